From an optimization exercise on the open Yosys and OpenROAD flow, aimed at small area; shortcuts taken in it are not production practice.
At most, simulation tests tie the RTL to the original design; equivalence was not proved.
The runs stand in the order in which they began. Some may have run side by side, so a run need not build on the results above it, and the first need not be the original design.
Some runs may be left out. An edit can pass the tests and still lose a function that they never use.
Function not checked in runs 4, 6 to 9, 16, 17, 21, 22, 25, 26, 28, 32, 34 and 39: the RTL went through the layout flow alone.

## flow/config.mk

```make
export PLATFORM = sky130hd
export DESIGN_NAME = axis_xgmii_tx
export DESIGN_NICKNAME = axis_xgmii_tx
export VERILOG_FILES = /design/flow/design.v
export SDC_FILE = /design/flow/constraint.sdc
export NUM_CORES = 4
export LEC_CHECK = 0
export CAP_MARGIN = 20
export CORE_MARGIN = 2
export CORE_UTILIZATION = 40
export SETUP_SLACK_MARGIN = 0.2
export SLEW_MARGIN = 20
```

## flow/constraint.sdc

```tcl
create_clock -name core_clock -period 9.0 [get_ports {clk}]
set_input_delay 1.8000 -clock core_clock [delete_from_list [all_inputs] [get_ports {clk}]]
set_output_delay 1.8000 -clock core_clock [all_outputs]
set_load 0.01 [all_outputs]
```

## flow/design.v

```verilog
package xgmii_tx_pkg;
    typedef logic [63:0] xgmii_data_t;    
    typedef logic [7:0]  xgmii_ctrl_t;    
    typedef logic [63:0] beat_data_t;
    typedef logic [7:0]  beat_keep_t;
    typedef logic [31:0] crc_t;
    typedef logic [3:0]  byte_cnt_t;      
    typedef enum logic [2:0] {
        st_idle,     
        st_data,     
        st_tail,     
        st_term,     
        st_gap       
    } tx_state_e;
    localparam logic [7:0] xgmii_idle   = 8'h07;
    localparam logic [7:0] xgmii_start  = 8'hfb;
    localparam logic [7:0] xgmii_term   = 8'hfd;
    localparam logic [7:0] xgmii_error  = 8'hfe;
    localparam logic [7:0] eth_preamble = 8'h55;
    localparam logic [7:0] eth_sfd      = 8'hd5;
    localparam xgmii_data_t idle_word_d  = {8{xgmii_idle}};
    localparam xgmii_ctrl_t idle_word_c  = 8'hff;
    localparam xgmii_data_t start_word_d = {eth_sfd, {6{eth_preamble}}, xgmii_start};
    localparam xgmii_ctrl_t start_word_c = 8'h01;
    localparam xgmii_ctrl_t err_word_c   = 8'h81;   
    localparam crc_t crc_preset = 32'hffff_ffff;
    localparam crc_t crc_poly   = 32'hedb8_8320;   
    function automatic crc_t crc32_byte(crc_t crc, logic [7:0] b);
        logic [31:0] c;
        c = crc ^ {24'h0, b};
        for (int i = 0; i < 8; i++) begin
            if (c[0]) begin
                c = (c >> 1) ^ crc_poly;
            end else begin
                c = c >> 1;
            end
        end
        crc32_byte = c;
    endfunction
    function automatic crc_t crc_rev(crc_t crc);
        logic [31:0] r;
        for (int i = 0; i < 32; i++) begin
            r[i] = crc[31-i];
        end
        crc_rev = r;
    endfunction
endpackage
module crc32_d64 (
    input  logic                     clk,
    input  logic                     rst,
    input  xgmii_tx_pkg::beat_data_t beat_i,
    input  logic                     beat_en_i,
    input  logic                     clear_i,
    input  xgmii_tx_pkg::byte_cnt_t  cnt_i,
    output xgmii_tx_pkg::crc_t       fcs_o
);
    xgmii_tx_pkg::crc_t run_q;           
    xgmii_tx_pkg::crc_t part_q [8];      
    xgmii_tx_pkg::crc_t chain  [9];
    logic [2:0]         sel;
    always_comb begin
        chain[0] = xgmii_tx_pkg::crc_rev(run_q);
        for (int i = 0; i < 8; i++) begin
            chain[i+1] = xgmii_tx_pkg::crc32_byte(chain[i], beat_i[8*i +: 8]);
        end
    end
    always_ff @(posedge clk) begin
        if (rst) begin
            run_q <= xgmii_tx_pkg::crc_preset;
        end else if (clear_i) begin
            run_q <= xgmii_tx_pkg::crc_preset;    
        end else if (beat_en_i) begin
            run_q <= xgmii_tx_pkg::crc_rev(chain[8]);
        end
    end
    always_ff @(posedge clk) begin
        if (beat_en_i) begin
            for (int i = 0; i < 8; i++) begin
                part_q[i] <= xgmii_tx_pkg::crc_rev(chain[i+1]);
            end
        end
    end
    assign sel   = cnt_i[2:0] - 3'd1;
    assign fcs_o = ~xgmii_tx_pkg::crc_rev(part_q[sel]);    
endmodule
module xgmii_tail_pack (
    input  xgmii_tx_pkg::beat_data_t  beat_i,
    input  xgmii_tx_pkg::byte_cnt_t   cnt_i,
    input  xgmii_tx_pkg::crc_t        fcs_i,
    output xgmii_tx_pkg::xgmii_data_t tail_d_o,
    output xgmii_tx_pkg::xgmii_ctrl_t tail_c_o,
    output xgmii_tx_pkg::xgmii_data_t term_d_o,
    output xgmii_tx_pkg::xgmii_ctrl_t term_c_o
);
    always_comb begin
        tail_d_o = xgmii_tx_pkg::idle_word_d;
        tail_c_o = xgmii_tx_pkg::idle_word_c;
        term_d_o = xgmii_tx_pkg::idle_word_d;
        term_c_o = xgmii_tx_pkg::idle_word_c;
        case (cnt_i)
            4'd8: begin
                tail_d_o = beat_i;
                tail_c_o = 8'h00;
                term_d_o = {{3{xgmii_tx_pkg::xgmii_idle}}, xgmii_tx_pkg::xgmii_term, fcs_i};
                term_c_o = 8'hf0;
            end
            4'd7: begin
                tail_d_o = {fcs_i[7:0], beat_i[55:0]};
                tail_c_o = 8'h00;
                term_d_o = {{4{xgmii_tx_pkg::xgmii_idle}}, xgmii_tx_pkg::xgmii_term,
                            fcs_i[31:8]};
                term_c_o = 8'hf8;
            end
            4'd6: begin
                tail_d_o = {fcs_i[15:0], beat_i[47:0]};
                tail_c_o = 8'h00;
                term_d_o = {{5{xgmii_tx_pkg::xgmii_idle}}, xgmii_tx_pkg::xgmii_term,
                            fcs_i[31:16]};
                term_c_o = 8'hfc;
            end
            4'd5: begin
                tail_d_o = {fcs_i[23:0], beat_i[39:0]};
                tail_c_o = 8'h00;
                term_d_o = {{6{xgmii_tx_pkg::xgmii_idle}}, xgmii_tx_pkg::xgmii_term,
                            fcs_i[31:24]};
                term_c_o = 8'hfe;
            end
            4'd4: begin
                tail_d_o = {fcs_i, beat_i[31:0]};
                tail_c_o = 8'h00;
                term_d_o = {{7{xgmii_tx_pkg::xgmii_idle}}, xgmii_tx_pkg::xgmii_term};
                term_c_o = 8'hff;    
            end
            4'd3: begin
                tail_d_o = {xgmii_tx_pkg::xgmii_term, fcs_i, beat_i[23:0]};
                tail_c_o = 8'h80;
            end
            4'd2: begin
                tail_d_o = {xgmii_tx_pkg::xgmii_idle, xgmii_tx_pkg::xgmii_term,
                            fcs_i, beat_i[15:0]};
                tail_c_o = 8'hc0;
            end
            4'd1: begin
                tail_d_o = {{2{xgmii_tx_pkg::xgmii_idle}}, xgmii_tx_pkg::xgmii_term,
                            fcs_i, beat_i[7:0]};
                tail_c_o = 8'he0;
            end
            default: begin
                tail_c_o = xgmii_tx_pkg::idle_word_c;    
            end
        endcase
    end
endmodule
module tx_frame_ctrl (
    input  logic                      clk,
    input  logic                      rst,
    input  xgmii_tx_pkg::beat_data_t  tdata_i,
    input  xgmii_tx_pkg::beat_keep_t  tkeep_i,
    input  logic                      tvalid_i,
    input  logic                      tlast_i,
    input  logic                      tuser_i,
    input  xgmii_tx_pkg::crc_t        fcs_i,
    input  xgmii_tx_pkg::xgmii_data_t tail_d_i,
    input  xgmii_tx_pkg::xgmii_ctrl_t tail_c_i,
    input  xgmii_tx_pkg::xgmii_data_t term_d_i,
    input  xgmii_tx_pkg::xgmii_ctrl_t term_c_i,
    output logic                      tready_o,
    output xgmii_tx_pkg::beat_data_t  beat_o,
    output logic                      beat_en_o,
    output logic                      clear_o,
    output xgmii_tx_pkg::byte_cnt_t   cnt_o,
    output xgmii_tx_pkg::xgmii_data_t xgmii_d_o,
    output xgmii_tx_pkg::xgmii_ctrl_t xgmii_c_o
);
    xgmii_tx_pkg::tx_state_e   state_q;
    xgmii_tx_pkg::beat_data_t  hold_q;      
    xgmii_tx_pkg::beat_keep_t  keep_q;
    logic                      err_q;       
    logic                      tready_q;
    xgmii_tx_pkg::xgmii_data_t xd_q;
    xgmii_tx_pkg::xgmii_ctrl_t xc_q;
    logic                      accept;
    xgmii_tx_pkg::byte_cnt_t   cnt;
    xgmii_tx_pkg::xgmii_data_t err_d;
    assign accept = tvalid_i & tready_q;
    always_comb begin
        cnt = '0;
        for (int i = 0; i < 8; i++) begin
            cnt = cnt + xgmii_tx_pkg::byte_cnt_t'(keep_q[i]);
        end
    end
    assign err_d = {xgmii_tx_pkg::xgmii_term, hold_q[55:8], xgmii_tx_pkg::xgmii_error};
    always_ff @(posedge clk) begin
        if (accept) begin
            hold_q <= tdata_i;
            keep_q <= tkeep_i;
        end
    end
    always_ff @(posedge clk) begin
        if (rst) begin
            state_q  <= xgmii_tx_pkg::st_gap;    
            tready_q <= 1'b0;
            err_q    <= 1'b0;
            xd_q     <= xgmii_tx_pkg::idle_word_d;
            xc_q     <= xgmii_tx_pkg::idle_word_c;
        end else begin
            if (accept) begin
                err_q <= tuser_i;
                if (tlast_i) begin
                    tready_q <= 1'b0;    
                end
            end
            case (state_q)
                xgmii_tx_pkg::st_idle: begin
                    xd_q <= xgmii_tx_pkg::idle_word_d;
                    xc_q <= xgmii_tx_pkg::idle_word_c;
                    if (accept) begin
                        xd_q    <= xgmii_tx_pkg::start_word_d;
                        xc_q    <= xgmii_tx_pkg::start_word_c;
                        state_q <= tlast_i ? xgmii_tx_pkg::st_tail : xgmii_tx_pkg::st_data;
                    end
                end
                xgmii_tx_pkg::st_data: begin
                    xd_q <= hold_q;    
                    xc_q <= 8'h00;
                    if (accept && tlast_i) begin
                        state_q <= xgmii_tx_pkg::st_tail;
                    end
                end
                xgmii_tx_pkg::st_tail: begin
                    if (err_q) begin
                        xd_q    <= err_d;
                        xc_q    <= xgmii_tx_pkg::err_word_c;
                        state_q <= xgmii_tx_pkg::st_gap;    
                    end else begin
                        xd_q <= tail_d_i;
                        xc_q <= tail_c_i;
                        if (cnt < 4'd4) begin
                            state_q <= xgmii_tx_pkg::st_gap;    
                        end else begin
                            state_q <= xgmii_tx_pkg::st_term;
                        end
                    end
                end
                xgmii_tx_pkg::st_term: begin
                    xd_q    <= term_d_i;
                    xc_q    <= term_c_i;
                    state_q <= xgmii_tx_pkg::st_gap;
                end
                xgmii_tx_pkg::st_gap: begin
                    xd_q     <= xgmii_tx_pkg::idle_word_d;
                    xc_q     <= xgmii_tx_pkg::idle_word_c;
                    tready_q <= 1'b1;
                    state_q  <= xgmii_tx_pkg::st_idle;
                end
                default: begin
                    tready_q <= 1'b0;
                    state_q  <= xgmii_tx_pkg::st_gap;
                end
            endcase
        end
    end
    assign tready_o  = tready_q;
    assign beat_o    = hold_q;
    assign beat_en_o = accept;
    assign clear_o   = (state_q == xgmii_tx_pkg::st_tail);    
    assign cnt_o     = cnt;
    assign xgmii_d_o = xd_q;
    assign xgmii_c_o = xc_q;
endmodule
module axis_xgmii_tx (
    input  logic                      clk,
    input  logic                      rst,
    input  xgmii_tx_pkg::beat_data_t  tdata_i,
    input  xgmii_tx_pkg::beat_keep_t  tkeep_i,
    input  logic                      tvalid_i,
    input  logic                      tlast_i,
    input  logic                      tuser_i,
    output logic                      tready_o,
    output xgmii_tx_pkg::xgmii_data_t xgmii_d_o,
    output xgmii_tx_pkg::xgmii_ctrl_t xgmii_c_o
);
    xgmii_tx_pkg::beat_data_t  beat_held;
    logic                      beat_en;
    logic                      clear;
    xgmii_tx_pkg::byte_cnt_t   cnt;
    xgmii_tx_pkg::crc_t        fcs;
    xgmii_tx_pkg::xgmii_data_t tail_d;
    xgmii_tx_pkg::xgmii_ctrl_t tail_c;
    xgmii_tx_pkg::xgmii_data_t term_d;
    xgmii_tx_pkg::xgmii_ctrl_t term_c;
    tx_frame_ctrl ctrl0 (
        .clk       (clk),
        .rst       (rst),
        .tdata_i   (tdata_i),
        .tkeep_i   (tkeep_i),
        .tvalid_i  (tvalid_i),
        .tlast_i   (tlast_i),
        .tuser_i   (tuser_i),
        .fcs_i     (fcs),
        .tail_d_i  (tail_d),
        .tail_c_i  (tail_c),
        .term_d_i  (term_d),
        .term_c_i  (term_c),
        .tready_o  (tready_o),
        .beat_o    (beat_held),
        .beat_en_o (beat_en),
        .clear_o   (clear),
        .cnt_o     (cnt),
        .xgmii_d_o (xgmii_d_o),
        .xgmii_c_o (xgmii_c_o)
    );
    crc32_d64 crc0 (
        .clk       (clk),
        .rst       (rst),
        .beat_i    (tdata_i),
        .beat_en_i (beat_en),
        .clear_i   (clear),
        .cnt_i     (cnt),
        .fcs_o     (fcs)
    );
    xgmii_tail_pack tail0 (
        .beat_i   (beat_held),
        .cnt_i    (cnt),
        .fcs_i    (fcs),
        .tail_d_o (tail_d),
        .tail_c_o (tail_c),
        .term_d_o (term_d),
        .term_c_o (term_c)
    );
endmodule
```

## flow/run.sh

```bash
#!/bin/bash
# synth_recipe.tcl (not shown) runs the flow's synth.tcl, then flattens the netlist and writes it again
# the make line also repeats each setting of config.mk as NAME=value (left out here)
make -C /OpenROAD-flow-scripts/flow DESIGN_CONFIG=/design/flow/config.mk WORK_HOME=/design/flow/orfs CLKGATE_MAP_FILE= SYNTH_SCRIPT=/design/flow/synth_recipe.tcl finish
```

==> results.yml, run 1 <==
placement:
  hpwl_mm: 97.1
  place_ws_ns: -0.352
  placedCellCount: 3568
  placed_area_sq_mm: 0.0322
  io_buffers: 149
  routabilityCongestion: 1.01
clock_network:
  clkSinkCount: 437
  cts_setup_buffers: 0
  clkSlewWorstSetupHoldPaths_ns: 0.06
  h-tree-depth: 2
  numCtsBuffers: 51
  cts_tree: "built"
  cts_resized: 0
  cts_root_buffer: "clkbuf_16"
  clk_latency_ns: 0.63
  clockBufferDepth: 3
  ctsHoldBuffers: 0
finish:
  fin_area_sq_mm: 0.0340
  synthToLayoutAreaGrowth_pct: 19.9
  layout.nets: 2765
  register_area_sq_mm: 0.0120
  multiInputGateArea_sq_mm: 0.0157
  layout-drive-gt1-share: 0.161
  finalNonFillerCells: 3667
  fill_cells: 6375
logic_synthesis:
  synthTopCellsByCount: "xnor2_1 (361), edfxtp_1 (328), nand2_1 (204), nor2_1 (197), a21oi_1 (136)"
  netlist_area_sq_mm: 0.0283
  ys_ff_latch: 437
  ys_dominant_reg_cell: "edfxtp_1"
  synth_cells: 2405
  synth.area.top_cells: "edfxtp_1 (35%), xnor2_1 (11%), xnor3_1 (9.4%)"
  avgSynthCellArea_sq_um: 11.8
  ys_types: 69
  synth_top_area_frac: 0.348
  ys.warnings.count: 5
  synth-seq-area-share: 0.425
  synth_edf_count: 328
  async_flop_share: 0
  synth.most_common_cell: "xnor2_1"
  synth_top_cell_by_area: "edfxtp_1"
critical_path:
  critPathLaunchType: "primary input"
  arrival_ns: 9.21
  critPathCaptureType: "flop"
  worst-r2r-setup-slack_ns: 1.52
  worstPathRequired_ns: 9.53
  worstRegToRegCells: 17
  endpoint: "crc0.run_q[24]"
  rr_endpoint: "crc0.run_q[24]"
  worst-path-max-fanout: 5
  startpoint: "tdata_i[7]"
  r2r_start: "crc0.run_q[25]"
  criticalPathCategory: "primary input to flop"
routing:
  drc: 0
  vias: 22035
  vias_per_cell: 6.01
  drtIter0Drc: 3297
  wl_per_cell_um: 33.7
  firstDrtPassIters: 6
  ant_nets: 0
  finalWirelength_mm: 124
sta:
  fmax_mhz: 115
  finalHoldViolations: 0
  rsz0062_at_grt: "no"
  hold_slack_ns: 0.440
  final.min_clock_period_ns: 8.68
  finClkSkew_ns: 0.0366
  worst_slack_ns: 0.321
  slew_headroom: 0.175
  worstMarginPinSlew_ns: 1.23
  setup_viol: 0
  fin_crit_sh: 0.964
  finalMaxSlewViolations: 0
grt:
  grt_first_pass_wirelength_mm: 171
  antenna_found_initial: 17
  grtUsageTotal: 0.334
  overflow: 0
  grt_pass1_vias: 21130
  grt_start_max_net_pins: 147
job:
  drv_cap: 0
die:
  io_pins: 150
  dieArea_sq_mm: 0.0730
  core_area_sq_mm: 0.0700
  rows: 97
  die_h_um: 270
  initial_utilization: 0.405
  die_w_um: 270
min_path:
  hold_path_class: "flop to flop"
status:
  run_status: "no timing/DRC/antenna violations"
==> how the worst min path moves through the flow <==
stage | from | end | slack, ns | depth (start not counted)
2_1_floorplan | crc0.run_q[4] | crc0.run_q[4] | 0.44 | 2
3_3_place_gp | ctrl0.xc_q[2] | ctrl0.xc_q[2] | 0.43 | 2
3_5_place_dp | ctrl0.xc_q[2] | ctrl0.xc_q[2] | 0.44 | 2
4_1_cts | ctrl0.xc_q[2] | ctrl0.xc_q[2] | 0.45 | 2
5_1_grt | ctrl0.xd_q[36] | ctrl0.xd_q[36] | 0.47 | 2
6_report | ctrl0.xc_q[2] | ctrl0.xc_q[2] | 0.44 | 2
==> critical path, cell delays in order <==
cell and delay (ns):
clkdlybuf4s50_1 0.60, xnor2_2 0.45, xnor2_4 0.18, xnor2_1 0.59, xnor3_1 0.71, xnor2_2 0.26, xnor3_2 0.51, xnor3_1 0.49
xnor3_1 0.55, xnor3_2 0.47, xnor3_1 0.52, xnor3_1 0.52, xor3_4 0.45, xor2_4 0.31, xor2_1 0.12, xnor2_1 0.39
nand2_1 0.14, nand3_1 0.13
==> cells in the final DEF, fill, tap and decap left out, types with 30 or more instances in the layout <==
cell type        synthesis  routed
inv_1                   36      35
a21oi_1                136     134
o21ai_0                128     128
xnor2_2                 35      38
xnor3_1                118     117
a221oi_1                35      35
xor2_1                 121     120
o221ai_1                30      30
edfxtp_1               328     328
xnor2_1                361     358
nor2_1                 197     195
clkbuf_16                0      52
nor3_1                  38      36
dfxtp_1                109     108
nand2_1                204     204
o22ai_1                 34      34
clkdlybuf4s50_1          0     148
buf_4                    4     197
==> final cells by class <==
type / count / area share
Inverter: 39 / 0.00453
Clock buffer: 58 / 0.0398
Timing Repair Buffer: 353 / 0.0909
Tap cell: 940 / 0.0346
Clock inverter: 37 / 0.0126
Sequential cell: 437 / 0.354
Multi-Input combinational cell: 1799 / 0.463
Antenna cell: 4 / 0.000295
==> flip-flops by register name, summed over array words and instances (netlist names) <==
signal	cells
ctrl0.keep_q	8
crc0.run_q	32
ctrl0.err_q	1
crc0.part_q	256
ctrl0.xd_q	64
ctrl0.xc_q	8
ctrl0.tready_q	1
ctrl0.state_q	3
ctrl0.hold_q	64
==> logic make-up (layout without fill, tap and decap cells) <==
logic type | count (synthesis) | in the layout | synth area share
AOI/OAI and AO/OA | 532 | 532 | 0.122
xor gates and xnor gates | 714 | 714 | 0.329
adders and majority gates | 7 | 7 | 0.00415
buffers and inverters | 169 | 487 | 0.0234
DFF | 437 | 437 | 0.425
muxes | 37 | 37 | 0.0228
other | 0 | 4 | 0
and+or+nand+nor | 509 | 509 | 0.0740
==> stage by stage <==
| step | setup TNS [ns] | util |
|---|---|---|
| 6_report | 0 | 0.485 |
| 3_3_place_gp | -1.42 | 0.459 |
| 3_5_place_dp | -1.75 | 0.459 |
| 4_1_cts | 0 | 0.485 |
| 5_1_grt | 0 | 0.485 |
| 2_1_floorplan | 0 | - |
==> per-layer routing <==
layer | wire (um) | GRT usage
met2 | 55600 | 0.523
met1 | 46500 | 0.432
met3 | 12100 | 0.0590
met5 | 58 | 0
met4 | 9500 | 0.205
Power of run 1 is not shown: default switching activity piles up to over one toggle a cycle in this logic, so the estimate is an artifact.
==> run 2: changes to the inputs <==
==> flow/design.v (replaced) <==
package xgmii_tx_pkg;
    localparam logic [7:0] xgmii_idle   = 8'h07;
    localparam logic [7:0] xgmii_start  = 8'hfb;
    localparam logic [7:0] xgmii_term   = 8'hfd;
    localparam logic [7:0] xgmii_error  = 8'hfe;
    localparam logic [7:0] eth_preamble = 8'h55;
    localparam logic [7:0] eth_sfd      = 8'hd5;
    localparam logic [31:0] crc_poly = 32'hedb8_8320;   
    function automatic logic [31:0] crc32_byte(logic [31:0] crc, logic [7:0] b);
        logic [31:0] c;
        c = crc ^ {24'h0, b};
        for (int i = 0; i < 8; i++) begin
            if (c[0]) begin
                c = (c >> 1) ^ crc_poly;
            end else begin
                c = c >> 1;
            end
        end
        crc32_byte = c;
    endfunction
endpackage
module crc32_d64 (
    input  logic [31:0] inv_i,     
    input  logic [63:0] beat_i,
    input  logic        last_i,
    input  logic [7:0]  keep_i,    
    output logic [31:0] inv_o
);
    logic [31:0] chain [9];
    logic [31:0] rot   [9];
    always_comb begin
        chain[0] = ~inv_i;
        for (int i = 0; i < 8; i++) begin
            chain[i+1] = xgmii_tx_pkg::crc32_byte(chain[i], beat_i[8*i +: 8]);
        end
        for (int n = 1; n <= 8; n++) begin
            for (int p = 0; p < 4; p++) begin
                rot[n][8*p +: 8] = ~chain[n][8*((p - n) & 3) +: 8];
            end
        end
        rot[0] = '0;
        inv_o = ~chain[8];
        if (last_i) begin
            inv_o = rot[8];
            for (int n = 1; n < 8; n++) begin
                if (keep_i[n-1] && !keep_i[n]) inv_o = rot[n];
            end
        end
    end
endmodule
module xgmii_tail_pack (
    input  logic        start_i,
    input  logic        data_i,
    input  logic        tail_i,
    input  logic        term_i,
    input  logic        err_i,
    input  logic [7:0]  keep_i,
    input  logic [63:0] beat_i,    
    input  logic [31:0] fcs_i,     
    output logic [63:0] d_o,
    output logic [7:0]  c_o
);
    logic [8:0] kx;    
    always_comb begin
        kx = {keep_i, 1'b1};
        for (int j = 0; j < 8; j++) begin
            d_o[8*j +: 8] = xgmii_tx_pkg::xgmii_idle;
            c_o[j]        = 1'b1;
            if (start_i) begin
                d_o[8*j +: 8] = (j == 0) ? xgmii_tx_pkg::xgmii_start :
                                (j == 7) ? xgmii_tx_pkg::eth_sfd : xgmii_tx_pkg::eth_preamble;
                c_o[j]        = (j == 0);
            end
            if (data_i) begin
                d_o[8*j +: 8] = beat_i[8*j +: 8];
                c_o[j]        = 1'b0;
            end
            if (tail_i) begin
                if (err_i) begin
                    d_o[8*j +: 8] = (j == 0) ? xgmii_tx_pkg::xgmii_error :
                                    (j == 7) ? xgmii_tx_pkg::xgmii_term : beat_i[8*j +: 8];
                    c_o[j]        = (j == 0) || (j == 7);
                end else if (keep_i[j]) begin
                    d_o[8*j +: 8] = beat_i[8*j +: 8];
                    c_o[j]        = 1'b0;
                end else if (j < 4 || keep_i[j-4]) begin
                    d_o[8*j +: 8] = fcs_i[8*(j%4) +: 8];
                    c_o[j]        = 1'b0;
                end else if (kx[j-4]) begin
                    d_o[8*j +: 8] = xgmii_tx_pkg::xgmii_term;
                end
            end
            if (term_i) begin
                if (j < 4 && keep_i[j+4]) begin
                    d_o[8*j +: 8] = fcs_i[8*(j%4) +: 8];
                    c_o[j]        = 1'b0;
                end else if (j < 5 && kx[j+4]) begin
                    d_o[8*j +: 8] = xgmii_tx_pkg::xgmii_term;
                end
            end
        end
    end
endmodule
module tx_frame_ctrl (
    input  logic clk,
    input  logic rst,
    input  logic tvalid_i,
    input  logic tlast_i,
    input  logic err_i,
    input  logic long_i,      
    output logic tready_o,
    output logic start_o,     
    output logic data_o,      
    output logic last_o,      
    output logic tail_o,      
    output logic term_o       
);
    logic accept;
    assign accept = tvalid_i & tready_o;
    always_ff @(posedge clk) begin
        if (rst) begin
            tready_o <= 1'b0;
            start_o  <= 1'b0;
            data_o   <= 1'b0;
            last_o   <= 1'b0;
            tail_o   <= 1'b0;
            term_o   <= 1'b0;
        end else begin
            start_o <= accept & ~(start_o | data_o);
            data_o  <= accept & (start_o | data_o);
            last_o  <= accept & tlast_i;
            tail_o  <= last_o;
            term_o  <= tail_o & ~err_i & long_i;
            if (tready_o) begin
                tready_o <= ~(accept & tlast_i);
            end else begin
                tready_o <= ~(last_o | (tail_o & ~err_i & long_i));
            end
        end
    end
endmodule
module axis_xgmii_tx (
    input  logic        clk,
    input  logic        rst,
    input  logic [63:0] tdata_i,
    input  logic [7:0]  tkeep_i,
    input  logic        tvalid_i,
    input  logic        tlast_i,
    input  logic        tuser_i,
    output logic        tready_o,
    output logic [63:0] xgmii_d_o,
    output logic [7:0]  xgmii_c_o
);
    logic [63:0] d1_q;      
    logic [63:0] d2_q;      
    logic [31:0] crc_q;     
    logic [31:0] crc_d;
    logic [7:0]  keep_q;
    logic        err_q;
    logic        start, data, last, tail, term;
    tx_frame_ctrl ctrl0 (
        .clk      (clk),
        .rst      (rst),
        .tvalid_i (tvalid_i),
        .tlast_i  (tlast_i),
        .err_i    (err_q),
        .long_i   (keep_q[3]),
        .tready_o (tready_o),
        .start_o  (start),
        .data_o   (data),
        .last_o   (last),
        .tail_o   (tail),
        .term_o   (term)
    );
    crc32_d64 crc0 (
        .inv_i  (crc_q),
        .beat_i (d1_q),
        .last_i (last),
        .keep_i (keep_q),
        .inv_o  (crc_d)
    );
    xgmii_tail_pack pack0 (
        .start_i (start),
        .data_i  (data),
        .tail_i  (tail),
        .term_i  (term),
        .err_i   (err_q),
        .keep_i  (keep_q),
        .beat_i  (d2_q),
        .fcs_i   (crc_q),
        .d_o     (xgmii_d_o),
        .c_o     (xgmii_c_o)
    );
    always_ff @(posedge clk) begin
        d1_q <= tdata_i;
        d2_q <= d1_q;
    end
    always_ff @(posedge clk) begin
        if (tready_o) begin
            keep_q <= tkeep_i;
            err_q  <= tuser_i;
        end
    end
    always_ff @(posedge clk) begin
        if (start | data) begin
            crc_q <= crc_d;
        end else if (!(tail | term)) begin
            crc_q <= '0;
        end
    end
endmodule
==> results.yml, run 2 <==
sta:
  rsz0062_at_grt: "no"
  finClkSkew_ns: 0.0370
  setup_viol: 0
  fmax_mhz: 116
  finalHoldViolations: 0
  fin_crit_sh: 0.957
  worstMarginPinSlew_ns: 1.09
  slew_headroom: 0.270
  setup_tns_ns: 0
  final.min_clock_period_ns: 8.62
  finalMaxSlewViolations: 0
critical_path:
  slowest_delay_ns: 0.76
  worstPathRequired_ns: 9.20
  critPathCaptureType: "flop"
  criticalPathCategory: "flop to flop"
  worst-path-stages: 18
  crit_chain: "xnor2_4 -> xnor3_2 -> xnor3_2 -> xnor2_2 -> xnor3_1 -> xnor2_1 -> xnor2_1 -> xnor2_1 -> xnor2_1 -> xor2_2 -> buf_4 -> xnor3_1 -> xor2_2 -> xor2_2 -> o21ai_0 -> o211ai_1 -> a311oi_1 -> nor3_1"
  worst-path-max-fanout: 10
  crit_path_frequent_cell: "xnor2_1"
  crit_family: "XOR/XNOR gates"
  crit_buf_inv: 1
  worstRegToRegCells: 18
  arrival_ns: 8.82
  cp_slowest_cell: "xnor3_1"
  critPathLaunchType: "flop"
finish:
  finalNonFillerCells: 2469
  synthToLayoutAreaGrowth_pct: 16.8
  final_common_cell: "xnor2_1"
  top_regs: "d1_q: 64 flops, d2_q: 64 flops, crc_q: 32 flops"
  register_area_sq_mm: 0.00391
  layout-drive-gt1-share: 0.0914
  fill_cells: 4041
  final_cell_mix: "xnor2_1 (374), clkdlybuf4s50_1 (149), xnor3_1 (138)"
  multiInputGateArea_sq_mm: 0.0133
  layout.nets: 1946
logic_synthesis:
  synth_cells: 1731
  synth.most_common_cell: "xnor2_1"
  synthTopCellsByCount: "xnor2_1 (375), xnor3_1 (140), dfxtp_1 (134), xor2_1 (129), a21oi_1 (115)"
  ys.warnings.count: 21
  synth_top_cell_by_area: "xnor2_1"
  ys_types: 61
  synth_mux_area_frac: 0.000638
  synth_compound_area_frac: 0.148
  yosys.area_share.simple: 0.0767
  synth_comb_area_leader: "XOR/XNOR gates"
  netlist_area_sq_mm: 0.0176
  synth-xor-area-share: 0.529
  synth.area.top_cells: "xnor2_1 (19%), xnor3_1 (18%), dfxtp_1 (15%)"
  synth_top_area_frac: 0.186
  synth-seq-area-share: 0.222
  avgSynthCellArea_sq_um: 10.2
  synth_edf_count: 41
  ys_dominant_reg_cell: "dfxtp_1"
  ys_ff_latch: 175
  async_flop_share: 0
  synth_fa_ha_area_frac: 0
die:
  die_h_um: 214
  initial_utilization: 0.408
  core_area_sq_mm: 0.0433
  io_pins: 150
  rows: 76
  die_w_um: 214
  dieArea_sq_mm: 0.0458
grt:
  overflow: 0
  grtUsageTotal: 0.341
  grt_first_pass_wirelength_mm: 111
  antenna_found_initial: 11
  grt_start_max_net_pins: 54
  grt_pass1_vias: 14487
routing:
  firstDrtPassIters: 7
  finalWirelength_mm: 79.5
  ant_nets: 0
  drtIter0Drc: 2105
  met2_length_mm: 33.6
  wl_met3_mm: 9.34
  vias: 15047
  vias_per_cell: 6.09
  wl_per_cell_um: 32.2
  drc: 0
  dr.max_layer_used: "met5"
  drt-met1-wl_mm: 31.5
clock_network:
  cts_root_buffer: "clkbuf_16"
  clkSinkCount: 175
  h-tree-depth: 4
  numCtsBuffers: 17
  clkSlewWorstSetupHoldPaths_ns: 0.09
  cts_tree: "built"
  clockBufferDepth: 2
  ctsHoldBuffers: 0
  clk_latency_ns: 0.51
status:
  run_status: "no timing/DRC/antenna violations"
placement:
  io_buffers: 149
  placedCellCount: 2435
  hpwl_mm: 63.3
  routabilityCongestion: 1.06
min_path:
  hold_path_class: "flop to flop"
  hold_depth: 0
job:
  drv_cap: 0
==> run 2: layer usage <==
metal / up-vias / track usage
met5: - / 0
met4: 8 / 0.186
met3: 251 / 0.0987
met2: 1160 / 0.506
met1: 7241 / 0.448
li1: 6387 / -
==> run 2: cell type report <==
class | instances | area share
multi-input combinational | 1450 | 0.647
sequential | 175 | 0.190
timing repair buffer | 215 | 0.0964
tap | 585 | 0.0355
clock buffer | 17 | 0.0206
clock inverter | 15 | 0.00814
inverter | 10 | 0.00182
antenna | 2 | 0.000243
==> run 2: path summary, 6_finish.rpt <==
path / slack (ns) / endpoint / startpoint
worst min register to register: 0.36 / d2_q[54] / d1_q[54]
worst max-delay path: 0.38 / crc_q[31] / crc_q[0]
worst max register to register: 0.38 / crc_q[31] / crc_q[0]
worst min-delay path: 0.36 / d2_q[54] / d1_q[54]
==> run 2: logic make-up after synthesis <==
kind of cell | after synthesis
XOR/XNOR | 727
AND/OR/NAND/NOR | 309
flip-flops | 175
buffers and inverters | 106
AO/OA/AOI/OAI | 413
multiplexers | 1
==> run 2: repair_timing <==
action | in CTS | in global routing
gates resized for setup | 1 | 2
endpoints found under the setup margin | 1 | 4
setup buffers | 0 | 0
==> run 2: per-stage QoR <==
| step | area [sq um] | hold slack (ns) | util | worst slack, ns |
|---|---|---|---|---|
| after detailed placement | 20000 | 0.343 | 0.462 | 0.211 |
| after global routing | 20600 | 0.367 | 0.476 | 0.258 |
| after floorplan | 17600 | 0.326 | - | 1.76 |
| final | 20600 | 0.360 | 0.476 | 0.384 |
| after global placement | 20000 | 0.350 | 0.462 | 0.433 |
| after CTS | 20600 | 0.362 | 0.476 | 0.352 |
Power of run 2 is left out for the same reason.
==> run 3: changes to the inputs <==
==> flow/design.v (replaced) <==
package xgmii_tx_pkg;
    localparam logic [7:0] xgmii_idle   = 8'h07;
    localparam logic [7:0] xgmii_start  = 8'hfb;
    localparam logic [7:0] xgmii_term   = 8'hfd;
    localparam logic [7:0] xgmii_error  = 8'hfe;
    localparam logic [7:0] eth_preamble = 8'h55;
    localparam logic [7:0] eth_sfd      = 8'hd5;
    localparam logic [31:0] crc_poly = 32'hedb8_8320;   
    function automatic logic [31:0] crc32_byte(logic [31:0] crc, logic [7:0] b);
        logic [31:0] c;
        c = crc ^ {24'h0, b};
        for (int i = 0; i < 8; i++) begin
            if (c[0]) begin
                c = (c >> 1) ^ crc_poly;
            end else begin
                c = c >> 1;
            end
        end
        crc32_byte = c;
    endfunction
endpackage
module crc32_step (
    input  logic [31:0] c_i,
    input  logic [7:0]  b_i,
    output logic [31:0] c_o
);
    assign c_o = ~xgmii_tx_pkg::crc32_byte(~c_i, b_i);
endmodule
module crc32_d64 (
    input  logic [31:0] inv_i,     
    input  logic [63:0] beat_i,
    input  logic [7:0]  sel_i,     
    input  logic        hold_i,
    output logic [31:0] inv_o
);
    logic [31:0] chain [9];
    logic [31:0] rot   [9];
    assign chain[0] = inv_i;
    for (genvar i = 0; i < 8; i++) begin : g_step
        crc32_step step (
            .c_i (chain[i]),
            .b_i (beat_i[8*i +: 8]),
            .c_o (chain[i+1])
        );
    end
    always_comb begin
        rot[0] = '0;
        for (int n = 1; n <= 8; n++) begin
            for (int p = 0; p < 4; p++) begin
                rot[n][8*p +: 8] = chain[n][8*((p - n) & 3) +: 8];
            end
        end
        inv_o = {32{hold_i}} & inv_i;
        for (int n = 1; n <= 8; n++) begin
            inv_o = inv_o | ({32{sel_i[n-1]}} & rot[n]);
        end
    end
endmodule
module xgmii_tail_pack (
    input  logic        start_i,
    input  logic        data_i,
    input  logic        tail_i,
    input  logic        term_i,
    input  logic        err_i,
    input  logic [7:0]  keep_i,
    input  logic [63:0] beat_i,    
    input  logic [31:0] fcs_i,     
    output logic [63:0] d_o,
    output logic [7:0]  c_o
);
    logic       tail_ok, tail_err;
    logic [7:0] sel_d, sel_r, is_t, is_i;
    logic [7:0] ch [8];
    assign tail_ok  = tail_i & ~err_i;
    assign tail_err = tail_i & err_i;
    always_comb begin
        for (int j = 0; j < 8; j++) begin
            sel_d[j] = data_i | (tail_ok & keep_i[j]) | (tail_err && j >= 1 && j <= 6);
            sel_r[j] = tail_ok & ~keep_i[j] & ((j < 4) ? 1'b1 : keep_i[(j+4)%8]);
            if (j < 4) sel_r[j] = sel_r[j] | (term_i & keep_i[j+4]);
            if (j < 4) begin
                is_t[j] = term_i & keep_i[j+3] & ~keep_i[(j+4)%8];
            end else if (j == 4) begin
                is_t[j] = term_i & keep_i[7];
            end else begin
                is_t[j] = tail_ok & keep_i[j-5] & ~keep_i[j-4];
            end
            if (j == 7) is_t[j] = is_t[j] | tail_err;
            is_i[j] = ~(sel_d[j] | sel_r[j] | is_t[j] | start_i | (tail_err && j == 0));
        end
        for (int j = 0; j < 8; j++) begin
            ch[j] = ({8{is_i[j]}} & xgmii_tx_pkg::xgmii_idle) |
                    ({8{is_t[j]}} & xgmii_tx_pkg::xgmii_term);
        end
        ch[0] = ch[0] | ({8{start_i}} & xgmii_tx_pkg::xgmii_start) |
                        ({8{tail_err}} & xgmii_tx_pkg::xgmii_error);
        for (int j = 1; j < 7; j++) ch[j] = ch[j] | ({8{start_i}} & xgmii_tx_pkg::eth_preamble);
        ch[7] = ch[7] | ({8{start_i}} & xgmii_tx_pkg::eth_sfd);
        for (int j = 0; j < 8; j++) begin
            d_o[8*j +: 8] = ({8{sel_d[j]}} & beat_i[8*j +: 8]) |
                            ({8{sel_r[j]}} & fcs_i[8*(j%4) +: 8]) | ch[j];
            c_o[j]        = ~(sel_d[j] | sel_r[j] | (start_i && j != 0));
        end
    end
endmodule
module tx_frame_ctrl (
    input  logic       clk,
    input  logic       rst,
    input  logic       tvalid_i,
    input  logic       tlast_i,
    input  logic       err_i,
    input  logic [7:0] keep_i,
    output logic       tready_o,
    output logic       start_o,     
    output logic       data_o,      
    output logic       tail_o,      
    output logic       term_o,      
    output logic [7:0] sel_o,       
    output logic       hold_o       
);
    logic accept;
    logic last;      
    logic beat;      
    logic more;      
    assign accept = tvalid_i & tready_o;
    assign beat   = start_o | data_o;
    assign more   = tail_o & ~err_i & keep_i[3];
    always_ff @(posedge clk) begin
        if (rst) begin
            tready_o <= 1'b0;
            start_o  <= 1'b0;
            data_o   <= 1'b0;
            last     <= 1'b0;
            tail_o   <= 1'b0;
            term_o   <= 1'b0;
        end else begin
            start_o <= accept & ~beat;
            data_o  <= accept & beat;
            last    <= accept & tlast_i;
            tail_o  <= last;
            term_o  <= more;
            if (tready_o) begin
                tready_o <= ~(accept & tlast_i);
            end else begin
                tready_o <= ~(last | more);
            end
        end
    end
    always_comb begin
        for (int k = 0; k < 7; k++) begin
            sel_o[k] = beat & last & keep_i[k] & ~keep_i[k+1];
        end
        sel_o[7] = beat & (~last | keep_i[7]);
    end
    assign hold_o = tail_o | term_o;
endmodule
module axis_xgmii_tx (
    input  logic        clk,
    input  logic        rst,
    input  logic [63:0] tdata_i,
    input  logic [7:0]  tkeep_i,
    input  logic        tvalid_i,
    input  logic        tlast_i,
    input  logic        tuser_i,
    output logic        tready_o,
    output logic [63:0] xgmii_d_o,
    output logic [7:0]  xgmii_c_o
);
    logic [63:0] d1_q;      
    logic [63:0] d2_q;      
    logic [31:0] crc_q;     
    logic [31:0] crc_d;
    logic [7:0]  keep_q;
    logic        err_q;
    logic        start, data, tail, term, hold;
    logic [7:0]  sel;
    tx_frame_ctrl ctrl0 (
        .clk      (clk),
        .rst      (rst),
        .tvalid_i (tvalid_i),
        .tlast_i  (tlast_i),
        .err_i    (err_q),
        .keep_i   (keep_q),
        .tready_o (tready_o),
        .start_o  (start),
        .data_o   (data),
        .tail_o   (tail),
        .term_o   (term),
        .sel_o    (sel),
        .hold_o   (hold)
    );
    crc32_d64 crc0 (
        .inv_i  (crc_q),
        .beat_i (d1_q),
        .sel_i  (sel),
        .hold_i (hold),
        .inv_o  (crc_d)
    );
    xgmii_tail_pack pack0 (
        .start_i (start),
        .data_i  (data),
        .tail_i  (tail),
        .term_i  (term),
        .err_i   (err_q),
        .keep_i  (keep_q),
        .beat_i  (d2_q),
        .fcs_i   (crc_q),
        .d_o     (xgmii_d_o),
        .c_o     (xgmii_c_o)
    );
    always_ff @(posedge clk) begin
        d1_q  <= tdata_i;
        d2_q  <= d1_q;
        crc_q <= crc_d;
    end
    always_ff @(posedge clk) begin
        if (tready_o) begin
            keep_q <= tkeep_i;
            err_q  <= tuser_i;
        end
    end
endmodule
--- a/flow/config.mk
+++ b/flow/config.mk
@@ -10,3 +10,4 @@
 export CORE_UTILIZATION = 40
 export SETUP_SLACK_MARGIN = 0.2
 export SLEW_MARGIN = 20
+export SYNTH_HIERARCHICAL = 1
==> results.yml, run 3 <==
routing:
  vias_per_cell: 5.73
  wl_per_cell_um: 28.7
  ant_nets: 0
  drtIter0Drc: 1360
  firstDrtPassIters: 9
  finalWirelength_mm: 54.2
  drc: 0
  vias: 10797
critical_path:
  arrival_ns: 8.88
  worst-path-max-fanout: 5
  crit_path_frequent_cell: "xnor2_1"
  cp_slowest_cell: "dfxtp_1"
  criticalPathCategory: "flop to flop"
  worstPathRequired_ns: 9.35
  critPathLaunchType: "flop"
  critPathCaptureType: "flop"
  slowest_delay_ns: 0.48
sta:
  setup_viol: 0
  finalMaxSlewViolations: 0
  finalHoldViolations: 0
  finClkSkew_ns: 0.0260
  worst_slack_ns: 0.470
  slew_headroom: 0.422
  fin_crit_sh: 0.948
  rsz0062_at_grt: "yes"
  final.min_clock_period_ns: 8.53
  setup_tns_ns: 0
  fmax_mhz: 117
  worstMarginPinSlew_ns: 0.867
  hold_slack_ns: 0.369
logic_synthesis:
  synth.area.top_cells: "dfxtp_1 (27%), xnor2_1 (24%), xor2_1 (5.6%)"
  synth_top_area_frac: 0.265
  ys_types: 54
  netlist_area_sq_mm: 0.0125
  avgSynthCellArea_sq_um: 11.2
  synth_cells: 1123
  synth_edf_count: 9
  ys_ff_latch: 175
  synth.most_common_cell: "xnor2_1"
  ys.warnings.count: 16
  ys_dominant_reg_cell: "dfxtp_1"
  synth-seq-area-share: 0.287
  synth_top_cell_by_area: "dfxtp_1"
  synthTopCellsByCount: "xnor2_1 (344), dfxtp_1 (166), xor2_1 (80), a22oi_1 (55), xnor2_2 (40)"
  async_flop_share: 0
die:
  core_area_sq_mm: 0.0307
  rows: 64
  initial_utilization: 0.408
  dieArea_sq_mm: 0.0328
  die_h_um: 181
  die_w_um: 181
  io_pins: 150
clock_network:
  clkSinkCount: 175
  clkSlewWorstSetupHoldPaths_ns: 0.08
  cts_tree: "built"
  h-tree-depth: 4
  clk_latency_ns: 0.47
  numCtsBuffers: 17
  ctsHoldBuffers: 0
  clockBufferDepth: 2
  cts_root_buffer: "clkbuf_16"
finish:
  n_antenna_cell: 0
  register_area_sq_mm: 0.00359
  layout.nets: 1552
  layout-drive-gt1-share: 0.294
  final_cell_mix: "xnor2_1 (305), buf_4 (225), dfxtp_1 (165)"
  synthToLayoutAreaGrowth_pct: 36.6
  fill_cells: 2763
  multiInputGateArea_sq_mm: 0.00912
  top_regs: "d1_q: 64 flops, d2_q: 64 flops, crc_q: 32 flops"
  final_common_cell: "xnor2_1"
grt:
  grt_first_pass_wirelength_mm: 74.8
  overflow: 0
  grtUsageTotal: 0.325
  antenna_found_initial: 0
  grt_start_max_net_pins: 33
  grt_pass1_vias: 10561
min_path:
  hold_path_class: "flop to flop"
status:
  run_status: "no timing/DRC/antenna violations"
placement:
  io_buffers: 149
  hpwl_mm: 43.1
  routabilityCongestion: 0.990
  place_ws_ns: -0.147
job:
  drv_cap: 0
run 3: changes by cell type after synthesis, moves of 35 or more:
cell,previous run,this run
clkbuf_1,77,18
a21oi_1,115,8
o21ai_0,108,10
nor2_1,103,14
nand2_1,108,31
a22oi_1,10,55
a222oi_1,0,35
xnor3_1,140,8
xor2_1,129,80
run 3: layout make-up:
class / count / area share
Multi-Input combinational cell: 889 / 0.532
Sequential cell: 175 / 0.210
Timing Repair Buffer: 379 / 0.191
Tap cell: 396 / 0.0289
Clock buffer: 21 / 0.0287
Clock inverter: 11 / 0.00606
Inverter: 13 / 0.00285
run 3: logic make-up after synthesis:
| logic type | Yosys count | share of synthesized area |
|---|---|---|
| and+or+nand+nor | 126 | 0.0558 |
| AOI/OAI and AO/OA | 226 | 0.167 |
| DFF | 175 | 0.287 |
| muxes | 1 | 0.000898 |
| buffers and inverters | 59 | 0.0229 |
| xor gates and xnor gates | 536 | 0.467 |
run 3: per-stage QoR:
step / cell area [sq um] / utilization / instances
2_1_floorplan: 12600 / - / 1123
3_3_place_gp: 16100 / 0.522 / 1837
3_5_place_dp: 16100 / 0.522 / 1837
4_1_cts: 16800 / 0.546 / 1870
5_1_grt: 17100 / 0.557 / 1884
6_report: 17100 / 0.557 / 1884
run 3: modules after synthesis (local to each module, per instance):
module / cells / times used / area [sq um]
axis_xgmii_tx: 169 / 1 / 3470
crc32_d64: 187 / 1 / 1600
xgmii_tail_pack: 193 / 1 / 1310
crc32_step: 68 / 8 / 736
tx_frame_ctrl: 30 / 1 / 275
run 3: final timing paths:
path | cells after the start | endpoint | slack, ns | from
min reg2reg | 0 | d2_q[20] | 0.37 | d1_q[20]
min | 0 | d2_q[20] | 0.37 | d1_q[20]
max | 40 | crc_q[22] | 0.47 | crc_q[0]
max reg2reg | 40 | crc_q[22] | 0.47 | crc_q[0]
run 3: timing repair:
action	in CTS	in global routing
pin swaps	1	9
setup endpoints to repair	23	26
setup buffers	1	14
endpoints found under the hold margin	0	0
gates resized for setup	14	29
run 3: per-layer routing:
metal	routed length, um	up-vias	track usage
met5	60	-	0.0133
met4	3060	2	0.182
met3	4630	144	0.0706
met2	24100	646	0.502
met1	22300	5270	0.422
li1	-	4735	-
run 3: critical path, delay by kind of cell, from the launching register on:
| family | cells | cell delay [ns] |
|---|---|---|
| XOR/XNOR | 27 | 5.52 |
| buffers and inverters | 11 | 1.99 |
| flip-flops | 1 | 0.48 |
| AO/OA/AOI/OAI | 1 | 0.30 |
| AND/OR/NAND/NOR | 1 | 0.07 |
Power of run 3 is left out for the same reason.
==> run 4: changes to the inputs <==
--- a/flow/design.v
+++ b/flow/design.v
@@ -19,12 +19,113 @@
         crc32_byte = c;
     endfunction
 endpackage
+module crc_xor2 (
+    input  logic a_i,
+    input  logic b_i,
+    output logic y_o
+);
+    assign y_o = a_i ^ b_i;
+endmodule
+module crc_xnor2 (
+    input  logic a_i,
+    input  logic b_i,
+    output logic y_o
+);
+    assign y_o = ~(a_i ^ b_i);
+endmodule
+module crc_aoi222 (
+    input  logic a1_i, a2_i, b1_i, b2_i, c1_i, c2_i,
+    output logic y_o
+);
+    assign y_o = ~((a1_i & a2_i) | (b1_i & b2_i) | (c1_i & c2_i));
+endmodule
+module crc_nand3 (
+    input  logic a_i, b_i, c_i,
+    output logic y_o
+);
+    assign y_o = ~(a_i & b_i & c_i);
+endmodule
 module crc32_step (
     input  logic [31:0] c_i,
     input  logic [7:0]  b_i,
     output logic [31:0] c_o
 );
-    assign c_o = ~xgmii_tx_pkg::crc32_byte(~c_i, b_i);
+    logic r12_33, r13_35, r14_37, r14_38, r15_40, r15_41, r16_43, r16_44, r17_46, r17_47, r18_49, r18_50, r19_52, r26_60, r2_17, r3_19, r4_21, r4_22, r7_26, r8_28, t10, t11, t12, t13, t14, t15, t16, t17, t18, t19, t20, t21, t22, t8, t9, x0, x1, x2, x3, x4, x5, x6, x7;
+    crc_xor2 g_x0 (.a_i(c_i[0]), .b_i(b_i[0]), .y_o(x0));
+    crc_xor2 g_x1 (.a_i(c_i[1]), .b_i(b_i[1]), .y_o(x1));
+    crc_xor2 g_x2 (.a_i(c_i[2]), .b_i(b_i[2]), .y_o(x2));
+    crc_xor2 g_x3 (.a_i(c_i[3]), .b_i(b_i[3]), .y_o(x3));
+    crc_xor2 g_x4 (.a_i(c_i[4]), .b_i(b_i[4]), .y_o(x4));
+    crc_xor2 g_x5 (.a_i(c_i[5]), .b_i(b_i[5]), .y_o(x5));
+    crc_xor2 g_x6 (.a_i(c_i[6]), .b_i(b_i[6]), .y_o(x6));
+    crc_xor2 g_x7 (.a_i(c_i[7]), .b_i(b_i[7]), .y_o(x7));
+    crc_xor2 g0 (.a_i(x0), .b_i(x1), .y_o(t8));
+    crc_xor2 g1 (.a_i(x2), .b_i(x5), .y_o(t9));
+    crc_xor2 g2 (.a_i(x3), .b_i(x6), .y_o(t10));
+    crc_xor2 g3 (.a_i(x4), .b_i(x7), .y_o(t11));
+    crc_xor2 g4 (.a_i(x4), .b_i(x5), .y_o(t12));
+    crc_xnor2 g5 (.a_i(x1), .b_i(x7), .y_o(t13));
+    crc_xor2 g6 (.a_i(x6), .b_i(t8), .y_o(t14));
+    crc_xor2 g7 (.a_i(t9), .b_i(t10), .y_o(t15));
+    crc_xor2 g8 (.a_i(t10), .b_i(t11), .y_o(t16));
+    crc_xor2 g9 (.a_i(x0), .b_i(x3), .y_o(t17));
+    crc_xor2 g10 (.a_i(x1), .b_i(x3), .y_o(t18));
+    crc_xor2 g11 (.a_i(x0), .b_i(x6), .y_o(t19));
+    crc_xor2 g12 (.a_i(t11), .b_i(t18), .y_o(t20));
+    crc_xor2 g13 (.a_i(t9), .b_i(t11), .y_o(t21));
+    crc_xnor2 g14 (.a_i(x7), .b_i(t14), .y_o(t22));
+    crc_xnor2 g15 (.a_i(c_i[8]), .b_i(x2), .y_o(c_o[0]));
+    crc_xor2 g16 (.a_i(c_i[9]), .b_i(t17), .y_o(c_o[1]));
+    crc_xor2 g17 (.a_i(c_i[10]), .b_i(x4), .y_o(r2_17));
+    crc_xnor2 g18 (.a_i(t8), .b_i(r2_17), .y_o(c_o[2]));
+    crc_xor2 g19 (.a_i(c_i[11]), .b_i(x1), .y_o(r3_19));
+    crc_xnor2 g20 (.a_i(t9), .b_i(r3_19), .y_o(c_o[3]));
+    crc_xor2 g21 (.a_i(c_i[12]), .b_i(x0), .y_o(r4_21));
+    crc_xor2 g22 (.a_i(x2), .b_i(t10), .y_o(r4_22));
+    crc_xor2 g23 (.a_i(r4_21), .b_i(r4_22), .y_o(c_o[4]));
+    crc_xor2 g24 (.a_i(c_i[13]), .b_i(t20), .y_o(c_o[5]));
+    crc_xor2 g25 (.a_i(c_i[14]), .b_i(t12), .y_o(c_o[6]));
+    crc_xor2 g26 (.a_i(c_i[15]), .b_i(x5), .y_o(r7_26));
+    crc_xnor2 g27 (.a_i(t19), .b_i(r7_26), .y_o(c_o[7]));
+    crc_xor2 g28 (.a_i(c_i[16]), .b_i(x6), .y_o(r8_28));
+    crc_xor2 g29 (.a_i(t13), .b_i(r8_28), .y_o(c_o[8]));
+    crc_xnor2 g30 (.a_i(c_i[17]), .b_i(x7), .y_o(c_o[9]));
+    crc_xnor2 g31 (.a_i(c_i[18]), .b_i(x2), .y_o(c_o[10]));
+    crc_xnor2 g32 (.a_i(c_i[19]), .b_i(x3), .y_o(c_o[11]));
+    crc_xor2 g33 (.a_i(c_i[20]), .b_i(x0), .y_o(r12_33));
+    crc_xor2 g34 (.a_i(x4), .b_i(r12_33), .y_o(c_o[12]));
+    crc_xor2 g35 (.a_i(c_i[21]), .b_i(x5), .y_o(r13_35));
+    crc_xnor2 g36 (.a_i(t8), .b_i(r13_35), .y_o(c_o[13]));
+    crc_xor2 g37 (.a_i(c_i[22]), .b_i(x1), .y_o(r14_37));
+    crc_xor2 g38 (.a_i(x2), .b_i(x6), .y_o(r14_38));
+    crc_xnor2 g39 (.a_i(r14_37), .b_i(r14_38), .y_o(c_o[14]));
+    crc_xor2 g40 (.a_i(c_i[23]), .b_i(x2), .y_o(r15_40));
+    crc_xor2 g41 (.a_i(x3), .b_i(x7), .y_o(r15_41));
+    crc_xnor2 g42 (.a_i(r15_40), .b_i(r15_41), .y_o(c_o[15]));
+    crc_xor2 g43 (.a_i(c_i[24]), .b_i(x2), .y_o(r16_43));
+    crc_xor2 g44 (.a_i(x4), .b_i(t17), .y_o(r16_44));
+    crc_xor2 g45 (.a_i(r16_43), .b_i(r16_44), .y_o(c_o[16]));
+    crc_xor2 g46 (.a_i(c_i[25]), .b_i(x3), .y_o(r17_46));
+    crc_xor2 g47 (.a_i(t8), .b_i(t12), .y_o(r17_47));
+    crc_xnor2 g48 (.a_i(r17_46), .b_i(r17_47), .y_o(c_o[17]));
+    crc_xor2 g49 (.a_i(c_i[26]), .b_i(x4), .y_o(r18_49));
+    crc_xor2 g50 (.a_i(t9), .b_i(r18_49), .y_o(r18_50));
+    crc_xor2 g51 (.a_i(t14), .b_i(r18_50), .y_o(c_o[18]));
+    crc_xor2 g52 (.a_i(c_i[27]), .b_i(t13), .y_o(r19_52));
+    crc_xnor2 g53 (.a_i(t15), .b_i(r19_52), .y_o(c_o[19]));
+    crc_xor2 g54 (.a_i(c_i[28]), .b_i(t16), .y_o(c_o[20]));
+    crc_xor2 g55 (.a_i(c_i[29]), .b_i(t21), .y_o(c_o[21]));
+    crc_xor2 g56 (.a_i(c_i[30]), .b_i(t15), .y_o(c_o[22]));
+    crc_xor2 g57 (.a_i(c_i[31]), .b_i(t16), .y_o(c_o[23]));
+    crc_xor2 g58 (.a_i(x0), .b_i(t21), .y_o(c_o[24]));
+    crc_xnor2 g59 (.a_i(t8), .b_i(t15), .y_o(c_o[25]));
+    crc_xor2 g60 (.a_i(x2), .b_i(t8), .y_o(r26_60));
+    crc_xor2 g61 (.a_i(t16), .b_i(r26_60), .y_o(c_o[26]));
+    crc_xor2 g62 (.a_i(x5), .b_i(t20), .y_o(c_o[27]));
+    crc_xnor2 g63 (.a_i(t19), .b_i(t12), .y_o(c_o[28]));
+    crc_xnor2 g64 (.a_i(x5), .b_i(t22), .y_o(c_o[29]));
+    assign c_o[30] = t22;
+    assign c_o[31] = t13;
 endmodule
 module crc32_d64 (
     input  logic [31:0] inv_i,     
@@ -35,6 +136,7 @@
 );
     logic [31:0] chain [9];
     logic [31:0] rot   [9];
+    logic [31:0] p0, p1, p2;
     assign chain[0] = inv_i;
     for (genvar i = 0; i < 8; i++) begin : g_step
         crc32_step step (
@@ -50,11 +152,22 @@
                 rot[n][8*p +: 8] = chain[n][8*((p - n) & 3) +: 8];
             end
         end
-        inv_o = {32{hold_i}} & inv_i;
-        for (int n = 1; n <= 8; n++) begin
-            inv_o = inv_o | ({32{sel_i[n-1]}} & rot[n]);
-        end
-    end
+    end
+    for (genvar b = 0; b < 32; b++) begin : g_sel
+        crc_aoi222 s0 (.a1_i(sel_i[0]), .a2_i(rot[1][b]), .b1_i(sel_i[1]), .b2_i(rot[2][b]),
+                       .c1_i(sel_i[2]), .c2_i(rot[3][b]), .y_o(p0[b]));
+        crc_aoi222 s1 (.a1_i(sel_i[3]), .a2_i(rot[4][b]), .b1_i(sel_i[4]), .b2_i(rot[5][b]),
+                       .c1_i(sel_i[5]), .c2_i(rot[6][b]), .y_o(p1[b]));
+        crc_aoi222 s2 (.a1_i(sel_i[6]), .a2_i(rot[7][b]), .b1_i(sel_i[7]), .b2_i(rot[8][b]),
+                       .c1_i(hold_i),   .c2_i(inv_i[b]),  .y_o(p2[b]));
+        crc_nand3  s3 (.a_i(p0[b]), .b_i(p1[b]), .c_i(p2[b]), .y_o(inv_o[b]));
+    end
+endmodule
+module xgmii_ao221 (
+    input  logic a1_i, a2_i, b1_i, b2_i, c1_i,
+    output logic y_o
+);
+    assign y_o = (a1_i & a2_i) | (b1_i & b2_i) | c1_i;
 endmodule
 module xgmii_tail_pack (
     input  logic        start_i,
@@ -97,62 +210,56 @@
         for (int j = 1; j < 7; j++) ch[j] = ch[j] | ({8{start_i}} & xgmii_tx_pkg::eth_preamble);
         ch[7] = ch[7] | ({8{start_i}} & xgmii_tx_pkg::eth_sfd);
         for (int j = 0; j < 8; j++) begin
-            d_o[8*j +: 8] = ({8{sel_d[j]}} & beat_i[8*j +: 8]) |
-                            ({8{sel_r[j]}} & fcs_i[8*(j%4) +: 8]) | ch[j];
-            c_o[j]        = ~(sel_d[j] | sel_r[j] | (start_i && j != 0));
+            c_o[j] = ~(sel_d[j] | sel_r[j] | (start_i && j != 0));
+        end
+    end
+    for (genvar j = 0; j < 8; j++) begin : g_lane
+        for (genvar b = 0; b < 8; b++) begin : g_bit
+            xgmii_ao221 o (.a1_i(sel_d[j]), .a2_i(beat_i[8*j+b]), .b1_i(sel_r[j]),
+                           .b2_i(fcs_i[8*(j%4)+b]), .c1_i(ch[j][b]), .y_o(d_o[8*j+b]));
         end
     end
 endmodule
 module tx_frame_ctrl (
-    input  logic       clk,
     input  logic       rst,
     input  logic       tvalid_i,
     input  logic       tlast_i,
     input  logic       err_i,
     input  logic [7:0] keep_i,
+    input  logic       tready_i,
+    input  logic       start_i,     
+    input  logic       data_i,      
+    input  logic       last_i,      
+    input  logic       tail_i,      
+    input  logic       term_i,      
     output logic       tready_o,
-    output logic       start_o,     
-    output logic       data_o,      
-    output logic       tail_o,      
-    output logic       term_o,      
+    output logic       start_o,
+    output logic       data_o,
+    output logic       last_o,
+    output logic       tail_o,
+    output logic       term_o,
     output logic [7:0] sel_o,       
     output logic       hold_o       
 );
     logic accept;
-    logic last;      
     logic beat;      
     logic more;      
-    assign accept = tvalid_i & tready_o;
-    assign beat   = start_o | data_o;
-    assign more   = tail_o & ~err_i & keep_i[3];
-    always_ff @(posedge clk) begin
-        if (rst) begin
-            tready_o <= 1'b0;
-            start_o  <= 1'b0;
-            data_o   <= 1'b0;
-            last     <= 1'b0;
-            tail_o   <= 1'b0;
-            term_o   <= 1'b0;
-        end else begin
-            start_o <= accept & ~beat;
-            data_o  <= accept & beat;
-            last    <= accept & tlast_i;
-            tail_o  <= last;
-            term_o  <= more;
-            if (tready_o) begin
-                tready_o <= ~(accept & tlast_i);
-            end else begin
-                tready_o <= ~(last | more);
-            end
-        end
-    end
+    assign accept = tvalid_i & tready_i;
+    assign beat   = start_i | data_i;
+    assign more   = tail_i & ~err_i & keep_i[3];
+    assign start_o  = ~rst & accept & ~beat;
+    assign data_o   = ~rst & accept & beat;
+    assign last_o   = ~rst & accept & tlast_i;
+    assign tail_o   = ~rst & last_i;
+    assign term_o   = ~rst & more;
+    assign tready_o = ~rst & (tready_i ? ~(accept & tlast_i) : ~(last_i | more));
     always_comb begin
         for (int k = 0; k < 7; k++) begin
-            sel_o[k] = beat & last & keep_i[k] & ~keep_i[k+1];
-        end
-        sel_o[7] = beat & (~last | keep_i[7]);
-    end
-    assign hold_o = tail_o | term_o;
+            sel_o[k] = beat & last_i & keep_i[k] & ~keep_i[k+1];
+        end
+        sel_o[7] = beat & (~last_i | keep_i[7]);
+    end
+    assign hold_o = tail_i | term_i;
 endmodule
 module axis_xgmii_tx (
     input  logic        clk,
@@ -170,22 +277,30 @@
     logic [63:0] d2_q;      
     logic [31:0] crc_q;     
     logic [31:0] crc_d;
-    logic [7:0]  keep_q;
+    logic [7:1]  keep_q;    
     logic        err_q;
-    logic        start, data, tail, term, hold;
+    logic        tready_q, start_q, data_q, last_q, tail_q, term_q;
+    logic        tready_d, start_d, data_d, last_d, tail_d, term_d;
+    logic        hold;
     logic [7:0]  sel;
     tx_frame_ctrl ctrl0 (
-        .clk      (clk),
         .rst      (rst),
         .tvalid_i (tvalid_i),
         .tlast_i  (tlast_i),
         .err_i    (err_q),
-        .keep_i   (keep_q),
-        .tready_o (tready_o),
-        .start_o  (start),
-        .data_o   (data),
-        .tail_o   (tail),
-        .term_o   (term),
+        .keep_i   ({keep_q, 1'b1}),
+        .tready_i (tready_q),
+        .start_i  (start_q),
+        .data_i   (data_q),
+        .last_i   (last_q),
+        .tail_i   (tail_q),
+        .term_i   (term_q),
+        .tready_o (tready_d),
+        .start_o  (start_d),
+        .data_o   (data_d),
+        .last_o   (last_d),
+        .tail_o   (tail_d),
+        .term_o   (term_d),
         .sel_o    (sel),
         .hold_o   (hold)
     );
@@ -197,25 +312,32 @@
         .inv_o  (crc_d)
     );
     xgmii_tail_pack pack0 (
-        .start_i (start),
-        .data_i  (data),
-        .tail_i  (tail),
-        .term_i  (term),
+        .start_i (start_q),
+        .data_i  (data_q),
+        .tail_i  (tail_q),
+        .term_i  (term_q),
         .err_i   (err_q),
-        .keep_i  (keep_q),
+        .keep_i  ({keep_q, 1'b1}),
         .beat_i  (d2_q),
         .fcs_i   (crc_q),
         .d_o     (xgmii_d_o),
         .c_o     (xgmii_c_o)
     );
+    assign tready_o = tready_q;
     always_ff @(posedge clk) begin
-        d1_q  <= tdata_i;
-        d2_q  <= d1_q;
-        crc_q <= crc_d;
+        d1_q     <= tdata_i;
+        d2_q     <= d1_q;
+        crc_q    <= crc_d;
+        tready_q <= tready_d;
+        start_q  <= start_d;
+        data_q   <= data_d;
+        last_q   <= last_d;
+        tail_q   <= tail_d;
+        term_q   <= term_d;
     end
     always_ff @(posedge clk) begin
-        if (tready_o) begin
-            keep_q <= tkeep_i;
+        if (tready_q) begin
+            keep_q <= tkeep_i[7:1];
             err_q  <= tuser_i;
         end
     end
--- a/flow/config.mk
+++ b/flow/config.mk
@@ -8,6 +8,7 @@
 export CAP_MARGIN = 20
 export CORE_MARGIN = 2
 export CORE_UTILIZATION = 40
+export GPL_TIMING_DRIVEN = 0
 export SETUP_SLACK_MARGIN = 0.2
 export SLEW_MARGIN = 20
 export SYNTH_HIERARCHICAL = 1
==> results.yml, run 4 <==
status:
  run_status: "finished with violations"
  violatedChecks: "negative setup slack"
grt:
  grt_pass1_vias: 10466
  grtUsageTotal: 0.364
  overflow: 0
  antenna_found_initial: 1
  grt_first_pass_wirelength_mm: 74.7
  grt_start_max_net_pins: 33
logic_synthesis:
  ys_ff_latch: 174
  synth_edf_count: 8
  synthTopCellsByCount: "xor2_1 (448), dfxtp_1 (166), xnor2_1 (136), a222oi_1 (96), a221o_1 (64)"
  synth_top_area_frac: 0.347
  ys.warnings.count: 16
  netlist_area_sq_mm: 0.0113
  ys_types: 39
  ys_dominant_reg_cell: "dfxtp_1"
  synth-seq-area-share: 0.316
  avgSynthCellArea_sq_um: 10.4
  synth.most_common_cell: "xor2_1"
  synth_top_cell_by_area: "xor2_1"
  synth.area.top_cells: "xor2_1 (35%), dfxtp_1 (29%), xnor2_1 (11%)"
  synth_cells: 1090
  async_flop_share: 0
sta:
  final.min_clock_period_ns: 9.01
  finalMaxSlewViolations: 0
  finClkSkew_ns: 0.0111
  setup_viol: 1
  fmax_mhz: 111
  setup_tns_ns: -0.0124
  worst_slack_ns: -0.0124
  worstMarginPinSlew_ns: 1.14
  slew_headroom: 0.232
  finalHoldViolations: 0
  fin_crit_sh: 1.00
  rsz0062_at_grt: "yes"
clock_network:
  clockBufferDepth: 2
  numCtsBuffers: 17
  clkSlewWorstSetupHoldPaths_ns: 0.07
  clk_latency_ns: 0.46
  cts_root_buffer: "clkbuf_16"
  clkSinkCount: 174
  h-tree-depth: 4
  cts_tree: "built"
critical_path:
  cp_slowest_cell: "a222oi_1"
  worstPathRequired_ns: 9.32
  crit_path_frequent_cell: "xor2_4"
  arrival_ns: 9.34
  critPathLaunchType: "flop"
  criticalPathCategory: "flop to flop"
  worst-path-max-fanout: 6
  slowest_delay_ns: 0.49
  critPathCaptureType: "flop"
finish:
  final_common_cell: "xor2_1"
  synthToLayoutAreaGrowth_pct: 71.5
  n_antenna_cell: 0
  layout.nets: 1582
  final_cell_mix: "xor2_1 (266), buf_4 (196), dfxtp_1 (151)"
  finalNonFillerCells: 1896
  layout-drive-gt1-share: 0.354
  top_regs: "d1_q: 64 flops, d2_q: 64 flops, crc_q: 32 flops"
placement:
  hpwl_mm: 39.3
  routabilityCongestion: 0.981
  placedCellCount: 1633
  io_buffers: 148
routing:
  drtIter0Drc: 1914
  vias: 11175
  wl_per_cell_um: 29.0
  ant_nets: 0
  drc: 0
  finalWirelength_mm: 55.0
  firstDrtPassIters: 9
  vias_per_cell: 5.89
min_path:
  hold_path_class: "flop to flop"
die:
  die_w_um: 172
  io_pins: 150
  initial_utilization: 0.406
  die_h_um: 172
  rows: 61
  core_area_sq_mm: 0.0278
  dieArea_sq_mm: 0.0296
job:
  drv_cap: 0
run 4: kinds of logic after synthesis:
| logic type | count (synthesis) | synth area share |
|---|---|---|
| buf+inv | 28 | 0.0154 |
| other cells | 1 | 0.000332 |
| compound gates | 192 | 0.160 |
| simple gates | 111 | 0.0557 |
| xor+xnor | 584 | 0.453 |
| flops | 174 | 0.316 |
run 4: worst max-delay path: cells and delay by family, from the launching register on:
family / cells / cell delay [ns]
XOR/XNOR: 29 / 6.71
flip-flops: 1 / 0.43
buffers and inverters: 7 / 1.05
AND/OR/NAND/NOR: 1 / 0.13
AO/OA/AOI/OAI: 1 / 0.49
run 4: modules after synthesis, one instance, submodules excluded, a selection:
module	area, sq um	flops+latches
xgmii_tail_pack	552	0
crc_nand3	5.00	0
crc_aoi222	10.0	0
crc_xor2	8.76	0
axis_xgmii_tx	3570	174
xgmii_ao221	10.0	0
crc_xnor2	8.76	0
tx_frame_ctrl	176	0
crc32_step	15.0	0
run 4: metrics by stage:
stage	hold slack [ns]	cell area, sq um	setup WS (ns)	util
3_3_place_gp	0.356	14100	-3.35	0.508
5_1_grt	0.403	19400	-0.238	0.697
2_1_floorplan	0.349	12200	-0.237	-
3_5_place_dp	0.358	14400	-3.19	0.517
6_report	0.390	19400	-0.0124	0.697
4_1_cts	0.392	18100	0.200	0.652
run 4: path summary, 6_finish.rpt:
path                  from         to  slack [ns]  cells past startpoint
setup reg to reg  crc_q[5]  crc_q[21]       -0.01                     38
hold / removal    d1_q[31]   d2_q[31]        0.39                      0
setup / recovery  crc_q[5]  crc_q[21]       -0.01                     38
hold reg to reg   d1_q[31]   d2_q[31]        0.39                      0
run 4: what timing repair did:
action | CTS | global route
setup endpoints to repair | 32 | 30
pin swaps | 88 | 84
gates resized for setup | 177 | 83
hold buffers | 0 | 0
hold endpoints to repair | 0 | 0
setup buffers | 148 | 83
run 4: area by class of cell:
class                   count  area [sq um]
inverters                   4          15.0
multi-input cells         892         10600
plain buffers              24           163
repair buffers            392          3910
flip-flops and latches    174          3600
clock buffers              17           425
fillers                  1944          8420
well taps                 378           473
clock inverters            15           183
run 4: per-layer routing:
metal,global-route usage,up-vias,part of all wire
li1,-,4679,-
met2,0.535,776,0.43
met3,0.0675,165,0.097
met1,0.496,5555,0.40
met4,0.220,0,0.074
met5,0,-,0
Power of run 4 is left out for the same reason.
==> run 5: changes to the inputs <==
==> flow/design.v: back to that of run 3 <==
==> results.yml, run 5 <==
min_path:
  whs_endpoint: "d2_q[15]"
  hold_depth: 0
  min_from: "d1_q[15]"
  hold_path_class: "flop to flop"
logic_synthesis:
  synthTopCellsByCount: "xnor2_1 (344), dfxtp_1 (166), xor2_1 (80), a22oi_1 (55), xnor2_2 (40)"
  ys_ff_latch: 175
  ys_types: 54
  ys.warnings.count: 16
  ys_dominant_reg_cell: "dfxtp_1"
  synth.area.top_cells: "dfxtp_1 (27%), xnor2_1 (24%), xor2_1 (5.6%)"
  netlist_area_sq_mm: 0.0125
  synth.most_common_cell: "xnor2_1"
  synth_edf_count: 9
  synth_top_cell_by_area: "dfxtp_1"
  synth-seq-area-share: 0.287
  avgSynthCellArea_sq_um: 11.2
  synth_cells: 1123
  async_flop_share: 0
  synth_top_area_frac: 0.265
critical_path:
  slowest_delay_ns: 0.49
  crit_buf_inv: 5
  crit_family: "XOR/XNOR gates"
  critPathLaunchType: "flop"
  criticalPathCategory: "flop to flop"
  rr_endpoint: "crc_q[20]"
  worstRegToRegCells: 35
  arrival_ns: 9.01
  worst-r2r-setup-slack_ns: 0.33
  worstPathRequired_ns: 9.34
  r2r_start: "crc_q[1]"
  critPathCaptureType: "flop"
  worst-path-max-fanout: 6
  cp_slowest_cell: "xnor3_2"
die:
  die_w_um: 181
  io_pins: 150
  dieArea_sq_mm: 0.0328
  initial_utilization: 0.408
  rows: 64
  die_h_um: 181
  core_area_sq_mm: 0.0307
job:
  drv_cap: 0
routing:
  dr.max_layer_used: "met4"
  drtIter0Drc: 1391
  wl_per_cell_um: 29.8
  firstDrtPassIters: 10
  ant_nets: 0
  vias_per_cell: 5.92
  vias: 10966
  drc: 0
  wl_met3_mm: 4.89
  met2_length_mm: 24.2
  finalWirelength_mm: 55.3
  drt-met1-wl_mm: 22.4
clock_network:
  clkSinkCount: 175
  ctsHoldBuffers: 0
  cts_tree: "built"
  clkSlewWorstSetupHoldPaths_ns: 0.08
  cts_root_buffer: "clkbuf_16"
  numCtsBuffers: 17
  clk_latency_ns: 0.46
  clockBufferDepth: 2
  h-tree-depth: 4
sta:
  finalHoldViolations: 0
  final.min_clock_period_ns: 8.67
  finClkSkew_ns: 0.0196
  rsz0062_at_grt: "no"
  worstMarginPinSlew_ns: 1.08
  setup_viol: 0
  fin_crit_sh: 0.963
  finalMaxSlewViolations: 0
  fmax_mhz: 115
  slew_headroom: 0.276
placement:
  routabilityCongestion: 0.975
  placed_area_sq_mm: 0.0146
  io_buffers: 149
  hpwl_mm: 41.8
finish:
  n_antenna_cell: 0
  layout.nets: 1520
  final_common_cell: "xnor2_1"
  layout-drive-gt1-share: 0.308
  final_cell_mix: "xnor2_1 (249), dfxtp_1 (159), clkdlybuf4s50_1 (149)"
  synthToLayoutAreaGrowth_pct: 46.1
  top_regs: "d1_q: 64 flops, d2_q: 64 flops, crc_q: 32 flops"
  fin_area_sq_mm: 0.0183
grt:
  grt_start_max_net_pins: 18
  grt_pass1_vias: 10762
  grt_first_pass_wirelength_mm: 76.7
  overflow: 0
  grtUsageTotal: 0.333
  antenna_found_initial: 0
status:
  run_status: "no timing/DRC/antenna violations"
==> run 5: cell count changes in the layout (fill, tap and decap cells not counted), moves of 28 or more <==
cell / previous run / this run
xor2_2: 66 / 19
xnor2_4: 9 / 77
buf_4: 196 / 134
a22o_1: 1 / 32
xor2_1: 266 / 74
xor2_4: 116 / 19
xnor2_2: 18 / 66
a22oi_1: 0 / 55
a221oi_2: 0 / 29
a221o_1: 64 / 36
xnor2_1: 109 / 249
a222oi_1: 96 / 35
==> run 5: layout make-up <==
type / instances / area (sq um)
plain buffers: 46 / 238
fillers: 2547 / 12400
well taps: 396 / 495
multi-input cells: 889 / 10400
clock buffers: 19 / 453
flip-flops and latches: 175 / 3600
inverters: 13 / 48.8
repair buffers: 301 / 2900
clock inverters: 13 / 169
==> run 5: worst register-to-register path, delay by kind of cell (launching register included) <==
family | cells | cell delay [ns]
compound gates | 1 | 0.36
xor+xnor | 28 | 6.97
buf+inv | 5 | 0.78
simple gates | 1 | 0.12
flops | 1 | 0.37
==> run 5: routing by layer <==
layer  up-vias  track usage
met5         -            0
met4         0        0.202
met2       728        0.507
li1       4689            -
met3       162       0.0528
met1      5387        0.445
==> run 5: logic make-up (layout without fill, tap and decap cells) <==
logic type,count (synthesis),in the layout,share of synthesized area
flip-flops,175,175,0.287
buffers and inverters,59,392,0.0229
multiplexers,1,1,0.000898
AND/OR/NAND/NOR,126,126,0.0558
AO/OA/AOI/OAI,226,226,0.167
XOR/XNOR,536,536,0.467
==> run 5: worst max-delay path by stage <==
stage	startpoint	endpoint	slack, ns	depth (start not counted)
global placement	crc_q[0]	crc_q[20]	-4.36	29
global route	crc_q[4]	crc_q[20]	0.08	34
CTS	crc_q[0]	crc_q[20]	0.16	33
floorplan	d1_q[0]	crc_q[20]	0.22	29
detailed placement	crc_q[0]	crc_q[20]	-3.70	29
finish	crc_q[1]	crc_q[20]	0.33	35
==> run 5: what timing repair did <==
item	4_1_cts	5_1_grt
pin swaps	60	34
resized for setup	144	41
setup buffers	111	41
setup endpoints to repair	32	27
==> run 5: per-stage QoR <==
stage	utilization	TNS [ns]	hold slack, ns	std cells	setup WS (ns)
6_report	0.596	0	0.384	1852	0.334
5_1_grt	0.596	0	0.402	1852	0.0788
4_1_cts	0.573	0	0.384	1811	0.159
3_5_place_dp	0.475	-97.48	0.367	1668	-3.70
3_3_place_gp	0.474	-116.14	0.366	1668	-4.36
2_1_floorplan	-	0	0.350	1123	0.218
==> run 5: per-module statistics from Yosys, one instance, submodules excluded <==
module,cell area (sq um),cells
axis_xgmii_tx,3470,169
crc32_step,736,68
crc32_d64,1600,187
tx_frame_ctrl,275,30
xgmii_tail_pack,1310,193
Power of run 5 is left out for the same reason.
==> run 6: changes to the inputs <==
--- a/flow/design.v
+++ b/flow/design.v
@@ -19,6 +19,18 @@
         crc32_byte = c;
     endfunction
 endpackage
+module crc_aoi222 (
+    input  logic a1_i, a2_i, b1_i, b2_i, c1_i, c2_i,
+    output logic y_o
+);
+    assign y_o = ~((a1_i & a2_i) | (b1_i & b2_i) | (c1_i & c2_i));
+endmodule
+module crc_nand3 (
+    input  logic a_i, b_i, c_i,
+    output logic y_o
+);
+    assign y_o = ~(a_i & b_i & c_i);
+endmodule
 module crc32_step (
     input  logic [31:0] c_i,
     input  logic [7:0]  b_i,
@@ -35,6 +47,7 @@
 );
     logic [31:0] chain [9];
     logic [31:0] rot   [9];
+    logic [31:0] p0, p1, p2;
     assign chain[0] = inv_i;
     for (genvar i = 0; i < 8; i++) begin : g_step
         crc32_step step (
@@ -50,11 +63,22 @@
                 rot[n][8*p +: 8] = chain[n][8*((p - n) & 3) +: 8];
             end
         end
-        inv_o = {32{hold_i}} & inv_i;
-        for (int n = 1; n <= 8; n++) begin
-            inv_o = inv_o | ({32{sel_i[n-1]}} & rot[n]);
-        end
-    end
+    end
+    for (genvar b = 0; b < 32; b++) begin : g_sel
+        crc_aoi222 s0 (.a1_i(sel_i[0]), .a2_i(rot[1][b]), .b1_i(sel_i[1]), .b2_i(rot[2][b]),
+                       .c1_i(sel_i[2]), .c2_i(rot[3][b]), .y_o(p0[b]));
+        crc_aoi222 s1 (.a1_i(sel_i[3]), .a2_i(rot[4][b]), .b1_i(sel_i[4]), .b2_i(rot[5][b]),
+                       .c1_i(sel_i[5]), .c2_i(rot[6][b]), .y_o(p1[b]));
+        crc_aoi222 s2 (.a1_i(sel_i[6]), .a2_i(rot[7][b]), .b1_i(sel_i[7]), .b2_i(rot[8][b]),
+                       .c1_i(hold_i),   .c2_i(inv_i[b]),  .y_o(p2[b]));
+        crc_nand3  s3 (.a_i(p0[b]), .b_i(p1[b]), .c_i(p2[b]), .y_o(inv_o[b]));
+    end
+endmodule
+module xgmii_ao221 (
+    input  logic a1_i, a2_i, b1_i, b2_i, c1_i,
+    output logic y_o
+);
+    assign y_o = (a1_i & a2_i) | (b1_i & b2_i) | c1_i;
 endmodule
 module xgmii_tail_pack (
     input  logic        start_i,
@@ -97,62 +121,56 @@
         for (int j = 1; j < 7; j++) ch[j] = ch[j] | ({8{start_i}} & xgmii_tx_pkg::eth_preamble);
         ch[7] = ch[7] | ({8{start_i}} & xgmii_tx_pkg::eth_sfd);
         for (int j = 0; j < 8; j++) begin
-            d_o[8*j +: 8] = ({8{sel_d[j]}} & beat_i[8*j +: 8]) |
-                            ({8{sel_r[j]}} & fcs_i[8*(j%4) +: 8]) | ch[j];
-            c_o[j]        = ~(sel_d[j] | sel_r[j] | (start_i && j != 0));
+            c_o[j] = ~(sel_d[j] | sel_r[j] | (start_i && j != 0));
+        end
+    end
+    for (genvar j = 0; j < 8; j++) begin : g_lane
+        for (genvar b = 0; b < 8; b++) begin : g_bit
+            xgmii_ao221 o (.a1_i(sel_d[j]), .a2_i(beat_i[8*j+b]), .b1_i(sel_r[j]),
+                           .b2_i(fcs_i[8*(j%4)+b]), .c1_i(ch[j][b]), .y_o(d_o[8*j+b]));
         end
     end
 endmodule
 module tx_frame_ctrl (
-    input  logic       clk,
     input  logic       rst,
     input  logic       tvalid_i,
     input  logic       tlast_i,
     input  logic       err_i,
     input  logic [7:0] keep_i,
+    input  logic       tready_i,
+    input  logic       start_i,     
+    input  logic       data_i,      
+    input  logic       last_i,      
+    input  logic       tail_i,      
+    input  logic       term_i,      
     output logic       tready_o,
-    output logic       start_o,     
-    output logic       data_o,      
-    output logic       tail_o,      
-    output logic       term_o,      
+    output logic       start_o,
+    output logic       data_o,
+    output logic       last_o,
+    output logic       tail_o,
+    output logic       term_o,
     output logic [7:0] sel_o,       
     output logic       hold_o       
 );
     logic accept;
-    logic last;      
     logic beat;      
     logic more;      
-    assign accept = tvalid_i & tready_o;
-    assign beat   = start_o | data_o;
-    assign more   = tail_o & ~err_i & keep_i[3];
-    always_ff @(posedge clk) begin
-        if (rst) begin
-            tready_o <= 1'b0;
-            start_o  <= 1'b0;
-            data_o   <= 1'b0;
-            last     <= 1'b0;
-            tail_o   <= 1'b0;
-            term_o   <= 1'b0;
-        end else begin
-            start_o <= accept & ~beat;
-            data_o  <= accept & beat;
-            last    <= accept & tlast_i;
-            tail_o  <= last;
-            term_o  <= more;
-            if (tready_o) begin
-                tready_o <= ~(accept & tlast_i);
-            end else begin
-                tready_o <= ~(last | more);
-            end
-        end
-    end
+    assign accept = tvalid_i & tready_i;
+    assign beat   = start_i | data_i;
+    assign more   = tail_i & ~err_i & keep_i[3];
+    assign start_o  = ~rst & accept & ~beat;
+    assign data_o   = ~rst & accept & beat;
+    assign last_o   = ~rst & accept & tlast_i;
+    assign tail_o   = ~rst & last_i;
+    assign term_o   = ~rst & more;
+    assign tready_o = ~rst & (tready_i ? ~(accept & tlast_i) : ~(last_i | more));
     always_comb begin
         for (int k = 0; k < 7; k++) begin
-            sel_o[k] = beat & last & keep_i[k] & ~keep_i[k+1];
-        end
-        sel_o[7] = beat & (~last | keep_i[7]);
-    end
-    assign hold_o = tail_o | term_o;
+            sel_o[k] = beat & last_i & keep_i[k] & ~keep_i[k+1];
+        end
+        sel_o[7] = beat & (~last_i | keep_i[7]);
+    end
+    assign hold_o = tail_i | term_i;
 endmodule
 module axis_xgmii_tx (
     input  logic        clk,
@@ -170,22 +188,30 @@
     logic [63:0] d2_q;      
     logic [31:0] crc_q;     
     logic [31:0] crc_d;
-    logic [7:0]  keep_q;
+    logic [7:1]  keep_q;    
     logic        err_q;
-    logic        start, data, tail, term, hold;
+    logic        tready_q, start_q, data_q, last_q, tail_q, term_q;
+    logic        tready_d, start_d, data_d, last_d, tail_d, term_d;
+    logic        hold;
     logic [7:0]  sel;
     tx_frame_ctrl ctrl0 (
-        .clk      (clk),
         .rst      (rst),
         .tvalid_i (tvalid_i),
         .tlast_i  (tlast_i),
         .err_i    (err_q),
-        .keep_i   (keep_q),
-        .tready_o (tready_o),
-        .start_o  (start),
-        .data_o   (data),
-        .tail_o   (tail),
-        .term_o   (term),
+        .keep_i   ({keep_q, 1'b1}),
+        .tready_i (tready_q),
+        .start_i  (start_q),
+        .data_i   (data_q),
+        .last_i   (last_q),
+        .tail_i   (tail_q),
+        .term_i   (term_q),
+        .tready_o (tready_d),
+        .start_o  (start_d),
+        .data_o   (data_d),
+        .last_o   (last_d),
+        .tail_o   (tail_d),
+        .term_o   (term_d),
         .sel_o    (sel),
         .hold_o   (hold)
     );
@@ -197,25 +223,32 @@
         .inv_o  (crc_d)
     );
     xgmii_tail_pack pack0 (
-        .start_i (start),
-        .data_i  (data),
-        .tail_i  (tail),
-        .term_i  (term),
+        .start_i (start_q),
+        .data_i  (data_q),
+        .tail_i  (tail_q),
+        .term_i  (term_q),
         .err_i   (err_q),
-        .keep_i  (keep_q),
+        .keep_i  ({keep_q, 1'b1}),
         .beat_i  (d2_q),
         .fcs_i   (crc_q),
         .d_o     (xgmii_d_o),
         .c_o     (xgmii_c_o)
     );
+    assign tready_o = tready_q;
     always_ff @(posedge clk) begin
-        d1_q  <= tdata_i;
-        d2_q  <= d1_q;
-        crc_q <= crc_d;
+        d1_q     <= tdata_i;
+        d2_q     <= d1_q;
+        crc_q    <= crc_d;
+        tready_q <= tready_d;
+        start_q  <= start_d;
+        data_q   <= data_d;
+        last_q   <= last_d;
+        tail_q   <= tail_d;
+        term_q   <= term_d;
     end
     always_ff @(posedge clk) begin
-        if (tready_o) begin
-            keep_q <= tkeep_i;
+        if (tready_q) begin
+            keep_q <= tkeep_i[7:1];
             err_q  <= tuser_i;
         end
     end
==> flow/flow/run.sh (new file) <==
#!/bin/bash
# Layout: the standard flow (standard synthesis unchanged), with the input and
# output port buffers made of the smallest plain buffer cell.
set -euo pipefail
export BUFFER_PORTS_ARGS="-buffer_cell sky130_fd_sc_hd__buf_1"
bash standard.sh > standard_flow.log 2>&1
==> flow/standard.sh (new file) <==
#!/bin/bash
# synth_recipe.tcl (not shown) runs the flow's synth.tcl, then flattens the netlist and writes it again
# the make line also repeats each setting of config.mk as NAME=value (left out here)
make -C /OpenROAD-flow-scripts/flow DESIGN_CONFIG=/design/flow/config.mk WORK_HOME=/design/flow/orfs CLKGATE_MAP_FILE= SYNTH_SCRIPT=/design/flow/synth_recipe.tcl "${@:-finish}"
removed: flow/run.sh
==> results.yml, run 6 <==
critical_path:
  cp_slowest_cell: "xnor2_1"
  criticalPathCategory: "flop to flop"
  critPathLaunchType: "flop"
  worstPathRequired_ns: 9.33
  worst-path-max-fanout: 6
  arrival_ns: 9.05
  slowest_delay_ns: 0.64
  crit_path_frequent_cell: "xnor2_2"
  critPathCaptureType: "flop"
clock_network:
  clk_latency_ns: 0.46
  numCtsBuffers: 17
  cts_root_buffer: "clkbuf_16"
  clockBufferDepth: 2
  clkSlewWorstSetupHoldPaths_ns: 0.08
  cts_tree: "built"
  h-tree-depth: 4
  clkSinkCount: 174
  ctsHoldBuffers: 0
placement:
  routabilityCongestion: 0.986
  placedCellCount: 1588
  hpwl_mm: 36.6
  placed_area_sq_mm: 0.0133
  io_buffers: 148
die:
  core_area_sq_mm: 0.0295
  rows: 63
  die_w_um: 177
  dieArea_sq_mm: 0.0313
  initial_utilization: 0.405
  io_pins: 150
  die_h_um: 177
routing:
  drtIter0Drc: 1947
  dr.max_layer_used: "met4"
  vias: 10623
  met2_length_mm: 21.6
  firstDrtPassIters: 10
  finalWirelength_mm: 48.9
  vias_per_cell: 5.93
  ant_nets: 0
  wl_met3_mm: 5.76
  drt-met1-wl_mm: 18.4
  drc: 0
  wl_per_cell_um: 27.3
job:
  drv_cap: 0
sta:
  finalHoldViolations: 0
  setup_viol: 0
  slew_headroom: 0.268
  fmax_mhz: 115
  worstMarginPinSlew_ns: 1.09
  finClkSkew_ns: 0.0164
  rsz0062_at_grt: "yes"
  finalMaxSlewViolations: 0
  final.min_clock_period_ns: 8.72
  fin_crit_sh: 0.969
logic_synthesis:
  avgSynthCellArea_sq_um: 11.6
  synth.area.top_cells: "dfxtp_1 (28%), xnor2_1 (25%), a222oi_1 (8.0%)"
  ys_types: 45
  synthTopCellsByCount: "xnor2_1 (344), dfxtp_1 (166), a222oi_1 (96), xor2_1 (80), a221o_1 (64)"
  ys.warnings.count: 17
  synth-seq-area-share: 0.298
  synth_top_cell_by_area: "dfxtp_1"
  ys_dominant_reg_cell: "dfxtp_1"
  synth_cells: 1034
  netlist_area_sq_mm: 0.0119
  synth.most_common_cell: "xnor2_1"
  async_flop_share: 0
  ys_ff_latch: 174
  synth_edf_count: 8
  synth_top_area_frac: 0.278
min_path:
  hold_path_class: "flop to flop"
grt:
  antenna_found_initial: 2
  grt_first_pass_wirelength_mm: 67.6
  overflow: 0
  grt_pass1_vias: 9727
  grt_start_max_net_pins: 33
  grtUsageTotal: 0.306
finish:
  fin_area_sq_mm: 0.0167
  top_regs: "d1_q: 64 flops, d2_q: 64 flops, crc_q: 32 flops"
  layout-drive-gt1-share: 0.304
  synthToLayoutAreaGrowth_pct: 40.2
  final_cell_mix: "xnor2_1 (254), dfxtp_1 (159), buf_4 (150)"
  layout.nets: 1462
  final_common_cell: "xnor2_1"
  finalNonFillerCells: 1790
  fill_cells: 2502
status:
  run_status: "no timing/DRC/antenna violations"
## run 6: layout make-up
class                           count  area (sq um)  share of cell area
Multi-Input combinational cell    844          9760               0.583
Sequential cell                   174          3570               0.213
Timing Repair Buffer              328          2240               0.134
Tap cell                          390           488              0.0291
Clock buffer                       17           425              0.0254
Clock inverter                     15           164             0.00979
Inverter                           12          45.0             0.00269
Buffer                              8          38.8             0.00232
Antenna cell                        2          5.00            0.000299
## run 6: worst paths after layout
| path | start | to | slack [ns] | depth (start not counted) |
|---|---|---|---|---|
| min | d1_q[14] | d2_q[14] | 0.39 | 0 |
| max | crc_q[7] | crc_q[14] | 0.28 | 35 |
| max reg2reg | crc_q[7] | crc_q[14] | 0.28 | 35 |
| min reg2reg | d1_q[14] | d2_q[14] | 0.39 | 0 |
## run 6: cell families after synthesis
group / synth area share
compound gates: 0.151
xor+xnor: 0.490
buf+inv: 0.00702
flops: 0.298
other cells: 0.000314
simple gates: 0.0527
## run 6: modules after synthesis (local to each module, per instance), excerpt
| module | area (sq um) | flip-flops and latches | cells | times used |
|---|---|---|---|---|
| xgmii_tail_pack | 552 | 0 | 99 | 1 |
| crc_aoi222 | 10.0 | 0 | 1 | 96 |
| axis_xgmii_tx | 3570 | 174 | 175 | 1 |
| crc_nand3 | 5.00 | 0 | 1 | 32 |
| xgmii_ao221 | 10.0 | 0 | 1 | 64 |
| crc32_step | 736 | 0 | 68 | 8 |
## run 6: routing by layer
| metal | GRT usage | vias to the layer above |
|---|---|---|
| met5 | 0 | - |
| met4 | 0.178 | 0 |
| met3 | 0.0644 | 137 |
| met2 | 0.463 | 742 |
| met1 | 0.402 | 5215 |
| li1 | - | 4529 |
## run 6: timing repair
item / 4_1_cts / 5_1_grt
pin swaps: 53 / 43
setup endpoints to repair: 32 / 27
gates resized for setup: 113 / 44
gates cloned: 0 / 0
setup buffers: 98 / 70
## run 6: metrics by stage
| step | worst slack, ns | hold slack [ns] | TNS [ns] | util |
|---|---|---|---|---|
| after floorplan | 0.206 | 0.350 | 0 | - |
| after global placement | -3.46 | 0.362 | -95.26 | 0.442 |
| after detailed placement | -2.91 | 0.363 | -79.45 | 0.450 |
| after CTS | 0.200 | 0.390 | 0 | 0.537 |
| after global routing | 0.0619 | 0.400 | 0 | 0.568 |
| final | 0.283 | 0.391 | 0 | 0.568 |
## run 6: critical path: cells and delay by family, from the launching register on
| family | cells | cell delay, ns |
|---|---|---|
| AOI/OAI and AO/OA | 1 | 0.43 |
| xor gates and xnor gates | 26 | 6.42 |
| DFF | 1 | 0.38 |
| buffers and inverters | 7 | 1.18 |
| and+or+nand+nor | 1 | 0.14 |
Power of run 6 is left out for the same reason.
==> run 7: changes to the inputs <==
--- a/flow/design.v
+++ b/flow/design.v
@@ -38,6 +38,15 @@
 );
     assign c_o = ~xgmii_tx_pkg::crc32_byte(~c_i, b_i);
 endmodule
+module crc32_step2 (
+    input  logic [31:0] c_i,
+    input  logic [15:0] b_i,
+    output logic [31:0] c1_o,
+    output logic [31:0] c2_o
+);
+    assign c1_o = ~xgmii_tx_pkg::crc32_byte(~c_i, b_i[7:0]);
+    assign c2_o = ~xgmii_tx_pkg::crc32_byte(xgmii_tx_pkg::crc32_byte(~c_i, b_i[7:0]), b_i[15:8]);
+endmodule
 module crc32_d64 (
     input  logic [31:0] inv_i,     
     input  logic [63:0] beat_i,
@@ -49,11 +58,12 @@
     logic [31:0] rot   [9];
     logic [31:0] p0, p1, p2;
     assign chain[0] = inv_i;
-    for (genvar i = 0; i < 8; i++) begin : g_step
-        crc32_step step (
-            .c_i (chain[i]),
-            .b_i (beat_i[8*i +: 8]),
-            .c_o (chain[i+1])
+    for (genvar i = 0; i < 8; i += 2) begin : g_step
+        crc32_step2 step (
+            .c_i  (chain[i]),
+            .b_i  (beat_i[8*i +: 16]),
+            .c1_o (chain[i+1]),
+            .c2_o (chain[i+2])
         );
     end
     always_comb begin
==> results.yml, run 7 <==
status:
  run_status: "no timing/DRC/antenna violations"
die:
  io_pins: 150
  initial_utilization: 0.408
  rows: 66
  die_h_um: 186
  core_area_sq_mm: 0.0326
  dieArea_sq_mm: 0.0347
  die_w_um: 186
logic_synthesis:
  async_flop_share: 0
  synth_cells: 1070
  ys_types: 47
  synth-seq-area-share: 0.268
  ys_ff_latch: 174
  synth_edf_count: 8
  synth_top_area_frac: 0.250
  avgSynthCellArea_sq_um: 12.4
  ys.warnings.count: 17
  synthTopCellsByCount: "xnor2_1 (304), dfxtp_1 (166), xor2_1 (104), a222oi_1 (96), a221o_1 (64)"
  netlist_area_sq_mm: 0.0133
  synth.most_common_cell: "xnor2_1"
  synth.area.top_cells: "dfxtp_1 (25%), xnor2_1 (20%), xnor3_1 (8.8%)"
  synth_top_cell_by_area: "dfxtp_1"
  ys_dominant_reg_cell: "dfxtp_1"
finish:
  final_cell_mix: "xnor2_1 (284), dfxtp_1 (162), buf_1 (148)"
  layout-drive-gt1-share: 0.196
  final_common_cell: "xnor2_1"
  synthToLayoutAreaGrowth_pct: 21.1
  layout.nets: 1366
  top_regs: "d1_q: 64 flops, d2_q: 64 flops, crc_q: 32 flops"
  n_antenna_cell: 0
routing:
  drtIter0Drc: 2005
  vias: 10299
  firstDrtPassIters: 9
  finalWirelength_mm: 50.5
  drc: 0
  ant_nets: 0
  vias_per_cell: 5.91
  wl_per_cell_um: 29.0
sta:
  worst_slack_ns: 0.265
  finalMaxSlewViolations: 0
  worstMarginPinSlew_ns: 1.05
  finalHoldViolations: 0
  fin_crit_sh: 0.971
  finClkSkew_ns: 0.0135
  final.min_clock_period_ns: 8.73
  setup_tns_ns: 0
  rsz0062_at_grt: "no"
  fmax_mhz: 114
  slew_headroom: 0.294
  setup_viol: 0
grt:
  antenna_found_initial: 1
  grt_start_max_net_pins: 33
  grtUsageTotal: 0.288
  grt_first_pass_wirelength_mm: 71.6
  grt_pass1_vias: 9743
  overflow: 0
clock_network:
  cts_root_buffer: "clkbuf_16"
  h-tree-depth: 4
  clockBufferDepth: 2
  cts_tree: "built"
  clk_latency_ns: 0.45
  clkSinkCount: 174
  ctsHoldBuffers: 0
  numCtsBuffers: 17
  clkSlewWorstSetupHoldPaths_ns: 0.07
placement:
  io_buffers: 148
  place_ws_ns: -1.00
  routabilityCongestion: 0.980
  hpwl_mm: 39.8
critical_path:
  startpoint: "crc_q[3]"
  arrival_ns: 9.04
  worstRegToRegCells: 24
  endpoint: "crc_q[26]"
  worst-r2r-setup-slack_ns: 0.27
  rr_endpoint: "crc_q[26]"
  critPathLaunchType: "flop"
  critPathCaptureType: "flop"
  worstPathRequired_ns: 9.31
  criticalPathCategory: "flop to flop"
  r2r_start: "crc_q[3]"
  worst-path-max-fanout: 6
min_path:
  hold_path_class: "flop to flop"
job:
  drv_cap: 0
run 7: how the worst min path moves through the flow:
| stage | from | end | slack, ns | depth (start not counted) |
|---|---|---|---|---|
| after global routing | d1_q[27] | d2_q[27] | 0.37 | 0 |
| after detailed placement | d1_q[27] | d2_q[27] | 0.36 | 0 |
| after global placement | d1_q[45] | d2_q[45] | 0.36 | 0 |
| final | d1_q[27] | d2_q[27] | 0.37 | 0 |
| after CTS | d1_q[41] | d2_q[41] | 0.36 | 0 |
| after floorplan | d1_q[25] | d2_q[25] | 0.33 | 0 |
run 7: logic make-up after synthesis:
kind of cell | share of synthesized area
buffers and inverters | 0.00631
DFF | 0.268
xor gates and xnor gates | 0.542
and+or+nand+nor | 0.0473
other | 0.000282
AOI/OAI and AO/OA | 0.136
run 7: modules after synthesis (local to each module, per instance), excerpt:
| module | copies in the design | flops+latches | cell area [sq um] |
|---|---|---|---|
| crc_aoi222 | 96 | 0 | 10.0 |
| xgmii_ao221 | 64 | 0 | 10.0 |
| axis_xgmii_tx | 1 | 174 | 3570 |
| crc32_step2 | 4 | 0 | 1810 |
| tx_frame_ctrl | 1 | 0 | 176 |
| crc_nand3 | 32 | 0 | 5.00 |
run 7: stage by stage:
| step | area [sq um] | hold slack [ns] | util | std cells |
|---|---|---|---|---|
| 3_5_place_dp | 14600 | 0.356 | 0.447 | 1672 |
| 2_1_floorplan | 13300 | 0.332 | - | 1074 |
| 3_3_place_gp | 14400 | 0.357 | 0.442 | 1664 |
| 5_1_grt | 16100 | 0.369 | 0.494 | 1744 |
| 4_1_cts | 15800 | 0.364 | 0.483 | 1724 |
| 6_report | 16100 | 0.365 | 0.494 | 1744 |
run 7: layer usage:
layer / wire length, um / share of wire / GRT usage
met4: 2490 / 0.049 / 0.145
met5: 0 / 0 / 0
met3: 4830 / 0.096 / 0.0515
met1: 20700 / 0.41 / 0.394
met2: 22400 / 0.44 / 0.438
run 7: repair_timing:
item | CTS | global route
gates resized for setup | 51 | 28
setup endpoints to repair | 32 | 24
setup buffers | 20 | 20
pin swaps | 12 | 13
run 7: layout make-up:
class	count	area [sq um]
Sequential cell	174	3570
Buffer	8	38.8
Clock inverter	10	153
Inverter	12	45.0
Tap cell	442	553
Timing Repair Buffer	196	991
Clock buffer	22	464
Fill cell	2870	16500
Multi-Input combinational cell	880	10300
run 7: critical path: stages (launching register included):
cell	delay (ns)
dfxtp_1	0.41
xnor2_4	0.41
xor3_2	0.53
xnor3_2	0.38
xnor3_2	0.52
xor2_4	0.21
xnor2_4	0.30
buf_4	0.20
buf_4	0.21
xnor2_2	0.16
xnor2_1	0.57
xor2_1	0.27
xnor2_1	0.39
xor3_1	0.30
xnor3_2	0.34
xor2_4	0.40
xnor2_4	0.22
xor2_2	0.37
xnor2_4	0.22
xnor3_2	0.63
xor3_2	0.32
xnor3_2	0.48
xnor2_1	0.15
a222oi_1	0.46
nand3_1	0.13
Power of run 7 is left out for the same reason.
==> run 8: changes to the inputs <==
--- a/flow/design.v
+++ b/flow/design.v
@@ -38,15 +38,6 @@
 );
     assign c_o = ~xgmii_tx_pkg::crc32_byte(~c_i, b_i);
 endmodule
-module crc32_step2 (
-    input  logic [31:0] c_i,
-    input  logic [15:0] b_i,
-    output logic [31:0] c1_o,
-    output logic [31:0] c2_o
-);
-    assign c1_o = ~xgmii_tx_pkg::crc32_byte(~c_i, b_i[7:0]);
-    assign c2_o = ~xgmii_tx_pkg::crc32_byte(xgmii_tx_pkg::crc32_byte(~c_i, b_i[7:0]), b_i[15:8]);
-endmodule
 module crc32_d64 (
     input  logic [31:0] inv_i,     
     input  logic [63:0] beat_i,
@@ -58,12 +49,11 @@
     logic [31:0] rot   [9];
     logic [31:0] p0, p1, p2;
     assign chain[0] = inv_i;
-    for (genvar i = 0; i < 8; i += 2) begin : g_step
-        crc32_step2 step (
-            .c_i  (chain[i]),
-            .b_i  (beat_i[8*i +: 16]),
-            .c1_o (chain[i+1]),
-            .c2_o (chain[i+2])
+    for (genvar i = 0; i < 8; i++) begin : g_step
+        crc32_step step (
+            .c_i (chain[i]),
+            .b_i (beat_i[8*i +: 8]),
+            .c_o (chain[i+1])
         );
     end
     always_comb begin
==> flow/flow/run.sh (replaced) <==
#!/bin/bash
# Layout: the standard flow (standard synthesis unchanged), with the port buffers made of
# the smallest plain buffer, timing repair by sizing only, and downsizing where slack allows.
set -euo pipefail
export BUFFER_PORTS_ARGS="-buffer_cell sky130_fd_sc_hd__buf_1"
export SETUP_MOVE_SEQUENCE="unbuffer,sizeup,swap"
export RECOVER_POWER=100
bash standard.sh > standard_flow.log 2>&1
==> results.yml, run 8 <==
status:
  run_status: "finished with violations"
  violatedChecks: "negative setup slack"
logic_synthesis:
  synth.most_common_cell: "xnor2_1"
  synthTopCellsByCount: "xnor2_1 (344), dfxtp_1 (166), a222oi_1 (96), xor2_1 (80), a221o_1 (64)"
  netlist_area_sq_mm: 0.0119
  ys_dominant_reg_cell: "dfxtp_1"
  avgSynthCellArea_sq_um: 11.6
  ys.warnings.count: 17
  ys_types: 45
  async_flop_share: 0
  synth_cells: 1034
  synth_edf_count: 8
  synth_top_cell_by_area: "dfxtp_1"
  ys_ff_latch: 174
  synth_top_area_frac: 0.278
  synth-seq-area-share: 0.298
  synth.area.top_cells: "dfxtp_1 (28%), xnor2_1 (25%), a222oi_1 (8.0%)"
die:
  dieArea_sq_mm: 0.0313
  initial_utilization: 0.405
  io_pins: 150
  die_h_um: 177
  core_area_sq_mm: 0.0295
  die_w_um: 177
  rows: 63
routing:
  vias: 9798
  finalWirelength_mm: 46.8
  ant_nets: 0
  vias_per_cell: 6.05
  firstDrtPassIters: 7
  drtIter0Drc: 2024
  drc: 0
  wl_per_cell_um: 28.9
grt:
  overflow: 0
  grt_first_pass_wirelength_mm: 66.3
  grt_pass1_vias: 9366
  grt_start_max_net_pins: 33
  antenna_found_initial: 0
  grtUsageTotal: 0.301
min_path:
  min_from: "d1_q[32]"
  hold_path_class: "flop to flop"
  hold_depth: 0
finish:
  finalNonFillerCells: 1620
  final_cell_mix: "xnor2_1 (240), dfxtp_1 (158), buf_1 (148)"
  synthToLayoutAreaGrowth_pct: 32.3
  n_antenna_cell: 0
  top_regs: "d1_q: 64 flops, d2_q: 64 flops, crc_q: 32 flops"
  layout-drive-gt1-share: 0.215
  fin_area_sq_mm: 0.0158
  final_common_cell: "xnor2_1"
  layout.nets: 1294
sta:
  worst_slack_ns: -0.410
  fin_crit_sh: 1.05
  finalHoldViolations: 0
  fmax_mhz: 106
  slew_headroom: 0.274
  finClkSkew_ns: 0.0158
  rsz0062_at_grt: "yes"
  worstMarginPinSlew_ns: 1.08
  finalMaxSlewViolations: 0
  setup_tns_ns: -4.01
  setup_viol: 19
  final.min_clock_period_ns: 9.41
critical_path:
  worst-r2r-setup-slack_ns: -0.41
  crit_family: "XOR/XNOR gates"
  arrival_ns: 9.72
  criticalPathCategory: "flop to flop"
  crit_buf_inv: 0
  worstPathRequired_ns: 9.31
  worst-path-stages: 30
  slowest_delay_ns: 0.53
  worst-path-max-fanout: 6
  startpoint: "crc_q[7]"
  worstRegToRegCells: 30
  critPathLaunchType: "flop"
  r2r_start: "crc_q[7]"
  critPathCaptureType: "flop"
  crit_path_frequent_cell: "xnor2_4"
  cp_slowest_cell: "xnor3_2"
job:
  drv_cap: 0
placement:
  placedCellCount: 1588
  placed_area_sq_mm: 0.0133
  io_buffers: 148
  place_ws_ns: -2.91
  routabilityCongestion: 0.986
  hpwl_mm: 36.6
clock_network:
  h-tree-depth: 4
  clkSinkCount: 174
  cts_root_buffer: "clkbuf_16"
  numCtsBuffers: 17
  ctsHoldBuffers: 0
  clkSlewWorstSetupHoldPaths_ns: 0.08
  cts_tree: "built"
  clk_latency_ns: 0.46
  clockBufferDepth: 2
[run 8: worst paths after layout]
check | end
hold reg to reg | d2_q[32]
hold / removal | d2_q[32]
setup reg to reg | crc_q[23]
setup / recovery | crc_q[23]
[run 8: cell families after synthesis]
group / count (synthesis) / share of synthesized area
buf+inv: 20 / 0.00702
simple gates: 111 / 0.0527
other cells: 1 / 0.000314
compound gates: 192 / 0.151
flops: 174 / 0.298
xor+xnor: 536 / 0.490
[run 8: cell type report]
class	count	area, sq um
buffer	8	33.8
clock buffer	17	425
clock inverter	15	164
fill	2578	13700
inverter	12	45.0
multi-input combinational	844	10300
sequential	174	3580
tap	390	488
timing repair buffer	160	726
[run 8: worst reg2reg max path, delay by kind of cell (launching register included)]
family                    cells  cell delay (ns)
xor gates and xnor gates     28             8.47
and+or+nand+nor               1             0.11
DFF                           1             0.41
AOI/OAI and AO/OA             1             0.27
[run 8: per-stage QoR]
stage | hold slack (ns) | utilization
CTS | 0.394 | 0.530
global placement | 0.362 | 0.442
global route | 0.401 | 0.536
floorplan | 0.350 | -
detailed placement | 0.363 | 0.450
finish | 0.392 | 0.536
[run 8: repair_timing]
action / CTS / global route
setup endpoints to repair: 32 / 32
pin swaps: 94 / 31
hold endpoints to repair: 0 / 0
setup buffers: 0 / 0
gates cloned: 0 / 0
resized for setup: 198 / 20
[run 8: routing by layer]
metal,up-vias,part of all wire,wire length (um),track usage
met4,0,0.058,2730,0.167
li1,4220,-,-,-
met2,652,0.44,20600,0.451
met1,4808,0.40,18500,0.401
met3,118,0.11,4930,0.0666
met5,-,0,0,0
[run 8: modules after synthesis, one instance, submodules excluded, excerpt]
| module | flops+latches | cell area, sq um |
|---|---|---|
| crc_nand3 | 0 | 5.00 |
| axis_xgmii_tx | 174 | 3570 |
| xgmii_tail_pack | 0 | 552 |
| tx_frame_ctrl | 0 | 176 |
| crc_aoi222 | 0 | 10.0 |
| crc32_step | 0 | 736 |
Power of run 8 is left out for the same reason.
==> run 9: changes to the inputs <==
==> flow/flow/run.sh (replaced) <==
#!/bin/bash
# Layout: the standard flow (standard synthesis unchanged), with the port buffers made of
# the smallest plain buffer and downsizing where slack allows.
set -euo pipefail
export BUFFER_PORTS_ARGS="-buffer_cell sky130_fd_sc_hd__buf_1"
export RECOVER_POWER=100
bash standard.sh > standard_flow.log 2>&1
--- a/flow/config.mk
+++ b/flow/config.mk
@@ -9,6 +9,6 @@
 export CORE_MARGIN = 2
 export CORE_UTILIZATION = 40
 export GPL_TIMING_DRIVEN = 0
-export SETUP_SLACK_MARGIN = 0.2
+export SETUP_SLACK_MARGIN = 0.05
 export SLEW_MARGIN = 20
 export SYNTH_HIERARCHICAL = 1
==> results.yml, run 9 <==
clock_network:
  numCtsBuffers: 17
  h-tree-depth: 4
  clk_latency_ns: 0.46
  clkSlewWorstSetupHoldPaths_ns: 0.07
  cts_root_buffer: "clkbuf_16"
  clockBufferDepth: 2
  cts_tree: "built"
  clkSinkCount: 174
logic_synthesis:
  synth_top_cell_by_area: "dfxtp_1"
  yosys.area_share.simple: 0.0527
  synth_compound_area_frac: 0.151
  synth_mux_area_frac: 0
  synthTopCellsByCount: "xnor2_1 (344), dfxtp_1 (166), a222oi_1 (96), xor2_1 (80), a221o_1 (64)"
  ys.warnings.count: 17
  synth_edf_count: 8
  ys_types: 45
  synth.area.top_cells: "dfxtp_1 (28%), xnor2_1 (25%), a222oi_1 (8.0%)"
  synth_top_area_frac: 0.278
  synth-seq-area-share: 0.298
  synth.most_common_cell: "xnor2_1"
  synth_fa_ha_area_frac: 0
  async_flop_share: 0
  synth-xor-area-share: 0.490
  netlist_area_sq_mm: 0.0119
  ys_ff_latch: 174
  synth_cells: 1034
  synth_comb_area_leader: "XOR/XNOR gates"
  ys_dominant_reg_cell: "dfxtp_1"
  avgSynthCellArea_sq_um: 11.6
grt:
  overflow: 0
  grtUsageTotal: 0.311
  grt_first_pass_wirelength_mm: 68.9
  antenna_found_initial: 1
  grt_pass1_vias: 9852
  grt_start_max_net_pins: 33
routing:
  ant_nets: 0
  finalWirelength_mm: 49.5
  drc: 0
  vias: 10539
  wl_per_cell_um: 28.0
  firstDrtPassIters: 9
  vias_per_cell: 5.96
  drtIter0Drc: 1916
job:
  drv_cap: 0
die:
  die_h_um: 177
  core_area_sq_mm: 0.0295
  initial_utilization: 0.405
  dieArea_sq_mm: 0.0313
  io_pins: 150
  rows: 63
  die_w_um: 177
sta:
  fmax_mhz: 115
  fin_crit_sh: 0.968
  finalMaxSlewViolations: 0
  finClkSkew_ns: 0.0106
  worstMarginPinSlew_ns: 1.07
  slew_headroom: 0.282
  finalHoldViolations: 0
  setup_viol: 0
  final.min_clock_period_ns: 8.71
finish:
  layout-drive-gt1-share: 0.283
  synthToLayoutAreaGrowth_pct: 38.7
  final_cell_mix: "xnor2_1 (259), dfxtp_1 (158), buf_1 (148)"
  fin_area_sq_mm: 0.0166
  top_regs: "d1_q: 64 flops, d2_q: 64 flops, crc_q: 32 flops"
  layout.nets: 1440
  fill_cells: 2512
  final_common_cell: "xnor2_1"
critical_path:
  critPathLaunchType: "flop"
  slowest_delay_ns: 0.44
  worstPathRequired_ns: 9.31
  critPathCaptureType: "flop"
  worst-r2r-setup-slack_ns: 0.29
  criticalPathCategory: "flop to flop"
  arrival_ns: 9.03
  cp_slowest_cell: "dfxtp_1"
  worst-path-max-fanout: 6
  crit_path_frequent_cell: "xnor2_2"
placement:
  hpwl_mm: 36.5
  placed_area_sq_mm: 0.0132
  routabilityCongestion: 0.993
  io_buffers: 148
status:
  run_status: "no timing/DRC/antenna violations"
min_path:
  hold_path_class: "flop to flop"
-- run 9: cell families (layout without fill, tap and decap cells) --
kind of cell    Yosys count  count (layout)
flops                   174             174
compound gates          192             192
xor+xnor                536             536
buf+inv                  20             358
other cells               1               6
simple gates            111             111
-- run 9: final cells by class --
type | instances | area [sq um] | area share
Multi-Input combinational cell | 844 | 9730 | 0.587
Sequential cell | 174 | 3570 | 0.216
Inverter | 12 | 45.0 | 0.00272
Timing Repair Buffer | 306 | 2100 | 0.127
Clock buffer | 20 | 478 | 0.0289
Antenna cell | 1 | 2.50 | 0.000151
Tap cell | 390 | 488 | 0.0295
Clock inverter | 12 | 115 | 0.00695
Buffer | 8 | 33.8 | 0.00204
-- run 9: metrics by stage --
step / utilization / TNS [ns] / instances / hold WS, ns / setup slack [ns]
CTS: 0.531 / 0 / 1707 / 0.393 / 0.0520
detailed placement: 0.448 / -92.47 / 1587 / 0.363 / -3.49
global route: 0.562 / -0.0239 / 1766 / 0.404 / -0.0208
floorplan: - / 0 / 1038 / 0.350 / 0.0506
finish: 0.562 / 0 / 1767 / 0.391 / 0.287
global placement: 0.441 / -107.60 / 1576 / 0.358 / -3.92
-- run 9: path summary, 6_finish.rpt --
| kind | startpoint | to | cells past startpoint |
|---|---|---|---|
| setup / recovery | d1_q[1] | crc_q[23] | 35 |
| hold / removal | d1_q[8] | d2_q[8] | 0 |
| setup reg to reg | d1_q[1] | crc_q[23] | 35 |
| hold reg to reg | d1_q[8] | d2_q[8] | 0 |
-- run 9: routing by layer --
| metal | vias to the layer above | GRT usage | share of wire |
|---|---|---|---|
| met5 | - | 0 | 0 |
| met2 | 761 | 0.471 | 0.44 |
| li1 | 4499 | - | - |
| met4 | 0 | 0.169 | 0.060 |
| met3 | 115 | 0.0606 | 0.10 |
| met1 | 5164 | 0.418 | 0.40 |
-- run 9: worst max-delay path, delay by kind of cell, from the launching register on --
family,cells,cell delay [ns]
XOR/XNOR,28,6.91
buffers and inverters,5,0.83
flip-flops,1,0.44
AO/OA/AOI/OAI,1,0.23
AND/OR/NAND/NOR,1,0.11
-- run 9: modules after synthesis (local to each module, per instance), a selection --
module | flops+latches | times used | cells
crc_nand3 | 0 | 32 | 1
axis_xgmii_tx | 174 | 1 | 175
tx_frame_ctrl | 0 | 1 | 24
crc_aoi222 | 0 | 96 | 1
crc32_step | 0 | 8 | 68
xgmii_ao221 | 0 | 64 | 1
xgmii_tail_pack | 0 | 1 | 99
-- run 9: timing repair --
| action | CTS | global route |
|---|---|---|
| cloned | 0 | 0 |
| resized for setup | 107 | 50 |
| setup buffers | 88 | 59 |
| hold buffers | 0 | 0 |
| pin swaps | 47 | 31 |
| setup endpoints to repair | 32 | 26 |
Power of run 9 is left out for the same reason.
==> run 10: changes to the inputs <==
--- a/flow/design.v
+++ b/flow/design.v
@@ -19,6 +19,20 @@
         crc32_byte = c;
     endfunction
 endpackage
+module crc_xor2 (
+    input  logic a_i,
+    input  logic b_i,
+    output logic y_o
+);
+    assign y_o = a_i ^ b_i;
+endmodule
+module crc_xnor2 (
+    input  logic a_i,
+    input  logic b_i,
+    output logic y_o
+);
+    assign y_o = ~(a_i ^ b_i);
+endmodule
 module crc_aoi222 (
     input  logic a1_i, a2_i, b1_i, b2_i, c1_i, c2_i,
     output logic y_o
@@ -32,11 +46,187 @@
     assign y_o = ~(a_i & b_i & c_i);
 endmodule
 module crc32_step (
-    input  logic [31:0] c_i,
-    input  logic [7:0]  b_i,
-    output logic [31:0] c_o
+    input  logic [7:0]  x_i,     
+    input  logic [7:0]  xn_i,    
+    input  logic [31:8] c_i,     
+    input  logic [7:0]  n_i,     
+    output logic [7:0]  x_o,     
+    output logic [7:0]  xn_o,    
+    output logic [31:0] c_o      
+);
+    logic a_p03, a_p01, a_r2, a_p12, a_r3, a_p26, a_r4, a_p13, a_p47, a_r5, a_p45, a_p56, a_r7, b_q8, b_q9, b_q10, b_q11, b_q12, b_q13, b_q14, b_q15, b_q16, b_q17, b_q18, b_q19, b_q20, b_q21, b_s13_0, b_s13_1, b_s15_0, b_s17_0, b_s17_1, b_s18_0, b_s19_0, b_s19_1, b_s21_0, b_s22_0, b_s27_0, e0, e1, e2, e3, e4, e5, e6, e7;
+    crc_xor2 u0 (.a_i(x_i[0]), .b_i(x_i[3]), .y_o(a_p03));
+    crc_xor2 u1 (.a_i(x_i[0]), .b_i(x_i[1]), .y_o(a_p01));
+    crc_xor2 u2 (.a_i(a_p01), .b_i(x_i[4]), .y_o(a_r2));
+    crc_xor2 u3 (.a_i(x_i[1]), .b_i(x_i[2]), .y_o(a_p12));
+    crc_xor2 u4 (.a_i(a_p12), .b_i(x_i[5]), .y_o(a_r3));
+    crc_xor2 u5 (.a_i(x_i[2]), .b_i(x_i[6]), .y_o(a_p26));
+    crc_xor2 u6 (.a_i(a_p03), .b_i(a_p26), .y_o(a_r4));
+    crc_xor2 u7 (.a_i(x_i[1]), .b_i(x_i[3]), .y_o(a_p13));
+    crc_xor2 u8 (.a_i(x_i[4]), .b_i(x_i[7]), .y_o(a_p47));
+    crc_xor2 u9 (.a_i(a_p13), .b_i(a_p47), .y_o(a_r5));
+    crc_xor2 u10 (.a_i(x_i[4]), .b_i(x_i[5]), .y_o(a_p45));
+    crc_xor2 u11 (.a_i(x_i[5]), .b_i(x_i[6]), .y_o(a_p56));
+    crc_xor2 u12 (.a_i(a_p56), .b_i(x_i[0]), .y_o(a_r7));
+    crc_xor2 u13 (.a_i(xn_i[1]), .b_i(xn_i[6]), .y_o(b_q8));
+    crc_xor2 u14 (.a_i(xn_i[0]), .b_i(xn_i[4]), .y_o(b_q9));
+    crc_xor2 u15 (.a_i(xn_i[2]), .b_i(xn_i[3]), .y_o(b_q10));
+    crc_xor2 u16 (.a_i(xn_i[5]), .b_i(xn_i[7]), .y_o(b_q11));
+    crc_xor2 u17 (.a_i(xn_i[0]), .b_i(b_q8), .y_o(b_q12));
+    crc_xor2 u18 (.a_i(xn_i[3]), .b_i(xn_i[4]), .y_o(b_q13));
+    crc_xor2 u19 (.a_i(xn_i[5]), .b_i(b_q9), .y_o(b_q14));
+    crc_xor2 u20 (.a_i(xn_i[2]), .b_i(b_q8), .y_o(b_q15));
+    crc_xor2 u21 (.a_i(xn_i[2]), .b_i(b_q11), .y_o(b_q16));
+    crc_xor2 u22 (.a_i(xn_i[5]), .b_i(b_q10), .y_o(b_q17));
+    crc_xor2 u23 (.a_i(xn_i[6]), .b_i(xn_i[7]), .y_o(b_q18));
+    crc_xor2 u24 (.a_i(xn_i[7]), .b_i(b_q8), .y_o(b_q19));
+    crc_xor2 u25 (.a_i(b_q9), .b_i(b_q10), .y_o(b_q20));
+    crc_xor2 u26 (.a_i(b_q13), .b_i(b_q18), .y_o(b_q21));
+    crc_xor2 u27 (.a_i(xn_i[0]), .b_i(xn_i[1]), .y_o(b_s13_0));
+    crc_xor2 u28 (.a_i(xn_i[5]), .b_i(b_s13_0), .y_o(b_s13_1));
+    crc_xor2 u29 (.a_i(xn_i[7]), .b_i(b_q10), .y_o(b_s15_0));
+    crc_xor2 u30 (.a_i(xn_i[1]), .b_i(xn_i[3]), .y_o(b_s17_0));
+    crc_xor2 u31 (.a_i(b_q14), .b_i(b_s17_0), .y_o(b_s17_1));
+    crc_xor2 u32 (.a_i(b_q14), .b_i(b_q15), .y_o(b_s18_0));
+    crc_xor2 u33 (.a_i(b_q8), .b_i(b_q10), .y_o(b_s19_0));
+    crc_xor2 u34 (.a_i(b_q11), .b_i(b_s19_0), .y_o(b_s19_1));
+    crc_xor2 u35 (.a_i(xn_i[4]), .b_i(b_q16), .y_o(b_s21_0));
+    crc_xor2 u36 (.a_i(xn_i[6]), .b_i(b_q17), .y_o(b_s22_0));
+    crc_xor2 u37 (.a_i(b_q9), .b_i(b_q16), .y_o(c_o[24]));
+    crc_xnor2 u38 (.a_i(b_q12), .b_i(b_q17), .y_o(c_o[25]));
+    crc_xor2 u39 (.a_i(b_q19), .b_i(b_q20), .y_o(c_o[26]));
+    crc_xor2 u40 (.a_i(xn_i[1]), .b_i(b_q11), .y_o(b_s27_0));
+    crc_xor2 u41 (.a_i(b_q13), .b_i(b_s27_0), .y_o(c_o[27]));
+    crc_xnor2 u42 (.a_i(xn_i[6]), .b_i(b_q14), .y_o(c_o[28]));
+    crc_xor2 u43 (.a_i(b_q11), .b_i(b_q12), .y_o(c_o[29]));
+    crc_xnor2 u44 (.a_i(xn_i[7]), .b_i(b_q12), .y_o(c_o[30]));
+    crc_xnor2 u45 (.a_i(xn_i[1]), .b_i(xn_i[7]), .y_o(c_o[31]));
+    crc_xnor2 u46 (.a_i(c_i[16]), .b_i(b_q19), .y_o(c_o[8]));
+    crc_xnor2 u47 (.a_i(c_i[17]), .b_i(xn_i[7]), .y_o(c_o[9]));
+    crc_xnor2 u48 (.a_i(c_i[18]), .b_i(xn_i[2]), .y_o(c_o[10]));
+    crc_xnor2 u49 (.a_i(c_i[19]), .b_i(xn_i[3]), .y_o(c_o[11]));
+    crc_xor2 u50 (.a_i(c_i[20]), .b_i(b_q9), .y_o(c_o[12]));
+    crc_xnor2 u51 (.a_i(c_i[21]), .b_i(b_s13_1), .y_o(c_o[13]));
+    crc_xnor2 u52 (.a_i(c_i[22]), .b_i(b_q15), .y_o(c_o[14]));
+    crc_xnor2 u53 (.a_i(c_i[23]), .b_i(b_s15_0), .y_o(c_o[15]));
+    crc_xor2 u54 (.a_i(c_i[24]), .b_i(b_q20), .y_o(c_o[16]));
+    crc_xnor2 u55 (.a_i(c_i[25]), .b_i(b_s17_1), .y_o(c_o[17]));
+    crc_xor2 u56 (.a_i(c_i[26]), .b_i(b_s18_0), .y_o(c_o[18]));
+    crc_xor2 u57 (.a_i(c_i[27]), .b_i(b_s19_1), .y_o(c_o[19]));
+    crc_xor2 u58 (.a_i(c_i[28]), .b_i(b_q21), .y_o(c_o[20]));
+    crc_xor2 u59 (.a_i(c_i[29]), .b_i(b_s21_0), .y_o(c_o[21]));
+    crc_xor2 u60 (.a_i(c_i[30]), .b_i(b_s22_0), .y_o(c_o[22]));
+    crc_xor2 u61 (.a_i(c_i[31]), .b_i(b_q21), .y_o(c_o[23]));
+    crc_xor2 u62 (.a_i(c_i[8]), .b_i(n_i[0]), .y_o(e0));
+    crc_xnor2 u63 (.a_i(e0), .b_i(x_i[2]), .y_o(x_o[0]));
+    crc_xnor2 u64 (.a_i(e0), .b_i(x_i[2]), .y_o(xn_o[0]));
+    crc_xor2 u65 (.a_i(xn_o[0]), .b_i(n_i[0]), .y_o(c_o[0]));
+    crc_xor2 u66 (.a_i(c_i[9]), .b_i(n_i[1]), .y_o(e1));
+    crc_xor2 u67 (.a_i(e1), .b_i(a_p03), .y_o(x_o[1]));
+    crc_xor2 u68 (.a_i(e1), .b_i(a_p03), .y_o(xn_o[1]));
+    crc_xor2 u69 (.a_i(xn_o[1]), .b_i(n_i[1]), .y_o(c_o[1]));
+    crc_xor2 u70 (.a_i(c_i[10]), .b_i(n_i[2]), .y_o(e2));
+    crc_xnor2 u71 (.a_i(e2), .b_i(a_r2), .y_o(x_o[2]));
+    crc_xnor2 u72 (.a_i(e2), .b_i(a_r2), .y_o(xn_o[2]));
+    crc_xor2 u73 (.a_i(xn_o[2]), .b_i(n_i[2]), .y_o(c_o[2]));
+    crc_xor2 u74 (.a_i(c_i[11]), .b_i(n_i[3]), .y_o(e3));
+    crc_xnor2 u75 (.a_i(e3), .b_i(a_r3), .y_o(x_o[3]));
+    crc_xnor2 u76 (.a_i(e3), .b_i(a_r3), .y_o(xn_o[3]));
+    crc_xor2 u77 (.a_i(xn_o[3]), .b_i(n_i[3]), .y_o(c_o[3]));
+    crc_xor2 u78 (.a_i(c_i[12]), .b_i(n_i[4]), .y_o(e4));
+    crc_xor2 u79 (.a_i(e4), .b_i(a_r4), .y_o(x_o[4]));
+    crc_xor2 u80 (.a_i(e4), .b_i(a_r4), .y_o(xn_o[4]));
+    crc_xor2 u81 (.a_i(xn_o[4]), .b_i(n_i[4]), .y_o(c_o[4]));
+    crc_xor2 u82 (.a_i(c_i[13]), .b_i(n_i[5]), .y_o(e5));
+    crc_xor2 u83 (.a_i(e5), .b_i(a_r5), .y_o(x_o[5]));
+    crc_xor2 u84 (.a_i(e5), .b_i(a_r5), .y_o(xn_o[5]));
+    crc_xor2 u85 (.a_i(xn_o[5]), .b_i(n_i[5]), .y_o(c_o[5]));
+    crc_xor2 u86 (.a_i(c_i[14]), .b_i(n_i[6]), .y_o(e6));
+    crc_xor2 u87 (.a_i(e6), .b_i(a_p45), .y_o(x_o[6]));
+    crc_xor2 u88 (.a_i(e6), .b_i(a_p45), .y_o(xn_o[6]));
+    crc_xor2 u89 (.a_i(xn_o[6]), .b_i(n_i[6]), .y_o(c_o[6]));
+    crc_xor2 u90 (.a_i(c_i[15]), .b_i(n_i[7]), .y_o(e7));
+    crc_xnor2 u91 (.a_i(e7), .b_i(a_r7), .y_o(x_o[7]));
+    crc_xnor2 u92 (.a_i(e7), .b_i(a_r7), .y_o(xn_o[7]));
+    crc_xor2 u93 (.a_i(xn_o[7]), .b_i(n_i[7]), .y_o(c_o[7]));
+endmodule
+module crc32_step_last (
+    input  logic [7:0]  x_i,     
+    input  logic [7:0]  xn_i,    
+    input  logic [31:8] c_i,     
+    output logic [31:0] c_o      
 );
-    assign c_o = ~xgmii_tx_pkg::crc32_byte(~c_i, b_i);
+    logic a_p03, a_p01, a_r2, a_p12, a_r3, a_p26, a_r4, a_p13, a_p47, a_r5, a_p45, a_p56, a_r7, b_q8, b_q9, b_q10, b_q11, b_q12, b_q13, b_q14, b_q15, b_q16, b_q17, b_q18, b_q19, b_q20, b_q21, b_s13_0, b_s13_1, b_s15_0, b_s17_0, b_s17_1, b_s18_0, b_s19_0, b_s19_1, b_s21_0, b_s22_0, b_s27_0;
+    crc_xor2 u0 (.a_i(x_i[0]), .b_i(x_i[3]), .y_o(a_p03));
+    crc_xor2 u1 (.a_i(x_i[0]), .b_i(x_i[1]), .y_o(a_p01));
+    crc_xor2 u2 (.a_i(a_p01), .b_i(x_i[4]), .y_o(a_r2));
+    crc_xor2 u3 (.a_i(x_i[1]), .b_i(x_i[2]), .y_o(a_p12));
+    crc_xor2 u4 (.a_i(a_p12), .b_i(x_i[5]), .y_o(a_r3));
+    crc_xor2 u5 (.a_i(x_i[2]), .b_i(x_i[6]), .y_o(a_p26));
+    crc_xor2 u6 (.a_i(a_p03), .b_i(a_p26), .y_o(a_r4));
+    crc_xor2 u7 (.a_i(x_i[1]), .b_i(x_i[3]), .y_o(a_p13));
+    crc_xor2 u8 (.a_i(x_i[4]), .b_i(x_i[7]), .y_o(a_p47));
+    crc_xor2 u9 (.a_i(a_p13), .b_i(a_p47), .y_o(a_r5));
+    crc_xor2 u10 (.a_i(x_i[4]), .b_i(x_i[5]), .y_o(a_p45));
+    crc_xor2 u11 (.a_i(x_i[5]), .b_i(x_i[6]), .y_o(a_p56));
+    crc_xor2 u12 (.a_i(a_p56), .b_i(x_i[0]), .y_o(a_r7));
+    crc_xor2 u13 (.a_i(xn_i[1]), .b_i(xn_i[6]), .y_o(b_q8));
+    crc_xor2 u14 (.a_i(xn_i[0]), .b_i(xn_i[4]), .y_o(b_q9));
+    crc_xor2 u15 (.a_i(xn_i[2]), .b_i(xn_i[3]), .y_o(b_q10));
+    crc_xor2 u16 (.a_i(xn_i[5]), .b_i(xn_i[7]), .y_o(b_q11));
+    crc_xor2 u17 (.a_i(xn_i[0]), .b_i(b_q8), .y_o(b_q12));
+    crc_xor2 u18 (.a_i(xn_i[3]), .b_i(xn_i[4]), .y_o(b_q13));
+    crc_xor2 u19 (.a_i(xn_i[5]), .b_i(b_q9), .y_o(b_q14));
+    crc_xor2 u20 (.a_i(xn_i[2]), .b_i(b_q8), .y_o(b_q15));
+    crc_xor2 u21 (.a_i(xn_i[2]), .b_i(b_q11), .y_o(b_q16));
+    crc_xor2 u22 (.a_i(xn_i[5]), .b_i(b_q10), .y_o(b_q17));
+    crc_xor2 u23 (.a_i(xn_i[6]), .b_i(xn_i[7]), .y_o(b_q18));
+    crc_xor2 u24 (.a_i(xn_i[7]), .b_i(b_q8), .y_o(b_q19));
+    crc_xor2 u25 (.a_i(b_q9), .b_i(b_q10), .y_o(b_q20));
+    crc_xor2 u26 (.a_i(b_q13), .b_i(b_q18), .y_o(b_q21));
+    crc_xor2 u27 (.a_i(xn_i[0]), .b_i(xn_i[1]), .y_o(b_s13_0));
+    crc_xor2 u28 (.a_i(xn_i[5]), .b_i(b_s13_0), .y_o(b_s13_1));
+    crc_xor2 u29 (.a_i(xn_i[7]), .b_i(b_q10), .y_o(b_s15_0));
+    crc_xor2 u30 (.a_i(xn_i[1]), .b_i(xn_i[3]), .y_o(b_s17_0));
+    crc_xor2 u31 (.a_i(b_q14), .b_i(b_s17_0), .y_o(b_s17_1));
+    crc_xor2 u32 (.a_i(b_q14), .b_i(b_q15), .y_o(b_s18_0));
+    crc_xor2 u33 (.a_i(b_q8), .b_i(b_q10), .y_o(b_s19_0));
+    crc_xor2 u34 (.a_i(b_q11), .b_i(b_s19_0), .y_o(b_s19_1));
+    crc_xor2 u35 (.a_i(xn_i[4]), .b_i(b_q16), .y_o(b_s21_0));
+    crc_xor2 u36 (.a_i(xn_i[6]), .b_i(b_q17), .y_o(b_s22_0));
+    crc_xor2 u37 (.a_i(b_q9), .b_i(b_q16), .y_o(c_o[24]));
+    crc_xnor2 u38 (.a_i(b_q12), .b_i(b_q17), .y_o(c_o[25]));
+    crc_xor2 u39 (.a_i(b_q19), .b_i(b_q20), .y_o(c_o[26]));
+    crc_xor2 u40 (.a_i(xn_i[1]), .b_i(b_q11), .y_o(b_s27_0));
+    crc_xor2 u41 (.a_i(b_q13), .b_i(b_s27_0), .y_o(c_o[27]));
+    crc_xnor2 u42 (.a_i(xn_i[6]), .b_i(b_q14), .y_o(c_o[28]));
+    crc_xor2 u43 (.a_i(b_q11), .b_i(b_q12), .y_o(c_o[29]));
+    crc_xnor2 u44 (.a_i(xn_i[7]), .b_i(b_q12), .y_o(c_o[30]));
+    crc_xnor2 u45 (.a_i(xn_i[1]), .b_i(xn_i[7]), .y_o(c_o[31]));
+    crc_xnor2 u46 (.a_i(c_i[16]), .b_i(b_q19), .y_o(c_o[8]));
+    crc_xnor2 u47 (.a_i(c_i[17]), .b_i(xn_i[7]), .y_o(c_o[9]));
+    crc_xnor2 u48 (.a_i(c_i[18]), .b_i(xn_i[2]), .y_o(c_o[10]));
+    crc_xnor2 u49 (.a_i(c_i[19]), .b_i(xn_i[3]), .y_o(c_o[11]));
+    crc_xor2 u50 (.a_i(c_i[20]), .b_i(b_q9), .y_o(c_o[12]));
+    crc_xnor2 u51 (.a_i(c_i[21]), .b_i(b_s13_1), .y_o(c_o[13]));
+    crc_xnor2 u52 (.a_i(c_i[22]), .b_i(b_q15), .y_o(c_o[14]));
+    crc_xnor2 u53 (.a_i(c_i[23]), .b_i(b_s15_0), .y_o(c_o[15]));
+    crc_xor2 u54 (.a_i(c_i[24]), .b_i(b_q20), .y_o(c_o[16]));
+    crc_xnor2 u55 (.a_i(c_i[25]), .b_i(b_s17_1), .y_o(c_o[17]));
+    crc_xor2 u56 (.a_i(c_i[26]), .b_i(b_s18_0), .y_o(c_o[18]));
+    crc_xor2 u57 (.a_i(c_i[27]), .b_i(b_s19_1), .y_o(c_o[19]));
+    crc_xor2 u58 (.a_i(c_i[28]), .b_i(b_q21), .y_o(c_o[20]));
+    crc_xor2 u59 (.a_i(c_i[29]), .b_i(b_s21_0), .y_o(c_o[21]));
+    crc_xor2 u60 (.a_i(c_i[30]), .b_i(b_s22_0), .y_o(c_o[22]));
+    crc_xor2 u61 (.a_i(c_i[31]), .b_i(b_q21), .y_o(c_o[23]));
+    crc_xnor2 u62 (.a_i(c_i[8]), .b_i(x_i[2]), .y_o(c_o[0]));
+    crc_xor2 u63 (.a_i(c_i[9]), .b_i(a_p03), .y_o(c_o[1]));
+    crc_xnor2 u64 (.a_i(c_i[10]), .b_i(a_r2), .y_o(c_o[2]));
+    crc_xnor2 u65 (.a_i(c_i[11]), .b_i(a_r3), .y_o(c_o[3]));
+    crc_xor2 u66 (.a_i(c_i[12]), .b_i(a_r4), .y_o(c_o[4]));
+    crc_xor2 u67 (.a_i(c_i[13]), .b_i(a_r5), .y_o(c_o[5]));
+    crc_xor2 u68 (.a_i(c_i[14]), .b_i(a_p45), .y_o(c_o[6]));
+    crc_xnor2 u69 (.a_i(c_i[15]), .b_i(a_r7), .y_o(c_o[7]));
 endmodule
 module crc32_d64 (
     input  logic [31:0] inv_i,     
@@ -48,14 +238,30 @@
     logic [31:0] chain [9];
     logic [31:0] rot   [9];
     logic [31:0] p0, p1, p2;
+    logic [7:0]  x  [8];     
+    logic [7:0]  xn [8];     
     assign chain[0] = inv_i;
-    for (genvar i = 0; i < 8; i++) begin : g_step
+    for (genvar j = 0; j < 8; j++) begin : g_x0
+        crc_xor2 u  (.a_i(inv_i[j]), .b_i(beat_i[j]), .y_o(x[0][j]));
+        crc_xor2 un (.a_i(inv_i[j]), .b_i(beat_i[j]), .y_o(xn[0][j]));
+    end
+    for (genvar i = 0; i < 7; i++) begin : g_step
         crc32_step step (
-            .c_i (chain[i]),
-            .b_i (beat_i[8*i +: 8]),
-            .c_o (chain[i+1])
+            .x_i  (x[i]),
+            .xn_i (xn[i]),
+            .c_i  (chain[i][31:8]),
+            .n_i  (beat_i[8*(i+1) +: 8]),
+            .x_o  (x[i+1]),
+            .xn_o (xn[i+1]),
+            .c_o  (chain[i+1])
         );
     end
+    crc32_step_last step7 (
+        .x_i  (x[7]),
+        .xn_i (xn[7]),
+        .c_i  (chain[7][31:8]),
+        .c_o  (chain[8])
+    );
     always_comb begin
         rot[0] = '0;
         for (int n = 1; n <= 8; n++) begin
--- a/flow/config.mk
+++ b/flow/config.mk
@@ -8,6 +8,7 @@
 export CAP_MARGIN = 20
 export CORE_MARGIN = 2
 export CORE_UTILIZATION = 40
+export CTS_BUF_LIST = sky130_fd_sc_hd__clkbuf_8
 export GPL_TIMING_DRIVEN = 0
 export SETUP_SLACK_MARGIN = 0.05
 export SLEW_MARGIN = 20
==> results.yml, run 10 <==
grt:
  overflow: 0
  grt_first_pass_wirelength_mm: 69.5
  grt_pass1_vias: 10400
  antenna_found_initial: 0
  grt_start_max_net_pins: 33
  grtUsageTotal: 0.291
logic_synthesis:
  synth_cells: 1234
  synth_mux_area_frac: 0
  synth_compound_area_frac: 0.144
  synth.area.top_cells: "xor2_1 (41%), dfxtp_1 (26%), xnor2_1 (11%)"
  ys.warnings.count: 18
  yosys.area_share.simple: 0.0501
  ys_types: 39
  synth_top_cell_by_area: "xor2_1"
  synth-xor-area-share: 0.518
  avgSynthCellArea_sq_um: 10.2
  async_flop_share: 0
  synth-seq-area-share: 0.283
  synth.most_common_cell: "xor2_1"
  synthTopCellsByCount: "xor2_1 (588), dfxtp_1 (166), xnor2_1 (156), a222oi_1 (96), a221o_1 (64)"
  synth_fa_ha_area_frac: 0
  synth_edf_count: 8
  ys_dominant_reg_cell: "dfxtp_1"
  synth_top_area_frac: 0.410
  netlist_area_sq_mm: 0.0126
  synth_comb_area_leader: "XOR/XNOR gates"
  ys_ff_latch: 174
die:
  rows: 64
  die_w_um: 181
  io_pins: 150
  die_h_um: 181
  core_area_sq_mm: 0.0307
  dieArea_sq_mm: 0.0329
  initial_utilization: 0.409
finish:
  fill_cells: 2924
  layout.nets: 1510
  register_area_sq_mm: 0.00356
  top_regs: "d1_q: 64 flops, d2_q: 64 flops, crc_q: 32 flops"
  fin_util: 0.498
  synthToLayoutAreaGrowth_pct: 21.7
  multiInputGateArea_sq_mm: 0.00998
  fin_area_sq_mm: 0.0153
  n_antenna_cell: 0
  layout-drive-gt1-share: 0.133
  final_cell_mix: "xor2_1 (495), dfxtp_1 (165), buf_1 (148)"
  final_common_cell: "xor2_1"
sta:
  fin_crit_sh: 0.964
  finalMaxSlewViolations: 9
  finClkSkew_ns: 0.0268
  setup_viol: 0
  finalHoldViolations: 0
  worstMarginPinSlew_ns: 1.60
  slew_headroom: -0.0797
  final.min_clock_period_ns: 8.68
  hold_slack_ns: 0.392
  fmax_mhz: 115
status:
  run_status: "finished with violations"
  violatedChecks: "max-capacitance violations, max-slew violations"
min_path:
  hold_path_class: "flop to flop"
  hold_depth: 0
routing:
  drtIter0Drc: 1541
  ant_nets: 0
  vias: 10614
  vias_per_cell: 5.76
  wl_per_cell_um: 26.3
  drc: 0
  finalWirelength_mm: 48.4
  firstDrtPassIters: 9
critical_path:
  criticalPathCategory: "flop to flop"
  critPathLaunchType: "flop"
  critPathCaptureType: "flop"
  worstRegToRegCells: 26
  worst-path-max-fanout: 5
  arrival_ns: 9.07
  worstPathRequired_ns: 9.40
placement:
  io_buffers: 148
  placed_area_sq_mm: 0.0139
  hpwl_mm: 38.1
  routabilityCongestion: 0.985
clock_network:
  clockBufferDepth: 2
  clkSinkCount: 174
  cts_root_buffer: "clkbuf_8"
  h-tree-depth: 4
  cts_tree: "built"
  numCtsBuffers: 17
  clkSlewWorstSetupHoldPaths_ns: 0.10
  clk_latency_ns: 0.52
job:
  drv_cap: 1
==> run 10: changes by cell type after synthesis, sizes merged <==
cell / change
xor2: +476
xnor2: -236
xnor3: -16
xor3: -16
inv: -8
==> run 10: stage by stage <==
stage          std cells  setup slack [ns]  setup TNS (ns)
2_1_floorplan       1238              1.35               0
6_report            1842             0.324               0
4_1_cts             1826            0.0543               0
3_3_place_gp        1782             -1.11          -10.44
5_1_grt             1842           -0.0459         -0.0459
3_5_place_dp        1793             -1.08           -9.45
==> run 10: what timing repair did <==
action,4_1_cts,5_1_grt
hold endpoints to repair,0,0
gates resized for setup,58,65
setup buffers,1,16
hold buffers,0,0
pin swaps,5,9
cloned,0,0
endpoints found under the setup margin,22,23
==> run 10: logic make-up (layout without fill, tap and decap cells) <==
group | Yosys count | in the layout
flops | 174 | 174
compound gates | 192 | 192
simple gates | 111 | 111
xor+xnor | 744 | 744
other cells | 1 | 5
buf+inv | 12 | 220
==> run 10: critical path, stage by stage (launching register included) <==
cell      delay (ns)
dfxtp_1         0.56
xor2_2          0.32
xor2_2          0.32
xor2_2          0.31
xor2_2          0.35
xor2_1          0.29
xor2_2          0.33
xor2_2          0.34
xor2_1          0.37
xor2_2          0.43
xor2_2          0.32
xor2_1          0.30
xnor2_1         0.21
xor2_1          0.16
xnor2_1         0.53
xor2_1          0.24
xor2_1          0.38
xnor2_2         0.24
xor2_1          0.22
xor2_1          0.21
xnor2_2         0.45
xor2_2          0.39
xor2_1          0.30
xor2_1          0.47
xor2_1          0.14
a222oi_1        0.24
nand3_1         0.12
==> run 10: layer usage <==
layer	global-route usage	routed length, um
met1	0.404	20900
met2	0.437	20800
met3	0.0478	4270
met4	0.146	2410
met5	0	0
==> run 10: cell type report <==
class / count / share of cell area
Multi-Input combinational cell: 1052 / 0.653
Buffer: 8 / 0.00221
Sequential cell: 174 / 0.233
Clock inverter: 12 / 0.00564
Timing Repair Buffer: 176 / 0.0551
Tap cell: 396 / 0.0324
Inverter: 4 / 0.000981
Clock buffer: 20 / 0.0180
==> run 10: worst paths after layout <==
kind	start	to	slack (ns)
worst min register to register	d1_q[55]	d2_q[55]	0.39
worst min-delay path	d1_q[55]	d2_q[55]	0.39
worst max-delay path	crc_q[0]	crc_q[22]	0.32
worst max register to register	crc_q[0]	crc_q[22]	0.32
==> run 10: modules after synthesis, one instance, submodules excluded, excerpt <==
module           cells inside  flip-flops and latches  cell area [sq um]  copies in the design
crc_nand3                   1                       0               5.00                    32
xgmii_tail_pack            99                       0                552                     1
crc_aoi222                  1                       0               10.0                    96
xgmii_ao221                 1                       0               10.0                    64
crc_xnor2                   1                       0               8.76                   156
tx_frame_ctrl              24                       0                176                     1
crc_xor2                    1                       0               8.76                   588
axis_xgmii_tx             175                     174               3570                     1
Power of run 10 is left out for the same reason.
==> run 11: changes to the inputs <==
--- a/flow/config.mk
+++ b/flow/config.mk
@@ -7,7 +7,7 @@
 export LEC_CHECK = 0
 export CAP_MARGIN = 20
 export CORE_MARGIN = 2
-export CORE_UTILIZATION = 40
+export CORE_UTILIZATION = 60
 export CTS_BUF_LIST = sky130_fd_sc_hd__clkbuf_8
 export GPL_TIMING_DRIVEN = 0
 export SETUP_SLACK_MARGIN = 0.05
==> results.yml, run 11 <==
routing:
  wl_per_cell_um: 27.1
  finalWirelength_mm: 46.6
  drtIter0Drc: 1950
  firstDrtPassIters: 9
  vias_per_cell: 6.47
  vias: 11108
  drc: 0
  ant_nets: 0
grt:
  grt_start_max_net_pins: 33
  grt_pass1_vias: 10462
  grtUsageTotal: 0.411
  overflow: 0
  antenna_found_initial: 0
  grt_first_pass_wirelength_mm: 66.4
logic_synthesis:
  ys_types: 39
  avgSynthCellArea_sq_um: 10.2
  synth_comb_area_leader: "XOR/XNOR gates"
  synth_top_cell_by_area: "xor2_1"
  synth_top_area_frac: 0.410
  async_flop_share: 0
  synth-seq-area-share: 0.283
  synth.most_common_cell: "xor2_1"
  yosys.area_share.simple: 0.0501
  ys_ff_latch: 174
  synth_compound_area_frac: 0.144
  synth.area.top_cells: "xor2_1 (41%), dfxtp_1 (26%), xnor2_1 (11%)"
  synth_fa_ha_area_frac: 0
  synth_edf_count: 8
  synth-xor-area-share: 0.518
  synth_mux_area_frac: 0
  ys_dominant_reg_cell: "dfxtp_1"
  netlist_area_sq_mm: 0.0126
  synth_cells: 1234
  ys.warnings.count: 18
  synthTopCellsByCount: "xor2_1 (588), dfxtp_1 (166), xnor2_1 (156), a222oi_1 (96), a221o_1 (64)"
clock_network:
  cts_root_buffer: "clkbuf_8"
  clk_latency_ns: 0.49
  clkSlewWorstSetupHoldPaths_ns: 0.12
  clkSinkCount: 174
  numCtsBuffers: 17
  ctsHoldBuffers: 0
  h-tree-depth: 4
  clockBufferDepth: 2
  cts_tree: "built"
sta:
  hold_slack_ns: 0.400
  fin_crit_sh: 0.979
  finalMaxSlewViolations: 0
  finClkSkew_ns: 0.0191
  setup_viol: 0
  setup_tns_ns: 0
  slew_headroom: 0.193
  finalHoldViolations: 0
  final.min_clock_period_ns: 8.81
  worstMarginPinSlew_ns: 1.20
  fmax_mhz: 114
critical_path:
  arrival_ns: 9.17
  worstRegToRegCells: 25
  r2r_start: "crc_q[1]"
  critPathCaptureType: "flop"
  rr_endpoint: "crc_q[18]"
  worst-path-max-fanout: 5
  criticalPathCategory: "flop to flop"
  worstPathRequired_ns: 9.36
  critPathLaunchType: "flop"
  startpoint: "crc_q[1]"
  endpoint: "crc_q[18]"
  worst-r2r-setup-slack_ns: 0.19
finish:
  final_common_cell: "xor2_1"
  n_antenna_cell: 0
  final_cell_mix: "xor2_1 (514), dfxtp_1 (166), buf_1 (148)"
  layout-drive-gt1-share: 0.126
  top_regs: "d1_q: 64 flops, d2_q: 64 flops, crc_q: 32 flops"
  layout.nets: 1513
  synthToLayoutAreaGrowth_pct: 19.9
die:
  core_area_sq_mm: 0.0204
  rows: 52
  initial_utilization: 0.615
  dieArea_sq_mm: 0.0221
  die_w_um: 149
  die_h_um: 149
  io_pins: 150
status:
  run_status: "no timing/DRC/antenna violations"
min_path:
  hold_path_class: "flop to flop"
placement:
  routabilityCongestion: 1.00
  hpwl_mm: 35.7
  io_buffers: 148
job:
  drv_cap: 0
[run 11: cell counts after synthesis]
No cell type changed its count.
[run 11: layer usage]
metal	global-route usage	up-vias	part of all wire
met5	0	-	0
met4	0.240	0	0.071
met3	0.0749	167	0.12
met2	0.606	830	0.42
met1	0.563	5350	0.39
li1	-	4761	-
[run 11: what timing repair did]
action	in CTS	in global routing
pin swaps	0	10
resized for setup	40	62
setup buffers	0	17
endpoints found under the setup margin	20	28
[run 11: per-stage QoR]
stage               cell area, sq um  cells   util  worst slack, ns
floorplan                      12600   1238      -             1.35
global placement               13500   1656  0.660           -0.932
detailed placement             13800   1670  0.674           -0.526
CTS                            14500   1701  0.709           0.0448
global route                   15100   1718  0.738          -0.0282
finish                         15100   1718  0.738            0.193
[run 11: cells by family (layout without fill, tap and decap cells)]
kind of cell    Yosys count  count (layout)
buf+inv                  12             222
flops                   174             174
compound gates          192             192
simple gates            111             111
xor+xnor                744             744
other cells               1               5
[run 11: worst min-delay path by stage]
stage               cells after the start     start        to
finish                                  0   d1_q[3]   d2_q[3]
floorplan                               0   d1_q[0]   d2_q[0]
CTS                                     0   d1_q[3]   d2_q[3]
detailed placement                      0   d1_q[3]   d2_q[3]
global placement                        0  d1_q[25]  d2_q[25]
global route                            0   d1_q[3]   d2_q[3]
[run 11: Yosys stat by module (local to each module, per instance), excerpt]
| module | area [sq um] | times used |
|---|---|---|
| tx_frame_ctrl | 176 | 1 |
| xgmii_ao221 | 10.0 | 64 |
| crc_nand3 | 5.00 | 32 |
| axis_xgmii_tx | 3570 | 1 |
| crc_xor2 | 8.76 | 588 |
| crc_aoi222 | 10.0 | 96 |
| crc_xnor2 | 8.76 | 156 |
| xgmii_tail_pack | 552 | 1 |
[run 11: worst max-delay path: stages (launching register included)]
cell and delay (ns):
dfxtp_1 0.57, xor2_1 0.37, xor2_1 0.24, xor2_1 0.17, xnor2_2 0.57, xor2_1 0.71, xor2_1 0.19, xnor2_1 0.32
xor2_1 0.36, xnor2_1 0.19, xor2_1 0.27, xor2_2 0.38, xor2_2 0.34, xor2_1 0.41, xor2_2 0.42, xor2_2 0.33
xor2_1 0.44, xnor2_1 0.22, xor2_1 0.36, xor2_2 0.35, xor2_2 0.40, xor2_1 0.42, xor2_1 0.14, xor2_1 0.18
a222oi_1 0.22, nand3_1 0.11
[run 11: cell type report]
type,count,area [sq um]
plain buffers,8,33.8
flip-flops and latches,174,3560
clock inverters,14,174
well taps,270,338
inverters,4,15.0
multi-input cells,1052,9830
repair buffers,179,877
clock buffers,17,234
fillers,1566,5360
Power of run 11 is left out for the same reason.
==> run 12: changes to the inputs <==
==> flow/flow/run.sh (replaced) <==
#!/bin/bash
# Layout: the standard flow (standard synthesis unchanged), with the input and
# output port buffers made of the smallest plain buffer cell.
set -euo pipefail
export BUFFER_PORTS_ARGS="-buffer_cell sky130_fd_sc_hd__buf_1"
bash standard.sh > standard_flow.log 2>&1
--- a/flow/config.mk
+++ b/flow/config.mk
@@ -7,7 +7,7 @@
 export LEC_CHECK = 0
 export CAP_MARGIN = 20
 export CORE_MARGIN = 2
-export CORE_UTILIZATION = 60
+export CORE_UTILIZATION = 40
 export CTS_BUF_LIST = sky130_fd_sc_hd__clkbuf_8
 export GPL_TIMING_DRIVEN = 0
 export SETUP_SLACK_MARGIN = 0.05
==> results.yml, run 12 <==
logic_synthesis:
  synth_top_cell_by_area: "xor2_1"
  ys.warnings.count: 18
  ys_types: 39
  synth.most_common_cell: "xor2_1"
  synthTopCellsByCount: "xor2_1 (588), dfxtp_1 (166), xnor2_1 (156), a222oi_1 (96), a221o_1 (64)"
  synth.area.top_cells: "xor2_1 (41%), dfxtp_1 (26%), xnor2_1 (11%)"
  netlist_area_sq_mm: 0.0126
  avgSynthCellArea_sq_um: 10.2
  async_flop_share: 0
  synth_cells: 1234
  ys_dominant_reg_cell: "dfxtp_1"
  synth_edf_count: 8
  ys_ff_latch: 174
  synth-seq-area-share: 0.283
  synth_top_area_frac: 0.410
grt:
  grt_pass1_vias: 10400
  overflow: 0
  grtUsageTotal: 0.291
  grt_first_pass_wirelength_mm: 69.5
  grt_start_max_net_pins: 33
  antenna_found_initial: 0
critical_path:
  worstPathRequired_ns: 9.40
  critPathCaptureType: "flop"
  worst-r2r-setup-slack_ns: 0.35
  slowest_delay_ns: 0.61
  worst-path-max-fanout: 5
  crit_path_frequent_cell: "xor2_1"
  criticalPathCategory: "flop to flop"
  arrival_ns: 9.05
  cp_slowest_cell: "dfxtp_1"
  critPathLaunchType: "flop"
placement:
  placed_area_sq_mm: 0.0139
  routabilityCongestion: 0.985
  hpwl_mm: 38.1
  io_buffers: 148
die:
  die_h_um: 181
  die_w_um: 181
  rows: 64
  dieArea_sq_mm: 0.0329
  core_area_sq_mm: 0.0307
  io_pins: 150
  initial_utilization: 0.409
routing:
  finalWirelength_mm: 48.4
  vias: 10605
  wl_per_cell_um: 26.3
  firstDrtPassIters: 6
  met2_length_mm: 20.9
  ant_nets: 0
  wl_met3_mm: 4.09
  vias_per_cell: 5.75
  drt-met1-wl_mm: 21.1
  drtIter0Drc: 1488
  drc: 0
  dr.max_layer_used: "met4"
finish:
  register_area_sq_mm: 0.00356
  layout-drive-gt1-share: 0.136
  multiInputGateArea_sq_mm: 0.0100
  top_regs: "d1_q: 64 flops, d2_q: 64 flops, crc_q: 32 flops"
  final_cell_mix: "xor2_1 (494), dfxtp_1 (165), buf_1 (148)"
  synthToLayoutAreaGrowth_pct: 21.9
  fin_area_sq_mm: 0.0153
  final_common_cell: "xor2_1"
  fill_cells: 2918
  layout.nets: 1510
clock_network:
  h-tree-depth: 4
  clk_latency_ns: 0.52
  cts_tree: "built"
  cts_root_buffer: "clkbuf_8"
  clockBufferDepth: 2
  numCtsBuffers: 17
  clkSlewWorstSetupHoldPaths_ns: 0.10
  clkSinkCount: 174
sta:
  final.min_clock_period_ns: 8.65
  finClkSkew_ns: 0.0272
  finalMaxSlewViolations: 0
  worstMarginPinSlew_ns: 0.982
  fin_crit_sh: 0.961
  rsz0062_at_grt: "no"
  finalHoldViolations: 0
  hold_slack_ns: 0.395
  setup_viol: 0
  slew_headroom: 0.338
  fmax_mhz: 116
  setup_tns_ns: 0
job:
  drv_cap: 0
status:
  run_status: "no timing/DRC/antenna violations"
min_path:
  hold_path_class: "flop to flop"
-- run 12: critical path, delay by kind of cell, from the launching register on --
family                    cells  cell delay (ns)
DFF                           1             0.61
AOI/OAI and AO/OA             1             0.24
buffers and inverters         1             0.19
xor gates and xnor gates     24             7.37
and+or+nand+nor               1             0.12
-- run 12: path summary, 6_finish.rpt --
check / from / endpoint / depth (start not counted)
max: crc_q[1] / crc_q[22] / 27
min: d1_q[49] / d2_q[49] / 0
max reg2reg: crc_q[1] / crc_q[22] / 27
min reg2reg: d1_q[49] / d2_q[49] / 0
-- run 12: final cells by class --
type,count,share of cell area
Multi-Input combinational cell,1052,0.653
Tap cell,396,0.0323
Antenna cell,1,0.000163
Sequential cell,174,0.233
Buffer,8,0.00253
Timing Repair Buffer,176,0.0550
Clock buffer,20,0.0180
Clock inverter,12,0.00563
Inverter,4,0.000980
-- run 12: through the flow --
step / utilization / instances / worst slack [ns]
finish: 0.498 / 1843 / 0.348
detailed placement: 0.451 / 1793 / -1.08
floorplan: - / 1238 / 1.35
global placement: 0.444 / 1782 / -1.11
CTS: 0.478 / 1826 / 0.0543
global route: 0.498 / 1842 / 0.0218
-- run 12: kinds of logic after synthesis --
group | share of synthesized area
xor gates and xnor gates | 0.518
DFF | 0.283
AOI/OAI and AO/OA | 0.144
buffers and inverters | 0.00428
other | 0.000298
and+or+nand+nor | 0.0501
-- run 12: what timing repair did --
item                                    4_1_cts  5_1_grt
hold buffers                                  0        0
pin swaps                                     5        9
endpoints found under the setup margin       22       23
setup buffers                                 1       16
gates resized for setup                      58       65
hold endpoints to repair                      0        0
-- run 12: modules after synthesis (local to each module, per instance), excerpt --
module           flip-flops and latches  times used
axis_xgmii_tx                       174           1
xgmii_ao221                           0          64
crc_xor2                              0         588
tx_frame_ctrl                         0           1
crc_nand3                             0          32
xgmii_tail_pack                       0           1
crc_xnor2                             0         156
crc_aoi222                            0          96
-- run 12: routing by layer --
metal / track usage / vias up
li1: - / 4729
met1: 0.404 / 5201
met2: 0.437 / 576
met3: 0.0478 / 99
met4: 0.146 / 0
met5: 0 / -
Power of run 12 is left out for the same reason.
==> run 13: changes to the inputs <==
--- a/flow/config.mk
+++ b/flow/config.mk
@@ -7,9 +7,9 @@
 export LEC_CHECK = 0
 export CAP_MARGIN = 20
 export CORE_MARGIN = 2
-export CORE_UTILIZATION = 40
+export CORE_UTILIZATION = 50
 export CTS_BUF_LIST = sky130_fd_sc_hd__clkbuf_8
 export GPL_TIMING_DRIVEN = 0
-export SETUP_SLACK_MARGIN = 0.05
+export SETUP_SLACK_MARGIN = 0.1
 export SLEW_MARGIN = 20
 export SYNTH_HIERARCHICAL = 1
==> results.yml, run 13 <==
finish:
  fill_cells: 2205
  synthToLayoutAreaGrowth_pct: 20.1
  fin_util: 0.605
  final_common_cell: "xor2_1"
  layout-drive-gt1-share: 0.122
  final_cell_mix: "xor2_1 (517), dfxtp_1 (166), buf_1 (148)"
  layout.nets: 1510
  n_antenna_cell: 0
  top_regs: "d1_q: 64 flops, d2_q: 64 flops, crc_q: 32 flops"
clock_network:
  clkSlewWorstSetupHoldPaths_ns: 0.11
  numCtsBuffers: 17
  h-tree-depth: 4
  cts_tree: "built"
  cts_root_buffer: "clkbuf_8"
  clk_latency_ns: 0.48
  ctsHoldBuffers: 0
  clockBufferDepth: 2
  clkSinkCount: 174
logic_synthesis:
  async_flop_share: 0
  synth.area.top_cells: "xor2_1 (41%), dfxtp_1 (26%), xnor2_1 (11%)"
  synth_edf_count: 8
  synth_cells: 1234
  ys_dominant_reg_cell: "dfxtp_1"
  ys_ff_latch: 174
  synthTopCellsByCount: "xor2_1 (588), dfxtp_1 (166), xnor2_1 (156), a222oi_1 (96), a221o_1 (64)"
  avgSynthCellArea_sq_um: 10.2
  ys_types: 39
  ys.warnings.count: 18
  synth_top_cell_by_area: "xor2_1"
  synth_top_area_frac: 0.410
  synth-seq-area-share: 0.283
  netlist_area_sq_mm: 0.0126
  synth.most_common_cell: "xor2_1"
routing:
  finalWirelength_mm: 47.1
  drtIter0Drc: 1731
  firstDrtPassIters: 7
  vias: 10760
  drc: 0
  ant_nets: 0
  wl_per_cell_um: 26.5
  vias_per_cell: 6.06
sta:
  setup_viol: 0
  finClkSkew_ns: 0.0231
  rsz0062_at_grt: "yes"
  slew_headroom: 0.271
  hold_slack_ns: 0.394
  finalMaxSlewViolations: 0
  worstMarginPinSlew_ns: 1.08
  fmax_mhz: 114
  finalHoldViolations: 0
  fin_crit_sh: 0.978
  worst_slack_ns: 0.201
  final.min_clock_period_ns: 8.80
critical_path:
  criticalPathCategory: "flop to flop"
  crit_path_frequent_cell: "xor2_1"
  crit_family: "XOR/XNOR gates"
  cp_slowest_cell: "xnor2_2"
  critPathLaunchType: "flop"
  arrival_ns: 9.12
  slowest_delay_ns: 0.68
  crit_buf_inv: 0
  worstPathRequired_ns: 9.32
  critPathCaptureType: "flop"
  worst-path-max-fanout: 8
grt:
  grt_start_max_net_pins: 33
  overflow: 0
  grt_pass1_vias: 10280
  grtUsageTotal: 0.350
  antenna_found_initial: 0
  grt_first_pass_wirelength_mm: 66.7
status:
  run_status: "no timing/DRC/antenna violations"
die:
  die_w_um: 163
  rows: 58
  initial_utilization: 0.504
  io_pins: 150
  dieArea_sq_mm: 0.0264
  die_h_um: 163
  core_area_sq_mm: 0.0250
placement:
  hpwl_mm: 37.0
  routabilityCongestion: 0.953
  place_ws_ns: -0.585
  io_buffers: 148
job:
  drv_cap: 0
min_path:
  hold_path_class: "flop to flop"
==> run 13: logic make-up (layout without fill, tap and decap cells) <==
logic type | after synthesis | count (layout) | share of synthesized area
AO/OA/AOI/OAI | 192 | 192 | 0.144
flip-flops | 174 | 174 | 0.283
AND/OR/NAND/NOR | 111 | 111 | 0.0501
buffers and inverters | 12 | 220 | 0.00428
XOR/XNOR | 744 | 744 | 0.518
other | 1 | 5 | 0.000298
==> run 13: timing repair <==
| action | 4_1_cts | 5_1_grt |
|---|---|---|
| endpoints found under the hold margin | 0 | 0 |
| resized for setup | 45 | 49 |
| setup buffers | 1 | 11 |
| setup endpoints to repair | 21 | 29 |
| pin swaps | 2 | 4 |
| cloned | 0 | 0 |
==> run 13: Yosys stat by module, one instance, submodules excluded, excerpt <==
module	cells	cell area [sq um]	flip-flops and latches
axis_xgmii_tx	175	3570	174
crc_aoi222	1	10.0	0
crc_nand3	1	5.00	0
crc_xnor2	1	8.76	0
crc_xor2	1	8.76	0
tx_frame_ctrl	24	176	0
xgmii_ao221	1	10.0	0
xgmii_tail_pack	99	552	0
==> run 13: routing by layer <==
metal | vias up | routed length (um) | global-route usage
met2 | 671 | 20300 | 0.522
met4 | 0 | 3000 | 0.199
met1 | 5197 | 19200 | 0.483
met3 | 129 | 4680 | 0.0540
met5 | - | 0 | 0
li1 | 4763 | - | -
==> run 13: final timing paths <==
path | start | to | slack [ns] | cells after the start
max | crc_q[3] | crc_q[22] | 0.20 | 25
min | d1_q[12] | d2_q[12] | 0.39 | 0
max reg2reg | crc_q[3] | crc_q[22] | 0.20 | 25
min reg2reg | d1_q[12] | d2_q[12] | 0.39 | 0
==> run 13: stage by stage <==
step                      std cells  cell area, sq um  setup TNS, ns
final                          1776             15100              0
after global placement         1716             13600         -11.58
after detailed placement       1732             13900          -5.53
after global routing           1776             15100         -0.209
after CTS                      1765             14600              0
after floorplan                1238             12600              0
==> run 13: final cells by class <==
type | count | area (sq um) | area share
inverters | 4 | 15.0 | 0.000994
repair buffers | 176 | 881 | 0.0583
flip-flops and latches | 174 | 3560 | 0.236
clock buffers | 17 | 234 | 0.0155
well taps | 330 | 413 | 0.0273
multi-input cells | 1052 | 9800 | 0.649
clock inverters | 15 | 154 | 0.0102
plain buffers | 8 | 38.8 | 0.00257
==> run 13: worst reg2reg max path: cells and delay by family, from the launching register on <==
family	cells	cell delay, ns
compound gates	1	0.22
xor+xnor	23	7.73
flops	1	0.58
simple gates	1	0.11
Power of run 13 is left out for the same reason.
==> run 14: changes to the inputs <==
--- a/flow/config.mk
+++ b/flow/config.mk
@@ -7,9 +7,9 @@
 export LEC_CHECK = 0
 export CAP_MARGIN = 20
 export CORE_MARGIN = 2
-export CORE_UTILIZATION = 50
+export CORE_UTILIZATION = 40
 export CTS_BUF_LIST = sky130_fd_sc_hd__clkbuf_8
-export GPL_TIMING_DRIVEN = 0
-export SETUP_SLACK_MARGIN = 0.1
+export GPL_TIMING_DRIVEN = 1
+export SETUP_SLACK_MARGIN = 0.05
 export SLEW_MARGIN = 20
 export SYNTH_HIERARCHICAL = 1
==> results.yml, run 14 <==
finish:
  layout-drive-gt1-share: 0.106
  final_common_cell: "xor2_1"
  fill_cells: 3010
  final_cell_mix: "xor2_1 (580), dfxtp_1 (166), xnor2_1 (153)"
  synthToLayoutAreaGrowth_pct: 18.8
  top_regs: "d1_q: 64 flops, d2_q: 64 flops, crc_q: 32 flops"
  layout.nets: 1577
  register_area_sq_mm: 0.00356
  multiInputGateArea_sq_mm: 0.00909
  n_antenna_cell: 0
grt:
  grt_start_max_net_pins: 33
  overflow: 0
  antenna_found_initial: 0
  grt_use_met3: 0.0591
  use_met1: 0.402
  busiest_layer: "met2"
  grt_first_pass_wirelength_mm: 70.1
  grt_pass1_vias: 10659
  met2_usage: 0.428
  grtUsageTotal: 0.290
critical_path:
  rr_endpoint: "crc_q[18]"
  arrival_ns: 8.96
  worst-path-stages: 27
  r2r_start: "crc_q[3]"
  crit_buf_inv: 2
  slowest_delay_ns: 0.65
  cp_slowest_cell: "xor2_1"
  criticalPathCategory: "flop to flop"
  crit_path_frequent_cell: "xor2_1"
  worst-r2r-setup-slack_ns: 0.42
  critPathLaunchType: "flop"
  worstRegToRegCells: 27
  crit_family: "XOR/XNOR gates"
  worstPathRequired_ns: 9.38
  worst-path-max-fanout: 4
  critPathCaptureType: "flop"
min_path:
  min_from: "d1_q[10]"
  whs_endpoint: "d2_q[10]"
  hold_path_class: "flop to flop"
  hold_depth: 0
die:
  io_pins: 150
  dieArea_sq_mm: 0.0329
  die_w_um: 181
  die_h_um: 181
  rows: 64
  initial_utilization: 0.409
  core_area_sq_mm: 0.0307
placement:
  hpwl_mm: 38.0
  routabilityCongestion: 1.02
  io_buffers: 148
logic_synthesis:
  synth.area.top_cells: "xor2_1 (41%), dfxtp_1 (26%), xnor2_1 (11%)"
  synth_cells: 1234
  netlist_area_sq_mm: 0.0126
  synth_edf_count: 8
  synth_top_cell_by_area: "xor2_1"
  synth_top_area_frac: 0.410
  synthTopCellsByCount: "xor2_1 (588), dfxtp_1 (166), xnor2_1 (156), a222oi_1 (96), a221o_1 (64)"
  synth-seq-area-share: 0.283
  async_flop_share: 0
  ys_dominant_reg_cell: "dfxtp_1"
  ys_types: 39
  synth.most_common_cell: "xor2_1"
  ys_ff_latch: 174
  avgSynthCellArea_sq_um: 10.2
  ys.warnings.count: 18
sta:
  fin_crit_sh: 0.953
  final.min_clock_period_ns: 8.58
  setup_viol: 0
  setup_tns_ns: 0
  slew_headroom: 0.300
  finalHoldViolations: 0
  worstMarginPinSlew_ns: 1.04
  fmax_mhz: 117
  finClkSkew_ns: 0.0234
  finalMaxSlewViolations: 0
  rsz0062_at_grt: "no"
job:
  drv_cap: 0
clock_network:
  cts_root_buffer: "clkbuf_8"
  ctsHoldBuffers: 0
  numCtsBuffers: 17
  clkSinkCount: 174
  clkSlewWorstSetupHoldPaths_ns: 0.12
  cts_tree: "built"
  h-tree-depth: 4
  clockBufferDepth: 2
  clk_latency_ns: 0.51
routing:
  wl_per_cell_um: 25.3
  vias: 11022
  firstDrtPassIters: 9
  drc: 0
  drtIter0Drc: 1603
  finalWirelength_mm: 48.3
  ant_nets: 0
  vias_per_cell: 5.77
status:
  run_status: "no timing/DRC/antenna violations"
-- run 14: final cells by class --
| type | count | share of cell area |
|---|---|---|
| Multi-Input combinational cell | 1052 | 0.609 |
| Sequential cell | 174 | 0.239 |
| Timing Repair Buffer | 251 | 0.0890 |
| Tap cell | 396 | 0.0332 |
| Clock buffer | 17 | 0.0157 |
| Clock inverter | 15 | 0.0137 |
| Inverter | 4 | 0.00101 |
-- run 14: Yosys stat by module (local to each module, per instance), a selection --
module / area, sq um / copies in the design / cells
crc_aoi222: 10.0 / 96 / 1
xgmii_tail_pack: 552 / 1 / 99
crc_xnor2: 8.76 / 156 / 1
tx_frame_ctrl: 176 / 1 / 24
crc_nand3: 5.00 / 32 / 1
axis_xgmii_tx: 3570 / 1 / 175
crc_xor2: 8.76 / 588 / 1
xgmii_ao221: 10.0 / 64 / 1
-- run 14: how the worst max path moves through the flow --
stage,from,end,slack [ns]
after global routing,crc_q[1],crc_q[21],0.06
final,crc_q[3],crc_q[18],0.42
after floorplan,crc_q[1],crc_q[21],1.35
after global placement,crc_q[1],crc_q[23],0.54
after detailed placement,crc_q[3],crc_q[20],0.62
after CTS,crc_q[1],crc_q[21],0.52
-- run 14: what timing repair did --
| action | CTS | global route |
|---|---|---|
| gates resized for setup | 0 | 10 |
| setup endpoints to repair | 0 | 9 |
| hold endpoints to repair | 0 | 0 |
| setup buffers | 0 | 0 |
-- run 14: cell families (layout without fill, tap and decap cells) --
logic type,count (synthesis),in the layout,share of synthesized area
xor+xnor,744,744,0.518
compound gates,192,192,0.144
flops,174,174,0.283
simple gates,111,111,0.0501
buf+inv,12,287,0.00428
other cells,1,5,0.000298
-- run 14: worst reg2reg max path: stages, from the launching register on --
cell	delay, ns
dfxtp_1	0.46
xor2_1	0.35
xor2_1	0.37
xor2_1	0.28
xor2_1	0.43
xor2_1	0.23
xor2_1	0.49
xor2_2	0.39
xor2_1	0.29
xnor2_1	0.23
xor2_1	0.38
xor2_1	0.30
xor2_1	0.28
xor2_1	0.65
xor2_1	0.27
xor2_1	0.48
xnor2_1	0.20
xnor2_1	0.29
xor2_1	0.41
xor2_1	0.25
xor2_1	0.18
buf_4	0.17
xor2_1	0.25
xor2_1	0.26
buf_4	0.17
xor2_1	0.06
a222oi_1	0.22
nand3_1	0.12
-- run 14: metal layers --
layer,up-vias,wire length (um)
li1,4946,-
met1,5330,20600
met2,647,20400
met3,99,4900
met4,0,2410
met5,-,0
-- run 14: metrics by stage --
stage | util | std cells | instance area (sq um) | hold slack, ns | setup slack, ns
after floorplan | - | 1238 | 12600 | 0.373 | 1.35
after global placement | 0.469 | 1877 | 14400 | 0.383 | 0.542
after detailed placement | 0.469 | 1877 | 14400 | 0.387 | 0.625
after CTS | 0.483 | 1909 | 14900 | 0.380 | 0.518
after global routing | 0.486 | 1909 | 14900 | 0.404 | 0.0569
final | 0.486 | 1909 | 14900 | 0.378 | 0.422
Power of run 14 is left out for the same reason.
==> run 15: changes to the inputs <==
--- a/flow/config.mk
+++ b/flow/config.mk
@@ -7,7 +7,7 @@
 export LEC_CHECK = 0
 export CAP_MARGIN = 20
 export CORE_MARGIN = 2
-export CORE_UTILIZATION = 40
+export CORE_UTILIZATION = 68
 export CTS_BUF_LIST = sky130_fd_sc_hd__clkbuf_8
 export GPL_TIMING_DRIVEN = 1
 export SETUP_SLACK_MARGIN = 0.05
==> results.yml, run 15 <==
min_path:
  hold_path_class: "flop to flop"
critical_path:
  worst-path-max-fanout: 5
  arrival_ns: 9.03
  worstPathRequired_ns: 9.35
  critPathLaunchType: "flop"
  criticalPathCategory: "flop to flop"
  critPathCaptureType: "flop"
  worst-r2r-setup-slack_ns: 0.32
logic_synthesis:
  synth-seq-area-share: 0.283
  synth.most_common_cell: "xor2_1"
  synth_top_cell_by_area: "xor2_1"
  synth.area.top_cells: "xor2_1 (41%), dfxtp_1 (26%), xnor2_1 (11%)"
  ys_types: 39
  ys.warnings.count: 18
  synth_cells: 1234
  netlist_area_sq_mm: 0.0126
  ys_dominant_reg_cell: "dfxtp_1"
  synth_top_area_frac: 0.410
  async_flop_share: 0
  synthTopCellsByCount: "xor2_1 (588), dfxtp_1 (166), xnor2_1 (156), a222oi_1 (96), a221o_1 (64)"
  synth_edf_count: 8
  avgSynthCellArea_sq_um: 10.2
  ys_ff_latch: 174
finish:
  synthToLayoutAreaGrowth_pct: 15.9
  fill_cells: 1232
  top_regs: "d1_q: 64 flops, d2_q: 64 flops, crc_q: 32 flops"
  multiInputGateArea_sq_mm: 0.00916
  layout-drive-gt1-share: 0.0981
  register_area_sq_mm: 0.00356
  final_common_cell: "xor2_1"
  n_antenna_cell: 0
  final_cell_mix: "xor2_1 (575), dfxtp_1 (166), xnor2_1 (150)"
  layout.nets: 1553
grt:
  grt_pass1_vias: 10826
  grt_start_max_net_pins: 33
  grtUsageTotal: 0.458
  antenna_found_initial: 0
  overflow: 0
  grt_first_pass_wirelength_mm: 67.0
die:
  rows: 49
  initial_utilization: 0.698
  die_h_um: 140
  core_area_sq_mm: 0.0180
  io_pins: 150
  die_w_um: 140
  dieArea_sq_mm: 0.0196
sta:
  rsz0062_at_grt: "no"
  fmax_mhz: 115
  worstMarginPinSlew_ns: 1.12
  finClkSkew_ns: 0.0174
  slew_headroom: 0.251
  setup_viol: 0
  fin_crit_sh: 0.964
  final.min_clock_period_ns: 8.68
  finalHoldViolations: 0
  setup_tns_ns: 0
  finalMaxSlewViolations: 0
placement:
  io_buffers: 148
  routabilityCongestion: 1.04
  hpwl_mm: 34.8
clock_network:
  h-tree-depth: 4
  clk_latency_ns: 0.48
  numCtsBuffers: 17
  clkSlewWorstSetupHoldPaths_ns: 0.11
  cts_tree: "built"
  clkSinkCount: 174
  clockBufferDepth: 2
  cts_root_buffer: "clkbuf_8"
  cts_setup_buffers: 0
routing:
  ant_nets: 0
  vias_per_cell: 6.61
  drtIter0Drc: 2085
  finalWirelength_mm: 45.9
  vias: 11356
  wl_per_cell_um: 26.7
  drc: 0
  firstDrtPassIters: 8
job:
  drv_cap: 0
status:
  run_status: "no timing/DRC/antenna violations"
[run 15: changes by cell type in the layout (fill, tap and decap cells not counted), sizes merged]
| cell | change |
|---|---|
| clkinvlp | +1 |
| buf | -24 |
| clkbuf | +1 |
| clkinv | +3 |
| inv | -2 |
| bufinv | -3 |
[run 15: cell type report]
class | count | share of cell area
Clock buffer | 18 | 0.0170
Clock inverter | 14 | 0.0102
Inverter | 4 | 0.00103
Multi-Input combinational cell | 1052 | 0.629
Sequential cell | 174 | 0.245
Tap cell | 229 | 0.0197
Timing Repair Buffer | 227 | 0.0788
[run 15: cell families after synthesis]
group	Yosys count	synth area share
buf+inv	12	0.00428
compound gates	192	0.144
other cells	1	0.000298
xor+xnor	744	0.518
simple gates	111	0.0501
flops	174	0.283
[run 15: critical path, cell delays in order, from the launching register on]
cell	delay, ns
dfxtp_1	0.56
xor2_1	0.42
xor2_1	0.26
xor2_1	0.31
xor2_1	0.46
xor2_1	0.38
xnor2_1	0.26
xor2_1	0.36
xor2_1	0.29
xor2_1	0.45
xor2_1	0.30
xor2_2	0.33
xor2_2	0.35
xor2_1	0.39
xnor2_1	0.24
xor2_1	0.26
xor2_1	0.40
xor2_1	0.38
xor2_1	0.33
xor2_1	0.31
xor2_2	0.36
buf_4	0.19
xor2_1	0.27
xor2_1	0.13
xor2_1	0.18
a222oi_1	0.25
nand3_1	0.13
[run 15: worst paths after layout]
check	start	end	cells after the start
min reg2reg	d1_q[47]	d2_q[47]	0
min	d1_q[47]	d2_q[47]	0
max reg2reg	crc_q[4]	crc_q[18]	26
max	crc_q[4]	crc_q[18]	26
[run 15: modules after synthesis, one instance, submodules excluded, excerpt]
module           cells inside  cell area, sq um  copies in the design  flops+latches
crc_aoi222                  1              10.0                    96              0
tx_frame_ctrl              24               176                     1              0
xgmii_ao221                 1              10.0                    64              0
axis_xgmii_tx             175              3570                     1            174
crc_xnor2                   1              8.76                   156              0
xgmii_tail_pack            99               552                     1              0
crc_xor2                    1              8.76                   588              0
crc_nand3                   1              5.00                    32              0
[run 15: per-stage QoR]
| step | hold slack (ns) | cell area [sq um] | std cells | util | worst slack, ns |
|---|---|---|---|---|---|
| floorplan | 0.373 | 12600 | 1238 | - | 1.35 |
| global placement | 0.383 | 14000 | 1686 | 0.778 | 0.546 |
| detailed placement | 0.388 | 14000 | 1686 | 0.778 | 0.295 |
| CTS | 0.405 | 14400 | 1718 | 0.800 | 0.216 |
| global route | 0.411 | 14600 | 1718 | 0.808 | 0.0368 |
| finish | 0.404 | 14600 | 1718 | 0.808 | 0.325 |
[run 15: per-layer routing]
metal / share of wire / wire, um / GRT usage / vias up
met1: 0.37 / 17000 / 0.591 / 5414
met5: 0 / 0 / 0 / -
met3: 0.13 / 6090 / 0.127 / 158
met4: 0.063 / 2880 / 0.255 / 0
met2: 0.43 / 20000 / 0.692 / 896
li1: - / - / - / 4888
[run 15: timing repair]
item                                   CTS  global route
endpoints found under the hold margin    0             0
resized for setup                        0            19
hold buffers                             0             0
setup endpoints to repair                0            20
Power of run 15 is left out for the same reason.
==> run 16: changes to the inputs <==
--- a/flow/design.v
+++ b/flow/design.v
@@ -299,33 +299,36 @@
     output logic [7:0]  c_o
 );
     logic       tail_ok, tail_err;
-    logic [7:0] sel_d, sel_r, is_t, is_i;
-    logic [7:0] ch [8];
+    logic [8:0] k;                   
+    logic [7:0] sel_d, sel_r;        
+    logic [7:0] is_t;                
+    logic [7:0] is_i;                
+    logic [7:0] ch [8];              
     assign tail_ok  = tail_i & ~err_i;
     assign tail_err = tail_i & err_i;
+    assign k        = {1'b0, keep_i};
     always_comb begin
         for (int j = 0; j < 8; j++) begin
-            sel_d[j] = data_i | (tail_ok & keep_i[j]) | (tail_err && j >= 1 && j <= 6);
-            sel_r[j] = tail_ok & ~keep_i[j] & ((j < 4) ? 1'b1 : keep_i[(j+4)%8]);
-            if (j < 4) sel_r[j] = sel_r[j] | (term_i & keep_i[j+4]);
-            if (j < 4) begin
-                is_t[j] = term_i & keep_i[j+3] & ~keep_i[(j+4)%8];
-            end else if (j == 4) begin
-                is_t[j] = term_i & keep_i[7];
-            end else begin
-                is_t[j] = tail_ok & keep_i[j-5] & ~keep_i[j-4];
-            end
-            if (j == 7) is_t[j] = is_t[j] | tail_err;
-            is_i[j] = ~(sel_d[j] | sel_r[j] | is_t[j] | start_i | (tail_err && j == 0));
+            if (j == 0)      sel_d[j] = data_i | tail_ok;
+            else if (j == 7) sel_d[j] = data_i | (tail_ok & k[7]);
+            else             sel_d[j] = data_i | tail_err | (tail_ok & k[j]);
+            if (j == 0)      sel_r[j] = term_i & k[4];
+            else if (j < 4)  sel_r[j] = (tail_ok & ~k[j]) | (term_i & k[j+4]);
+            else             sel_r[j] = tail_ok & ~k[j] & k[j-4];
+            if (j < 4)       is_t[j] = term_i & k[j+3] & ~k[j+4];
+            else if (j == 4) is_t[j] = term_i & k[7];
+            else if (j < 7)  is_t[j] = tail_ok & k[j-5] & ~k[j-4];
+            else             is_t[j] = (tail_ok & k[2] & ~k[3]) | tail_err;
+            is_i[j] = ~(sel_d[j] | sel_r[j] | is_t[j] | start_i | (j == 0 && tail_err));
         end
-        for (int j = 0; j < 8; j++) begin
-            ch[j] = ({8{is_i[j]}} & xgmii_tx_pkg::xgmii_idle) |
-                    ({8{is_t[j]}} & xgmii_tx_pkg::xgmii_term);
+        ch[0] = ({8{is_i[0]}} & xgmii_tx_pkg::xgmii_idle) | ({8{is_t[0]}} & xgmii_tx_pkg::xgmii_term) |
+                ({8{tail_err}} & xgmii_tx_pkg::xgmii_error) | ({8{start_i}} & xgmii_tx_pkg::xgmii_start);
+        for (int j = 1; j < 7; j++) begin
+            ch[j] = ({8{is_i[j]}} & xgmii_tx_pkg::xgmii_idle) | ({8{is_t[j]}} & xgmii_tx_pkg::xgmii_term) |
+                    ({8{start_i}} & xgmii_tx_pkg::eth_preamble);
         end
-        ch[0] = ch[0] | ({8{start_i}} & xgmii_tx_pkg::xgmii_start) |
-                        ({8{tail_err}} & xgmii_tx_pkg::xgmii_error);
-        for (int j = 1; j < 7; j++) ch[j] = ch[j] | ({8{start_i}} & xgmii_tx_pkg::eth_preamble);
-        ch[7] = ch[7] | ({8{start_i}} & xgmii_tx_pkg::eth_sfd);
+        ch[7] = ({8{is_i[7]}} & xgmii_tx_pkg::xgmii_idle) | ({8{is_t[7]}} & xgmii_tx_pkg::xgmii_term) |
+                ({8{start_i}} & xgmii_tx_pkg::eth_sfd);
         for (int j = 0; j < 8; j++) begin
             c_o[j] = ~(sel_d[j] | sel_r[j] | (start_i && j != 0));
         end
--- a/flow/config.mk
+++ b/flow/config.mk
@@ -7,7 +7,7 @@
 export LEC_CHECK = 0
 export CAP_MARGIN = 20
 export CORE_MARGIN = 2
-export CORE_UTILIZATION = 68
+export CORE_UTILIZATION = 55
 export CTS_BUF_LIST = sky130_fd_sc_hd__clkbuf_8
 export GPL_TIMING_DRIVEN = 1
 export SETUP_SLACK_MARGIN = 0.05
==> results.yml, run 16 <==
status:
  run_status: "no timing/DRC/antenna violations"
sta:
  fin_crit_sh: 0.955
  finClkSkew_ns: 0.0199
  slew_headroom: 0.244
  rsz0062_at_grt: "no"
  worstMarginPinSlew_ns: 1.13
  finalHoldViolations: 0
  fmax_mhz: 116
  final.min_clock_period_ns: 8.60
  finalMaxSlewViolations: 0
  setup_viol: 0
  setup_tns_ns: 0
finish:
  synthToLayoutAreaGrowth_pct: 16.6
  fill_cells: 1991
  fin_util: 0.651
  layout-drive-gt1-share: 0.102
  layout.nets: 1559
  final_common_cell: "xor2_1"
  multiInputGateArea_sq_mm: 0.00908
  n_antenna_cell: 0
  top_regs: "d1_q: 64 flops, d2_q: 64 flops, crc_q: 32 flops"
  final_cell_mix: "xor2_1 (582), dfxtp_1 (166), xnor2_1 (151)"
  register_area_sq_mm: 0.00356
routing:
  drc: 0
  vias_per_cell: 6.18
  drt-met1-wl_mm: 19.6
  vias: 11006
  firstDrtPassIters: 7
  wl_per_cell_um: 26.5
  ant_nets: 0
  wl_met3_mm: 4.70
  dr.max_layer_used: "met4"
  drtIter0Drc: 1707
  finalWirelength_mm: 47.2
  met2_length_mm: 20.3
die:
  die_w_um: 155
  initial_utilization: 0.558
  dieArea_sq_mm: 0.0241
  io_pins: 150
  rows: 55
  core_area_sq_mm: 0.0225
  die_h_um: 155
grt:
  antenna_found_initial: 0
  grt_pass1_vias: 10397
  overflow: 0
  grtUsageTotal: 0.386
  grt_start_max_net_pins: 33
  grt_first_pass_wirelength_mm: 67.3
logic_synthesis:
  synth.area.top_cells: "xor2_1 (41%), dfxtp_1 (26%), xnor2_1 (11%)"
  async_flop_share: 0
  synthTopCellsByCount: "xor2_1 (588), dfxtp_1 (166), xnor2_1 (156), a222oi_1 (96), a221o_1 (64)"
  synth_mux_area_frac: 0
  synth_top_area_frac: 0.410
  ys.warnings.count: 18
  synth_top_cell_by_area: "xor2_1"
  netlist_area_sq_mm: 0.0126
  synth_edf_count: 8
  synth_cells: 1230
  synth_fa_ha_area_frac: 0
  synth_comb_area_leader: "XOR/XNOR gates"
  synth-seq-area-share: 0.284
  ys_ff_latch: 174
  ys_dominant_reg_cell: "dfxtp_1"
  synth_compound_area_frac: 0.142
  avgSynthCellArea_sq_um: 10.2
  ys_types: 38
  yosys.area_share.simple: 0.0514
  synth.most_common_cell: "xor2_1"
  synth-xor-area-share: 0.519
min_path:
  hold_path_class: "flop to flop"
  min_from: "d1_q[47]"
critical_path:
  critPathCaptureType: "flop"
  arrival_ns: 8.95
  critPathLaunchType: "flop"
  r2r_start: "crc_q[7]"
  worst-path-max-fanout: 5
  worstPathRequired_ns: 9.35
  startpoint: "crc_q[7]"
  criticalPathCategory: "flop to flop"
clock_network:
  h-tree-depth: 4
  cts_setup_buffers: 0
  clockBufferDepth: 2
  cts_root_buffer: "clkbuf_8"
  clkSlewWorstSetupHoldPaths_ns: 0.12
  clk_latency_ns: 0.48
  cts_tree: "built"
  clkSinkCount: 174
  numCtsBuffers: 17
job:
  drv_cap: 0
placement:
  io_buffers: 148
  routabilityCongestion: 0.964
  hpwl_mm: 37.0
## run 16: layer usage
layer  global-route usage  vias to the layer above
li1                     -                     4901
met1                0.531                     5261
met2                0.581                      746
met3               0.0660                       98
met4                0.197                        0
met5                    0                        -
## run 16: what timing repair did
| action | in CTS | in global routing |
|---|---|---|
| hold buffers | 0 | 0 |
| gates resized for setup | 0 | 11 |
| endpoints found under the setup margin | 0 | 11 |
## run 16: worst paths after layout
| path | to | slack [ns] | cells after the start |
|---|---|---|---|
| max | crc_q[18] | 0.40 | 27 |
| min | d2_q[47] | 0.40 | 0 |
| max reg2reg | crc_q[18] | 0.40 | 27 |
| min reg2reg | d2_q[47] | 0.40 | 0 |
## run 16: layout make-up
type	count	area share
well taps	285	0.0243
inverters	5	0.00128
repair buffers	237	0.0836
flip-flops and latches	174	0.243
clock buffers	17	0.0160
multi-input cells	1047	0.620
clock inverters	15	0.0117
## run 16: cells by family (layout without fill, tap and decap cells)
logic type,Yosys count,count (layout)
flip-flops,174,174
AO/OA/AOI/OAI,187,187
buffers and inverters,12,274
XOR/XNOR,744,744
AND/OR/NAND/NOR,112,112
other,1,4
## run 16: per-stage QoR
stage | hold WS [ns] | instances | worst slack [ns] | instance area, sq um
after floorplan | 0.373 | 1233 | 1.35 | 12600
after global placement | 0.385 | 1748 | 0.652 | 14200
after detailed placement | 0.383 | 1748 | 0.493 | 14200
after CTS | 0.399 | 1780 | 0.400 | 14600
after global routing | 0.410 | 1780 | 0.0533 | 14600
final | 0.398 | 1780 | 0.402 | 14600
## run 16: critical path: stages (launching register included)
cell      delay [ns]
dfxtp_1         0.58
xor2_1          0.24
xor2_1          0.19
xor2_1          0.31
xor2_1          0.46
xor2_1          0.21
xor2_1          0.39
xnor2_1         0.19
xor2_1          0.20
xor2_1          0.35
xor2_1          0.44
xor2_1          0.41
xor2_1          0.39
xor2_1          0.23
xor2_1          0.28
xor2_1          0.45
xor2_1          0.21
xor2_1          0.40
xor2_1          0.37
xor2_1          0.30
xor2_1          0.32
xor2_1          0.41
buf_4           0.21
xor2_1          0.26
xor2_1          0.12
xor2_1          0.18
a222oi_1        0.23
nand3_1         0.11
## run 16: per-module statistics from Yosys, one instance, submodules excluded, a selection
module	cell area, sq um	times used	flops+latches
crc_xnor2	8.76	156	0
axis_xgmii_tx	3570	1	174
tx_frame_ctrl	176	1	0
crc_aoi222	10.0	96	0
crc_xor2	8.76	588	0
xgmii_tail_pack	539	1	0
xgmii_ao221	10.0	64	0
crc_nand3	5.00	32	0
Power of run 16 is left out for the same reason.
==> run 17: changes to the inputs <==
--- a/flow/config.mk
+++ b/flow/config.mk
@@ -10,6 +10,6 @@
 export CORE_UTILIZATION = 55
 export CTS_BUF_LIST = sky130_fd_sc_hd__clkbuf_8
 export GPL_TIMING_DRIVEN = 1
-export SETUP_SLACK_MARGIN = 0.05
+export SETUP_SLACK_MARGIN = 0.0
 export SLEW_MARGIN = 20
 export SYNTH_HIERARCHICAL = 1
==> results.yml, run 17 <==
clock_network:
  cts_tree: "built"
  cts_resized: 0
  numCtsBuffers: 17
  cts_root_buffer: "clkbuf_8"
  h-tree-depth: 4
  clk_latency_ns: 0.48
  cts_setup_buffers: 0
  clkSinkCount: 174
  clockBufferDepth: 2
  ctsHoldBuffers: 0
  clkSlewWorstSetupHoldPaths_ns: 0.11
routing:
  drtIter0Drc: 1671
  firstDrtPassIters: 12
  vias: 11048
  drc: 0
  finalWirelength_mm: 47.1
  vias_per_cell: 6.21
  ant_nets: 0
  wl_per_cell_um: 26.5
critical_path:
  critPathCaptureType: "flop"
  worst-r2r-setup-slack_ns: 0.33
  arrival_ns: 9.02
  worstPathRequired_ns: 9.35
  worstRegToRegCells: 27
  critPathLaunchType: "flop"
  worst-path-max-fanout: 4
  criticalPathCategory: "flop to flop"
finish:
  layout.nets: 1559
  fill_cells: 1992
  register_area_sq_mm: 0.00356
  final_common_cell: "xor2_1"
  final_cell_mix: "xor2_1 (584), dfxtp_1 (166), xnor2_1 (153)"
  top_regs: "d1_q: 64 flops, d2_q: 64 flops, crc_q: 32 flops"
  multiInputGateArea_sq_mm: 0.00905
  synthToLayoutAreaGrowth_pct: 16.4
  layout-drive-gt1-share: 0.0990
  n_antenna_cell: 0
logic_synthesis:
  async_flop_share: 0
  synth_cells: 1230
  ys.warnings.count: 18
  synthTopCellsByCount: "xor2_1 (588), dfxtp_1 (166), xnor2_1 (156), a222oi_1 (96), a221o_1 (64)"
  synth.most_common_cell: "xor2_1"
  synth.area.top_cells: "xor2_1 (41%), dfxtp_1 (26%), xnor2_1 (11%)"
  synth-seq-area-share: 0.284
  synth_top_area_frac: 0.410
  synth_edf_count: 8
  ys_ff_latch: 174
  ys_types: 38
  avgSynthCellArea_sq_um: 10.2
  synth_top_cell_by_area: "xor2_1"
  netlist_area_sq_mm: 0.0126
  ys_dominant_reg_cell: "dfxtp_1"
grt:
  antenna_found_initial: 0
  grt_pass1_vias: 10397
  overflow: 0
  grt_start_max_net_pins: 33
  grt_first_pass_wirelength_mm: 67.3
  grtUsageTotal: 0.386
die:
  core_area_sq_mm: 0.0225
  rows: 55
  die_h_um: 155
  initial_utilization: 0.558
  dieArea_sq_mm: 0.0241
  io_pins: 150
  die_w_um: 155
sta:
  finalHoldViolations: 0
  final.min_clock_period_ns: 8.67
  setup_viol: 0
  worstMarginPinSlew_ns: 1.13
  slew_headroom: 0.243
  finClkSkew_ns: 0.0203
  fin_crit_sh: 0.963
  fmax_mhz: 115
  finalMaxSlewViolations: 0
  rsz0062_at_grt: "no"
  setup_tns_ns: 0
placement:
  hpwl_mm: 37.0
  routabilityCongestion: 0.964
  io_buffers: 148
min_path:
  hold_depth: 0
  hold_path_class: "flop to flop"
status:
  run_status: "no timing/DRC/antenna violations"
job:
  drv_cap: 0
==> run 17: cell counts after synthesis <==
Identical to the previous run, type by type.
==> run 17: kinds of logic (layout without fill, tap and decap cells) <==
| logic type | after synthesis | count (layout) | synth area share |
|---|---|---|---|
| xor gates and xnor gates | 744 | 744 | 0.519 |
| buffers and inverters | 12 | 274 | 0.00428 |
| AOI/OAI and AO/OA | 187 | 187 | 0.142 |
| and+or+nand+nor | 112 | 112 | 0.0514 |
| other | 1 | 4 | 0.000299 |
| DFF | 174 | 174 | 0.284 |
==> run 17: final timing paths <==
check               to     start
max          crc_q[18]  crc_q[1]
min           d2_q[47]  d1_q[47]
max reg2reg  crc_q[18]  crc_q[1]
min reg2reg   d2_q[47]  d1_q[47]
==> run 17: layout make-up <==
class / count / share of cell area
inverters: 5 / 0.00128
repair buffers: 237 / 0.0837
flip-flops and latches: 174 / 0.244
multi-input cells: 1047 / 0.619
clock buffers: 17 / 0.0160
clock inverters: 15 / 0.0117
well taps: 285 / 0.0244
==> run 17: per-layer routing <==
layer  part of all wire  track usage  vias to the layer above
met5                  0            0                        -
met4              0.056        0.197                        0
met3              0.098       0.0660                      106
met2               0.43        0.581                      728
met1               0.42        0.531                     5313
li1                   -            -                     4901
==> run 17: metrics by stage <==
stage | area [sq um] | instances | hold slack, ns | util | worst slack [ns]
6_report | 14600 | 1780 | 0.398 | 0.649 | 0.329
5_1_grt | 14600 | 1780 | 0.410 | 0.649 | 0.00787
4_1_cts | 14600 | 1780 | 0.399 | 0.647 | 0.400
3_5_place_dp | 14200 | 1748 | 0.383 | 0.629 | 0.493
3_3_place_gp | 14200 | 1748 | 0.385 | 0.629 | 0.652
2_1_floorplan | 12600 | 1233 | 0.373 | - | 1.35
==> run 17: per-module statistics from Yosys (local to each module, per instance), a selection <==
module           cell area [sq um]  cells  times used  flip-flops and latches
axis_xgmii_tx                 3570    175           1                     174
xgmii_tail_pack                539     95           1                       0
tx_frame_ctrl                  176     24           1                       0
crc_aoi222                    10.0      1          96                       0
xgmii_ao221                   10.0      1          64                       0
crc_xnor2                     8.76      1         156                       0
crc_xor2                      8.76      1         588                       0
crc_nand3                     5.00      1          32                       0
==> run 17: worst max-delay path: stages, from the launching register on <==
cell and delay, ns:
dfxtp_1 0.44, xor2_1 0.34, xor2_1 0.21, xor2_1 0.34, xnor2_2 0.25, xor2_1 0.24, xor2_1 0.34, xor2_1 0.39
xor2_1 0.22, xor2_1 0.34, xor2_1 0.45, xor2_1 0.19, xnor2_1 0.52, xor2_1 0.40, xor2_1 0.30, xor2_1 0.45
xor2_1 0.21, xor2_1 0.41, xor2_1 0.37, xor2_1 0.30, xor2_1 0.33, xor2_1 0.39, buf_4 0.21, xor2_1 0.26
xor2_1 0.12, xor2_1 0.18, a222oi_1 0.23, nand3_1 0.11
Power of run 17 is left out for the same reason.
==> run 18: changes to the inputs <==
==> flow/design.v: back to that of run 10 <==
--- a/flow/config.mk
+++ b/flow/config.mk
@@ -10,6 +10,6 @@
 export CORE_UTILIZATION = 55
 export CTS_BUF_LIST = sky130_fd_sc_hd__clkbuf_8
 export GPL_TIMING_DRIVEN = 1
-export SETUP_SLACK_MARGIN = 0.0
+export SETUP_SLACK_MARGIN = 0.05
 export SLEW_MARGIN = 20
 export SYNTH_HIERARCHICAL = 1
==> results.yml, run 18 <==
critical_path:
  critPathLaunchType: "flop"
  worst-r2r-setup-slack_ns: 0.43
  worstPathRequired_ns: 9.36
  crit_family: "XOR/XNOR gates"
  criticalPathCategory: "flop to flop"
  worst-path-max-fanout: 7
  r2r_start: "crc_q[4]"
  cp_slowest_cell: "dfxtp_1"
  slowest_delay_ns: 0.52
  rr_endpoint: "crc_q[8]"
  worstRegToRegCells: 26
  crit_path_frequent_cell: "xor2_1"
  arrival_ns: 8.93
  critPathCaptureType: "flop"
  crit_buf_inv: 1
placement:
  hpwl_mm: 36.6
  io_buffers: 148
  placed_area_sq_mm: 0.0141
  routabilityCongestion: 1.03
die:
  die_w_um: 155
  dieArea_sq_mm: 0.0241
  io_pins: 150
  initial_utilization: 0.557
  rows: 55
  die_h_um: 155
  core_area_sq_mm: 0.0226
logic_synthesis:
  synth_top_area_frac: 0.410
  ys_dominant_reg_cell: "dfxtp_1"
  synth_edf_count: 8
  synthTopCellsByCount: "xor2_1 (588), dfxtp_1 (166), xnor2_1 (156), a222oi_1 (96), a221o_1 (64)"
  netlist_area_sq_mm: 0.0126
  ys_ff_latch: 174
  synth.area.top_cells: "xor2_1 (41%), dfxtp_1 (26%), xnor2_1 (11%)"
  async_flop_share: 0
  synth.most_common_cell: "xor2_1"
  synth_cells: 1234
  ys_types: 39
  synth_top_cell_by_area: "xor2_1"
  avgSynthCellArea_sq_um: 10.2
  ys.warnings.count: 18
  synth-seq-area-share: 0.283
routing:
  ant_nets: 0
  dr.max_layer_used: "met4"
  firstDrtPassIters: 7
  met2_length_mm: 20.2
  finalWirelength_mm: 47.0
  drc: 0
  vias_per_cell: 6.14
  vias: 10915
  wl_met3_mm: 4.33
  wl_per_cell_um: 26.4
  drt-met1-wl_mm: 20.0
  drtIter0Drc: 1824
status:
  run_status: "no timing/DRC/antenna violations"
finish:
  layout.nets: 1557
  fin_area_sq_mm: 0.0146
  final_cell_mix: "xor2_1 (585), dfxtp_1 (166), xnor2_1 (154)"
  top_regs: "d1_q: 64 flops, d2_q: 64 flops, crc_q: 32 flops"
  final_common_cell: "xor2_1"
  fin_util: 0.646
  layout-drive-gt1-share: 0.0911
  synthToLayoutAreaGrowth_pct: 15.9
clock_network:
  cts_setup_buffers: 0
  cts_resized: 0
  cts_root_buffer: "clkbuf_8"
  clkSinkCount: 174
  clockBufferDepth: 2
  clk_latency_ns: 0.48
  clkSlewWorstSetupHoldPaths_ns: 0.11
  h-tree-depth: 4
  ctsHoldBuffers: 0
  cts_tree: "built"
  numCtsBuffers: 17
grt:
  overflow: 0
  antenna_found_initial: 0
  grt_pass1_vias: 10172
  grt_first_pass_wirelength_mm: 66.8
  grtUsageTotal: 0.383
  grt_start_max_net_pins: 33
min_path:
  hold_path_class: "flop to flop"
  min_from: "d1_q[25]"
  hold_depth: 0
  whs_endpoint: "d2_q[25]"
sta:
  fin_crit_sh: 0.953
  fmax_mhz: 117
  rsz0062_at_grt: "yes"
  worstMarginPinSlew_ns: 1.17
  final.min_clock_period_ns: 8.57
  finClkSkew_ns: 0.0160
  finalHoldViolations: 0
  finalMaxSlewViolations: 0
  setup_tns_ns: 0
  setup_viol: 0
  slew_headroom: 0.217
job:
  drv_cap: 0
==> run 18: cell types whose count changed in the layout (fill, tap and decap cells not counted), sizes merged, moves of 2 or more <==
cell / delta
buf: -6
o21ai: +4
clkinv: -2
inv: -2
nand3b: -2
nor2: +2
==> run 18: cell families (layout without fill, tap and decap cells) <==
| family | after synthesis | after routing | synth area share |
|---|---|---|---|
| simple gates | 111 | 111 | 0.0501 |
| buf+inv | 12 | 267 | 0.00428 |
| xor+xnor | 744 | 744 | 0.518 |
| other cells | 1 | 6 | 0.000298 |
| compound gates | 192 | 192 | 0.144 |
| flops | 174 | 174 | 0.283 |
==> run 18: worst reg2reg max path, cell delays in order, from the launching register on <==
cell	delay, ns
dfxtp_1	0.52
xor2_1	0.42
xor2_1	0.23
xor2_1	0.38
xor2_1	0.40
xor2_1	0.18
xnor2_1	0.42
xor2_1	0.38
xor2_1	0.29
xor2_1	0.42
xor2_1	0.22
xor2_1	0.50
xor2_1	0.48
xor2_1	0.21
xor2_1	0.26
xnor2_1	0.20
xor2_1	0.20
xor2_1	0.34
xor2_1	0.41
xor2_1	0.22
xor2_1	0.30
xnor2_1	0.20
buf_4	0.26
xor2_1	0.49
xnor2_1	0.15
a222oi_1	0.26
nand3_1	0.11
==> run 18: how the worst max path moves through the flow <==
stage | startpoint | end | slack, ns | depth (start not counted)
after floorplan | crc_q[1] | crc_q[21] | 1.35 | 26
after global placement | crc_q[2] | crc_q[20] | 0.73 | 27
after detailed placement | d1_q[2] | crc_q[23] | 0.64 | 27
after CTS | d1_q[2] | crc_q[23] | 0.55 | 27
after global routing | crc_q[6] | crc_q[20] | 0.04 | 28
final | crc_q[4] | crc_q[8] | 0.43 | 26
==> run 18: area by class of cell <==
class,count,area [sq um]
antenna,1,2.50
clock buffer,18,248
clock inverter,14,169
fill,1931,7990
inverter,4,15.0
multi-input combinational,1052,9040
sequential,174,3560
tap,285,357
timing repair buffer,231,1180
==> run 18: per-layer routing <==
layer	up-vias	global-route usage
li1	4924	-
met1	5238	0.541
met2	656	0.582
met3	97	0.0432
met4	0	0.187
met5	-	0
==> run 18: per-stage QoR <==
step	setup WS [ns]	hold slack (ns)	cells
after global placement	0.732	0.380	1746
after global routing	0.0445	0.408	1778
after detailed placement	0.636	0.386	1746
final	0.427	0.408	1779
after CTS	0.551	0.402	1778
after floorplan	1.35	0.373	1238
==> run 18: modules after synthesis, one instance, submodules excluded, excerpt <==
| module | area, sq um | flip-flops and latches | copies in the design | cells inside |
|---|---|---|---|---|
| crc_aoi222 | 10.0 | 0 | 96 | 1 |
| crc_xnor2 | 8.76 | 0 | 156 | 1 |
| xgmii_tail_pack | 552 | 0 | 1 | 99 |
| crc_xor2 | 8.76 | 0 | 588 | 1 |
| tx_frame_ctrl | 176 | 0 | 1 | 24 |
| axis_xgmii_tx | 3570 | 174 | 1 | 175 |
| xgmii_ao221 | 10.0 | 0 | 64 | 1 |
| crc_nand3 | 5.00 | 0 | 32 | 1 |
Power of run 18 is left out for the same reason.
==> run 19: changes to the inputs <==
==> flow/flow/run.sh (replaced) <==
#!/bin/bash
# Layout: the standard flow (standard synthesis unchanged), with the input and
# output port buffers made of the smallest plain buffer cell, and timing-driven global
# placement keeping only the resizer changes made once the placement has spread out.
set -euo pipefail
export BUFFER_PORTS_ARGS="-buffer_cell sky130_fd_sc_hd__buf_1"
export GPL_KEEP_OVERFLOW=0
bash standard.sh > standard_flow.log 2>&1
==> results.yml, run 19 <==
critical_path:
  rr_endpoint: "crc_q[18]"
  critPathLaunchType: "flop"
  worst-path-max-fanout: 6
  arrival_ns: 9.08
  worstRegToRegCells: 26
  r2r_start: "crc_q[1]"
  worst-r2r-setup-slack_ns: 0.28
  critPathCaptureType: "flop"
  worstPathRequired_ns: 9.36
  criticalPathCategory: "flop to flop"
logic_synthesis:
  synth_cells: 1234
  synth_top_cell_by_area: "xor2_1"
  synth_edf_count: 8
  avgSynthCellArea_sq_um: 10.2
  synth_top_area_frac: 0.410
  netlist_area_sq_mm: 0.0126
  synth.most_common_cell: "xor2_1"
  ys_ff_latch: 174
  synth.area.top_cells: "xor2_1 (41%), dfxtp_1 (26%), xnor2_1 (11%)"
  ys_types: 39
  async_flop_share: 0
  synth-seq-area-share: 0.283
  ys_dominant_reg_cell: "dfxtp_1"
  synthTopCellsByCount: "xor2_1 (588), dfxtp_1 (166), xnor2_1 (156), a222oi_1 (96), a221o_1 (64)"
  ys.warnings.count: 18
finish:
  fin_area_sq_mm: 0.0150
  fill_cells: 1884
  final_common_cell: "xor2_1"
  synthToLayoutAreaGrowth_pct: 19.1
  n_antenna_cell: 0
  layout-drive-gt1-share: 0.120
  layout.nets: 1501
  top_regs: "d1_q: 64 flops, d2_q: 64 flops, crc_q: 32 flops"
  final_cell_mix: "xor2_1 (517), dfxtp_1 (165), buf_1 (148)"
  finalNonFillerCells: 1721
  register_area_sq_mm: 0.00356
  multiInputGateArea_sq_mm: 0.00978
placement:
  routabilityCongestion: 1.04
  placed_area_sq_mm: 0.0138
  placedCellCount: 1677
  hpwl_mm: 35.9
  io_buffers: 148
routing:
  wl_per_cell_um: 26.6
  vias_per_cell: 6.20
  finalWirelength_mm: 45.8
  ant_nets: 0
  vias: 10674
  drc: 0
  drtIter0Drc: 1657
  firstDrtPassIters: 9
clock_network:
  clk_latency_ns: 0.49
  clockBufferDepth: 2
  cts_root_buffer: "clkbuf_8"
  clkSinkCount: 174
  h-tree-depth: 4
  numCtsBuffers: 17
  cts_tree: "built"
  clkSlewWorstSetupHoldPaths_ns: 0.11
  ctsHoldBuffers: 0
min_path:
  whs_endpoint: "d2_q[11]"
  min_from: "d1_q[11]"
  hold_path_class: "flop to flop"
  hold_depth: 0
sta:
  finalHoldViolations: 0
  finClkSkew_ns: 0.0160
  fmax_mhz: 115
  slew_headroom: 0.249
  rsz0062_at_grt: "no"
  worstMarginPinSlew_ns: 1.11
  setup_viol: 0
  fin_crit_sh: 0.969
  finalMaxSlewViolations: 0
  final.min_clock_period_ns: 8.72
grt:
  grt_pass1_vias: 9956
  grtUsageTotal: 0.374
  grt_start_max_net_pins: 33
  antenna_found_initial: 0
  grt_first_pass_wirelength_mm: 65.1
  overflow: 0
die:
  die_h_um: 155
  dieArea_sq_mm: 0.0241
  core_area_sq_mm: 0.0226
  die_w_um: 155
  io_pins: 150
  rows: 55
  initial_utilization: 0.557
job:
  drv_cap: 0
status:
  run_status: "no timing/DRC/antenna violations"
## run 19: logic make-up after synthesis
family / Yosys count / share of synthesized area
DFF: 174 / 0.283
buffers and inverters: 12 / 0.00428
AOI/OAI and AO/OA: 192 / 0.144
xor gates and xnor gates: 744 / 0.518
other: 1 / 0.000298
and+or+nand+nor: 111 / 0.0501
## run 19: critical path, cell delays in order (launching register included)
cell      delay, ns
dfxtp_1        0.58
xor2_1         0.37
xor2_1         0.21
xor2_1         0.40
xnor2_2        0.21
xor2_1         0.21
xor2_1         0.18
xnor2_1        0.40
xor2_1         0.42
xor2_1         0.71
xor2_2         0.35
xor2_1         0.42
xnor2_1        0.26
xor2_1         0.34
xor2_2         0.40
xor2_2         0.34
xor2_1         0.48
xnor2_1        0.22
xor2_1         0.33
xor2_2         0.16
buf_4          0.17
xor2_2         0.38
xor2_1         0.37
xor2_1         0.13
xor2_1         0.18
a222oi_1       0.24
nand3_1        0.11
## run 19: worst max path at each step
stage,startpoint,endpoint,slack (ns),cells past startpoint
6_report,crc_q[1],crc_q[18],0.28,26
5_1_grt,crc_q[1],crc_q[21],0.03,26
4_1_cts,crc_q[0],crc_q[21],0.04,26
3_5_place_dp,crc_q[2],crc_q[21],-0.56,25
3_3_place_gp,crc_q[2],crc_q[21],-0.86,23
2_1_floorplan,crc_q[1],crc_q[21],1.35,26
## run 19: per-layer routing
metal  share of wire  track usage  up-vias  routed length (um)
met5               0            0        -                   0
met2            0.43        0.557      694               19600
li1                -            -     4730                   -
met3            0.11       0.0799      109                5020
met1            0.40        0.512     5141               18500
met4           0.058        0.193        0                2660
## run 19: modules after synthesis (local to each module, per instance), a selection
module / times used / cells inside / flip-flops and latches
xgmii_tail_pack: 1 / 99 / 0
crc_aoi222: 96 / 1 / 0
crc_nand3: 32 / 1 / 0
crc_xnor2: 156 / 1 / 0
xgmii_ao221: 64 / 1 / 0
axis_xgmii_tx: 1 / 175 / 174
crc_xor2: 588 / 1 / 0
tx_frame_ctrl: 1 / 24 / 0
## run 19: final cells by class
type | count | share of cell area
multi-input cells | 1052 | 0.653
flip-flops and latches | 174 | 0.238
clock inverters | 14 | 0.0117
well taps | 285 | 0.0238
repair buffers | 175 | 0.0566
inverters | 4 | 0.00100
clock buffers | 17 | 0.0156
## run 19: timing repair
item / 4_1_cts / 5_1_grt
cloned: 0 / 0
setup endpoints to repair: 21 / 25
gates resized for setup: 38 / 55
hold endpoints to repair: 0 / 0
setup buffers: 0 / 13
pin swaps: 0 / 9
## run 19: stage by stage
stage / setup slack, ns / hold slack (ns) / TNS, ns / utilization
4_1_cts: 0.0364 / 0.407 / 0 / 0.640
3_3_place_gp: -0.857 / 0.390 / -10.83 / 0.596
3_5_place_dp: -0.563 / 0.394 / -6.31 / 0.609
5_1_grt: 0.0295 / 0.404 / 0 / 0.663
6_report: 0.276 / 0.407 / 0 / 0.663
2_1_floorplan: 1.35 / 0.373 / 0 / -
Power of run 19 is left out for the same reason.
==> run 20: changes to the inputs <==
--- a/flow/flow/run.sh
+++ b/flow/flow/run.sh
@@ -4,5 +4,5 @@
 # placement keeping only the resizer changes made once the placement has spread out.
 set -euo pipefail
 export BUFFER_PORTS_ARGS="-buffer_cell sky130_fd_sc_hd__buf_1"
-export GPL_KEEP_OVERFLOW=0
+export GPL_KEEP_OVERFLOW=0.3
 bash standard.sh > standard_flow.log 2>&1
==> results.yml, run 20 <==
logic_synthesis:
  netlist_area_sq_mm: 0.0126
  synth.most_common_cell: "xor2_1"
  synthTopCellsByCount: "xor2_1 (588), dfxtp_1 (166), xnor2_1 (156), a222oi_1 (96), a221o_1 (64)"
  ys_types: 39
  synth_cells: 1234
  synth_top_area_frac: 0.410
  synth-seq-area-share: 0.283
  synth.area.top_cells: "xor2_1 (41%), dfxtp_1 (26%), xnor2_1 (11%)"
  ys.warnings.count: 18
  ys_dominant_reg_cell: "dfxtp_1"
  synth_top_cell_by_area: "xor2_1"
  synth_edf_count: 8
  avgSynthCellArea_sq_um: 10.2
  async_flop_share: 0
  ys_ff_latch: 174
grt:
  antenna_found_initial: 0
  grt_pass1_vias: 10525
  grt_start_max_net_pins: 33
  grt_first_pass_wirelength_mm: 67.5
  grtUsageTotal: 0.384
  overflow: 0
clock_network:
  cts_setup_buffers: 0
  clkSlewWorstSetupHoldPaths_ns: 0.12
  ctsHoldBuffers: 0
  h-tree-depth: 4
  clockBufferDepth: 2
  clkSinkCount: 174
  cts_resized: 0
  numCtsBuffers: 17
  cts_tree: "built"
  clk_latency_ns: 0.48
  cts_root_buffer: "clkbuf_8"
critical_path:
  slowest_delay_ns: 0.53
  cp_slowest_cell: "dfxtp_1"
  rr_endpoint: "crc_q[18]"
  endpoint: "crc_q[18]"
  worstRegToRegCells: 26
  r2r_start: "crc_q[4]"
  worstPathRequired_ns: 9.36
  crit_path_frequent_cell: "xor2_1"
  critPathLaunchType: "flop"
  startpoint: "crc_q[4]"
  arrival_ns: 8.99
  criticalPathCategory: "flop to flop"
  worst-r2r-setup-slack_ns: 0.37
  critPathCaptureType: "flop"
  worst-path-max-fanout: 5
sta:
  fin_crit_sh: 0.959
  fmax_mhz: 116
  worstMarginPinSlew_ns: 1.28
  finalMaxSlewViolations: 0
  rsz0062_at_grt: "no"
  slew_headroom: 0.146
  setup_viol: 0
  finClkSkew_ns: 0.0242
  final.min_clock_period_ns: 8.63
  setup_tns_ns: 0
  finalHoldViolations: 0
placement:
  hpwl_mm: 37.0
  routabilityCongestion: 1.06
  io_buffers: 148
die:
  dieArea_sq_mm: 0.0241
  io_pins: 150
  die_h_um: 155
  initial_utilization: 0.557
  core_area_sq_mm: 0.0226
  rows: 55
  die_w_um: 155
status:
  run_status: "no timing/DRC/antenna violations"
routing:
  ant_nets: 0
  drtIter0Drc: 1558
  vias_per_cell: 6.16
  drc: 0
  vias: 11194
  firstDrtPassIters: 8
  wl_per_cell_um: 26.1
  finalWirelength_mm: 47.4
finish:
  final_cell_mix: "xor2_1 (586), dfxtp_1 (166), xnor2_1 (153)"
  layout.nets: 1595
  top_regs: "d1_q: 64 flops, d2_q: 64 flops, crc_q: 32 flops"
  layout-drive-gt1-share: 0.114
  synthToLayoutAreaGrowth_pct: 18.2
  final_common_cell: "xor2_1"
job:
  drv_cap: 0
min_path:
  hold_path_class: "flop to flop"
-- run 20: metal layers --
metal | global-route usage | part of all wire | wire [um]
met1 | 0.522 | 0.41 | 19300
met5 | 0 | 0 | 0
met3 | 0.0741 | 0.11 | 5060
met4 | 0.201 | 0.060 | 2850
met2 | 0.578 | 0.42 | 20100
-- run 20: area by class of cell --
class	count	area [sq um]
diodes	1	2.50
clock buffers	17	234
clock inverters	14	166
fillers	2011	7710
inverters	4	15.0
multi-input cells	1052	9060
flip-flops and latches	174	3560
well taps	285	357
repair buffers	269	1460
-- run 20: per-stage QoR --
stage          hold slack [ns]   util  std cells  area [sq um]  worst slack, ns
2_1_floorplan            0.373      -       1238         12600             1.35
3_3_place_gp             0.396  0.639       1784         14400            0.822
3_5_place_dp             0.388  0.639       1784         14400            0.714
4_1_cts                  0.410  0.657       1815         14800            0.638
5_1_grt                  0.420  0.658       1815         14900           0.0438
6_report                 0.410  0.659       1816         14900            0.370
-- run 20: worst min-delay path by stage --
stage,startpoint,cells past startpoint,slack (ns),to
after global placement,d1_q[10],0,0.40,d2_q[10]
after CTS,d1_q[31],0,0.41,d2_q[31]
after floorplan,d1_q[0],0,0.37,d2_q[0]
final,d1_q[55],0,0.41,d2_q[55]
after global routing,d1_q[1],0,0.42,d2_q[1]
after detailed placement,d1_q[31],0,0.39,d2_q[31]
-- run 20: per-module statistics from Yosys (local to each module, per instance), a selection --
module | flip-flops and latches | cell area (sq um)
xgmii_tail_pack | 0 | 552
axis_xgmii_tx | 174 | 3570
crc_xnor2 | 0 | 8.76
crc_aoi222 | 0 | 10.0
crc_nand3 | 0 | 5.00
xgmii_ao221 | 0 | 10.0
tx_frame_ctrl | 0 | 176
crc_xor2 | 0 | 8.76
-- run 20: cells by family (layout without fill, tap and decap cells) --
| logic type | count (synthesis) | in the layout | share of synthesized area |
|---|---|---|---|
| other | 1 | 6 | 0.000298 |
| buffers and inverters | 12 | 304 | 0.00428 |
| and+or+nand+nor | 111 | 111 | 0.0501 |
| xor gates and xnor gates | 744 | 744 | 0.518 |
| DFF | 174 | 174 | 0.283 |
| AOI/OAI and AO/OA | 192 | 192 | 0.144 |
-- run 20: worst max-delay path, delay by kind of cell (launching register included) --
family / cells / cell delay [ns]
XOR/XNOR: 23 / 7.43
AND/OR/NAND/NOR: 1 / 0.11
buffers and inverters: 1 / 0.18
flip-flops: 1 / 0.53
AO/OA/AOI/OAI: 1 / 0.27
Power of run 20 is left out for the same reason.
## Run 21: large edit since run 20, in outline
flow/design.v: 461 -> 591 lines; modules unchanged: 8
  crc32_step: edited, 105 -> 105 lines, not shown
  crc32_step_pre: new, 114 lines, shown in part
  crc32_step_last: edited, 78 -> 82 lines, not shown
  crc32_d64: edited, 52 -> 64 lines
==> module crc32_step_pre as of run 21, first 30 of 114 lines <==
module crc32_step_pre (
    input  logic [7:0]  x_i,     
    input  logic [7:0]  xn_i,    
    input  logic [31:8] c_i,     
    input  logic [7:0]  n_i,     
    output logic [7:0]  x_o,     
    output logic [7:0]  xn_o,    
    output logic [7:0]  xm_o,    
    output logic [31:0] c_o      
);
    logic a_p03, a_p01, a_r2, a_p12, a_r3, a_p26, a_r4, a_p13, a_p47, a_r5, a_p45, a_p56, a_r7, b_q100, b_q101, b_q102, b_q103, b_q104, b_q105, b_q106, b_q107, b_q108, b_q109, b_q110, b_q111, b_q112, b_q113, b_s13_0, b_s13_1, b_s15_0, b_s17_0, b_s17_1, b_s18_0, b_s19_0, b_s19_1, b_s21_0, b_s22_0, b_s27_0, e0, e1, e2, e3, e4, e5, e6, e7;
    crc_xor2 u0 (.a_i(x_i[0]), .b_i(x_i[3]), .y_o(a_p03));
    crc_xor2 u1 (.a_i(x_i[0]), .b_i(x_i[1]), .y_o(a_p01));
    crc_xor2 u2 (.a_i(a_p01), .b_i(x_i[4]), .y_o(a_r2));
    crc_xor2 u3 (.a_i(x_i[1]), .b_i(x_i[2]), .y_o(a_p12));
    crc_xor2 u4 (.a_i(a_p12), .b_i(x_i[5]), .y_o(a_r3));
    crc_xor2 u5 (.a_i(x_i[2]), .b_i(x_i[6]), .y_o(a_p26));
    crc_xor2 u6 (.a_i(a_p03), .b_i(a_p26), .y_o(a_r4));
    crc_xor2 u7 (.a_i(x_i[1]), .b_i(x_i[3]), .y_o(a_p13));
    crc_xor2 u8 (.a_i(x_i[4]), .b_i(x_i[7]), .y_o(a_p47));
    crc_xor2 u9 (.a_i(a_p13), .b_i(a_p47), .y_o(a_r5));
    crc_xor2 u10 (.a_i(x_i[4]), .b_i(x_i[5]), .y_o(a_p45));
    crc_xor2 u11 (.a_i(x_i[5]), .b_i(x_i[6]), .y_o(a_p56));
    crc_xor2 u12 (.a_i(a_p56), .b_i(x_i[0]), .y_o(a_r7));
    crc_xor2 u13 (.a_i(xn_i[1]), .b_i(xn_i[6]), .y_o(b_q100));
    crc_xor2 u14 (.a_i(xn_i[0]), .b_i(xn_i[4]), .y_o(b_q101));
    crc_xor2 u15 (.a_i(xn_i[2]), .b_i(xn_i[3]), .y_o(b_q102));
    crc_xor2 u16 (.a_i(xn_i[5]), .b_i(xn_i[7]), .y_o(b_q103));
    crc_xor2 u17 (.a_i(xn_i[0]), .b_i(b_q100), .y_o(b_q104));
    crc_xor2 u18 (.a_i(xn_i[3]), .b_i(xn_i[4]), .y_o(b_q105));
==> module crc32_d64, changes in run 21 <==
@@ -10,12 +10,13 @@
     logic [31:0] p0, p1, p2;
     logic [7:0]  x  [8];     
     logic [7:0]  xn [8];     
+    logic [7:0]  xm7;        
     assign chain[0] = inv_i;
     for (genvar j = 0; j < 8; j++) begin : g_x0
         crc_xor2 u  (.a_i(inv_i[j]), .b_i(beat_i[j]), .y_o(x[0][j]));
         crc_xor2 un (.a_i(inv_i[j]), .b_i(beat_i[j]), .y_o(xn[0][j]));
     end
-    for (genvar i = 0; i < 7; i++) begin : g_step
+    for (genvar i = 0; i < 6; i++) begin : g_step
         crc32_step step (
             .x_i  (x[i]),
             .xn_i (xn[i]),
@@ -26,9 +27,20 @@
             .c_o  (chain[i+1])
         );
     end
+    crc32_step_pre step6 (
+        .x_i  (x[6]),
+        .xn_i (xn[6]),
+        .c_i  (chain[6][31:8]),
+        .n_i  (beat_i[63:56]),
+        .x_o  (x[7]),
+        .xn_o (xn[7]),
+        .xm_o (xm7),
+        .c_o  (chain[7])
+    );
     crc32_step_last step7 (
         .x_i  (x[7]),
         .xn_i (xn[7]),
+        .xm_i (xm7),
         .c_i  (chain[7][31:8]),
         .c_o  (chain[8])
     );
==> flow/flow/run.sh (replaced) <==
#!/bin/bash
# Layout: the standard flow (standard synthesis unchanged), with the input and
# output port buffers made of the smallest plain buffer cell.
set -euo pipefail
export BUFFER_PORTS_ARGS="-buffer_cell sky130_fd_sc_hd__buf_1"
bash standard.sh > standard_flow.log 2>&1
==> results.yml, run 21 <==
grt:
  grt_start_max_net_pins: 33
  antenna_found_initial: 0
  grt_pass1_vias: 10087
  grt_first_pass_wirelength_mm: 66.6
  grtUsageTotal: 0.381
  overflow: 0
clock_network:
  clockBufferDepth: 2
  h-tree-depth: 4
  clkSlewWorstSetupHoldPaths_ns: 0.11
  clk_latency_ns: 0.48
  cts_tree: "built"
  clkSinkCount: 174
  numCtsBuffers: 17
  cts_root_buffer: "clkbuf_8"
finish:
  synthToLayoutAreaGrowth_pct: 17.0
  layout.nets: 1582
  layout-drive-gt1-share: 0.104
  top_regs: "d1_q: 64 flops, d2_q: 64 flops, crc_q: 32 flops"
  n_antenna_cell: 0
  fin_area_sq_mm: 0.0148
  final_cell_mix: "xor2_1 (584), dfxtp_1 (166), xnor2_1 (157)"
  final_common_cell: "xor2_1"
routing:
  vias_per_cell: 6.11
  drt-met1-wl_mm: 19.6
  finalWirelength_mm: 47.3
  wl_met3_mm: 4.84
  vias: 11004
  dr.max_layer_used: "met4"
  ant_nets: 0
  met2_length_mm: 20.3
  drtIter0Drc: 1751
  drc: 0
  firstDrtPassIters: 9
  wl_per_cell_um: 26.2
status:
  run_status: "no timing/DRC/antenna violations"
critical_path:
  crit_path_frequent_cell: "xor2_1"
  critPathLaunchType: "flop"
  critPathCaptureType: "flop"
  worst-path-max-fanout: 3
  arrival_ns: 8.77
  criticalPathCategory: "flop to flop"
  slowest_delay_ns: 0.46
  cp_slowest_cell: "dfxtp_1"
  worstPathRequired_ns: 9.33
die:
  dieArea_sq_mm: 0.0243
  die_w_um: 156
  io_pins: 150
  rows: 55
  initial_utilization: 0.560
  core_area_sq_mm: 0.0226
  die_h_um: 156
placement:
  hpwl_mm: 37.2
  placed_area_sq_mm: 0.0143
  io_buffers: 148
  place_ws_ns: 0.532
  routabilityCongestion: 1.03
sta:
  worst_slack_ns: 0.567
  rsz0062_at_grt: "no"
  fmax_mhz: 119
  fin_crit_sh: 0.937
  worstMarginPinSlew_ns: 0.999
  setup_tns_ns: 0
  hold_slack_ns: 0.398
  finalMaxSlewViolations: 0
  finalHoldViolations: 0
  finClkSkew_ns: 0.0189
  final.min_clock_period_ns: 8.43
  setup_viol: 0
  slew_headroom: 0.327
logic_synthesis:
  netlist_area_sq_mm: 0.0127
  ys_dominant_reg_cell: "dfxtp_1"
  synth.most_common_cell: "xor2_1"
  synth_cells: 1245
  ys_ff_latch: 174
  synth_top_cell_by_area: "xor2_1"
  synth_top_area_frac: 0.410
  synth-seq-area-share: 0.281
  ys_types: 39
  synthTopCellsByCount: "xor2_1 (593), dfxtp_1 (166), xnor2_1 (161), a222oi_1 (96), a221o_1 (64)"
  async_flop_share: 0
  avgSynthCellArea_sq_um: 10.2
  ys.warnings.count: 18
  synth_edf_count: 8
  synth.area.top_cells: "xor2_1 (41%), dfxtp_1 (26%), xnor2_1 (11%)"
job:
  drv_cap: 0
min_path:
  hold_path_class: "flop to flop"
[run 21: changes by cell type after synthesis, sizes merged]
cell / before / now
xnor2: 156 / 161
xor2: 588 / 593
buf: 4 / 5
[run 21: stage by stage]
stage	cells	utilization
final	1802	0.655
after floorplan	1249	-
after CTS	1802	0.650
after global placement	1771	0.633
after global routing	1802	0.655
after detailed placement	1771	0.633
[run 21: kinds of logic after synthesis]
| family | after synthesis | share of synthesized area |
|---|---|---|
| AND/OR/NAND/NOR | 111 | 0.0497 |
| AO/OA/AOI/OAI | 192 | 0.143 |
| flip-flops | 174 | 0.281 |
| buffers and inverters | 13 | 0.00484 |
| XOR/XNOR | 754 | 0.521 |
| other | 1 | 0.000296 |
[run 21: critical path, delay by kind of cell, from the launching register on]
family          cells  cell delay, ns
xor+xnor           26            7.45
flops               1            0.46
simple gates        1            0.11
compound gates      1            0.24
[run 21: path summary, 6_finish.rpt]
path	startpoint	end	slack, ns	depth (start not counted)
hold reg to reg	d1_q[63]	d2_q[63]	0.40	0
hold / removal	d1_q[63]	d2_q[63]	0.40	0
setup reg to reg	crc_q[0]	crc_q[20]	0.57	28
setup / recovery	crc_q[0]	crc_q[20]	0.57	28
[run 21: final cells by class]
cell class              instances  area, sq um
clock buffers                  17          234
clock inverters                14          153
fillers                      1989         7810
inverters                       4         15.0
multi-input cells            1062         9200
flip-flops and latches        174         3560
well taps                     285          357
repair buffers                246         1300
[run 21: timing repair]
item | in CTS | in global routing
setup buffers | 0 | 0
hold buffers | 0 | 0
endpoints found under the setup margin | 0 | 13
gates resized for setup | 0 | 13
[run 21: Yosys stat by module (local to each module, per instance), excerpt]
module	area, sq um	cells inside
axis_xgmii_tx	3570	175
crc32_step_last	7.51	1
crc_aoi222	10.0	1
crc_nand3	5.00	1
crc_xnor2	8.76	1
crc_xor2	8.76	1
tx_frame_ctrl	176	24
xgmii_ao221	10.0	1
xgmii_tail_pack	552	99
[run 21: layer usage]
layer / global-route usage / vias up
li1: - / 4961
met1: 0.523 / 5232
met2: 0.575 / 707
met3: 0.0753 / 104
met4: 0.183 / 0
met5: 0 / -
Power of run 21 is left out for the same reason.
==> run 22: changes to the inputs <==
==> flow/design.v: back to that of run 16 <==
--- a/flow/config.mk
+++ b/flow/config.mk
@@ -8,7 +8,7 @@
 export CAP_MARGIN = 20
 export CORE_MARGIN = 2
 export CORE_UTILIZATION = 55
-export CTS_BUF_LIST = sky130_fd_sc_hd__clkbuf_8
+export CTS_BUF_LIST = sky130_fd_sc_hd__clkbuf_4 sky130_fd_sc_hd__clkbuf_8
 export GPL_TIMING_DRIVEN = 1
 export SETUP_SLACK_MARGIN = 0.05
 export SLEW_MARGIN = 20
==> results.yml, run 22 <==
logic_synthesis:
  netlist_area_sq_mm: 0.0126
  synth_edf_count: 8
  ys_ff_latch: 174
  synth_cells: 1230
  synth_mux_area_frac: 0
  synth.area.top_cells: "xor2_1 (41%), dfxtp_1 (26%), xnor2_1 (11%)"
  synth_top_cell_by_area: "xor2_1"
  synth_compound_area_frac: 0.142
  synth_top_area_frac: 0.410
  synth_comb_area_leader: "XOR/XNOR gates"
  yosys.area_share.simple: 0.0514
  ys_dominant_reg_cell: "dfxtp_1"
  async_flop_share: 0
  ys_types: 38
  synth-seq-area-share: 0.284
  synthTopCellsByCount: "xor2_1 (588), dfxtp_1 (166), xnor2_1 (156), a222oi_1 (96), a221o_1 (64)"
  avgSynthCellArea_sq_um: 10.2
  synth_fa_ha_area_frac: 0
  synth.most_common_cell: "xor2_1"
  ys.warnings.count: 18
  synth-xor-area-share: 0.519
job:
  drv_cap: 0
clock_network:
  clockBufferDepth: 2
  clkSlewWorstSetupHoldPaths_ns: 0.12
  clkSinkCount: 174
  h-tree-depth: 4
  cts_resized: 0
  clk_latency_ns: 0.48
  cts_tree: "built"
  numCtsBuffers: 17
  cts_root_buffer: "clkbuf_8"
  ctsHoldBuffers: 0
  cts_setup_buffers: 0
critical_path:
  worst-r2r-setup-slack_ns: 0.40
  critPathLaunchType: "flop"
  r2r_start: "crc_q[7]"
  rr_endpoint: "crc_q[18]"
  arrival_ns: 8.95
  critPathCaptureType: "flop"
  worstRegToRegCells: 27
  worst-path-max-fanout: 5
  criticalPathCategory: "flop to flop"
  worstPathRequired_ns: 9.35
  startpoint: "crc_q[7]"
finish:
  fill_cells: 1991
  top_regs: "d1_q: 64 flops, d2_q: 64 flops, crc_q: 32 flops"
  layout-drive-gt1-share: 0.102
  layout.nets: 1559
  final_cell_mix: "xor2_1 (582), dfxtp_1 (166), xnor2_1 (151)"
  final_common_cell: "xor2_1"
  n_antenna_cell: 0
  synthToLayoutAreaGrowth_pct: 16.6
grt:
  antenna_found_initial: 0
  grtUsageTotal: 0.386
  grt_pass1_vias: 10397
  grt_start_max_net_pins: 33
  grt_first_pass_wirelength_mm: 67.3
  overflow: 0
sta:
  hold_slack_ns: 0.398
  final.min_clock_period_ns: 8.60
  finalMaxSlewViolations: 0
  fin_crit_sh: 0.955
  fmax_mhz: 116
  finClkSkew_ns: 0.0199
  finalHoldViolations: 0
  worstMarginPinSlew_ns: 1.13
  setup_viol: 0
  setup_tns_ns: 0
  rsz0062_at_grt: "no"
  slew_headroom: 0.244
placement:
  routabilityCongestion: 0.964
  hpwl_mm: 37.0
  io_buffers: 148
routing:
  drtIter0Drc: 1707
  firstDrtPassIters: 7
  ant_nets: 0
  dr.max_layer_used: "met4"
  finalWirelength_mm: 47.2
  drc: 0
  met2_length_mm: 20.3
  wl_met3_mm: 4.70
  drt-met1-wl_mm: 19.6
  vias_per_cell: 6.18
  wl_per_cell_um: 26.5
  vias: 11006
die:
  initial_utilization: 0.558
  rows: 55
  die_h_um: 155
  die_w_um: 155
  dieArea_sq_mm: 0.0241
  io_pins: 150
  core_area_sq_mm: 0.0225
min_path:
  hold_path_class: "flop to flop"
  hold_depth: 0
  whs_endpoint: "d2_q[47]"
  min_from: "d1_q[47]"
status:
  run_status: "no timing/DRC/antenna violations"
[run 22: cell count changes after synthesis, sizes merged, moves of 2 or more]
cell    delta
buf        -3
nand3b     +2
nor2       -2
o21ai      -4
xnor2      -5
xor2       -5
[run 22: per-stage QoR]
step / worst slack, ns / util / std cells / cell area, sq um
after floorplan: 1.35 / - / 1233 / 12600
after global placement: 0.652 / 0.629 / 1748 / 14200
after detailed placement: 0.493 / 0.629 / 1748 / 14200
after CTS: 0.400 / 0.647 / 1780 / 14600
after global routing: 0.0533 / 0.651 / 1780 / 14600
final: 0.402 / 0.651 / 1780 / 14600
[run 22: Yosys stat by module (local to each module, per instance), a selection]
module           cells  cell area (sq um)  copies in the design
crc_aoi222           1               10.0                    96
crc_xor2             1               8.76                   588
tx_frame_ctrl       24                176                     1
crc_xnor2            1               8.76                   156
crc_nand3            1               5.00                    32
xgmii_ao221          1               10.0                    64
xgmii_tail_pack     95                539                     1
axis_xgmii_tx      175               3570                     1
[run 22: worst max-delay path, cell delays in order (launching register included)]
cell and delay, ns:
dfxtp_1 0.58, xor2_1 0.24, xor2_1 0.19, xor2_1 0.31, xor2_1 0.46, xor2_1 0.21, xor2_1 0.39, xnor2_1 0.19
xor2_1 0.20, xor2_1 0.35, xor2_1 0.44, xor2_1 0.41, xor2_1 0.39, xor2_1 0.23, xor2_1 0.28, xor2_1 0.45
xor2_1 0.21, xor2_1 0.40, xor2_1 0.37, xor2_1 0.30, xor2_1 0.32, xor2_1 0.41, buf_4 0.21, xor2_1 0.26
xor2_1 0.12, xor2_1 0.18, a222oi_1 0.23, nand3_1 0.11
[run 22: worst max-delay path by stage]
stage	cells past startpoint	to	slack, ns
after detailed placement	27	crc_q[18]	0.49
after floorplan	26	crc_q[21]	1.35
after CTS	27	crc_q[18]	0.40
after global routing	27	crc_q[18]	0.05
after global placement	27	crc_q[18]	0.65
final	27	crc_q[18]	0.40
[run 22: area by class of cell]
cell class,instances,area (sq um),area share
clock buffers,17,234,0.0160
clock inverters,15,171,0.0117
inverters,5,18.8,0.00128
multi-input cells,1047,9080,0.620
flip-flops and latches,174,3560,0.243
well taps,285,357,0.0243
repair buffers,237,1220,0.0836
[run 22: logic make-up (layout without fill, tap and decap cells)]
logic type | after synthesis | count (layout)
compound gates | 187 | 187
xor+xnor | 744 | 744
buf+inv | 12 | 274
flops | 174 | 174
other cells | 1 | 4
simple gates | 112 | 112
[run 22: routing by layer]
layer,GRT usage,vias to the layer above
met5,0,-
met4,0.197,0
met3,0.0660,98
met2,0.581,746
met1,0.531,5261
li1,-,4901
Power of run 22 is left out for the same reason.
==> run 23: changes to the inputs <==
==> flow/design.v: back to that of run 10 <==
--- a/flow/config.mk
+++ b/flow/config.mk
@@ -6,9 +6,11 @@
 export NUM_CORES = 4
 export LEC_CHECK = 0
 export CAP_MARGIN = 20
+export CELL_PAD_IN_SITES_DETAIL_PLACEMENT = 0
+export CELL_PAD_IN_SITES_GLOBAL_PLACEMENT = 0
 export CORE_MARGIN = 2
 export CORE_UTILIZATION = 55
-export CTS_BUF_LIST = sky130_fd_sc_hd__clkbuf_4 sky130_fd_sc_hd__clkbuf_8
+export CTS_BUF_LIST = sky130_fd_sc_hd__clkbuf_8
 export GPL_TIMING_DRIVEN = 1
 export SETUP_SLACK_MARGIN = 0.05
 export SLEW_MARGIN = 20
==> results.yml, run 23 <==
status:
  run_status: "no timing/DRC/antenna violations"
finish:
  layout-drive-gt1-share: 0.0911
  register_area_sq_mm: 0.00356
  top_regs: "d1_q: 64 flops, d2_q: 64 flops, crc_q: 32 flops"
  layout.nets: 1557
  final_cell_mix: "xor2_1 (585), dfxtp_1 (166), xnor2_1 (154)"
  fill_cells: 1931
  final_common_cell: "xor2_1"
  multiInputGateArea_sq_mm: 0.00904
  synthToLayoutAreaGrowth_pct: 15.9
  fin_util: 0.646
logic_synthesis:
  ys_types: 39
  ys_ff_latch: 174
  avgSynthCellArea_sq_um: 10.2
  ys.warnings.count: 18
  synth_top_area_frac: 0.410
  synth_cells: 1234
  synth-seq-area-share: 0.283
  async_flop_share: 0
  synth.area.top_cells: "xor2_1 (41%), dfxtp_1 (26%), xnor2_1 (11%)"
  synth.most_common_cell: "xor2_1"
  synthTopCellsByCount: "xor2_1 (588), dfxtp_1 (166), xnor2_1 (156), a222oi_1 (96), a221o_1 (64)"
  ys_dominant_reg_cell: "dfxtp_1"
  synth_edf_count: 8
  netlist_area_sq_mm: 0.0126
  synth_top_cell_by_area: "xor2_1"
critical_path:
  crit_family: "XOR/XNOR gates"
  worstPathRequired_ns: 9.36
  worst-path-max-fanout: 7
  crit_path_frequent_cell: "xor2_1"
  crit_buf_inv: 1
  arrival_ns: 8.93
  criticalPathCategory: "flop to flop"
  critPathLaunchType: "flop"
  critPathCaptureType: "flop"
  cp_slowest_cell: "dfxtp_1"
  slowest_delay_ns: 0.52
clock_network:
  clkSinkCount: 174
  clk_latency_ns: 0.48
  cts_tree: "built"
  clockBufferDepth: 2
  clkSlewWorstSetupHoldPaths_ns: 0.11
  cts_root_buffer: "clkbuf_8"
  h-tree-depth: 4
  cts_setup_buffers: 0
  numCtsBuffers: 17
sta:
  setup_viol: 0
  worst_slack_ns: 0.427
  rsz0062_at_grt: "yes"
  slew_headroom: 0.217
  worstMarginPinSlew_ns: 1.17
  finClkSkew_ns: 0.0160
  finalHoldViolations: 0
  finalMaxSlewViolations: 0
  setup_tns_ns: 0
  final.min_clock_period_ns: 8.57
  fmax_mhz: 117
  hold_slack_ns: 0.408
  fin_crit_sh: 0.953
routing:
  firstDrtPassIters: 7
  finalWirelength_mm: 47.0
  wl_per_cell_um: 26.4
  drtIter0Drc: 1824
  vias_per_cell: 6.14
  vias: 10915
  ant_nets: 0
  drc: 0
grt:
  overflow: 0
  grt_start_max_net_pins: 33
  grt_first_pass_wirelength_mm: 66.8
  antenna_found_initial: 0
  grt_pass1_vias: 10172
  grtUsageTotal: 0.383
die:
  dieArea_sq_mm: 0.0241
  rows: 55
  die_h_um: 155
  io_pins: 150
  initial_utilization: 0.557
  die_w_um: 155
  core_area_sq_mm: 0.0226
placement:
  io_buffers: 148
  place_ws_ns: 0.636
  routabilityCongestion: 1.03
  hpwl_mm: 36.6
min_path:
  hold_path_class: "flop to flop"
job:
  drv_cap: 0
run 23: changes by cell type after synthesis, moves of 2 or more:
| cell | delta |
|---|---|
| or2_2 | -2 |
| and4bb_2 | -2 |
| nor2_1 | +2 |
| clkbuf_1 | -2 |
| nand3b_1 | -2 |
| or2_1 | +2 |
| and4bb_1 | +2 |
| o21ai_0 | +4 |
| buf_2 | +2 |
run 23: through the flow:
step | instances | cell area, sq um
2_1_floorplan | 1238 | 12600
3_3_place_gp | 1746 | 14100
3_5_place_dp | 1746 | 14100
4_1_cts | 1778 | 14500
5_1_grt | 1778 | 14600
6_report | 1779 | 14600
run 23: cells by family (layout without fill, tap and decap cells):
kind of cell    Yosys count  count (layout)  share of synthesized area
other cells               1               6                   0.000298
buf+inv                  12             267                    0.00428
flops                   174             174                      0.283
simple gates            111             111                     0.0501
xor+xnor                744             744                      0.518
compound gates          192             192                      0.144
run 23: layout make-up:
type | instances | share of cell area
Multi-Input combinational cell | 1052 | 0.620
Sequential cell | 174 | 0.244
Timing Repair Buffer | 231 | 0.0809
Tap cell | 285 | 0.0245
Clock buffer | 18 | 0.0170
Clock inverter | 14 | 0.0116
Inverter | 4 | 0.00103
Antenna cell | 1 | 0.000172
run 23: worst register-to-register path: stages, from the launching register on:
cell and delay [ns]:
dfxtp_1 0.52, xor2_1 0.42, xor2_1 0.23, xor2_1 0.38, xor2_1 0.40, xor2_1 0.18
xnor2_1 0.42, xor2_1 0.38, xor2_1 0.29, xor2_1 0.42, xor2_1 0.22, xor2_1 0.50
xor2_1 0.48, xor2_1 0.21, xor2_1 0.26, xnor2_1 0.20, xor2_1 0.20, xor2_1 0.34
xor2_1 0.41, xor2_1 0.22, xor2_1 0.30, xnor2_1 0.20, buf_4 0.26, xor2_1 0.49
xnor2_1 0.15, a222oi_1 0.26, nand3_1 0.11
run 23: Yosys stat by module (local to each module, per instance), a selection:
| module | area (sq um) | cells inside | copies in the design |
|---|---|---|---|
| axis_xgmii_tx | 3570 | 175 | 1 |
| crc_aoi222 | 10.0 | 1 | 96 |
| crc_nand3 | 5.00 | 1 | 32 |
| crc_xnor2 | 8.76 | 1 | 156 |
| crc_xor2 | 8.76 | 1 | 588 |
| tx_frame_ctrl | 176 | 24 | 1 |
| xgmii_ao221 | 10.0 | 1 | 64 |
| xgmii_tail_pack | 552 | 99 | 1 |
run 23: worst paths after layout:
check	from	cells after the start	slack (ns)	end
max reg2reg	crc_q[4]	26	0.43	crc_q[8]
max	crc_q[4]	26	0.43	crc_q[8]
min reg2reg	d1_q[25]	0	0.41	d2_q[25]
min	d1_q[25]	0	0.41	d2_q[25]
run 23: metal layers:
metal	GRT usage	share of wire	vias up
met1	0.541	0.43	5238
met2	0.582	0.43	656
met4	0.187	0.052	0
met3	0.0432	0.092	97
li1	-	-	4924
met5	0	0	-
run 23: timing repair:
item | in CTS | in global routing
resized for setup | 0 | 5
hold buffers | 0 | 0
setup endpoints to repair | 0 | 17
Power of run 23 is left out for the same reason.
==> run 24: changes to the inputs <==
--- a/flow/config.mk
+++ b/flow/config.mk
@@ -12,6 +12,7 @@
 export CORE_UTILIZATION = 55
 export CTS_BUF_LIST = sky130_fd_sc_hd__clkbuf_8
 export GPL_TIMING_DRIVEN = 1
+export PLACE_DENSITY = 0.75
 export SETUP_SLACK_MARGIN = 0.05
 export SLEW_MARGIN = 20
 export SYNTH_HIERARCHICAL = 1
==> results.yml, run 24 <==
status:
  run_status: "no timing/DRC/antenna violations"
grt:
  busiest_layer: "met2"
  grt_first_pass_wirelength_mm: 66.9
  grt_use_met3: 0.0613
  grt_pass1_vias: 10549
  grt_start_max_net_pins: 33
  grtUsageTotal: 0.378
  antenna_found_initial: 0
  use_met1: 0.510
  overflow: 0
  met2_usage: 0.592
clock_network:
  cts_tree: "built"
  clkSinkCount: 174
  clk_latency_ns: 0.49
  h-tree-depth: 4
  cts_setup_buffers: 0
  cts_root_buffer: "clkbuf_8"
  numCtsBuffers: 17
  clockBufferDepth: 2
  clkSlewWorstSetupHoldPaths_ns: 0.12
logic_synthesis:
  ys_dominant_reg_cell: "dfxtp_1"
  async_flop_share: 0
  ys_ff_latch: 174
  synthTopCellsByCount: "xor2_1 (588), dfxtp_1 (166), xnor2_1 (156), a222oi_1 (96), a221o_1 (64)"
  synth_cells: 1234
  synth-seq-area-share: 0.283
  ys_types: 39
  ys.warnings.count: 18
  avgSynthCellArea_sq_um: 10.2
  synth_top_cell_by_area: "xor2_1"
  netlist_area_sq_mm: 0.0126
  synth_edf_count: 8
  synth_top_area_frac: 0.410
  synth.area.top_cells: "xor2_1 (41%), dfxtp_1 (26%), xnor2_1 (11%)"
  synth.most_common_cell: "xor2_1"
die:
  rows: 55
  die_w_um: 155
  dieArea_sq_mm: 0.0241
  die_h_um: 155
  initial_utilization: 0.557
  io_pins: 150
  core_area_sq_mm: 0.0226
critical_path:
  critPathCaptureType: "flop"
  arrival_ns: 8.90
  startpoint: "crc_q[0]"
  r2r_start: "crc_q[0]"
  worst-r2r-setup-slack_ns: 0.42
  cp_slowest_cell: "xnor2_1"
  slowest_delay_ns: 0.76
  endpoint: "crc_q[23]"
  criticalPathCategory: "flop to flop"
  rr_endpoint: "crc_q[23]"
  worst-path-max-fanout: 7
  crit_path_frequent_cell: "xor2_1"
  worstRegToRegCells: 26
  critPathLaunchType: "flop"
  worstPathRequired_ns: 9.32
finish:
  synthToLayoutAreaGrowth_pct: 16.3
  fill_cells: 1870
  multiInputGateArea_sq_mm: 0.00910
  register_area_sq_mm: 0.00356
  final_common_cell: "xor2_1"
  top_regs: "d1_q: 64 flops, d2_q: 64 flops, crc_q: 32 flops"
  layout-drive-gt1-share: 0.0932
  layout.nets: 1555
  final_cell_mix: "xor2_1 (583), dfxtp_1 (166), xnor2_1 (149)"
sta:
  fin_crit_sh: 0.953
  fmax_mhz: 117
  slew_headroom: 0.217
  worstMarginPinSlew_ns: 1.17
  rsz0062_at_grt: "no"
  finalHoldViolations: 0
  final.min_clock_period_ns: 8.58
  setup_viol: 0
  finalMaxSlewViolations: 0
  finClkSkew_ns: 0.0233
  hold_slack_ns: 0.394
  setup_tns_ns: 0
min_path:
  hold_depth: 0
  hold_path_class: "flop to flop"
routing:
  drc: 0
  drtIter0Drc: 1663
  firstDrtPassIters: 8
  vias: 11046
  vias_per_cell: 6.22
  finalWirelength_mm: 46.3
  wl_per_cell_um: 26.0
  ant_nets: 0
placement:
  routabilityCongestion: 1.00
  io_buffers: 148
  hpwl_mm: 36.0
job:
  drv_cap: 0
-- run 24: cell counts after synthesis --
No cell type changed its count.
-- run 24: cell families after synthesis --
| kind of cell | synth area share |
|---|---|
| xor gates and xnor gates | 0.518 |
| other | 0.000298 |
| and+or+nand+nor | 0.0501 |
| AOI/OAI and AO/OA | 0.144 |
| buffers and inverters | 0.00428 |
| DFF | 0.283 |
-- run 24: worst max-delay path, delay by kind of cell, from the launching register on --
family	cells	cell delay, ns
buffers and inverters	1	0.28
and+or+nand+nor	1	0.14
DFF	1	0.49
AOI/OAI and AO/OA	1	0.24
xor gates and xnor gates	23	7.24
-- run 24: routing by layer --
layer / wire, um / vias to the layer above
met5: 0 / -
met4: 2520 / 0
met3: 4750 / 130
met2: 20300 / 724
met1: 18700 / 5292
li1: - / 4900
-- run 24: modules after synthesis, one instance, submodules excluded, a selection --
| module | copies in the design | area, sq um | flops+latches | cells inside |
|---|---|---|---|---|
| xgmii_ao221 | 64 | 10.0 | 0 | 1 |
| crc_aoi222 | 96 | 10.0 | 0 | 1 |
| xgmii_tail_pack | 1 | 552 | 0 | 99 |
| tx_frame_ctrl | 1 | 176 | 0 | 24 |
| axis_xgmii_tx | 1 | 3570 | 174 | 175 |
| crc_xnor2 | 156 | 8.76 | 0 | 1 |
| crc_xor2 | 588 | 8.76 | 0 | 1 |
| crc_nand3 | 32 | 5.00 | 0 | 1 |
-- run 24: how the worst min path moves through the flow --
stage / from / endpoint
after floorplan: d1_q[0] / d2_q[0]
after global placement: d1_q[7] / d2_q[7]
after detailed placement: d1_q[7] / d2_q[7]
after CTS: d1_q[7] / d2_q[7]
after global routing: d1_q[47] / d2_q[47]
final: d1_q[7] / d2_q[7]
-- run 24: cell type report --
| class | count | share of cell area |
|---|---|---|
| Multi-Input combinational cell | 1052 | 0.622 |
| Sequential cell | 174 | 0.244 |
| Timing Repair Buffer | 229 | 0.0795 |
| Tap cell | 285 | 0.0244 |
| Clock buffer | 18 | 0.0169 |
| Clock inverter | 14 | 0.0120 |
| Inverter | 4 | 0.00103 |
| Antenna cell | 1 | 0.000171 |
-- run 24: metrics by stage --
stage | std cells | cell area, sq um | util | setup slack, ns
2_1_floorplan | 1238 | 12600 | - | 1.35
3_3_place_gp | 1744 | 14100 | 0.625 | 0.765
3_5_place_dp | 1744 | 14100 | 0.625 | 0.563
4_1_cts | 1776 | 14500 | 0.644 | 0.494
5_1_grt | 1776 | 14600 | 0.648 | 0.0566
6_report | 1777 | 14600 | 0.648 | 0.420
-- run 24: timing repair --
action	in CTS	in global routing
setup endpoints to repair	0	14
hold buffers	0	0
hold endpoints to repair	0	0
gates resized for setup	0	12
Power of run 24 is left out for the same reason.
==> run 25: changes to the inputs <==
==> flow/design.v: back to that of run 4 <==
==> flow/config.mk (replaced) <==
export PLATFORM = sky130hd
export DESIGN_NAME = axis_xgmii_tx
export DESIGN_NICKNAME = axis_xgmii_tx
export VERILOG_FILES = /design/flow/design.v
export SDC_FILE = /design/flow/constraint.sdc
export NUM_CORES = 4
export LEC_CHECK = 0
export CAP_MARGIN = 20
export CORE_MARGIN = 2
export CORE_UTILIZATION = 55
export CTS_BUF_LIST = sky130_fd_sc_hd__clkbuf_8
export GPL_TIMING_DRIVEN = 1
export SETUP_SLACK_MARGIN = 0.05
export SLEW_MARGIN = 20
export SYNTH_HIERARCHICAL = 1
==> results.yml, run 25 <==
status:
  run_status: "no timing/DRC/antenna violations"
die:
  io_pins: 150
  dieArea_sq_mm: 0.0217
  core_area_sq_mm: 0.0202
  die_h_um: 147
  rows: 52
  die_w_um: 147
  initial_utilization: 0.560
finish:
  fin_area_sq_mm: 0.0155
  layout-drive-gt1-share: 0.297
  final_common_cell: "xor2_1"
  layout.nets: 1550
  final_cell_mix: "xor2_1 (314), buf_4 (234), dfxtp_1 (153)"
  top_regs: "d1_q: 64 flops, d2_q: 64 flops, crc_q: 32 flops"
  synthToLayoutAreaGrowth_pct: 37.3
  n_antenna_cell: 0
clock_network:
  cts_root_buffer: "clkbuf_8"
  clk_latency_ns: 0.48
  h-tree-depth: 4
  clkSinkCount: 174
  ctsHoldBuffers: 0
  clockBufferDepth: 2
  numCtsBuffers: 17
  clkSlewWorstSetupHoldPaths_ns: 0.11
  cts_tree: "built"
critical_path:
  worstRegToRegCells: 37
  critPathLaunchType: "flop"
  rr_endpoint: "crc_q[27]"
  critPathCaptureType: "flop"
  cp_slowest_cell: "dfxtp_4"
  worstPathRequired_ns: 9.35
  r2r_start: "crc_q[4]"
  worst-r2r-setup-slack_ns: 0.23
  worst-path-max-fanout: 7
  arrival_ns: 9.12
  criticalPathCategory: "flop to flop"
  slowest_delay_ns: 0.41
  crit_path_frequent_cell: "xor2_2"
min_path:
  hold_path_class: "flop to flop"
  whs_endpoint: "d2_q[9]"
  hold_depth: 0
  min_from: "d1_q[9]"
logic_synthesis:
  synth_top_area_frac: 0.347
  avgSynthCellArea_sq_um: 10.4
  synthTopCellsByCount: "xor2_1 (448), dfxtp_1 (166), xnor2_1 (136), a222oi_1 (96), a221o_1 (64)"
  synth.most_common_cell: "xor2_1"
  async_flop_share: 0
  synth_cells: 1090
  ys.warnings.count: 16
  synth_edf_count: 8
  netlist_area_sq_mm: 0.0113
  synth-seq-area-share: 0.316
  ys_types: 39
  synth.area.top_cells: "xor2_1 (35%), dfxtp_1 (29%), xnor2_1 (11%)"
  synth_top_cell_by_area: "xor2_1"
  ys_ff_latch: 174
  ys_dominant_reg_cell: "dfxtp_1"
routing:
  drtIter0Drc: 2006
  finalWirelength_mm: 47.1
  ant_nets: 0
  drc: 0
  vias_per_cell: 6.19
  firstDrtPassIters: 11
  vias: 10870
  wl_per_cell_um: 26.8
grt:
  grt_pass1_vias: 10125
  grt_start_max_net_pins: 33
  overflow: 0
  antenna_found_initial: 1
  grtUsageTotal: 0.417
  grt_first_pass_wirelength_mm: 65.2
sta:
  finalHoldViolations: 0
  final.min_clock_period_ns: 8.77
  worstMarginPinSlew_ns: 1.25
  worst_slack_ns: 0.229
  slew_headroom: 0.164
  finalMaxSlewViolations: 0
  fmax_mhz: 114
  finClkSkew_ns: 0.0200
  fin_crit_sh: 0.975
  setup_viol: 0
  hold_slack_ns: 0.372
placement:
  place_ws_ns: -0.0204
  placed_area_sq_mm: 0.0145
  hpwl_mm: 36.8
  routabilityCongestion: 1.03
  io_buffers: 148
job:
  drv_cap: 0
==> run 25: per-module statistics from Yosys, one instance, submodules excluded, a selection <==
module / area (sq um) / flip-flops and latches / cells / copies in the design
crc32_step: 15.0 / 0 / 2 / 8
crc_aoi222: 10.0 / 0 / 1 / 96
crc_nand3: 5.00 / 0 / 1 / 32
crc_xnor2: 8.76 / 0 / 1 / 136
crc_xor2: 8.76 / 0 / 1 / 448
tx_frame_ctrl: 176 / 0 / 24 / 1
xgmii_ao221: 10.0 / 0 / 1 / 64
xgmii_tail_pack: 552 / 0 / 99 / 1
==> run 25: timing repair <==
| item | 4_1_cts | 5_1_grt |
|---|---|---|
| resized for setup | 6 | 55 |
| endpoints found under the setup margin | 18 | 31 |
| pin swaps | 3 | 37 |
| setup buffers | 3 | 22 |
==> run 25: cell families after synthesis <==
family | after synthesis | share of synthesized area
compound gates | 192 | 0.160
xor+xnor | 584 | 0.453
buf+inv | 28 | 0.0154
flops | 174 | 0.316
other cells | 1 | 0.000332
simple gates | 111 | 0.0557
==> run 25: routing by layer <==
| metal | vias up | track usage | wire length, um |
|---|---|---|---|
| met3 | 166 | 0.106 | 6200 |
| met4 | 0 | 0.250 | 3330 |
| met5 | - | 0 | 0 |
| met1 | 5200 | 0.567 | 17900 |
| met2 | 885 | 0.599 | 19700 |
| li1 | 4619 | - | - |
==> run 25: worst max-delay path by stage <==
stage / from / depth (start not counted) / to / slack, ns
2_1_floorplan: crc_q[4] / 32 / crc_q[24] / -0.24
3_3_place_gp: d1_q[5] / 36 / crc_q[29] / 0.14
3_5_place_dp: d1_q[5] / 32 / crc_q[21] / -0.02
4_1_cts: crc_q[0] / 35 / crc_q[22] / 0.05
5_1_grt: crc_q[4] / 37 / crc_q[27] / -0.16
6_report: crc_q[4] / 37 / crc_q[27] / 0.23
==> run 25: layout make-up <==
class | instances | area, sq um
inverters | 4 | 15.0
clock inverters | 15 | 156
flip-flops and latches | 174 | 3580
multi-input cells | 892 | 8830
well taps | 270 | 338
clock buffers | 17 | 234
repair buffers | 384 | 2340
fillers | 1415 | 4660
==> run 25: critical path, delay by kind of cell (launching register included) <==
kind | cells | cell delay, ns
xor+xnor | 28 | 6.36
flops | 1 | 0.41
buf+inv | 7 | 1.40
simple gates | 1 | 0.14
compound gates | 1 | 0.32
==> run 25: metrics by stage <==
stage	std cells	TNS (ns)	util
floorplan	1094	-2.15	-
detailed placement	1699	-0.0204	0.718
global route	1756	-1.77	0.769
finish	1756	0	0.769
CTS	1734	0	0.741
global placement	1699	0	0.718
Power of run 25 is left out for the same reason.
==> run 26: changes to the inputs <==
--- a/flow/design.v
+++ b/flow/design.v
@@ -46,86 +46,188 @@
     assign y_o = ~(a_i & b_i & c_i);
 endmodule
 module crc32_step (
-    input  logic [31:0] c_i,
-    input  logic [7:0]  b_i,
-    output logic [31:0] c_o
+    input  logic [7:0]  x_i,     
+    input  logic [31:8] c_i,     
+    input  logic [7:0]  n_i,     
+    output logic [7:0]  x_o,     
+    output logic [31:0] c_o      
 );
-    logic r12_33, r13_35, r14_37, r14_38, r15_40, r15_41, r16_43, r16_44, r17_46, r17_47, r18_49, r18_50, r19_52, r26_60, r2_17, r3_19, r4_21, r4_22, r7_26, r8_28, t10, t11, t12, t13, t14, t15, t16, t17, t18, t19, t20, t21, t22, t8, t9, x0, x1, x2, x3, x4, x5, x6, x7;
-    crc_xor2 g_x0 (.a_i(c_i[0]), .b_i(b_i[0]), .y_o(x0));
-    crc_xor2 g_x1 (.a_i(c_i[1]), .b_i(b_i[1]), .y_o(x1));
-    crc_xor2 g_x2 (.a_i(c_i[2]), .b_i(b_i[2]), .y_o(x2));
-    crc_xor2 g_x3 (.a_i(c_i[3]), .b_i(b_i[3]), .y_o(x3));
-    crc_xor2 g_x4 (.a_i(c_i[4]), .b_i(b_i[4]), .y_o(x4));
-    crc_xor2 g_x5 (.a_i(c_i[5]), .b_i(b_i[5]), .y_o(x5));
-    crc_xor2 g_x6 (.a_i(c_i[6]), .b_i(b_i[6]), .y_o(x6));
-    crc_xor2 g_x7 (.a_i(c_i[7]), .b_i(b_i[7]), .y_o(x7));
-    crc_xor2 g0 (.a_i(x0), .b_i(x1), .y_o(t8));
-    crc_xor2 g1 (.a_i(x2), .b_i(x5), .y_o(t9));
-    crc_xor2 g2 (.a_i(x3), .b_i(x6), .y_o(t10));
-    crc_xor2 g3 (.a_i(x4), .b_i(x7), .y_o(t11));
-    crc_xor2 g4 (.a_i(x4), .b_i(x5), .y_o(t12));
-    crc_xnor2 g5 (.a_i(x1), .b_i(x7), .y_o(t13));
-    crc_xor2 g6 (.a_i(x6), .b_i(t8), .y_o(t14));
-    crc_xor2 g7 (.a_i(t9), .b_i(t10), .y_o(t15));
-    crc_xor2 g8 (.a_i(t10), .b_i(t11), .y_o(t16));
-    crc_xor2 g9 (.a_i(x0), .b_i(x3), .y_o(t17));
-    crc_xor2 g10 (.a_i(x1), .b_i(x3), .y_o(t18));
-    crc_xor2 g11 (.a_i(x0), .b_i(x6), .y_o(t19));
-    crc_xor2 g12 (.a_i(t11), .b_i(t18), .y_o(t20));
-    crc_xor2 g13 (.a_i(t9), .b_i(t11), .y_o(t21));
-    crc_xnor2 g14 (.a_i(x7), .b_i(t14), .y_o(t22));
-    crc_xnor2 g15 (.a_i(c_i[8]), .b_i(x2), .y_o(c_o[0]));
-    crc_xor2 g16 (.a_i(c_i[9]), .b_i(t17), .y_o(c_o[1]));
-    crc_xor2 g17 (.a_i(c_i[10]), .b_i(x4), .y_o(r2_17));
-    crc_xnor2 g18 (.a_i(t8), .b_i(r2_17), .y_o(c_o[2]));
-    crc_xor2 g19 (.a_i(c_i[11]), .b_i(x1), .y_o(r3_19));
-    crc_xnor2 g20 (.a_i(t9), .b_i(r3_19), .y_o(c_o[3]));
-    crc_xor2 g21 (.a_i(c_i[12]), .b_i(x0), .y_o(r4_21));
-    crc_xor2 g22 (.a_i(x2), .b_i(t10), .y_o(r4_22));
-    crc_xor2 g23 (.a_i(r4_21), .b_i(r4_22), .y_o(c_o[4]));
-    crc_xor2 g24 (.a_i(c_i[13]), .b_i(t20), .y_o(c_o[5]));
-    crc_xor2 g25 (.a_i(c_i[14]), .b_i(t12), .y_o(c_o[6]));
-    crc_xor2 g26 (.a_i(c_i[15]), .b_i(x5), .y_o(r7_26));
-    crc_xnor2 g27 (.a_i(t19), .b_i(r7_26), .y_o(c_o[7]));
-    crc_xor2 g28 (.a_i(c_i[16]), .b_i(x6), .y_o(r8_28));
-    crc_xor2 g29 (.a_i(t13), .b_i(r8_28), .y_o(c_o[8]));
-    crc_xnor2 g30 (.a_i(c_i[17]), .b_i(x7), .y_o(c_o[9]));
-    crc_xnor2 g31 (.a_i(c_i[18]), .b_i(x2), .y_o(c_o[10]));
-    crc_xnor2 g32 (.a_i(c_i[19]), .b_i(x3), .y_o(c_o[11]));
-    crc_xor2 g33 (.a_i(c_i[20]), .b_i(x0), .y_o(r12_33));
-    crc_xor2 g34 (.a_i(x4), .b_i(r12_33), .y_o(c_o[12]));
-    crc_xor2 g35 (.a_i(c_i[21]), .b_i(x5), .y_o(r13_35));
-    crc_xnor2 g36 (.a_i(t8), .b_i(r13_35), .y_o(c_o[13]));
-    crc_xor2 g37 (.a_i(c_i[22]), .b_i(x1), .y_o(r14_37));
-    crc_xor2 g38 (.a_i(x2), .b_i(x6), .y_o(r14_38));
-    crc_xnor2 g39 (.a_i(r14_37), .b_i(r14_38), .y_o(c_o[14]));
-    crc_xor2 g40 (.a_i(c_i[23]), .b_i(x2), .y_o(r15_40));
-    crc_xor2 g41 (.a_i(x3), .b_i(x7), .y_o(r15_41));
-    crc_xnor2 g42 (.a_i(r15_40), .b_i(r15_41), .y_o(c_o[15]));
-    crc_xor2 g43 (.a_i(c_i[24]), .b_i(x2), .y_o(r16_43));
-    crc_xor2 g44 (.a_i(x4), .b_i(t17), .y_o(r16_44));
-    crc_xor2 g45 (.a_i(r16_43), .b_i(r16_44), .y_o(c_o[16]));
-    crc_xor2 g46 (.a_i(c_i[25]), .b_i(x3), .y_o(r17_46));
-    crc_xor2 g47 (.a_i(t8), .b_i(t12), .y_o(r17_47));
-    crc_xnor2 g48 (.a_i(r17_46), .b_i(r17_47), .y_o(c_o[17]));
-    crc_xor2 g49 (.a_i(c_i[26]), .b_i(x4), .y_o(r18_49));
-    crc_xor2 g50 (.a_i(t9), .b_i(r18_49), .y_o(r18_50));
-    crc_xor2 g51 (.a_i(t14), .b_i(r18_50), .y_o(c_o[18]));
-    crc_xor2 g52 (.a_i(c_i[27]), .b_i(t13), .y_o(r19_52));
-    crc_xnor2 g53 (.a_i(t15), .b_i(r19_52), .y_o(c_o[19]));
-    crc_xor2 g54 (.a_i(c_i[28]), .b_i(t16), .y_o(c_o[20]));
-    crc_xor2 g55 (.a_i(c_i[29]), .b_i(t21), .y_o(c_o[21]));
-    crc_xor2 g56 (.a_i(c_i[30]), .b_i(t15), .y_o(c_o[22]));
-    crc_xor2 g57 (.a_i(c_i[31]), .b_i(t16), .y_o(c_o[23]));
-    crc_xor2 g58 (.a_i(x0), .b_i(t21), .y_o(c_o[24]));
-    crc_xnor2 g59 (.a_i(t8), .b_i(t15), .y_o(c_o[25]));
-    crc_xor2 g60 (.a_i(x2), .b_i(t8), .y_o(r26_60));
-    crc_xor2 g61 (.a_i(t16), .b_i(r26_60), .y_o(c_o[26]));
-    crc_xor2 g62 (.a_i(x5), .b_i(t20), .y_o(c_o[27]));
-    crc_xnor2 g63 (.a_i(t19), .b_i(t12), .y_o(c_o[28]));
-    crc_xnor2 g64 (.a_i(x5), .b_i(t22), .y_o(c_o[29]));
-    assign c_o[30] = t22;
-    assign c_o[31] = t13;
+    logic g_t1, g_t2, g_t3, g_t4, g_t5, g_t6, g_t7, g_t8, g_t9, g_t10, g_t11, g_t12, g_t13, g_t14, g_t15, g_t16, g_t17, g_t18, g_t19, g_t20, g_t21, g_t22, g_t23, g_t24, g_t25, g_t26, g_t27, g_t28, g_t29, g_t30, g_t31, g_t32, g_t33, g_t34, g_t35, g_t36, g_t37, g_t38, g_t39, g_t40, g_t41, g_t42, g_t43, g_t44, e0, e1, e2, e3, e4, e5, e6, e7;
+    crc_xor2 u0 (.a_i(x_i[0]), .b_i(x_i[3]), .y_o(g_t1));
+    crc_xor2 u1 (.a_i(x_i[0]), .b_i(x_i[1]), .y_o(g_t2));
+    crc_xor2 u2 (.a_i(g_t2), .b_i(x_i[4]), .y_o(g_t3));
+    crc_xor2 u3 (.a_i(x_i[1]), .b_i(x_i[2]), .y_o(g_t4));
+    crc_xor2 u4 (.a_i(g_t4), .b_i(x_i[5]), .y_o(g_t5));
+    crc_xor2 u5 (.a_i(x_i[2]), .b_i(x_i[6]), .y_o(g_t6));
+    crc_xor2 u6 (.a_i(g_t1), .b_i(g_t6), .y_o(g_t7));
+    crc_xor2 u7 (.a_i(x_i[1]), .b_i(x_i[3]), .y_o(g_t8));
+    crc_xor2 u8 (.a_i(x_i[4]), .b_i(x_i[7]), .y_o(g_t9));
+    crc_xor2 u9 (.a_i(g_t8), .b_i(g_t9), .y_o(g_t10));
+    crc_xor2 u10 (.a_i(x_i[4]), .b_i(x_i[5]), .y_o(g_t11));
+    crc_xor2 u11 (.a_i(x_i[5]), .b_i(x_i[6]), .y_o(g_t12));
+    crc_xor2 u12 (.a_i(g_t12), .b_i(x_i[0]), .y_o(g_t13));
+    crc_xor2 u13 (.a_i(x_i[6]), .b_i(g_t9), .y_o(g_t14));
+    crc_xor2 u14 (.a_i(x_i[5]), .b_i(g_t9), .y_o(g_t15));
+    crc_xnor2 u15 (.a_i(x_i[1]), .b_i(x_i[7]), .y_o(g_t16));
+    crc_xor2 u16 (.a_i(x_i[3]), .b_i(x_i[7]), .y_o(g_t17));
+    crc_xor2 u17 (.a_i(g_t4), .b_i(g_t12), .y_o(g_t18));
+    crc_xor2 u18 (.a_i(x_i[7]), .b_i(g_t2), .y_o(g_t19));
+    crc_xor2 u19 (.a_i(x_i[3]), .b_i(g_t14), .y_o(g_t20));
+    crc_xor2 u20 (.a_i(x_i[2]), .b_i(g_t15), .y_o(g_t21));
+    crc_xor2 u21 (.a_i(x_i[6]), .b_i(g_t16), .y_o(g_t22));
+    crc_xor2 u22 (.a_i(x_i[0]), .b_i(x_i[4]), .y_o(g_t23));
+    crc_xor2 u23 (.a_i(x_i[5]), .b_i(g_t2), .y_o(g_t24));
+    crc_xor2 u24 (.a_i(x_i[6]), .b_i(g_t4), .y_o(g_t25));
+    crc_xor2 u25 (.a_i(x_i[2]), .b_i(g_t17), .y_o(g_t26));
+    crc_xor2 u26 (.a_i(x_i[2]), .b_i(x_i[4]), .y_o(g_t27));
+    crc_xor2 u27 (.a_i(g_t1), .b_i(g_t27), .y_o(g_t28));
+    crc_xor2 u28 (.a_i(x_i[1]), .b_i(g_t1), .y_o(g_t29));
+    crc_xor2 u29 (.a_i(g_t11), .b_i(g_t29), .y_o(g_t30));
+    crc_xor2 u30 (.a_i(g_t2), .b_i(g_t6), .y_o(g_t31));
+    crc_xor2 u31 (.a_i(g_t11), .b_i(g_t31), .y_o(g_t32));
+    crc_xor2 u32 (.a_i(g_t17), .b_i(g_t18), .y_o(g_t33));
+    crc_xor2 u33 (.a_i(x_i[3]), .b_i(x_i[5]), .y_o(g_t34));
+    crc_xor2 u34 (.a_i(g_t6), .b_i(g_t34), .y_o(g_t35));
+    crc_xor2 u35 (.a_i(x_i[0]), .b_i(g_t21), .y_o(g_t36));
+    crc_xnor2 u36 (.a_i(g_t1), .b_i(g_t18), .y_o(g_t37));
+    crc_xor2 u37 (.a_i(g_t1), .b_i(g_t4), .y_o(g_t38));
+    crc_xor2 u38 (.a_i(g_t14), .b_i(g_t38), .y_o(g_t39));
+    crc_xor2 u39 (.a_i(g_t8), .b_i(g_t15), .y_o(g_t40));
+    crc_xor2 u40 (.a_i(x_i[0]), .b_i(x_i[6]), .y_o(g_t41));
+    crc_xnor2 u41 (.a_i(g_t11), .b_i(g_t41), .y_o(g_t42));
+    crc_xor2 u42 (.a_i(g_t12), .b_i(g_t19), .y_o(g_t43));
+    crc_xnor2 u43 (.a_i(x_i[6]), .b_i(g_t19), .y_o(g_t44));
+    crc_xor2 u44 (.a_i(c_i[16]), .b_i(g_t22), .y_o(c_o[8]));
+    crc_xnor2 u45 (.a_i(c_i[17]), .b_i(x_i[7]), .y_o(c_o[9]));
+    crc_xnor2 u46 (.a_i(c_i[18]), .b_i(x_i[2]), .y_o(c_o[10]));
+    crc_xnor2 u47 (.a_i(c_i[19]), .b_i(x_i[3]), .y_o(c_o[11]));
+    crc_xor2 u48 (.a_i(c_i[20]), .b_i(g_t23), .y_o(c_o[12]));
+    crc_xnor2 u49 (.a_i(c_i[21]), .b_i(g_t24), .y_o(c_o[13]));
+    crc_xnor2 u50 (.a_i(c_i[22]), .b_i(g_t25), .y_o(c_o[14]));
+    crc_xnor2 u51 (.a_i(c_i[23]), .b_i(g_t26), .y_o(c_o[15]));
+    crc_xor2 u52 (.a_i(c_i[24]), .b_i(g_t28), .y_o(c_o[16]));
+    crc_xnor2 u53 (.a_i(c_i[25]), .b_i(g_t30), .y_o(c_o[17]));
+    crc_xor2 u54 (.a_i(c_i[26]), .b_i(g_t32), .y_o(c_o[18]));
+    crc_xor2 u55 (.a_i(c_i[27]), .b_i(g_t33), .y_o(c_o[19]));
+    crc_xor2 u56 (.a_i(c_i[28]), .b_i(g_t20), .y_o(c_o[20]));
+    crc_xor2 u57 (.a_i(c_i[29]), .b_i(g_t21), .y_o(c_o[21]));
+    crc_xor2 u58 (.a_i(c_i[30]), .b_i(g_t35), .y_o(c_o[22]));
+    crc_xor2 u59 (.a_i(c_i[31]), .b_i(g_t20), .y_o(c_o[23]));
+    crc_xor2 u60 (.a_i(c_i[8]), .b_i(n_i[0]), .y_o(e0));
+    crc_xnor2 u61 (.a_i(e0), .b_i(x_i[2]), .y_o(x_o[0]));
+    crc_xor2 u62 (.a_i(x_o[0]), .b_i(n_i[0]), .y_o(c_o[0]));
+    crc_xor2 u63 (.a_i(c_i[9]), .b_i(n_i[1]), .y_o(e1));
+    crc_xor2 u64 (.a_i(e1), .b_i(g_t1), .y_o(x_o[1]));
+    crc_xor2 u65 (.a_i(x_o[1]), .b_i(n_i[1]), .y_o(c_o[1]));
+    crc_xor2 u66 (.a_i(c_i[10]), .b_i(n_i[2]), .y_o(e2));
+    crc_xnor2 u67 (.a_i(e2), .b_i(g_t3), .y_o(x_o[2]));
+    crc_xor2 u68 (.a_i(x_o[2]), .b_i(n_i[2]), .y_o(c_o[2]));
+    crc_xor2 u69 (.a_i(c_i[11]), .b_i(n_i[3]), .y_o(e3));
+    crc_xnor2 u70 (.a_i(e3), .b_i(g_t5), .y_o(x_o[3]));
+    crc_xor2 u71 (.a_i(x_o[3]), .b_i(n_i[3]), .y_o(c_o[3]));
+    crc_xor2 u72 (.a_i(c_i[12]), .b_i(n_i[4]), .y_o(e4));
+    crc_xor2 u73 (.a_i(e4), .b_i(g_t7), .y_o(x_o[4]));
+    crc_xor2 u74 (.a_i(x_o[4]), .b_i(n_i[4]), .y_o(c_o[4]));
+    crc_xor2 u75 (.a_i(c_i[13]), .b_i(n_i[5]), .y_o(e5));
+    crc_xor2 u76 (.a_i(e5), .b_i(g_t10), .y_o(x_o[5]));
+    crc_xor2 u77 (.a_i(x_o[5]), .b_i(n_i[5]), .y_o(c_o[5]));
+    crc_xor2 u78 (.a_i(c_i[14]), .b_i(n_i[6]), .y_o(e6));
+    crc_xor2 u79 (.a_i(e6), .b_i(g_t11), .y_o(x_o[6]));
+    crc_xor2 u80 (.a_i(x_o[6]), .b_i(n_i[6]), .y_o(c_o[6]));
+    crc_xor2 u81 (.a_i(c_i[15]), .b_i(n_i[7]), .y_o(e7));
+    crc_xnor2 u82 (.a_i(e7), .b_i(g_t13), .y_o(x_o[7]));
+    crc_xor2 u83 (.a_i(x_o[7]), .b_i(n_i[7]), .y_o(c_o[7]));
+    assign c_o[24] = g_t36;
+    assign c_o[25] = g_t37;
+    assign c_o[26] = g_t39;
+    assign c_o[27] = g_t40;
+    assign c_o[28] = g_t42;
+    assign c_o[29] = g_t43;
+    assign c_o[30] = g_t44;
+    assign c_o[31] = g_t16;
+endmodule
+module crc32_step_last (
+    input  logic [7:0]  x_i,     
+    input  logic [31:8] c_i,     
+    output logic [31:0] c_o      
+);
+    logic g_t1, g_t2, g_t3, g_t4, g_t5, g_t6, g_t7, g_t8, g_t9, g_t10, g_t11, g_t12, g_t13, g_t14, g_t15, g_t16, g_t17, g_t18, g_t19, g_t20, g_t21, g_t22, g_t23, g_t24, g_t25, g_t26, g_t27, g_t28, g_t29, g_t30, g_t31, g_t32, g_t33, g_t34, g_t35, g_t36, g_t37, g_t38, g_t39, g_t40, g_t41, g_t42, g_t43, g_t44;
+    crc_xor2 u0 (.a_i(x_i[0]), .b_i(x_i[3]), .y_o(g_t1));
+    crc_xor2 u1 (.a_i(x_i[0]), .b_i(x_i[1]), .y_o(g_t2));
+    crc_xor2 u2 (.a_i(g_t2), .b_i(x_i[4]), .y_o(g_t3));
+    crc_xor2 u3 (.a_i(x_i[1]), .b_i(x_i[2]), .y_o(g_t4));
+    crc_xor2 u4 (.a_i(g_t4), .b_i(x_i[5]), .y_o(g_t5));
+    crc_xor2 u5 (.a_i(x_i[2]), .b_i(x_i[6]), .y_o(g_t6));
+    crc_xor2 u6 (.a_i(g_t1), .b_i(g_t6), .y_o(g_t7));
+    crc_xor2 u7 (.a_i(x_i[1]), .b_i(x_i[3]), .y_o(g_t8));
+    crc_xor2 u8 (.a_i(x_i[4]), .b_i(x_i[7]), .y_o(g_t9));
+    crc_xor2 u9 (.a_i(g_t8), .b_i(g_t9), .y_o(g_t10));
+    crc_xor2 u10 (.a_i(x_i[4]), .b_i(x_i[5]), .y_o(g_t11));
+    crc_xor2 u11 (.a_i(x_i[5]), .b_i(x_i[6]), .y_o(g_t12));
+    crc_xor2 u12 (.a_i(g_t12), .b_i(x_i[0]), .y_o(g_t13));
+    crc_xor2 u13 (.a_i(x_i[6]), .b_i(g_t9), .y_o(g_t14));
+    crc_xor2 u14 (.a_i(x_i[5]), .b_i(g_t9), .y_o(g_t15));
+    crc_xnor2 u15 (.a_i(x_i[1]), .b_i(x_i[7]), .y_o(g_t16));
+    crc_xor2 u16 (.a_i(x_i[3]), .b_i(x_i[7]), .y_o(g_t17));
+    crc_xor2 u17 (.a_i(g_t4), .b_i(g_t12), .y_o(g_t18));
+    crc_xor2 u18 (.a_i(x_i[7]), .b_i(g_t2), .y_o(g_t19));
+    crc_xor2 u19 (.a_i(x_i[3]), .b_i(g_t14), .y_o(g_t20));
+    crc_xor2 u20 (.a_i(x_i[2]), .b_i(g_t15), .y_o(g_t21));
+    crc_xor2 u21 (.a_i(x_i[6]), .b_i(g_t16), .y_o(g_t22));
+    crc_xor2 u22 (.a_i(x_i[0]), .b_i(x_i[4]), .y_o(g_t23));
+    crc_xor2 u23 (.a_i(x_i[5]), .b_i(g_t2), .y_o(g_t24));
+    crc_xor2 u24 (.a_i(x_i[6]), .b_i(g_t4), .y_o(g_t25));
+    crc_xor2 u25 (.a_i(x_i[2]), .b_i(g_t17), .y_o(g_t26));
+    crc_xor2 u26 (.a_i(x_i[2]), .b_i(x_i[4]), .y_o(g_t27));
+    crc_xor2 u27 (.a_i(g_t1), .b_i(g_t27), .y_o(g_t28));
+    crc_xor2 u28 (.a_i(x_i[1]), .b_i(g_t1), .y_o(g_t29));
+    crc_xor2 u29 (.a_i(g_t11), .b_i(g_t29), .y_o(g_t30));
+    crc_xor2 u30 (.a_i(g_t2), .b_i(g_t6), .y_o(g_t31));
+    crc_xor2 u31 (.a_i(g_t11), .b_i(g_t31), .y_o(g_t32));
+    crc_xor2 u32 (.a_i(g_t17), .b_i(g_t18), .y_o(g_t33));
+    crc_xor2 u33 (.a_i(x_i[3]), .b_i(x_i[5]), .y_o(g_t34));
+    crc_xor2 u34 (.a_i(g_t6), .b_i(g_t34), .y_o(g_t35));
+    crc_xor2 u35 (.a_i(x_i[0]), .b_i(g_t21), .y_o(g_t36));
+    crc_xnor2 u36 (.a_i(g_t1), .b_i(g_t18), .y_o(g_t37));
+    crc_xor2 u37 (.a_i(g_t1), .b_i(g_t4), .y_o(g_t38));
+    crc_xor2 u38 (.a_i(g_t14), .b_i(g_t38), .y_o(g_t39));
+    crc_xor2 u39 (.a_i(g_t8), .b_i(g_t15), .y_o(g_t40));
+    crc_xor2 u40 (.a_i(x_i[0]), .b_i(x_i[6]), .y_o(g_t41));
+    crc_xnor2 u41 (.a_i(g_t11), .b_i(g_t41), .y_o(g_t42));
+    crc_xor2 u42 (.a_i(g_t12), .b_i(g_t19), .y_o(g_t43));
+    crc_xnor2 u43 (.a_i(x_i[6]), .b_i(g_t19), .y_o(g_t44));
+    crc_xor2 u44 (.a_i(c_i[16]), .b_i(g_t22), .y_o(c_o[8]));
+    crc_xnor2 u45 (.a_i(c_i[17]), .b_i(x_i[7]), .y_o(c_o[9]));
+    crc_xnor2 u46 (.a_i(c_i[18]), .b_i(x_i[2]), .y_o(c_o[10]));
+    crc_xnor2 u47 (.a_i(c_i[19]), .b_i(x_i[3]), .y_o(c_o[11]));
+    crc_xor2 u48 (.a_i(c_i[20]), .b_i(g_t23), .y_o(c_o[12]));
+    crc_xnor2 u49 (.a_i(c_i[21]), .b_i(g_t24), .y_o(c_o[13]));
+    crc_xnor2 u50 (.a_i(c_i[22]), .b_i(g_t25), .y_o(c_o[14]));
+    crc_xnor2 u51 (.a_i(c_i[23]), .b_i(g_t26), .y_o(c_o[15]));
+    crc_xor2 u52 (.a_i(c_i[24]), .b_i(g_t28), .y_o(c_o[16]));
+    crc_xnor2 u53 (.a_i(c_i[25]), .b_i(g_t30), .y_o(c_o[17]));
+    crc_xor2 u54 (.a_i(c_i[26]), .b_i(g_t32), .y_o(c_o[18]));
+    crc_xor2 u55 (.a_i(c_i[27]), .b_i(g_t33), .y_o(c_o[19]));
+    crc_xor2 u56 (.a_i(c_i[28]), .b_i(g_t20), .y_o(c_o[20]));
+    crc_xor2 u57 (.a_i(c_i[29]), .b_i(g_t21), .y_o(c_o[21]));
+    crc_xor2 u58 (.a_i(c_i[30]), .b_i(g_t35), .y_o(c_o[22]));
+    crc_xor2 u59 (.a_i(c_i[31]), .b_i(g_t20), .y_o(c_o[23]));
+    crc_xnor2 u60 (.a_i(c_i[8]), .b_i(x_i[2]), .y_o(c_o[0]));
+    crc_xor2 u61 (.a_i(c_i[9]), .b_i(g_t1), .y_o(c_o[1]));
+    crc_xnor2 u62 (.a_i(c_i[10]), .b_i(g_t3), .y_o(c_o[2]));
+    crc_xnor2 u63 (.a_i(c_i[11]), .b_i(g_t5), .y_o(c_o[3]));
+    crc_xor2 u64 (.a_i(c_i[12]), .b_i(g_t7), .y_o(c_o[4]));
+    crc_xor2 u65 (.a_i(c_i[13]), .b_i(g_t10), .y_o(c_o[5]));
+    crc_xor2 u66 (.a_i(c_i[14]), .b_i(g_t11), .y_o(c_o[6]));
+    crc_xnor2 u67 (.a_i(c_i[15]), .b_i(g_t13), .y_o(c_o[7]));
+    assign c_o[24] = g_t36;
+    assign c_o[25] = g_t37;
+    assign c_o[26] = g_t39;
+    assign c_o[27] = g_t40;
+    assign c_o[28] = g_t42;
+    assign c_o[29] = g_t43;
+    assign c_o[30] = g_t44;
+    assign c_o[31] = g_t16;
 endmodule
 module crc32_d64 (
     input  logic [31:0] inv_i,     
@@ -137,14 +239,25 @@
     logic [31:0] chain [9];
     logic [31:0] rot   [9];
     logic [31:0] p0, p1, p2;
+    logic [7:0]  x [8];      
     assign chain[0] = inv_i;
-    for (genvar i = 0; i < 8; i++) begin : g_step
+    for (genvar j = 0; j < 8; j++) begin : g_x0
+        crc_xor2 u (.a_i(inv_i[j]), .b_i(beat_i[j]), .y_o(x[0][j]));
+    end
+    for (genvar i = 0; i < 7; i++) begin : g_step
         crc32_step step (
-            .c_i (chain[i]),
-            .b_i (beat_i[8*i +: 8]),
+            .x_i (x[i]),
+            .c_i (chain[i][31:8]),
+            .n_i (beat_i[8*(i+1) +: 8]),
+            .x_o (x[i+1]),
             .c_o (chain[i+1])
         );
     end
+    crc32_step_last step7 (
+        .x_i (x[7]),
+        .c_i (chain[7][31:8]),
+        .c_o (chain[8])
+    );
     always_comb begin
         rot[0] = '0;
         for (int n = 1; n <= 8; n++) begin
==> results.yml, run 26 <==
placement:
  routabilityCongestion: 1.01
  place_ws_ns: 0.748
  hpwl_mm: 36.4
  io_buffers: 148
critical_path:
  r2r_start: "crc_q[6]"
  worstPathRequired_ns: 9.35
  crit_path_frequent_cell: "xor2_1"
  worst-path-max-fanout: 6
  slowest_delay_ns: 0.45
  cp_slowest_cell: "dfxtp_1"
  criticalPathCategory: "flop to flop"
  rr_endpoint: "crc_q[23]"
  arrival_ns: 8.88
  worst-r2r-setup-slack_ns: 0.46
  critPathLaunchType: "flop"
  worstRegToRegCells: 31
  critPathCaptureType: "flop"
clock_network:
  clkSlewWorstSetupHoldPaths_ns: 0.10
  numCtsBuffers: 17
  cts_root_buffer: "clkbuf_8"
  ctsHoldBuffers: 0
  h-tree-depth: 4
  cts_tree: "built"
  clkSinkCount: 174
  clk_latency_ns: 0.50
  clockBufferDepth: 2
finish:
  synthToLayoutAreaGrowth_pct: 18.8
  layout.nets: 1534
  final_cell_mix: "xor2_1 (508), dfxtp_1 (166), buf_1 (148)"
  top_regs: "d1_q: 64 flops, d2_q: 64 flops, crc_q: 32 flops"
  layout-drive-gt1-share: 0.163
  fin_util: 0.668
  final_common_cell: "xor2_1"
  n_antenna_cell: 0
logic_synthesis:
  synth.most_common_cell: "xor2_1"
  avgSynthCellArea_sq_um: 10.1
  synth_top_area_frac: 0.386
  synth.area.top_cells: "xor2_1 (39%), dfxtp_1 (27%), xnor2_1 (8.5%)"
  synthTopCellsByCount: "xor2_1 (544), dfxtp_1 (166), xnor2_1 (120), a222oi_1 (96), buf_4 (65)"
  ys_types: 39
  synth_cells: 1218
  async_flop_share: 0
  ys.warnings.count: 17
  netlist_area_sq_mm: 0.0124
  synth_edf_count: 8
  synth_top_cell_by_area: "xor2_1"
  synth-seq-area-share: 0.288
  ys_ff_latch: 174
  ys_dominant_reg_cell: "dfxtp_1"
sta:
  finalHoldViolations: 0
  fin_crit_sh: 0.948
  hold_slack_ns: 0.373
  slew_headroom: 0.263
  fmax_mhz: 117
  worst_slack_ns: 0.464
  setup_tns_ns: 0
  worstMarginPinSlew_ns: 1.10
  setup_viol: 0
  final.min_clock_period_ns: 8.54
  rsz0062_at_grt: "no"
  finalMaxSlewViolations: 0
  finClkSkew_ns: 0.0253
grt:
  grt_first_pass_wirelength_mm: 67.8
  grt_start_max_net_pins: 33
  antenna_found_initial: 0
  overflow: 0
  grt_pass1_vias: 10382
  grtUsageTotal: 0.395
routing:
  wl_per_cell_um: 27.0
  firstDrtPassIters: 7
  met2_length_mm: 20.0
  drt-met1-wl_mm: 19.4
  ant_nets: 0
  finalWirelength_mm: 47.2
  dr.max_layer_used: "met4"
  wl_met3_mm: 4.93
  vias_per_cell: 6.13
  vias: 10736
  drc: 0
  drtIter0Drc: 1688
min_path:
  min_from: "d1_q[4]"
  hold_path_class: "flop to flop"
  whs_endpoint: "d2_q[4]"
  hold_depth: 0
die:
  io_pins: 150
  die_h_um: 154
  core_area_sq_mm: 0.0220
  dieArea_sq_mm: 0.0237
  rows: 54
  die_w_um: 154
  initial_utilization: 0.563
job:
  drv_cap: 0
status:
  run_status: "no timing/DRC/antenna violations"
[run 26: changes by cell type in the layout (fill, tap and decap cells not counted), moves of 4 or more]
cell	before	now
dfxtp_1	153	166
xnor2_1	122	102
xnor2_2	14	18
xor2_2	123	36
dfxtp_2	11	0
xor2_4	11	0
buf_4	234	139
xor2_1	314	508
[run 26: worst max-delay path: cells and delay by family (launching register included)]
kind                   cells  cell delay (ns)
flip-flops                 1             0.45
buffers and inverters      5             0.93
XOR/XNOR                  24             6.60
AND/OR/NAND/NOR            1             0.11
AO/OA/AOI/OAI              1             0.28
[run 26: cell families after synthesis]
family,synth area share
xor+xnor,0.471
buf+inv,0.0432
flops,0.288
compound gates,0.146
other cells,0.000304
simple gates,0.0509
[run 26: timing repair]
item / CTS / global route
setup buffers: 0 / 4
endpoints found under the setup margin: 0 / 2
resized for setup: 0 / 2
[run 26: area by class of cell]
type,count,area [sq um]
clock buffers,17,234
multi-input cells,972,8720
repair buffers,288,1620
inverters,4,15.0
fillers,1798,7290
flip-flops and latches,174,3560
clock inverters,15,173
well taps,280,350
[run 26: worst max path at each step]
| stage | from | endpoint | slack [ns] | cells after the start |
|---|---|---|---|---|
| after floorplan | crc_q[1] | crc_q[24] | 0.03 | 29 |
| after global routing | d1_q[2] | crc_q[19] | 0.07 | 31 |
| after global placement | crc_q[6] | crc_q[23] | 0.77 | 30 |
| after CTS | d1_q[3] | crc_q[4] | 0.67 | 31 |
| after detailed placement | crc_q[6] | crc_q[19] | 0.75 | 30 |
| final | crc_q[6] | crc_q[23] | 0.46 | 31 |
[run 26: modules after synthesis (local to each module, per instance), excerpt]
| module | copies in the design | cells inside | area (sq um) | flops+latches |
|---|---|---|---|---|
| crc_nand3 | 32 | 1 | 5.00 | 0 |
| xgmii_tail_pack | 1 | 99 | 552 | 0 |
| axis_xgmii_tx | 1 | 175 | 3570 | 174 |
| xgmii_ao221 | 64 | 1 | 10.0 | 0 |
| crc_xnor2 | 120 | 1 | 8.76 | 0 |
| tx_frame_ctrl | 1 | 24 | 176 | 0 |
| crc_xor2 | 544 | 1 | 8.76 | 0 |
| crc32_step_last | 1 | 8 | 60.1 | 0 |
| crc_aoi222 | 96 | 1 | 10.0 | 0 |
| crc32_step | 7 | 8 | 60.1 | 0 |
[run 26: stage by stage]
step           instances  cell area, sq um
2_1_floorplan       1222             12800
3_3_place_gp        1714             14200
3_5_place_dp        1714             14200
4_1_cts             1746             14600
5_1_grt             1750             14700
6_report            1750             14700
[run 26: per-layer routing]
| layer | up-vias | GRT usage |
|---|---|---|
| met5 | - | 0 |
| met3 | 108 | 0.0755 |
| met2 | 728 | 0.596 |
| li1 | 4737 | - |
| met1 | 5163 | 0.533 |
| met4 | 0 | 0.222 |
Power of run 26 is left out for the same reason.
## Run 27: large edit since run 26, in outline
flow/design.v: 457 -> 445 lines; modules unchanged: 8
  crc32_step: edited, 101 -> 95 lines, shown in part
  crc32_step_last: edited, 83 -> 77 lines, not shown
  crc32_d64: edited, 47 -> 47 lines
==> module crc32_step as of run 27, first 29 of 95 lines <==
module crc32_step (
    input  logic [7:0]  x_i,     
    input  logic [31:8] c_i,     
    input  logic [7:0]  n_i,     
    output logic [7:0]  x_o,     
    output logic [31:0] c_o      
);
    logic a_p03, a_p01, a_r2, a_p12, a_r3, a_p26, a_r4, a_p13, a_p47, a_r5, a_p45, a_p56, a_r7, b_q8, b_q9, b_q10, b_q11, b_q12, b_q13, b_q14, b_q15, b_q16, b_q17, b_q18, b_q19, b_q20, b_q21, b_s13_0, b_s13_1, b_s15_0, b_s17_0, b_s17_1, b_s18_0, b_s19_0, b_s19_1, b_s21_0, b_s22_0, b_s27_0, e0, e1, e2, e3, e4, e5, e6, e7;
    crc_xor2 u0 (.a_i(x_i[0]), .b_i(x_i[3]), .y_o(a_p03));
    crc_xor2 u1 (.a_i(x_i[0]), .b_i(x_i[1]), .y_o(a_p01));
    crc_xor2 u2 (.a_i(a_p01), .b_i(x_i[4]), .y_o(a_r2));
    crc_xor2 u3 (.a_i(x_i[1]), .b_i(x_i[2]), .y_o(a_p12));
    crc_xor2 u4 (.a_i(a_p12), .b_i(x_i[5]), .y_o(a_r3));
    crc_xor2 u5 (.a_i(x_i[2]), .b_i(x_i[6]), .y_o(a_p26));
    crc_xor2 u6 (.a_i(a_p03), .b_i(a_p26), .y_o(a_r4));
    crc_xor2 u7 (.a_i(x_i[1]), .b_i(x_i[3]), .y_o(a_p13));
    crc_xor2 u8 (.a_i(x_i[4]), .b_i(x_i[7]), .y_o(a_p47));
    crc_xor2 u9 (.a_i(a_p13), .b_i(a_p47), .y_o(a_r5));
    crc_xor2 u10 (.a_i(x_i[4]), .b_i(x_i[5]), .y_o(a_p45));
    crc_xor2 u11 (.a_i(x_i[5]), .b_i(x_i[6]), .y_o(a_p56));
    crc_xor2 u12 (.a_i(a_p56), .b_i(x_i[0]), .y_o(a_r7));
    crc_xor2 u13 (.a_i(x_i[1]), .b_i(x_i[6]), .y_o(b_q8));
    crc_xor2 u14 (.a_i(x_i[0]), .b_i(x_i[4]), .y_o(b_q9));
    crc_xor2 u15 (.a_i(x_i[2]), .b_i(x_i[3]), .y_o(b_q10));
    crc_xor2 u16 (.a_i(x_i[5]), .b_i(x_i[7]), .y_o(b_q11));
    crc_xor2 u17 (.a_i(x_i[0]), .b_i(b_q8), .y_o(b_q12));
    crc_xor2 u18 (.a_i(x_i[3]), .b_i(x_i[4]), .y_o(b_q13));
    crc_xor2 u19 (.a_i(x_i[5]), .b_i(b_q9), .y_o(b_q14));
    crc_xor2 u20 (.a_i(x_i[2]), .b_i(b_q8), .y_o(b_q15));
==> module crc32_d64, changes in run 27 <==
@@ -8,24 +8,24 @@
     logic [31:0] chain [9];
     logic [31:0] rot   [9];
     logic [31:0] p0, p1, p2;
-    logic [7:0]  x [8];      
+    logic [7:0]  x  [8];     
     assign chain[0] = inv_i;
     for (genvar j = 0; j < 8; j++) begin : g_x0
-        crc_xor2 u (.a_i(inv_i[j]), .b_i(beat_i[j]), .y_o(x[0][j]));
+        crc_xor2 u  (.a_i(inv_i[j]), .b_i(beat_i[j]), .y_o(x[0][j]));
     end
     for (genvar i = 0; i < 7; i++) begin : g_step
         crc32_step step (
-            .x_i (x[i]),
-            .c_i (chain[i][31:8]),
-            .n_i (beat_i[8*(i+1) +: 8]),
-            .x_o (x[i+1]),
-            .c_o (chain[i+1])
+            .x_i  (x[i]),
+            .c_i  (chain[i][31:8]),
+            .n_i  (beat_i[8*(i+1) +: 8]),
+            .x_o  (x[i+1]),
+            .c_o  (chain[i+1])
         );
     end
     crc32_step_last step7 (
-        .x_i (x[7]),
-        .c_i (chain[7][31:8]),
-        .c_o (chain[8])
+        .x_i  (x[7]),
+        .c_i  (chain[7][31:8]),
+        .c_o  (chain[8])
     );
     always_comb begin
         rot[0] = '0;
==> results.yml, run 27 <==
placement:
  hpwl_mm: 34.5
  routabilityCongestion: 0.968
  io_buffers: 148
  place_ws_ns: 0.487
logic_synthesis:
  avgSynthCellArea_sq_um: 10.3
  ys_types: 39
  ys.warnings.count: 17
  ys_dominant_reg_cell: "dfxtp_1"
  synth_cells: 1170
  synth_top_area_frac: 0.402
  synthTopCellsByCount: "xor2_1 (552), dfxtp_1 (166), xnor2_1 (128), a222oi_1 (96), a221o_1 (64)"
  async_flop_share: 0
  synth-seq-area-share: 0.297
  ys_ff_latch: 174
  synth_edf_count: 8
  synth.area.top_cells: "xor2_1 (40%), dfxtp_1 (28%), xnor2_1 (9.3%)"
  synth_top_cell_by_area: "xor2_1"
  netlist_area_sq_mm: 0.0120
  synth.most_common_cell: "xor2_1"
critical_path:
  crit_family: "XOR/XNOR gates"
  crit_path_frequent_cell: "xor2_1"
  arrival_ns: 8.76
  worst-r2r-setup-slack_ns: 0.57
  worst-path-stages: 25
  critPathLaunchType: "flop"
  crit_buf_inv: 1
  worst-path-max-fanout: 9
  worstPathRequired_ns: 9.33
  worstRegToRegCells: 25
  cp_slowest_cell: "xnor2_2"
  rr_endpoint: "crc_q[26]"
  slowest_delay_ns: 0.77
  r2r_start: "crc_q[4]"
  critPathCaptureType: "flop"
  criticalPathCategory: "flop to flop"
sta:
  finalMaxSlewViolations: 0
  final.min_clock_period_ns: 8.43
  slew_headroom: 0.314
  setup_tns_ns: 0
  rsz0062_at_grt: "no"
  finalHoldViolations: 0
  fin_crit_sh: 0.937
  worst_slack_ns: 0.570
  hold_slack_ns: 0.374
  setup_viol: 0
  worstMarginPinSlew_ns: 1.03
  fmax_mhz: 119
  finClkSkew_ns: 0.0174
die:
  core_area_sq_mm: 0.0216
  die_h_um: 152
  initial_utilization: 0.556
  rows: 54
  die_w_um: 152
  io_pins: 150
  dieArea_sq_mm: 0.0230
grt:
  grt_pass1_vias: 9710
  grt_start_max_net_pins: 33
  grt_first_pass_wirelength_mm: 63.2
  antenna_found_initial: 0
  grtUsageTotal: 0.382
  overflow: 0
routing:
  finalWirelength_mm: 44.7
  vias: 10595
  wl_per_cell_um: 26.0
  drtIter0Drc: 1644
  drc: 0
  ant_nets: 0
  firstDrtPassIters: 12
  vias_per_cell: 6.15
clock_network:
  cts_tree: "built"
  clk_latency_ns: 0.47
  clkSinkCount: 174
  numCtsBuffers: 17
  h-tree-depth: 4
  ctsHoldBuffers: 0
  cts_root_buffer: "clkbuf_8"
  clockBufferDepth: 2
  clkSlewWorstSetupHoldPaths_ns: 0.09
min_path:
  whs_endpoint: "d2_q[0]"
  hold_depth: 0
  hold_path_class: "flop to flop"
  min_from: "d1_q[0]"
finish:
  synthToLayoutAreaGrowth_pct: 19.3
  final_cell_mix: "xor2_1 (541), dfxtp_1 (166), buf_1 (148)"
  layout.nets: 1506
  fin_util: 0.663
  top_regs: "d1_q: 64 flops, d2_q: 64 flops, crc_q: 32 flops"
  final_common_cell: "xor2_1"
  n_antenna_cell: 0
  layout-drive-gt1-share: 0.115
  fill_cells: 1848
status:
  run_status: "no timing/DRC/antenna violations"
job:
  drv_cap: 0
==> run 27: changes by cell type after synthesis, sizes merged <==
| cell | change |
|---|---|
| buf | -64 |
| xnor2 | +8 |
| xor2 | +8 |
==> run 27: per-stage QoR <==
step           instances  area, sq um
2_1_floorplan       1174        12200
3_3_place_gp        1690        13800
3_5_place_dp        1690        13800
4_1_cts             1722        14300
5_1_grt             1722        14300
6_report            1722        14300
==> run 27: worst max-delay path by stage <==
stage	startpoint	to	slack [ns]
floorplan	crc_q[7]	crc_q[21]	0.06
global route	crc_q[2]	crc_q[22]	0.06
finish	crc_q[4]	crc_q[26]	0.57
detailed placement	crc_q[3]	crc_q[22]	0.49
CTS	crc_q[4]	crc_q[22]	0.47
global placement	crc_q[3]	crc_q[22]	0.52
==> run 27: kinds of logic (layout without fill, tap and decap cells) <==
logic type,after synthesis,after routing,synth area share
AND/OR/NAND/NOR,111,111,0.0524
XOR/XNOR,680,680,0.496
other,1,5,0.000312
AO/OA/AOI/OAI,192,192,0.150
flip-flops,174,174,0.297
buffers and inverters,12,280,0.00448
==> run 27: cell type report <==
class	instances	area, sq um	share of cell area
sequential	174	3560	0.249
multi-input combinational	988	8670	0.604
timing repair buffer	244	1280	0.0890
tap	280	350	0.0244
clock buffer	17	234	0.0163
inverter	4	15.0	0.00105
clock inverter	15	231	0.0161
==> run 27: layer usage <==
layer / GRT usage / share of wire / wire, um
met1: 0.535 / 0.42 / 18600
met5: 0 / 0 / 0
met2: 0.585 / 0.44 / 19800
met3: 0.0766 / 0.11 / 4960
met4: 0.135 / 0.032 / 1440
==> run 27: what timing repair did <==
item                       CTS  global route
setup buffers                0             0
gates resized for setup      0             5
setup endpoints to repair    0             6
==> run 27: Yosys stat by module (local to each module, per instance), excerpt <==
module / cells / area [sq um] / flip-flops and latches / copies in the design
crc_xor2: 1 / 8.76 / 0 / 552
xgmii_ao221: 1 / 10.0 / 0 / 64
crc_aoi222: 1 / 10.0 / 0 / 96
axis_xgmii_tx: 175 / 3570 / 174 / 1
crc_xnor2: 1 / 8.76 / 0 / 128
xgmii_tail_pack: 99 / 552 / 0 / 1
Power of run 27 is left out for the same reason.
==> run 28: changes to the inputs <==
==> flow/design.v: back to that of run 6 <==
==> results.yml, run 28 <==
clock_network:
  ctsHoldBuffers: 0
  clkSlewWorstSetupHoldPaths_ns: 0.12
  cts_root_buffer: "clkbuf_8"
  clkSinkCount: 174
  clockBufferDepth: 2
  h-tree-depth: 4
  clk_latency_ns: 0.48
  numCtsBuffers: 17
  cts_tree: "built"
logic_synthesis:
  synthTopCellsByCount: "xnor2_1 (344), dfxtp_1 (166), a222oi_1 (96), xor2_1 (80), a221o_1 (64)"
  avgSynthCellArea_sq_um: 11.6
  synth_cells: 1034
  synth_top_cell_by_area: "dfxtp_1"
  ys_dominant_reg_cell: "dfxtp_1"
  ys.warnings.count: 17
  synth_edf_count: 8
  synth.area.top_cells: "dfxtp_1 (28%), xnor2_1 (25%), a222oi_1 (8.0%)"
  ys_ff_latch: 174
  synth-seq-area-share: 0.298
  netlist_area_sq_mm: 0.0119
  synth.most_common_cell: "xnor2_1"
  async_flop_share: 0
  ys_types: 45
  synth_top_area_frac: 0.278
sta:
  fin_crit_sh: 0.969
  finalMaxSlewViolations: 0
  hold_slack_ns: 0.387
  final.min_clock_period_ns: 8.72
  worstMarginPinSlew_ns: 1.03
  setup_viol: 0
  finalHoldViolations: 0
  slew_headroom: 0.309
  finClkSkew_ns: 0.0180
  fmax_mhz: 115
  rsz0062_at_grt: "yes"
  worst_slack_ns: 0.275
job:
  drv_cap: 0
routing:
  firstDrtPassIters: 8
  drc: 0
  vias: 10085
  finalWirelength_mm: 45.2
  wl_per_cell_um: 27.9
  drtIter0Drc: 1593
  vias_per_cell: 6.23
  ant_nets: 0
die:
  die_h_um: 151
  dieArea_sq_mm: 0.0229
  initial_utilization: 0.565
  io_pins: 150
  core_area_sq_mm: 0.0212
  die_w_um: 151
  rows: 53
placement:
  io_buffers: 148
  hpwl_mm: 35.9
  routabilityCongestion: 1.04
  place_ws_ns: -0.159
critical_path:
  cp_slowest_cell: "xnor2_1"
  r2r_start: "d1_q[0]"
  worstRegToRegCells: 37
  crit_path_frequent_cell: "xnor2_1"
  worstPathRequired_ns: 9.34
  slowest_delay_ns: 0.55
  critPathLaunchType: "flop"
  crit_buf_inv: 7
  rr_endpoint: "crc_q[21]"
  arrival_ns: 9.07
  critPathCaptureType: "flop"
  criticalPathCategory: "flop to flop"
  worst-r2r-setup-slack_ns: 0.28
  crit_family: "XOR/XNOR gates"
  worst-path-max-fanout: 6
finish:
  fin_util: 0.690
  fill_cells: 1708
  top_regs: "d1_q: 64 flops, d2_q: 64 flops, crc_q: 32 flops"
  final_cell_mix: "xnor2_1 (320), dfxtp_1 (166), buf_1 (148)"
  final_common_cell: "xnor2_1"
  n_antenna_cell: 0
  synthToLayoutAreaGrowth_pct: 22.1
  layout-drive-gt1-share: 0.219
  layout.nets: 1409
grt:
  overflow: 0
  antenna_found_initial: 0
  grt_start_max_net_pins: 33
  grtUsageTotal: 0.392
  grt_first_pass_wirelength_mm: 63.0
  grt_pass1_vias: 9293
min_path:
  min_from: "d1_q[42]"
  whs_endpoint: "d2_q[42]"
  hold_path_class: "flop to flop"
  hold_depth: 0
status:
  run_status: "no timing/DRC/antenna violations"
-- run 28: worst register-to-register path: cells and delay by family, from the launching register on --
family          cells  cell delay, ns
compound gates      1            0.24
xor+xnor           28            6.48
buf+inv             7            1.31
flops               1            0.49
simple gates        1            0.07
-- run 28: final cells by class --
class / instances / area (sq um) / share of cell area
Tap cell: 275 / 344 / 0.0236
Clock buffer: 17 / 234 / 0.0160
Sequential cell: 174 / 3560 / 0.244
Clock inverter: 15 / 214 / 0.0147
Multi-Input combinational cell: 844 / 8580 / 0.588
Timing Repair Buffer: 283 / 1610 / 0.110
Inverter: 12 / 45.0 / 0.00309
-- run 28: repair_timing --
| item | CTS | global route |
|---|---|---|
| gates resized for setup | 7 | 21 |
| setup buffers | 2 | 7 |
| pin swaps | 1 | 3 |
| setup endpoints to repair | 14 | 24 |
-- run 28: kinds of logic after synthesis --
logic type                Yosys count  share of synthesized area
xor gates and xnor gates          536                      0.490
DFF                               174                      0.298
buffers and inverters              20                    0.00702
other                               1                   0.000314
AOI/OAI and AO/OA                 192                      0.151
and+or+nand+nor                   111                     0.0527
-- run 28: worst max path at each step --
stage / to / slack (ns) / startpoint / cells after the start
after floorplan: crc_q[20] / 0.05 / crc_q[3] / 30
after global placement: crc_q[19] / -0.14 / crc_q[6] / 32
after detailed placement: crc_q[19] / -0.16 / crc_q[6] / 32
after CTS: crc_q[18] / 0.11 / d1_q[1] / 34
after global routing: crc_q[18] / 0.03 / d1_q[1] / 37
final: crc_q[21] / 0.28 / d1_q[0] / 37
-- run 28: per-module statistics from Yosys, one instance, submodules excluded, excerpt --
| module | cell area [sq um] | flip-flops and latches | cells | copies in the design |
|---|---|---|---|---|
| axis_xgmii_tx | 3570 | 174 | 175 | 1 |
| xgmii_tail_pack | 552 | 0 | 99 | 1 |
| tx_frame_ctrl | 176 | 0 | 24 | 1 |
| crc_aoi222 | 10.0 | 0 | 1 | 96 |
| xgmii_ao221 | 10.0 | 0 | 1 | 64 |
| crc_nand3 | 5.00 | 0 | 1 | 32 |
-- run 28: per-layer routing --
metal  vias to the layer above  share of wire  GRT usage
met2                       713           0.44      0.587
met3                       125           0.11     0.0792
met5                         -              0          0
met1                      4835           0.39      0.532
met4                         0          0.061      0.209
li1                       4412              -          -
-- run 28: through the flow --
stage                     area (sq um)  std cells  TNS (ns)
after CTS                        14400       1613         0
after detailed placement         13800       1579    -0.865
after floorplan                  12000       1038         0
after global placement           13800       1579    -0.618
after global routing             14600       1620         0
final                            14600       1620         0
Power of run 28 is left out for the same reason.
==> run 29: changes to the inputs <==
--- a/flow/design.v
+++ b/flow/design.v
@@ -19,6 +19,20 @@
         crc32_byte = c;
     endfunction
 endpackage
+module crc_xor2 (
+    input  logic a_i,
+    input  logic b_i,
+    output logic y_o
+);
+    assign y_o = a_i ^ b_i;
+endmodule
+module crc_xnor2 (
+    input  logic a_i,
+    input  logic b_i,
+    output logic y_o
+);
+    assign y_o = ~(a_i ^ b_i);
+endmodule
 module crc_aoi222 (
     input  logic a1_i, a2_i, b1_i, b2_i, c1_i, c2_i,
     output logic y_o
@@ -32,11 +46,174 @@
     assign y_o = ~(a_i & b_i & c_i);
 endmodule
 module crc32_step (
-    input  logic [31:0] c_i,
-    input  logic [7:0]  b_i,
-    output logic [31:0] c_o
+    input  logic [7:0]  x_i,     
+    input  logic [31:8] c_i,     
+    input  logic [7:0]  n_i,     
+    output logic [7:0]  x_o,     
+    output logic [31:0] c_o      
+);
+    logic a_p03, a_p01, a_r2, a_p12, a_r3, a_p26, a_r4, a_p13, a_p47, a_r5, a_p45, a_p56, a_r7, b_q8, b_q9, b_q10, b_q11, b_q12, b_q13, b_q14, b_q15, b_q16, b_q17, b_q18, b_q19, b_q20, b_s13_0, b_s15_0, b_s17_0, b_s17_1, b_s18_0, b_s19_0, b_s21_0, b_s21_1, b_s22_0, b_s24_0, b_s25_0, e0, e1, e2, e3, e4, e5, e6, e7;
+    crc_xor2 u0 (.a_i(x_i[0]), .b_i(x_i[3]), .y_o(a_p03));
+    crc_xor2 u1 (.a_i(x_i[0]), .b_i(x_i[1]), .y_o(a_p01));
+    crc_xor2 u2 (.a_i(a_p01), .b_i(x_i[4]), .y_o(a_r2));
+    crc_xor2 u3 (.a_i(x_i[1]), .b_i(x_i[2]), .y_o(a_p12));
+    crc_xor2 u4 (.a_i(a_p12), .b_i(x_i[5]), .y_o(a_r3));
+    crc_xor2 u5 (.a_i(x_i[2]), .b_i(x_i[6]), .y_o(a_p26));
+    crc_xor2 u6 (.a_i(a_p03), .b_i(a_p26), .y_o(a_r4));
+    crc_xor2 u7 (.a_i(x_i[1]), .b_i(x_i[3]), .y_o(a_p13));
+    crc_xor2 u8 (.a_i(x_i[4]), .b_i(x_i[7]), .y_o(a_p47));
+    crc_xor2 u9 (.a_i(a_p13), .b_i(a_p47), .y_o(a_r5));
+    crc_xor2 u10 (.a_i(x_i[4]), .b_i(x_i[5]), .y_o(a_p45));
+    crc_xor2 u11 (.a_i(x_i[5]), .b_i(x_i[6]), .y_o(a_p56));
+    crc_xor2 u12 (.a_i(a_p56), .b_i(x_i[0]), .y_o(a_r7));
+    crc_xor2 u13 (.a_i(x_i[1]), .b_i(x_i[6]), .y_o(b_q8));
+    crc_xor2 u14 (.a_i(x_i[0]), .b_i(x_i[4]), .y_o(b_q9));
+    crc_xor2 u15 (.a_i(x_i[2]), .b_i(x_i[3]), .y_o(b_q10));
+    crc_xor2 u16 (.a_i(x_i[7]), .b_i(b_q8), .y_o(b_q11));
+    crc_xor2 u17 (.a_i(x_i[5]), .b_i(b_q9), .y_o(b_q12));
+    crc_xor2 u18 (.a_i(x_i[4]), .b_i(x_i[7]), .y_o(b_q13));
+    crc_xor2 u19 (.a_i(x_i[5]), .b_i(b_q10), .y_o(b_q14));
+    crc_xor2 u20 (.a_i(x_i[3]), .b_i(b_q13), .y_o(b_q15));
+    crc_xnor2 u21 (.a_i(x_i[0]), .b_i(b_q11), .y_o(b_q16));
+    crc_xor2 u22 (.a_i(x_i[1]), .b_i(x_i[5]), .y_o(b_q17));
+    crc_xor2 u23 (.a_i(b_q9), .b_i(b_q10), .y_o(b_q18));
+    crc_xor2 u24 (.a_i(x_i[2]), .b_i(b_q8), .y_o(b_q19));
+    crc_xor2 u25 (.a_i(x_i[6]), .b_i(b_q15), .y_o(b_q20));
+    crc_xor2 u26 (.a_i(x_i[0]), .b_i(b_q17), .y_o(b_s13_0));
+    crc_xor2 u27 (.a_i(x_i[7]), .b_i(b_q10), .y_o(b_s15_0));
+    crc_xor2 u28 (.a_i(x_i[1]), .b_i(x_i[3]), .y_o(b_s17_0));
+    crc_xor2 u29 (.a_i(b_q12), .b_i(b_s17_0), .y_o(b_s17_1));
+    crc_xor2 u30 (.a_i(b_q12), .b_i(b_q19), .y_o(b_s18_0));
+    crc_xor2 u31 (.a_i(b_q11), .b_i(b_q14), .y_o(b_s19_0));
+    crc_xor2 u32 (.a_i(x_i[2]), .b_i(x_i[5]), .y_o(b_s21_0));
+    crc_xor2 u33 (.a_i(b_q13), .b_i(b_s21_0), .y_o(b_s21_1));
+    crc_xor2 u34 (.a_i(x_i[6]), .b_i(b_q14), .y_o(b_s22_0));
+    crc_xor2 u35 (.a_i(x_i[2]), .b_i(x_i[7]), .y_o(b_s24_0));
+    crc_xor2 u36 (.a_i(b_q12), .b_i(b_s24_0), .y_o(c_o[24]));
+    crc_xor2 u37 (.a_i(x_i[0]), .b_i(b_q8), .y_o(b_s25_0));
+    crc_xnor2 u38 (.a_i(b_q14), .b_i(b_s25_0), .y_o(c_o[25]));
+    crc_xor2 u39 (.a_i(b_q11), .b_i(b_q18), .y_o(c_o[26]));
+    crc_xor2 u40 (.a_i(b_q15), .b_i(b_q17), .y_o(c_o[27]));
+    crc_xnor2 u41 (.a_i(x_i[6]), .b_i(b_q12), .y_o(c_o[28]));
+    crc_xnor2 u42 (.a_i(x_i[5]), .b_i(b_q16), .y_o(c_o[29]));
+    crc_xnor2 u43 (.a_i(x_i[1]), .b_i(x_i[7]), .y_o(c_o[31]));
+    crc_xnor2 u44 (.a_i(c_i[16]), .b_i(b_q11), .y_o(c_o[8]));
+    crc_xnor2 u45 (.a_i(c_i[17]), .b_i(x_i[7]), .y_o(c_o[9]));
+    crc_xnor2 u46 (.a_i(c_i[18]), .b_i(x_i[2]), .y_o(c_o[10]));
+    crc_xnor2 u47 (.a_i(c_i[19]), .b_i(x_i[3]), .y_o(c_o[11]));
+    crc_xor2 u48 (.a_i(c_i[20]), .b_i(b_q9), .y_o(c_o[12]));
+    crc_xnor2 u49 (.a_i(c_i[21]), .b_i(b_s13_0), .y_o(c_o[13]));
+    crc_xnor2 u50 (.a_i(c_i[22]), .b_i(b_q19), .y_o(c_o[14]));
+    crc_xnor2 u51 (.a_i(c_i[23]), .b_i(b_s15_0), .y_o(c_o[15]));
+    crc_xor2 u52 (.a_i(c_i[24]), .b_i(b_q18), .y_o(c_o[16]));
+    crc_xnor2 u53 (.a_i(c_i[25]), .b_i(b_s17_1), .y_o(c_o[17]));
+    crc_xor2 u54 (.a_i(c_i[26]), .b_i(b_s18_0), .y_o(c_o[18]));
+    crc_xor2 u55 (.a_i(c_i[27]), .b_i(b_s19_0), .y_o(c_o[19]));
+    crc_xor2 u56 (.a_i(c_i[28]), .b_i(b_q20), .y_o(c_o[20]));
+    crc_xor2 u57 (.a_i(c_i[29]), .b_i(b_s21_1), .y_o(c_o[21]));
+    crc_xor2 u58 (.a_i(c_i[30]), .b_i(b_s22_0), .y_o(c_o[22]));
+    crc_xor2 u59 (.a_i(c_i[31]), .b_i(b_q20), .y_o(c_o[23]));
+    crc_xor2 u60 (.a_i(c_i[8]), .b_i(n_i[0]), .y_o(e0));
+    crc_xnor2 u61 (.a_i(e0), .b_i(x_i[2]), .y_o(x_o[0]));
+    crc_xor2 u62 (.a_i(x_o[0]), .b_i(n_i[0]), .y_o(c_o[0]));
+    crc_xor2 u63 (.a_i(c_i[9]), .b_i(n_i[1]), .y_o(e1));
+    crc_xor2 u64 (.a_i(e1), .b_i(a_p03), .y_o(x_o[1]));
+    crc_xor2 u65 (.a_i(x_o[1]), .b_i(n_i[1]), .y_o(c_o[1]));
+    crc_xor2 u66 (.a_i(c_i[10]), .b_i(n_i[2]), .y_o(e2));
+    crc_xnor2 u67 (.a_i(e2), .b_i(a_r2), .y_o(x_o[2]));
+    crc_xor2 u68 (.a_i(x_o[2]), .b_i(n_i[2]), .y_o(c_o[2]));
+    crc_xor2 u69 (.a_i(c_i[11]), .b_i(n_i[3]), .y_o(e3));
+    crc_xnor2 u70 (.a_i(e3), .b_i(a_r3), .y_o(x_o[3]));
+    crc_xor2 u71 (.a_i(x_o[3]), .b_i(n_i[3]), .y_o(c_o[3]));
+    crc_xor2 u72 (.a_i(c_i[12]), .b_i(n_i[4]), .y_o(e4));
+    crc_xor2 u73 (.a_i(e4), .b_i(a_r4), .y_o(x_o[4]));
+    crc_xor2 u74 (.a_i(x_o[4]), .b_i(n_i[4]), .y_o(c_o[4]));
+    crc_xor2 u75 (.a_i(c_i[13]), .b_i(n_i[5]), .y_o(e5));
+    crc_xor2 u76 (.a_i(e5), .b_i(a_r5), .y_o(x_o[5]));
+    crc_xor2 u77 (.a_i(x_o[5]), .b_i(n_i[5]), .y_o(c_o[5]));
+    crc_xor2 u78 (.a_i(c_i[14]), .b_i(n_i[6]), .y_o(e6));
+    crc_xor2 u79 (.a_i(e6), .b_i(a_p45), .y_o(x_o[6]));
+    crc_xor2 u80 (.a_i(x_o[6]), .b_i(n_i[6]), .y_o(c_o[6]));
+    crc_xor2 u81 (.a_i(c_i[15]), .b_i(n_i[7]), .y_o(e7));
+    crc_xnor2 u82 (.a_i(e7), .b_i(a_r7), .y_o(x_o[7]));
+    crc_xor2 u83 (.a_i(x_o[7]), .b_i(n_i[7]), .y_o(c_o[7]));
+    assign c_o[30] = b_q16;
+endmodule
+module crc32_step_last (
+    input  logic [7:0]  x_i,     
+    input  logic [31:8] c_i,     
+    output logic [31:0] c_o      
 );
-    assign c_o = ~xgmii_tx_pkg::crc32_byte(~c_i, b_i);
+    logic a_p03, a_p01, a_r2, a_p12, a_r3, a_p26, a_r4, a_p13, a_p47, a_r5, a_p45, a_p56, a_r7, b_q8, b_q9, b_q10, b_q11, b_q12, b_q13, b_q14, b_q15, b_q16, b_q17, b_q18, b_q19, b_q20, b_s13_0, b_s15_0, b_s17_0, b_s17_1, b_s18_0, b_s19_0, b_s21_0, b_s21_1, b_s22_0, b_s24_0, b_s25_0;
+    crc_xor2 u0 (.a_i(x_i[0]), .b_i(x_i[3]), .y_o(a_p03));
+    crc_xor2 u1 (.a_i(x_i[0]), .b_i(x_i[1]), .y_o(a_p01));
+    crc_xor2 u2 (.a_i(a_p01), .b_i(x_i[4]), .y_o(a_r2));
+    crc_xor2 u3 (.a_i(x_i[1]), .b_i(x_i[2]), .y_o(a_p12));
+    crc_xor2 u4 (.a_i(a_p12), .b_i(x_i[5]), .y_o(a_r3));
+    crc_xor2 u5 (.a_i(x_i[2]), .b_i(x_i[6]), .y_o(a_p26));
+    crc_xor2 u6 (.a_i(a_p03), .b_i(a_p26), .y_o(a_r4));
+    crc_xor2 u7 (.a_i(x_i[1]), .b_i(x_i[3]), .y_o(a_p13));
+    crc_xor2 u8 (.a_i(x_i[4]), .b_i(x_i[7]), .y_o(a_p47));
+    crc_xor2 u9 (.a_i(a_p13), .b_i(a_p47), .y_o(a_r5));
+    crc_xor2 u10 (.a_i(x_i[4]), .b_i(x_i[5]), .y_o(a_p45));
+    crc_xor2 u11 (.a_i(x_i[5]), .b_i(x_i[6]), .y_o(a_p56));
+    crc_xor2 u12 (.a_i(a_p56), .b_i(x_i[0]), .y_o(a_r7));
+    crc_xor2 u13 (.a_i(x_i[1]), .b_i(x_i[6]), .y_o(b_q8));
+    crc_xor2 u14 (.a_i(x_i[0]), .b_i(x_i[4]), .y_o(b_q9));
+    crc_xor2 u15 (.a_i(x_i[2]), .b_i(x_i[3]), .y_o(b_q10));
+    crc_xor2 u16 (.a_i(x_i[7]), .b_i(b_q8), .y_o(b_q11));
+    crc_xor2 u17 (.a_i(x_i[5]), .b_i(b_q9), .y_o(b_q12));
+    crc_xor2 u18 (.a_i(x_i[4]), .b_i(x_i[7]), .y_o(b_q13));
+    crc_xor2 u19 (.a_i(x_i[5]), .b_i(b_q10), .y_o(b_q14));
+    crc_xor2 u20 (.a_i(x_i[3]), .b_i(b_q13), .y_o(b_q15));
+    crc_xnor2 u21 (.a_i(x_i[0]), .b_i(b_q11), .y_o(b_q16));
+    crc_xor2 u22 (.a_i(x_i[1]), .b_i(x_i[5]), .y_o(b_q17));
+    crc_xor2 u23 (.a_i(b_q9), .b_i(b_q10), .y_o(b_q18));
+    crc_xor2 u24 (.a_i(x_i[2]), .b_i(b_q8), .y_o(b_q19));
+    crc_xor2 u25 (.a_i(x_i[6]), .b_i(b_q15), .y_o(b_q20));
+    crc_xor2 u26 (.a_i(x_i[0]), .b_i(b_q17), .y_o(b_s13_0));
+    crc_xor2 u27 (.a_i(x_i[7]), .b_i(b_q10), .y_o(b_s15_0));
+    crc_xor2 u28 (.a_i(x_i[1]), .b_i(x_i[3]), .y_o(b_s17_0));
+    crc_xor2 u29 (.a_i(b_q12), .b_i(b_s17_0), .y_o(b_s17_1));
+    crc_xor2 u30 (.a_i(b_q12), .b_i(b_q19), .y_o(b_s18_0));
+    crc_xor2 u31 (.a_i(b_q11), .b_i(b_q14), .y_o(b_s19_0));
+    crc_xor2 u32 (.a_i(x_i[2]), .b_i(x_i[5]), .y_o(b_s21_0));
+    crc_xor2 u33 (.a_i(b_q13), .b_i(b_s21_0), .y_o(b_s21_1));
+    crc_xor2 u34 (.a_i(x_i[6]), .b_i(b_q14), .y_o(b_s22_0));
+    crc_xor2 u35 (.a_i(x_i[2]), .b_i(x_i[7]), .y_o(b_s24_0));
+    crc_xor2 u36 (.a_i(b_q12), .b_i(b_s24_0), .y_o(c_o[24]));
+    crc_xor2 u37 (.a_i(x_i[0]), .b_i(b_q8), .y_o(b_s25_0));
+    crc_xnor2 u38 (.a_i(b_q14), .b_i(b_s25_0), .y_o(c_o[25]));
+    crc_xor2 u39 (.a_i(b_q11), .b_i(b_q18), .y_o(c_o[26]));
+    crc_xor2 u40 (.a_i(b_q15), .b_i(b_q17), .y_o(c_o[27]));
+    crc_xnor2 u41 (.a_i(x_i[6]), .b_i(b_q12), .y_o(c_o[28]));
+    crc_xnor2 u42 (.a_i(x_i[5]), .b_i(b_q16), .y_o(c_o[29]));
+    crc_xnor2 u43 (.a_i(x_i[1]), .b_i(x_i[7]), .y_o(c_o[31]));
+    crc_xnor2 u44 (.a_i(c_i[16]), .b_i(b_q11), .y_o(c_o[8]));
+    crc_xnor2 u45 (.a_i(c_i[17]), .b_i(x_i[7]), .y_o(c_o[9]));
+    crc_xnor2 u46 (.a_i(c_i[18]), .b_i(x_i[2]), .y_o(c_o[10]));
+    crc_xnor2 u47 (.a_i(c_i[19]), .b_i(x_i[3]), .y_o(c_o[11]));
+    crc_xor2 u48 (.a_i(c_i[20]), .b_i(b_q9), .y_o(c_o[12]));
+    crc_xnor2 u49 (.a_i(c_i[21]), .b_i(b_s13_0), .y_o(c_o[13]));
+    crc_xnor2 u50 (.a_i(c_i[22]), .b_i(b_q19), .y_o(c_o[14]));
+    crc_xnor2 u51 (.a_i(c_i[23]), .b_i(b_s15_0), .y_o(c_o[15]));
+    crc_xor2 u52 (.a_i(c_i[24]), .b_i(b_q18), .y_o(c_o[16]));
+    crc_xnor2 u53 (.a_i(c_i[25]), .b_i(b_s17_1), .y_o(c_o[17]));
+    crc_xor2 u54 (.a_i(c_i[26]), .b_i(b_s18_0), .y_o(c_o[18]));
+    crc_xor2 u55 (.a_i(c_i[27]), .b_i(b_s19_0), .y_o(c_o[19]));
+    crc_xor2 u56 (.a_i(c_i[28]), .b_i(b_q20), .y_o(c_o[20]));
+    crc_xor2 u57 (.a_i(c_i[29]), .b_i(b_s21_1), .y_o(c_o[21]));
+    crc_xor2 u58 (.a_i(c_i[30]), .b_i(b_s22_0), .y_o(c_o[22]));
+    crc_xor2 u59 (.a_i(c_i[31]), .b_i(b_q20), .y_o(c_o[23]));
+    crc_xnor2 u60 (.a_i(c_i[8]), .b_i(x_i[2]), .y_o(c_o[0]));
+    crc_xor2 u61 (.a_i(c_i[9]), .b_i(a_p03), .y_o(c_o[1]));
+    crc_xnor2 u62 (.a_i(c_i[10]), .b_i(a_r2), .y_o(c_o[2]));
+    crc_xnor2 u63 (.a_i(c_i[11]), .b_i(a_r3), .y_o(c_o[3]));
+    crc_xor2 u64 (.a_i(c_i[12]), .b_i(a_r4), .y_o(c_o[4]));
+    crc_xor2 u65 (.a_i(c_i[13]), .b_i(a_r5), .y_o(c_o[5]));
+    crc_xor2 u66 (.a_i(c_i[14]), .b_i(a_p45), .y_o(c_o[6]));
+    crc_xnor2 u67 (.a_i(c_i[15]), .b_i(a_r7), .y_o(c_o[7]));
+    assign c_o[30] = b_q16;
 endmodule
 module crc32_d64 (
     input  logic [31:0] inv_i,     
@@ -48,14 +225,25 @@
     logic [31:0] chain [9];
     logic [31:0] rot   [9];
     logic [31:0] p0, p1, p2;
+    logic [7:0]  x  [8];     
     assign chain[0] = inv_i;
-    for (genvar i = 0; i < 8; i++) begin : g_step
+    for (genvar j = 0; j < 8; j++) begin : g_x0
+        crc_xor2 u  (.a_i(inv_i[j]), .b_i(beat_i[j]), .y_o(x[0][j]));
+    end
+    for (genvar i = 0; i < 7; i++) begin : g_step
         crc32_step step (
-            .c_i (chain[i]),
-            .b_i (beat_i[8*i +: 8]),
-            .c_o (chain[i+1])
+            .x_i  (x[i]),
+            .c_i  (chain[i][31:8]),
+            .n_i  (beat_i[8*(i+1) +: 8]),
+            .x_o  (x[i+1]),
+            .c_o  (chain[i+1])
         );
     end
+    crc32_step_last step7 (
+        .x_i  (x[7]),
+        .c_i  (chain[7][31:8]),
+        .c_o  (chain[8])
+    );
     always_comb begin
         rot[0] = '0;
         for (int n = 1; n <= 8; n++) begin
==> results.yml, run 29 <==
routing:
  ant_nets: 0
  firstDrtPassIters: 10
  drtIter0Drc: 1672
  vias: 10603
  wl_per_cell_um: 26.3
  finalWirelength_mm: 44.8
  drc: 0
  vias_per_cell: 6.23
clock_network:
  numCtsBuffers: 17
  cts_root_buffer: "clkbuf_8"
  cts_setup_buffers: 0
  clockBufferDepth: 2
  clk_latency_ns: 0.48
  cts_resized: 0
  clkSlewWorstSetupHoldPaths_ns: 0.10
  clkSinkCount: 174
  ctsHoldBuffers: 0
  cts_tree: "built"
  h-tree-depth: 4
sta:
  setup_tns_ns: 0
  finalHoldViolations: 0
  setup_viol: 0
  final.min_clock_period_ns: 8.54
  rsz0062_at_grt: "no"
  finClkSkew_ns: 0.0200
  fin_crit_sh: 0.948
  worstMarginPinSlew_ns: 1.14
  fmax_mhz: 117
  slew_headroom: 0.231
  finalMaxSlewViolations: 0
logic_synthesis:
  ys_ff_latch: 174
  synthTopCellsByCount: "xor2_1 (528), dfxtp_1 (166), xnor2_1 (136), a222oi_1 (96), a221o_1 (64)"
  ys_dominant_reg_cell: "dfxtp_1"
  synth_cells: 1162
  ys.warnings.count: 17
  avgSynthCellArea_sq_um: 10.3
  synth-seq-area-share: 0.299
  netlist_area_sq_mm: 0.0119
  synth_top_cell_by_area: "xor2_1"
  async_flop_share: 0
  synth.most_common_cell: "xor2_1"
  synth_top_area_frac: 0.388
  synth.area.top_cells: "xor2_1 (39%), dfxtp_1 (28%), xnor2_1 (10%)"
  ys_types: 39
  synth_edf_count: 8
finish:
  finalNonFillerCells: 1701
  layout.nets: 1490
  layout-drive-gt1-share: 0.112
  top_regs: "d1_q: 64 flops, d2_q: 64 flops, crc_q: 32 flops"
  n_antenna_cell: 0
  fin_area_sq_mm: 0.0140
  final_cell_mix: "xor2_1 (524), dfxtp_1 (166), buf_1 (148)"
  synthToLayoutAreaGrowth_pct: 17.6
  fin_util: 0.664
  final_common_cell: "xor2_1"
critical_path:
  worstPathRequired_ns: 9.34
  critPathCaptureType: "flop"
  critPathLaunchType: "flop"
  arrival_ns: 8.87
  slowest_delay_ns: 0.80
  cp_slowest_cell: "xnor2_1"
  criticalPathCategory: "flop to flop"
  rr_endpoint: "crc_q[29]"
  worst-r2r-setup-slack_ns: 0.46
  worstRegToRegCells: 28
  worst-path-max-fanout: 7
  crit_path_frequent_cell: "xor2_1"
  r2r_start: "crc_q[0]"
grt:
  grt_use_met3: 0.0816
  grtUsageTotal: 0.386
  antenna_found_initial: 0
  busiest_layer: "met2"
  overflow: 0
  grt_pass1_vias: 9934
  grt_first_pass_wirelength_mm: 63.6
  grt_start_max_net_pins: 33
  use_met1: 0.519
  met2_usage: 0.605
min_path:
  whs_endpoint: "d2_q[5]"
  min_from: "d1_q[5]"
  hold_path_class: "flop to flop"
  hold_depth: 0
job:
  drv_cap: 0
placement:
  placedCellCount: 1669
  placed_area_sq_mm: 0.0136
  io_buffers: 148
  routabilityCongestion: 1.02
  hpwl_mm: 33.9
die:
  initial_utilization: 0.564
  core_area_sq_mm: 0.0212
  die_h_um: 151
  dieArea_sq_mm: 0.0229
  die_w_um: 151
  rows: 53
  io_pins: 150
status:
  run_status: "no timing/DRC/antenna violations"
-- run 29: Yosys stat by module (local to each module, per instance), excerpt --
| module | flops+latches | times used | area [sq um] | cells inside |
|---|---|---|---|---|
| axis_xgmii_tx | 174 | 1 | 3570 | 175 |
| crc32_step | 0 | 7 | 7.51 | 1 |
| crc32_step_last | 0 | 1 | 7.51 | 1 |
| crc_nand3 | 0 | 32 | 5.00 | 1 |
| crc_xor2 | 0 | 528 | 8.76 | 1 |
| xgmii_tail_pack | 0 | 1 | 552 | 99 |
-- run 29: layout make-up --
cell class,count,area [sq um]
Multi-Input combinational cell,972,8440
Fill cell,1819,7120
Sequential cell,174,3560
Timing Repair Buffer,244,1280
Tap cell,275,344
Clock buffer,18,248
Clock inverter,14,151
Inverter,4,15.0
-- run 29: cell families after synthesis --
| family | synth area share |
|---|---|
| xor gates and xnor gates | 0.487 |
| DFF | 0.299 |
| buffers and inverters | 0.00954 |
| AOI/OAI and AO/OA | 0.151 |
| and+or+nand+nor | 0.0527 |
| other | 0.000314 |
-- run 29: per-layer routing --
layer	wire length, um	vias up	part of all wire
met5	0	-	0
met2	19700	697	0.44
met3	5160	120	0.12
li1	-	4699	-
met1	18100	5087	0.40
met4	1850	0	0.041
-- run 29: worst max path at each step --
stage / start / to / cells past startpoint
floorplan: crc_q[2] / crc_q[22] / 25
global placement: crc_q[0] / crc_q[19] / 29
detailed placement: crc_q[0] / crc_q[19] / 29
CTS: crc_q[0] / crc_q[19] / 29
global route: crc_q[0] / crc_q[19] / 29
finish: crc_q[0] / crc_q[29] / 28
-- run 29: worst max-delay path: cells and delay by family, from the launching register on --
family                 cells  cell delay (ns)
XOR/XNOR                  23             6.77
buffers and inverters      3             0.77
flip-flops                 1             0.49
AO/OA/AOI/OAI              1             0.23
AND/OR/NAND/NOR            1             0.11
-- run 29: metrics by stage --
| step | setup WS (ns) | hold WS, ns |
|---|---|---|
| after floorplan | 0.141 | 0.349 |
| after global placement | 0.796 | 0.354 |
| after detailed placement | 0.691 | 0.354 |
| after CTS | 0.622 | 0.372 |
| after global routing | 0.131 | 0.370 |
| final | 0.465 | 0.374 |
Power of run 29 is left out for the same reason.
--- run 30: outline of the changes from run 29 ---
flow/design.v: 443 -> 441 lines; modules unchanged: 9
  crc32_step: edited, 94 -> 93 lines, shown in part
  crc32_step_last: edited, 76 -> 75 lines, not shown
==> module crc32_step as of run 30, first 30 of 93 lines <==
module crc32_step (
    input  logic [7:0]  x_i,     
    input  logic [31:8] c_i,     
    input  logic [7:0]  n_i,     
    output logic [7:0]  x_o,     
    output logic [31:0] c_o      
);
    logic a_p03, a_p14, a_r2, a_p12, a_r3, a_p26, a_r4, a_p37, a_r5, a_p45, a_p56, a_r7, b_q8, b_q9, b_q10, b_q11, b_q12, b_q13, b_q14, b_q15, b_q16, b_q17, b_q18, b_q19, b_q20, b_s13_0, b_s15_0, b_s17_0, b_s17_1, b_s18_0, b_s19_0, b_s21_0, b_s21_1, b_s22_0, b_s24_0, b_s25_0, e0, e1, e2, e3, e4, e5, e6, e7;
    crc_xor2 u0 (.a_i(x_i[0]), .b_i(x_i[3]), .y_o(a_p03));
    crc_xor2 u1 (.a_i(x_i[1]), .b_i(x_i[4]), .y_o(a_p14));
    crc_xor2 u2 (.a_i(a_p14), .b_i(x_i[0]), .y_o(a_r2));
    crc_xor2 u3 (.a_i(x_i[1]), .b_i(x_i[2]), .y_o(a_p12));
    crc_xor2 u4 (.a_i(a_p12), .b_i(x_i[5]), .y_o(a_r3));
    crc_xor2 u5 (.a_i(x_i[2]), .b_i(x_i[6]), .y_o(a_p26));
    crc_xor2 u6 (.a_i(a_p03), .b_i(a_p26), .y_o(a_r4));
    crc_xor2 u7 (.a_i(x_i[3]), .b_i(x_i[7]), .y_o(a_p37));
    crc_xor2 u8 (.a_i(a_p14), .b_i(a_p37), .y_o(a_r5));
    crc_xor2 u9 (.a_i(x_i[4]), .b_i(x_i[5]), .y_o(a_p45));
    crc_xor2 u10 (.a_i(x_i[5]), .b_i(x_i[6]), .y_o(a_p56));
    crc_xor2 u11 (.a_i(a_p56), .b_i(x_i[0]), .y_o(a_r7));
    crc_xor2 u12 (.a_i(x_i[1]), .b_i(x_i[6]), .y_o(b_q8));
    crc_xor2 u13 (.a_i(x_i[0]), .b_i(x_i[4]), .y_o(b_q9));
    crc_xor2 u14 (.a_i(x_i[2]), .b_i(x_i[3]), .y_o(b_q10));
    crc_xor2 u15 (.a_i(x_i[7]), .b_i(b_q8), .y_o(b_q11));
    crc_xor2 u16 (.a_i(x_i[5]), .b_i(b_q9), .y_o(b_q12));
    crc_xor2 u17 (.a_i(x_i[4]), .b_i(x_i[7]), .y_o(b_q13));
    crc_xor2 u18 (.a_i(x_i[5]), .b_i(b_q10), .y_o(b_q14));
    crc_xor2 u19 (.a_i(x_i[3]), .b_i(b_q13), .y_o(b_q15));
    crc_xnor2 u20 (.a_i(x_i[0]), .b_i(b_q11), .y_o(b_q16));
    crc_xor2 u21 (.a_i(x_i[1]), .b_i(x_i[5]), .y_o(b_q17));
==> results.yml, run 30 <==
clock_network:
  h-tree-depth: 4
  clkSlewWorstSetupHoldPaths_ns: 0.10
  cts_setup_buffers: 0
  clockBufferDepth: 2
  cts_tree: "built"
  clk_latency_ns: 0.47
  clkSinkCount: 174
  numCtsBuffers: 17
  ctsHoldBuffers: 0
  cts_root_buffer: "clkbuf_8"
critical_path:
  worst-path-stages: 26
  endpoint: "crc_q[29]"
  arrival_ns: 8.95
  critPathLaunchType: "flop"
  critPathCaptureType: "flop"
  worst-r2r-setup-slack_ns: 0.37
  worstRegToRegCells: 26
  worst-path-max-fanout: 7
  crit_buf_inv: 4
  crit_family: "XOR/XNOR gates"
  rr_endpoint: "crc_q[29]"
  cp_slowest_cell: "xnor2_1"
  worstPathRequired_ns: 9.32
  r2r_start: "crc_q[2]"
  startpoint: "crc_q[2]"
  slowest_delay_ns: 0.74
  criticalPathCategory: "flop to flop"
  crit_path_frequent_cell: "xor2_1"
sta:
  finalMaxSlewViolations: 0
  slew_headroom: 0.237
  fmax_mhz: 116
  setup_tns_ns: 0
  finClkSkew_ns: 0.0182
  final.min_clock_period_ns: 8.63
  setup_viol: 0
  worstMarginPinSlew_ns: 1.13
  rsz0062_at_grt: "no"
  fin_crit_sh: 0.959
  finalHoldViolations: 0
die:
  rows: 53
  core_area_sq_mm: 0.0211
  io_pins: 150
  initial_utilization: 0.563
  die_w_um: 151
  die_h_um: 151
  dieArea_sq_mm: 0.0228
logic_synthesis:
  synth.most_common_cell: "xor2_1"
  synth_edf_count: 8
  avgSynthCellArea_sq_um: 10.3
  synth.area.top_cells: "xor2_1 (38%), dfxtp_1 (28%), xnor2_1 (10%)"
  netlist_area_sq_mm: 0.0119
  async_flop_share: 0
  ys_ff_latch: 174
  synth_top_area_frac: 0.384
  ys_dominant_reg_cell: "dfxtp_1"
  synth_top_cell_by_area: "xor2_1"
  ys_types: 39
  synth_cells: 1154
  ys.warnings.count: 17
  synthTopCellsByCount: "xor2_1 (520), dfxtp_1 (166), xnor2_1 (136), a222oi_1 (96), a221o_1 (64)"
  synth-seq-area-share: 0.300
placement:
  hpwl_mm: 33.9
  routabilityCongestion: 1.02
  io_buffers: 148
grt:
  use_met1: 0.519
  grt_first_pass_wirelength_mm: 62.7
  antenna_found_initial: 0
  grtUsageTotal: 0.383
  grt_use_met3: 0.0910
  grt_start_max_net_pins: 33
  overflow: 0
  met2_usage: 0.596
  grt_pass1_vias: 9696
  busiest_layer: "met2"
finish:
  layout.nets: 1474
  fill_cells: 1836
  final_cell_mix: "xor2_1 (518), dfxtp_1 (166), buf_1 (148)"
  synthToLayoutAreaGrowth_pct: 17.3
  top_regs: "d1_q: 64 flops, d2_q: 64 flops, crc_q: 32 flops"
  layout-drive-gt1-share: 0.106
  final_common_cell: "xor2_1"
  fin_util: 0.660
routing:
  ant_nets: 0
  vias_per_cell: 6.26
  finalWirelength_mm: 44.1
  drc: 0
  wl_per_cell_um: 26.1
  drtIter0Drc: 1748
  vias: 10550
  firstDrtPassIters: 9
min_path:
  hold_path_class: "flop to flop"
job:
  drv_cap: 0
status:
  run_status: "no timing/DRC/antenna violations"
## run 30: worst min path at each step
stage / from / to / slack (ns) / cells after the start
3_3_place_gp: d1_q[1] / d2_q[1] / 0.36 / 0
5_1_grt: d1_q[1] / d2_q[1] / 0.37 / 0
4_1_cts: d1_q[1] / d2_q[1] / 0.36 / 0
6_report: d1_q[1] / d2_q[1] / 0.37 / 0
2_1_floorplan: d1_q[0] / d2_q[0] / 0.35 / 0
3_5_place_dp: d1_q[6] / d2_q[6] / 0.35 / 0
## run 30: per-module statistics from Yosys, one instance, submodules excluded, excerpt
module / flops+latches / cells inside / times used
xgmii_ao221: 0 / 1 / 64
crc32_step: 0 / 1 / 7
crc_aoi222: 0 / 1 / 96
crc_xor2: 0 / 1 / 520
crc_xnor2: 0 / 1 / 136
crc_nand3: 0 / 1 / 32
tx_frame_ctrl: 0 / 24 / 1
axis_xgmii_tx: 174 / 175 / 1
crc32_step_last: 0 / 1 / 1
xgmii_tail_pack: 0 / 99 / 1
## run 30: logic make-up (layout without fill, tap and decap cells)
group	Yosys count	count (layout)	share of synthesized area
other cells	1	6	0.000316
simple gates	111	111	0.0531
compound gates	192	192	0.152
buf+inv	20	272	0.00960
flops	174	174	0.300
xor+xnor	656	656	0.484
## run 30: layout make-up
| class | count | area, sq um | share of cell area |
|---|---|---|---|
| Timing Repair Buffer | 236 | 1220 | 0.0874 |
| Antenna cell | 1 | 2.50 | 0.000180 |
| Inverter | 4 | 15.0 | 0.00108 |
| Multi-Input combinational cell | 964 | 8380 | 0.602 |
| Tap cell | 275 | 344 | 0.0247 |
| Clock inverter | 14 | 154 | 0.0111 |
| Clock buffer | 18 | 248 | 0.0178 |
| Sequential cell | 174 | 3560 | 0.256 |
## run 30: through the flow
stage	instances	hold slack (ns)	worst slack, ns	area [sq um]
3_3_place_gp	1653	0.356	0.684	13500
2_1_floorplan	1158	0.349	0.101	12000
3_5_place_dp	1653	0.355	0.510	13500
4_1_cts	1685	0.364	0.452	13900
5_1_grt	1685	0.370	0.0904	13900
6_report	1686	0.369	0.366	13900
## run 30: worst reg2reg max path, delay by kind of cell, from the launching register on
family / cells / cell delay [ns]
xor gates and xnor gates: 20 / 6.53
and+or+nand+nor: 1 / 0.11
DFF: 1 / 0.54
AOI/OAI and AO/OA: 1 / 0.24
buffers and inverters: 4 / 1.08
## run 30: layer usage
layer  routed length, um  vias up
met1               18100     5121
met5                   0        -
met2               19500      666
met3                4740      102
met4                1720        0
li1                    -     4661
## run 30: timing repair
item,CTS,global route
resized for setup,0,2
hold endpoints to repair,0,0
endpoints found under the setup margin,0,6
Power of run 30 is left out for the same reason.
==> run 31: changes to the inputs <==
--- a/flow/config.mk
+++ b/flow/config.mk
@@ -7,7 +7,7 @@
 export LEC_CHECK = 0
 export CAP_MARGIN = 20
 export CORE_MARGIN = 2
-export CORE_UTILIZATION = 55
+export CORE_UTILIZATION = 48
 export CTS_BUF_LIST = sky130_fd_sc_hd__clkbuf_8
 export GPL_TIMING_DRIVEN = 1
 export SETUP_SLACK_MARGIN = 0.05
==> results.yml, run 31 <==
sta:
  finClkSkew_ns: 0.0223
  setup_tns_ns: 0
  fmax_mhz: 116
  fin_crit_sh: 0.955
  finalMaxSlewViolations: 0
  worstMarginPinSlew_ns: 1.09
  finalHoldViolations: 0
  rsz0062_at_grt: "no"
  slew_headroom: 0.265
  final.min_clock_period_ns: 8.60
  setup_viol: 0
routing:
  finalWirelength_mm: 45.9
  wl_per_cell_um: 26.4
  firstDrtPassIters: 9
  drc: 0
  ant_nets: 0
  vias_per_cell: 6.04
  drtIter0Drc: 1945
  vias: 10489
finish:
  layout-drive-gt1-share: 0.110
  top_regs: "d1_q: 64 flops, d2_q: 64 flops, crc_q: 32 flops"
  layout.nets: 1478
  synthToLayoutAreaGrowth_pct: 18.0
  final_common_cell: "xor2_1"
  final_cell_mix: "xor2_1 (518), dfxtp_1 (166), buf_1 (148)"
  fill_cells: 2235
  n_antenna_cell: 0
grt:
  grt_start_max_net_pins: 33
  overflow: 0
  antenna_found_initial: 0
  grtUsageTotal: 0.346
  grt_pass1_vias: 9839
  grt_first_pass_wirelength_mm: 65.5
clock_network:
  clockBufferDepth: 2
  cts_root_buffer: "clkbuf_8"
  numCtsBuffers: 17
  clkSlewWorstSetupHoldPaths_ns: 0.10
  clk_latency_ns: 0.48
  cts_setup_buffers: 0
  cts_tree: "built"
  clkSinkCount: 174
  h-tree-depth: 4
min_path:
  hold_path_class: "flop to flop"
critical_path:
  criticalPathCategory: "flop to flop"
  worstPathRequired_ns: 9.34
  cp_slowest_cell: "dfxtp_1"
  slowest_delay_ns: 0.56
  critPathCaptureType: "flop"
  crit_path_frequent_cell: "xor2_1"
  arrival_ns: 8.93
  critPathLaunchType: "flop"
  worst-path-max-fanout: 9
logic_synthesis:
  synthTopCellsByCount: "xor2_1 (520), dfxtp_1 (166), xnor2_1 (136), a222oi_1 (96), a221o_1 (64)"
  async_flop_share: 0
  synth_top_area_frac: 0.384
  synth_edf_count: 8
  ys.warnings.count: 17
  synth.most_common_cell: "xor2_1"
  ys_types: 39
  synth.area.top_cells: "xor2_1 (38%), dfxtp_1 (28%), xnor2_1 (10%)"
  netlist_area_sq_mm: 0.0119
  synth_top_cell_by_area: "xor2_1"
  ys_ff_latch: 174
  synth-seq-area-share: 0.300
  avgSynthCellArea_sq_um: 10.3
  synth_cells: 1154
  ys_dominant_reg_cell: "dfxtp_1"
die:
  die_h_um: 161
  dieArea_sq_mm: 0.0260
  initial_utilization: 0.488
  rows: 57
  core_area_sq_mm: 0.0243
  die_w_um: 161
  io_pins: 150
placement:
  routabilityCongestion: 1.01
  io_buffers: 148
  hpwl_mm: 35.4
status:
  run_status: "no timing/DRC/antenna violations"
job:
  drv_cap: 0
-- run 31: cells by family after synthesis --
family,share of synthesized area
other cells,0.000316
compound gates,0.152
simple gates,0.0531
buf+inv,0.00960
flops,0.300
xor+xnor,0.484
-- run 31: final cells by class --
type / count / area (sq um) / share of cell area
multi-input combinational: 964 / 8370 / 0.598
sequential: 174 / 3560 / 0.255
timing repair buffer: 240 / 1240 / 0.0889
tap: 324 / 405 / 0.0290
clock buffer: 18 / 248 / 0.0177
clock inverter: 14 / 154 / 0.0110
inverter: 4 / 15.0 / 0.00107
-- run 31: Yosys stat by module (local to each module, per instance), excerpt --
| module | times used | cells inside | flip-flops and latches | cell area, sq um |
|---|---|---|---|---|
| crc32_step | 7 | 1 | 0 | 7.51 |
| crc32_step_last | 1 | 1 | 0 | 7.51 |
| crc_aoi222 | 96 | 1 | 0 | 10.0 |
| crc_nand3 | 32 | 1 | 0 | 5.00 |
| xgmii_ao221 | 64 | 1 | 0 | 10.0 |
| xgmii_tail_pack | 1 | 99 | 0 | 552 |
| axis_xgmii_tx | 1 | 175 | 174 | 3570 |
| tx_frame_ctrl | 1 | 24 | 0 | 176 |
| crc_xnor2 | 136 | 1 | 0 | 8.76 |
-- run 31: final timing paths --
check	from	endpoint	slack, ns	cells after the start
setup / recovery	crc_q[4]	crc_q[29]	0.40	29
hold / removal	d1_q[1]	d2_q[1]	0.37	0
setup reg to reg	crc_q[4]	crc_q[29]	0.40	29
hold reg to reg	d1_q[1]	d2_q[1]	0.37	0
-- run 31: metal layers --
layer  track usage  vias to the layer above  share of wire
met4         0.116                        0          0.033
met2         0.540                      675           0.44
met1         0.475                     5074           0.42
met3        0.0745                       83           0.10
li1              -                     4657              -
met5             0                        -              0
-- run 31: critical path, delay by kind of cell (launching register included) --
kind,cells,cell delay [ns]
buf+inv,3,0.72
simple gates,1,0.11
xor+xnor,24,6.80
flops,1,0.56
compound gates,1,0.23
-- run 31: timing repair --
| action | in CTS | in global routing |
|---|---|---|
| endpoints found under the setup margin | 0 | 2 |
| hold buffers | 0 | 0 |
| endpoints found under the hold margin | 0 | 0 |
| gates resized for setup | 0 | 1 |
-- run 31: stage by stage --
| step | cell area [sq um] | setup WS (ns) | utilization | hold WS (ns) | instances |
|---|---|---|---|---|---|
| global placement | 13600 | 0.606 | 0.558 | 0.357 | 1705 |
| global route | 14000 | 0.126 | 0.576 | 0.374 | 1738 |
| finish | 14000 | 0.403 | 0.576 | 0.371 | 1738 |
| floorplan | 12000 | 0.101 | - | 0.349 | 1158 |
| CTS | 14000 | 0.567 | 0.575 | 0.370 | 1738 |
| detailed placement | 13600 | 0.631 | 0.559 | 0.355 | 1706 |
Power of run 31 is left out for the same reason.
==> run 32: changes to the inputs <==
--- a/flow/design.v
+++ b/flow/design.v
@@ -52,7 +52,7 @@
     output logic [7:0]  x_o,     
     output logic [31:0] c_o      
 );
-    logic a_p03, a_p14, a_r2, a_p12, a_r3, a_p26, a_r4, a_p37, a_r5, a_p45, a_p56, a_r7, b_q8, b_q9, b_q10, b_q11, b_q12, b_q13, b_q14, b_q15, b_q16, b_q17, b_q18, b_q19, b_q20, b_s13_0, b_s15_0, b_s17_0, b_s17_1, b_s18_0, b_s19_0, b_s21_0, b_s21_1, b_s22_0, b_s24_0, b_s25_0, e0, e1, e2, e3, e4, e5, e6, e7;
+    logic a_p03, a_p14, a_r2, a_p12, a_r3, a_p26, a_r4, a_p37, a_r5, a_p45, a_p56, a_r7, b_q8, b_q9, b_q10, b_q11, b_q12, b_q13, b_q14, b_q15, b_q16, b_q17, b_q18, b_q19, b_q20, b_s13_0, b_s15_0, b_s17_0, b_s17_1, b_s18_0, b_s19_0, b_s21_0, b_s21_1, b_s22_0, b_s24_0, b_s25_0;
     crc_xor2 u0 (.a_i(x_i[0]), .b_i(x_i[3]), .y_o(a_p03));
     crc_xor2 u1 (.a_i(x_i[1]), .b_i(x_i[4]), .y_o(a_p14));
     crc_xor2 u2 (.a_i(a_p14), .b_i(x_i[0]), .y_o(a_r2));
@@ -112,30 +112,22 @@
     crc_xor2 u56 (.a_i(c_i[29]), .b_i(b_s21_1), .y_o(c_o[21]));
     crc_xor2 u57 (.a_i(c_i[30]), .b_i(b_s22_0), .y_o(c_o[22]));
     crc_xor2 u58 (.a_i(c_i[31]), .b_i(b_q20), .y_o(c_o[23]));
-    crc_xor2 u59 (.a_i(c_i[8]), .b_i(n_i[0]), .y_o(e0));
-    crc_xnor2 u60 (.a_i(e0), .b_i(x_i[2]), .y_o(x_o[0]));
-    crc_xor2 u61 (.a_i(x_o[0]), .b_i(n_i[0]), .y_o(c_o[0]));
-    crc_xor2 u62 (.a_i(c_i[9]), .b_i(n_i[1]), .y_o(e1));
-    crc_xor2 u63 (.a_i(e1), .b_i(a_p03), .y_o(x_o[1]));
-    crc_xor2 u64 (.a_i(x_o[1]), .b_i(n_i[1]), .y_o(c_o[1]));
-    crc_xor2 u65 (.a_i(c_i[10]), .b_i(n_i[2]), .y_o(e2));
-    crc_xnor2 u66 (.a_i(e2), .b_i(a_r2), .y_o(x_o[2]));
-    crc_xor2 u67 (.a_i(x_o[2]), .b_i(n_i[2]), .y_o(c_o[2]));
-    crc_xor2 u68 (.a_i(c_i[11]), .b_i(n_i[3]), .y_o(e3));
-    crc_xnor2 u69 (.a_i(e3), .b_i(a_r3), .y_o(x_o[3]));
-    crc_xor2 u70 (.a_i(x_o[3]), .b_i(n_i[3]), .y_o(c_o[3]));
-    crc_xor2 u71 (.a_i(c_i[12]), .b_i(n_i[4]), .y_o(e4));
-    crc_xor2 u72 (.a_i(e4), .b_i(a_r4), .y_o(x_o[4]));
-    crc_xor2 u73 (.a_i(x_o[4]), .b_i(n_i[4]), .y_o(c_o[4]));
-    crc_xor2 u74 (.a_i(c_i[13]), .b_i(n_i[5]), .y_o(e5));
-    crc_xor2 u75 (.a_i(e5), .b_i(a_r5), .y_o(x_o[5]));
-    crc_xor2 u76 (.a_i(x_o[5]), .b_i(n_i[5]), .y_o(c_o[5]));
-    crc_xor2 u77 (.a_i(c_i[14]), .b_i(n_i[6]), .y_o(e6));
-    crc_xor2 u78 (.a_i(e6), .b_i(a_p45), .y_o(x_o[6]));
-    crc_xor2 u79 (.a_i(x_o[6]), .b_i(n_i[6]), .y_o(c_o[6]));
-    crc_xor2 u80 (.a_i(c_i[15]), .b_i(n_i[7]), .y_o(e7));
-    crc_xnor2 u81 (.a_i(e7), .b_i(a_r7), .y_o(x_o[7]));
-    crc_xor2 u82 (.a_i(x_o[7]), .b_i(n_i[7]), .y_o(c_o[7]));
+    crc_xnor2 u59 (.a_i(c_i[8]), .b_i(x_i[2]), .y_o(c_o[0]));
+    crc_xor2 u60 (.a_i(c_o[0]), .b_i(n_i[0]), .y_o(x_o[0]));
+    crc_xor2 u61 (.a_i(c_i[9]), .b_i(a_p03), .y_o(c_o[1]));
+    crc_xor2 u62 (.a_i(c_o[1]), .b_i(n_i[1]), .y_o(x_o[1]));
+    crc_xnor2 u63 (.a_i(c_i[10]), .b_i(a_r2), .y_o(c_o[2]));
+    crc_xor2 u64 (.a_i(c_o[2]), .b_i(n_i[2]), .y_o(x_o[2]));
+    crc_xnor2 u65 (.a_i(c_i[11]), .b_i(a_r3), .y_o(c_o[3]));
+    crc_xor2 u66 (.a_i(c_o[3]), .b_i(n_i[3]), .y_o(x_o[3]));
+    crc_xor2 u67 (.a_i(c_i[12]), .b_i(a_r4), .y_o(c_o[4]));
+    crc_xor2 u68 (.a_i(c_o[4]), .b_i(n_i[4]), .y_o(x_o[4]));
+    crc_xor2 u69 (.a_i(c_i[13]), .b_i(a_r5), .y_o(c_o[5]));
+    crc_xor2 u70 (.a_i(c_o[5]), .b_i(n_i[5]), .y_o(x_o[5]));
+    crc_xor2 u71 (.a_i(c_i[14]), .b_i(a_p45), .y_o(c_o[6]));
+    crc_xor2 u72 (.a_i(c_o[6]), .b_i(n_i[6]), .y_o(x_o[6]));
+    crc_xnor2 u73 (.a_i(c_i[15]), .b_i(a_r7), .y_o(c_o[7]));
+    crc_xor2 u74 (.a_i(c_o[7]), .b_i(n_i[7]), .y_o(x_o[7]));
     assign c_o[30] = b_q16;
 endmodule
 module crc32_step_last (
--- a/flow/config.mk
+++ b/flow/config.mk
@@ -7,7 +7,7 @@
 export LEC_CHECK = 0
 export CAP_MARGIN = 20
 export CORE_MARGIN = 2
-export CORE_UTILIZATION = 48
+export CORE_UTILIZATION = 55
 export CTS_BUF_LIST = sky130_fd_sc_hd__clkbuf_8
 export GPL_TIMING_DRIVEN = 1
 export SETUP_SLACK_MARGIN = 0.05
==> results.yml, run 32 <==
logic_synthesis:
  synth-xor-area-share: 0.462
  netlist_area_sq_mm: 0.0114
  synth_top_cell_by_area: "xor2_1"
  async_flop_share: 0
  synth_mux_area_frac: 0
  synth.area.top_cells: "xor2_1 (36%), dfxtp_1 (29%), xnor2_1 (10%)"
  yosys.area_share.simple: 0.0553
  synth_compound_area_frac: 0.159
  synth_top_area_frac: 0.357
  avgSynthCellArea_sq_um: 10.4
  ys_dominant_reg_cell: "dfxtp_1"
  synth_comb_area_leader: "XOR/XNOR gates"
  ys.warnings.count: 17
  synthTopCellsByCount: "xor2_1 (464), dfxtp_1 (166), xnor2_1 (136), a222oi_1 (96), a221o_1 (64)"
  ys_types: 39
  synth_cells: 1098
  ys_ff_latch: 174
  synth_edf_count: 8
  synth_fa_ha_area_frac: 0
  synth-seq-area-share: 0.313
  synth.most_common_cell: "xor2_1"
sta:
  finalHoldViolations: 0
  fin_crit_sh: 1.03
  setup_viol: 18
  final.min_clock_period_ns: 9.26
  fmax_mhz: 108
  finalMaxSlewViolations: 0
  worst_slack_ns: -0.258
  finClkSkew_ns: 0.0310
  worstMarginPinSlew_ns: 1.18
  rsz0062_at_grt: "yes"
  slew_headroom: 0.209
clock_network:
  cts_root_buffer: "clkbuf_8"
  numCtsBuffers: 17
  clk_latency_ns: 0.51
  clockBufferDepth: 2
  clkSinkCount: 174
  cts_tree: "built"
  clkSlewWorstSetupHoldPaths_ns: 0.11
  h-tree-depth: 4
finish:
  layout-drive-gt1-share: 0.330
  top_regs: "d1_q: 64 flops, d2_q: 64 flops, crc_q: 32 flops"
  final_cell_mix: "xor2_1 (316), buf_4 (245), dfxtp_1 (150)"
  layout.nets: 1604
  final_common_cell: "xor2_1"
  n_antenna_cell: 0
  multiInputGateArea_sq_mm: 0.00941
  fill_cells: 1248
  synthToLayoutAreaGrowth_pct: 45.3
  register_area_sq_mm: 0.00361
grt:
  grt_first_pass_wirelength_mm: 66.1
  antenna_found_initial: 2
  overflow: 0
  grtUsageTotal: 0.416
  grt_pass1_vias: 10534
  grt_start_max_net_pins: 33
critical_path:
  criticalPathCategory: "flop to flop"
  worstPathRequired_ns: 9.36
  crit_buf_inv: 9
  crit_family: "XOR/XNOR gates"
  arrival_ns: 9.62
  slowest_delay_ns: 0.41
  cp_slowest_cell: "dfxtp_4"
  worst-path-max-fanout: 5
  critPathCaptureType: "flop"
  crit_path_frequent_cell: "xor2_2"
  critPathLaunchType: "flop"
die:
  core_area_sq_mm: 0.0202
  die_w_um: 148
  rows: 52
  initial_utilization: 0.562
  io_pins: 150
  dieArea_sq_mm: 0.0218
  die_h_um: 148
status:
  run_status: "finished with violations"
  violatedChecks: "negative setup slack"
placement:
  place_ws_ns: -0.383
  hpwl_mm: 34.8
  io_buffers: 148
  routabilityCongestion: 0.987
routing:
  wl_per_cell_um: 27.2
  vias: 11406
  ant_nets: 0
  finalWirelength_mm: 49.2
  drc: 0
  drtIter0Drc: 2433
  vias_per_cell: 6.30
  firstDrtPassIters: 10
job:
  drv_cap: 0
min_path:
  hold_path_class: "flop to flop"
-- run 32: changes by cell type after synthesis --
cell | previous run | this run
xor2_1 | 520 | 464
-- run 32: timing repair --
item                                    CTS  global route
hold buffers                              0             0
endpoints found under the hold margin     0             0
pin swaps                                75           133
cloned                                    0             0
endpoints found under the setup margin   28            31
setup buffers                            32            61
resized for setup                        63           114
-- run 32: layout make-up --
class                           count  area share
Clock buffer                       17      0.0142
Clock inverter                     15      0.0103
Inverter                            4    0.000909
Multi-Input combinational cell    908       0.569
Sequential cell                   174       0.218
Tap cell                          270      0.0204
Timing Repair Buffer              422       0.166
-- run 32: layer usage --
layer  up-vias  GRT usage  share of wire
met5         -          0        0.00016
met4         2      0.198          0.059
met3       193      0.110           0.13
met2       977      0.644           0.45
met1      5510      0.543           0.36
li1       4724          -              -
-- run 32: cells by family after synthesis --
kind of cell	Yosys count
AOI/OAI and AO/OA	192
xor gates and xnor gates	600
buffers and inverters	20
DFF	174
other	1
and+or+nand+nor	111
-- run 32: worst paths after layout --
kind	from	to	slack, ns	cells after the start
max	crc_q[1]	crc_q[23]	-0.26	42
min	d1_q[46]	d2_q[46]	0.37	0
max reg2reg	crc_q[1]	crc_q[23]	-0.26	42
min reg2reg	d1_q[46]	d2_q[46]	0.37	0
-- run 32: per-stage QoR --
stage	hold WS [ns]	cells	instance area (sq um)	TNS, ns	util
2_1_floorplan	0.349	1102	11900	-0.298	-
3_3_place_gp	0.359	1689	14200	-0.760	0.699
3_5_place_dp	0.357	1689	14200	-6.17	0.699
4_1_cts	0.372	1753	15200	0	0.754
5_1_grt	0.379	1810	16500	-8.97	0.816
6_report	0.372	1810	16500	-2.24	0.816
-- run 32: modules after synthesis, one instance, submodules excluded, a selection --
| module | flip-flops and latches | cells inside |
|---|---|---|
| axis_xgmii_tx | 174 | 175 |
| xgmii_tail_pack | 0 | 99 |
| xgmii_ao221 | 0 | 1 |
| crc32_step | 0 | 1 |
| crc_xnor2 | 0 | 1 |
| crc_xor2 | 0 | 1 |
| crc_aoi222 | 0 | 1 |
| crc_nand3 | 0 | 1 |
| tx_frame_ctrl | 0 | 24 |
| crc32_step_last | 0 | 1 |
Power of run 32 is left out for the same reason.
==> run 33: changes to the inputs <==
==> flow/design.v: back to that of run 30 <==
--- a/flow/config.mk
+++ b/flow/config.mk
@@ -10,6 +10,6 @@
 export CORE_UTILIZATION = 55
 export CTS_BUF_LIST = sky130_fd_sc_hd__clkbuf_8
 export GPL_TIMING_DRIVEN = 1
-export SETUP_SLACK_MARGIN = 0.05
+export SETUP_SLACK_MARGIN = 0.0
 export SLEW_MARGIN = 20
 export SYNTH_HIERARCHICAL = 1
==> results.yml, run 33 <==
critical_path:
  rr_endpoint: "crc_q[17]"
  r2r_start: "crc_q[1]"
  worstPathRequired_ns: 9.35
  cp_slowest_cell: "xor2_1"
  startpoint: "crc_q[1]"
  endpoint: "crc_q[17]"
  crit_path_frequent_cell: "xor2_1"
  worst-r2r-setup-slack_ns: 0.36
  critPathLaunchType: "flop"
  crit_buf_inv: 3
  worst-path-stages: 30
  worst-path-max-fanout: 6
  arrival_ns: 8.99
  crit_family: "XOR/XNOR gates"
  criticalPathCategory: "flop to flop"
  critPathCaptureType: "flop"
  worstRegToRegCells: 30
  slowest_delay_ns: 0.56
status:
  run_status: "no timing/DRC/antenna violations"
finish:
  layout-drive-gt1-share: 0.113
  multiInputGateArea_sq_mm: 0.00837
  final_cell_mix: "xor2_1 (517), dfxtp_1 (166), buf_1 (148)"
  top_regs: "d1_q: 64 flops, d2_q: 64 flops, crc_q: 32 flops"
  layout.nets: 1483
  register_area_sq_mm: 0.00356
  synthToLayoutAreaGrowth_pct: 18.1
  n_antenna_cell: 0
  final_common_cell: "xor2_1"
  fill_cells: 1805
logic_synthesis:
  async_flop_share: 0
  synth.most_common_cell: "xor2_1"
  netlist_area_sq_mm: 0.0119
  synth_top_cell_by_area: "xor2_1"
  ys_types: 39
  synth_top_area_frac: 0.384
  synth_edf_count: 8
  synthTopCellsByCount: "xor2_1 (520), dfxtp_1 (166), xnor2_1 (136), a222oi_1 (96), a221o_1 (64)"
  avgSynthCellArea_sq_um: 10.3
  synth-seq-area-share: 0.300
  ys_ff_latch: 174
  synth.area.top_cells: "xor2_1 (38%), dfxtp_1 (28%), xnor2_1 (10%)"
  ys_dominant_reg_cell: "dfxtp_1"
  synth_cells: 1154
  ys.warnings.count: 17
clock_network:
  cts_root_buffer: "clkbuf_8"
  clkSlewWorstSetupHoldPaths_ns: 0.10
  clkSinkCount: 174
  cts_tree: "built"
  h-tree-depth: 4
  clockBufferDepth: 2
  clk_latency_ns: 0.48
  numCtsBuffers: 17
  ctsHoldBuffers: 0
routing:
  wl_per_cell_um: 26.2
  firstDrtPassIters: 10
  drc: 0
  finalWirelength_mm: 44.4
  vias: 10535
  drtIter0Drc: 1788
  ant_nets: 0
  vias_per_cell: 6.22
sta:
  setup_viol: 0
  slew_headroom: 0.258
  finClkSkew_ns: 0.0137
  finalHoldViolations: 0
  final.min_clock_period_ns: 8.64
  worstMarginPinSlew_ns: 1.10
  rsz0062_at_grt: "no"
  setup_tns_ns: 0
  finalMaxSlewViolations: 0
  fmax_mhz: 116
  fin_crit_sh: 0.960
die:
  die_h_um: 151
  die_w_um: 151
  core_area_sq_mm: 0.0211
  dieArea_sq_mm: 0.0228
  io_pins: 150
  rows: 53
  initial_utilization: 0.563
grt:
  grt_pass1_vias: 9923
  overflow: 0
  grtUsageTotal: 0.385
  grt_first_pass_wirelength_mm: 63.0
  grt_start_max_net_pins: 33
  antenna_found_initial: 0
min_path:
  hold_path_class: "flop to flop"
placement:
  routabilityCongestion: 1.01
  hpwl_mm: 34.0
  io_buffers: 148
job:
  drv_cap: 0
-- run 33: cell count changes after synthesis --
cell and delta:
xor2_1 +56
-- run 33: final cells by class --
class / instances / area share
Clock buffer: 18 / 0.0177
Inverter: 4 / 0.00107
Multi-Input combinational cell: 964 / 0.598
Sequential cell: 174 / 0.254
Tap cell: 275 / 0.0246
Timing Repair Buffer: 245 / 0.0916
Clock inverter: 14 / 0.0129
-- run 33: cells by family after synthesis --
family,synth area share
buffers and inverters,0.00960
AO/OA/AOI/OAI,0.152
flip-flops,0.300
XOR/XNOR,0.484
AND/OR/NAND/NOR,0.0531
other,0.000316
-- run 33: worst min path at each step --
stage,startpoint,end,depth (start not counted)
6_report,d1_q[6],d2_q[6],0
5_1_grt,d1_q[6],d2_q[6],0
4_1_cts,d1_q[6],d2_q[6],0
3_5_place_dp,d1_q[7],d2_q[7],0
3_3_place_gp,d1_q[6],d2_q[6],0
2_1_floorplan,d1_q[0],d2_q[0],0
-- run 33: worst register-to-register path, delay by kind of cell, from the launching register on --
family          cells  cell delay [ns]
flops               1             0.52
simple gates        1             0.11
xor+xnor           25             7.10
buf+inv             3             0.57
compound gates      1             0.23
-- run 33: metrics by stage --
stage | hold WS, ns | cells | setup WS [ns] | area, sq um | utilization
after global routing | 0.368 | 1694 | 0.0299 | 14000 | 0.664
final | 0.367 | 1694 | 0.363 | 14000 | 0.664
after floorplan | 0.349 | 1158 | 0.0392 | 12000 | -
after CTS | 0.358 | 1694 | 0.454 | 14000 | 0.663
after global placement | 0.357 | 1662 | 0.632 | 13600 | 0.643
after detailed placement | 0.354 | 1662 | 0.541 | 13600 | 0.643
-- run 33: per-module statistics from Yosys, one instance, submodules excluded, excerpt --
module           cells inside  flip-flops and latches
crc_nand3                   1                       0
crc_xor2                    1                       0
tx_frame_ctrl              24                       0
crc32_step_last             1                       0
xgmii_ao221                 1                       0
axis_xgmii_tx             175                     174
xgmii_tail_pack            99                       0
-- run 33: timing repair --
action | 4_1_cts | 5_1_grt
setup buffers | 0 | 0
endpoints found under the setup margin | 0 | 4
endpoints found under the hold margin | 0 | 0
resized for setup | 0 | 3
-- run 33: per-layer routing --
layer / vias to the layer above / GRT usage / wire (um)
li1: 4678 / - / -
met1: 5102 / 0.518 / 18400
met2: 640 / 0.596 / 19300
met3: 115 / 0.0928 / 4820
met4: 0 / 0.148 / 1820
met5: - / 0 / 0
Power of run 33 is left out for the same reason.
==> run 34: changes to the inputs <==
--- a/flow/design.v
+++ b/flow/design.v
@@ -52,7 +52,7 @@
     output logic [7:0]  x_o,     
     output logic [31:0] c_o      
 );
-    logic a_p03, a_p14, a_r2, a_p12, a_r3, a_p26, a_r4, a_p37, a_r5, a_p45, a_p56, a_r7, b_q8, b_q9, b_q10, b_q11, b_q12, b_q13, b_q14, b_q15, b_q16, b_q17, b_q18, b_q19, b_q20, b_s13_0, b_s15_0, b_s17_0, b_s17_1, b_s18_0, b_s19_0, b_s21_0, b_s21_1, b_s22_0, b_s24_0, b_s25_0, e0, e1, e2, e3, e4, e5, e6, e7;
+    logic a_p03, a_p14, a_r2, a_p12, a_r3, a_p26, a_r4, a_p37, a_r5, a_p45, a_p56, a_r7, b_q8, b_q9, b_q10, b_q11, b_q12, b_q13, b_q14, b_q15, b_q17, b_q18, b_q19, b_q20, b_s13_0, b_s15_0, b_s17_0, b_s17_1, b_s18_0, b_s19_0, b_s21_0, b_s21_1, b_s22_0, b_s24_0, b_s25_0, e0, e1, e2, e3, e4, e5, e6, e7;
     crc_xor2 u0 (.a_i(x_i[0]), .b_i(x_i[3]), .y_o(a_p03));
     crc_xor2 u1 (.a_i(x_i[1]), .b_i(x_i[4]), .y_o(a_p14));
     crc_xor2 u2 (.a_i(a_p14), .b_i(x_i[0]), .y_o(a_r2));
@@ -73,7 +73,7 @@
     crc_xor2 u17 (.a_i(x_i[4]), .b_i(x_i[7]), .y_o(b_q13));
     crc_xor2 u18 (.a_i(x_i[5]), .b_i(b_q10), .y_o(b_q14));
     crc_xor2 u19 (.a_i(x_i[3]), .b_i(b_q13), .y_o(b_q15));
-    crc_xnor2 u20 (.a_i(x_i[0]), .b_i(b_q11), .y_o(b_q16));
+    crc_xnor2 u20 (.a_i(x_i[0]), .b_i(b_q11), .y_o(c_o[30]));
     crc_xor2 u21 (.a_i(x_i[1]), .b_i(x_i[5]), .y_o(b_q17));
     crc_xor2 u22 (.a_i(b_q9), .b_i(b_q10), .y_o(b_q18));
     crc_xor2 u23 (.a_i(x_i[2]), .b_i(b_q8), .y_o(b_q19));
@@ -94,7 +94,7 @@
     crc_xor2 u38 (.a_i(b_q11), .b_i(b_q18), .y_o(c_o[26]));
     crc_xor2 u39 (.a_i(b_q15), .b_i(b_q17), .y_o(c_o[27]));
     crc_xnor2 u40 (.a_i(x_i[6]), .b_i(b_q12), .y_o(c_o[28]));
-    crc_xnor2 u41 (.a_i(x_i[5]), .b_i(b_q16), .y_o(c_o[29]));
+    crc_xnor2 u41 (.a_i(x_i[5]), .b_i(c_o[30]), .y_o(c_o[29]));
     crc_xnor2 u42 (.a_i(x_i[1]), .b_i(x_i[7]), .y_o(c_o[31]));
     crc_xnor2 u43 (.a_i(c_i[16]), .b_i(b_q11), .y_o(c_o[8]));
     crc_xnor2 u44 (.a_i(c_i[17]), .b_i(x_i[7]), .y_o(c_o[9]));
@@ -136,14 +136,13 @@
     crc_xor2 u80 (.a_i(c_i[15]), .b_i(n_i[7]), .y_o(e7));
     crc_xnor2 u81 (.a_i(e7), .b_i(a_r7), .y_o(x_o[7]));
     crc_xor2 u82 (.a_i(x_o[7]), .b_i(n_i[7]), .y_o(c_o[7]));
-    assign c_o[30] = b_q16;
 endmodule
 module crc32_step_last (
     input  logic [7:0]  x_i,     
     input  logic [31:8] c_i,     
     output logic [31:0] c_o      
 );
-    logic a_p03, a_p14, a_r2, a_p12, a_r3, a_p26, a_r4, a_p37, a_r5, a_p45, a_p56, a_r7, b_q8, b_q9, b_q10, b_q11, b_q12, b_q13, b_q14, b_q15, b_q16, b_q17, b_q18, b_q19, b_q20, b_s13_0, b_s15_0, b_s17_0, b_s17_1, b_s18_0, b_s19_0, b_s21_0, b_s21_1, b_s22_0, b_s24_0, b_s25_0;
+    logic a_p03, a_p14, a_r2, a_p12, a_r3, a_p26, a_r4, a_p37, a_r5, a_p45, a_p56, a_r7, b_q8, b_q9, b_q10, b_q11, b_q12, b_q13, b_q14, b_q15, b_q17, b_q18, b_q19, b_q20, b_s13_0, b_s15_0, b_s17_0, b_s17_1, b_s18_0, b_s19_0, b_s21_0, b_s21_1, b_s22_0, b_s24_0, b_s25_0;
     crc_xor2 u0 (.a_i(x_i[0]), .b_i(x_i[3]), .y_o(a_p03));
     crc_xor2 u1 (.a_i(x_i[1]), .b_i(x_i[4]), .y_o(a_p14));
     crc_xor2 u2 (.a_i(a_p14), .b_i(x_i[0]), .y_o(a_r2));
@@ -164,7 +163,7 @@
     crc_xor2 u17 (.a_i(x_i[4]), .b_i(x_i[7]), .y_o(b_q13));
     crc_xor2 u18 (.a_i(x_i[5]), .b_i(b_q10), .y_o(b_q14));
     crc_xor2 u19 (.a_i(x_i[3]), .b_i(b_q13), .y_o(b_q15));
-    crc_xnor2 u20 (.a_i(x_i[0]), .b_i(b_q11), .y_o(b_q16));
+    crc_xnor2 u20 (.a_i(x_i[0]), .b_i(b_q11), .y_o(c_o[30]));
     crc_xor2 u21 (.a_i(x_i[1]), .b_i(x_i[5]), .y_o(b_q17));
     crc_xor2 u22 (.a_i(b_q9), .b_i(b_q10), .y_o(b_q18));
     crc_xor2 u23 (.a_i(x_i[2]), .b_i(b_q8), .y_o(b_q19));
@@ -185,7 +184,7 @@
     crc_xor2 u38 (.a_i(b_q11), .b_i(b_q18), .y_o(c_o[26]));
     crc_xor2 u39 (.a_i(b_q15), .b_i(b_q17), .y_o(c_o[27]));
     crc_xnor2 u40 (.a_i(x_i[6]), .b_i(b_q12), .y_o(c_o[28]));
-    crc_xnor2 u41 (.a_i(x_i[5]), .b_i(b_q16), .y_o(c_o[29]));
+    crc_xnor2 u41 (.a_i(x_i[5]), .b_i(c_o[30]), .y_o(c_o[29]));
     crc_xnor2 u42 (.a_i(x_i[1]), .b_i(x_i[7]), .y_o(c_o[31]));
     crc_xnor2 u43 (.a_i(c_i[16]), .b_i(b_q11), .y_o(c_o[8]));
     crc_xnor2 u44 (.a_i(c_i[17]), .b_i(x_i[7]), .y_o(c_o[9]));
@@ -211,7 +210,6 @@
     crc_xor2 u64 (.a_i(c_i[13]), .b_i(a_r5), .y_o(c_o[5]));
     crc_xor2 u65 (.a_i(c_i[14]), .b_i(a_p45), .y_o(c_o[6]));
     crc_xnor2 u66 (.a_i(c_i[15]), .b_i(a_r7), .y_o(c_o[7]));
-    assign c_o[30] = b_q16;
 endmodule
 module crc32_d64 (
     input  logic [31:0] inv_i,     
--- a/flow/config.mk
+++ b/flow/config.mk
@@ -10,6 +10,6 @@
 export CORE_UTILIZATION = 55
 export CTS_BUF_LIST = sky130_fd_sc_hd__clkbuf_8
 export GPL_TIMING_DRIVEN = 1
-export SETUP_SLACK_MARGIN = 0.0
+export SETUP_SLACK_MARGIN = 0.05
 export SLEW_MARGIN = 20
 export SYNTH_HIERARCHICAL = 1
==> results.yml, run 34 <==
status:
  run_status: "no timing/DRC/antenna violations"
clock_network:
  ctsHoldBuffers: 0
  clkSlewWorstSetupHoldPaths_ns: 0.10
  clk_latency_ns: 0.48
  numCtsBuffers: 17
  clockBufferDepth: 2
  h-tree-depth: 4
  cts_tree: "built"
  cts_root_buffer: "clkbuf_8"
  clkSinkCount: 174
logic_synthesis:
  synth_comb_area_leader: "XOR/XNOR gates"
  ys_ff_latch: 174
  yosys.area_share.simple: 0.0533
  netlist_area_sq_mm: 0.0118
  avgSynthCellArea_sq_um: 10.3
  synth_cells: 1146
  ys_types: 39
  synth_edf_count: 8
  synth_compound_area_frac: 0.153
  synth-xor-area-share: 0.487
  synth-seq-area-share: 0.302
  synth.most_common_cell: "xor2_1"
  synthTopCellsByCount: "xor2_1 (520), dfxtp_1 (166), xnor2_1 (136), a222oi_1 (96), a221o_1 (64)"
  synth_top_cell_by_area: "xor2_1"
  synth.area.top_cells: "xor2_1 (39%), dfxtp_1 (28%), xnor2_1 (10%)"
  ys.warnings.count: 17
  synth_top_area_frac: 0.386
  synth_mux_area_frac: 0
  ys_dominant_reg_cell: "dfxtp_1"
  async_flop_share: 0
  synth_fa_ha_area_frac: 0
sta:
  setup_viol: 0
  worstMarginPinSlew_ns: 1.07
  finClkSkew_ns: 0.0123
  fmax_mhz: 116
  finalMaxSlewViolations: 0
  fin_crit_sh: 0.962
  final.min_clock_period_ns: 8.65
  slew_headroom: 0.281
  finalHoldViolations: 0
  setup_tns_ns: 0
  rsz0062_at_grt: "no"
  hold_slack_ns: 0.369
critical_path:
  worst-r2r-setup-slack_ns: 0.35
  critPathCaptureType: "flop"
  critPathLaunchType: "flop"
  worstRegToRegCells: 28
  r2r_start: "crc_q[1]"
  crit_buf_inv: 3
  endpoint: "crc_q[29]"
  crit_path_frequent_cell: "xor2_1"
  worst-path-stages: 28
  worst-path-max-fanout: 8
  crit_family: "XOR/XNOR gates"
  startpoint: "crc_q[1]"
  slowest_delay_ns: 0.56
  rr_endpoint: "crc_q[29]"
  criticalPathCategory: "flop to flop"
  cp_slowest_cell: "xnor2_2"
  worstPathRequired_ns: 9.35
  arrival_ns: 9.00
die:
  initial_utilization: 0.561
  dieArea_sq_mm: 0.0226
  io_pins: 150
  die_w_um: 150
  die_h_um: 150
  core_area_sq_mm: 0.0210
  rows: 53
routing:
  drc: 0
  wl_per_cell_um: 26.4
  vias: 10515
  finalWirelength_mm: 44.6
  vias_per_cell: 6.23
  drt-met1-wl_mm: 18.3
  wl_met3_mm: 4.70
  firstDrtPassIters: 8
  ant_nets: 0
  dr.max_layer_used: "met5"
  drtIter0Drc: 1753
  met2_length_mm: 19.6
grt:
  antenna_found_initial: 2
  grt_pass1_vias: 9786
  grt_start_max_net_pins: 33
  overflow: 0
  grt_first_pass_wirelength_mm: 63.6
  grtUsageTotal: 0.391
finish:
  multiInputGateArea_sq_mm: 0.00842
  synthToLayoutAreaGrowth_pct: 18.9
  final_cell_mix: "xor2_1 (517), dfxtp_1 (166), buf_1 (148)"
  n_antenna_cell: 0
  register_area_sq_mm: 0.00356
  layout.nets: 1479
  final_common_cell: "xor2_1"
  fill_cells: 1828
  layout-drive-gt1-share: 0.110
  top_regs: "d1_q: 64 flops, d2_q: 64 flops, crc_q: 32 flops"
placement:
  routabilityCongestion: 1.01
  hpwl_mm: 34.0
  io_buffers: 148
job:
  drv_cap: 0
min_path:
  hold_path_class: "flop to flop"
## run 34: changes by cell type in the layout (fill, tap and decap cells not counted), moves of 2 or more
cell and delta:
buf_4 -4, clkinv_4 -2, inv_6 +3, inv_8 -3, xnor2_1 -2, xnor2_4 +3
## run 34: per-layer routing
metal  track usage  vias to the layer above
met5             0                        -
met4         0.163                        2
met3        0.0918                      122
met2         0.606                      694
met1         0.521                     5035
li1              -                     4662
## run 34: worst min path at each step
stage / start / to / slack, ns / cells after the start
5_1_grt: d1_q[5] / d2_q[5] / 0.38 / 0
2_1_floorplan: d1_q[0] / d2_q[0] / 0.35 / 0
3_5_place_dp: d1_q[5] / d2_q[5] / 0.36 / 0
4_1_cts: d1_q[5] / d2_q[5] / 0.37 / 0
3_3_place_gp: d1_q[1] / d2_q[1] / 0.36 / 0
6_report: d1_q[5] / d2_q[5] / 0.37 / 0
## run 34: modules after synthesis (local to each module, per instance), excerpt
module           flops+latches  cells  copies in the design
tx_frame_ctrl                0     24                     1
crc_aoi222                   0      1                    96
xgmii_tail_pack              0     99                     1
crc_xnor2                    0      1                   136
crc_xor2                     0      1                   520
axis_xgmii_tx              174    175                     1
xgmii_ao221                  0      1                    64
## run 34: what timing repair did
action	4_1_cts	5_1_grt
setup buffers	0	0
resized for setup	0	7
endpoints found under the setup margin	0	12
## run 34: cell families (layout without fill, tap and decap cells)
| group | after synthesis | count (layout) |
|---|---|---|
| AO/OA/AOI/OAI | 192 | 192 |
| XOR/XNOR | 656 | 656 |
| buffers and inverters | 12 | 276 |
| flip-flops | 174 | 174 |
| other | 1 | 5 |
| AND/OR/NAND/NOR | 111 | 111 |
## run 34: per-stage QoR
step | utilization | instance area (sq um) | std cells | worst slack [ns]
2_1_floorplan | - | 11900 | 1150 | 0.101
5_1_grt | 0.668 | 14000 | 1689 | 0.0412
3_5_place_dp | 0.644 | 13500 | 1658 | 0.452
6_report | 0.668 | 14000 | 1689 | 0.346
3_3_place_gp | 0.644 | 13500 | 1658 | 0.589
4_1_cts | 0.665 | 14000 | 1689 | 0.328
## run 34: cell type report
class,count,share of cell area
clock inverters,14,0.0146
clock buffers,17,0.0167
inverters,4,0.00107
flip-flops and latches,174,0.254
repair buffers,241,0.0893
multi-input cells,964,0.600
well taps,275,0.0245
Power of run 34 is left out for the same reason.
==> run 35: changes to the inputs <==
--- a/flow/design.v
+++ b/flow/design.v
@@ -5,19 +5,6 @@
     localparam logic [7:0] xgmii_error  = 8'hfe;
     localparam logic [7:0] eth_preamble = 8'h55;
     localparam logic [7:0] eth_sfd      = 8'hd5;
-    localparam logic [31:0] crc_poly = 32'hedb8_8320;   
-    function automatic logic [31:0] crc32_byte(logic [31:0] crc, logic [7:0] b);
-        logic [31:0] c;
-        c = crc ^ {24'h0, b};
-        for (int i = 0; i < 8; i++) begin
-            if (c[0]) begin
-                c = (c >> 1) ^ crc_poly;
-            end else begin
-                c = c >> 1;
-            end
-        end
-        crc32_byte = c;
-    endfunction
 endpackage
 module crc_xor2 (
     input  logic a_i,
@@ -277,35 +264,54 @@
     output logic [7:0]  c_o
 );
     logic       tail_ok, tail_err;
-    logic [7:0] sel_d, sel_r, is_t, is_i;
-    logic [7:0] ch [8];
+    logic [8:0] k;                   
+    logic [7:0] sel_d, sel_r;        
+    logic [7:0] is_t;                
+    logic [7:0] ctl;                 
+    logic [7:0] is_i;                
+    logic [7:0] ch [8];              
     assign tail_ok  = tail_i & ~err_i;
     assign tail_err = tail_i & err_i;
+    assign k        = {1'b0, keep_i};
     always_comb begin
         for (int j = 0; j < 8; j++) begin
-            sel_d[j] = data_i | (tail_ok & keep_i[j]) | (tail_err && j >= 1 && j <= 6);
-            sel_r[j] = tail_ok & ~keep_i[j] & ((j < 4) ? 1'b1 : keep_i[(j+4)%8]);
-            if (j < 4) sel_r[j] = sel_r[j] | (term_i & keep_i[j+4]);
-            if (j < 4) begin
-                is_t[j] = term_i & keep_i[j+3] & ~keep_i[(j+4)%8];
-            end else if (j == 4) begin
-                is_t[j] = term_i & keep_i[7];
-            end else begin
-                is_t[j] = tail_ok & keep_i[j-5] & ~keep_i[j-4];
-            end
-            if (j == 7) is_t[j] = is_t[j] | tail_err;
-            is_i[j] = ~(sel_d[j] | sel_r[j] | is_t[j] | start_i | (tail_err && j == 0));
+            if (j == 0)      sel_d[j] = data_i | tail_ok;
+            else if (j == 7) sel_d[j] = data_i | (tail_ok & k[7]);
+            else             sel_d[j] = data_i | tail_err | (tail_ok & k[j]);
+            if (j == 0)      sel_r[j] = term_i & k[4];
+            else if (j < 4)  sel_r[j] = (tail_ok & ~k[j]) | (term_i & k[j+4]);
+            else             sel_r[j] = tail_ok & ~k[j] & k[j-4];
+            if (j < 4)       is_t[j] = term_i & k[j+3] & ~k[j+4];
+            else if (j == 4) is_t[j] = term_i & k[7];
+            else if (j < 7)  is_t[j] = tail_ok & k[j-5] & ~k[j-4];
+            else             is_t[j] = (tail_ok & k[2] & ~k[3]) | tail_err;
+            ctl[j]  = ~(sel_d[j] | sel_r[j]);
+            is_i[j] = ctl[j] & ~(is_t[j] | start_i | (j == 0 && tail_err));
         end
-        for (int j = 0; j < 8; j++) begin
-            ch[j] = ({8{is_i[j]}} & xgmii_tx_pkg::xgmii_idle) |
-                    ({8{is_t[j]}} & xgmii_tx_pkg::xgmii_term);
+        ch[0][0]   = ctl[0] & ~tail_err;
+        ch[0][1]   = ctl[0] & ~is_t[0];
+        ch[0][2]   = ctl[0] & ~start_i;
+        ch[0][7:3] = {5{ctl[0] & ~is_i[0]}};
+        for (int j = 1; j < 7; j++) begin
+            ch[j][0] = ctl[j];
+            ch[j][1] = is_i[j];
+            ch[j][2] = ctl[j];
+            ch[j][3] = is_t[j];
+            ch[j][4] = is_t[j] | start_i;
+            ch[j][5] = is_t[j];
+            ch[j][6] = is_t[j] | start_i;
+            ch[j][7] = is_t[j];
         end
-        ch[0] = ch[0] | ({8{start_i}} & xgmii_tx_pkg::xgmii_start) |
-                        ({8{tail_err}} & xgmii_tx_pkg::xgmii_error);
-        for (int j = 1; j < 7; j++) ch[j] = ch[j] | ({8{start_i}} & xgmii_tx_pkg::eth_preamble);
-        ch[7] = ch[7] | ({8{start_i}} & xgmii_tx_pkg::eth_sfd);
+        ch[7][0] = ctl[7];
+        ch[7][1] = is_i[7];
+        ch[7][2] = ctl[7];
+        ch[7][3] = is_t[7];
+        ch[7][4] = is_t[7] | start_i;
+        ch[7][5] = is_t[7];
+        ch[7][6] = is_t[7] | start_i;
+        ch[7][7] = is_t[7] | start_i;
         for (int j = 0; j < 8; j++) begin
-            c_o[j] = ~(sel_d[j] | sel_r[j] | (start_i && j != 0));
+            c_o[j] = ctl[j] & ~(start_i && j != 0);
         end
     end
     for (genvar j = 0; j < 8; j++) begin : g_lane
--- a/flow/config.mk
+++ b/flow/config.mk
@@ -7,7 +7,7 @@
 export LEC_CHECK = 0
 export CAP_MARGIN = 20
 export CORE_MARGIN = 2
-export CORE_UTILIZATION = 55
+export CORE_UTILIZATION = 62
 export CTS_BUF_LIST = sky130_fd_sc_hd__clkbuf_8
 export GPL_TIMING_DRIVEN = 1
 export SETUP_SLACK_MARGIN = 0.05
==> results.yml, run 35 <==
die:
  die_h_um: 142
  core_area_sq_mm: 0.0186
  die_w_um: 142
  rows: 50
  initial_utilization: 0.629
  dieArea_sq_mm: 0.0200
  io_pins: 150
logic_synthesis:
  ys.warnings.count: 17
  ys_types: 37
  avgSynthCellArea_sq_um: 10.3
  netlist_area_sq_mm: 0.0117
  synth_top_area_frac: 0.388
  ys_ff_latch: 174
  ys_dominant_reg_cell: "dfxtp_1"
  synthTopCellsByCount: "xor2_1 (520), dfxtp_1 (166), xnor2_1 (136), a222oi_1 (96), a221o_1 (64)"
  synth.area.top_cells: "xor2_1 (39%), dfxtp_1 (28%), xnor2_1 (10%)"
  synth.most_common_cell: "xor2_1"
  synth_top_cell_by_area: "xor2_1"
  synth_edf_count: 8
  async_flop_share: 0
  synth_cells: 1137
  synth-seq-area-share: 0.304
grt:
  grt_first_pass_wirelength_mm: 61.6
  overflow: 0
  grt_pass1_vias: 9888
  grtUsageTotal: 0.422
  grt_start_max_net_pins: 33
  antenna_found_initial: 0
sta:
  fmax_mhz: 114
  finalHoldViolations: 0
  slew_headroom: 0.233
  worstMarginPinSlew_ns: 1.15
  finalMaxSlewViolations: 0
  worst_slack_ns: 0.227
  fin_crit_sh: 0.975
  setup_viol: 0
  setup_tns_ns: 0
  finClkSkew_ns: 0.0239
  final.min_clock_period_ns: 8.77
  rsz0062_at_grt: "no"
critical_path:
  worst-path-max-fanout: 9
  cp_slowest_cell: "xor2_1"
  crit_path_frequent_cell: "xor2_1"
  critPathCaptureType: "flop"
  criticalPathCategory: "flop to flop"
  slowest_delay_ns: 0.57
  critPathLaunchType: "flop"
  arrival_ns: 9.13
  crit_family: "XOR/XNOR gates"
  crit_buf_inv: 2
  worstPathRequired_ns: 9.35
job:
  drv_cap: 0
routing:
  vias: 10522
  drc: 0
  drtIter0Drc: 1746
  firstDrtPassIters: 9
  vias_per_cell: 6.43
  wl_per_cell_um: 26.1
  finalWirelength_mm: 42.8
  ant_nets: 0
clock_network:
  h-tree-depth: 4
  cts_setup_buffers: 0
  cts_root_buffer: "clkbuf_8"
  numCtsBuffers: 17
  ctsHoldBuffers: 0
  clkSlewWorstSetupHoldPaths_ns: 0.12
  cts_tree: "built"
  clk_latency_ns: 0.49
  clkSinkCount: 174
  clockBufferDepth: 2
status:
  run_status: "no timing/DRC/antenna violations"
placement:
  place_ws_ns: 0.552
  io_buffers: 148
  routabilityCongestion: 1.01
  hpwl_mm: 32.8
finish:
  final_common_cell: "xor2_1"
  layout-drive-gt1-share: 0.111
  n_antenna_cell: 0
  top_regs: "d1_q: 64 flops, d2_q: 64 flops, crc_q: 32 flops"
  final_cell_mix: "xor2_1 (517), dfxtp_1 (166), buf_1 (148)"
  fill_cells: 1469
  synthToLayoutAreaGrowth_pct: 17.9
  layout.nets: 1467
min_path:
  hold_path_class: "flop to flop"
## run 35: cell types whose count changed after synthesis, moves of 3 or more
cell     before  now
nor2_1       24   28
a21o_1        4    1
nor3_1        4    9
nor4_1        4    0
o21ai_0      15    9
## run 35: routing by layer
layer	share of wire	GRT usage	vias up	wire, um
met2	0.45	0.667	731	19300
li1	-	-	4621	-
met5	0	0	-	0
met1	0.39	0.550	5046	16700
met3	0.10	0.0715	124	4330
met4	0.058	0.232	0	2470
## run 35: final cells by class
class | instances | area [sq um] | share of cell area
multi-input cells | 954 | 8320 | 0.602
clock inverters | 15 | 174 | 0.0126
clock buffers | 17 | 234 | 0.0169
well taps | 234 | 293 | 0.0212
inverters | 6 | 22.5 | 0.00163
repair buffers | 237 | 1220 | 0.0885
flip-flops and latches | 174 | 3560 | 0.258
## run 35: final timing paths
path / cells after the start / slack (ns) / from / endpoint
worst max-delay path: 29 / 0.23 / crc_q[4] / crc_q[23]
worst min-delay path: 0 / 0.37 / d1_q[0] / d2_q[0]
worst max register to register: 29 / 0.23 / crc_q[4] / crc_q[23]
worst min register to register: 0 / 0.37 / d1_q[0] / d2_q[0]
## run 35: logic make-up after synthesis
group / Yosys count / synth area share
compound gates: 183 / 0.150
xor+xnor: 656 / 0.490
buf+inv: 12 / 0.00427
flops: 174 / 0.304
other cells: 1 / 0.000320
simple gates: 111 / 0.0523
## run 35: repair_timing
item | CTS | global route
gates resized for setup | 0 | 3
endpoints found under the hold margin | 0 | 0
endpoints found under the setup margin | 0 | 7
## run 35: modules after synthesis (local to each module, per instance), a selection
module           area, sq um  flops+latches  cells
axis_xgmii_tx           3570            174    175
crc_nand3               5.00              0      1
crc_xnor2               8.76              0      1
crc_xor2                8.76              0      1
xgmii_ao221             10.0              0      1
xgmii_tail_pack          482              0     90
## run 35: per-stage QoR
step | util | hold WS [ns] | std cells | area [sq um]
6_report | 0.742 | 0.370 | 1637 | 13800
5_1_grt | 0.742 | 0.371 | 1637 | 13800
4_1_cts | 0.740 | 0.368 | 1637 | 13800
3_5_place_dp | 0.718 | 0.361 | 1605 | 13400
3_3_place_gp | 0.718 | 0.354 | 1605 | 13400
2_1_floorplan | - | 0.349 | 1140 | 11900
Power of run 35 is left out for the same reason.
==> run 36: changes to the inputs <==
--- a/flow/config.mk
+++ b/flow/config.mk
@@ -7,8 +7,10 @@
 export LEC_CHECK = 0
 export CAP_MARGIN = 20
 export CORE_MARGIN = 2
-export CORE_UTILIZATION = 62
+export CORE_UTILIZATION = 55
 export CTS_BUF_LIST = sky130_fd_sc_hd__clkbuf_8
+export CTS_CLUSTER_DIAMETER = 100
+export CTS_CLUSTER_SIZE = 20
 export GPL_TIMING_DRIVEN = 1
 export SETUP_SLACK_MARGIN = 0.05
 export SLEW_MARGIN = 20
==> results.yml, run 36 <==
status:
  run_status: "no timing/DRC/antenna violations"
grt:
  grt_first_pass_wirelength_mm: 62.0
  grtUsageTotal: 0.381
  grt_start_max_net_pins: 33
  overflow: 0
  grt_pass1_vias: 9596
  antenna_found_initial: 0
logic_synthesis:
  synth_edf_count: 8
  ys_dominant_reg_cell: "dfxtp_1"
  yosys.area_share.simple: 0.0523
  synth-seq-area-share: 0.304
  synth_fa_ha_area_frac: 0
  synth_mux_area_frac: 0
  async_flop_share: 0
  synth.most_common_cell: "xor2_1"
  ys_types: 37
  ys_ff_latch: 174
  synth-xor-area-share: 0.490
  synth_top_area_frac: 0.388
  netlist_area_sq_mm: 0.0117
  synth_comb_area_leader: "XOR/XNOR gates"
  synth_top_cell_by_area: "xor2_1"
  avgSynthCellArea_sq_um: 10.3
  ys.warnings.count: 17
  synthTopCellsByCount: "xor2_1 (520), dfxtp_1 (166), xnor2_1 (136), a222oi_1 (96), a221o_1 (64)"
  synth_cells: 1137
  synth_compound_area_frac: 0.150
  synth.area.top_cells: "xor2_1 (39%), dfxtp_1 (28%), xnor2_1 (10%)"
routing:
  firstDrtPassIters: 8
  vias_per_cell: 6.10
  wl_per_cell_um: 25.8
  drtIter0Drc: 1620
  finalWirelength_mm: 43.4
  ant_nets: 0
  drc: 0
  vias: 10278
placement:
  routabilityCongestion: 1.01
  placedCellCount: 1652
  hpwl_mm: 33.5
  io_buffers: 148
min_path:
  hold_depth: 0
  whs_endpoint: "d2_q[0]"
  hold_path_class: "flop to flop"
  min_from: "d1_q[0]"
critical_path:
  worstPathRequired_ns: 9.33
  worstRegToRegCells: 30
  crit_path_frequent_cell: "xor2_1"
  critPathCaptureType: "flop"
  worst-r2r-setup-slack_ns: 0.61
  critPathLaunchType: "flop"
  r2r_start: "crc_q[1]"
  cp_slowest_cell: "dfxtp_1"
  arrival_ns: 8.72
  slowest_delay_ns: 0.48
  criticalPathCategory: "flop to flop"
  rr_endpoint: "crc_q[17]"
  worst-path-max-fanout: 9
finish:
  final_cell_mix: "xor2_1 (517), dfxtp_1 (166), buf_1 (148)"
  layout-drive-gt1-share: 0.113
  top_regs: "d1_q: 64 flops, d2_q: 64 flops, crc_q: 32 flops"
  fin_util: 0.663
  finalNonFillerCells: 1684
  n_antenna_cell: 0
  synthToLayoutAreaGrowth_pct: 18.4
  layout.nets: 1473
  final_common_cell: "xor2_1"
sta:
  worstMarginPinSlew_ns: 1.16
  finalMaxSlewViolations: 0
  finClkSkew_ns: 0.0108
  final.min_clock_period_ns: 8.39
  setup_tns_ns: 0
  slew_headroom: 0.224
  fmax_mhz: 119
  setup_viol: 0
  finalHoldViolations: 0
  rsz0062_at_grt: "no"
  fin_crit_sh: 0.932
die:
  core_area_sq_mm: 0.0210
  io_pins: 150
  die_h_um: 150
  initial_utilization: 0.560
  rows: 53
  dieArea_sq_mm: 0.0225
  die_w_um: 150
clock_network:
  cts_setup_buffers: 0
  clkSinkCount: 174
  cts_root_buffer: "clkbuf_8"
  clockBufferDepth: 2
  numCtsBuffers: 17
  clk_latency_ns: 0.46
  cts_tree: "built"
  h-tree-depth: 4
  clkSlewWorstSetupHoldPaths_ns: 0.10
job:
  drv_cap: 0
run 36: cell counts after synthesis:
No cell type changed its count.
run 36: layout make-up:
class	instances	area (sq um)
fillers	1819	7060
repair buffers	243	1270
flip-flops and latches	174	3560
inverters	6	22.5
clock buffers	17	234
multi-input cells	954	8300
well taps	275	344
clock inverters	15	159
run 36: cell families after synthesis:
logic type | count (synthesis)
AOI/OAI and AO/OA | 183
and+or+nand+nor | 111
other | 1
DFF | 174
xor gates and xnor gates | 656
buffers and inverters | 12
run 36: worst max-delay path by stage:
stage                         from   endpoint  slack, ns
final                     crc_q[1]  crc_q[17]       0.61
after global routing      crc_q[1]  crc_q[23]       0.08
after CTS                 crc_q[1]  crc_q[22]       0.61
after detailed placement  crc_q[1]  crc_q[22]       0.69
after global placement    crc_q[1]  crc_q[17]       0.76
after floorplan           crc_q[5]  crc_q[22]       0.10
run 36: stage by stage:
step	hold WS, ns	setup slack [ns]	instance area [sq um]
final	0.369	0.608	13900
after global routing	0.379	0.0761	13900
after CTS	0.369	0.607	13900
after detailed placement	0.356	0.690	13500
after global placement	0.355	0.757	13500
after floorplan	0.349	0.101	11900
run 36: critical path: cells and delay by family (launching register included):
kind | cells | cell delay (ns)
XOR/XNOR | 24 | 6.55
buffers and inverters | 4 | 0.87
flip-flops | 1 | 0.48
AO/OA/AOI/OAI | 1 | 0.26
AND/OR/NAND/NOR | 1 | 0.12
run 36: Yosys stat by module, one instance, submodules excluded, a selection:
module,cell area [sq um],copies in the design,cells inside,flops+latches
axis_xgmii_tx,3570,1,175,174
crc_aoi222,10.0,96,1,0
crc_nand3,5.00,32,1,0
crc_xnor2,8.76,136,1,0
crc_xor2,8.76,520,1,0
tx_frame_ctrl,176,1,24,0
xgmii_ao221,10.0,64,1,0
xgmii_tail_pack,482,1,90,0
run 36: repair_timing:
| item | in CTS | in global routing |
|---|---|---|
| hold buffers | 0 | 0 |
| resized for setup | 0 | 2 |
| endpoints found under the setup margin | 0 | 8 |
run 36: metal layers:
metal  vias to the layer above  routed length (um)  track usage
met2                       615               19300        0.594
met5                         -                   0            0
met1                      4952               18300        0.516
met4                         0                2260        0.187
li1                       4625                   -            -
met3                        86                3510       0.0549
Power of run 36 is left out for the same reason.
==> run 37: changes to the inputs <==
--- a/flow/config.mk
+++ b/flow/config.mk
@@ -9,8 +9,6 @@
 export CORE_MARGIN = 2
 export CORE_UTILIZATION = 55
 export CTS_BUF_LIST = sky130_fd_sc_hd__clkbuf_8
-export CTS_CLUSTER_DIAMETER = 100
-export CTS_CLUSTER_SIZE = 20
 export GPL_TIMING_DRIVEN = 1
 export SETUP_SLACK_MARGIN = 0.05
 export SLEW_MARGIN = 20
==> results.yml, run 37 <==
routing:
  wl_per_cell_um: 25.8
  finalWirelength_mm: 43.4
  ant_nets: 0
  firstDrtPassIters: 8
  vias_per_cell: 6.10
  vias: 10278
  drc: 0
  drtIter0Drc: 1620
die:
  dieArea_sq_mm: 0.0225
  initial_utilization: 0.560
  die_h_um: 150
  core_area_sq_mm: 0.0210
  rows: 53
  io_pins: 150
  die_w_um: 150
placement:
  routabilityCongestion: 1.01
  io_buffers: 148
  hpwl_mm: 33.5
clock_network:
  numCtsBuffers: 17
  clk_latency_ns: 0.46
  clkSlewWorstSetupHoldPaths_ns: 0.10
  h-tree-depth: 4
  clkSinkCount: 174
  clockBufferDepth: 2
  ctsHoldBuffers: 0
  cts_tree: "built"
  cts_root_buffer: "clkbuf_8"
job:
  drv_cap: 0
logic_synthesis:
  async_flop_share: 0
  synth_cells: 1137
  synth_comb_area_leader: "XOR/XNOR gates"
  ys_dominant_reg_cell: "dfxtp_1"
  synth_compound_area_frac: 0.150
  synth_top_area_frac: 0.388
  yosys.area_share.simple: 0.0523
  ys_types: 37
  ys.warnings.count: 17
  synth.most_common_cell: "xor2_1"
  synth-xor-area-share: 0.490
  synth_fa_ha_area_frac: 0
  avgSynthCellArea_sq_um: 10.3
  ys_ff_latch: 174
  netlist_area_sq_mm: 0.0117
  synth-seq-area-share: 0.304
  synth.area.top_cells: "xor2_1 (39%), dfxtp_1 (28%), xnor2_1 (10%)"
  synth_mux_area_frac: 0
  synthTopCellsByCount: "xor2_1 (520), dfxtp_1 (166), xnor2_1 (136), a222oi_1 (96), a221o_1 (64)"
  synth_edf_count: 8
  synth_top_cell_by_area: "xor2_1"
sta:
  worstMarginPinSlew_ns: 1.16
  setup_tns_ns: 0
  final.min_clock_period_ns: 8.39
  rsz0062_at_grt: "no"
  slew_headroom: 0.224
  fmax_mhz: 119
  setup_viol: 0
  fin_crit_sh: 0.932
  finClkSkew_ns: 0.0108
  finalHoldViolations: 0
  finalMaxSlewViolations: 0
finish:
  layout.nets: 1473
  final_common_cell: "xor2_1"
  n_antenna_cell: 0
  top_regs: "d1_q: 64 flops, d2_q: 64 flops, crc_q: 32 flops"
  final_cell_mix: "xor2_1 (517), dfxtp_1 (166), buf_1 (148)"
  layout-drive-gt1-share: 0.113
  synthToLayoutAreaGrowth_pct: 18.4
critical_path:
  arrival_ns: 8.72
  worstPathRequired_ns: 9.33
  crit_path_frequent_cell: "xor2_1"
  r2r_start: "crc_q[1]"
  worst-r2r-setup-slack_ns: 0.61
  cp_slowest_cell: "dfxtp_1"
  critPathLaunchType: "flop"
  critPathCaptureType: "flop"
  criticalPathCategory: "flop to flop"
  worstRegToRegCells: 30
  rr_endpoint: "crc_q[17]"
  slowest_delay_ns: 0.48
  worst-path-max-fanout: 9
min_path:
  hold_depth: 0
  whs_endpoint: "d2_q[0]"
  hold_path_class: "flop to flop"
  min_from: "d1_q[0]"
grt:
  antenna_found_initial: 0
  overflow: 0
  grt_pass1_vias: 9596
  grt_start_max_net_pins: 33
  grtUsageTotal: 0.381
  grt_first_pass_wirelength_mm: 62.0
status:
  run_status: "no timing/DRC/antenna violations"
[run 37: cell type report]
class	instances	area (sq um)
Multi-Input combinational cell	954	8300
Fill cell	1819	7060
Sequential cell	174	3560
Timing Repair Buffer	243	1270
Tap cell	275	344
Clock buffer	17	234
Clock inverter	15	159
Inverter	6	22.5
[run 37: logic make-up after synthesis]
kind of cell	Yosys count
AOI/OAI and AO/OA	183
buffers and inverters	12
other	1
DFF	174
xor gates and xnor gates	656
and+or+nand+nor	111
[run 37: critical path: cells and delay by family (launching register included)]
family	cells	cell delay, ns
XOR/XNOR	24	6.55
AO/OA/AOI/OAI	1	0.26
AND/OR/NAND/NOR	1	0.12
flip-flops	1	0.48
buffers and inverters	4	0.87
[run 37: worst max-delay path by stage]
stage              from        end  slack (ns)  cells after the start
6_report       crc_q[1]  crc_q[17]        0.61                     30
5_1_grt        crc_q[1]  crc_q[23]        0.08                     30
4_1_cts        crc_q[1]  crc_q[22]        0.61                     30
3_5_place_dp   crc_q[1]  crc_q[22]        0.69                     30
3_3_place_gp   crc_q[1]  crc_q[17]        0.76                     30
2_1_floorplan  crc_q[5]  crc_q[22]        0.10                     27
[run 37: routing by layer]
layer	part of all wire	vias to the layer above	track usage
met3	0.081	86	0.0549
met5	0	-	0
li1	-	4625	-
met1	0.42	4952	0.516
met4	0.052	0	0.187
met2	0.45	615	0.594
[run 37: timing repair]
item / in CTS / in global routing
setup buffers: 0 / 0
setup endpoints to repair: 0 / 8
hold endpoints to repair: 0 / 0
resized for setup: 0 / 2
[run 37: modules after synthesis, one instance, submodules excluded, a selection]
module / area, sq um / cells inside / flops+latches
crc_xnor2: 8.76 / 1 / 0
crc_nand3: 5.00 / 1 / 0
crc_aoi222: 10.0 / 1 / 0
crc_xor2: 8.76 / 1 / 0
tx_frame_ctrl: 176 / 24 / 0
xgmii_ao221: 10.0 / 1 / 0
axis_xgmii_tx: 3570 / 175 / 174
[run 37: stage by stage]
stage | worst slack, ns | instance area [sq um] | std cells | utilization | hold WS, ns
after CTS | 0.607 | 13900 | 1684 | 0.662 | 0.369
after floorplan | 0.101 | 11900 | 1140 | - | 0.349
after global placement | 0.757 | 13500 | 1652 | 0.643 | 0.355
final | 0.608 | 13900 | 1684 | 0.663 | 0.369
after global routing | 0.0761 | 13900 | 1684 | 0.663 | 0.379
after detailed placement | 0.690 | 13500 | 1652 | 0.643 | 0.356
Power of run 37 is left out for the same reason.
==> run 38: changes to the inputs <==
==> flow/flow/run.sh (replaced) <==
#!/bin/bash
# Layout: the standard synthesis unchanged, then the standard flow for the rest with
# the input and output port buffers made of the smallest plain buffer cell and the larger
# plain buffers left out of placement and timing repair.
set -euo pipefail
bash standard.sh synth > standard_synth.log 2>&1
export BUFFER_PORTS_ARGS="-buffer_cell sky130_fd_sc_hd__buf_1"
export DONT_USE_CELLS="sky130_fd_sc_hd__buf_4 sky130_fd_sc_hd__buf_6 sky130_fd_sc_hd__buf_8"
bash standard.sh > standard_flow.log 2>&1
==> results.yml, run 38 <==
critical_path:
  worst-path-stages: 30
  crit_path_frequent_cell: "xor2_1"
  cp_slowest_cell: "dfxtp_1"
  worstPathRequired_ns: 9.33
  worst-path-max-fanout: 9
  criticalPathCategory: "flop to flop"
  arrival_ns: 8.72
  worstRegToRegCells: 30
  worst-r2r-setup-slack_ns: 0.61
  critPathLaunchType: "flop"
  critPathCaptureType: "flop"
  crit_family: "XOR/XNOR gates"
  slowest_delay_ns: 0.48
  crit_buf_inv: 4
logic_synthesis:
  synth.area.top_cells: "xor2_1 (39%), dfxtp_1 (28%), xnor2_1 (10%)"
  ys_ff_latch: 174
  synthTopCellsByCount: "xor2_1 (520), dfxtp_1 (166), xnor2_1 (136), a222oi_1 (96), a221o_1 (64)"
  avgSynthCellArea_sq_um: 10.3
  synth_cells: 1137
  synth_top_cell_by_area: "xor2_1"
  synth_top_area_frac: 0.388
  synth_edf_count: 8
  netlist_area_sq_mm: 0.0117
  ys.warnings.count: 17
  synth.most_common_cell: "xor2_1"
  async_flop_share: 0
  ys_dominant_reg_cell: "dfxtp_1"
  ys_types: 37
  synth-seq-area-share: 0.304
die:
  dieArea_sq_mm: 0.0225
  rows: 53
  die_w_um: 150
  io_pins: 150
  initial_utilization: 0.560
  die_h_um: 150
  core_area_sq_mm: 0.0210
routing:
  vias: 10278
  firstDrtPassIters: 8
  drtIter0Drc: 1620
  vias_per_cell: 6.10
  wl_per_cell_um: 25.8
  finalWirelength_mm: 43.4
  drc: 0
  ant_nets: 0
sta:
  fmax_mhz: 119
  fin_crit_sh: 0.932
  slew_headroom: 0.224
  setup_tns_ns: 0
  setup_viol: 0
  finalMaxSlewViolations: 0
  rsz0062_at_grt: "no"
  finalHoldViolations: 0
  final.min_clock_period_ns: 8.39
  finClkSkew_ns: 0.0108
  worstMarginPinSlew_ns: 1.16
clock_network:
  cts_setup_buffers: 0
  clkSlewWorstSetupHoldPaths_ns: 0.10
  clkSinkCount: 174
  h-tree-depth: 4
  clockBufferDepth: 2
  ctsHoldBuffers: 0
  numCtsBuffers: 17
  cts_root_buffer: "clkbuf_8"
  clk_latency_ns: 0.46
  cts_tree: "built"
placement:
  io_buffers: 148
  hpwl_mm: 33.5
  placed_area_sq_mm: 0.0135
  routabilityCongestion: 1.01
min_path:
  hold_depth: 0
  hold_path_class: "flop to flop"
finish:
  top_regs: "d1_q: 64 flops, d2_q: 64 flops, crc_q: 32 flops"
  fin_area_sq_mm: 0.0139
  n_antenna_cell: 0
  fill_cells: 1819
  final_common_cell: "xor2_1"
  layout.nets: 1473
  layout-drive-gt1-share: 0.113
  synthToLayoutAreaGrowth_pct: 18.4
  final_cell_mix: "xor2_1 (517), dfxtp_1 (166), buf_1 (148)"
grt:
  grt_start_max_net_pins: 33
  grtUsageTotal: 0.381
  overflow: 0
  grt_pass1_vias: 9596
  antenna_found_initial: 0
  grt_first_pass_wirelength_mm: 62.0
status:
  run_status: "no timing/DRC/antenna violations"
job:
  drv_cap: 0
run 38: cell counts in the layout (fill, tap and decap cells not counted):
No cell type changed its count.
run 38: per-stage QoR:
step                       util  cells  setup WS (ns)  hold WS (ns)
after detailed placement  0.643   1652          0.690         0.356
after global routing      0.663   1684         0.0761         0.379
after CTS                 0.662   1684          0.607         0.369
final                     0.663   1684          0.608         0.369
after floorplan               -   1140          0.101         0.349
after global placement    0.643   1652          0.757         0.355
run 38: Yosys stat by module (local to each module, per instance), excerpt:
module,area [sq um],cells,copies in the design,flip-flops and latches
crc_nand3,5.00,1,32,0
xgmii_tail_pack,482,90,1,0
tx_frame_ctrl,176,24,1,0
xgmii_ao221,10.0,1,64,0
crc_xnor2,8.76,1,136,0
crc_xor2,8.76,1,520,0
axis_xgmii_tx,3570,175,1,174
crc_aoi222,10.0,1,96,0
run 38: routing by layer:
metal / vias up / global-route usage / wire (um)
met1: 4952 / 0.516 / 18300
met3: 86 / 0.0549 / 3510
met5: - / 0 / 0
met4: 0 / 0.187 / 2260
met2: 615 / 0.594 / 19300
li1: 4625 / - / -
run 38: cell families after synthesis:
kind of cell    count (synthesis)  share of synthesized area
xor+xnor                      656                      0.490
compound gates                183                      0.150
flops                         174                      0.304
simple gates                  111                     0.0523
buf+inv                        12                    0.00427
other cells                     1                   0.000320
run 38: path summary, 6_finish.rpt:
kind | start | to
max reg2reg | crc_q[1] | crc_q[17]
max | crc_q[1] | crc_q[17]
min reg2reg | d1_q[0] | d2_q[0]
min | d1_q[0] | d2_q[0]
run 38: repair_timing:
item                       4_1_cts  5_1_grt
setup endpoints to repair        0        8
hold endpoints to repair         0        0
resized for setup                0        2
run 38: final cells by class:
cell class,count,area (sq um),share of cell area
multi-input combinational,954,8300,0.598
sequential,174,3560,0.256
timing repair buffer,243,1270,0.0913
tap,275,344,0.0248
clock buffer,17,234,0.0168
clock inverter,15,159,0.0114
inverter,6,22.5,0.00162
Power of run 38 is left out for the same reason.
==> run 39: changes to the inputs <==
--- a/flow/design.v
+++ b/flow/design.v
@@ -378,7 +378,9 @@
     logic [63:0] d2_q;      
     logic [31:0] crc_q;     
     logic [31:0] crc_d;
-    logic [7:1]  keep_q;    
+    logic [2:0]  cnt_q;     
+    logic [2:0]  cnt;
+    logic [7:0]  keep;      
     logic        err_q;
     logic        tready_q, start_q, data_q, last_q, tail_q, term_q;
     logic        tready_d, start_d, data_d, last_d, tail_d, term_d;
@@ -389,7 +391,7 @@
         .tvalid_i (tvalid_i),
         .tlast_i  (tlast_i),
         .err_i    (err_q),
-        .keep_i   ({keep_q, 1'b1}),
+        .keep_i   (keep),
         .tready_i (tready_q),
         .start_i  (start_q),
         .data_i   (data_q),
@@ -418,13 +420,20 @@
         .tail_i  (tail_q),
         .term_i  (term_q),
         .err_i   (err_q),
-        .keep_i  ({keep_q, 1'b1}),
+        .keep_i  (keep),
         .beat_i  (d2_q),
         .fcs_i   (crc_q),
         .d_o     (xgmii_d_o),
         .c_o     (xgmii_c_o)
     );
     assign tready_o = tready_q;
+    assign cnt[2] = tkeep_i[4];
+    assign cnt[1] = (tkeep_i[2] & ~tkeep_i[4]) | tkeep_i[6];
+    assign cnt[0] = (tkeep_i[1] & ~tkeep_i[2]) | (tkeep_i[3] & ~tkeep_i[4]) |
+                    (tkeep_i[5] & ~tkeep_i[6]) | tkeep_i[7];
+    always_comb begin
+        for (int j = 0; j < 8; j++) keep[j] = (cnt_q >= 3'(j));
+    end
     always_ff @(posedge clk) begin
         d1_q     <= tdata_i;
         d2_q     <= d1_q;
@@ -438,7 +447,7 @@
     end
     always_ff @(posedge clk) begin
         if (tready_q) begin
-            keep_q <= tkeep_i[7:1];
+            cnt_q  <= cnt;
             err_q  <= tuser_i;
         end
     end
==> flow/flow/run.sh (replaced) <==
#!/bin/bash
# Layout: the standard flow (standard synthesis unchanged), with the input and
# output port buffers made of the smallest plain buffer cell.
set -euo pipefail
export BUFFER_PORTS_ARGS="-buffer_cell sky130_fd_sc_hd__buf_1"
bash standard.sh > standard_flow.log 2>&1
==> results.yml, run 39 <==
clock_network:
  cts_root_buffer: "clkbuf_8"
  clk_latency_ns: 0.48
  clkSinkCount: 170
  ctsHoldBuffers: 0
  clockBufferDepth: 2
  cts_tree: "built"
  h-tree-depth: 4
  clkSlewWorstSetupHoldPaths_ns: 0.10
  numCtsBuffers: 17
die:
  dieArea_sq_mm: 0.0225
  io_pins: 150
  die_h_um: 150
  core_area_sq_mm: 0.0210
  initial_utilization: 0.558
  die_w_um: 150
  rows: 53
critical_path:
  r2r_start: "crc_q[3]"
  crit_path_frequent_cell: "xor2_1"
  slowest_delay_ns: 0.44
  rr_endpoint: "crc_q[18]"
  critPathLaunchType: "flop"
  worst-r2r-setup-slack_ns: 0.26
  criticalPathCategory: "flop to flop"
  arrival_ns: 9.09
  critPathCaptureType: "flop"
  worst-path-max-fanout: 8
  cp_slowest_cell: "dfxtp_1"
  worstPathRequired_ns: 9.35
  worstRegToRegCells: 33
grt:
  grtUsageTotal: 0.416
  grt_first_pass_wirelength_mm: 66.6
  antenna_found_initial: 0
  grt_pass1_vias: 10381
  grt_start_max_net_pins: 33
  overflow: 0
finish:
  final_cell_mix: "xor2_1 (512), dfxtp_1 (166), buf_1 (148)"
  layout.nets: 1522
  synthToLayoutAreaGrowth_pct: 21.1
  finalNonFillerCells: 1733
  final_common_cell: "xor2_1"
  top_regs: "d1_q: 64 flops, d2_q: 64 flops, crc_q: 32 flops"
  n_antenna_cell: 0
  fill_cells: 1799
  layout-drive-gt1-share: 0.143
logic_synthesis:
  synth.most_common_cell: "xor2_1"
  netlist_area_sq_mm: 0.0117
  synth_top_cell_by_area: "xor2_1"
  synthTopCellsByCount: "xor2_1 (520), dfxtp_1 (166), xnor2_1 (136), a222oi_1 (96), a221o_1 (64)"
  avgSynthCellArea_sq_um: 10.2
  synth_edf_count: 4
  ys_ff_latch: 170
  synth-seq-area-share: 0.294
  ys_dominant_reg_cell: "dfxtp_1"
  ys.warnings.count: 17
  synth_top_area_frac: 0.389
  synth_cells: 1146
  ys_types: 40
  synth.area.top_cells: "xor2_1 (39%), dfxtp_1 (28%), xnor2_1 (10%)"
  async_flop_share: 0
sta:
  worstMarginPinSlew_ns: 1.22
  finalMaxSlewViolations: 0
  fin_crit_sh: 0.971
  fmax_mhz: 114
  final.min_clock_period_ns: 8.74
  setup_viol: 0
  finalHoldViolations: 0
  setup_tns_ns: 0
  slew_headroom: 0.178
  finClkSkew_ns: 0.0202
  rsz0062_at_grt: "yes"
routing:
  drtIter0Drc: 1638
  finalWirelength_mm: 47.1
  drc: 0
  vias_per_cell: 6.29
  firstDrtPassIters: 10
  vias: 10893
  wl_per_cell_um: 27.2
  ant_nets: 0
placement:
  hpwl_mm: 35.2
  placedCellCount: 1701
  routabilityCongestion: 1.04
  io_buffers: 148
min_path:
  min_from: "d1_q[4]"
  hold_depth: 0
  hold_path_class: "flop to flop"
  whs_endpoint: "d2_q[4]"
job:
  drv_cap: 0
status:
  run_status: "no timing/DRC/antenna violations"
## run 39: cell count changes in the layout (fill, tap and decap cells not counted), sizes merged, moves of 2 or more
cell	delta
clkinv	+3
edfxtp	-4
nor2b	+2
a21o	+2
bufinv	-2
buf	+41
## run 39: timing repair
| action | CTS | global route |
|---|---|---|
| setup buffers | 0 | 0 |
| endpoints found under the setup margin | 0 | 8 |
| gates resized for setup | 0 | 6 |
## run 39: metal layers
layer  track usage  up-vias  wire length (um)  part of all wire
met2         0.636      757             20500              0.44
met5             0        -                 0                 0
li1              -     4728                 -                 -
met4         0.216        0              2870             0.061
met1         0.530     5243             18200              0.39
met3         0.123      165              5560              0.12
## run 39: per-stage QoR
stage | util | worst slack, ns | area, sq um | hold WS [ns]
global placement | 0.657 | 0.546 | 13800 | 0.354
CTS | 0.674 | 0.548 | 14100 | 0.364
floorplan | - | 0.101 | 11800 | 0.349
global route | 0.676 | 0.0252 | 14200 | 0.374
detailed placement | 0.657 | 0.631 | 13800 | 0.361
finish | 0.676 | 0.262 | 14200 | 0.363
## run 39: logic make-up (layout without fill, tap and decap cells)
family,Yosys count,after routing,share of synthesized area
xor+xnor,656,656,0.491
compound gates,186,186,0.152
flops,170,170,0.294
simple gates,119,119,0.0572
buf+inv,14,323,0.00492
other cells,1,4,0.000321
## run 39: per-module statistics from Yosys, one instance, submodules excluded, a selection
module	times used	area [sq um]	flip-flops and latches	cells inside
crc_xnor2	136	8.76	0	1
crc_aoi222	96	10.0	0	1
xgmii_tail_pack	1	482	0	90
axis_xgmii_tx	1	3530	170	184
crc_xor2	520	8.76	0	1
crc_nand3	32	5.00	0	1
tx_frame_ctrl	1	176	0	24
xgmii_ao221	64	10.0	0	1
## run 39: critical path, delay by kind of cell (launching register included)
kind,cells,cell delay [ns]
XOR/XNOR,24,6.21
buffers and inverters,7,1.57
flip-flops,1,0.44
AO/OA/AOI/OAI,1,0.27
AND/OR/NAND/NOR,1,0.12
## run 39: how the worst max path moves through the flow
stage	start	endpoint	slack [ns]	cells after the start
floorplan	crc_q[5]	crc_q[22]	0.10	27
global placement	crc_q[0]	crc_q[18]	0.55	30
detailed placement	crc_q[2]	crc_q[18]	0.63	31
CTS	crc_q[2]	crc_q[18]	0.55	31
global route	crc_q[3]	crc_q[19]	0.03	32
finish	crc_q[3]	crc_q[18]	0.26	33
## run 39: layout make-up
type	count	area, sq um	share of cell area
multi-input cells	965	8410	0.593
flip-flops and latches	170	3440	0.243
repair buffers	284	1590	0.112
well taps	275	344	0.0243
clock buffers	18	248	0.0175
clock inverters	14	113	0.00795
inverters	7	26.3	0.00185
Power of run 39 is left out for the same reason.

static timing again, ports no longer ideal:
How much do the figures lean on ideal ports? The routed layouts below were timed once more, with nothing changed but the port constraints. Step 1 (the two cells are an assumption about what drives the block):
set clk [get_ports {clk}]
set_driving_cell -lib_cell sky130_fd_sc_hd__clkbuf_16 $clk
set_driving_cell -lib_cell sky130_fd_sc_hd__buf_2 [delete_from_list [all_inputs] $clk]
Step 2 also shifts input and output timing later by t, the mid clock arrival at the registers, as if the neighbouring blocks saw the same clock. a / b / c = no drivers / after step 1 / after step 2; a / b = the first two.
run	t (ns)	setup slack, ns	latest minus earliest clock arrival (ns)	pins driven straight from the clock port
run 1	0.675	0.321 / 0.349 / -0.326	0.037 / 0.036	1
run 2	0.553	0.384 / 0.384 / 0.384	0.037 / 0.037	1
run 3	0.513	0.470 / 0.470 / 0.470	0.026 / 0.026	1
run 4	0.506	-0.012 / -0.012 / -0.012	0.013 / 0.012	1
run 5	0.505	0.334 / 0.334 / 0.334	0.020 / 0.020	1
run 6	0.504	0.283 / 0.283 / 0.283	0.017 / 0.017	1
run 7	0.500	0.265 / 0.265 / 0.265	0.014 / 0.014	1
run 8	0.502	-0.410 / -0.410 / -0.410	0.016 / 0.016	1
run 9	0.500	0.287 / 0.287 / 0.287	0.012 / 0.011	1
run 10	0.548	0.324 / 0.324 / 0.324	0.027 / 0.027	1
run 11	0.522	0.193 / 0.193 / 0.193	0.019 / 0.019	1
run 12	0.549	0.348 / 0.348 / 0.348	0.027 / 0.027	1
run 13	0.508	0.201 / 0.201 / 0.201	0.024 / 0.023	1
run 14	0.538	0.422 / 0.422 / 0.422	0.023 / 0.024	1
run 15	0.520	0.325 / 0.325 / 0.325	0.017 / 0.017	1
run 16	0.520	0.402 / 0.402 / 0.402	0.021 / 0.021	1
run 17	0.518	0.329 / 0.329 / 0.329	0.021 / 0.021	1
run 18	0.518	0.427 / 0.427 / 0.427	0.017 / 0.017	1
run 19	0.526	0.276 / 0.276 / 0.276	0.017 / 0.017	1
run 20	0.515	0.370 / 0.370 / 0.370	0.024 / 0.024	1
run 21	0.523	0.567 / 0.567 / 0.567	0.020 / 0.020	1
run 22	0.520	0.402 / 0.402 / 0.402	0.021 / 0.021	1
run 23	0.518	0.427 / 0.427 / 0.427	0.017 / 0.017	1
run 24	0.518	0.420 / 0.420 / 0.420	0.023 / 0.023	1
run 25	0.517	0.229 / 0.229 / 0.229	0.020 / 0.020	1
run 26	0.530	0.464 / 0.464 / 0.464	0.025 / 0.025	1
run 27	0.504	0.570 / 0.570 / 0.570	0.018 / 0.019	1
run 28	0.521	0.275 / 0.275 / 0.275	0.020 / 0.020	1
run 29	0.516	0.465 / 0.465 / 0.465	0.021 / 0.021	1
run 30	0.508	0.366 / 0.366 / 0.366	0.020 / 0.019	1
run 31	0.521	0.403 / 0.403 / 0.403	0.023 / 0.022	1
run 32	0.538	-0.258 / -0.258 / -0.258	0.031 / 0.031	1
run 33	0.519	0.363 / 0.363 / 0.363	0.014 / 0.014	1
run 34	0.518	0.346 / 0.346 / 0.346	0.012 / 0.012	1
run 35	0.525	0.227 / 0.227 / 0.227	0.024 / 0.024	1
run 36	0.506	0.608 / 0.608 / 0.608	0.013 / 0.013	1
run 37	0.506	0.608 / 0.608 / 0.608	0.013 / 0.013	1
run 38	0.506	0.608 / 0.608 / 0.608	0.013 / 0.013	1
run 39	0.512	0.262 / 0.262 / 0.262	0.021 / 0.021	1
Met with ideal ports but missed after step 2: setup timing in run 1. For run 1, which loses most, drivers alone change the setup slack by +0.028 ns; drivers and shift together by -0.647 ns.
